Context: an optimization exercise on an open-source flow, tuned for small area, a short achievable clock period and few clock cycles per item. The choices shown serve that exercise and are no tape-out recipe.
The RTL was checked by simulation tests, not by an equivalence proof against the original design.
Order is by start time. A run may have started before the one above it ended, and the first run may already hold edits.
The series may have gaps, and a smaller design here may also do less where the tests do not look.
Power figures rest on the tool's default switching activity, not on a simulated workload.

$ cat design.v
package cuckoo_pkg;
    function automatic logic [31:0] salt(input int way);
        case (way)
            0:       salt = 32'h0000_0000;
            1:       salt = 32'hFFFF_FFFF;
            2:       salt = 32'hAAAA_AAAA;
            default: salt = 32'h5555_5555;
        endcase
    endfunction
    function automatic logic [31:0] hash_idx(input logic [31:0] key, input int way, input int table_size);
        hash_idx = (key ^ salt(way)) % 32'(table_size);
    endfunction
endpackage
module cuckoo_way_bank
#(
    parameter int TABLE_SIZE  = 50,
    parameter int KEY_WIDTH   = 27,
    parameter int VALUE_WIDTH = 32,
    parameter int IDX_W       = 6
) (
    input  logic                   clk,
    input  logic                   rst,
    input  logic [IDX_W-1:0]       rd_idx,
    output logic                   rd_valid,
    output logic [KEY_WIDTH-1:0]   rd_key,
    output logic [VALUE_WIDTH-1:0] rd_value,
    input  logic                   wr_en,
    input  logic [IDX_W-1:0]       wr_idx,
    input  logic [KEY_WIDTH-1:0]   wr_key,
    input  logic [VALUE_WIDTH-1:0] wr_value,
    input  logic                   clr_en,
    input  logic [IDX_W-1:0]       clr_idx
);
    logic [TABLE_SIZE-1:0]  valid_q;
    logic [KEY_WIDTH-1:0]   key_q [TABLE_SIZE];
    logic [VALUE_WIDTH-1:0] val_q [TABLE_SIZE];
    for (genvar i = 0; i < TABLE_SIZE; i++) begin : g_slot
        always_ff @(posedge clk) begin
            if (!rst) valid_q[i] <= 1'b0;
            else if (wr_en && wr_idx == IDX_W'(i)) valid_q[i] <= 1'b1;
            else if (clr_en && clr_idx == IDX_W'(i)) valid_q[i] <= 1'b0;
            if (wr_en && wr_idx == IDX_W'(i)) begin
                key_q[i] <= wr_key;
                val_q[i] <= wr_value;
            end
        end
    end
    assign rd_valid = valid_q[rd_idx];
    assign rd_key   = key_q[rd_idx];
    assign rd_value = val_q[rd_idx];
endmodule
module cuckoo_hash_engine
#(
    parameter int NUM_WAYS    = 3,
    parameter int TABLE_SIZE  = 50,
    parameter int KEY_WIDTH   = 27,
    parameter int VALUE_WIDTH = 32,
    parameter int MAX_KICKS   = 16
) (
    input  logic                                        clk,
    input  logic                                        rst,
    input  logic                                        req_valid,
    output logic                                        req_ready,
    input  logic [1:0]                                  req_op,
    input  logic [KEY_WIDTH-1:0]                        req_key,
    input  logic [VALUE_WIDTH-1:0]                      req_value,
    output logic                                        rsp_valid,
    output logic [1:0]                                  rsp_status,
    output logic [VALUE_WIDTH-1:0]                      rsp_value,
    output logic [KEY_WIDTH-1:0]                        rsp_key,
    output logic [$clog2(NUM_WAYS*TABLE_SIZE+1)-1:0]    occupancy,
    output logic                                        collision
);
    localparam int IDX_W  = $clog2(TABLE_SIZE);
    localparam int WAY_W  = $clog2(NUM_WAYS);
    localparam int KICK_W = $clog2(MAX_KICKS + 1);
    localparam int OCC_W  = $clog2(NUM_WAYS*TABLE_SIZE + 1);
    localparam logic [1:0] OP_LOOKUP = 2'd0, OP_INSERT = 2'd1, OP_DELETE = 2'd2;
    localparam logic [1:0] ST_OK = 2'd0, ST_NOT_FOUND = 2'd1, ST_FULL = 2'd2, ST_BAD_OP = 2'd3;
    localparam logic [1:0] S_IDLE = 2'd0, S_PROBE = 2'd1, S_KICK = 2'd2, S_RESP = 2'd3;
    logic [1:0]             state_q, state_d;
    logic [1:0]             op_q, op_d;
    logic [KEY_WIDTH-1:0]   key_q, key_d, carry_key_q, carry_key_d, rsp_key_q, rsp_key_d;
    logic [VALUE_WIDTH-1:0] value_q, value_d, carry_val_q, carry_val_d, rsp_value_q, rsp_value_d;
    logic [WAY_W-1:0]       kick_way_q, kick_way_d;
    logic [KICK_W-1:0]      kicks_q, kicks_d;
    logic [OCC_W-1:0]       occ_q, occ_d;
    logic                   coll_q, coll_d, rsp_valid_q, rsp_valid_d;
    logic [1:0]             rsp_status_q, rsp_status_d;
    logic [KEY_WIDTH-1:0]   probe_key;
    logic [IDX_W-1:0]       rd_idx [NUM_WAYS];
    logic                   bank_v [NUM_WAYS];
    logic [KEY_WIDTH-1:0]   bank_k [NUM_WAYS];
    logic [VALUE_WIDTH-1:0] bank_d [NUM_WAYS];
    logic [NUM_WAYS-1:0]    wr_en, clr_en;
    logic [KEY_WIDTH-1:0]   wr_key;
    logic [VALUE_WIDTH-1:0] wr_val;
    logic                   hit, free, stash_hit;
    logic [WAY_W-1:0]       hit_way, free_way;
    logic                   stash_v_q;
    logic [KEY_WIDTH-1:0]   stash_key_q;
    logic [VALUE_WIDTH-1:0] stash_val_q;
    assign probe_key = (state_q == S_KICK) ? carry_key_q : key_q;
    for (genvar w = 0; w < NUM_WAYS; w++) begin : g_way
        assign rd_idx[w] = IDX_W'(cuckoo_pkg::hash_idx(32'(probe_key), w, TABLE_SIZE));
        cuckoo_way_bank #(
            .TABLE_SIZE(TABLE_SIZE), .KEY_WIDTH(KEY_WIDTH), .VALUE_WIDTH(VALUE_WIDTH), .IDX_W(IDX_W)
        ) u_bank (
            .clk(clk), .rst(rst),
            .rd_idx(rd_idx[w]), .rd_valid(bank_v[w]), .rd_key(bank_k[w]), .rd_value(bank_d[w]),
            .wr_en(wr_en[w]), .wr_idx(rd_idx[w]), .wr_key(wr_key), .wr_value(wr_val),
            .clr_en(clr_en[w]), .clr_idx(rd_idx[w])
        );
    end
    always_comb begin
        hit      = 1'b0;
        hit_way  = '0;
        free     = 1'b0;
        free_way = '0;
        for (int i = NUM_WAYS - 1; i >= 0; i--) begin
            if (bank_v[i] && bank_k[i] == key_q) begin
                hit     = 1'b1;
                hit_way = WAY_W'(i);
            end
            if (!bank_v[i]) begin
                free     = 1'b1;
                free_way = WAY_W'(i);
            end
        end
    end
    assign stash_v_q   = 1'b0;
    assign stash_key_q = '0;
    assign stash_val_q = '0;
    assign stash_hit = stash_v_q && stash_key_q == key_q;
    always_comb begin
        state_d      = state_q;
        op_d         = op_q;
        key_d        = key_q;
        value_d      = value_q;
        carry_key_d  = carry_key_q;
        carry_val_d  = carry_val_q;
        kick_way_d   = kick_way_q;
        kicks_d      = kicks_q;
        occ_d        = occ_q;
        coll_d       = coll_q;
        rsp_valid_d  = 1'b0;
        rsp_status_d = ST_OK;
        rsp_key_d    = key_q;
        rsp_value_d  = '0;
        wr_en        = '0;
        clr_en       = '0;
        wr_key       = key_q;
        wr_val       = value_q;
        case (state_q)
            S_IDLE: if (req_valid && req_ready) begin
                op_d    = req_op;
                key_d   = req_key;
                value_d = req_value;
                state_d = S_PROBE;
            end
            S_PROBE: begin
                state_d     = S_RESP;
                rsp_valid_d = 1'b1;
                case (op_q)
                    OP_LOOKUP: begin
                        if (hit) rsp_value_d = bank_d[hit_way];
                        else if (stash_hit) rsp_value_d = stash_val_q;
                        else rsp_status_d = ST_NOT_FOUND;
                    end
                    OP_DELETE: begin
                        if (hit) begin
                            clr_en[hit_way] = 1'b1;
                            occ_d           = occ_q - 1'b1;
                        end else if (stash_hit) begin
                            occ_d = occ_q - 1'b1;
                        end else rsp_status_d = ST_NOT_FOUND;
                    end
                    OP_INSERT: begin
                        if (hit) wr_en[hit_way] = 1'b1;
                        else if (stash_hit) begin
                        end else if (free) begin
                            wr_en[free_way] = 1'b1;
                            occ_d           = occ_q + 1'b1;
                        end else begin
                            wr_en[0]    = 1'b1;
                            carry_key_d = bank_k[0];
                            carry_val_d = bank_d[0];
                            kick_way_d  = WAY_W'(1);
                            kicks_d     = KICK_W'(1);
                            state_d     = S_KICK;
                            rsp_valid_d = 1'b0;
                        end
                    end
                    default: rsp_status_d = ST_BAD_OP;
                endcase
            end
            S_KICK: begin
                wr_key = carry_key_q;
                wr_val = carry_val_q;
                if (!bank_v[kick_way_q]) begin
                    wr_en[kick_way_q] = 1'b1;
                    occ_d             = occ_q + 1'b1;
                    state_d           = S_RESP;
                    rsp_valid_d       = 1'b1;
                end else if (kicks_q == KICK_W'(MAX_KICKS)) begin
                    state_d     = S_RESP;
                    rsp_valid_d = 1'b1;
                    begin
                        rsp_status_d = ST_FULL;
                        rsp_key_d    = carry_key_q;
                        rsp_value_d  = carry_val_q;
                        coll_d       = 1'b1;
                    end
                end else begin
                    wr_en[kick_way_q] = 1'b1;
                    carry_key_d       = bank_k[kick_way_q];
                    carry_val_d       = bank_d[kick_way_q];
                    kick_way_d        = (kick_way_q == WAY_W'(NUM_WAYS - 1)) ? '0 : kick_way_q + 1'b1;
                    kicks_d           = kicks_q + 1'b1;
                end
            end
            default: state_d = S_IDLE;
        endcase
        if (!rsp_valid_d) begin
            rsp_status_d = rsp_status_q;
            rsp_key_d    = rsp_key_q;
            rsp_value_d  = rsp_value_q;
        end
    end
    always_ff @(posedge clk) begin
        if (!rst) begin
            state_q      <= S_IDLE;
            op_q         <= OP_LOOKUP;
            key_q        <= '0;
            value_q      <= '0;
            carry_key_q  <= '0;
            carry_val_q  <= '0;
            kick_way_q   <= '0;
            kicks_q      <= '0;
            occ_q        <= '0;
            coll_q       <= 1'b0;
            rsp_valid_q  <= 1'b0;
            rsp_status_q <= ST_OK;
            rsp_key_q    <= '0;
            rsp_value_q  <= '0;
        end else begin
            state_q      <= state_d;
            op_q         <= op_d;
            key_q        <= key_d;
            value_q      <= value_d;
            carry_key_q  <= carry_key_d;
            carry_val_q  <= carry_val_d;
            kick_way_q   <= kick_way_d;
            kicks_q      <= kicks_d;
            occ_q        <= occ_d;
            coll_q       <= coll_d;
            rsp_valid_q  <= rsp_valid_d;
            rsp_status_q <= rsp_status_d;
            rsp_key_q    <= rsp_key_d;
            rsp_value_q  <= rsp_value_d;
        end
    end
    assign req_ready  = (state_q == S_IDLE) && rst;
    assign rsp_valid  = rsp_valid_q;
    assign rsp_status = rsp_status_q;
    assign rsp_value  = rsp_value_q;
    assign rsp_key    = rsp_key_q;
    assign occupancy  = occ_q;
    assign collision  = coll_q;
endmodule
$ cat run.sh
#!/bin/bash
# synth_recipe.tcl (not shown) runs the flow's synth.tcl, then flattens the netlist and writes it again
# the make line also repeats each setting of config.mk as NAME=value (left out here)
make -C /OpenROAD-flow-scripts/flow DESIGN_CONFIG=/design/flow/config.mk WORK_HOME=/design/flow/orfs CLKGATE_MAP_FILE= SYNTH_SCRIPT=/design/flow/synth_recipe.tcl finish
$ cat config.mk
export PLATFORM = sky130hd
export DESIGN_NAME = cuckoo_hash_engine
export DESIGN_NICKNAME = cuckoo_hash_engine
export VERILOG_FILES = /design/flow/design.v
export SDC_FILE = /design/flow/constraint.sdc
export NUM_CORES = 8
export LEC_CHECK = 0
export CAP_MARGIN = 20
export CORE_MARGIN = 2
export CORE_UTILIZATION = 35
export PLACE_DENSITY = 0.5
export SLEW_MARGIN = 20
$ cat constraint.sdc
create_clock -name core_clock -period 30.0 [get_ports {clk}]
set_input_delay 6.0000 -clock core_clock [delete_from_list [all_inputs] [get_ports {clk}]]
set_output_delay 6.0000 -clock core_clock [all_outputs]
set_load 0.01 [all_outputs]
==> results.cfg, run 1 <==
[cts]
clock_latency_ps = 1330
clockBufferDepth = 5
post_cts_buffers = 0
ctsHoldBuffers = 0
cts_tree = built
cts_root_buffer = clkbuf_16
cts_buffers = 957
numClockSinks = 9200
clk_pin_slew_worst_paths_ps = 60
ctsHtreeMaxLevel = 6

[global_route]
grt_overflow = 0
top_usage_layer = met2
use_met2_pct = 44.64
grt_first_pass_wirelength_mm = 2204
grt_use_met1_pct = 43.98
grt_use_met3_pct = 9.726
grtUsageTotal_pct = 31.36
grt_pass1_vias = 225100
grt_max_degree = 112
antenna_found_initial = 188

[sta]
relSlewSlack_pct = 7.945
final_hold_viol_count = 0
fin_setup_tns_ps = 0
fin_skew_ps = 229.4
fmax_ghz = 0.03449
period_share_pct = 96.65
rsz0062_at_grt = false
setup_violations = 0
worst_pin_slew_ps = 1368
fin_crit_ps = 28990
maxSlewViolCount = 0
setup_ws_ps = 1006

[worst_setup_path]
path_max_fanout = 68
worstSetupPathType = flip-flop to flip-flop
crit_path_start_kind = flip-flop
crit_required_ps = 30840
path_common_cell = nor2_1
critPathCaptureType = flip-flop
cp_slowest_cell = a2111oi_2
cp.arrival_ps = 29840
cpPeakStageDelay_ps = 1150

[synthesis]
synth_top_area_cell = edfxtp_1
syn_inst = 22640
syn_nets = 22740
synth_edf_count = 8850
synthFlopType = edfxtp_1
synth_area_per_cell_um2 = 15.87
synth.distinct_cells = 166
synth_top_cells_by_area = edfxtp_1, a22oi_1, dfxtp_1, nand2_1, a22o_1
async_reset_ff_share_pct = 0
synth_seq_cells = 9200
syn_area_um2 = 359400
synth_seq_area_share_pct = 75.89
synth_top_cell_area_share_pct = 73.94
ys_warn_count = 9

[routing]
drc = 0
drt_iter0_drc = 51590
vias_per_cell = 6.595
drt_pass1_iterations = 10
vias = 251700
postRouteAntennaNets = 0
wl_mm = 1688
drt-wirelength-per-cell_um = 44.24

[place]
placedInstanceArea_um2 = 388800
dp_hpwl_mm = 1071
dp_slack_ps = 1617
gp_congestion = 0.9815
placed_cells_incl_taps = 36290
io_buffers = 135

[floorplanning]
rows = 372
die-area_um2 = 1035000
dieWidth_mm = 1.017
core_um2 = 1025000
initial_core_util_pct = 35.07
boundaryPins = 136
die_h_mm = 1.017

[layout]
syn_to_final_growth_pct = 16.84
design_area_um2 = 420000
seq_area_um2 = 272800
fin_nets = 23700
fill_cells = 92830
fin_cells = 38170
drive_gt1_share_pct = 14.91
multiInputGateArea_um2 = 82130

[run_status]
status = no timing/DRC/antenna violations

[flow_run]
cap_violations = 0

[hold_path]
min_path_type = flip-flop to flip-flop
what timing repair did:
action,CTS,global route
hold endpoints to repair,0,0
setup endpoints to repair,0,2534
resized for setup,0,3
cell usage in the layout, fill, tap and decap left out, drive strengths merged, types with 199 or more instances in the layout:
| cell type | n |
|---|---|
| edfxtp | 8850 |
| a22oi | 1837 |
| nand2 | 1646 |
| buf | 1352 |
| clkbuf | 1217 |
| nand4 | 749 |
| nand3 | 720 |
| a21oi | 669 |
| o21ai | 618 |
| nor2 | 559 |
| a22o | 545 |
| a221oi | 538 |
| clkinv | 478 |
| a222oi | 444 |
| nor3 | 388 |
| dfxtp | 350 |
| inv | 249 |
| nor4 | 214 |
| mux2i | 199 |
synthesized netlist by cell type (48+ instances only):
library cell	number
edfxtp_1	8850
a22oi_1	1834
nand2_1	1633
clkbuf_1	905
nand4_1	747
nand3_1	716
a21oi_1	653
nor2_1	548
a22o_1	545
o21ai_0	540
a221oi_1	532
a222oi_1	444
nor3_1	356
dfxtp_1	350
inv_1	247
buf_1	233
nor4_1	205
buf_2	188
mux2i_1	186
and3_1	170
o22ai_1	149
a31oi_1	114
a32oi_1	114
o31ai_1	102
a21o_1	99
xnor2_1	90
a2111oi_0	89
buf_4	88
a211oi_1	84
mux2_2	82
and2_1	77
o211ai_1	77
or4_1	76
o2111ai_1	74
o21ai_1	65
o32ai_1	57
a32o_1	53
and4_1	53
o41ai_1	53
o221ai_1	48
through the flow:
step	util (%)	hold slack, ps
finish	40.97	468.7
global placement	37.91	449.3
floorplan	-	433.5
global route	40.95	483.1
detailed placement	37.93	454.3
CTS	40.93	462.6
area by class of cell:
cell class / count / area share [%]
diodes: 97 / 0.05780
clock buffers: 1215 / 6.021
clock inverters: 553 / 1.289
inverters: 268 / 0.3286
multi-input cells: 11690 / 19.56
flip-flops and latches: 9200 / 64.95
well taps: 13650 / 4.067
repair buffers: 1488 / 3.730
logic make-up (layout without fill, tap and decap cells):
| family | Yosys count | after routing | share of synthesized area (%) |
|---|---|---|---|
| DFF | 9200 | 9200 | 75.89 |
| AOI/OAI and AO/OA | 6393 | 6393 | 13.83 |
| and+or+nand+nor | 4832 | 4832 | 6.714 |
| buffers and inverters | 1751 | 3524 | 2.134 |
| muxes | 305 | 306 | 0.9838 |
| xor gates and xnor gates | 120 | 120 | 0.3143 |
| adders and majority gates | 42 | 42 | 0.1382 |
| other | 0 | 97 | 0 |
layer usage:
layer	routed length, um	part of all wire [%]	vias to the layer above
met5	600	0.036	-
met4	93460	5.5	68
met3	236600	14	3076
met2	702400	42	20370
met1	655200	39	132000
li1	-	-	96200
state kept, by name, summed over array words and instances, names as in the netlist, 2 cells and up:
| name | count |
|---|---|
| value_q | 32 |
| g_way.u_bank.val_q | 4800 |
| key_q | 27 |
| g_way.u_bank.valid_q | 150 |
| carry_val_q | 32 |
| kicks_q | 5 |
| rsp_key_q | 27 |
| kick_way_q | 2 |
| op_q | 2 |
| carry_key_q | 27 |
| rsp_status_q | 2 |
| state_q | 2 |
| g_way.u_bank.key_q | 4050 |
| rsp_value_q | 32 |
| occ_q | 8 |
path summary, 6_finish.rpt:
check                                                 start                            end  slack, ps  depth (start not counted)
worst max-delay path                             state_q[0]  g_way[2].u_bank.val_q[26][16]       1010                         76
worst min-delay path            g_way[0].u_bank.valid_q[45]    g_way[0].u_bank.valid_q[45]        470                          2
worst max register to register                   state_q[0]  g_way[2].u_bank.val_q[26][16]       1010                         76
worst min register to register  g_way[0].u_bank.valid_q[45]    g_way[0].u_bank.valid_q[45]        470                          2
worst max-delay path: cells and delay by family (launching register included):
family | cells | cell delay [ps]
XOR/XNOR | 1 | 150
AND/OR/NAND/NOR | 16 | 4620
AO/OA/AOI/OAI | 41 | 15650
buffers and inverters | 9 | 2730
multiplexers | 6 | 3220
adder cells (fa/ha/maj) | 3 | 1270
flip-flops | 1 | 340
Testbench counts, summed over its fixed seeds: cycles 73,589, ops 24,000.
Power of run 1 is left out: the tool's default activity adds up to more than one toggle a clock period on the data nets, which glitch-free logic cannot reach.
==> inputs of run 2 (changes only) <==
==> design.v (replaced) <==
package cuckoo_pkg;
    function automatic logic [5:0] r0_0(input logic [4:0] c);
        case (c)
            5'd0: r0_0 = 6'd0;
            5'd1: r0_0 = 6'd1;
            5'd2: r0_0 = 6'd2;
            5'd3: r0_0 = 6'd3;
            5'd4: r0_0 = 6'd4;
            5'd5: r0_0 = 6'd5;
            5'd6: r0_0 = 6'd6;
            5'd7: r0_0 = 6'd7;
            5'd8: r0_0 = 6'd8;
            5'd9: r0_0 = 6'd9;
            5'd10: r0_0 = 6'd10;
            5'd11: r0_0 = 6'd11;
            5'd12: r0_0 = 6'd12;
            5'd13: r0_0 = 6'd13;
            5'd14: r0_0 = 6'd14;
            5'd15: r0_0 = 6'd15;
            5'd16: r0_0 = 6'd16;
            5'd17: r0_0 = 6'd17;
            5'd18: r0_0 = 6'd18;
            5'd19: r0_0 = 6'd19;
            5'd20: r0_0 = 6'd20;
            5'd21: r0_0 = 6'd21;
            5'd22: r0_0 = 6'd22;
            5'd23: r0_0 = 6'd23;
            5'd24: r0_0 = 6'd24;
            5'd25: r0_0 = 6'd25;
            5'd26: r0_0 = 6'd26;
            5'd27: r0_0 = 6'd27;
            5'd28: r0_0 = 6'd28;
            5'd29: r0_0 = 6'd29;
            5'd30: r0_0 = 6'd30;
            5'd31: r0_0 = 6'd31;
            default: r0_0 = 6'd0;
        endcase
    endfunction
    function automatic logic [5:0] r0_1(input logic [4:0] c);
        case (c)
            5'd0: r0_1 = 6'd0;
            5'd1: r0_1 = 6'd32;
            5'd2: r0_1 = 6'd14;
            5'd3: r0_1 = 6'd46;
            5'd4: r0_1 = 6'd28;
            5'd5: r0_1 = 6'd10;
            5'd6: r0_1 = 6'd42;
            5'd7: r0_1 = 6'd24;
            5'd8: r0_1 = 6'd6;
            5'd9: r0_1 = 6'd38;
            5'd10: r0_1 = 6'd20;
            5'd11: r0_1 = 6'd2;
            5'd12: r0_1 = 6'd34;
            5'd13: r0_1 = 6'd16;
            5'd14: r0_1 = 6'd48;
            5'd15: r0_1 = 6'd30;
            5'd16: r0_1 = 6'd12;
            5'd17: r0_1 = 6'd44;
            5'd18: r0_1 = 6'd26;
            5'd19: r0_1 = 6'd8;
            5'd20: r0_1 = 6'd40;
            5'd21: r0_1 = 6'd22;
            5'd22: r0_1 = 6'd4;
            5'd23: r0_1 = 6'd36;
            5'd24: r0_1 = 6'd18;
            5'd25: r0_1 = 6'd0;
            5'd26: r0_1 = 6'd32;
            5'd27: r0_1 = 6'd14;
            5'd28: r0_1 = 6'd46;
            5'd29: r0_1 = 6'd28;
            5'd30: r0_1 = 6'd10;
            5'd31: r0_1 = 6'd42;
            default: r0_1 = 6'd0;
        endcase
    endfunction
    function automatic logic [5:0] r0_2(input logic [4:0] c);
        case (c)
            5'd0: r0_2 = 6'd0;
            5'd1: r0_2 = 6'd24;
            5'd2: r0_2 = 6'd48;
            5'd3: r0_2 = 6'd22;
            5'd4: r0_2 = 6'd46;
            5'd5: r0_2 = 6'd20;
            5'd6: r0_2 = 6'd44;
            5'd7: r0_2 = 6'd18;
            5'd8: r0_2 = 6'd42;
            5'd9: r0_2 = 6'd16;
            5'd10: r0_2 = 6'd40;
            5'd11: r0_2 = 6'd14;
            5'd12: r0_2 = 6'd38;
            5'd13: r0_2 = 6'd12;
            5'd14: r0_2 = 6'd36;
            5'd15: r0_2 = 6'd10;
            5'd16: r0_2 = 6'd34;
            5'd17: r0_2 = 6'd8;
            5'd18: r0_2 = 6'd32;
            5'd19: r0_2 = 6'd6;
            5'd20: r0_2 = 6'd30;
            5'd21: r0_2 = 6'd4;
            5'd22: r0_2 = 6'd28;
            5'd23: r0_2 = 6'd2;
            5'd24: r0_2 = 6'd26;
            5'd25: r0_2 = 6'd0;
            5'd26: r0_2 = 6'd24;
            5'd27: r0_2 = 6'd48;
            5'd28: r0_2 = 6'd22;
            5'd29: r0_2 = 6'd46;
            5'd30: r0_2 = 6'd20;
            5'd31: r0_2 = 6'd44;
            default: r0_2 = 6'd0;
        endcase
    endfunction
    function automatic logic [5:0] r0_3(input logic [4:0] c);
        case (c)
            5'd0: r0_3 = 6'd0;
            5'd1: r0_3 = 6'd18;
            5'd2: r0_3 = 6'd36;
            5'd3: r0_3 = 6'd4;
            5'd4: r0_3 = 6'd22;
            5'd5: r0_3 = 6'd40;
            5'd6: r0_3 = 6'd8;
            5'd7: r0_3 = 6'd26;
            5'd8: r0_3 = 6'd44;
            5'd9: r0_3 = 6'd12;
            5'd10: r0_3 = 6'd30;
            5'd11: r0_3 = 6'd48;
            5'd12: r0_3 = 6'd16;
            5'd13: r0_3 = 6'd34;
            5'd14: r0_3 = 6'd2;
            5'd15: r0_3 = 6'd20;
            5'd16: r0_3 = 6'd38;
            5'd17: r0_3 = 6'd6;
            5'd18: r0_3 = 6'd24;
            5'd19: r0_3 = 6'd42;
            5'd20: r0_3 = 6'd10;
            5'd21: r0_3 = 6'd28;
            5'd22: r0_3 = 6'd46;
            5'd23: r0_3 = 6'd14;
            5'd24: r0_3 = 6'd32;
            5'd25: r0_3 = 6'd0;
            5'd26: r0_3 = 6'd18;
            5'd27: r0_3 = 6'd36;
            5'd28: r0_3 = 6'd4;
            5'd29: r0_3 = 6'd22;
            5'd30: r0_3 = 6'd40;
            5'd31: r0_3 = 6'd8;
            default: r0_3 = 6'd0;
        endcase
    endfunction
    function automatic logic [5:0] r0_4(input logic [4:0] c);
        case (c)
            5'd0: r0_4 = 6'd0;
            5'd1: r0_4 = 6'd26;
            5'd2: r0_4 = 6'd2;
            5'd3: r0_4 = 6'd28;
            5'd4: r0_4 = 6'd4;
            5'd5: r0_4 = 6'd30;
            5'd6: r0_4 = 6'd6;
            5'd7: r0_4 = 6'd32;
            5'd8: r0_4 = 6'd8;
            5'd9: r0_4 = 6'd34;
            5'd10: r0_4 = 6'd10;
            5'd11: r0_4 = 6'd36;
            5'd12: r0_4 = 6'd12;
            5'd13: r0_4 = 6'd38;
            5'd14: r0_4 = 6'd14;
            5'd15: r0_4 = 6'd40;
            5'd16: r0_4 = 6'd16;
            5'd17: r0_4 = 6'd42;
            5'd18: r0_4 = 6'd18;
            5'd19: r0_4 = 6'd44;
            5'd20: r0_4 = 6'd20;
            5'd21: r0_4 = 6'd46;
            5'd22: r0_4 = 6'd22;
            5'd23: r0_4 = 6'd48;
            5'd24: r0_4 = 6'd24;
            5'd25: r0_4 = 6'd0;
            5'd26: r0_4 = 6'd26;
            5'd27: r0_4 = 6'd2;
            5'd28: r0_4 = 6'd28;
            5'd29: r0_4 = 6'd4;
            5'd30: r0_4 = 6'd30;
            5'd31: r0_4 = 6'd6;
            default: r0_4 = 6'd0;
        endcase
    endfunction
    function automatic logic [5:0] r0_5(input logic [1:0] c);
        case (c)
            2'd0: r0_5 = 6'd0;
            2'd1: r0_5 = 6'd32;
            2'd2: r0_5 = 6'd14;
            2'd3: r0_5 = 6'd46;
            default: r0_5 = 6'd0;
        endcase
    endfunction
    function automatic logic [5:0] r1_0(input logic [4:0] c);
        case (c)
            5'd0: r1_0 = 6'd49;
            5'd1: r1_0 = 6'd48;
            5'd2: r1_0 = 6'd47;
            5'd3: r1_0 = 6'd46;
            5'd4: r1_0 = 6'd45;
            5'd5: r1_0 = 6'd44;
            5'd6: r1_0 = 6'd43;
            5'd7: r1_0 = 6'd42;
            5'd8: r1_0 = 6'd41;
            5'd9: r1_0 = 6'd40;
            5'd10: r1_0 = 6'd39;
            5'd11: r1_0 = 6'd38;
            5'd12: r1_0 = 6'd37;
            5'd13: r1_0 = 6'd36;
            5'd14: r1_0 = 6'd35;
            5'd15: r1_0 = 6'd34;
            5'd16: r1_0 = 6'd33;
            5'd17: r1_0 = 6'd32;
            5'd18: r1_0 = 6'd31;
            5'd19: r1_0 = 6'd30;
            5'd20: r1_0 = 6'd29;
            5'd21: r1_0 = 6'd28;
            5'd22: r1_0 = 6'd27;
            5'd23: r1_0 = 6'd26;
            5'd24: r1_0 = 6'd25;
            5'd25: r1_0 = 6'd24;
            5'd26: r1_0 = 6'd23;
            5'd27: r1_0 = 6'd22;
            5'd28: r1_0 = 6'd21;
            5'd29: r1_0 = 6'd20;
            5'd30: r1_0 = 6'd19;
            5'd31: r1_0 = 6'd18;
            default: r1_0 = 6'd0;
        endcase
    endfunction
    function automatic logic [5:0] r1_1(input logic [4:0] c);
        case (c)
            5'd0: r1_1 = 6'd42;
            5'd1: r1_1 = 6'd10;
            5'd2: r1_1 = 6'd28;
            5'd3: r1_1 = 6'd46;
            5'd4: r1_1 = 6'd14;
            5'd5: r1_1 = 6'd32;
            5'd6: r1_1 = 6'd0;
            5'd7: r1_1 = 6'd18;
            5'd8: r1_1 = 6'd36;
            5'd9: r1_1 = 6'd4;
            5'd10: r1_1 = 6'd22;
            5'd11: r1_1 = 6'd40;
            5'd12: r1_1 = 6'd8;
            5'd13: r1_1 = 6'd26;
            5'd14: r1_1 = 6'd44;
            5'd15: r1_1 = 6'd12;
            5'd16: r1_1 = 6'd30;
            5'd17: r1_1 = 6'd48;
            5'd18: r1_1 = 6'd16;
            5'd19: r1_1 = 6'd34;
            5'd20: r1_1 = 6'd2;
            5'd21: r1_1 = 6'd20;
            5'd22: r1_1 = 6'd38;
            5'd23: r1_1 = 6'd6;
            5'd24: r1_1 = 6'd24;
            5'd25: r1_1 = 6'd42;
            5'd26: r1_1 = 6'd10;
            5'd27: r1_1 = 6'd28;
            5'd28: r1_1 = 6'd46;
            5'd29: r1_1 = 6'd14;
            5'd30: r1_1 = 6'd32;
            5'd31: r1_1 = 6'd0;
            default: r1_1 = 6'd0;
        endcase
    endfunction
    function automatic logic [5:0] r1_2(input logic [4:0] c);
        case (c)
            5'd0: r1_2 = 6'd44;
            5'd1: r1_2 = 6'd20;
            5'd2: r1_2 = 6'd46;
            5'd3: r1_2 = 6'd22;
            5'd4: r1_2 = 6'd48;
            5'd5: r1_2 = 6'd24;
            5'd6: r1_2 = 6'd0;
            5'd7: r1_2 = 6'd26;
            5'd8: r1_2 = 6'd2;
            5'd9: r1_2 = 6'd28;
            5'd10: r1_2 = 6'd4;
            5'd11: r1_2 = 6'd30;
            5'd12: r1_2 = 6'd6;
            5'd13: r1_2 = 6'd32;
            5'd14: r1_2 = 6'd8;
            5'd15: r1_2 = 6'd34;
            5'd16: r1_2 = 6'd10;
            5'd17: r1_2 = 6'd36;
            5'd18: r1_2 = 6'd12;
            5'd19: r1_2 = 6'd38;
            5'd20: r1_2 = 6'd14;
            5'd21: r1_2 = 6'd40;
            5'd22: r1_2 = 6'd16;
            5'd23: r1_2 = 6'd42;
            5'd24: r1_2 = 6'd18;
            5'd25: r1_2 = 6'd44;
            5'd26: r1_2 = 6'd20;
            5'd27: r1_2 = 6'd46;
            5'd28: r1_2 = 6'd22;
            5'd29: r1_2 = 6'd48;
            5'd30: r1_2 = 6'd24;
            5'd31: r1_2 = 6'd0;
            default: r1_2 = 6'd0;
        endcase
    endfunction
    function automatic logic [5:0] r1_3(input logic [4:0] c);
        case (c)
            5'd0: r1_3 = 6'd8;
            5'd1: r1_3 = 6'd40;
            5'd2: r1_3 = 6'd22;
            5'd3: r1_3 = 6'd4;
            5'd4: r1_3 = 6'd36;
            5'd5: r1_3 = 6'd18;
            5'd6: r1_3 = 6'd0;
            5'd7: r1_3 = 6'd32;
            5'd8: r1_3 = 6'd14;
            5'd9: r1_3 = 6'd46;
            5'd10: r1_3 = 6'd28;
            5'd11: r1_3 = 6'd10;
            5'd12: r1_3 = 6'd42;
            5'd13: r1_3 = 6'd24;
            5'd14: r1_3 = 6'd6;
            5'd15: r1_3 = 6'd38;
            5'd16: r1_3 = 6'd20;
            5'd17: r1_3 = 6'd2;
            5'd18: r1_3 = 6'd34;
            5'd19: r1_3 = 6'd16;
            5'd20: r1_3 = 6'd48;
            5'd21: r1_3 = 6'd30;
            5'd22: r1_3 = 6'd12;
            5'd23: r1_3 = 6'd44;
            5'd24: r1_3 = 6'd26;
            5'd25: r1_3 = 6'd8;
            5'd26: r1_3 = 6'd40;
            5'd27: r1_3 = 6'd22;
            5'd28: r1_3 = 6'd4;
            5'd29: r1_3 = 6'd36;
            5'd30: r1_3 = 6'd18;
            5'd31: r1_3 = 6'd0;
            default: r1_3 = 6'd0;
        endcase
    endfunction
    function automatic logic [5:0] r1_4(input logic [4:0] c);
        case (c)
            5'd0: r1_4 = 6'd6;
            5'd1: r1_4 = 6'd30;
            5'd2: r1_4 = 6'd4;
            5'd3: r1_4 = 6'd28;
            5'd4: r1_4 = 6'd2;
            5'd5: r1_4 = 6'd26;
            5'd6: r1_4 = 6'd0;
            5'd7: r1_4 = 6'd24;
            5'd8: r1_4 = 6'd48;
            5'd9: r1_4 = 6'd22;
            5'd10: r1_4 = 6'd46;
            5'd11: r1_4 = 6'd20;
            5'd12: r1_4 = 6'd44;
            5'd13: r1_4 = 6'd18;
            5'd14: r1_4 = 6'd42;
            5'd15: r1_4 = 6'd16;
            5'd16: r1_4 = 6'd40;
            5'd17: r1_4 = 6'd14;
            5'd18: r1_4 = 6'd38;
            5'd19: r1_4 = 6'd12;
            5'd20: r1_4 = 6'd36;
            5'd21: r1_4 = 6'd10;
            5'd22: r1_4 = 6'd34;
            5'd23: r1_4 = 6'd8;
            5'd24: r1_4 = 6'd32;
            5'd25: r1_4 = 6'd6;
            5'd26: r1_4 = 6'd30;
            5'd27: r1_4 = 6'd4;
            5'd28: r1_4 = 6'd28;
            5'd29: r1_4 = 6'd2;
            5'd30: r1_4 = 6'd26;
            5'd31: r1_4 = 6'd0;
            default: r1_4 = 6'd0;
        endcase
    endfunction
    function automatic logic [5:0] r1_5(input logic [1:0] c);
        case (c)
            2'd0: r1_5 = 6'd46;
            2'd1: r1_5 = 6'd14;
            2'd2: r1_5 = 6'd32;
            2'd3: r1_5 = 6'd0;
            default: r1_5 = 6'd0;
        endcase
    endfunction
    function automatic logic [5:0] r2_0(input logic [4:0] c);
        case (c)
            5'd0: r2_0 = 6'd48;
            5'd1: r2_0 = 6'd49;
            5'd2: r2_0 = 6'd46;
            5'd3: r2_0 = 6'd47;
            5'd4: r2_0 = 6'd2;
            5'd5: r2_0 = 6'd3;
            5'd6: r2_0 = 6'd0;
            5'd7: r2_0 = 6'd1;
            5'd8: r2_0 = 6'd40;
            5'd9: r2_0 = 6'd41;
            5'd10: r2_0 = 6'd38;
            5'd11: r2_0 = 6'd39;
            5'd12: r2_0 = 6'd44;
            5'd13: r2_0 = 6'd45;
            5'd14: r2_0 = 6'd42;
            5'd15: r2_0 = 6'd43;
            5'd16: r2_0 = 6'd14;
            5'd17: r2_0 = 6'd15;
            5'd18: r2_0 = 6'd12;
            5'd19: r2_0 = 6'd13;
            5'd20: r2_0 = 6'd18;
            5'd21: r2_0 = 6'd19;
            5'd22: r2_0 = 6'd16;
            5'd23: r2_0 = 6'd17;
            5'd24: r2_0 = 6'd6;
            5'd25: r2_0 = 6'd7;
            5'd26: r2_0 = 6'd4;
            5'd27: r2_0 = 6'd5;
            5'd28: r2_0 = 6'd10;
            5'd29: r2_0 = 6'd11;
            5'd30: r2_0 = 6'd8;
            5'd31: r2_0 = 6'd9;
            default: r2_0 = 6'd0;
        endcase
    endfunction
    function automatic logic [5:0] r2_1(input logic [4:0] c);
        case (c)
            5'd0: r2_1 = 6'd22;
            5'd1: r2_1 = 6'd40;
            5'd2: r2_1 = 6'd36;
            5'd3: r2_1 = 6'd4;
            5'd4: r2_1 = 6'd44;
            5'd5: r2_1 = 6'd12;
            5'd6: r2_1 = 6'd8;
            5'd7: r2_1 = 6'd26;
            5'd8: r2_1 = 6'd28;
            5'd9: r2_1 = 6'd46;
            5'd10: r2_1 = 6'd42;
            5'd11: r2_1 = 6'd10;
            5'd12: r2_1 = 6'd0;
            5'd13: r2_1 = 6'd18;
            5'd14: r2_1 = 6'd14;
            5'd15: r2_1 = 6'd32;
            5'd16: r2_1 = 6'd10;
            5'd17: r2_1 = 6'd28;
            5'd18: r2_1 = 6'd24;
            5'd19: r2_1 = 6'd42;
            5'd20: r2_1 = 6'd32;
            5'd21: r2_1 = 6'd0;
            5'd22: r2_1 = 6'd46;
            5'd23: r2_1 = 6'd14;
            5'd24: r2_1 = 6'd16;
            5'd25: r2_1 = 6'd34;
            5'd26: r2_1 = 6'd30;
            5'd27: r2_1 = 6'd48;
            5'd28: r2_1 = 6'd38;
            5'd29: r2_1 = 6'd6;
            5'd30: r2_1 = 6'd2;
            5'd31: r2_1 = 6'd20;
            default: r2_1 = 6'd0;
        endcase
    endfunction
    function automatic logic [5:0] r2_2(input logic [4:0] c);
        case (c)
            5'd0: r2_2 = 6'd40;
            5'd1: r2_2 = 6'd14;
            5'd2: r2_2 = 6'd42;
            5'd3: r2_2 = 6'd16;
            5'd4: r2_2 = 6'd36;
            5'd5: r2_2 = 6'd10;
            5'd6: r2_2 = 6'd38;
            5'd7: r2_2 = 6'd12;
            5'd8: r2_2 = 6'd48;
            5'd9: r2_2 = 6'd22;
            5'd10: r2_2 = 6'd0;
            5'd11: r2_2 = 6'd24;
            5'd12: r2_2 = 6'd44;
            5'd13: r2_2 = 6'd18;
            5'd14: r2_2 = 6'd46;
            5'd15: r2_2 = 6'd20;
            5'd16: r2_2 = 6'd24;
            5'd17: r2_2 = 6'd48;
            5'd18: r2_2 = 6'd26;
            5'd19: r2_2 = 6'd0;
            5'd20: r2_2 = 6'd20;
            5'd21: r2_2 = 6'd44;
            5'd22: r2_2 = 6'd22;
            5'd23: r2_2 = 6'd46;
            5'd24: r2_2 = 6'd32;
            5'd25: r2_2 = 6'd6;
            5'd26: r2_2 = 6'd34;
            5'd27: r2_2 = 6'd8;
            5'd28: r2_2 = 6'd28;
            5'd29: r2_2 = 6'd2;
            5'd30: r2_2 = 6'd30;
            5'd31: r2_2 = 6'd4;
            default: r2_2 = 6'd0;
        endcase
    endfunction
    function automatic logic [5:0] r2_3(input logic [4:0] c);
        case (c)
            5'd0: r2_3 = 6'd28;
            5'd1: r2_3 = 6'd10;
            5'd2: r2_3 = 6'd14;
            5'd3: r2_3 = 6'd46;
            5'd4: r2_3 = 6'd6;
            5'd5: r2_3 = 6'd38;
            5'd6: r2_3 = 6'd42;
            5'd7: r2_3 = 6'd24;
            5'd8: r2_3 = 6'd22;
            5'd9: r2_3 = 6'd4;
            5'd10: r2_3 = 6'd8;
            5'd11: r2_3 = 6'd40;
            5'd12: r2_3 = 6'd0;
            5'd13: r2_3 = 6'd32;
            5'd14: r2_3 = 6'd36;
            5'd15: r2_3 = 6'd18;
            5'd16: r2_3 = 6'd40;
            5'd17: r2_3 = 6'd22;
            5'd18: r2_3 = 6'd26;
            5'd19: r2_3 = 6'd8;
            5'd20: r2_3 = 6'd18;
            5'd21: r2_3 = 6'd0;
            5'd22: r2_3 = 6'd4;
            5'd23: r2_3 = 6'd36;
            5'd24: r2_3 = 6'd34;
            5'd25: r2_3 = 6'd16;
            5'd26: r2_3 = 6'd20;
            5'd27: r2_3 = 6'd2;
            5'd28: r2_3 = 6'd12;
            5'd29: r2_3 = 6'd44;
            5'd30: r2_3 = 6'd48;
            5'd31: r2_3 = 6'd30;
            default: r2_3 = 6'd0;
        endcase
    endfunction
    function automatic logic [5:0] r2_4(input logic [4:0] c);
        case (c)
            5'd0: r2_4 = 6'd10;
            5'd1: r2_4 = 6'd36;
            5'd2: r2_4 = 6'd8;
            5'd3: r2_4 = 6'd34;
            5'd4: r2_4 = 6'd14;
            5'd5: r2_4 = 6'd40;
            5'd6: r2_4 = 6'd12;
            5'd7: r2_4 = 6'd38;
            5'd8: r2_4 = 6'd2;
            5'd9: r2_4 = 6'd28;
            5'd10: r2_4 = 6'd0;
            5'd11: r2_4 = 6'd26;
            5'd12: r2_4 = 6'd6;
            5'd13: r2_4 = 6'd32;
            5'd14: r2_4 = 6'd4;
            5'd15: r2_4 = 6'd30;
            5'd16: r2_4 = 6'd26;
            5'd17: r2_4 = 6'd2;
            5'd18: r2_4 = 6'd24;
            5'd19: r2_4 = 6'd0;
            5'd20: r2_4 = 6'd30;
            5'd21: r2_4 = 6'd6;
            5'd22: r2_4 = 6'd28;
            5'd23: r2_4 = 6'd4;
            5'd24: r2_4 = 6'd18;
            5'd25: r2_4 = 6'd44;
            5'd26: r2_4 = 6'd16;
            5'd27: r2_4 = 6'd42;
            5'd28: r2_4 = 6'd22;
            5'd29: r2_4 = 6'd48;
            5'd30: r2_4 = 6'd20;
            5'd31: r2_4 = 6'd46;
            default: r2_4 = 6'd0;
        endcase
    endfunction
    function automatic logic [5:0] r2_5(input logic [1:0] c);
        case (c)
            2'd0: r2_5 = 6'd32;
            2'd1: r2_5 = 6'd0;
            2'd2: r2_5 = 6'd46;
            2'd3: r2_5 = 6'd14;
            default: r2_5 = 6'd0;
        endcase
    endfunction
    function automatic logic [5:0] hi32(input logic [3:0] h);
        case (h)
            4'd0: hi32 = 6'd0;
            4'd1: hi32 = 6'd32;
            4'd2: hi32 = 6'd14;
            4'd3: hi32 = 6'd46;
            4'd4: hi32 = 6'd28;
            4'd5: hi32 = 6'd10;
            4'd6: hi32 = 6'd42;
            4'd7: hi32 = 6'd24;
            4'd8: hi32 = 6'd6;
            4'd9: hi32 = 6'd38;
            4'd10: hi32 = 6'd20;
            4'd11: hi32 = 6'd2;
            4'd12: hi32 = 6'd34;
            4'd13: hi32 = 6'd16;
            4'd14: hi32 = 6'd48;
            4'd15: hi32 = 6'd30;
            default: hi32 = 6'd0;
        endcase
    endfunction
    function automatic logic [5:0] red50(input logic [8:0] s);
        logic [6:0] t;
        t = 7'(hi32(s[8:5])) + 7'(s[4:0]);
        red50 = (t >= 7'd50) ? 6'(t - 7'd50) : t[5:0];
    endfunction
    function automatic logic [5:0] idx0(input logic [26:0] k);
        idx0 = red50(9'(r0_0(k[4:0])) + 9'(r0_1(k[9:5])) + 9'(r0_2(k[14:10])) + 9'(r0_3(k[19:15])) + 9'(r0_4(k[24:20])) + 9'(r0_5(k[26:25])));
    endfunction
    function automatic logic [5:0] idx1(input logic [26:0] k);
        idx1 = red50(9'(r1_0(k[4:0])) + 9'(r1_1(k[9:5])) + 9'(r1_2(k[14:10])) + 9'(r1_3(k[19:15])) + 9'(r1_4(k[24:20])) + 9'(r1_5(k[26:25])));
    endfunction
    function automatic logic [5:0] idx2(input logic [26:0] k);
        idx2 = red50(9'(r2_0(k[4:0])) + 9'(r2_1(k[9:5])) + 9'(r2_2(k[14:10])) + 9'(r2_3(k[19:15])) + 9'(r2_4(k[24:20])) + 9'(r2_5(k[26:25])));
    endfunction
    function automatic logic [5:0] idx1_from0(input logic [5:0] i0);
        idx1_from0 = (i0 <= 6'd45) ? 6'(6'd45 - i0) : 6'(6'd95 - i0);
    endfunction
endpackage
module cuckoo_way_bank
#(
    parameter int TABLE_SIZE  = 50,
    parameter int KEY_WIDTH   = 27,
    parameter int VALUE_WIDTH = 32,
    parameter int IDX_W       = 6
) (
    input  logic                   clk,
    input  logic                   rst,
    input  logic [IDX_W-1:0]       idx,
    output logic                   rd_valid,
    output logic [KEY_WIDTH-1:0]   rd_key,
    output logic [VALUE_WIDTH-1:0] rd_value,
    input  logic                   wr_en,
    input  logic [KEY_WIDTH-1:0]   wr_key,
    input  logic [VALUE_WIDTH-1:0] wr_value,
    input  logic                   clr_en
);
    logic [TABLE_SIZE-1:0]  sel;
    logic [TABLE_SIZE-1:0]  valid_q;
    logic [KEY_WIDTH-1:0]   key_q [TABLE_SIZE];
    logic [VALUE_WIDTH-1:0] val_q [TABLE_SIZE];
    for (genvar i = 0; i < TABLE_SIZE; i++) begin : g_slot
        assign sel[i] = (idx == IDX_W'(i));
        always_ff @(posedge clk) begin
            if (!rst) valid_q[i] <= 1'b0;
            else if (wr_en && sel[i]) valid_q[i] <= 1'b1;
            else if (clr_en && sel[i]) valid_q[i] <= 1'b0;
            if (wr_en && sel[i]) begin
                key_q[i] <= wr_key;
                val_q[i] <= wr_value;
            end
        end
    end
    always_comb begin
        rd_valid = 1'b0;
        rd_key   = '0;
        rd_value = '0;
        for (int i = 0; i < TABLE_SIZE; i++) begin
            rd_valid = rd_valid | (sel[i] & valid_q[i]);
            rd_key   = rd_key   | ({KEY_WIDTH{sel[i]}} & key_q[i]);
            rd_value = rd_value | ({VALUE_WIDTH{sel[i]}} & val_q[i]);
        end
    end
endmodule
module cuckoo_hash_engine
#(
    parameter int NUM_WAYS    = 3,
    parameter int TABLE_SIZE  = 50,
    parameter int KEY_WIDTH   = 27,
    parameter int VALUE_WIDTH = 32,
    parameter int MAX_KICKS   = 16
) (
    input  logic                                        clk,
    input  logic                                        rst,
    input  logic                                        req_valid,
    output logic                                        req_ready,
    input  logic [1:0]                                  req_op,
    input  logic [KEY_WIDTH-1:0]                        req_key,
    input  logic [VALUE_WIDTH-1:0]                      req_value,
    output logic                                        rsp_valid,
    output logic [1:0]                                  rsp_status,
    output logic [VALUE_WIDTH-1:0]                      rsp_value,
    output logic [KEY_WIDTH-1:0]                        rsp_key,
    output logic [$clog2(NUM_WAYS*TABLE_SIZE+1)-1:0]    occupancy,
    output logic                                        collision
);
    localparam int IDX_W  = $clog2(TABLE_SIZE);
    localparam int KICK_W = $clog2(MAX_KICKS + 1);
    localparam int OCC_W  = $clog2(NUM_WAYS*TABLE_SIZE + 1);
    localparam int KW     = KEY_WIDTH;
    localparam int VW     = VALUE_WIDTH;
    localparam logic [1:0] OP_LOOKUP = 2'd0, OP_INSERT = 2'd1, OP_DELETE = 2'd2;
    localparam logic [1:0] ST_OK = 2'd0, ST_NOT_FOUND = 2'd1, ST_FULL = 2'd2, ST_BAD_OP = 2'd3;
    logic              rdy_q;
    logic              a_v_q;
    logic [1:0]        a_op_q;
    logic [KW-1:0]     a_key_q;
    logic [VW-1:0]     a_val_q;
    logic              t_v_q;
    logic [1:0]        t_op_q;
    logic [KW-1:0]     t_key_q;
    logic [VW-1:0]     t_val_q;
    logic [IDX_W-1:0]  t_idx_q [3];
    logic [IDX_W-1:0]  ridx_q  [3];
    logic              kick_q;
    logic [1:0]        kw_q;
    logic [KICK_W-1:0] kcnt_q;
    logic [KW-1:0]     ck_q;
    logic [VW-1:0]     cv_q;
    logic              rsp_v_q;
    logic [1:0]        rsp_st_q;
    logic [KW-1:0]     rsp_key_q;
    logic [VW-1:0]     rsp_val_q;
    logic [OCC_W-1:0]  occ_q;
    logic              coll_q;
    logic              rd_v   [3];
    logic [KW-1:0]     rd_k   [3];
    logic [VW-1:0]     rd_d   [3];
    logic [2:0]        wr_en, clr_en;
    logic [KW-1:0]     wr_key;
    logic [VW-1:0]     wr_val;
    for (genvar w = 0; w < 3; w++) begin : g_way
        cuckoo_way_bank #(
            .TABLE_SIZE(TABLE_SIZE), .KEY_WIDTH(KW), .VALUE_WIDTH(VW), .IDX_W(IDX_W)
        ) u_bank (
            .clk(clk), .rst(rst), .idx(ridx_q[w]),
            .rd_valid(rd_v[w]), .rd_key(rd_k[w]), .rd_value(rd_d[w]),
            .wr_en(wr_en[w]), .wr_key(wr_key), .wr_value(wr_val), .clr_en(clr_en[w])
        );
    end
    logic [IDX_W-1:0] a_idx [3];
    assign a_idx[0] = cuckoo_pkg::idx0(a_key_q);
    assign a_idx[1] = cuckoo_pkg::idx1(a_key_q);
    assign a_idx[2] = cuckoo_pkg::idx2(a_key_q);
    logic [IDX_W-1:0] ev_idx1, ev_idx2, ev_idx0;
    assign ev_idx1 = cuckoo_pkg::idx1_from0(ridx_q[0]);
    assign ev_idx2 = cuckoo_pkg::idx2(rd_k[1]);
    assign ev_idx0 = cuckoo_pkg::idx0(rd_k[2]);
    logic       hit, free;
    logic [1:0] hit_w, free_w;
    logic [2:0] hit_v;
    always_comb begin
        for (int w = 0; w < 3; w++) hit_v[w] = rd_v[w] && (rd_k[w] == t_key_q);
        hit    = |hit_v;
        hit_w  = hit_v[0] ? 2'd0 : hit_v[1] ? 2'd1 : 2'd2;
        free   = !rd_v[0] || !rd_v[1] || !rd_v[2];
        free_w = !rd_v[0] ? 2'd0 : !rd_v[1] ? 2'd1 : 2'd2;
    end
    logic              kv;        
    logic [KW-1:0]     kk;
    logic [VW-1:0]     kd;
    always_comb begin
        case (kw_q)
            2'd0:    begin kv = rd_v[0]; kk = rd_k[0]; kd = rd_d[0]; end
            2'd1:    begin kv = rd_v[1]; kk = rd_k[1]; kd = rd_d[1]; end
            default: begin kv = rd_v[2]; kk = rd_k[2]; kd = rd_d[2]; end
        endcase
    end
    logic              t_free;
    logic              a_v_d, t_v_d, kick_d, rdy_d;
    logic [1:0]        kw_d;
    logic [KICK_W-1:0] kcnt_d;
    logic [KW-1:0]     ck_d;
    logic [VW-1:0]     cv_d;
    logic              rsp_v_d;
    logic [1:0]        rsp_st_d;
    logic [KW-1:0]     rsp_key_d;
    logic [VW-1:0]     rsp_val_d;
    logic [OCC_W-1:0]  occ_d;
    logic              coll_d;
    logic [IDX_W-1:0]  ridx_d [3];
    assign t_free = !kick_q || !t_v_q;
    always_comb begin
        kick_d    = kick_q;
        kw_d      = kw_q;
        kcnt_d    = kcnt_q;
        ck_d      = ck_q;
        cv_d      = cv_q;
        rsp_v_d   = 1'b0;
        rsp_st_d  = ST_OK;
        rsp_key_d = t_key_q;
        rsp_val_d = '0;
        occ_d     = occ_q;
        coll_d    = coll_q;
        wr_en     = '0;
        clr_en    = '0;
        wr_key    = kick_q ? ck_q : t_key_q;
        wr_val    = kick_q ? cv_q : t_val_q;
        for (int w = 0; w < 3; w++) ridx_d[w] = t_free ? a_idx[w] : t_idx_q[w];
        if (kick_q) begin
            rsp_key_d = rsp_key_q;    
            if (!kv) begin
                wr_en[kw_q] = 1'b1;
                occ_d       = occ_q + 1'b1;
                kick_d      = 1'b0;
                rsp_v_d     = 1'b1;
            end else if (kcnt_q == KICK_W'(MAX_KICKS)) begin
                kick_d    = 1'b0;
                rsp_v_d   = 1'b1;
                rsp_st_d  = ST_FULL;
                rsp_key_d = ck_q;
                rsp_val_d = cv_q;
                coll_d    = 1'b1;
            end else begin
                wr_en[kw_q] = 1'b1;
                ck_d        = kk;
                cv_d        = kd;
                kcnt_d      = kcnt_q + 1'b1;
                case (kw_q)
                    2'd0:    begin kw_d = 2'd1; ridx_d[1] = ev_idx1; end
                    2'd1:    begin kw_d = 2'd2; ridx_d[2] = ev_idx2; end
                    default: begin kw_d = 2'd0; ridx_d[0] = ev_idx0; end
                endcase
            end
        end else if (t_v_q) begin
            rsp_v_d = 1'b1;
            case (t_op_q)
                OP_LOOKUP: begin
                    if (hit) rsp_val_d = rd_d[hit_w];
                    else rsp_st_d = ST_NOT_FOUND;
                end
                OP_DELETE: begin
                    if (hit) begin
                        clr_en[hit_w] = 1'b1;
                        occ_d         = occ_q - 1'b1;
                    end else rsp_st_d = ST_NOT_FOUND;
                end
                OP_INSERT: begin
                    if (hit) wr_en[hit_w] = 1'b1;
                    else if (free) begin
                        wr_en[free_w] = 1'b1;
                        occ_d         = occ_q + 1'b1;
                    end else begin
                        wr_en[0]  = 1'b1;
                        ck_d      = rd_k[0];
                        cv_d      = rd_d[0];
                        kw_d      = 2'd1;
                        kcnt_d    = KICK_W'(1);
                        kick_d    = 1'b1;
                        rsp_v_d   = 1'b0;
                        ridx_d[1] = ridx_q[1];    
                    end
                end
                default: rsp_st_d = ST_BAD_OP;
            endcase
        end
        a_v_d = rdy_q ? req_valid : a_v_q;
        t_v_d = t_free ? a_v_q : t_v_q;
        rdy_d = !(a_v_d && t_v_d && kick_d);
    end
    always_ff @(posedge clk) begin
        if (!rst) begin
            rdy_q   <= 1'b1;
            a_v_q   <= 1'b0;
            t_v_q   <= 1'b0;
            kick_q  <= 1'b0;
            rsp_v_q <= 1'b0;
            occ_q   <= '0;
            coll_q  <= 1'b0;
        end else begin
            rdy_q   <= rdy_d;
            a_v_q   <= a_v_d;
            t_v_q   <= t_v_d;
            kick_q  <= kick_d;
            rsp_v_q <= rsp_v_d;
            occ_q   <= occ_d;
            coll_q  <= coll_d;
        end
    end
    always_ff @(posedge clk) begin
        if (rdy_q) begin
            a_op_q  <= req_op;
            a_key_q <= req_key;
            a_val_q <= req_value;
        end
        if (t_free) begin
            t_op_q  <= a_op_q;
            t_key_q <= a_key_q;
            t_val_q <= a_val_q;
            for (int w = 0; w < 3; w++) t_idx_q[w] <= a_idx[w];
        end
        for (int w = 0; w < 3; w++) ridx_q[w] <= ridx_d[w];
        kw_q      <= kw_d;
        kcnt_q    <= kcnt_d;
        ck_q      <= ck_d;
        cv_q      <= cv_d;
        rsp_st_q  <= rsp_st_d;
        rsp_key_q <= rsp_key_d;
        rsp_val_q <= rsp_val_d;
    end
    assign req_ready  = rdy_q;
    assign rsp_valid  = rsp_v_q;
    assign rsp_status = rsp_st_q;
    assign rsp_value  = rsp_val_q;
    assign rsp_key    = rsp_key_q;
    assign occupancy  = occ_q;
    assign collision  = coll_q;
endmodule
==> run 2 against run 1 <==
Against the previous run:
- hold slack got worse by 92 ps
- via count decreased by 3.6%
- highest routed layer unchanged
- maximum frequency grew 140%
- worst setup slack improved by 17000 ps
- clock-buffer cell count is 37 higher
- non-clock buffer count is 470 lower
- final area is 2.1% lower
- sequential share of layout area grew 2.8 points
- critical path depth fell by 38
- register-to-register slack better by 17000 ps
- area after synthesis is 0.41% lower
- clock skew decreased by 38 ps
==> results.cfg, run 2 <==
[synthesis]
synth_top_cells_by_area = edfxtp_1, a22oi_1, nand3_1, dfxtp_1, nand4_1
syn_nets = 22400
synth_comb_area_leader = compound AO/OA/AOI/OAI gates
yosys.area_share.xor_xnor_pct = 0.3597
synth_area_per_cell_um2 = 16.22
synth_seq_cells = 9374
yosysMostFrequentCell = edfxtp_1
yosys.area_share.simple_pct = 8.478
synth.distinct_cells = 95
synthFlopType = edfxtp_1
synth_top_area_cell = edfxtp_1
syn_area_um2 = 358000
synth_edf_count = 9071
synth_seq_area_share_pct = 77.79
ys_warn_count = 16
yosys-top-cells-count = edfxtp_1, a22oi_1, nand3_1
synth.area.mux_share_pct = 1.134
synthAdderAreaFrac_pct = 1.156
synth_top_cell_area_share_pct = 76.09
synth_compound_area_share_pct = 9.043
async_reset_ff_share_pct = 0
syn_inst = 22070

[global_route]
grt_first_pass_wirelength_mm = 2139
grt_overflow = 0
grt_max_degree = 152
grtUsageTotal_pct = 30.62
antenna_found_initial = 146
grt_pass1_vias = 221000

[cts]
clk_pin_slew_worst_paths_ps = 60
post_cts_buffers = 0
cts_resized = 0
cts_buffers = 970
ctsHoldBuffers = 0
clock_latency_ps = 1290
numClockSinks = 9374
clockBufferDepth = 5
ctsHtreeMaxLevel = 6
cts_tree = built
cts_root_buffer = clkbuf_16

[routing]
vias = 242700
drc = 0
vias_per_cell = 6.543
wl_mm = 1641
highest_layer = met5
drt_pass1_iterations = 8
postRouteAntennaNets = 0
wl_met3_mm = 207.1
drt_iter0_drc = 47380
dr_wl_met2_mm = 732.9
drt-wirelength-per-cell_um = 44.22
wl_met1_mm = 609.0

[hold_path]
min_path_cells = 0
hold_path_startpoint = a_val_q[28]
hold_end = t_val_q[28]
min_path_type = flip-flop to flip-flop

[sta]
relSlewSlack_pct = 10.29
fmax_ghz = 0.08242
maxSlewViolCount = 0
period_share_pct = 40.44
setup_violations = 0
fin_skew_ps = 191.3
rsz0062_at_grt = false
final_hold_viol_count = 0
fin_setup_tns_ps = 0
fin_crit_ps = 12130
worst_pin_slew_ps = 1333

[place]
io_buffers = 135
gp_congestion = 0.8719
placedInstanceArea_um2 = 380200
dp_hpwl_mm = 898.1

[worst_setup_path]
r2r-end = ridx_q[2][1]
cp_slowest_cell = o21ai_0
critPathCaptureType = flip-flop
path_max_fanout = 45
crit_path_start_kind = flip-flop
path_common_cell = buf_4
rr_startpoint = ridx_q[1][3]
worstRegToRegCells = 38
cp.arrival_ps = 13100
crit_required_ps = 30970
reg2reg_setup_slack_ps = 17870
cpPeakStageDelay_ps = 870
worstSetupPathType = flip-flop to flip-flop

[floorplanning]
boundaryPins = 136
die-area_um2 = 1031000
initial_core_util_pct = 35.10
rows = 371
dieWidth_mm = 1.015
die_h_mm = 1.015
core_um2 = 1020000

[layout]
syn_to_final_growth_pct = 14.80
design_area_um2 = 410900
reg_top3 = g_way.u_bank.val_q x4800, g_way.u_bank.key_q x4050, g_way.u_bank.valid_q x150
layout_common_cells = edfxtp_1, a22oi_1, nand3_1
drive_gt1_share_pct = 12.16
final_common_cell = edfxtp_1
fill_cells = 92420
regMostFlops = g_way.u_bank.val_q
fin_nets = 22890
largest_reg_flops = 4800

[run_status]
status = no timing/DRC/antenna violations

[flow_run]
cap_violations = 0
==> run 2: changes by cell type after synthesis, moves of 309 or more <==
cell / change
a21oi_1: -309
nand3_1: +1127
and3_1: +545
a22oi_1: +964
a222oi_1: -415
a221oi_1: -493
nand2_1: -838
a22o_1: -434
==> run 2: how the worst max path moves through the flow <==
| stage | start | end |
|---|---|---|
| after floorplan | ridx_q[0][1] | g_way[0].u_bank.key_q[48][0] |
| after global placement | ridx_q[1][3] | ridx_q[2][1] |
| after detailed placement | ridx_q[1][3] | ridx_q[2][1] |
| after CTS | ridx_q[1][3] | ridx_q[2][1] |
| after global routing | ridx_q[1][3] | ridx_q[2][1] |
| final | ridx_q[1][3] | ridx_q[2][1] |
==> run 2: per-layer routing <==
metal | global-route usage [%] | vias up
met1 | 41.44 | 128200
met3 | 6.704 | 3712
met5 | 0 | -
met2 | 47.45 | 19950
li1 | - | 90840
met4 | 13.81 | 50
==> run 2: cells by family (layout without fill, tap and decap cells) <==
group,after synthesis,in the layout
flops,9374,9374
mux,382,382
xor+xnor,147,147
fa+ha+maj,272,272
compound gates,4460,4460
simple gates,5606,5606
other cells,0,109
buf+inv,1826,3132
==> run 2: layout make-up <==
| type | count | area, um^2 | share of cell area [%] |
|---|---|---|---|
| antenna | 109 | 272.8 | 0.06637 |
| clock buffer | 1252 | 25750 | 6.266 |
| clock inverter | 538 | 4586 | 1.116 |
| inverter | 324 | 1489 | 0.3623 |
| multi-input combinational | 10870 | 74870 | 18.22 |
| sequential | 9374 | 278500 | 67.77 |
| tap | 13610 | 17030 | 4.145 |
| timing repair buffer | 1018 | 8454 | 2.057 |
==> run 2: metrics by stage <==
step	setup WS (ps)	instances	util, %	hold WS (ps)
2_1_floorplan	20830	22070	-	400.3
3_3_place_gp	18020	35190	37.25	404.2
3_5_place_dp	18110	35190	37.28	404.5
4_1_cts	18070	36980	40.25	378.6
5_1_grt	17640	37020	40.28	392.8
6_report	17870	37100	40.30	376.6
==> run 2: worst max-delay path: cells and delay by family, from the launching register on <==
| kind | cells | cell delay (ps) |
|---|---|---|
| and+or+nand+nor | 8 | 2100 |
| adders and majority gates | 8 | 2840 |
| buffers and inverters | 9 | 3090 |
| xor gates and xnor gates | 4 | 990 |
| AOI/OAI and AO/OA | 9 | 2450 |
| DFF | 1 | 330 |
Testbench counts for the RTL of run 2, summed over its fixed seeds: cycles 25,613, ops 24,000.
Power of run 2 is not shown: the default activity estimate is doubtful for this run.
==> run 3: too many edits to list; what changed since run 2 <==
design.v: 901 -> 2987 lines; modules unchanged: 0
  cuckoo_way_bank: edited, 45 -> 42 lines
  cuckoo_hash_engine: edited, 234 -> 276 lines
  code outside the modules changed too, not shown
==> module cuckoo_way_bank as of run 3 <==
module cuckoo_way_bank
#(
    parameter int TABLE_SIZE  = 50,
    parameter int TAG_WIDTH   = 22,
    parameter int VALUE_WIDTH = 32
) (
    input  logic                   clk,
    input  logic                   rst,
    input  logic [TABLE_SIZE-1:0]  sel,
    output logic                   rd_valid,
    output logic [TAG_WIDTH-1:0]   rd_tag,
    output logic [VALUE_WIDTH-1:0] rd_value,
    input  logic                   wr_en,
    input  logic [TAG_WIDTH-1:0]   wr_tag,
    input  logic [VALUE_WIDTH-1:0] wr_value,
    input  logic                   clr_en
);
    logic [TABLE_SIZE-1:0]  valid_q;
    logic [TAG_WIDTH-1:0]   tag_q [TABLE_SIZE];
    logic [VALUE_WIDTH-1:0] val_q [TABLE_SIZE];
    for (genvar i = 0; i < TABLE_SIZE; i++) begin : g_slot
        always_ff @(posedge clk) begin
            if (!rst) valid_q[i] <= 1'b0;
            else if (wr_en && sel[i]) valid_q[i] <= 1'b1;
            else if (clr_en && sel[i]) valid_q[i] <= 1'b0;
            if (wr_en && sel[i]) begin
                tag_q[i] <= wr_tag;
                val_q[i] <= wr_value;
            end
        end
    end
    always_comb begin
        rd_valid = 1'b0;
        rd_tag   = '0;
        rd_value = '0;
        for (int i = 0; i < TABLE_SIZE; i++) begin
            rd_valid = rd_valid | (sel[i] & valid_q[i]);
            rd_tag   = rd_tag   | ({TAG_WIDTH{sel[i]}} & tag_q[i]);
            rd_value = rd_value | ({VALUE_WIDTH{sel[i]}} & val_q[i]);
        end
    end
endmodule
==> module cuckoo_hash_engine as of run 3 <==
module cuckoo_hash_engine
#(
    parameter int NUM_WAYS    = 3,
    parameter int TABLE_SIZE  = 50,
    parameter int KEY_WIDTH   = 27,
    parameter int VALUE_WIDTH = 32,
    parameter int MAX_KICKS   = 16
) (
    input  logic                                        clk,
    input  logic                                        rst,
    input  logic                                        req_valid,
    output logic                                        req_ready,
    input  logic [1:0]                                  req_op,
    input  logic [KEY_WIDTH-1:0]                        req_key,
    input  logic [VALUE_WIDTH-1:0]                      req_value,
    output logic                                        rsp_valid,
    output logic [1:0]                                  rsp_status,
    output logic [VALUE_WIDTH-1:0]                      rsp_value,
    output logic [KEY_WIDTH-1:0]                        rsp_key,
    output logic [$clog2(NUM_WAYS*TABLE_SIZE+1)-1:0]    occupancy,
    output logic                                        collision
);
    localparam int IDX_W  = 6;
    localparam int KICK_W = $clog2(MAX_KICKS + 1);
    localparam int OCC_W  = $clog2(NUM_WAYS*TABLE_SIZE + 1);
    localparam int KW     = KEY_WIDTH;
    localparam int VW     = VALUE_WIDTH;
    localparam int HW     = KW - 5;
    localparam int TS     = TABLE_SIZE;
    localparam logic [1:0] OP_LOOKUP = 2'd0, OP_INSERT = 2'd1, OP_DELETE = 2'd2;
    localparam logic [1:0] ST_OK = 2'd0, ST_NOT_FOUND = 2'd1, ST_FULL = 2'd2, ST_BAD_OP = 2'd3;
    localparam logic [1:0] K_PROBE = 2'd0, K_HASH = 2'd1, K_FULL = 2'd2;
    function automatic logic [TS-1:0] onehot(input logic [IDX_W-1:0] i);
        for (int s = 0; s < TS; s++) onehot[s] = (i == IDX_W'(s));
    endfunction
    logic              rdy_q;
    logic              a_v_q;
    logic [1:0]        a_op_q;
    logic [KW-1:0]     a_key_q;
    logic [VW-1:0]     a_val_q;
    logic              t_v_q;
    logic [1:0]        t_op_q;
    logic [KW-1:0]     t_key_q;
    logic [VW-1:0]     t_val_q;
    logic [IDX_W-1:0]  t_idx_q [3];
    logic [IDX_W-1:0]  cur_idx_q [3];
    logic [TS-1:0]     cur_sel_q [3];
    logic              kick_q;
    logic [1:0]        kph_q;
    logic [1:0]        kw_q;
    logic [KICK_W-1:0] kcnt_q;
    logic [HW-1:0]     ch_q;      
    logic [IDX_W-1:0]  cr_q;      
    logic [VW-1:0]     cv_q;      
    logic              rsp_v_q;
    logic [1:0]        rsp_st_q;
    logic [KW-1:0]     rsp_key_q;
    logic [VW-1:0]     rsp_val_q;
    logic [OCC_W-1:0]  occ_q;
    logic              coll_q;
    logic              rd_v [3];
    logic [HW-1:0]     rd_h [3];
    logic [VW-1:0]     rd_d [3];
    logic [2:0]        wr_en, clr_en;
    logic [HW-1:0]     wr_h;
    logic [VW-1:0]     wr_val;
    for (genvar w = 0; w < 3; w++) begin : g_way
        cuckoo_way_bank #(
            .TABLE_SIZE(TS), .TAG_WIDTH(HW), .VALUE_WIDTH(VW)
        ) u_bank (
            .clk(clk), .rst(rst), .sel(cur_sel_q[w]),
            .rd_valid(rd_v[w]), .rd_tag(rd_h[w]), .rd_value(rd_d[w]),
            .wr_en(wr_en[w]), .wr_tag(wr_h), .wr_value(wr_val), .clr_en(clr_en[w])
        );
    end
    logic [IDX_W-1:0] a_idx [3];
    assign a_idx[0] = cuckoo_pkg::idx0(a_key_q);
    assign a_idx[1] = cuckoo_pkg::idx1(a_key_q);
    assign a_idx[2] = cuckoo_pkg::idx2(a_key_q);
    logic [IDX_W-1:0] kh_idx;
    logic [4:0]       full_lo;
    assign kh_idx  = cuckoo_pkg::move_idx(kw_q == 2'd2, ch_q, cr_q);
    assign full_lo = cuckoo_pkg::key_lo(ch_q, cr_q);
    logic       hit, free;
    logic [1:0] hit_w, free_w;
    logic [2:0] hit_v;
    always_comb begin
        for (int w = 0; w < 3; w++) hit_v[w] = rd_v[w] && (rd_h[w] == t_key_q[KW-1:5]);
        hit    = |hit_v;
        hit_w  = hit_v[0] ? 2'd0 : hit_v[1] ? 2'd1 : 2'd2;
        free   = !rd_v[0] || !rd_v[1] || !rd_v[2];
        free_w = !rd_v[0] ? 2'd0 : !rd_v[1] ? 2'd1 : 2'd2;
    end
    logic          kv;        
    logic [HW-1:0] kh;
    logic [VW-1:0] kd;
    always_comb begin
        case (kw_q)
            2'd0:    begin kv = rd_v[0]; kh = rd_h[0]; kd = rd_d[0]; end
            2'd1:    begin kv = rd_v[1]; kh = rd_h[1]; kd = rd_d[1]; end
            default: begin kv = rd_v[2]; kh = rd_h[2]; kd = rd_d[2]; end
        endcase
    end
    logic              t_free;
    logic              a_v_d, t_v_d, kick_d, rdy_d;
    logic [1:0]        kph_d, kw_d;
    logic [KICK_W-1:0] kcnt_d;
    logic [HW-1:0]     ch_d;
    logic [IDX_W-1:0]  cr_d;
    logic [VW-1:0]     cv_d;
    logic              rsp_v_d;
    logic [1:0]        rsp_st_d;
    logic [KW-1:0]     rsp_key_d;
    logic [VW-1:0]     rsp_val_d;
    logic [OCC_W-1:0]  occ_d;
    logic              coll_d;
    logic [IDX_W-1:0]  cur_idx_d [3];
    assign t_free = !kick_q || !t_v_q;
    always_comb begin
        kick_d    = kick_q;
        kph_d     = kph_q;
        kw_d      = kw_q;
        kcnt_d    = kcnt_q;
        ch_d      = ch_q;
        cr_d      = cr_q;
        cv_d      = cv_q;
        rsp_v_d   = 1'b0;
        rsp_st_d  = ST_OK;
        rsp_key_d = t_key_q;
        rsp_val_d = '0;
        occ_d     = occ_q;
        coll_d    = coll_q;
        wr_en     = '0;
        clr_en    = '0;
        wr_h      = kick_q ? ch_q : t_key_q[KW-1:5];
        wr_val    = kick_q ? cv_q : t_val_q;
        for (int w = 0; w < 3; w++) cur_idx_d[w] = t_free ? a_idx[w] : t_idx_q[w];
        if (kick_q) begin
            rsp_key_d = rsp_key_q;    
            case (kph_q)
                K_HASH: begin
                    kph_d = K_PROBE;
                    cur_idx_d[kw_q] = kh_idx;
                end
                K_FULL: begin
                    kick_d    = 1'b0;
                    rsp_v_d   = 1'b1;
                    rsp_st_d  = ST_FULL;
                    rsp_key_d = {ch_q, full_lo};
                    rsp_val_d = cv_q;
                    coll_d    = 1'b1;
                end
                default: begin
                    if (!kv) begin
                        wr_en[kw_q] = 1'b1;
                        occ_d       = occ_q + 1'b1;
                        kick_d      = 1'b0;
                        rsp_v_d     = 1'b1;
                    end else if (kcnt_q == KICK_W'(MAX_KICKS)) begin
                        kph_d = K_FULL;
                    end else begin
                        wr_en[kw_q] = 1'b1;
                        ch_d        = kh;
                        cv_d        = kd;
                        kcnt_d      = kcnt_q + 1'b1;
                        case (kw_q)
                            2'd0: begin
                                kw_d         = 2'd1;
                                cr_d         = cur_idx_q[0];
                                cur_idx_d[1] = cuckoo_pkg::f45(cur_idx_q[0]);
                            end
                            2'd1: begin
                                kw_d  = 2'd2;
                                cr_d  = cuckoo_pkg::f45(cur_idx_q[1]);
                                kph_d = K_HASH;
                            end
                            default: begin
                                kw_d  = 2'd0;
                                cr_d  = cur_idx_q[2];
                                kph_d = K_HASH;
                            end
                        endcase
                    end
                end
            endcase
        end else if (t_v_q) begin
            rsp_v_d = 1'b1;
            case (t_op_q)
                OP_LOOKUP: begin
                    if (hit) rsp_val_d = rd_d[hit_w];
                    else rsp_st_d = ST_NOT_FOUND;
                end
                OP_DELETE: begin
                    if (hit) begin
                        clr_en[hit_w] = 1'b1;
                        occ_d         = occ_q - 1'b1;
                    end else rsp_st_d = ST_NOT_FOUND;
                end
                OP_INSERT: begin
                    if (hit) wr_en[hit_w] = 1'b1;
                    else if (free) begin
                        wr_en[free_w] = 1'b1;
                        occ_d         = occ_q + 1'b1;
                    end else begin
                        wr_en[0]     = 1'b1;
                        ch_d         = rd_h[0];
                        cv_d         = rd_d[0];
                        cr_d         = cur_idx_q[0];
                        kw_d         = 2'd1;
                        kcnt_d       = KICK_W'(1);
                        kick_d       = 1'b1;
                        kph_d        = K_PROBE;
                        rsp_v_d      = 1'b0;
                        cur_idx_d[1] = cur_idx_q[1];    
                    end
                end
                default: rsp_st_d = ST_BAD_OP;
            endcase
        end
        a_v_d = rdy_q ? req_valid : a_v_q;
        t_v_d = t_free ? a_v_q : t_v_q;
        rdy_d = !(a_v_d && t_v_d && kick_d);
    end
    always_ff @(posedge clk) begin
        if (!rst) begin
            rdy_q   <= 1'b1;
            a_v_q   <= 1'b0;
            t_v_q   <= 1'b0;
            kick_q  <= 1'b0;
            rsp_v_q <= 1'b0;
            occ_q   <= '0;
            coll_q  <= 1'b0;
        end else begin
            rdy_q   <= rdy_d;
            a_v_q   <= a_v_d;
            t_v_q   <= t_v_d;
            kick_q  <= kick_d;
            rsp_v_q <= rsp_v_d;
            occ_q   <= occ_d;
            coll_q  <= coll_d;
        end
    end
    always_ff @(posedge clk) begin
        if (rdy_q) begin
            a_op_q  <= req_op;
            a_key_q <= req_key;
            a_val_q <= req_value;
        end
        if (t_free) begin
            t_op_q  <= a_op_q;
            t_key_q <= a_key_q;
            t_val_q <= a_val_q;
            for (int w = 0; w < 3; w++) t_idx_q[w] <= a_idx[w];
        end
        for (int w = 0; w < 3; w++) begin
            cur_idx_q[w] <= cur_idx_d[w];
            cur_sel_q[w] <= onehot(cur_idx_d[w]);
        end
        kph_q     <= kph_d;
        kw_q      <= kw_d;
        kcnt_q    <= kcnt_d;
        ch_q      <= ch_d;
        cr_q      <= cr_d;
        cv_q      <= cv_d;
        rsp_st_q  <= rsp_st_d;
        rsp_key_q <= rsp_key_d;
        rsp_val_q <= rsp_val_d;
    end
    assign req_ready  = rdy_q;
    assign rsp_valid  = rsp_v_q;
    assign rsp_status = rsp_st_q;
    assign rsp_value  = rsp_val_q;
    assign rsp_key    = rsp_key_q;
    assign occupancy  = occ_q;
    assign collision  = coll_q;
endmodule
==> run 3 against run 2 <==
Against the previous run:
- still clean
- critical path depth down 22
- clock skew shrank 63 ps
- hold slack improved by 26 ps
- final cell count fell by 8.9%
- synthesized cell count is 9.8% lower
- wire length is 6.3% lower
- sequential cell count decreased by 518
- clock-buffer cell count fell by 95
- utilization shrank 0.12 points
- register-to-register slack improved by 3300 ps
- critical path type unchanged
- highest routed layer unchanged
==> results.cfg, run 3 <==
[power_and_ir_drop]
power.internal_mw = 21.99
p_leak_nw = 118.9
switchingPower_mw = 11.81
pwr-share-clk_pct = 32.9
ir_worst_vdd_v = 0.0002430
seq_power_share_pct = 41.3
p_per_area_nw_per_um2 = 88.52
netSwitchingFraction_pct = 34.94
total_power_mw = 33.80
power_frac_comb_pct = 25.9

[synthesis]
syn_inst = 19900
ys_warn_count = 17
synthAdderAreaFrac_pct = 1.311
synth.area.mux_share_pct = 0.8612
synth_seq_cells = 8856
synth_seq_area_share_pct = 78.04
yosys.area_share.xor_xnor_pct = 0.2361
yosys.area_share.simple_pct = 5.018
synth_top_cells_by_area = edfxtp_1, a22oi_1, dfxtp_1, a22o_1, a221oi_1
async_reset_ff_share_pct = 0
synth.distinct_cells = 115
synth_area_per_cell_um2 = 16.78
syn_area_um2 = 333900
synth_compound_area_share_pct = 12.86
synth_edf_count = 8318
syn_nets = 20260
yosysMostFrequentCell = edfxtp_1
yosys-top-cells-count = edfxtp_1, a22oi_1, clkbuf_1
synth_top_area_cell = edfxtp_1
synthFlopType = edfxtp_1
synth_top_cell_area_share_pct = 74.81
synth_comb_area_leader = compound AO/OA/AOI/OAI gates

[layout]
fill_cells = 86160
multiInputGateArea_um2 = 68810
drive_gt1_share_pct = 11.88
regMostFlops = g_way.u_bank.val_q
reg_top3 = g_way.u_bank.val_q x4800, g_way.u_bank.tag_q x3300
syn_to_final_growth_pct = 14.37
design_area_um2 = 381900
largest_reg_flops = 4800
layout_common_cells = edfxtp_1, a22oi_1, clkbuf_16
seq_area_um2 = 261100
fin_cells = 33790
fin_nets = 20720
final_common_cell = edfxtp_1

[worst_setup_path]
path_common_cell = buf_4
crit_family = simple AND/OR/NAND/NOR gates
worstSetupPathType = flip-flop to flip-flop
crit_buf_inv = 5
path_max_fanout = 44
crit_required_ps = 30730
cp_cell_sequence = buf_4 > buf_4 > a22oi_1 > nand4_1 > nor3_1 > and4_1 > nor4b_1 > nand4_1 > nor4_2 > buf_4 > o21ai_0 > or3_1 > o21ai_4 > buf_4 > and2_4 > buf_4
crit_path_start_kind = flip-flop
cp_slowest_cell = buf_4
critPathCaptureType = flip-flop
cpPeakStageDelay_ps = 950
cp.arrival_ps = 9600

[sta]
rsz0062_at_grt = false
final_hold_viol_count = 0
fin_skew_ps = 127.8
setup_violations = 0
relSlewSlack_pct = 13.25
worst_pin_slew_ps = 1301
fin_setup_tns_ps = 0
period_share_pct = 29.56
fin_crit_ps = 8869
fmax_ghz = 0.1128
maxSlewViolCount = 0

[run_status]
status = no timing/DRC/antenna violations

[routing]
drc = 0
drt_iter0_drc = 43320
wl_mm = 1537
vias_per_cell = 6.662
vias = 225100
drt_pass1_iterations = 6
drt-wirelength-per-cell_um = 45.50
postRouteAntennaNets = 0

[global_route]
grt_pass1_vias = 204100
grt_overflow = 0
antenna_found_initial = 103
grtUsageTotal_pct = 30.68
grt_first_pass_wirelength_mm = 1991
grt_max_degree = 152

[place]
placedInstanceArea_um2 = 353100
dp_hpwl_mm = 837.6
io_buffers = 135
placed_cells_incl_taps = 32050
gp_congestion = 0.8603

[cts]
cts_tree = built
numClockSinks = 8856
cts_root_buffer = clkbuf_16
post_cts_buffers = 0
clockBufferDepth = 5
cts_buffers = 908
cts_resized = 0
clk_pin_slew_worst_paths_ps = 60
clock_latency_ps = 1230
ctsHoldBuffers = 0
ctsHtreeMaxLevel = 6

[flow_run]
cap_violations = 0

[floorplanning]
initial_core_util_pct = 35.13
dieWidth_um = 980.7
die_h_um = 980.7
die-area_um2 = 961800
rows = 358
core_um2 = 950500
boundaryPins = 136

[hold_path]
min_path_type = flip-flop to flip-flop
run 3: cell count changes in the layout (fill, tap and decap cells not counted), moves of 184 or more:
| cell | delta |
|---|---|
| nand3_1 | -1551 |
| edfxtp_1 | -753 |
| and3_1 | -667 |
| a221oi_1 | +629 |
| a22o_1 | +565 |
| nor2_1 | +247 |
| a2111oi_0 | -216 |
| nand4_1 | -184 |
run 3: worst paths after layout:
check / start / to / cells after the start / slack [ps]
worst min register to register: a_val_q[27] / t_val_q[27] / 0 / 400
worst max-delay path: cur_sel_q[2][12] / g_way[2].u_bank.tag_q[7][20] / 16 / 21130
worst min-delay path: a_val_q[27] / t_val_q[27] / 0 / 400
worst max register to register: cur_sel_q[2][12] / g_way[2].u_bank.tag_q[7][20] / 16 / 21130
run 3: cell type report:
cell class              instances  share of cell area [%]
diodes                        108                 0.07077
clock buffers                1157                   6.334
clock inverters               467                   1.044
inverters                     158                  0.1573
multi-input cells            9597                   18.02
flip-flops and latches       8856                   68.38
well taps                   12600                   4.128
repair buffers                844                   1.866
run 3: worst reg2reg max path, cell delays in order, from the launching register on:
cell	delay (ps)
dfxtp_4	620
buf_4	710
buf_4	660
a22oi_1	280
nand4_1	150
nor3_1	100
and4_1	210
nor4b_1	580
nand4_1	700
nor4_2	770
buf_4	240
o21ai_0	80
or3_1	380
o21ai_4	280
buf_4	730
and2_4	1000
buf_4	950
run 3: logic make-up (layout without fill, tap and decap cells):
family / count (synthesis) / count (layout)
buffers and inverters: 1445 / 2626
DFF: 8856 / 8856
AOI/OAI and AO/OA: 5731 / 5731
muxes: 263 / 263
other: 0 / 108
adders and majority gates: 294 / 294
xor gates and xnor gates: 90 / 90
and+or+nand+nor: 3219 / 3219
run 3: layer usage:
metal  GRT usage, %  vias to the layer above  part of all wire, %
met1          41.10                   119500                   37
met4          15.07                       40                  5.9
met5         0.1773                        -                0.050
li1               -                    83350                    -
met3          8.128                     3596                   13
met2          46.38                    18610                   44
run 3: power groups by stage:
stage | Combinational (mW) | Clock [mW] | Sequential, mW
6_report | 8.74 | 11.1 | 14.0
5_1_grt | 8.97 | 11.6 | 13.9
4_1_cts | 8.40 | 11.1 | 13.9
3_5_place_dp | 8.37 | 0 | 14.2
3_3_place_gp | 8.35 | 0 | 14.2
2_1_floorplan | 4.46 | 0 | 13.9
run 3: stage by stage:
step / util (%) / hold WS (ps) / setup WS, ps
2_1_floorplan: - / 400.3 / 21330
3_3_place_gp: 37.13 / 405.4 / 21100
3_5_place_dp: 37.15 / 404.5 / 21160
4_1_cts: 40.11 / 419.8 / 21280
5_1_grt: 40.15 / 423.2 / 20750
6_report: 40.17 / 402.3 / 21130
Testbench counts for the RTL of run 3, summed over its fixed seeds: cycles 26,612, ops 24,000.
==> inputs of run 4 (changes only) <==
==> flow/run.sh (new file) <==
#!/bin/bash
# Layout flow: the standard ORFS flow (standard.sh, unchanged synthesis and steps),
# with the timing repair asked to leave a setup margin, so that repair works on the
# paths that set the achieved period instead of stopping at the 30 ns clock.
set -uo pipefail
export SETUP_SLACK_MARGIN=22.5
bash standard.sh > flow_standard.log 2>&1
==> standard.sh (new file) <==
#!/bin/bash
# synth_recipe.tcl (not shown) runs the flow's synth.tcl, then flattens the netlist and writes it again
# the make line also repeats each setting of config.mk as NAME=value (left out here)
make -C /OpenROAD-flow-scripts/flow DESIGN_CONFIG=/design/flow/config.mk WORK_HOME=/design/flow/orfs CLKGATE_MAP_FILE= SYNTH_SCRIPT=/design/flow/synth_recipe.tcl "${@:-finish}"
removed: run.sh
==> run 4 against run 3 <==
Against the previous run:
- sequential cell count stayed put
- maximum frequency rose by 12%
- global-route usage rose by 0.85 points
- first-iteration DRC count grew 6.8%
- non-clock buffer count grew 89
- clock skew is 39 ps higher
- clock-buffer cell count is 17 higher
- die area did not move
- area after synthesis stayed put
- clock power about the same
- critical path depth rose by 8
- largest power group unchanged
==> results.cfg, run 4 <==
[global_route]
grt_first_pass_wirelength_mm = 2038
antenna_found_initial = 134
grt_pass1_vias = 206500
grt_max_degree = 102
grt_overflow = 0
grtUsageTotal_pct = 31.54

[routing]
vias = 228700
postRouteAntennaNets = 0
wl_mm = 1579
drt-wirelength-per-cell_um = 46.49
drt_pass1_iterations = 9
vias_per_cell = 6.731
drc = 0
drt_iter0_drc = 46250

[layout]
regMostFlops = g_way.u_bank.val_q
layout_common_cells = edfxtp_1, a22oi_1, clkbuf_16
fin_nets = 20910
syn_to_final_growth_pct = 15.20
largest_reg_flops = 4800
design_area_um2 = 384600
fill_cells = 85890
final_common_cell = edfxtp_1
fin_cells = 33970
reg_top3 = g_way.u_bank.val_q x4800, g_way.u_bank.tag_q x3300
drive_gt1_share_pct = 13.53

[synthesis]
synthAdderAreaFrac_pct = 1.311
synth.area.mux_share_pct = 0.8612
yosys.area_share.simple_pct = 5.018
synth_area_per_cell_um2 = 16.78
yosys-top-cells-count = edfxtp_1, a22oi_1, clkbuf_1
synth_seq_area_share_pct = 78.04
synth.distinct_cells = 115
async_reset_ff_share_pct = 0
syn_inst = 19900
ys_warn_count = 17
synth_edf_count = 8318
syn_area_um2 = 333900
synth_seq_cells = 8856
syn_nets = 20260
synth_compound_area_share_pct = 12.86
synthFlopType = edfxtp_1
synth_top_area_cell = edfxtp_1
yosys.area_share.xor_xnor_pct = 0.2361
synth_top_cell_area_share_pct = 74.81
yosysMostFrequentCell = edfxtp_1
synth_comb_area_leader = compound AO/OA/AOI/OAI gates
synth_top_cells_by_area = edfxtp_1, a22oi_1, dfxtp_1, a22o_1, a221oi_1

[cts]
cts_root_buffer = clkbuf_16
clockBufferDepth = 5
cts_tree = built
numClockSinks = 8856
clk_pin_slew_worst_paths_ps = 60
ctsHtreeMaxLevel = 6
clock_latency_ps = 1220
cts_buffers = 910
ctsHoldBuffers = 0

[hold_path]
hold_path_startpoint = a_val_q[13]
min_path_type = flip-flop to flip-flop
min_path_cells = 0
hold_end = t_val_q[13]

[place]
dp_hpwl_mm = 844.2
placedInstanceArea_um2 = 353100
io_buffers = 135
gp_congestion = 0.8598
placed_cells_incl_taps = 32040

[power_and_ir_drop]
netSwitchingFraction_pct = 35.29
seq_power_share_pct = 40.5
power.internal_mw = 22.27
p_per_area_nw_per_um2 = 89.49
p_leak_nw = 120.2
total_power_mw = 34.42
power_frac_comb_pct = 27.1
pwr-share-clk_pct = 32.4
switchingPower_mw = 12.15
ir_worst_vdd_v = 0.0001871

[sta]
fin_setup_tns_ps = 0
setup_violations = 0
fin_skew_ps = 166.3
maxSlewViolCount = 0
relSlewSlack_pct = 14.01
whs_ps = 335.3
period_share_pct = 26.38
rsz0062_at_grt = true
worst_pin_slew_ps = 1290
fmax_ghz = 0.1263
final_hold_viol_count = 0
fin_crit_ps = 7915

[worst_setup_path]
reg2reg_setup_slack_ps = 22080
critPathCaptureType = flip-flop
critPathLaunch = cur_sel_q[1][23]
crit_required_ps = 31030
worstRegToRegCells = 24
crit_path_start_kind = flip-flop
worstSetupPathType = flip-flop to flip-flop
path_max_fanout = 29
rr_startpoint = cur_sel_q[1][23]
cp.arrival_ps = 8950

[floorplanning]
initial_core_util_pct = 35.13
die-area_um2 = 961800
rows = 358
dieWidth_um = 980.7
core_um2 = 950500
boundaryPins = 136
die_h_um = 980.7

[flow_run]
cap_violations = 0

[run_status]
status = no timing/DRC/antenna violations
-- run 4: layout make-up --
class                   instances  area, um^2  share of cell area (%)
flip-flops and latches       8856      261200                   67.91
multi-input cells            9688       70160                   18.24
clock buffers                1174       24280                   6.313
well taps                   12600       15770                   4.099
repair buffers                933        8386                   2.180
clock inverters               473        4000                   1.040
inverters                     158       628.1                  0.1633
diodes                         87       217.7                 0.05660
repair inverters                1       5.005                0.001301
-- run 4: logic make-up after synthesis --
| family | count (synthesis) |
|---|---|
| AOI/OAI and AO/OA | 5731 |
| muxes | 263 |
| DFF | 8856 |
| adders and majority gates | 294 |
| buffers and inverters | 1445 |
| and+or+nand+nor | 3219 |
| xor gates and xnor gates | 90 |
-- run 4: worst max-delay path, cell delays in order (launching register included) --
cell and delay [ps]:
dfxtp_4 570, buf_4 610, buf_4 640, a22oi_1 250, nand4_1 140, nor3_1 100, and4_1 200, nor4b_1 720
nand4_1 510, nor4_2 380, buf_4 350, nor4_1 160, a21oi_4 170, buf_6 420, mux2i_2 260, buf_4 280
inv_1 270, ha_1 530, nand2_1 130, o21ai_0 90, a22oi_1 200, a21oi_1 110, a211oi_1 240, nor4_1 90
a31o_2 250
-- run 4: stage by stage --
step	util, %	setup slack [ps]
4_1_cts	40.34	22040
3_5_place_dp	37.15	21110
2_1_floorplan	-	21330
6_report	40.46	22080
5_1_grt	40.44	22080
3_3_place_gp	37.12	21100
-- run 4: power by group through the flow --
stage | registers, mW | logic [mW] | clock network (mW)
2_1_floorplan | 13.9 | 4.47 | 0
3_3_place_gp | 14.2 | 8.38 | 0
3_5_place_dp | 14.2 | 8.43 | 0
4_1_cts | 13.9 | 8.83 | 11.1
5_1_grt | 13.9 | 9.53 | 11.6
6_report | 13.9 | 9.33 | 11.1
-- run 4: what timing repair did --
action | in CTS | in global routing
gates cloned | 90 | 2
setup buffers | 61 | 34
resized for setup | 594 | 78
setup endpoints to repair | 5341 | 2807
pin swaps | 73 | 16
-- run 4: how the worst max path moves through the flow --
| stage | cells after the start | slack (ps) | to |
|---|---|---|---|
| 2_1_floorplan | 6 | 21330 | g_way[0].u_bank.tag_q[0][14] |
| 3_3_place_gp | 16 | 21100 | g_way[2].u_bank.val_q[24][7] |
| 3_5_place_dp | 21 | 21110 | cur_sel_q[2][29] |
| 4_1_cts | 1 | 22040 | rsp_key[14] |
| 5_1_grt | 1 | 22080 | rsp_key[14] |
| 6_report | 24 | 22080 | flip-flop |
-- run 4: metal layers --
metal	vias up	wire, um	GRT usage, %
met5	-	298	0
met4	46	108400	17.24
met3	4212	221900	8.650
met2	20400	673200	46.45
met1	120100	575400	42.41
li1	83880	-	-
==> inputs of run 5 (changes only) <==
==> design.v (replaced) <==
package cuckoo_pkg;
    function automatic logic [10:0] r50_add(input logic [10:0] x, input logic [10:0] y);
        logic [4:0] xb, yb, xa, ya, b, a0, a1;
        logic       c;
        xb = x[5:1]; yb = y[5:1]; xa = x[10:6]; ya = y[10:6];
        b[0]  = (xb[0] & yb[0]) | (xb[1] & yb[4]) | (xb[2] & yb[3]) | (xb[3] & yb[2]) | (xb[4] & yb[1]);
        a0[0] = (xa[0] & ya[0]) | (xa[1] & ya[4]) | (xa[2] & ya[3]) | (xa[3] & ya[2]) | (xa[4] & ya[1]);
        a1[0] = (xa[0] & ya[4]) | (xa[1] & ya[3]) | (xa[2] & ya[2]) | (xa[3] & ya[1]) | (xa[4] & ya[0]);
        b[1]  = (xb[0] & yb[1]) | (xb[1] & yb[0]) | (xb[2] & yb[4]) | (xb[3] & yb[3]) | (xb[4] & yb[2]);
        a0[1] = (xa[0] & ya[1]) | (xa[1] & ya[0]) | (xa[2] & ya[4]) | (xa[3] & ya[3]) | (xa[4] & ya[2]);
        a1[1] = (xa[0] & ya[0]) | (xa[1] & ya[4]) | (xa[2] & ya[3]) | (xa[3] & ya[2]) | (xa[4] & ya[1]);
        b[2]  = (xb[0] & yb[2]) | (xb[1] & yb[1]) | (xb[2] & yb[0]) | (xb[3] & yb[4]) | (xb[4] & yb[3]);
        a0[2] = (xa[0] & ya[2]) | (xa[1] & ya[1]) | (xa[2] & ya[0]) | (xa[3] & ya[4]) | (xa[4] & ya[3]);
        a1[2] = (xa[0] & ya[1]) | (xa[1] & ya[0]) | (xa[2] & ya[4]) | (xa[3] & ya[3]) | (xa[4] & ya[2]);
        b[3]  = (xb[0] & yb[3]) | (xb[1] & yb[2]) | (xb[2] & yb[1]) | (xb[3] & yb[0]) | (xb[4] & yb[4]);
        a0[3] = (xa[0] & ya[3]) | (xa[1] & ya[2]) | (xa[2] & ya[1]) | (xa[3] & ya[0]) | (xa[4] & ya[4]);
        a1[3] = (xa[0] & ya[2]) | (xa[1] & ya[1]) | (xa[2] & ya[0]) | (xa[3] & ya[4]) | (xa[4] & ya[3]);
        b[4]  = (xb[0] & yb[4]) | (xb[1] & yb[3]) | (xb[2] & yb[2]) | (xb[3] & yb[1]) | (xb[4] & yb[0]);
        a0[4] = (xa[0] & ya[4]) | (xa[1] & ya[3]) | (xa[2] & ya[2]) | (xa[3] & ya[1]) | (xa[4] & ya[0]);
        a1[4] = (xa[0] & ya[3]) | (xa[1] & ya[2]) | (xa[2] & ya[1]) | (xa[3] & ya[0]) | (xa[4] & ya[4]);
        c = (xb[1] & yb[4]) | (xb[2] & yb[3]) | (xb[2] & yb[4]) | (xb[3] & yb[2]) | (xb[3] & yb[3]) | (xb[3] & yb[4]) | (xb[4] & yb[1]) | (xb[4] & yb[2]) | (xb[4] & yb[3]) | (xb[4] & yb[4]);
        r50_add = {c ? a1 : a0, b, x[0] ^ y[0]};
    endfunction
    function automatic logic [10:0] r50_neg(input logic [10:0] x);
        logic [4:0] xb, xa, b, a;
        xb = x[5:1]; xa = x[10:6];
        b[0] = xb[0];
        a[0] = xb[0] ? xa[0] : xa[4];
        b[1] = xb[4];
        a[1] = xb[0] ? xa[4] : xa[3];
        b[2] = xb[3];
        a[2] = xb[0] ? xa[3] : xa[2];
        b[3] = xb[2];
        a[3] = xb[0] ? xa[2] : xa[1];
        b[4] = xb[1];
        a[4] = xb[0] ? xa[1] : xa[0];
        r50_neg = {a, b, x[0]};
    endfunction
    function automatic logic [10:0] r50_add45(input logic [10:0] x);
        logic [4:0] xb, xa, b, a;
        logic       c;
        xb = x[5:1]; xa = x[10:6];
        c = 1'b0;
        b[0] = xb[0];
        a[0] = c ? xa[0] : xa[1];
        b[1] = xb[1];
        a[1] = c ? xa[1] : xa[2];
        b[2] = xb[2];
        a[2] = c ? xa[2] : xa[3];
        b[3] = xb[3];
        a[3] = c ? xa[3] : xa[4];
        b[4] = xb[4];
        a[4] = c ? xa[4] : xa[0];
        r50_add45 = {a, b, x[0] ^ 1'b1};
    endfunction
    function automatic logic [10:0] r50_add10(input logic [10:0] x);
        logic [4:0] xb, xa, b, a;
        logic       c;
        xb = x[5:1]; xa = x[10:6];
        c = 1'b0;
        b[0] = xb[0];
        a[0] = c ? xa[2] : xa[3];
        b[1] = xb[1];
        a[1] = c ? xa[3] : xa[4];
        b[2] = xb[2];
        a[2] = c ? xa[4] : xa[0];
        b[3] = xb[3];
        a[3] = c ? xa[0] : xa[1];
        b[4] = xb[4];
        a[4] = c ? xa[1] : xa[2];
        r50_add10 = {a, b, x[0] ^ 1'b0};
    endfunction
    function automatic logic [10:0] r50_add6(input logic [10:0] x);
        logic [4:0] xb, xa, b, a;
        logic       c;
        xb = x[5:1]; xa = x[10:6];
        c = xb[4];
        b[0] = xb[4];
        a[0] = c ? xa[3] : xa[4];
        b[1] = xb[0];
        a[1] = c ? xa[4] : xa[0];
        b[2] = xb[1];
        a[2] = c ? xa[0] : xa[1];
        b[3] = xb[2];
        a[3] = c ? xa[1] : xa[2];
        b[4] = xb[3];
        a[4] = c ? xa[2] : xa[3];
        r50_add6 = {a, b, x[0] ^ 1'b0};
    endfunction
    function automatic logic [10:0] r50_add44(input logic [10:0] x);
        logic [4:0] xb, xa, b, a;
        logic       c;
        xb = x[5:1]; xa = x[10:6];
        c = xb[1] | xb[2] | xb[3] | xb[4];
        b[0] = xb[1];
        a[0] = c ? xa[1] : xa[2];
        b[1] = xb[2];
        a[1] = c ? xa[2] : xa[3];
        b[2] = xb[3];
        a[2] = c ? xa[3] : xa[4];
        b[3] = xb[4];
        a[3] = c ? xa[4] : xa[0];
        b[4] = xb[0];
        a[4] = c ? xa[0] : xa[1];
        r50_add44 = {a, b, x[0] ^ 1'b0};
    endfunction
    function automatic logic [10:0] r50_add40(input logic [10:0] x);
        logic [4:0] xb, xa, b, a;
        logic       c;
        xb = x[5:1]; xa = x[10:6];
        c = 1'b0;
        b[0] = xb[0];
        a[0] = c ? xa[1] : xa[2];
        b[1] = xb[1];
        a[1] = c ? xa[2] : xa[3];
        b[2] = xb[2];
        a[2] = c ? xa[3] : xa[4];
        b[3] = xb[3];
        a[3] = c ? xa[4] : xa[0];
        b[4] = xb[4];
        a[4] = c ? xa[0] : xa[1];
        r50_add40 = {a, b, x[0] ^ 1'b0};
    endfunction
    function automatic logic [10:0] f45(input logic [10:0] x);
        f45 = r50_add45(r50_neg(x));
    endfunction
    function automatic logic [49:0] r50_onehot(input logic [10:0] x);
        r50_onehot[0] = !x[0] & x[6] & x[1];
        r50_onehot[1] = x[0] & x[6] & x[2];
        r50_onehot[2] = !x[0] & x[6] & x[3];
        r50_onehot[3] = x[0] & x[6] & x[4];
        r50_onehot[4] = !x[0] & x[6] & x[5];
        r50_onehot[5] = x[0] & x[7] & x[1];
        r50_onehot[6] = !x[0] & x[7] & x[2];
        r50_onehot[7] = x[0] & x[7] & x[3];
        r50_onehot[8] = !x[0] & x[7] & x[4];
        r50_onehot[9] = x[0] & x[7] & x[5];
        r50_onehot[10] = !x[0] & x[8] & x[1];
        r50_onehot[11] = x[0] & x[8] & x[2];
        r50_onehot[12] = !x[0] & x[8] & x[3];
        r50_onehot[13] = x[0] & x[8] & x[4];
        r50_onehot[14] = !x[0] & x[8] & x[5];
        r50_onehot[15] = x[0] & x[9] & x[1];
        r50_onehot[16] = !x[0] & x[9] & x[2];
        r50_onehot[17] = x[0] & x[9] & x[3];
        r50_onehot[18] = !x[0] & x[9] & x[4];
        r50_onehot[19] = x[0] & x[9] & x[5];
        r50_onehot[20] = !x[0] & x[10] & x[1];
        r50_onehot[21] = x[0] & x[10] & x[2];
        r50_onehot[22] = !x[0] & x[10] & x[3];
        r50_onehot[23] = x[0] & x[10] & x[4];
        r50_onehot[24] = !x[0] & x[10] & x[5];
        r50_onehot[25] = x[0] & x[6] & x[1];
        r50_onehot[26] = !x[0] & x[6] & x[2];
        r50_onehot[27] = x[0] & x[6] & x[3];
        r50_onehot[28] = !x[0] & x[6] & x[4];
        r50_onehot[29] = x[0] & x[6] & x[5];
        r50_onehot[30] = !x[0] & x[7] & x[1];
        r50_onehot[31] = x[0] & x[7] & x[2];
        r50_onehot[32] = !x[0] & x[7] & x[3];
        r50_onehot[33] = x[0] & x[7] & x[4];
        r50_onehot[34] = !x[0] & x[7] & x[5];
        r50_onehot[35] = x[0] & x[8] & x[1];
        r50_onehot[36] = !x[0] & x[8] & x[2];
        r50_onehot[37] = x[0] & x[8] & x[3];
        r50_onehot[38] = !x[0] & x[8] & x[4];
        r50_onehot[39] = x[0] & x[8] & x[5];
        r50_onehot[40] = !x[0] & x[9] & x[1];
        r50_onehot[41] = x[0] & x[9] & x[2];
        r50_onehot[42] = !x[0] & x[9] & x[3];
        r50_onehot[43] = x[0] & x[9] & x[4];
        r50_onehot[44] = !x[0] & x[9] & x[5];
        r50_onehot[45] = x[0] & x[10] & x[1];
        r50_onehot[46] = !x[0] & x[10] & x[2];
        r50_onehot[47] = x[0] & x[10] & x[3];
        r50_onehot[48] = !x[0] & x[10] & x[4];
        r50_onehot[49] = x[0] & x[10] & x[5];
    endfunction
    function automatic logic [5:0] r50_bin(input logic [10:0] x);
        logic [49:0] oh;
        oh = r50_onehot(x);
        r50_bin[0] = oh[1] | oh[3] | oh[5] | oh[7] | oh[9] | oh[11] | oh[13] | oh[15] | oh[17] | oh[19] | oh[21] | oh[23] | oh[25] | oh[27] | oh[29] | oh[31] | oh[33] | oh[35] | oh[37] | oh[39] | oh[41] | oh[43] | oh[45] | oh[47] | oh[49];
        r50_bin[1] = oh[2] | oh[3] | oh[6] | oh[7] | oh[10] | oh[11] | oh[14] | oh[15] | oh[18] | oh[19] | oh[22] | oh[23] | oh[26] | oh[27] | oh[30] | oh[31] | oh[34] | oh[35] | oh[38] | oh[39] | oh[42] | oh[43] | oh[46] | oh[47];
        r50_bin[2] = oh[4] | oh[5] | oh[6] | oh[7] | oh[12] | oh[13] | oh[14] | oh[15] | oh[20] | oh[21] | oh[22] | oh[23] | oh[28] | oh[29] | oh[30] | oh[31] | oh[36] | oh[37] | oh[38] | oh[39] | oh[44] | oh[45] | oh[46] | oh[47];
        r50_bin[3] = oh[8] | oh[9] | oh[10] | oh[11] | oh[12] | oh[13] | oh[14] | oh[15] | oh[24] | oh[25] | oh[26] | oh[27] | oh[28] | oh[29] | oh[30] | oh[31] | oh[40] | oh[41] | oh[42] | oh[43] | oh[44] | oh[45] | oh[46] | oh[47];
        r50_bin[4] = oh[16] | oh[17] | oh[18] | oh[19] | oh[20] | oh[21] | oh[22] | oh[23] | oh[24] | oh[25] | oh[26] | oh[27] | oh[28] | oh[29] | oh[30] | oh[31] | oh[48] | oh[49];
        r50_bin[5] = oh[32] | oh[33] | oh[34] | oh[35] | oh[36] | oh[37] | oh[38] | oh[39] | oh[40] | oh[41] | oh[42] | oh[43] | oh[44] | oh[45] | oh[46] | oh[47] | oh[48] | oh[49];
    endfunction
    function automatic logic [10:0] k0_t0(input logic [5:0] c);
        k0_t0[0] = (c == 6'd1) | (c == 6'd3) | (c == 6'd5) | (c == 6'd7) | (c == 6'd9) | (c == 6'd11) | (c == 6'd13) | (c == 6'd15) | (c == 6'd17) | (c == 6'd19) | (c == 6'd21) | (c == 6'd23) | (c == 6'd25) | (c == 6'd27) | (c == 6'd29) | (c == 6'd31) | (c == 6'd33) | (c == 6'd35) | (c == 6'd37) | (c == 6'd39) | (c == 6'd41) | (c == 6'd43) | (c == 6'd45) | (c == 6'd47) | (c == 6'd49) | (c == 6'd51) | (c == 6'd53) | (c == 6'd55) | (c == 6'd57) | (c == 6'd59) | (c == 6'd61) | (c == 6'd63);
        k0_t0[1] = (c == 6'd0) | (c == 6'd5) | (c == 6'd10) | (c == 6'd15) | (c == 6'd20) | (c == 6'd25) | (c == 6'd30) | (c == 6'd35) | (c == 6'd40) | (c == 6'd45) | (c == 6'd50) | (c == 6'd55) | (c == 6'd60);
        k0_t0[2] = (c == 6'd1) | (c == 6'd6) | (c == 6'd11) | (c == 6'd16) | (c == 6'd21) | (c == 6'd26) | (c == 6'd31) | (c == 6'd36) | (c == 6'd41) | (c == 6'd46) | (c == 6'd51) | (c == 6'd56) | (c == 6'd61);
        k0_t0[3] = (c == 6'd2) | (c == 6'd7) | (c == 6'd12) | (c == 6'd17) | (c == 6'd22) | (c == 6'd27) | (c == 6'd32) | (c == 6'd37) | (c == 6'd42) | (c == 6'd47) | (c == 6'd52) | (c == 6'd57) | (c == 6'd62);
        k0_t0[4] = (c == 6'd3) | (c == 6'd8) | (c == 6'd13) | (c == 6'd18) | (c == 6'd23) | (c == 6'd28) | (c == 6'd33) | (c == 6'd38) | (c == 6'd43) | (c == 6'd48) | (c == 6'd53) | (c == 6'd58) | (c == 6'd63);
        k0_t0[5] = (c == 6'd4) | (c == 6'd9) | (c == 6'd14) | (c == 6'd19) | (c == 6'd24) | (c == 6'd29) | (c == 6'd34) | (c == 6'd39) | (c == 6'd44) | (c == 6'd49) | (c == 6'd54) | (c == 6'd59);
        k0_t0[6] = (c == 6'd0) | (c == 6'd1) | (c == 6'd2) | (c == 6'd3) | (c == 6'd4) | (c == 6'd25) | (c == 6'd26) | (c == 6'd27) | (c == 6'd28) | (c == 6'd29) | (c == 6'd50) | (c == 6'd51) | (c == 6'd52) | (c == 6'd53) | (c == 6'd54);
        k0_t0[7] = (c == 6'd5) | (c == 6'd6) | (c == 6'd7) | (c == 6'd8) | (c == 6'd9) | (c == 6'd30) | (c == 6'd31) | (c == 6'd32) | (c == 6'd33) | (c == 6'd34) | (c == 6'd55) | (c == 6'd56) | (c == 6'd57) | (c == 6'd58) | (c == 6'd59);
        k0_t0[8] = (c == 6'd10) | (c == 6'd11) | (c == 6'd12) | (c == 6'd13) | (c == 6'd14) | (c == 6'd35) | (c == 6'd36) | (c == 6'd37) | (c == 6'd38) | (c == 6'd39) | (c == 6'd60) | (c == 6'd61) | (c == 6'd62) | (c == 6'd63);
        k0_t0[9] = (c == 6'd15) | (c == 6'd16) | (c == 6'd17) | (c == 6'd18) | (c == 6'd19) | (c == 6'd40) | (c == 6'd41) | (c == 6'd42) | (c == 6'd43) | (c == 6'd44);
        k0_t0[10] = (c == 6'd20) | (c == 6'd21) | (c == 6'd22) | (c == 6'd23) | (c == 6'd24) | (c == 6'd45) | (c == 6'd46) | (c == 6'd47) | (c == 6'd48) | (c == 6'd49);
    endfunction
    function automatic logic [10:0] k0_t1(input logic [5:0] c);
        k0_t1[0] = 1'b0;
        k0_t1[1] = (c == 6'd0) | (c == 6'd5) | (c == 6'd10) | (c == 6'd15) | (c == 6'd20) | (c == 6'd25) | (c == 6'd30) | (c == 6'd35) | (c == 6'd40) | (c == 6'd45) | (c == 6'd50) | (c == 6'd55) | (c == 6'd60);
        k0_t1[2] = (c == 6'd4) | (c == 6'd9) | (c == 6'd14) | (c == 6'd19) | (c == 6'd24) | (c == 6'd29) | (c == 6'd34) | (c == 6'd39) | (c == 6'd44) | (c == 6'd49) | (c == 6'd54) | (c == 6'd59);
        k0_t1[3] = (c == 6'd3) | (c == 6'd8) | (c == 6'd13) | (c == 6'd18) | (c == 6'd23) | (c == 6'd28) | (c == 6'd33) | (c == 6'd38) | (c == 6'd43) | (c == 6'd48) | (c == 6'd53) | (c == 6'd58) | (c == 6'd63);
        k0_t1[4] = (c == 6'd2) | (c == 6'd7) | (c == 6'd12) | (c == 6'd17) | (c == 6'd22) | (c == 6'd27) | (c == 6'd32) | (c == 6'd37) | (c == 6'd42) | (c == 6'd47) | (c == 6'd52) | (c == 6'd57) | (c == 6'd62);
        k0_t1[5] = (c == 6'd1) | (c == 6'd6) | (c == 6'd11) | (c == 6'd16) | (c == 6'd21) | (c == 6'd26) | (c == 6'd31) | (c == 6'd36) | (c == 6'd41) | (c == 6'd46) | (c == 6'd51) | (c == 6'd56) | (c == 6'd61);
        k0_t1[6] = (c == 6'd0) | (c == 6'd2) | (c == 6'd9) | (c == 6'd11) | (c == 6'd18) | (c == 6'd25) | (c == 6'd27) | (c == 6'd34) | (c == 6'd36) | (c == 6'd43) | (c == 6'd50) | (c == 6'd52) | (c == 6'd59) | (c == 6'd61);
        k0_t1[7] = (c == 6'd4) | (c == 6'd6) | (c == 6'd13) | (c == 6'd20) | (c == 6'd22) | (c == 6'd29) | (c == 6'd31) | (c == 6'd38) | (c == 6'd45) | (c == 6'd47) | (c == 6'd54) | (c == 6'd56) | (c == 6'd63);
        k0_t1[8] = (c == 6'd1) | (c == 6'd8) | (c == 6'd15) | (c == 6'd17) | (c == 6'd24) | (c == 6'd26) | (c == 6'd33) | (c == 6'd40) | (c == 6'd42) | (c == 6'd49) | (c == 6'd51) | (c == 6'd58);
        k0_t1[9] = (c == 6'd3) | (c == 6'd10) | (c == 6'd12) | (c == 6'd19) | (c == 6'd21) | (c == 6'd28) | (c == 6'd35) | (c == 6'd37) | (c == 6'd44) | (c == 6'd46) | (c == 6'd53) | (c == 6'd60) | (c == 6'd62);
        k0_t1[10] = (c == 6'd5) | (c == 6'd7) | (c == 6'd14) | (c == 6'd16) | (c == 6'd23) | (c == 6'd30) | (c == 6'd32) | (c == 6'd39) | (c == 6'd41) | (c == 6'd48) | (c == 6'd55) | (c == 6'd57);
    endfunction
    function automatic logic [10:0] k0_t2(input logic [5:0] c);
        k0_t2[0] = 1'b0;
        k0_t2[1] = (c == 6'd0) | (c == 6'd5) | (c == 6'd10) | (c == 6'd15) | (c == 6'd20) | (c == 6'd25) | (c == 6'd30) | (c == 6'd35) | (c == 6'd40) | (c == 6'd45) | (c == 6'd50) | (c == 6'd55) | (c == 6'd60);
        k0_t2[2] = (c == 6'd1) | (c == 6'd6) | (c == 6'd11) | (c == 6'd16) | (c == 6'd21) | (c == 6'd26) | (c == 6'd31) | (c == 6'd36) | (c == 6'd41) | (c == 6'd46) | (c == 6'd51) | (c == 6'd56) | (c == 6'd61);
        k0_t2[3] = (c == 6'd2) | (c == 6'd7) | (c == 6'd12) | (c == 6'd17) | (c == 6'd22) | (c == 6'd27) | (c == 6'd32) | (c == 6'd37) | (c == 6'd42) | (c == 6'd47) | (c == 6'd52) | (c == 6'd57) | (c == 6'd62);
        k0_t2[4] = (c == 6'd3) | (c == 6'd8) | (c == 6'd13) | (c == 6'd18) | (c == 6'd23) | (c == 6'd28) | (c == 6'd33) | (c == 6'd38) | (c == 6'd43) | (c == 6'd48) | (c == 6'd53) | (c == 6'd58) | (c == 6'd63);
        k0_t2[5] = (c == 6'd4) | (c == 6'd9) | (c == 6'd14) | (c == 6'd19) | (c == 6'd24) | (c == 6'd29) | (c == 6'd34) | (c == 6'd39) | (c == 6'd44) | (c == 6'd49) | (c == 6'd54) | (c == 6'd59);
        k0_t2[6] = (c == 6'd0) | (c == 6'd6) | (c == 6'd12) | (c == 6'd18) | (c == 6'd24) | (c == 6'd25) | (c == 6'd31) | (c == 6'd37) | (c == 6'd43) | (c == 6'd49) | (c == 6'd50) | (c == 6'd56) | (c == 6'd62);
        k0_t2[7] = (c == 6'd4) | (c == 6'd5) | (c == 6'd11) | (c == 6'd17) | (c == 6'd23) | (c == 6'd29) | (c == 6'd30) | (c == 6'd36) | (c == 6'd42) | (c == 6'd48) | (c == 6'd54) | (c == 6'd55) | (c == 6'd61);
        k0_t2[8] = (c == 6'd3) | (c == 6'd9) | (c == 6'd10) | (c == 6'd16) | (c == 6'd22) | (c == 6'd28) | (c == 6'd34) | (c == 6'd35) | (c == 6'd41) | (c == 6'd47) | (c == 6'd53) | (c == 6'd59) | (c == 6'd60);
        k0_t2[9] = (c == 6'd2) | (c == 6'd8) | (c == 6'd14) | (c == 6'd15) | (c == 6'd21) | (c == 6'd27) | (c == 6'd33) | (c == 6'd39) | (c == 6'd40) | (c == 6'd46) | (c == 6'd52) | (c == 6'd58);
        k0_t2[10] = (c == 6'd1) | (c == 6'd7) | (c == 6'd13) | (c == 6'd19) | (c == 6'd20) | (c == 6'd26) | (c == 6'd32) | (c == 6'd38) | (c == 6'd44) | (c == 6'd45) | (c == 6'd51) | (c == 6'd57) | (c == 6'd63);
    endfunction
    function automatic logic [10:0] k0_t3(input logic [5:0] c);
        k0_t3[0] = 1'b0;
        k0_t3[1] = (c == 6'd0) | (c == 6'd5) | (c == 6'd10) | (c == 6'd15) | (c == 6'd20) | (c == 6'd25) | (c == 6'd30) | (c == 6'd35) | (c == 6'd40) | (c == 6'd45) | (c == 6'd50) | (c == 6'd55) | (c == 6'd60);
        k0_t3[2] = (c == 6'd4) | (c == 6'd9) | (c == 6'd14) | (c == 6'd19) | (c == 6'd24) | (c == 6'd29) | (c == 6'd34) | (c == 6'd39) | (c == 6'd44) | (c == 6'd49) | (c == 6'd54) | (c == 6'd59);
        k0_t3[3] = (c == 6'd3) | (c == 6'd8) | (c == 6'd13) | (c == 6'd18) | (c == 6'd23) | (c == 6'd28) | (c == 6'd33) | (c == 6'd38) | (c == 6'd43) | (c == 6'd48) | (c == 6'd53) | (c == 6'd58) | (c == 6'd63);
        k0_t3[4] = (c == 6'd2) | (c == 6'd7) | (c == 6'd12) | (c == 6'd17) | (c == 6'd22) | (c == 6'd27) | (c == 6'd32) | (c == 6'd37) | (c == 6'd42) | (c == 6'd47) | (c == 6'd52) | (c == 6'd57) | (c == 6'd62);
        k0_t3[5] = (c == 6'd1) | (c == 6'd6) | (c == 6'd11) | (c == 6'd16) | (c == 6'd21) | (c == 6'd26) | (c == 6'd31) | (c == 6'd36) | (c == 6'd41) | (c == 6'd46) | (c == 6'd51) | (c == 6'd56) | (c == 6'd61);
        k0_t3[6] = (c == 6'd0) | (c == 6'd4) | (c == 6'd8) | (c == 6'd12) | (c == 6'd16) | (c == 6'd25) | (c == 6'd29) | (c == 6'd33) | (c == 6'd37) | (c == 6'd41) | (c == 6'd50) | (c == 6'd54) | (c == 6'd58) | (c == 6'd62);
        k0_t3[7] = (c == 6'd3) | (c == 6'd7) | (c == 6'd11) | (c == 6'd20) | (c == 6'd24) | (c == 6'd28) | (c == 6'd32) | (c == 6'd36) | (c == 6'd45) | (c == 6'd49) | (c == 6'd53) | (c == 6'd57) | (c == 6'd61);
        k0_t3[8] = (c == 6'd2) | (c == 6'd6) | (c == 6'd15) | (c == 6'd19) | (c == 6'd23) | (c == 6'd27) | (c == 6'd31) | (c == 6'd40) | (c == 6'd44) | (c == 6'd48) | (c == 6'd52) | (c == 6'd56);
        k0_t3[9] = (c == 6'd1) | (c == 6'd10) | (c == 6'd14) | (c == 6'd18) | (c == 6'd22) | (c == 6'd26) | (c == 6'd35) | (c == 6'd39) | (c == 6'd43) | (c == 6'd47) | (c == 6'd51) | (c == 6'd60);
        k0_t3[10] = (c == 6'd5) | (c == 6'd9) | (c == 6'd13) | (c == 6'd17) | (c == 6'd21) | (c == 6'd30) | (c == 6'd34) | (c == 6'd38) | (c == 6'd42) | (c == 6'd46) | (c == 6'd55) | (c == 6'd59) | (c == 6'd63);
    endfunction
    function automatic logic [10:0] k0_t4(input logic [2:0] c);
        k0_t4[0] = 1'b0;
        k0_t4[1] = (c == 3'd0) | (c == 3'd5);
        k0_t4[2] = (c == 3'd1) | (c == 3'd6);
        k0_t4[3] = (c == 3'd2) | (c == 3'd7);
        k0_t4[4] = (c == 3'd3);
        k0_t4[5] = (c == 3'd4);
        k0_t4[6] = (c == 3'd0);
        k0_t4[7] = (c == 3'd2) | (c == 3'd5);
        k0_t4[8] = (c == 3'd4) | (c == 3'd7);
        k0_t4[9] = (c == 3'd1);
        k0_t4[10] = (c == 3'd3) | (c == 3'd6);
    endfunction
    function automatic logic [10:0] idx0(input logic [26:0] k);
        idx0 = r50_add(r50_add(r50_add(k0_t0(k[5:0]), k0_t1(k[11:6])), r50_add(k0_t2(k[17:12]), k0_t3(k[23:18]))), k0_t4(k[26:24]));
    endfunction
    function automatic logic [10:0] k2_t0(input logic [5:0] c);
        k2_t0[0] = (c == 6'd1) | (c == 6'd3) | (c == 6'd5) | (c == 6'd7) | (c == 6'd9) | (c == 6'd11) | (c == 6'd13) | (c == 6'd15) | (c == 6'd17) | (c == 6'd19) | (c == 6'd21) | (c == 6'd23) | (c == 6'd25) | (c == 6'd27) | (c == 6'd29) | (c == 6'd31) | (c == 6'd33) | (c == 6'd35) | (c == 6'd37) | (c == 6'd39) | (c == 6'd41) | (c == 6'd43) | (c == 6'd45) | (c == 6'd47) | (c == 6'd49) | (c == 6'd51) | (c == 6'd53) | (c == 6'd55) | (c == 6'd57) | (c == 6'd59) | (c == 6'd61) | (c == 6'd63);
        k2_t0[1] = (c == 6'd0) | (c == 6'd5) | (c == 6'd10) | (c == 6'd15) | (c == 6'd19) | (c == 6'd20) | (c == 6'd30) | (c == 6'd38) | (c == 6'd40) | (c == 6'd45) | (c == 6'd49) | (c == 6'd59) | (c == 6'd60);
        k2_t0[2] = (c == 6'd1) | (c == 6'd11) | (c == 6'd12) | (c == 6'd16) | (c == 6'd21) | (c == 6'd26) | (c == 6'd31) | (c == 6'd34) | (c == 6'd39) | (c == 6'd41) | (c == 6'd54) | (c == 6'd56) | (c == 6'd61);
        k2_t0[3] = (c == 6'd6) | (c == 6'd8) | (c == 6'd13) | (c == 6'd17) | (c == 6'd27) | (c == 6'd28) | (c == 6'd35) | (c == 6'd36) | (c == 6'd46) | (c == 6'd50) | (c == 6'd55) | (c == 6'd57);
        k2_t0[4] = (c == 6'd2) | (c == 6'd7) | (c == 6'd9) | (c == 6'd22) | (c == 6'd24) | (c == 6'd29) | (c == 6'd32) | (c == 6'd37) | (c == 6'd42) | (c == 6'd47) | (c == 6'd51) | (c == 6'd52) | (c == 6'd62);
        k2_t0[5] = (c == 6'd3) | (c == 6'd4) | (c == 6'd14) | (c == 6'd18) | (c == 6'd23) | (c == 6'd25) | (c == 6'd33) | (c == 6'd43) | (c == 6'd44) | (c == 6'd48) | (c == 6'd53) | (c == 6'd58) | (c == 6'd63);
        k2_t0[6] = (c == 6'd2) | (c == 6'd3) | (c == 6'd12) | (c == 6'd13) | (c == 6'd15) | (c == 6'd20) | (c == 6'd21) | (c == 6'd36) | (c == 6'd37) | (c == 6'd38) | (c == 6'd39) | (c == 6'd58);
        k2_t0[7] = (c == 6'd0) | (c == 6'd1) | (c == 6'd4) | (c == 6'd6) | (c == 6'd7) | (c == 6'd56) | (c == 6'd57) | (c == 6'd59) | (c == 6'd62) | (c == 6'd63);
        k2_t0[8] = (c == 6'd5) | (c == 6'd24) | (c == 6'd25) | (c == 6'd26) | (c == 6'd27) | (c == 6'd42) | (c == 6'd43) | (c == 6'd48) | (c == 6'd50) | (c == 6'd51) | (c == 6'd60) | (c == 6'd61);
        k2_t0[9] = (c == 6'd18) | (c == 6'd28) | (c == 6'd29) | (c == 6'd30) | (c == 6'd31) | (c == 6'd40) | (c == 6'd41) | (c == 6'd44) | (c == 6'd46) | (c == 6'd47) | (c == 6'd49) | (c == 6'd52) | (c == 6'd53) | (c == 6'd54) | (c == 6'd55);
        k2_t0[10] = (c == 6'd8) | (c == 6'd9) | (c == 6'd10) | (c == 6'd11) | (c == 6'd14) | (c == 6'd16) | (c == 6'd17) | (c == 6'd19) | (c == 6'd22) | (c == 6'd23) | (c == 6'd32) | (c == 6'd33) | (c == 6'd34) | (c == 6'd35) | (c == 6'd45);
    endfunction
    function automatic logic [10:0] k2_t1(input logic [5:0] c);
        k2_t1[0] = 1'b0;
        k2_t1[1] = (c == 6'd2) | (c == 6'd7) | (c == 6'd9) | (c == 6'd22) | (c == 6'd24) | (c == 6'd29) | (c == 6'd32) | (c == 6'd37) | (c == 6'd42) | (c == 6'd47) | (c == 6'd51) | (c == 6'd52) | (c == 6'd62);
        k2_t1[2] = (c == 6'd6) | (c == 6'd8) | (c == 6'd13) | (c == 6'd17) | (c == 6'd27) | (c == 6'd28) | (c == 6'd35) | (c == 6'd36) | (c == 6'd46) | (c == 6'd50) | (c == 6'd55) | (c == 6'd57);
        k2_t1[3] = (c == 6'd1) | (c == 6'd11) | (c == 6'd12) | (c == 6'd16) | (c == 6'd21) | (c == 6'd26) | (c == 6'd31) | (c == 6'd34) | (c == 6'd39) | (c == 6'd41) | (c == 6'd54) | (c == 6'd56) | (c == 6'd61);
        k2_t1[4] = (c == 6'd0) | (c == 6'd5) | (c == 6'd10) | (c == 6'd15) | (c == 6'd19) | (c == 6'd20) | (c == 6'd30) | (c == 6'd38) | (c == 6'd40) | (c == 6'd45) | (c == 6'd49) | (c == 6'd59) | (c == 6'd60);
        k2_t1[5] = (c == 6'd3) | (c == 6'd4) | (c == 6'd14) | (c == 6'd18) | (c == 6'd23) | (c == 6'd25) | (c == 6'd33) | (c == 6'd43) | (c == 6'd44) | (c == 6'd48) | (c == 6'd53) | (c == 6'd58) | (c == 6'd63);
        k2_t1[6] = (c == 6'd1) | (c == 6'd8) | (c == 6'd14) | (c == 6'd17) | (c == 6'd23) | (c == 6'd24) | (c == 6'd30) | (c == 6'd33) | (c == 6'd35) | (c == 6'd40) | (c == 6'd42) | (c == 6'd49) | (c == 6'd51) | (c == 6'd56);
        k2_t1[7] = (c == 6'd5) | (c == 6'd7) | (c == 6'd12) | (c == 6'd18) | (c == 6'd21) | (c == 6'd28) | (c == 6'd39) | (c == 6'd44) | (c == 6'd46) | (c == 6'd53) | (c == 6'd55) | (c == 6'd60) | (c == 6'd62);
        k2_t1[8] = (c == 6'd0) | (c == 6'd2) | (c == 6'd11) | (c == 6'd16) | (c == 6'd25) | (c == 6'd27) | (c == 6'd34) | (c == 6'd37) | (c == 6'd43) | (c == 6'd48) | (c == 6'd50) | (c == 6'd59);
        k2_t1[9] = (c == 6'd4) | (c == 6'd6) | (c == 6'd9) | (c == 6'd15) | (c == 6'd20) | (c == 6'd22) | (c == 6'd31) | (c == 6'd32) | (c == 6'd38) | (c == 6'd41) | (c == 6'd54) | (c == 6'd57) | (c == 6'd63);
        k2_t1[10] = (c == 6'd3) | (c == 6'd10) | (c == 6'd13) | (c == 6'd19) | (c == 6'd26) | (c == 6'd29) | (c == 6'd36) | (c == 6'd45) | (c == 6'd47) | (c == 6'd52) | (c == 6'd58) | (c == 6'd61);
    endfunction
    function automatic logic [10:0] k2_t2(input logic [5:0] c);
        k2_t2[0] = 1'b0;
        k2_t2[1] = (c == 6'd2) | (c == 6'd7) | (c == 6'd9) | (c == 6'd22) | (c == 6'd24) | (c == 6'd29) | (c == 6'd32) | (c == 6'd37) | (c == 6'd42) | (c == 6'd47) | (c == 6'd51) | (c == 6'd52) | (c == 6'd62);
        k2_t2[2] = (c == 6'd3) | (c == 6'd4) | (c == 6'd14) | (c == 6'd18) | (c == 6'd23) | (c == 6'd25) | (c == 6'd33) | (c == 6'd43) | (c == 6'd44) | (c == 6'd48) | (c == 6'd53) | (c == 6'd58) | (c == 6'd63);
        k2_t2[3] = (c == 6'd0) | (c == 6'd5) | (c == 6'd10) | (c == 6'd15) | (c == 6'd19) | (c == 6'd20) | (c == 6'd30) | (c == 6'd38) | (c == 6'd40) | (c == 6'd45) | (c == 6'd49) | (c == 6'd59) | (c == 6'd60);
        k2_t2[4] = (c == 6'd1) | (c == 6'd11) | (c == 6'd12) | (c == 6'd16) | (c == 6'd21) | (c == 6'd26) | (c == 6'd31) | (c == 6'd34) | (c == 6'd39) | (c == 6'd41) | (c == 6'd54) | (c == 6'd56) | (c == 6'd61);
        k2_t2[5] = (c == 6'd6) | (c == 6'd8) | (c == 6'd13) | (c == 6'd17) | (c == 6'd27) | (c == 6'd28) | (c == 6'd35) | (c == 6'd36) | (c == 6'd46) | (c == 6'd50) | (c == 6'd55) | (c == 6'd57);
        k2_t2[6] = (c == 6'd1) | (c == 6'd15) | (c == 6'd18) | (c == 6'd20) | (c == 6'd24) | (c == 6'd27) | (c == 6'd38) | (c == 6'd42) | (c == 6'd44) | (c == 6'd50) | (c == 6'd51) | (c == 6'd53) | (c == 6'd56);
        k2_t2[7] = (c == 6'd0) | (c == 6'd14) | (c == 6'd23) | (c == 6'd26) | (c == 6'd28) | (c == 6'd29) | (c == 6'd33) | (c == 6'd46) | (c == 6'd47) | (c == 6'd52) | (c == 6'd55) | (c == 6'd59) | (c == 6'd61);
        k2_t2[8] = (c == 6'd3) | (c == 6'd5) | (c == 6'd8) | (c == 6'd9) | (c == 6'd17) | (c == 6'd22) | (c == 6'd31) | (c == 6'd32) | (c == 6'd35) | (c == 6'd41) | (c == 6'd54) | (c == 6'd58) | (c == 6'd60);
        k2_t2[9] = (c == 6'd2) | (c == 6'd4) | (c == 6'd11) | (c == 6'd13) | (c == 6'd16) | (c == 6'd30) | (c == 6'd34) | (c == 6'd36) | (c == 6'd37) | (c == 6'd40) | (c == 6'd49) | (c == 6'd63);
        k2_t2[10] = (c == 6'd6) | (c == 6'd7) | (c == 6'd10) | (c == 6'd12) | (c == 6'd19) | (c == 6'd21) | (c == 6'd25) | (c == 6'd39) | (c == 6'd43) | (c == 6'd45) | (c == 6'd48) | (c == 6'd57) | (c == 6'd62);
    endfunction
    function automatic logic [10:0] k2_t3(input logic [5:0] c);
        k2_t3[0] = 1'b0;
        k2_t3[1] = (c == 6'd2) | (c == 6'd7) | (c == 6'd9) | (c == 6'd22) | (c == 6'd24) | (c == 6'd29) | (c == 6'd32) | (c == 6'd37) | (c == 6'd42) | (c == 6'd47) | (c == 6'd51) | (c == 6'd52) | (c == 6'd62);
        k2_t3[2] = (c == 6'd6) | (c == 6'd8) | (c == 6'd13) | (c == 6'd17) | (c == 6'd27) | (c == 6'd28) | (c == 6'd35) | (c == 6'd36) | (c == 6'd46) | (c == 6'd50) | (c == 6'd55) | (c == 6'd57);
        k2_t3[3] = (c == 6'd1) | (c == 6'd11) | (c == 6'd12) | (c == 6'd16) | (c == 6'd21) | (c == 6'd26) | (c == 6'd31) | (c == 6'd34) | (c == 6'd39) | (c == 6'd41) | (c == 6'd54) | (c == 6'd56) | (c == 6'd61);
        k2_t3[4] = (c == 6'd0) | (c == 6'd5) | (c == 6'd10) | (c == 6'd15) | (c == 6'd19) | (c == 6'd20) | (c == 6'd30) | (c == 6'd38) | (c == 6'd40) | (c == 6'd45) | (c == 6'd49) | (c == 6'd59) | (c == 6'd60);
        k2_t3[5] = (c == 6'd3) | (c == 6'd4) | (c == 6'd14) | (c == 6'd18) | (c == 6'd23) | (c == 6'd25) | (c == 6'd33) | (c == 6'd43) | (c == 6'd44) | (c == 6'd48) | (c == 6'd53) | (c == 6'd58) | (c == 6'd63);
        k2_t3[6] = (c == 6'd3) | (c == 6'd11) | (c == 6'd15) | (c == 6'd16) | (c == 6'd20) | (c == 6'd24) | (c == 6'd28) | (c == 6'd34) | (c == 6'd38) | (c == 6'd42) | (c == 6'd46) | (c == 6'd51) | (c == 6'd55) | (c == 6'd58);
        k2_t3[7] = (c == 6'd7) | (c == 6'd10) | (c == 6'd14) | (c == 6'd19) | (c == 6'd23) | (c == 6'd27) | (c == 6'd31) | (c == 6'd33) | (c == 6'd41) | (c == 6'd45) | (c == 6'd50) | (c == 6'd54) | (c == 6'd62);
        k2_t3[8] = (c == 6'd2) | (c == 6'd6) | (c == 6'd18) | (c == 6'd26) | (c == 6'd30) | (c == 6'd37) | (c == 6'd40) | (c == 6'd44) | (c == 6'd49) | (c == 6'd53) | (c == 6'd57) | (c == 6'd61);
        k2_t3[9] = (c == 6'd1) | (c == 6'd5) | (c == 6'd9) | (c == 6'd13) | (c == 6'd22) | (c == 6'd25) | (c == 6'd32) | (c == 6'd36) | (c == 6'd43) | (c == 6'd48) | (c == 6'd56) | (c == 6'd60);
        k2_t3[10] = (c == 6'd0) | (c == 6'd4) | (c == 6'd8) | (c == 6'd12) | (c == 6'd17) | (c == 6'd21) | (c == 6'd29) | (c == 6'd35) | (c == 6'd39) | (c == 6'd47) | (c == 6'd52) | (c == 6'd59) | (c == 6'd63);
    endfunction
    function automatic logic [10:0] k2_t4(input logic [2:0] c);
        k2_t4[0] = 1'b0;
        k2_t4[1] = (c == 3'd2) | (c == 3'd7);
        k2_t4[2] = (c == 3'd3) | (c == 3'd4);
        k2_t4[3] = (c == 3'd0) | (c == 3'd5);
        k2_t4[4] = (c == 3'd1);
        k2_t4[5] = (c == 3'd6);
        k2_t4[6] = (c == 3'd2);
        k2_t4[7] = (c == 3'd0) | (c == 3'd7);
        k2_t4[8] = (c == 3'd5) | (c == 3'd6);
        k2_t4[9] = (c == 3'd3);
        k2_t4[10] = (c == 3'd1) | (c == 3'd4);
    endfunction
    function automatic logic [10:0] idx2(input logic [26:0] k);
        idx2 = r50_add(r50_add(r50_add(k2_t0(k[5:0]), k2_t1(k[11:6])), r50_add(k2_t2(k[17:12]), k2_t3(k[23:18]))), k2_t4(k[26:24]));
    endfunction
    function automatic logic [10:0] mu_t0(input logic [6:0] c);
        mu_t0[0] = 1'b0;
        mu_t0[1] = (c == 7'd0) | (c == 7'd5) | (c == 7'd10) | (c == 7'd15) | (c == 7'd19) | (c == 7'd20) | (c == 7'd30) | (c == 7'd38) | (c == 7'd40) | (c == 7'd45) | (c == 7'd49) | (c == 7'd59) | (c == 7'd60) | (c == 7'd64) | (c == 7'd69) | (c == 7'd74) | (c == 7'd79) | (c == 7'd84) | (c == 7'd89) | (c == 7'd94) | (c == 7'd99) | (c == 7'd104) | (c == 7'd109) | (c == 7'd114) | (c == 7'd119) | (c == 7'd124);
        mu_t0[2] = (c == 7'd2) | (c == 7'd7) | (c == 7'd9) | (c == 7'd22) | (c == 7'd24) | (c == 7'd29) | (c == 7'd32) | (c == 7'd37) | (c == 7'd42) | (c == 7'd47) | (c == 7'd51) | (c == 7'd52) | (c == 7'd62) | (c == 7'd66) | (c == 7'd71) | (c == 7'd76) | (c == 7'd81) | (c == 7'd86) | (c == 7'd91) | (c == 7'd96) | (c == 7'd101) | (c == 7'd106) | (c == 7'd111) | (c == 7'd116) | (c == 7'd121) | (c == 7'd126);
        mu_t0[3] = (c == 7'd1) | (c == 7'd11) | (c == 7'd12) | (c == 7'd16) | (c == 7'd21) | (c == 7'd26) | (c == 7'd31) | (c == 7'd34) | (c == 7'd39) | (c == 7'd41) | (c == 7'd54) | (c == 7'd56) | (c == 7'd61) | (c == 7'd68) | (c == 7'd73) | (c == 7'd78) | (c == 7'd83) | (c == 7'd88) | (c == 7'd93) | (c == 7'd98) | (c == 7'd103) | (c == 7'd108) | (c == 7'd113) | (c == 7'd118) | (c == 7'd123);
        mu_t0[4] = (c == 7'd3) | (c == 7'd4) | (c == 7'd14) | (c == 7'd18) | (c == 7'd23) | (c == 7'd25) | (c == 7'd33) | (c == 7'd43) | (c == 7'd44) | (c == 7'd48) | (c == 7'd53) | (c == 7'd58) | (c == 7'd63) | (c == 7'd65) | (c == 7'd70) | (c == 7'd75) | (c == 7'd80) | (c == 7'd85) | (c == 7'd90) | (c == 7'd95) | (c == 7'd100) | (c == 7'd105) | (c == 7'd110) | (c == 7'd115) | (c == 7'd120) | (c == 7'd125);
        mu_t0[5] = (c == 7'd6) | (c == 7'd8) | (c == 7'd13) | (c == 7'd17) | (c == 7'd27) | (c == 7'd28) | (c == 7'd35) | (c == 7'd36) | (c == 7'd46) | (c == 7'd50) | (c == 7'd55) | (c == 7'd57) | (c == 7'd67) | (c == 7'd72) | (c == 7'd77) | (c == 7'd82) | (c == 7'd87) | (c == 7'd92) | (c == 7'd97) | (c == 7'd102) | (c == 7'd107) | (c == 7'd112) | (c == 7'd117) | (c == 7'd122) | (c == 7'd127);
        mu_t0[6] = (c == 7'd2) | (c == 7'd5) | (c == 7'd6) | (c == 7'd11) | (c == 7'd16) | (c == 7'd25) | (c == 7'd34) | (c == 7'd37) | (c == 7'd43) | (c == 7'd48) | (c == 7'd57) | (c == 7'd60) | (c == 7'd64) | (c == 7'd67) | (c == 7'd71) | (c == 7'd78) | (c == 7'd85) | (c == 7'd89) | (c == 7'd92) | (c == 7'd96) | (c == 7'd103) | (c == 7'd110) | (c == 7'd114) | (c == 7'd117) | (c == 7'd121);
        mu_t0[7] = (c == 7'd3) | (c == 7'd8) | (c == 7'd15) | (c == 7'd17) | (c == 7'd20) | (c == 7'd26) | (c == 7'd29) | (c == 7'd35) | (c == 7'd38) | (c == 7'd47) | (c == 7'd52) | (c == 7'd58) | (c == 7'd61) | (c == 7'd70) | (c == 7'd74) | (c == 7'd77) | (c == 7'd81) | (c == 7'd88) | (c == 7'd95) | (c == 7'd99) | (c == 7'd102) | (c == 7'd106) | (c == 7'd113) | (c == 7'd120) | (c == 7'd124) | (c == 7'd127);
        mu_t0[8] = (c == 7'd7) | (c == 7'd12) | (c == 7'd18) | (c == 7'd21) | (c == 7'd27) | (c == 7'd30) | (c == 7'd39) | (c == 7'd40) | (c == 7'd44) | (c == 7'd49) | (c == 7'd50) | (c == 7'd53) | (c == 7'd62) | (c == 7'd66) | (c == 7'd73) | (c == 7'd80) | (c == 7'd84) | (c == 7'd87) | (c == 7'd91) | (c == 7'd98) | (c == 7'd105) | (c == 7'd109) | (c == 7'd112) | (c == 7'd116) | (c == 7'd123);
        mu_t0[9] = (c == 7'd0) | (c == 7'd4) | (c == 7'd9) | (c == 7'd13) | (c == 7'd22) | (c == 7'd31) | (c == 7'd32) | (c == 7'd36) | (c == 7'd41) | (c == 7'd54) | (c == 7'd59) | (c == 7'd63) | (c == 7'd65) | (c == 7'd69) | (c == 7'd72) | (c == 7'd76) | (c == 7'd83) | (c == 7'd90) | (c == 7'd94) | (c == 7'd97) | (c == 7'd101) | (c == 7'd108) | (c == 7'd115) | (c == 7'd119) | (c == 7'd122) | (c == 7'd126);
        mu_t0[10] = (c == 7'd1) | (c == 7'd10) | (c == 7'd14) | (c == 7'd19) | (c == 7'd23) | (c == 7'd24) | (c == 7'd28) | (c == 7'd33) | (c == 7'd42) | (c == 7'd45) | (c == 7'd46) | (c == 7'd51) | (c == 7'd55) | (c == 7'd56) | (c == 7'd68) | (c == 7'd75) | (c == 7'd79) | (c == 7'd82) | (c == 7'd86) | (c == 7'd93) | (c == 7'd100) | (c == 7'd104) | (c == 7'd107) | (c == 7'd111) | (c == 7'd118) | (c == 7'd125);
    endfunction
    function automatic logic [10:0] ms_t0(input logic [6:0] c);
        ms_t0[0] = 1'b0;
        ms_t0[1] = (c == 7'd0) | (c == 7'd2) | (c == 7'd5) | (c == 7'd7) | (c == 7'd8) | (c == 7'd10) | (c == 7'd13) | (c == 7'd15) | (c == 7'd20) | (c == 7'd22) | (c == 7'd28) | (c == 7'd30) | (c == 7'd32) | (c == 7'd34) | (c == 7'd37) | (c == 7'd39) | (c == 7'd40) | (c == 7'd42) | (c == 7'd45) | (c == 7'd47) | (c == 7'd52) | (c == 7'd54) | (c == 7'd60) | (c == 7'd62) | (c == 7'd64) | (c == 7'd66) | (c == 7'd69) | (c == 7'd71) | (c == 7'd72) | (c == 7'd74) | (c == 7'd77) | (c == 7'd79) | (c == 7'd84) | (c == 7'd86) | (c == 7'd92) | (c == 7'd94) | (c == 7'd96) | (c == 7'd98) | (c == 7'd101) | (c == 7'd103) | (c == 7'd104) | (c == 7'd106) | (c == 7'd109) | (c == 7'd111) | (c == 7'd116) | (c == 7'd118) | (c == 7'd124) | (c == 7'd126);
        ms_t0[2] = (c == 7'd4) | (c == 7'd6) | (c == 7'd12) | (c == 7'd14) | (c == 7'd36) | (c == 7'd38) | (c == 7'd44) | (c == 7'd46) | (c == 7'd65) | (c == 7'd67) | (c == 7'd73) | (c == 7'd75) | (c == 7'd80) | (c == 7'd82) | (c == 7'd85) | (c == 7'd87) | (c == 7'd88) | (c == 7'd90) | (c == 7'd93) | (c == 7'd95) | (c == 7'd97) | (c == 7'd99) | (c == 7'd105) | (c == 7'd107) | (c == 7'd112) | (c == 7'd114) | (c == 7'd117) | (c == 7'd119) | (c == 7'd120) | (c == 7'd122) | (c == 7'd125) | (c == 7'd127);
        ms_t0[3] = (c == 7'd81) | (c == 7'd83) | (c == 7'd89) | (c == 7'd91) | (c == 7'd113) | (c == 7'd115) | (c == 7'd121) | (c == 7'd123);
        ms_t0[4] = (c == 7'd17) | (c == 7'd19) | (c == 7'd25) | (c == 7'd27) | (c == 7'd49) | (c == 7'd51) | (c == 7'd57) | (c == 7'd59);
        ms_t0[5] = (c == 7'd1) | (c == 7'd3) | (c == 7'd9) | (c == 7'd11) | (c == 7'd16) | (c == 7'd18) | (c == 7'd21) | (c == 7'd23) | (c == 7'd24) | (c == 7'd26) | (c == 7'd29) | (c == 7'd31) | (c == 7'd33) | (c == 7'd35) | (c == 7'd41) | (c == 7'd43) | (c == 7'd48) | (c == 7'd50) | (c == 7'd53) | (c == 7'd55) | (c == 7'd56) | (c == 7'd58) | (c == 7'd61) | (c == 7'd63) | (c == 7'd68) | (c == 7'd70) | (c == 7'd76) | (c == 7'd78) | (c == 7'd100) | (c == 7'd102) | (c == 7'd108) | (c == 7'd110);
        ms_t0[6] = (c == 7'd1) | (c == 7'd3) | (c == 7'd9) | (c == 7'd11) | (c == 7'd17) | (c == 7'd19) | (c == 7'd25) | (c == 7'd27) | (c == 7'd33) | (c == 7'd35) | (c == 7'd41) | (c == 7'd43) | (c == 7'd49) | (c == 7'd51) | (c == 7'd57) | (c == 7'd59) | (c == 7'd68) | (c == 7'd70) | (c == 7'd76) | (c == 7'd78) | (c == 7'd100) | (c == 7'd102) | (c == 7'd108) | (c == 7'd110);
        ms_t0[7] = (c == 7'd21) | (c == 7'd23) | (c == 7'd29) | (c == 7'd31) | (c == 7'd53) | (c == 7'd55) | (c == 7'd61) | (c == 7'd63) | (c == 7'd84) | (c == 7'd86) | (c == 7'd92) | (c == 7'd94) | (c == 7'd116) | (c == 7'd118) | (c == 7'd124) | (c == 7'd126);
        ms_t0[8] = (c == 7'd5) | (c == 7'd7) | (c == 7'd13) | (c == 7'd15) | (c == 7'd16) | (c == 7'd18) | (c == 7'd24) | (c == 7'd26) | (c == 7'd37) | (c == 7'd39) | (c == 7'd45) | (c == 7'd47) | (c == 7'd48) | (c == 7'd50) | (c == 7'd56) | (c == 7'd58) | (c == 7'd64) | (c == 7'd66) | (c == 7'd72) | (c == 7'd74) | (c == 7'd80) | (c == 7'd82) | (c == 7'd88) | (c == 7'd90) | (c == 7'd96) | (c == 7'd98) | (c == 7'd104) | (c == 7'd106) | (c == 7'd112) | (c == 7'd114) | (c == 7'd120) | (c == 7'd122);
        ms_t0[9] = (c == 7'd0) | (c == 7'd2) | (c == 7'd8) | (c == 7'd10) | (c == 7'd32) | (c == 7'd34) | (c == 7'd40) | (c == 7'd42) | (c == 7'd69) | (c == 7'd71) | (c == 7'd77) | (c == 7'd79) | (c == 7'd85) | (c == 7'd87) | (c == 7'd93) | (c == 7'd95) | (c == 7'd101) | (c == 7'd103) | (c == 7'd109) | (c == 7'd111) | (c == 7'd117) | (c == 7'd119) | (c == 7'd125) | (c == 7'd127);
        ms_t0[10] = (c == 7'd4) | (c == 7'd6) | (c == 7'd12) | (c == 7'd14) | (c == 7'd20) | (c == 7'd22) | (c == 7'd28) | (c == 7'd30) | (c == 7'd36) | (c == 7'd38) | (c == 7'd44) | (c == 7'd46) | (c == 7'd52) | (c == 7'd54) | (c == 7'd60) | (c == 7'd62) | (c == 7'd65) | (c == 7'd67) | (c == 7'd73) | (c == 7'd75) | (c == 7'd81) | (c == 7'd83) | (c == 7'd89) | (c == 7'd91) | (c == 7'd97) | (c == 7'd99) | (c == 7'd105) | (c == 7'd107) | (c == 7'd113) | (c == 7'd115) | (c == 7'd121) | (c == 7'd123);
    endfunction
    function automatic logic [10:0] mu_t1(input logic [6:0] c);
        mu_t1[0] = 1'b0;
        mu_t1[1] = (c == 7'd1) | (c == 7'd11) | (c == 7'd12) | (c == 7'd16) | (c == 7'd21) | (c == 7'd26) | (c == 7'd31) | (c == 7'd34) | (c == 7'd39) | (c == 7'd41) | (c == 7'd54) | (c == 7'd56) | (c == 7'd61) | (c == 7'd64) | (c == 7'd69) | (c == 7'd74) | (c == 7'd79) | (c == 7'd84) | (c == 7'd89) | (c == 7'd94) | (c == 7'd99) | (c == 7'd104) | (c == 7'd109) | (c == 7'd114) | (c == 7'd119) | (c == 7'd124);
        mu_t1[2] = (c == 7'd2) | (c == 7'd7) | (c == 7'd9) | (c == 7'd22) | (c == 7'd24) | (c == 7'd29) | (c == 7'd32) | (c == 7'd37) | (c == 7'd42) | (c == 7'd47) | (c == 7'd51) | (c == 7'd52) | (c == 7'd62) | (c == 7'd67) | (c == 7'd72) | (c == 7'd77) | (c == 7'd82) | (c == 7'd87) | (c == 7'd92) | (c == 7'd97) | (c == 7'd102) | (c == 7'd107) | (c == 7'd112) | (c == 7'd117) | (c == 7'd122) | (c == 7'd127);
        mu_t1[3] = (c == 7'd0) | (c == 7'd5) | (c == 7'd10) | (c == 7'd15) | (c == 7'd19) | (c == 7'd20) | (c == 7'd30) | (c == 7'd38) | (c == 7'd40) | (c == 7'd45) | (c == 7'd49) | (c == 7'd59) | (c == 7'd60) | (c == 7'd65) | (c == 7'd70) | (c == 7'd75) | (c == 7'd80) | (c == 7'd85) | (c == 7'd90) | (c == 7'd95) | (c == 7'd100) | (c == 7'd105) | (c == 7'd110) | (c == 7'd115) | (c == 7'd120) | (c == 7'd125);
        mu_t1[4] = (c == 7'd6) | (c == 7'd8) | (c == 7'd13) | (c == 7'd17) | (c == 7'd27) | (c == 7'd28) | (c == 7'd35) | (c == 7'd36) | (c == 7'd46) | (c == 7'd50) | (c == 7'd55) | (c == 7'd57) | (c == 7'd68) | (c == 7'd73) | (c == 7'd78) | (c == 7'd83) | (c == 7'd88) | (c == 7'd93) | (c == 7'd98) | (c == 7'd103) | (c == 7'd108) | (c == 7'd113) | (c == 7'd118) | (c == 7'd123);
        mu_t1[5] = (c == 7'd3) | (c == 7'd4) | (c == 7'd14) | (c == 7'd18) | (c == 7'd23) | (c == 7'd25) | (c == 7'd33) | (c == 7'd43) | (c == 7'd44) | (c == 7'd48) | (c == 7'd53) | (c == 7'd58) | (c == 7'd63) | (c == 7'd66) | (c == 7'd71) | (c == 7'd76) | (c == 7'd81) | (c == 7'd86) | (c == 7'd91) | (c == 7'd96) | (c == 7'd101) | (c == 7'd106) | (c == 7'd111) | (c == 7'd116) | (c == 7'd121) | (c == 7'd126);
        mu_t1[6] = (c == 7'd12) | (c == 7'd14) | (c == 7'd15) | (c == 7'd20) | (c == 7'd21) | (c == 7'd23) | (c == 7'd24) | (c == 7'd27) | (c == 7'd33) | (c == 7'd38) | (c == 7'd39) | (c == 7'd42) | (c == 7'd50) | (c == 7'd51) | (c == 7'd64) | (c == 7'd65) | (c == 7'd66) | (c == 7'd77) | (c == 7'd78) | (c == 7'd89) | (c == 7'd90) | (c == 7'd91) | (c == 7'd102) | (c == 7'd103) | (c == 7'd114) | (c == 7'd115) | (c == 7'd116) | (c == 7'd127);
        mu_t1[7] = (c == 7'd4) | (c == 7'd5) | (c == 7'd8) | (c == 7'd9) | (c == 7'd17) | (c == 7'd22) | (c == 7'd26) | (c == 7'd32) | (c == 7'd35) | (c == 7'd60) | (c == 7'd61) | (c == 7'd63) | (c == 7'd67) | (c == 7'd68) | (c == 7'd79) | (c == 7'd80) | (c == 7'd81) | (c == 7'd92) | (c == 7'd93) | (c == 7'd104) | (c == 7'd105) | (c == 7'd106) | (c == 7'd117) | (c == 7'd118);
        mu_t1[8] = (c == 7'd6) | (c == 7'd7) | (c == 7'd10) | (c == 7'd11) | (c == 7'd16) | (c == 7'd18) | (c == 7'd19) | (c == 7'd34) | (c == 7'd44) | (c == 7'd45) | (c == 7'd53) | (c == 7'd57) | (c == 7'd62) | (c == 7'd69) | (c == 7'd70) | (c == 7'd71) | (c == 7'd82) | (c == 7'd83) | (c == 7'd94) | (c == 7'd95) | (c == 7'd96) | (c == 7'd107) | (c == 7'd108) | (c == 7'd119) | (c == 7'd120) | (c == 7'd121);
        mu_t1[9] = (c == 7'd0) | (c == 7'd1) | (c == 7'd3) | (c == 7'd28) | (c == 7'd29) | (c == 7'd46) | (c == 7'd47) | (c == 7'd52) | (c == 7'd55) | (c == 7'd56) | (c == 7'd58) | (c == 7'd59) | (c == 7'd72) | (c == 7'd73) | (c == 7'd84) | (c == 7'd85) | (c == 7'd86) | (c == 7'd97) | (c == 7'd98) | (c == 7'd109) | (c == 7'd110) | (c == 7'd111) | (c == 7'd122) | (c == 7'd123);
        mu_t1[10] = (c == 7'd2) | (c == 7'd13) | (c == 7'd25) | (c == 7'd30) | (c == 7'd31) | (c == 7'd36) | (c == 7'd37) | (c == 7'd40) | (c == 7'd41) | (c == 7'd43) | (c == 7'd48) | (c == 7'd49) | (c == 7'd54) | (c == 7'd74) | (c == 7'd75) | (c == 7'd76) | (c == 7'd87) | (c == 7'd88) | (c == 7'd99) | (c == 7'd100) | (c == 7'd101) | (c == 7'd112) | (c == 7'd113) | (c == 7'd124) | (c == 7'd125) | (c == 7'd126);
    endfunction
    function automatic logic [10:0] ms_t1(input logic [6:0] c);
        ms_t1[0] = 1'b0;
        ms_t1[1] = 1'b0;
        ms_t1[2] = (c == 7'd4) | (c == 7'd6) | (c == 7'd12) | (c == 7'd14) | (c == 7'd36) | (c == 7'd38) | (c == 7'd44) | (c == 7'd46) | (c == 7'd81) | (c == 7'd83) | (c == 7'd89) | (c == 7'd91) | (c == 7'd113) | (c == 7'd115) | (c == 7'd121) | (c == 7'd123);
        ms_t1[3] = (c == 7'd0) | (c == 7'd2) | (c == 7'd5) | (c == 7'd7) | (c == 7'd8) | (c == 7'd10) | (c == 7'd13) | (c == 7'd15) | (c == 7'd20) | (c == 7'd22) | (c == 7'd28) | (c == 7'd30) | (c == 7'd32) | (c == 7'd34) | (c == 7'd37) | (c == 7'd39) | (c == 7'd40) | (c == 7'd42) | (c == 7'd45) | (c == 7'd47) | (c == 7'd52) | (c == 7'd54) | (c == 7'd60) | (c == 7'd62) | (c == 7'd65) | (c == 7'd67) | (c == 7'd73) | (c == 7'd75) | (c == 7'd80) | (c == 7'd82) | (c == 7'd85) | (c == 7'd87) | (c == 7'd88) | (c == 7'd90) | (c == 7'd93) | (c == 7'd95) | (c == 7'd97) | (c == 7'd99) | (c == 7'd105) | (c == 7'd107) | (c == 7'd112) | (c == 7'd114) | (c == 7'd117) | (c == 7'd119) | (c == 7'd120) | (c == 7'd122) | (c == 7'd125) | (c == 7'd127);
        ms_t1[4] = (c == 7'd1) | (c == 7'd3) | (c == 7'd9) | (c == 7'd11) | (c == 7'd16) | (c == 7'd18) | (c == 7'd21) | (c == 7'd23) | (c == 7'd24) | (c == 7'd26) | (c == 7'd29) | (c == 7'd31) | (c == 7'd33) | (c == 7'd35) | (c == 7'd41) | (c == 7'd43) | (c == 7'd48) | (c == 7'd50) | (c == 7'd53) | (c == 7'd55) | (c == 7'd56) | (c == 7'd58) | (c == 7'd61) | (c == 7'd63) | (c == 7'd64) | (c == 7'd66) | (c == 7'd69) | (c == 7'd71) | (c == 7'd72) | (c == 7'd74) | (c == 7'd77) | (c == 7'd79) | (c == 7'd84) | (c == 7'd86) | (c == 7'd92) | (c == 7'd94) | (c == 7'd96) | (c == 7'd98) | (c == 7'd101) | (c == 7'd103) | (c == 7'd104) | (c == 7'd106) | (c == 7'd109) | (c == 7'd111) | (c == 7'd116) | (c == 7'd118) | (c == 7'd124) | (c == 7'd126);
        ms_t1[5] = (c == 7'd17) | (c == 7'd19) | (c == 7'd25) | (c == 7'd27) | (c == 7'd49) | (c == 7'd51) | (c == 7'd57) | (c == 7'd59) | (c == 7'd68) | (c == 7'd70) | (c == 7'd76) | (c == 7'd78) | (c == 7'd100) | (c == 7'd102) | (c == 7'd108) | (c == 7'd110);
        ms_t1[6] = (c == 7'd4) | (c == 7'd6) | (c == 7'd12) | (c == 7'd14) | (c == 7'd16) | (c == 7'd18) | (c == 7'd24) | (c == 7'd26) | (c == 7'd36) | (c == 7'd38) | (c == 7'd44) | (c == 7'd46) | (c == 7'd48) | (c == 7'd50) | (c == 7'd56) | (c == 7'd58) | (c == 7'd69) | (c == 7'd71) | (c == 7'd77) | (c == 7'd79) | (c == 7'd81) | (c == 7'd83) | (c == 7'd89) | (c == 7'd91) | (c == 7'd101) | (c == 7'd103) | (c == 7'd109) | (c == 7'd111) | (c == 7'd113) | (c == 7'd115) | (c == 7'd121) | (c == 7'd123);
        ms_t1[7] = (c == 7'd21) | (c == 7'd23) | (c == 7'd29) | (c == 7'd31) | (c == 7'd53) | (c == 7'd55) | (c == 7'd61) | (c == 7'd63) | (c == 7'd64) | (c == 7'd66) | (c == 7'd72) | (c == 7'd74) | (c == 7'd96) | (c == 7'd98) | (c == 7'd104) | (c == 7'd106);
        ms_t1[8] = (c == 7'd1) | (c == 7'd3) | (c == 7'd9) | (c == 7'd11) | (c == 7'd20) | (c == 7'd22) | (c == 7'd28) | (c == 7'd30) | (c == 7'd33) | (c == 7'd35) | (c == 7'd41) | (c == 7'd43) | (c == 7'd52) | (c == 7'd54) | (c == 7'd60) | (c == 7'd62) | (c == 7'd65) | (c == 7'd67) | (c == 7'd73) | (c == 7'd75) | (c == 7'd84) | (c == 7'd86) | (c == 7'd92) | (c == 7'd94) | (c == 7'd97) | (c == 7'd99) | (c == 7'd105) | (c == 7'd107) | (c == 7'd116) | (c == 7'd118) | (c == 7'd124) | (c == 7'd126);
        ms_t1[9] = (c == 7'd0) | (c == 7'd2) | (c == 7'd8) | (c == 7'd10) | (c == 7'd32) | (c == 7'd34) | (c == 7'd40) | (c == 7'd42) | (c == 7'd85) | (c == 7'd87) | (c == 7'd93) | (c == 7'd95) | (c == 7'd117) | (c == 7'd119) | (c == 7'd125) | (c == 7'd127);
        ms_t1[10] = (c == 7'd5) | (c == 7'd7) | (c == 7'd13) | (c == 7'd15) | (c == 7'd17) | (c == 7'd19) | (c == 7'd25) | (c == 7'd27) | (c == 7'd37) | (c == 7'd39) | (c == 7'd45) | (c == 7'd47) | (c == 7'd49) | (c == 7'd51) | (c == 7'd57) | (c == 7'd59) | (c == 7'd68) | (c == 7'd70) | (c == 7'd76) | (c == 7'd78) | (c == 7'd80) | (c == 7'd82) | (c == 7'd88) | (c == 7'd90) | (c == 7'd100) | (c == 7'd102) | (c == 7'd108) | (c == 7'd110) | (c == 7'd112) | (c == 7'd114) | (c == 7'd120) | (c == 7'd122);
    endfunction
    function automatic logic [10:0] mu_t2(input logic [6:0] c);
        mu_t2[0] = 1'b0;
        mu_t2[1] = (c == 7'd1) | (c == 7'd11) | (c == 7'd12) | (c == 7'd16) | (c == 7'd21) | (c == 7'd26) | (c == 7'd31) | (c == 7'd34) | (c == 7'd39) | (c == 7'd41) | (c == 7'd54) | (c == 7'd56) | (c == 7'd61) | (c == 7'd64) | (c == 7'd69) | (c == 7'd74) | (c == 7'd79) | (c == 7'd84) | (c == 7'd89) | (c == 7'd94) | (c == 7'd99) | (c == 7'd104) | (c == 7'd109) | (c == 7'd114) | (c == 7'd119) | (c == 7'd124);
        mu_t2[2] = (c == 7'd3) | (c == 7'd4) | (c == 7'd14) | (c == 7'd18) | (c == 7'd23) | (c == 7'd25) | (c == 7'd33) | (c == 7'd43) | (c == 7'd44) | (c == 7'd48) | (c == 7'd53) | (c == 7'd58) | (c == 7'd63) | (c == 7'd66) | (c == 7'd71) | (c == 7'd76) | (c == 7'd81) | (c == 7'd86) | (c == 7'd91) | (c == 7'd96) | (c == 7'd101) | (c == 7'd106) | (c == 7'd111) | (c == 7'd116) | (c == 7'd121) | (c == 7'd126);
        mu_t2[3] = (c == 7'd6) | (c == 7'd8) | (c == 7'd13) | (c == 7'd17) | (c == 7'd27) | (c == 7'd28) | (c == 7'd35) | (c == 7'd36) | (c == 7'd46) | (c == 7'd50) | (c == 7'd55) | (c == 7'd57) | (c == 7'd68) | (c == 7'd73) | (c == 7'd78) | (c == 7'd83) | (c == 7'd88) | (c == 7'd93) | (c == 7'd98) | (c == 7'd103) | (c == 7'd108) | (c == 7'd113) | (c == 7'd118) | (c == 7'd123);
        mu_t2[4] = (c == 7'd0) | (c == 7'd5) | (c == 7'd10) | (c == 7'd15) | (c == 7'd19) | (c == 7'd20) | (c == 7'd30) | (c == 7'd38) | (c == 7'd40) | (c == 7'd45) | (c == 7'd49) | (c == 7'd59) | (c == 7'd60) | (c == 7'd65) | (c == 7'd70) | (c == 7'd75) | (c == 7'd80) | (c == 7'd85) | (c == 7'd90) | (c == 7'd95) | (c == 7'd100) | (c == 7'd105) | (c == 7'd110) | (c == 7'd115) | (c == 7'd120) | (c == 7'd125);
        mu_t2[5] = (c == 7'd2) | (c == 7'd7) | (c == 7'd9) | (c == 7'd22) | (c == 7'd24) | (c == 7'd29) | (c == 7'd32) | (c == 7'd37) | (c == 7'd42) | (c == 7'd47) | (c == 7'd51) | (c == 7'd52) | (c == 7'd62) | (c == 7'd67) | (c == 7'd72) | (c == 7'd77) | (c == 7'd82) | (c == 7'd87) | (c == 7'd92) | (c == 7'd97) | (c == 7'd102) | (c == 7'd107) | (c == 7'd112) | (c == 7'd117) | (c == 7'd122) | (c == 7'd127);
        mu_t2[6] = (c == 7'd4) | (c == 7'd7) | (c == 7'd12) | (c == 7'd15) | (c == 7'd20) | (c == 7'd21) | (c == 7'd28) | (c == 7'd38) | (c == 7'd39) | (c == 7'd46) | (c == 7'd55) | (c == 7'd62) | (c == 7'd63) | (c == 7'd64) | (c == 7'd65) | (c == 7'd73) | (c == 7'd81) | (c == 7'd82) | (c == 7'd89) | (c == 7'd90) | (c == 7'd98) | (c == 7'd106) | (c == 7'd107) | (c == 7'd114) | (c == 7'd115) | (c == 7'd123);
        mu_t2[7] = (c == 7'd6) | (c == 7'd9) | (c == 7'd14) | (c == 7'd22) | (c == 7'd23) | (c == 7'd30) | (c == 7'd31) | (c == 7'd32) | (c == 7'd33) | (c == 7'd40) | (c == 7'd41) | (c == 7'd49) | (c == 7'd54) | (c == 7'd57) | (c == 7'd66) | (c == 7'd67) | (c == 7'd74) | (c == 7'd75) | (c == 7'd83) | (c == 7'd91) | (c == 7'd92) | (c == 7'd99) | (c == 7'd100) | (c == 7'd108) | (c == 7'd116) | (c == 7'd117) | (c == 7'd124) | (c == 7'd125);
        mu_t2[8] = (c == 7'd0) | (c == 7'd1) | (c == 7'd8) | (c == 7'd17) | (c == 7'd24) | (c == 7'd25) | (c == 7'd35) | (c == 7'd42) | (c == 7'd43) | (c == 7'd48) | (c == 7'd51) | (c == 7'd56) | (c == 7'd59) | (c == 7'd68) | (c == 7'd76) | (c == 7'd77) | (c == 7'd84) | (c == 7'd85) | (c == 7'd93) | (c == 7'd101) | (c == 7'd102) | (c == 7'd109) | (c == 7'd110) | (c == 7'd118) | (c == 7'd126) | (c == 7'd127);
        mu_t2[9] = (c == 7'd2) | (c == 7'd3) | (c == 7'd10) | (c == 7'd11) | (c == 7'd16) | (c == 7'd19) | (c == 7'd27) | (c == 7'd34) | (c == 7'd37) | (c == 7'd45) | (c == 7'd50) | (c == 7'd58) | (c == 7'd69) | (c == 7'd70) | (c == 7'd78) | (c == 7'd86) | (c == 7'd87) | (c == 7'd94) | (c == 7'd95) | (c == 7'd103) | (c == 7'd111) | (c == 7'd112) | (c == 7'd119) | (c == 7'd120);
        mu_t2[10] = (c == 7'd5) | (c == 7'd13) | (c == 7'd18) | (c == 7'd26) | (c == 7'd29) | (c == 7'd36) | (c == 7'd44) | (c == 7'd47) | (c == 7'd52) | (c == 7'd53) | (c == 7'd60) | (c == 7'd61) | (c == 7'd71) | (c == 7'd72) | (c == 7'd79) | (c == 7'd80) | (c == 7'd88) | (c == 7'd96) | (c == 7'd97) | (c == 7'd104) | (c == 7'd105) | (c == 7'd113) | (c == 7'd121) | (c == 7'd122);
    endfunction
    function automatic logic [10:0] ms_t2(input logic [6:0] c);
        ms_t2[0] = 1'b0;
        ms_t2[1] = 1'b0;
        ms_t2[2] = (c == 7'd17) | (c == 7'd19) | (c == 7'd25) | (c == 7'd27) | (c == 7'd49) | (c == 7'd51) | (c == 7'd57) | (c == 7'd59) | (c == 7'd68) | (c == 7'd70) | (c == 7'd76) | (c == 7'd78) | (c == 7'd100) | (c == 7'd102) | (c == 7'd108) | (c == 7'd110);
        ms_t2[3] = (c == 7'd1) | (c == 7'd3) | (c == 7'd9) | (c == 7'd11) | (c == 7'd16) | (c == 7'd18) | (c == 7'd21) | (c == 7'd23) | (c == 7'd24) | (c == 7'd26) | (c == 7'd29) | (c == 7'd31) | (c == 7'd33) | (c == 7'd35) | (c == 7'd41) | (c == 7'd43) | (c == 7'd48) | (c == 7'd50) | (c == 7'd53) | (c == 7'd55) | (c == 7'd56) | (c == 7'd58) | (c == 7'd61) | (c == 7'd63) | (c == 7'd64) | (c == 7'd66) | (c == 7'd69) | (c == 7'd71) | (c == 7'd72) | (c == 7'd74) | (c == 7'd77) | (c == 7'd79) | (c == 7'd84) | (c == 7'd86) | (c == 7'd92) | (c == 7'd94) | (c == 7'd96) | (c == 7'd98) | (c == 7'd101) | (c == 7'd103) | (c == 7'd104) | (c == 7'd106) | (c == 7'd109) | (c == 7'd111) | (c == 7'd116) | (c == 7'd118) | (c == 7'd124) | (c == 7'd126);
        ms_t2[4] = (c == 7'd0) | (c == 7'd2) | (c == 7'd5) | (c == 7'd7) | (c == 7'd8) | (c == 7'd10) | (c == 7'd13) | (c == 7'd15) | (c == 7'd20) | (c == 7'd22) | (c == 7'd28) | (c == 7'd30) | (c == 7'd32) | (c == 7'd34) | (c == 7'd37) | (c == 7'd39) | (c == 7'd40) | (c == 7'd42) | (c == 7'd45) | (c == 7'd47) | (c == 7'd52) | (c == 7'd54) | (c == 7'd60) | (c == 7'd62) | (c == 7'd65) | (c == 7'd67) | (c == 7'd73) | (c == 7'd75) | (c == 7'd80) | (c == 7'd82) | (c == 7'd85) | (c == 7'd87) | (c == 7'd88) | (c == 7'd90) | (c == 7'd93) | (c == 7'd95) | (c == 7'd97) | (c == 7'd99) | (c == 7'd105) | (c == 7'd107) | (c == 7'd112) | (c == 7'd114) | (c == 7'd117) | (c == 7'd119) | (c == 7'd120) | (c == 7'd122) | (c == 7'd125) | (c == 7'd127);
        ms_t2[5] = (c == 7'd4) | (c == 7'd6) | (c == 7'd12) | (c == 7'd14) | (c == 7'd36) | (c == 7'd38) | (c == 7'd44) | (c == 7'd46) | (c == 7'd81) | (c == 7'd83) | (c == 7'd89) | (c == 7'd91) | (c == 7'd113) | (c == 7'd115) | (c == 7'd121) | (c == 7'd123);
        ms_t2[6] = 1'b0;
        ms_t2[7] = (c == 7'd1) | (c == 7'd3) | (c == 7'd5) | (c == 7'd7) | (c == 7'd9) | (c == 7'd11) | (c == 7'd13) | (c == 7'd15) | (c == 7'd33) | (c == 7'd35) | (c == 7'd37) | (c == 7'd39) | (c == 7'd41) | (c == 7'd43) | (c == 7'd45) | (c == 7'd47) | (c == 7'd80) | (c == 7'd82) | (c == 7'd84) | (c == 7'd86) | (c == 7'd88) | (c == 7'd90) | (c == 7'd92) | (c == 7'd94) | (c == 7'd112) | (c == 7'd114) | (c == 7'd116) | (c == 7'd118) | (c == 7'd120) | (c == 7'd122) | (c == 7'd124) | (c == 7'd126);
        ms_t2[8] = (c == 7'd0) | (c == 7'd2) | (c == 7'd4) | (c == 7'd6) | (c == 7'd8) | (c == 7'd10) | (c == 7'd12) | (c == 7'd14) | (c == 7'd17) | (c == 7'd19) | (c == 7'd21) | (c == 7'd23) | (c == 7'd25) | (c == 7'd27) | (c == 7'd29) | (c == 7'd31) | (c == 7'd32) | (c == 7'd34) | (c == 7'd36) | (c == 7'd38) | (c == 7'd40) | (c == 7'd42) | (c == 7'd44) | (c == 7'd46) | (c == 7'd49) | (c == 7'd51) | (c == 7'd53) | (c == 7'd55) | (c == 7'd57) | (c == 7'd59) | (c == 7'd61) | (c == 7'd63) | (c == 7'd64) | (c == 7'd66) | (c == 7'd68) | (c == 7'd70) | (c == 7'd72) | (c == 7'd74) | (c == 7'd76) | (c == 7'd78) | (c == 7'd81) | (c == 7'd83) | (c == 7'd85) | (c == 7'd87) | (c == 7'd89) | (c == 7'd91) | (c == 7'd93) | (c == 7'd95) | (c == 7'd96) | (c == 7'd98) | (c == 7'd100) | (c == 7'd102) | (c == 7'd104) | (c == 7'd106) | (c == 7'd108) | (c == 7'd110) | (c == 7'd113) | (c == 7'd115) | (c == 7'd117) | (c == 7'd119) | (c == 7'd121) | (c == 7'd123) | (c == 7'd125) | (c == 7'd127);
        ms_t2[9] = (c == 7'd16) | (c == 7'd18) | (c == 7'd20) | (c == 7'd22) | (c == 7'd24) | (c == 7'd26) | (c == 7'd28) | (c == 7'd30) | (c == 7'd48) | (c == 7'd50) | (c == 7'd52) | (c == 7'd54) | (c == 7'd56) | (c == 7'd58) | (c == 7'd60) | (c == 7'd62) | (c == 7'd65) | (c == 7'd67) | (c == 7'd69) | (c == 7'd71) | (c == 7'd73) | (c == 7'd75) | (c == 7'd77) | (c == 7'd79) | (c == 7'd97) | (c == 7'd99) | (c == 7'd101) | (c == 7'd103) | (c == 7'd105) | (c == 7'd107) | (c == 7'd109) | (c == 7'd111);
        ms_t2[10] = 1'b0;
    endfunction
    function automatic logic [10:0] mu_t3(input logic [4:0] c);
        mu_t3[0] = 1'b0;
        mu_t3[1] = (c == 5'd0) | (c == 5'd5) | (c == 5'd10) | (c == 5'd15) | (c == 5'd16) | (c == 5'd21) | (c == 5'd26) | (c == 5'd31);
        mu_t3[2] = (c == 5'd6) | (c == 5'd8) | (c == 5'd13) | (c == 5'd19) | (c == 5'd24) | (c == 5'd29);
        mu_t3[3] = (c == 5'd3) | (c == 5'd4) | (c == 5'd14) | (c == 5'd17) | (c == 5'd22) | (c == 5'd27);
        mu_t3[4] = (c == 5'd1) | (c == 5'd11) | (c == 5'd12) | (c == 5'd20) | (c == 5'd25) | (c == 5'd30);
        mu_t3[5] = (c == 5'd2) | (c == 5'd7) | (c == 5'd9) | (c == 5'd18) | (c == 5'd23) | (c == 5'd28);
        mu_t3[6] = (c == 5'd3) | (c == 5'd5) | (c == 5'd6) | (c == 5'd9) | (c == 5'd12) | (c == 5'd16) | (c == 5'd19) | (c == 5'd22) | (c == 5'd25) | (c == 5'd28);
        mu_t3[7] = (c == 5'd7) | (c == 5'd10) | (c == 5'd18) | (c == 5'd31);
        mu_t3[8] = (c == 5'd0) | (c == 5'd11) | (c == 5'd13) | (c == 5'd14) | (c == 5'd21) | (c == 5'd24) | (c == 5'd27) | (c == 5'd30);
        mu_t3[9] = (c == 5'd1) | (c == 5'd2) | (c == 5'd4) | (c == 5'd17) | (c == 5'd20) | (c == 5'd23);
        mu_t3[10] = (c == 5'd8) | (c == 5'd15) | (c == 5'd26) | (c == 5'd29);
    endfunction
    function automatic logic [10:0] ms_t3(input logic [4:0] c);
        ms_t3[0] = 1'b0;
        ms_t3[1] = (c == 5'd0) | (c == 5'd2) | (c == 5'd5) | (c == 5'd7) | (c == 5'd8) | (c == 5'd10) | (c == 5'd13) | (c == 5'd15) | (c == 5'd16) | (c == 5'd18) | (c == 5'd21) | (c == 5'd23) | (c == 5'd24) | (c == 5'd26) | (c == 5'd29) | (c == 5'd31);
        ms_t3[2] = (c == 5'd1) | (c == 5'd3) | (c == 5'd9) | (c == 5'd11) | (c == 5'd20) | (c == 5'd22) | (c == 5'd28) | (c == 5'd30);
        ms_t3[3] = 1'b0;
        ms_t3[4] = 1'b0;
        ms_t3[5] = (c == 5'd4) | (c == 5'd6) | (c == 5'd12) | (c == 5'd14) | (c == 5'd17) | (c == 5'd19) | (c == 5'd25) | (c == 5'd27);
        ms_t3[6] = (c == 5'd1) | (c == 5'd3) | (c == 5'd9) | (c == 5'd11) | (c == 5'd20) | (c == 5'd22) | (c == 5'd28) | (c == 5'd30);
        ms_t3[7] = 1'b0;
        ms_t3[8] = (c == 5'd0) | (c == 5'd2) | (c == 5'd8) | (c == 5'd10) | (c == 5'd21) | (c == 5'd23) | (c == 5'd29) | (c == 5'd31);
        ms_t3[9] = (c == 5'd5) | (c == 5'd7) | (c == 5'd13) | (c == 5'd15) | (c == 5'd16) | (c == 5'd18) | (c == 5'd24) | (c == 5'd26);
        ms_t3[10] = (c == 5'd4) | (c == 5'd6) | (c == 5'd12) | (c == 5'd14) | (c == 5'd17) | (c == 5'd19) | (c == 5'd25) | (c == 5'd27);
    endfunction
    function automatic logic [10:0] move_u(input logic kw2, input logic [21:0] h, input logic [10:0] e);
        move_u = r50_add(r50_add(r50_add(mu_t0({kw2, h[5:0]}), mu_t1({kw2, h[11:6]})), r50_add(mu_t2({kw2, h[17:12]}), mu_t3({kw2, h[21:18]}))), e);
    endfunction
    function automatic logic [10:0] move_idx(input logic kw2, input logic [21:0] h, input logic [10:0] e);
        logic [10:0] u, s;
        logic        u1, u3;
        logic [49:0] uh;
        u  = move_u(kw2, h, e);
        s  = r50_add(r50_add(r50_add(ms_t0({kw2, h[5:0]}), ms_t1({kw2, h[11:6]})), r50_add(ms_t2({kw2, h[17:12]}), ms_t3({kw2, h[21:18]}))), e);
        uh = r50_onehot(u);
        u1 = uh[2] | uh[3] | uh[6] | uh[7] | uh[10] | uh[11] | uh[14] | uh[15] | uh[18] | uh[19] | uh[22] | uh[23] | uh[26] | uh[27] | uh[30] | uh[31];
        u3 = uh[8] | uh[9] | uh[10] | uh[11] | uh[12] | uh[13] | uh[14] | uh[15] | uh[24] | uh[25] | uh[26] | uh[27] | uh[28] | uh[29] | uh[30] | uh[31];
        case ({u3, u1})
            2'b00: move_idx = r50_add10(s);
            2'b01: move_idx = r50_add6(s);
            2'b10: move_idx = r50_add44(s);
            2'b11: move_idx = r50_add40(s);
        endcase
    endfunction
    function automatic logic [4:0] key_lo(input logic [21:0] h, input logic [10:0] r0);
        logic [5:0] u;
        u = r50_bin(move_u(1'b1, h, r0));
        key_lo = u[4:0];
    endfunction
endpackage
module cuckoo_way_bank
#(
    parameter int TABLE_SIZE  = 50,
    parameter int TAG_WIDTH   = 22,
    parameter int VALUE_WIDTH = 32
) (
    input  logic                   clk,
    input  logic                   rst,
    input  logic [TABLE_SIZE-1:0]  sel,
    output logic                   rd_valid,
    output logic [TAG_WIDTH-1:0]   rd_tag,
    output logic [VALUE_WIDTH-1:0] rd_value,
    input  logic                   wr_en,
    input  logic [TAG_WIDTH-1:0]   wr_tag,
    input  logic [VALUE_WIDTH-1:0] wr_value,
    input  logic                   clr_en
);
    logic [TABLE_SIZE-1:0]  valid_q;
    logic [TAG_WIDTH-1:0]   tag_q [TABLE_SIZE];
    logic [VALUE_WIDTH-1:0] val_q [TABLE_SIZE];
    for (genvar i = 0; i < TABLE_SIZE; i++) begin : g_slot
        always_ff @(posedge clk) begin
            if (!rst) valid_q[i] <= 1'b0;
            else if (wr_en && sel[i]) valid_q[i] <= 1'b1;
            else if (clr_en && sel[i]) valid_q[i] <= 1'b0;
            if (wr_en && sel[i]) begin
                tag_q[i] <= wr_tag;
                val_q[i] <= wr_value;
            end
        end
    end
    always_comb begin
        rd_valid = 1'b0;
        rd_tag   = '0;
        rd_value = '0;
        for (int i = 0; i < TABLE_SIZE; i++) begin
            rd_valid = rd_valid | (sel[i] & valid_q[i]);
            rd_tag   = rd_tag   | ({TAG_WIDTH{sel[i]}} & tag_q[i]);
            rd_value = rd_value | ({VALUE_WIDTH{sel[i]}} & val_q[i]);
        end
    end
endmodule
module cuckoo_hash_engine
#(
    parameter int NUM_WAYS    = 3,
    parameter int TABLE_SIZE  = 50,
    parameter int KEY_WIDTH   = 27,
    parameter int VALUE_WIDTH = 32,
    parameter int MAX_KICKS   = 16
) (
    input  logic                                        clk,
    input  logic                                        rst,
    input  logic                                        req_valid,
    output logic                                        req_ready,
    input  logic [1:0]                                  req_op,
    input  logic [KEY_WIDTH-1:0]                        req_key,
    input  logic [VALUE_WIDTH-1:0]                      req_value,
    output logic                                        rsp_valid,
    output logic [1:0]                                  rsp_status,
    output logic [VALUE_WIDTH-1:0]                      rsp_value,
    output logic [KEY_WIDTH-1:0]                        rsp_key,
    output logic [$clog2(NUM_WAYS*TABLE_SIZE+1)-1:0]    occupancy,
    output logic                                        collision
);
    localparam int RW     = 11;      
    localparam int KICK_W = $clog2(MAX_KICKS + 1);
    localparam int OCC_W  = $clog2(NUM_WAYS*TABLE_SIZE + 1);
    localparam int KW     = KEY_WIDTH;
    localparam int VW     = VALUE_WIDTH;
    localparam int HW     = KW - 5;
    localparam int TS     = TABLE_SIZE;
    localparam logic [1:0] OP_LOOKUP = 2'd0, OP_INSERT = 2'd1, OP_DELETE = 2'd2;
    localparam logic [1:0] ST_OK = 2'd0, ST_NOT_FOUND = 2'd1, ST_FULL = 2'd2, ST_BAD_OP = 2'd3;
    localparam logic [1:0] K_PROBE = 2'd0, K_HASH = 2'd1, K_FULL = 2'd2;
    logic              rdy_q;
    logic              a_v_q;
    logic [1:0]        a_op_q;
    logic [KW-1:0]     a_key_q;
    logic [VW-1:0]     a_val_q;
    logic              t_v_q;
    logic [1:0]        t_op_q;
    logic [KW-1:0]     t_key_q;
    logic [VW-1:0]     t_val_q;
    logic [RW-1:0]     t_idx_q [3];
    logic [RW-1:0]     cur_idx_q [3];
    logic [TS-1:0]     cur_sel_q [3];
    logic              kick_q;
    logic [1:0]        kph_q;
    logic              kw2_q;     
    logic [KICK_W-1:0] kcnt_q;    
    logic [HW-1:0]     ch_q;      
    logic [RW-1:0]     cr_q;      
    logic [VW-1:0]     cv_q;      
    logic [KW-1:0]     kkey_q;    
    logic              rsp_v_q;
    logic [1:0]        rsp_st_q;
    logic [KW-1:0]     rsp_key_q;
    logic [VW-1:0]     rsp_val_q;
    logic [OCC_W-1:0]  occ_q, occ_o_q;    
    logic              coll_q, coll_o_q;
    logic              rd_v [3];
    logic [HW-1:0]     rd_h [3];
    logic [VW-1:0]     rd_d [3];
    logic [2:0]        wr_en, clr_en;
    logic [HW-1:0]     wr_h [3];
    logic [VW-1:0]     wr_val [3];
    for (genvar w = 0; w < 3; w++) begin : g_way
        cuckoo_way_bank #(
            .TABLE_SIZE(TS), .TAG_WIDTH(HW), .VALUE_WIDTH(VW)
        ) u_bank (
            .clk(clk), .rst(rst), .sel(cur_sel_q[w]),
            .rd_valid(rd_v[w]), .rd_tag(rd_h[w]), .rd_value(rd_d[w]),
            .wr_en(wr_en[w]), .wr_tag(wr_h[w]), .wr_value(wr_val[w]), .clr_en(clr_en[w])
        );
    end
    logic [RW-1:0] a_idx [3];
    assign a_idx[0] = cuckoo_pkg::idx0(a_key_q);
    assign a_idx[1] = cuckoo_pkg::f45(a_idx[0]);
    assign a_idx[2] = cuckoo_pkg::idx2(a_key_q);
    logic [RW-1:0] kh_idx, kh_idx1;
    logic [4:0]    full_lo;
    assign kh_idx  = cuckoo_pkg::move_idx(kw2_q, ch_q, cr_q);
    assign kh_idx1 = cuckoo_pkg::f45(kh_idx);
    assign full_lo = cuckoo_pkg::key_lo(ch_q, cr_q);
    logic          hit, free;
    logic [2:0]    hit_v, free_v;
    logic [VW-1:0] hit_d;
    always_comb begin
        for (int w = 0; w < 3; w++) hit_v[w] = rd_v[w] && (rd_h[w] == t_key_q[KW-1:5]);
        hit       = |hit_v;
        free      = !rd_v[0] || !rd_v[1] || !rd_v[2];
        free_v[0] = !rd_v[0];
        free_v[1] = rd_v[0] && !rd_v[1];
        free_v[2] = rd_v[0] && rd_v[1] && !rd_v[2];
        hit_d     = ({VW{hit_v[0]}} & rd_d[0]) | ({VW{hit_v[1]}} & rd_d[1]) | ({VW{hit_v[2]}} & rd_d[2]);
    end
    logic              t_free;
    logic              a_v_d, t_v_d, kick_d, rdy_d;
    logic [1:0]        kph_d;
    logic              kw2_d;
    logic [KICK_W-1:0] kcnt_d;
    logic [HW-1:0]     ch_d;
    logic [RW-1:0]     cr_d;
    logic [VW-1:0]     cv_d;
    logic              rsp_v_d;
    logic [1:0]        rsp_st_d;
    logic [KW-1:0]     rsp_key_d;
    logic [VW-1:0]     rsp_val_d;
    logic [OCC_W-1:0]  occ_d;
    logic              coll_d;
    logic [RW-1:0]     cur_idx_d [3];
    logic              wr1_from0;    
    assign t_free = !kick_q || !t_v_q;
    logic [OCC_W-1:0] occ_up, occ_dn;
    assign occ_up = occ_q + 1'b1;
    assign occ_dn = occ_q - 1'b1;
    always_comb begin
        kick_d    = kick_q;
        kph_d     = kph_q;
        kw2_d     = kw2_q;
        kcnt_d    = kcnt_q;
        ch_d      = ch_q;
        cr_d      = cr_q;
        cv_d      = cv_q;
        rsp_v_d   = 1'b0;
        rsp_st_d  = ST_OK;
        rsp_key_d = t_key_q;
        rsp_val_d = '0;
        occ_d     = occ_q;
        coll_d    = coll_q;
        wr_en     = '0;
        clr_en    = '0;
        for (int w = 0; w < 3; w++) cur_idx_d[w] = t_free ? a_idx[w] : t_idx_q[w];
        if (kick_q) begin
            rsp_key_d = kkey_q;
            case (kph_q)
                K_HASH: begin
                    kph_d = K_PROBE;
                    if (kw2_q) cur_idx_d[2] = kh_idx;
                    else begin
                        cur_idx_d[0] = kh_idx;
                        cur_idx_d[1] = kh_idx1;
                    end
                end
                K_FULL: begin
                    kick_d    = 1'b0;
                    rsp_v_d   = 1'b1;
                    rsp_st_d  = ST_FULL;
                    rsp_key_d = {ch_q, full_lo};
                    rsp_val_d = cv_q;
                    coll_d    = 1'b1;
                end
                default: begin
                    if (kw2_q) begin
                        wr_en[2] = 1'b1;
                        if (!rd_v[2]) begin
                            occ_d   = occ_up;
                            kick_d  = 1'b0;
                            rsp_v_d = 1'b1;
                        end else begin
                            ch_d   = rd_h[2];
                            cv_d   = rd_d[2];
                            cr_d   = cur_idx_q[2];
                            kw2_d  = 1'b0;
                            kcnt_d = kcnt_q + 1'b1;
                            kph_d  = K_HASH;
                        end
                    end else begin
                        wr_en[0] = 1'b1;
                        if (!rd_v[0]) begin
                            occ_d   = occ_up;
                            kick_d  = 1'b0;
                            rsp_v_d = 1'b1;
                        end else if (!rd_v[1]) begin
                            wr_en[1] = 1'b1;
                            occ_d    = occ_up;
                            kick_d   = 1'b0;
                            rsp_v_d  = 1'b1;
                        end else if (kcnt_q == KICK_W'(MAX_KICKS - 1)) begin
                            ch_d  = rd_h[0];
                            cv_d  = rd_d[0];
                            cr_d  = cur_idx_q[0];
                            kph_d = K_FULL;
                        end else begin
                            wr_en[1] = 1'b1;
                            ch_d     = rd_h[1];
                            cv_d     = rd_d[1];
                            cr_d     = cur_idx_q[0];    
                            kw2_d    = 1'b1;
                            kcnt_d   = kcnt_q + 2'd2;
                            kph_d    = K_HASH;
                        end
                    end
                end
            endcase
        end else if (t_v_q) begin
            rsp_v_d = 1'b1;
            case (t_op_q)
                OP_LOOKUP: begin
                    rsp_val_d = hit_d;
                    if (!hit) rsp_st_d = ST_NOT_FOUND;
                end
                OP_DELETE: begin
                    clr_en = hit_v;
                    if (hit) occ_d = occ_dn;
                    else rsp_st_d = ST_NOT_FOUND;
                end
                OP_INSERT: begin
                    if (hit) wr_en = hit_v;
                    else if (free) begin
                        wr_en = free_v;
                        occ_d = occ_up;
                    end else begin
                        wr_en    = 3'b011;
                        ch_d     = rd_h[1];
                        cv_d     = rd_d[1];
                        cr_d     = cur_idx_q[0];
                        kw2_d    = 1'b1;
                        kcnt_d   = KICK_W'(2);
                        kick_d   = 1'b1;
                        kph_d    = K_HASH;
                        rsp_v_d  = 1'b0;
                    end
                end
                default: rsp_st_d = ST_BAD_OP;
            endcase
        end
        a_v_d = rdy_q ? req_valid : a_v_q;
        t_v_d = t_free ? a_v_q : t_v_q;
        rdy_d = !(a_v_d && t_v_d && kick_d);
    end
    assign wr1_from0 = kick_q || !(hit || free);
    always_comb begin
        wr_h[0]   = kick_q ? ch_q : t_key_q[KW-1:5];
        wr_val[0] = kick_q ? cv_q : t_val_q;
        wr_h[1]   = wr1_from0 ? rd_h[0] : t_key_q[KW-1:5];
        wr_val[1] = wr1_from0 ? rd_d[0] : t_val_q;
        wr_h[2]   = kick_q ? ch_q : t_key_q[KW-1:5];
        wr_val[2] = kick_q ? cv_q : t_val_q;
    end
    always_ff @(posedge clk) begin
        if (!rst) begin
            rdy_q   <= 1'b1;
            a_v_q   <= 1'b0;
            t_v_q   <= 1'b0;
            kick_q  <= 1'b0;
            rsp_v_q <= 1'b0;
            occ_q   <= '0;
            coll_q  <= 1'b0;
        end else begin
            rdy_q   <= rdy_d;
            a_v_q   <= a_v_d;
            t_v_q   <= t_v_d;
            kick_q  <= kick_d;
            rsp_v_q <= rsp_v_d;
            occ_q   <= occ_d;
            coll_q  <= coll_d;
        end
    end
    always_ff @(posedge clk) begin
        if (rdy_q) begin
            a_op_q  <= req_op;
            a_key_q <= req_key;
            a_val_q <= req_value;
        end
        if (t_free) begin
            t_op_q  <= a_op_q;
            t_key_q <= a_key_q;
            t_val_q <= a_val_q;
            for (int w = 0; w < 3; w++) t_idx_q[w] <= a_idx[w];
        end
        for (int w = 0; w < 3; w++) begin
            cur_idx_q[w] <= cur_idx_d[w];
            cur_sel_q[w] <= cuckoo_pkg::r50_onehot(cur_idx_d[w]);
        end
        if (!kick_q) kkey_q <= t_key_q;
        occ_o_q   <= occ_d;     
        coll_o_q  <= coll_d;
        kph_q     <= kph_d;
        kw2_q     <= kw2_d;
        kcnt_q    <= kcnt_d;
        ch_q      <= ch_d;
        cr_q      <= cr_d;
        cv_q      <= cv_d;
        rsp_st_q  <= rsp_st_d;
        rsp_key_q <= rsp_key_d;
        rsp_val_q <= rsp_val_d;
    end
    assign req_ready  = rdy_q;
    assign rsp_valid  = rsp_v_q;
    assign rsp_status = rsp_st_q;
    assign rsp_value  = rsp_val_q;
    assign rsp_key    = rsp_key_q;
    assign occupancy  = occ_o_q;
    assign collision  = coll_o_q;
endmodule
==> flow/run.sh (replaced) <==
#!/bin/bash
# Layout flow: the standard ORFS flow (standard.sh: unchanged synthesis, floorplan,
# placement, routing), with two settings passed through the environment:
#  - the timing repair is asked to leave a setup margin, so that it works on the paths
#    that set the achieved period instead of stopping once the 30 ns clock is met;
#  - clock tree synthesis builds larger sink clusters and inserts no dummy loads, which
#    takes fewer clock buffers for the same balanced (zero-target-skew) tree.
# The make output goes to flow_standard.log here; each ORFS step keeps its own log
# under orfs/logs/.
set -uo pipefail
export SETUP_SLACK_MARGIN=22.4
export CTS_ARGS="-sink_clustering_enable -repair_clock_nets -dont_use_dummy_load -sink_clustering_size 24 -sink_clustering_max_diameter 100 -sink_buffer_max_cap_derate 0.05"
bash standard.sh > flow_standard.log 2>&1
==> run 5 against run 4 <==
Against the previous run:
- still clean on timing, DRC and antenna
- die area is 0.78% higher
- worst setup slack better by 110 ps
- area after synthesis up 0.78%
- sequential share of layout area rose by 2.2 points
- final area fell by 3.8%
- clock power is 43% lower
- combinational power shrank about 30%
- global-route usage is 0.54 points lower
- critical path type unchanged
==> results.cfg, run 5 <==
[place]
placedInstanceArea_um2 = 355500
gp_congestion = 0.8628
dp_hpwl_mm = 871.9
io_buffers = 135
placed_cells_incl_taps = 32820
dp_slack_ps = 19290

[power_and_ir_drop]
pwr-share-clk_pct = 23.3
p_leak_nw = 110.9
ir_worst_vdd_v = 0.00006732
switchingPower_mw = 9.388
power_frac_comb_pct = 24.1
seq_power_share_pct = 52.6
power.internal_mw = 17.67
p_per_area_nw_per_um2 = 73.16
netSwitchingFraction_pct = 34.70
total_power_mw = 27.06

[routing]
postRouteAntennaNets = 0
vias = 230200
vias_per_cell = 6.844
drc = 0
drt_pass1_iterations = 14
drt_iter0_drc = 44210
wl_mm = 1569
drt-wirelength-per-cell_um = 46.66

[synthesis]
synth_top_area_cell = edfxtp_1
syn_inst = 20700
yosysMostFrequentCell = edfxtp_1
synth.distinct_cells = 118
synth_seq_cells = 8761
async_reset_ff_share_pct = 0
synth_edf_count = 8322
synth_area_per_cell_um2 = 16.26
syn_area_um2 = 336500
synthFlopType = edfxtp_1
synth_top_cell_area_share_pct = 74.26
yosys-top-cells-count = edfxtp_1, a22oi_1, clkbuf_1
syn_nets = 20770
synth_seq_area_share_pct = 76.88
ys_warn_count = 21
synth_top_cells_by_area = edfxtp_1, a22oi_1, dfxtp_1, a221oi_1, a22o_1

[floorplanning]
boundaryPins = 136
initial_core_util_pct = 35.07
die_h_um = 984.5
die-area_um2 = 969300
dieWidth_um = 984.5
core_um2 = 959400
rows = 360

[worst_setup_path]
critPathCaptureType = flip-flop
cp_cell_sequence = buf_4 > buf_4 > a22oi_1 > nand4_1 > nor2_1 > nand4_1 > xor2_1 > nor4_1 > and4_2 > buf_6 > or3_2 > a21oi_1 > nor2_1 > o21ai_4 > clkbuf_8 > and2_4 > buf_6
cp_slowest_cell = and2_4
crit_family = simple AND/OR/NAND/NOR gates
crit_buf_inv = 5
worstSetupPathType = flip-flop to flip-flop
crit_path_start_kind = flip-flop
cpPeakStageDelay_ps = 930
cp.arrival_ps = 8450
path_max_fanout = 72
crit_required_ps = 30640

[layout]
regMostFlops = g_way.u_bank.val_q
reg_top3 = g_way.u_bank.val_q x4800, g_way.u_bank.tag_q x3300
largest_reg_flops = 4800
fin_nets = 20860
layout_common_cells = edfxtp_1, a22oi_1, nand4_1
fin_cells = 33640
fin_util_pct = 38.55
final_common_cell = edfxtp_1
design_area_um2 = 369800
syn_to_final_growth_pct = 9.903
drive_gt1_share_pct = 10.84

[cts]
clock_latency_ps = 1120
cts_tree = built
numClockSinks = 8761
ctsHoldBuffers = 0
cts_buffers = 416
ctsHtreeMaxLevel = 5
clk_pin_slew_worst_paths_ps = 100
clockBufferDepth = 4
cts_root_buffer = clkbuf_16

[global_route]
grtUsageTotal_pct = 30.99
grt_first_pass_wirelength_mm = 2034
grt_pass1_vias = 207900
grt_overflow = 0
antenna_found_initial = 116
grt_max_degree = 101

[sta]
fin_skew_ps = 181.8
period_share_pct = 26.02
fin_setup_tns_ps = 0
maxSlewViolCount = 0
fin_crit_ps = 7806
relSlewSlack_pct = 11.27
rsz0062_at_grt = true
whs_ps = 397.1
final_hold_viol_count = 0
worst_pin_slew_ps = 1331
setup_ws_ps = 22190
setup_violations = 0
fmax_ghz = 0.1281

[run_status]
status = no timing/DRC/antenna violations

[flow_run]
cap_violations = 0

[hold_path]
min_path_type = flip-flop to flip-flop
==> run 5: cell count changes in the layout (fill, tap and decap cells not counted), sizes merged, moves of 93 or more <==
cell / previous run / this run
clkbuf: 1175 / 424
clkinv: 374 / 10
o22ai: 47 / 273
ha: 201 / 11
nor2b: 164 / 292
nor2: 486 / 608
buf: 869 / 969
a222oi: 2 / 101
dfxtp: 538 / 439
diode: 87 / 185
nand4: 774 / 868
fa: 93 / 0
==> run 5: worst reg2reg max path, cell delays in order (launching register included) <==
cell,delay [ps]
dfxtp_4,660
buf_4,580
buf_4,820
a22oi_1,250
nand4_1,150
nor2_1,70
nand4_1,510
xor2_1,230
nor4_1,90
and4_2,240
buf_6,200
or3_2,810
a21oi_1,220
nor2_1,90
o21ai_4,150
clkbuf_8,600
and2_4,1010
buf_6,700
==> run 5: power groups by stage <==
stage               clock network [mW]  registers [mW]  logic, mW
floorplan                            0            13.8       2.81
global placement                     0            14.5       5.97
detailed placement                   0            14.5       5.99
CTS                               6.28            14.2       6.17
global route                      6.64            14.2       6.55
finish                            6.30            14.2       6.53
==> run 5: final timing paths <==
kind / start / endpoint / slack [ps] / cells after the start
max: cur_sel_q[1][29] / g_way[0].u_bank.val_q[24][13] / 22190 / 17
min: a_val_q[5] / t_val_q[5] / 400 / 0
max reg2reg: cur_sel_q[1][29] / g_way[0].u_bank.val_q[24][13] / 22190 / 17
min reg2reg: a_val_q[5] / t_val_q[5] / 400 / 0
==> run 5: cells by family after synthesis <==
kind of cell | synth area share [%]
multiplexers | 1.146
XOR/XNOR | 0.3172
AND/OR/NAND/NOR | 5.921
AO/OA/AOI/OAI | 13.81
adder cells (fa/ha/maj) | 0.04090
flip-flops | 76.88
buffers and inverters | 1.889
==> run 5: cell type report <==
cell class | count | area [um^2]
flip-flops and latches | 8761 | 259300
inverters | 136 | 526.8
repair buffers | 1064 | 9490
multi-input cells | 10400 | 73780
repair inverters | 1 | 5.005
well taps | 12670 | 15850
fillers | 88220 | 589600
diodes | 185 | 462.9
clock buffers | 416 | 10410
==> run 5: layer usage <==
layer | track usage (%) | vias to the layer above | wire (um)
met5 | 0 | - | 578
met4 | 13.33 | 48 | 84790
met3 | 6.700 | 3191 | 185900
met2 | 49.32 | 18080 | 715300
met1 | 41.15 | 123400 | 582800
li1 | - | 85520 | -
==> run 5: timing repair <==
action	in CTS	in global routing
pin swaps	74	41
setup buffers	97	65
endpoints found under the setup margin	9368	2837
cloned	39	7
gates resized for setup	505	141
Testbench counts for the RTL of run 5, summed over its fixed seeds: cycles 25,984, ops 24,000.
==> inputs of run 6 (changes only) <==
--- a/design.v
+++ b/design.v
@@ -462,2 +462,3 @@
     input  logic [TABLE_SIZE-1:0]  sel,
+    input  logic [TABLE_SIZE-1:0]  vsel,
     output logic                   rd_valid,
@@ -465,6 +466,8 @@
     output logic [VALUE_WIDTH-1:0] rd_value,
-    input  logic                   wr_en,
+    input  logic                   tag_we,
+    input  logic                   val_we,
+    input  logic                   v_set,
+    input  logic                   v_clr,
     input  logic [TAG_WIDTH-1:0]   wr_tag,
-    input  logic [VALUE_WIDTH-1:0] wr_value,
-    input  logic                   clr_en
+    input  logic [VALUE_WIDTH-1:0] wr_value
 );
@@ -476,8 +479,6 @@
             if (!rst) valid_q[i] <= 1'b0;
-            else if (wr_en && sel[i]) valid_q[i] <= 1'b1;
-            else if (clr_en && sel[i]) valid_q[i] <= 1'b0;
-            if (wr_en && sel[i]) begin
-                tag_q[i] <= wr_tag;
-                val_q[i] <= wr_value;
-            end
+            else if (v_set && sel[i]) valid_q[i] <= 1'b1;
+            else if (v_clr && sel[i]) valid_q[i] <= 1'b0;
+            if (tag_we && sel[i]) tag_q[i] <= wr_tag;
+            if (val_we && sel[i]) val_q[i] <= wr_value;
         end
@@ -491,3 +492,3 @@
             rd_tag   = rd_tag   | ({TAG_WIDTH{sel[i]}} & tag_q[i]);
-            rd_value = rd_value | ({VALUE_WIDTH{sel[i]}} & val_q[i]);
+            rd_value = rd_value | ({VALUE_WIDTH{vsel[i]}} & val_q[i]);
         end
@@ -547,2 +548,7 @@
     logic [KW-1:0]     kkey_q;    
+    logic [VW-1:0]     kval_q;    
+    logic [RW-1:0]     p_idx_q [2];   
+    logic [HW-1:0]     r0h_q;     
+    logic [VW-1:0]     r0v_q;
+    logic              fk_q;      
     logic              rsp_v_q;
@@ -556,3 +562,3 @@
     logic [VW-1:0]     rd_d [3];
-    logic [2:0]        wr_en, clr_en;
+    logic [2:0]        tag_we, val_we, v_set, v_clr;
     logic [HW-1:0]     wr_h [3];
@@ -563,5 +569,6 @@
         ) u_bank (
-            .clk(clk), .rst(rst), .sel(cur_sel_q[w]),
+            .clk(clk), .rst(rst), .sel(cur_sel_q[w]), .vsel(cuckoo_pkg::r50_onehot(cur_idx_q[w])),
             .rd_valid(rd_v[w]), .rd_tag(rd_h[w]), .rd_value(rd_d[w]),
-            .wr_en(wr_en[w]), .wr_tag(wr_h[w]), .wr_value(wr_val[w]), .clr_en(clr_en[w])
+            .tag_we(tag_we[w]), .val_we(val_we[w]), .v_set(v_set[w]), .v_clr(v_clr[w]),
+            .wr_tag(wr_h[w]), .wr_value(wr_val[w])
         );
@@ -578,3 +585,3 @@
     logic          hit, free;
-    logic [2:0]    hit_v, free_v;
+    logic [2:0]    hit_v, free_v, vld_m;
     logic [VW-1:0] hit_d;
@@ -587,5 +594,6 @@
         free_v[2] = rd_v[0] && rd_v[1] && !rd_v[2];
+        vld_m    = {rd_v[2], rd_v[1], rd_v[0]};
         hit_d     = ({VW{hit_v[0]}} & rd_d[0]) | ({VW{hit_v[1]}} & rd_d[1]) | ({VW{hit_v[2]}} & rd_d[2]);
     end
-    logic              t_free;
+    logic              t_free, a_free;
     logic              a_v_d, t_v_d, kick_d, rdy_d;
@@ -604,4 +612,5 @@
     logic [RW-1:0]     cur_idx_d [3];
-    logic              wr1_from0;    
+    logic              fk_d;
     assign t_free = !kick_q || !t_v_q;
+    assign a_free = !(a_v_q && t_v_q && kick_q);
     logic [OCC_W-1:0] occ_up, occ_dn;
@@ -617,2 +626,3 @@
         cv_d      = cv_q;
+        fk_d      = fk_q;
         rsp_v_d   = 1'b0;
@@ -623,4 +633,6 @@
         coll_d    = coll_q;
-        wr_en     = '0;
-        clr_en    = '0;
+        tag_we    = '0;
+        val_we    = '0;
+        v_set     = '0;
+        v_clr     = '0;
         for (int w = 0; w < 3; w++) cur_idx_d[w] = t_free ? a_idx[w] : t_idx_q[w];
@@ -631,4 +643,9 @@
                     kph_d = K_PROBE;
-                    if (kw2_q) cur_idx_d[2] = kh_idx;
-                    else begin
+                    if (kw2_q) begin
+                        cur_idx_d[2] = kh_idx;
+                        if (fk_q) begin
+                            cur_idx_d[0] = p_idx_q[0];
+                            cur_idx_d[1] = p_idx_q[1];
+                        end
+                    end else begin
                         cur_idx_d[0] = kh_idx;
@@ -647,3 +664,6 @@
                     if (kw2_q) begin
-                        wr_en[2] = 1'b1;
+                        tag_we = {1'b1, fk_q, fk_q};
+                        val_we = {1'b1, fk_q, fk_q};
+                        v_set  = 3'b100;
+                        fk_d   = 1'b0;
                         if (!rd_v[2]) begin
@@ -661,4 +681,11 @@
                     end else begin
-                        wr_en[0] = 1'b1;
-                        if (!rd_v[0]) begin
+                        tag_we[0] = 1'b1;
+                        val_we[0] = 1'b1;
+                        v_set[0]  = 1'b1;
+                        if (rd_v[0] && !(rd_v[1] && kcnt_q == KICK_W'(MAX_KICKS - 1))) begin
+                            tag_we[1] = 1'b1;
+                            val_we[1] = 1'b1;
+                            v_set[1]  = 1'b1;
+                        end
+                        if (!rd_v[0] || !rd_v[1]) begin
                             occ_d   = occ_up;
@@ -666,7 +693,2 @@
                             rsp_v_d = 1'b1;
-                        end else if (!rd_v[1]) begin
-                            wr_en[1] = 1'b1;
-                            occ_d    = occ_up;
-                            kick_d   = 1'b0;
-                            rsp_v_d  = 1'b1;
                         end else if (kcnt_q == KICK_W'(MAX_KICKS - 1)) begin
@@ -677,9 +699,8 @@
                         end else begin
-                            wr_en[1] = 1'b1;
-                            ch_d     = rd_h[1];
-                            cv_d     = rd_d[1];
-                            cr_d     = cur_idx_q[0];    
-                            kw2_d    = 1'b1;
-                            kcnt_d   = kcnt_q + 2'd2;
-                            kph_d    = K_HASH;
+                            ch_d   = rd_h[1];
+                            cv_d   = rd_d[1];
+                            cr_d   = cur_idx_q[0];    
+                            kw2_d  = 1'b1;
+                            kcnt_d = kcnt_q + 2'd2;
+                            kph_d  = K_HASH;
                         end
@@ -688,35 +709,37 @@
             endcase
-        end else if (t_v_q) begin
-            rsp_v_d = 1'b1;
-            case (t_op_q)
-                OP_LOOKUP: begin
-                    rsp_val_d = hit_d;
-                    if (!hit) rsp_st_d = ST_NOT_FOUND;
-                end
-                OP_DELETE: begin
-                    clr_en = hit_v;
-                    if (hit) occ_d = occ_dn;
-                    else rsp_st_d = ST_NOT_FOUND;
-                end
-                OP_INSERT: begin
-                    if (hit) wr_en = hit_v;
-                    else if (free) begin
-                        wr_en = free_v;
-                        occ_d = occ_up;
-                    end else begin
-                        wr_en    = 3'b011;
-                        ch_d     = rd_h[1];
-                        cv_d     = rd_d[1];
-                        cr_d     = cur_idx_q[0];
-                        kw2_d    = 1'b1;
-                        kcnt_d   = KICK_W'(2);
-                        kick_d   = 1'b1;
-                        kph_d    = K_HASH;
-                        rsp_v_d  = 1'b0;
+        end else begin
+            ch_d   = rd_h[1];
+            cv_d   = rd_d[1];
+            cr_d   = cur_idx_q[0];
+            kw2_d  = 1'b1;
+            kcnt_d = KICK_W'(2);
+            fk_d   = 1'b1;
+            kph_d  = K_HASH;
+            if (t_v_q) begin
+                rsp_v_d = 1'b1;
+                case (t_op_q)
+                    OP_LOOKUP: begin
+                        rsp_val_d = hit_d;
+                        if (!hit) rsp_st_d = ST_NOT_FOUND;
                     end
-                end
-                default: rsp_st_d = ST_BAD_OP;
-            endcase
+                    OP_DELETE: begin
+                        v_clr = hit_v;
+                        if (hit) occ_d = occ_dn;
+                        else rsp_st_d = ST_NOT_FOUND;
+                    end
+                    OP_INSERT: begin
+                        tag_we = ~vld_m;
+                        val_we = ~vld_m | hit_v;
+                        if (!hit) v_set = free_v;
+                        if (!hit && free) occ_d = occ_up;
+                        if (!hit && !free) begin
+                            kick_d  = 1'b1;
+                            rsp_v_d = 1'b0;
+                        end
+                    end
+                    default: rsp_st_d = ST_BAD_OP;
+                endcase
+            end
         end
-        a_v_d = rdy_q ? req_valid : a_v_q;
+        a_v_d = a_free ? req_valid : a_v_q;
         t_v_d = t_free ? a_v_q : t_v_q;
@@ -724,8 +747,7 @@
     end
-    assign wr1_from0 = kick_q || !(hit || free);
     always_comb begin
-        wr_h[0]   = kick_q ? ch_q : t_key_q[KW-1:5];
-        wr_val[0] = kick_q ? cv_q : t_val_q;
-        wr_h[1]   = wr1_from0 ? rd_h[0] : t_key_q[KW-1:5];
-        wr_val[1] = wr1_from0 ? rd_d[0] : t_val_q;
+        wr_h[0]   = kick_q ? (fk_q ? kkey_q[KW-1:5] : ch_q) : t_key_q[KW-1:5];
+        wr_val[0] = kick_q ? (fk_q ? kval_q : cv_q) : t_val_q;
+        wr_h[1]   = kick_q ? (fk_q ? r0h_q : rd_h[0]) : t_key_q[KW-1:5];
+        wr_val[1] = kick_q ? (fk_q ? r0v_q : rd_d[0]) : t_val_q;
         wr_h[2]   = kick_q ? ch_q : t_key_q[KW-1:5];
@@ -753,3 +775,3 @@
     always_ff @(posedge clk) begin
-        if (rdy_q) begin
+        if (a_free) begin
             a_op_q  <= req_op;
@@ -768,3 +790,11 @@
         end
-        if (!kick_q) kkey_q <= t_key_q;
+        if (!kick_q) begin
+            kkey_q   <= t_key_q;
+            kval_q   <= t_val_q;
+            p_idx_q[0] <= cur_idx_q[0];
+            p_idx_q[1] <= cur_idx_q[1];
+            r0h_q    <= rd_h[0];
+            r0v_q    <= rd_d[0];
+        end
+        fk_q      <= fk_d;
         occ_o_q   <= occ_d;     
==> run 6 against run 5 <==
Against the previous run:
- non-clock buffer count rose by 117
- via count increased by 1.8%
- sequential power barely moved
- worst setup slack gained 32 ps
- total power is 11% higher
- largest cell class unchanged
- final cell count grew 3.2%
- still clean
- synthesized cell count rose by 4.6%
- critical endpoint is now occupancy[7]
- final area up 2.7%
- critical path depth down 16
- clock skew grew 28 ps
- wire length fell by 0.65%
==> results.cfg, run 6 <==
[run_status]
status = no timing/DRC/antenna violations

[place]
placed_cells_incl_taps = 34100
io_buffers = 135
gp_congestion = 0.9247
dp_hpwl_mm = 875.9
dp_slack_ps = 20050
placedInstanceArea_um2 = 366600

[floorplanning]
core_um2 = 981900
die-area_um2 = 992500
die_h_um = 996.2
boundaryPins = 136
dieWidth_um = 996.2
initial_core_util_pct = 35.09
rows = 364

[worst_setup_path]
critPathCaptureType = primary output
crit_required_ps = 24000
worstSetupPathType = flip-flop to primary output
r2r-end = g_way[2].u_bank.val_q[8][22]
critPathLaunch = occ_o_q[7]
cp_cell_sequence = buf_8
crit_path_start_kind = flip-flop
crit_family = flip-flops
reg2reg_setup_slack_ps = 22310
cpPeakStageDelay_ps = 510
crit_buf_inv = 1
worstRegToRegCells = 17
cp_num_cells = 1
cp.arrival_ps = 1770
rr_startpoint = cur_sel_q[2][10]
crit_path_end = occupancy[7]
path_max_fanout = 1
cp_slowest_cell = dfxtp_4

[layout]
drive_gt1_share_pct = 12.48
largest_reg_flops = 4800
seq_area_um2 = 262400
syn_to_final_growth_pct = 10.27
fill_cells = 90290
design_area_um2 = 380000
layout_common_cells = edfxtp_1, a22oi_1, buf_4
final_common_cell = edfxtp_1
regMostFlops = g_way.u_bank.val_q
fin_nets = 21700
reg_top3 = g_way.u_bank.val_q x4800, g_way.u_bank.tag_q x3300
multiInputGateArea_um2 = 79520
fin_cells = 34710

[sta]
final_hold_viol_count = 0
fin_skew_ps = 209.4
setup_violations = 0
period_share_pct = 25.92
fin_setup_tns_ps = 0
fmax_ghz = 0.1286
rsz0062_at_grt = true
fin_crit_ps = 7775
worst_pin_slew_ps = 1316
setup_ws_ps = 22230
maxSlewViolCount = 0
relSlewSlack_pct = 12.24

[synthesis]
yosys-top-cells-count = edfxtp_1, a22oi_1, clkbuf_1
synth.distinct_cells = 113
synth_top_area_cell = edfxtp_1
synth_seq_cells = 8881
syn_area_um2 = 344600
syn_nets = 21730
synth_area_per_cell_um2 = 15.91
synthFlopType = edfxtp_1
syn_inst = 21660
async_reset_ff_share_pct = 0
ys_warn_count = 23
synth_edf_count = 8422
synth_seq_area_share_pct = 76.06
yosysMostFrequentCell = edfxtp_1
synth_top_cells_by_area = edfxtp_1, a22oi_1, dfxtp_1, a221oi_1, a22o_1
synth_top_cell_area_share_pct = 73.40

[cts]
clk_pin_slew_worst_paths_ps = 110
cts_tree = built
ctsHtreeMaxLevel = 5
cts_buffers = 421
cts_root_buffer = clkbuf_16
ctsHoldBuffers = 0
clockBufferDepth = 4
clock_latency_ps = 1160
numClockSinks = 8881

[global_route]
grt_overflow = 0
grt_pass1_vias = 212700
antenna_found_initial = 99
grt_max_degree = 129
grtUsageTotal_pct = 30.01
grt_first_pass_wirelength_mm = 2033

[hold_path]
min_path_type = flip-flop to flip-flop

[power_and_ir_drop]
p_per_area_nw_per_um2 = 78.84
ir_worst_vdd_v = 0.0001308
p_leak_nw = 115.5

[routing]
vias = 234300
drt_pass1_iterations = 14
vias_per_cell = 6.750
drt-wirelength-per-cell_um = 44.92
postRouteAntennaNets = 0
drc = 0
wl_mm = 1559
drt_iter0_drc = 45290

[flow_run]
cap_violations = 0
[run 6: cell count changes after synthesis, sizes merged, moves of 84 or more]
cell / before / now
and3: 80 / 172
buf: 489 / 328
clkbuf: 949 / 1307
edfxtp: 8322 / 8422
mux2: 166 / 67
nand2: 670 / 754
nor2b: 292 / 443
o21ai: 291 / 406
[run 6: cells by family (layout without fill, tap and decap cells)]
logic type      after synthesis  in the layout  share of synthesized area, %
flops                      8881           8881                         76.06
other cells                   0             89                             0
simple gates               4185           4186                         6.583
mux                         329            329                         1.005
buf+inv                    1795           1762                         2.030
fa+ha+maj                    12             12                       0.04285
xor+xnor                    115            115                        0.2923
compound gates             6340           6341                         13.98
[run 6: routing by layer]
metal / routed length (um) / GRT usage (%) / up-vias
met5: 92 / 0 / -
met4: 74190 / 11.15 / 14
li1: - / - / 88660
met1: 618400 / 42.88 / 125500
met3: 179500 / 5.446 / 2744
met2: 687000 / 45.90 / 17330
[run 6: worst min-delay path by stage]
stage / startpoint / endpoint / depth (start not counted)
3_5_place_dp: a_val_q[30] / t_val_q[30] / 0
3_3_place_gp: a_val_q[27] / t_val_q[27] / 0
6_report: a_val_q[30] / t_val_q[30] / 0
4_1_cts: a_val_q[30] / t_val_q[30] / 0
2_1_floorplan: a_op_q[0] / t_op_q[0] / 0
5_1_grt: a_val_q[30] / t_val_q[30] / 0
[run 6: metrics by stage]
| step | utilization [%] | power (mW) | hold WS [ps] |
|---|---|---|---|
| final | 38.70 | 29.96 | 396.0 |
| after floorplan | - | 18.74 | 400.3 |
| after global routing | 38.69 | 30.45 | 368.0 |
| after global placement | 37.29 | 23.01 | 403.6 |
| after detailed placement | 37.34 | 23.00 | 405.4 |
| after CTS | 38.50 | 29.30 | 358.6 |
[run 6: area by class of cell]
cell class                 count  share of cell area (%)
sequential                  8881                   69.05
multi-input combinational  10980                   20.93
tap                        12990                   4.278
clock buffer                 421                   2.773
timing repair buffer        1181                   2.739
inverter                     160                  0.1702
antenna                       89                 0.05861
[run 6: timing repair]
action	CTS	global route
gates cloned	4	4
setup endpoints to repair	265	212
pin swaps	18	27
gates resized for setup	520	157
setup buffers	25	40
[run 6: report_power, final]
| group | leakage [nW] | switching, mW | internal, mW | total, mW |
|---|---|---|---|---|
| Sequential | 79.8 | 0.484 | 13.8 | 14.3 |
| Clock | 5.19 | 3.92 | 2.50 | 6.42 |
| Combinational | 30.5 | 6.68 | 2.54 | 9.22 |
Testbench counts for the RTL of run 6, summed over its fixed seeds: cycles 25,984, ops 24,000.
==> inputs of run 7 (changes only) <==
--- a/config.mk
+++ b/config.mk
@@ -9,4 +9,4 @@
 export CORE_MARGIN = 2
-export CORE_UTILIZATION = 35
-export PLACE_DENSITY = 0.5
+export CORE_UTILIZATION = 45
+export PLACE_DENSITY = 0.58
 export SLEW_MARGIN = 20
==> run 7 against run 6 <==
Against the previous run:
- clock-buffer cell count rose by 1
- sequential share of layout area rose by 0.74 points
- final area fell by 1.0%
- global-route usage rose by 6.8 points
- clock power fell by 2%
- non-clock buffer count rose by 30
- sequential cell count did not move
- clock skew fell by 37 ps
- synthesized cell count did not move
- highest routed layer unchanged
==> results.cfg, run 7 <==
[cts]
ctsHtreeMaxLevel = 5
clock_latency_ps = 1180
ctsHoldBuffers = 0
cts_tree = built
clockBufferDepth = 4
clk_pin_slew_worst_paths_ps = 100
numClockSinks = 8881
cts_root_buffer = clkbuf_16
cts_buffers = 422

[layout]
final_common_cell = edfxtp_1
regMostFlops = g_way.u_bank.val_q
fin_util_pct = 49.25
syn_to_final_growth_pct = 9.122
drive_gt1_share_pct = 12.56
multiInputGateArea_um2 = 79290
fin_nets = 21730
design_area_um2 = 376000
fill_cells = 63510
fin_cells = 31930
largest_reg_flops = 4800
reg_top3 = g_way.u_bank.val_q x4800, g_way.u_bank.tag_q x3300
layout_common_cells = edfxtp_1, a22oi_1, buf_4
seq_area_um2 = 262400

[synthesis]
syn_nets = 21730
yosys-top-cells-count = edfxtp_1, a22oi_1, clkbuf_1
synth_seq_cells = 8881
ys_warn_count = 23
synth_top_cell_area_share_pct = 73.40
synth_top_cells_by_area = edfxtp_1, a22oi_1, dfxtp_1, a221oi_1, a22o_1
synth_edf_count = 8422
synth_top_area_cell = edfxtp_1
synth_seq_area_share_pct = 76.06
synthFlopType = edfxtp_1
syn_area_um2 = 344600
async_reset_ff_share_pct = 0
synth.distinct_cells = 113
synth_area_per_cell_um2 = 15.91
syn_inst = 21660
yosysMostFrequentCell = edfxtp_1

[routing]
drt_iter0_drc = 47600
vias = 234600
vias_per_cell = 7.348
drt-wirelength-per-cell_um = 46.33
postRouteAntennaNets = 0
drc = 0
drt_pass1_iterations = 11
wl_mm = 1479

[worst_setup_path]
path_max_fanout = 2
cp.arrival_ps = 1870
cp_slowest_cell = dfxtp_4
cpPeakStageDelay_ps = 560
crit_family = flip-flops
crit_path_start_kind = flip-flop
crit_required_ps = 24000
critPathCaptureType = primary output
worstSetupPathType = flip-flop to primary output
cp_cell_sequence = buf_6
crit_buf_inv = 1

[hold_path]
min_path_type = flip-flop to flip-flop

[sta]
final_hold_viol_count = 0
fin_setup_tns_ps = 0
rsz0062_at_grt = true
fin_skew_ps = 172.2
setup_violations = 0
fmax_ghz = 0.1271
worst_pin_slew_ps = 1354
relSlewSlack_pct = 9.480
period_share_pct = 26.22
maxSlewViolCount = 0
fin_crit_ps = 7866

[floorplanning]
die-area_um2 = 772700
dieWidth_um = 879.1
boundaryPins = 136
rows = 321
initial_core_util_pct = 45.13
die_h_um = 879.1
core_um2 = 763500

[run_status]
status = no timing/DRC/antenna violations

[place]
placed_cells_incl_taps = 31310
gp_congestion = 0.9227
io_buffers = 135
placedInstanceArea_um2 = 362900
dp_hpwl_mm = 823.1

[global_route]
antenna_found_initial = 85
grtUsageTotal_pct = 36.83
grt_first_pass_wirelength_mm = 1940
grt_pass1_vias = 212400
grt_max_degree = 101
grt_overflow = 0

[power_and_ir_drop]
ir_worst_vdd_v = 0.0001275
p_per_area_nw_per_um2 = 79.02
p_leak_nw = 115.3

[flow_run]
cap_violations = 0
-- run 7: cell types whose count changed in the layout (fill, tap and decap cells not counted), sizes merged, moves of 2 or more --
cell / previous run / this run
bufbuf: 2 / 0
buf: 1110 / 1143
clkbuf: 426 / 428
diode: 89 / 99
clkinv: 9 / 11
clkdlybuf4s15: 2 / 0
-- run 7: worst paths after layout --
path | from | to | slack (ps) | depth (start not counted)
hold / removal | a_val_q[23] | t_val_q[23] | 400 | 0
setup reg to reg | cur_sel_q[1][19] | occ_q[3] | 22240 | 20
setup / recovery | rsp_st_q[1] | rsp_status[1] | 22130 | 1
hold reg to reg | a_val_q[23] | t_val_q[23] | 400 | 0
-- run 7: through the flow --
step / power [mW] / setup WS, ps / hold WS (ps)
final: 29.71 / 22130 / 403.3
after global routing: 30.17 / 22140 / 402.6
after CTS: 28.94 / 22120 / 398.6
after detailed placement: 22.74 / 20120 / 411.4
after global placement: 22.75 / 19800 / 409.4
after floorplan: 18.74 / 22800 / 400.3
-- run 7: area by class of cell --
cell class                      instances  share of cell area, %
Antenna cell                           99                0.06589
Clock buffer                          422                  2.808
Inverter                              160                 0.1680
Multi-Input combinational cell      10980                  21.09
Sequential cell                      8881                  69.79
Tap cell                            10170                  3.385
Timing Repair Buffer                 1211                  2.697
-- run 7: report_power, final --
group / switching [mW] / internal (mW) / leakage (nW) / total [mW]
Sequential: 0.533 / 13.8 / 79.8 / 14.4
Clock: 3.82 / 2.50 / 5.20 / 6.32
Combinational: 6.46 / 2.57 / 30.3 / 9.03
-- run 7: timing repair --
item | in CTS | in global routing
setup buffers | 42 | 37
cloned | 0 | 4
resized for setup | 542 | 126
pin swaps | 21 | 29
endpoints found under the setup margin | 257 | 252
-- run 7: per-layer routing --
| layer | up-vias | wire, um | track usage (%) |
|---|---|---|---|
| met3 | 3763 | 209400 | 8.850 |
| met1 | 121600 | 535000 | 51.01 |
| li1 | 88720 | - | - |
| met2 | 20480 | 627700 | 53.76 |
| met4 | 32 | 107200 | 20.49 |
| met5 | - | 184 | 0 |
-- run 7: logic make-up after synthesis --
family	count (synthesis)	share of synthesized area, %
DFF	8881	76.06
AOI/OAI and AO/OA	6340	13.98
and+or+nand+nor	4185	6.583
buffers and inverters	1795	2.030
muxes	329	1.005
xor gates and xnor gates	115	0.2923
adders and majority gates	12	0.04285
==> inputs of run 8 (changes only) <==
--- a/design.v
+++ b/design.v
@@ -529,6 +529,6 @@
     logic              rdy_q;
-    logic              a_v_q;
-    logic [1:0]        a_op_q;
-    logic [KW-1:0]     a_key_q;
-    logic [VW-1:0]     a_val_q;
+    logic              a_v_q, a1_v_q;     
+    logic [1:0]        a_op_q, a1_op_q;
+    logic [KW-1:0]     a_key_q, a1_key_q;
+    logic [VW-1:0]     a_val_q, a1_val_q;
     logic              t_v_q;
@@ -550,4 +550,2 @@
     logic [RW-1:0]     p_idx_q [2];   
-    logic [HW-1:0]     r0h_q;     
-    logic [VW-1:0]     r0v_q;
     logic              fk_q;      
@@ -557,4 +555,11 @@
     logic [VW-1:0]     rsp_val_q;
-    logic [OCC_W-1:0]  occ_q, occ_o_q;    
-    logic              coll_q, coll_o_q;
+    logic [OCC_W-1:0]  occ_q;             
+    logic              occ_inc_q, occ_dec_q;    
+    logic              coll_q;
+    logic              o_v_q;
+    logic [1:0]        o_st_q;
+    logic [KW-1:0]     o_key_q;
+    logic [VW-1:0]     o_val_q;
+    logic [OCC_W-1:0]  o_occ_q;
+    logic              o_coll_q;
     logic              rd_v [3];
@@ -597,3 +602,3 @@
     end
-    logic              t_free, a_free;
+    logic              t_free, a_mv, a1_v_d;
     logic              a_v_d, t_v_d, kick_d, rdy_d;
@@ -609,3 +614,3 @@
     logic [VW-1:0]     rsp_val_d;
-    logic [OCC_W-1:0]  occ_d;
+    logic              occ_inc, occ_dec;
     logic              coll_d;
@@ -614,6 +619,5 @@
     assign t_free = !kick_q || !t_v_q;
-    assign a_free = !(a_v_q && t_v_q && kick_q);
-    logic [OCC_W-1:0] occ_up, occ_dn;
-    assign occ_up = occ_q + 1'b1;
-    assign occ_dn = occ_q - 1'b1;
+    assign a_mv   = a_v_q && t_free;     
+    logic [OCC_W-1:0] occ_now;
+    assign occ_now = occ_q + {{(OCC_W-1){occ_dec_q}}, occ_inc_q | occ_dec_q};
     always_comb begin
@@ -631,3 +635,4 @@
         rsp_val_d = '0;
-        occ_d     = occ_q;
+        occ_inc   = 1'b0;
+        occ_dec   = 1'b0;
         coll_d    = coll_q;
@@ -669,3 +674,3 @@
                         if (!rd_v[2]) begin
-                            occ_d   = occ_up;
+                            occ_inc = 1'b1;
                             kick_d  = 1'b0;
@@ -690,3 +695,3 @@
                         if (!rd_v[0] || !rd_v[1]) begin
-                            occ_d   = occ_up;
+                            occ_inc = 1'b1;
                             kick_d  = 1'b0;
@@ -726,3 +731,3 @@
                         v_clr = hit_v;
-                        if (hit) occ_d = occ_dn;
+                        if (hit) occ_dec = 1'b1;
                         else rsp_st_d = ST_NOT_FOUND;
@@ -733,3 +738,3 @@
                         if (!hit) v_set = free_v;
-                        if (!hit && free) occ_d = occ_up;
+                        if (!hit && free) occ_inc = 1'b1;
                         if (!hit && !free) begin
@@ -743,5 +748,6 @@
         end
-        a_v_d = a_free ? req_valid : a_v_q;
-        t_v_d = t_free ? a_v_q : t_v_q;
-        rdy_d = !(a_v_d && t_v_d && kick_d);
+        a_v_d  = a_mv ? (a1_v_q || (rdy_q && req_valid)) : (a_v_q || (rdy_q && req_valid));
+        a1_v_d = a_mv ? (a1_v_q && rdy_q && req_valid) : (a1_v_q || (a_v_q && rdy_q && req_valid));
+        t_v_d  = t_free ? a_v_q : t_v_q;
+        rdy_d  = !a1_v_d;
     end
@@ -750,4 +756,4 @@
         wr_val[0] = kick_q ? (fk_q ? kval_q : cv_q) : t_val_q;
-        wr_h[1]   = kick_q ? (fk_q ? r0h_q : rd_h[0]) : t_key_q[KW-1:5];
-        wr_val[1] = kick_q ? (fk_q ? r0v_q : rd_d[0]) : t_val_q;
+        wr_h[1]   = kick_q ? rd_h[0] : t_key_q[KW-1:5];
+        wr_val[1] = kick_q ? rd_d[0] : t_val_q;
         wr_h[2]   = kick_q ? ch_q : t_key_q[KW-1:5];
@@ -759,2 +765,4 @@
             a_v_q   <= 1'b0;
+            a1_v_q  <= 1'b0;
+            o_v_q   <= 1'b0;
             t_v_q   <= 1'b0;
@@ -763,2 +771,4 @@
             occ_q   <= '0;
+            occ_inc_q <= 1'b0;
+            occ_dec_q <= 1'b0;
             coll_q  <= 1'b0;
@@ -767,2 +777,4 @@
             a_v_q   <= a_v_d;
+            a1_v_q  <= a1_v_d;
+            o_v_q   <= rsp_v_q;
             t_v_q   <= t_v_d;
@@ -770,3 +782,5 @@
             rsp_v_q <= rsp_v_d;
-            occ_q   <= occ_d;
+            occ_q   <= occ_now;
+            occ_inc_q <= occ_inc;
+            occ_dec_q <= occ_dec;
             coll_q  <= coll_d;
@@ -775,6 +789,11 @@
     always_ff @(posedge clk) begin
-        if (a_free) begin
-            a_op_q  <= req_op;
-            a_key_q <= req_key;
-            a_val_q <= req_value;
+        if (a_mv || !a_v_q) begin
+            a_op_q  <= (a_mv && a1_v_q) ? a1_op_q  : req_op;
+            a_key_q <= (a_mv && a1_v_q) ? a1_key_q : req_key;
+            a_val_q <= (a_mv && a1_v_q) ? a1_val_q : req_value;
+        end
+        if (a_mv || !a1_v_q) begin
+            a1_op_q  <= req_op;
+            a1_key_q <= req_key;
+            a1_val_q <= req_value;
         end
@@ -795,8 +814,9 @@
             p_idx_q[1] <= cur_idx_q[1];
-            r0h_q    <= rd_h[0];
-            r0v_q    <= rd_d[0];
         end
         fk_q      <= fk_d;
-        occ_o_q   <= occ_d;     
-        coll_o_q  <= coll_d;
+        o_st_q    <= rsp_st_q;
+        o_key_q   <= rsp_key_q;
+        o_val_q   <= rsp_val_q;
+        o_occ_q   <= occ_now;
+        o_coll_q  <= coll_q;
         kph_q     <= kph_d;
@@ -812,8 +832,8 @@
     assign req_ready  = rdy_q;
-    assign rsp_valid  = rsp_v_q;
-    assign rsp_status = rsp_st_q;
-    assign rsp_value  = rsp_val_q;
-    assign rsp_key    = rsp_key_q;
-    assign occupancy  = occ_o_q;
-    assign collision  = coll_o_q;
+    assign rsp_valid  = o_v_q;
+    assign rsp_status = o_st_q;
+    assign rsp_value  = o_val_q;
+    assign rsp_key    = o_key_q;
+    assign occupancy  = o_occ_q;
+    assign collision  = o_coll_q;
 endmodule
==> run 8 against run 7 <==
Against the previous run:
- die area is 0.45% higher
- wire length is 1.1% higher
- sequential cell count is 72 higher
- critical endpoint is now rsp_value[16]
- hold slack worse by 140 ps
- synthesized cell count is 0.14% higher
- utilization is 0.053 points lower
- global-route usage is 0.12 points higher
- final cell count hardly changed
- clock power hardly changed
- register-to-register slack better by 60 ps
- non-clock buffer count is 28 lower
- via count is 1.1% higher
==> results.cfg, run 8 <==
[sta]
fin_setup_tns_ps = 0
setup_ws_ps = 22250
setup_violations = 0
fin_skew_ps = 191.2
fin_crit_ps = 7753
period_share_pct = 25.84
final_hold_viol_count = 0
maxSlewViolCount = 0
worst_pin_slew_ps = 1285
fmax_ghz = 0.1290
whs_ps = 262.5
relSlewSlack_pct = 14.32
rsz0062_at_grt = true

[synthesis]
async_reset_ff_share_pct = 0
synth_seq_cells = 8953
synth_area_per_cell_um2 = 15.96
syn_area_um2 = 346100
synth_edf_count = 8429
synth_seq_area_share_pct = 76.16
synth_top_cells_by_area = edfxtp_1, a22oi_1, dfxtp_1, a221oi_1, a22o_1
synth.distinct_cells = 124
synth_top_area_cell = edfxtp_1
syn_nets = 21760
ys_warn_count = 23
synth_top_cell_area_share_pct = 73.13
synthFlopType = edfxtp_1
yosysMostFrequentCell = edfxtp_1
yosys-top-cells-count = edfxtp_1, a22oi_1, clkbuf_1
syn_inst = 21690

[floorplanning]
die_h_um = 881.0
die-area_um2 = 776200
dieWidth_um = 881.0
initial_core_util_pct = 45.10
rows = 322
boundaryPins = 136
core_um2 = 767500

[global_route]
grt_first_pass_wirelength_mm = 1948
grtUsageTotal_pct = 36.95
grt_pass1_vias = 212300
grt_overflow = 0
antenna_found_initial = 99
grt_max_degree = 109

[cts]
clk_pin_slew_worst_paths_ps = 100
clock_latency_ps = 1150
clockBufferDepth = 4
cts_buffers = 421
ctsHoldBuffers = 0
cts_tree = built
cts_root_buffer = clkbuf_16
ctsHtreeMaxLevel = 5
numClockSinks = 8953

[routing]
drt_pass1_iterations = 12
postRouteAntennaNets = 0
wl_mm = 1496
drt_iter0_drc = 49730
vias_per_cell = 7.420
drt-wirelength-per-cell_um = 46.81
vias = 237100
drc = 0

[worst_setup_path]
worstRegToRegCells = 17
cpPeakStageDelay_ps = 440
cp.arrival_ps = 1750
reg2reg_setup_slack_ps = 22300
cp_slowest_cell = dfxtp_4
critPathLaunch = o_val_q[16]
crit_required_ps = 24000
crit_family = flip-flops
crit_buf_inv = 1
path_max_fanout = 1
critPathCaptureType = primary output
worstSetupPathType = flip-flop to primary output
crit_path_start_kind = flip-flop
r2r-end = rsp_val_q[31]
cp_cell_sequence = buf_6
rr_startpoint = cur_sel_q[0][44]

[power_and_ir_drop]
p_per_area_nw_per_um2 = 82.69
p_leak_nw = 116.2
ir_worst_vdd_v = 0.0001495

[hold_path]
hold_end = o_val_q[27]
min_path_type = flip-flop to flip-flop
min_path_cells = 0
hold_path_startpoint = rsp_val_q[27]

[layout]
reg_top3 = g_way.u_bank.val_q x4800, g_way.u_bank.tag_q x3300
fill_cells = 63910
layout_common_cells = edfxtp_1, a22oi_1, buf_4
syn_to_final_growth_pct = 9.081
fin_util_pct = 49.19
largest_reg_flops = 4800
drive_gt1_share_pct = 13.07
final_common_cell = edfxtp_1
regMostFlops = g_way.u_bank.val_q
fin_nets = 21760

[place]
dp_slack_ps = 19050
io_buffers = 135
gp_congestion = 0.9056
dp_hpwl_mm = 824.0

[run_status]
status = no timing/DRC/antenna violations

[flow_run]
cap_violations = 0
[run 8: kinds of logic after synthesis]
family / Yosys count / share of synthesized area, %
flip-flops: 8953 / 76.16
AO/OA/AOI/OAI: 6190 / 13.70
AND/OR/NAND/NOR: 4245 / 6.527
buffers and inverters: 1771 / 2.042
multiplexers: 396 / 1.220
XOR/XNOR: 119 / 0.3076
adder cells (fa/ha/maj): 13 / 0.04916
[run 8: area by class of cell]
cell class | count | area, um^2 | area share, %
sequential | 8953 | 263900 | 69.89
multi-input combinational | 10970 | 79050 | 20.94
tap | 10210 | 12770 | 3.382
clock buffer | 421 | 10540 | 2.790
timing repair buffer | 1183 | 10510 | 2.784
inverter | 159 | 640.6 | 0.1697
antenna | 69 | 172.7 | 0.04573
[run 8: per-layer routing]
metal | global-route usage [%] | vias to the layer above | routed length, um
li1 | - | 88550 | -
met1 | 50.60 | 122700 | 530400
met2 | 54.26 | 21690 | 639100
met3 | 10.34 | 4118 | 227800
met4 | 18.78 | 57 | 98390
met5 | 0 | - | 445
[run 8: metrics by stage]
stage | total power, mW | cells | instance area, um^2
after floorplan | 19.69 | 21690 | 346100
after global placement | 23.84 | 31320 | 363300
after detailed placement | 23.87 | 31320 | 363400
after CTS | 30.24 | 31790 | 375100
after global routing | 31.77 | 31900 | 377400
final | 31.22 | 31960 | 377600
[run 8: worst max path at each step]
stage	cells after the start	endpoint	slack (ps)
finish	1	rsp_value[16]	22250
CTS	1	occupancy[7]	22210
global route	1	rsp_value[16]	22250
global placement	25	cur_sel_q[1][39]	19030
floorplan	4	g_way[2].u_bank.valid_q[27]	23170
detailed placement	25	cur_sel_q[1][39]	19050
[run 8: where the power goes]
part | total, mW | internal, mW | leakage [nW] | switching [mW]
clock | 6.35 | 2.50 | 5.19 | 3.85
combinational | 10.6 | 3.26 | 30.4 | 7.34
sequential | 14.3 | 13.9 | 80.6 | 0.398
[run 8: repair_timing]
action / 4_1_cts / 5_1_grt
pin swaps: 27 / 45
setup buffers: 41 / 53
setup endpoints to repair: 320 / 283
resized for setup: 569 / 175
cloned: 4 / 12
Testbench counts for the RTL of run 8, summed over its fixed seeds: cycles 25,992, ops 24,000.
==> inputs of run 9 (changes only) <==
--- a/design.v
+++ b/design.v
@@ -447,2 +447,21 @@
     endfunction
+    function automatic logic [87:0] move_tab(input logic kw2, input logic [21:0] h);
+        move_tab = {ms_t3({kw2, h[21:18]}), ms_t2({kw2, h[17:12]}), ms_t1({kw2, h[11:6]}), ms_t0({kw2, h[5:0]}), mu_t3({kw2, h[21:18]}), mu_t2({kw2, h[17:12]}), mu_t1({kw2, h[11:6]}), mu_t0({kw2, h[5:0]})};
+    endfunction
+    function automatic logic [10:0] move_idx_t(input logic [87:0] t, input logic [10:0] e);
+        logic [10:0] u, s;
+        logic        u1, u3;
+        logic [49:0] uh;
+        u  = r50_add(r50_add(r50_add(t[10:0], t[21:11]), r50_add(t[32:22], t[43:33])), e);
+        s  = r50_add(r50_add(r50_add(t[54:44], t[65:55]), r50_add(t[76:66], t[87:77])), e);
+        uh = r50_onehot(u);
+        u1 = uh[2] | uh[3] | uh[6] | uh[7] | uh[10] | uh[11] | uh[14] | uh[15] | uh[18] | uh[19] | uh[22] | uh[23] | uh[26] | uh[27] | uh[30] | uh[31];
+        u3 = uh[8] | uh[9] | uh[10] | uh[11] | uh[12] | uh[13] | uh[14] | uh[15] | uh[24] | uh[25] | uh[26] | uh[27] | uh[28] | uh[29] | uh[30] | uh[31];
+        case ({u3, u1})
+            2'b00: move_idx_t = r50_add10(s);
+            2'b01: move_idx_t = r50_add6(s);
+            2'b10: move_idx_t = r50_add44(s);
+            2'b11: move_idx_t = r50_add40(s);
+        endcase
+    endfunction
     function automatic logic [4:0] key_lo(input logic [21:0] h, input logic [10:0] r0);
@@ -586,3 +605,8 @@
     logic [4:0]    full_lo;
-    assign kh_idx  = cuckoo_pkg::move_idx(kw2_q, ch_q, cr_q);
+    localparam int TABW = 88;
+    logic [TABW-1:0] ktab_q;
+    always_ff @(posedge clk)
+        ktab_q <= (kick_q && kw2_q) ? cuckoo_pkg::move_tab(1'b0, rd_h[2])
+                                    : cuckoo_pkg::move_tab(1'b1, rd_h[1]);
+    assign kh_idx  = cuckoo_pkg::move_idx_t(ktab_q, cr_q);
     assign kh_idx1 = cuckoo_pkg::f45(kh_idx);
==> run 9 against run 8 <==
Against the previous run:
- final area fell by 0.23%
- clock skew rose by 7.9 ps
- sequential share of layout area rose by 0.53 points
- utilization fell by 0.11 points
- synthesized cell count fell by 0.32%
- wire length fell by 3.0%
- first-iteration DRC count fell by 5.7%
- non-clock buffer count fell by 94
- final cell count barely moved
- largest cell class unchanged
- largest power group unchanged
==> results.cfg, run 9 <==
[sta]
fin_crit_ps = 7741
relSlewSlack_pct = 9.448
fin_setup_tns_ps = 0
period_share_pct = 25.80
setup_ws_ps = 22260
rsz0062_at_grt = true
final_hold_viol_count = 0
setup_violations = 0
maxSlewViolCount = 0
fin_skew_ps = 199.1
worst_pin_slew_ps = 1341
fmax_ghz = 0.1292

[floorplanning]
dieWidth_um = 881.0
die-area_um2 = 776100
boundaryPins = 136
initial_core_util_pct = 45.09
rows = 322
core_um2 = 767500
die_h_um = 881.0

[power_and_ir_drop]
ir_worst_vdd_v = 0.0001539
pwr-share-clk_pct = 21.0
p_leak_nw = 115.3
switchingPower_mw = 11.31
power.internal_mw = 19.21
p_per_area_nw_per_um2 = 81.02
power_frac_comb_pct = 31.4
seq_power_share_pct = 47.6
netSwitchingFraction_pct = 37.04

[cts]
ctsHoldBuffers = 0
cts_root_buffer = clkbuf_16
cts_tree = built
numClockSinks = 9024
clock_latency_ps = 1200
ctsHtreeMaxLevel = 5
clockBufferDepth = 4
clk_pin_slew_worst_paths_ps = 90
cts_buffers = 426

[layout]
syn_to_final_growth_pct = 8.843
reg_top3 = g_way.u_bank.val_q x4800, g_way.u_bank.tag_q x3300
fin_util_pct = 49.08
largest_reg_flops = 4800
drive_gt1_share_pct = 11.88
final_common_cell = edfxtp_1
layout_common_cells = edfxtp_1, a22oi_1, buf_4
fin_nets = 21670
design_area_um2 = 376700
regMostFlops = g_way.u_bank.val_q

[routing]
drc = 0
drt_pass1_iterations = 13
vias = 234200
drt_iter0_drc = 46890
postRouteAntennaNets = 0
wl_mm = 1451
vias_per_cell = 7.331
drt-wirelength-per-cell_um = 45.43

[worst_setup_path]
cpPeakStageDelay_ps = 430
critPathCaptureType = primary output
path_max_fanout = 3
cp.arrival_ps = 1740
worstSetupPathType = flip-flop to primary output
cp_cell_sequence = buf_6
cp_slowest_cell = dfxtp_4
crit_required_ps = 24000
crit_buf_inv = 1
crit_path_start_kind = flip-flop
critPathLaunch = rdy_q
rr_startpoint = cur_sel_q[0][14]
crit_family = flip-flops

[synthesis]
synth.distinct_cells = 112
syn_nets = 21690
syn_inst = 21620
synthFlopType = edfxtp_1
synth_area_per_cell_um2 = 16.01
synth_seq_area_share_pct = 76.58
synth_edf_count = 8429
yosysMostFrequentCell = edfxtp_1
yosys-top-cells-count = edfxtp_1, a22oi_1, clkbuf_1
ys_warn_count = 23
synth_top_area_cell = edfxtp_1
synth_seq_cells = 9024
synth_top_cell_area_share_pct = 73.14
synth_top_cells_by_area = edfxtp_1, a22oi_1, dfxtp_1, a221oi_1, a22o_1
syn_area_um2 = 346100
async_reset_ff_share_pct = 0

[global_route]
grtUsageTotal_pct = 36.01
grt_overflow = 0
grt_first_pass_wirelength_mm = 1906
antenna_found_initial = 91
grt_pass1_vias = 211000
grt_max_degree = 100

[hold_path]
hold_path_startpoint = rsp_key_q[0]
min_path_type = flip-flop to flip-flop

[place]
dp_hpwl_mm = 817.0
placedInstanceArea_um2 = 365100
io_buffers = 135
gp_congestion = 0.9172
dp_slack_ps = 21930

[flow_run]
cap_violations = 0

[run_status]
status = no timing/DRC/antenna violations
run 9: cells by family after synthesis:
logic type,Yosys count,synth area share (%)
simple gates,4165,6.322
mux,369,1.153
xor+xnor,119,0.3012
flops,9024,76.58
buf+inv,1716,1.907
compound gates,6211,13.69
fa+ha+maj,13,0.04917
run 9: layout make-up:
type / instances / area (um^2)
antenna: 149 / 372.9
sequential: 9024 / 265300
clock buffer: 426 / 10660
fill: 64100 / 390800
timing repair buffer: 1089 / 8929
inverter: 172 / 669.4
tap: 10210 / 12770
multi-input combinational: 10880 / 78030
run 9: power by group through the flow:
stage / Sequential, mW / Combinational [mW] / Clock, mW
global route: 14.5 / 9.74 / 6.74
CTS: 14.5 / 9.14 / 6.36
finish: 14.5 / 9.59 / 6.40
floorplan: 14.4 / 5.07 / 0
global placement: 14.8 / 9.09 / 0
detailed placement: 14.8 / 9.11 / 0
run 9: worst paths after layout:
path,end,slack (ps),depth (start not counted)
worst min-delay path,o_key_q[0],260,0
worst max register to register,g_way[0].u_bank.val_q[28][8],22520,17
worst max-delay path,req_ready,22260,1
worst min register to register,o_key_q[0],260,0
run 9: stage by stage:
stage | instances | power (mW) | hold slack (ps)
final | 31940 | 30.52 | 258.9
after global routing | 31900 | 31.00 | 273.8
after CTS | 31770 | 29.99 | 278.9
after detailed placement | 31340 | 23.89 | 314.7
after global placement | 31330 | 23.87 | 318.7
after floorplan | 21620 | 19.47 | 309.6
run 9: layer usage:
metal,track usage [%],vias to the layer above,share of wire (%)
met5,0.04922,-,0.021
met4,19.84,38,7.3
met3,8.740,3981,14
met2,53.02,20620,43
met1,49.47,121200,36
li1,-,88340,-
run 9: what timing repair did:
item                       in CTS  in global routing
setup buffers                   0                  3
setup endpoints to repair      72                 69
resized for setup             327                 19
Testbench counts for the RTL of run 9, summed over its fixed seeds: cycles 25,992, ops 24,000.
==> inputs of run 10 (changes only) <==
==> design.v (replaced) <==
package cuckoo_pkg;
    function automatic logic [10:0] r50_add(input logic [10:0] x, input logic [10:0] y);
        logic [4:0] xb, yb, xa, ya, b, a0, a1;
        logic       c;
        xb = x[5:1]; yb = y[5:1]; xa = x[10:6]; ya = y[10:6];
        b[0]  = (xb[0] & yb[0]) | (xb[1] & yb[4]) | (xb[2] & yb[3]) | (xb[3] & yb[2]) | (xb[4] & yb[1]);
        a0[0] = (xa[0] & ya[0]) | (xa[1] & ya[4]) | (xa[2] & ya[3]) | (xa[3] & ya[2]) | (xa[4] & ya[1]);
        a1[0] = (xa[0] & ya[4]) | (xa[1] & ya[3]) | (xa[2] & ya[2]) | (xa[3] & ya[1]) | (xa[4] & ya[0]);
        b[1]  = (xb[0] & yb[1]) | (xb[1] & yb[0]) | (xb[2] & yb[4]) | (xb[3] & yb[3]) | (xb[4] & yb[2]);
        a0[1] = (xa[0] & ya[1]) | (xa[1] & ya[0]) | (xa[2] & ya[4]) | (xa[3] & ya[3]) | (xa[4] & ya[2]);
        a1[1] = (xa[0] & ya[0]) | (xa[1] & ya[4]) | (xa[2] & ya[3]) | (xa[3] & ya[2]) | (xa[4] & ya[1]);
        b[2]  = (xb[0] & yb[2]) | (xb[1] & yb[1]) | (xb[2] & yb[0]) | (xb[3] & yb[4]) | (xb[4] & yb[3]);
        a0[2] = (xa[0] & ya[2]) | (xa[1] & ya[1]) | (xa[2] & ya[0]) | (xa[3] & ya[4]) | (xa[4] & ya[3]);
        a1[2] = (xa[0] & ya[1]) | (xa[1] & ya[0]) | (xa[2] & ya[4]) | (xa[3] & ya[3]) | (xa[4] & ya[2]);
        b[3]  = (xb[0] & yb[3]) | (xb[1] & yb[2]) | (xb[2] & yb[1]) | (xb[3] & yb[0]) | (xb[4] & yb[4]);
        a0[3] = (xa[0] & ya[3]) | (xa[1] & ya[2]) | (xa[2] & ya[1]) | (xa[3] & ya[0]) | (xa[4] & ya[4]);
        a1[3] = (xa[0] & ya[2]) | (xa[1] & ya[1]) | (xa[2] & ya[0]) | (xa[3] & ya[4]) | (xa[4] & ya[3]);
        b[4]  = (xb[0] & yb[4]) | (xb[1] & yb[3]) | (xb[2] & yb[2]) | (xb[3] & yb[1]) | (xb[4] & yb[0]);
        a0[4] = (xa[0] & ya[4]) | (xa[1] & ya[3]) | (xa[2] & ya[2]) | (xa[3] & ya[1]) | (xa[4] & ya[0]);
        a1[4] = (xa[0] & ya[3]) | (xa[1] & ya[2]) | (xa[2] & ya[1]) | (xa[3] & ya[0]) | (xa[4] & ya[4]);
        c = (xb[1] & yb[4]) | (xb[2] & yb[3]) | (xb[2] & yb[4]) | (xb[3] & yb[2]) | (xb[3] & yb[3]) | (xb[3] & yb[4]) | (xb[4] & yb[1]) | (xb[4] & yb[2]) | (xb[4] & yb[3]) | (xb[4] & yb[4]);
        r50_add = {c ? a1 : a0, b, x[0] ^ y[0]};
    endfunction
    function automatic logic [10:0] r50_neg(input logic [10:0] x);
        logic [4:0] xb, xa, b, a;
        xb = x[5:1]; xa = x[10:6];
        b[0] = xb[0];
        a[0] = xb[0] ? xa[0] : xa[4];
        b[1] = xb[4];
        a[1] = xb[0] ? xa[4] : xa[3];
        b[2] = xb[3];
        a[2] = xb[0] ? xa[3] : xa[2];
        b[3] = xb[2];
        a[3] = xb[0] ? xa[2] : xa[1];
        b[4] = xb[1];
        a[4] = xb[0] ? xa[1] : xa[0];
        r50_neg = {a, b, x[0]};
    endfunction
    function automatic logic [10:0] r50_add45(input logic [10:0] x);
        logic [4:0] xb, xa, b, a;
        logic       c;
        xb = x[5:1]; xa = x[10:6];
        c = 1'b0;
        b[0] = xb[0];
        a[0] = c ? xa[0] : xa[1];
        b[1] = xb[1];
        a[1] = c ? xa[1] : xa[2];
        b[2] = xb[2];
        a[2] = c ? xa[2] : xa[3];
        b[3] = xb[3];
        a[3] = c ? xa[3] : xa[4];
        b[4] = xb[4];
        a[4] = c ? xa[4] : xa[0];
        r50_add45 = {a, b, x[0] ^ 1'b1};
    endfunction
    function automatic logic [10:0] r50_add10(input logic [10:0] x);
        logic [4:0] xb, xa, b, a;
        logic       c;
        xb = x[5:1]; xa = x[10:6];
        c = 1'b0;
        b[0] = xb[0];
        a[0] = c ? xa[2] : xa[3];
        b[1] = xb[1];
        a[1] = c ? xa[3] : xa[4];
        b[2] = xb[2];
        a[2] = c ? xa[4] : xa[0];
        b[3] = xb[3];
        a[3] = c ? xa[0] : xa[1];
        b[4] = xb[4];
        a[4] = c ? xa[1] : xa[2];
        r50_add10 = {a, b, x[0] ^ 1'b0};
    endfunction
    function automatic logic [10:0] r50_add6(input logic [10:0] x);
        logic [4:0] xb, xa, b, a;
        logic       c;
        xb = x[5:1]; xa = x[10:6];
        c = xb[4];
        b[0] = xb[4];
        a[0] = c ? xa[3] : xa[4];
        b[1] = xb[0];
        a[1] = c ? xa[4] : xa[0];
        b[2] = xb[1];
        a[2] = c ? xa[0] : xa[1];
        b[3] = xb[2];
        a[3] = c ? xa[1] : xa[2];
        b[4] = xb[3];
        a[4] = c ? xa[2] : xa[3];
        r50_add6 = {a, b, x[0] ^ 1'b0};
    endfunction
    function automatic logic [10:0] r50_add44(input logic [10:0] x);
        logic [4:0] xb, xa, b, a;
        logic       c;
        xb = x[5:1]; xa = x[10:6];
        c = xb[1] | xb[2] | xb[3] | xb[4];
        b[0] = xb[1];
        a[0] = c ? xa[1] : xa[2];
        b[1] = xb[2];
        a[1] = c ? xa[2] : xa[3];
        b[2] = xb[3];
        a[2] = c ? xa[3] : xa[4];
        b[3] = xb[4];
        a[3] = c ? xa[4] : xa[0];
        b[4] = xb[0];
        a[4] = c ? xa[0] : xa[1];
        r50_add44 = {a, b, x[0] ^ 1'b0};
    endfunction
    function automatic logic [10:0] r50_add40(input logic [10:0] x);
        logic [4:0] xb, xa, b, a;
        logic       c;
        xb = x[5:1]; xa = x[10:6];
        c = 1'b0;
        b[0] = xb[0];
        a[0] = c ? xa[1] : xa[2];
        b[1] = xb[1];
        a[1] = c ? xa[2] : xa[3];
        b[2] = xb[2];
        a[2] = c ? xa[3] : xa[4];
        b[3] = xb[3];
        a[3] = c ? xa[4] : xa[0];
        b[4] = xb[4];
        a[4] = c ? xa[0] : xa[1];
        r50_add40 = {a, b, x[0] ^ 1'b0};
    endfunction
    function automatic logic [10:0] f45(input logic [10:0] x);
        f45 = r50_add45(r50_neg(x));
    endfunction
    function automatic logic [49:0] r50_onehot(input logic [10:0] x);
        r50_onehot[0] = !x[0] & x[6] & x[1];
        r50_onehot[1] = x[0] & x[6] & x[2];
        r50_onehot[2] = !x[0] & x[6] & x[3];
        r50_onehot[3] = x[0] & x[6] & x[4];
        r50_onehot[4] = !x[0] & x[6] & x[5];
        r50_onehot[5] = x[0] & x[7] & x[1];
        r50_onehot[6] = !x[0] & x[7] & x[2];
        r50_onehot[7] = x[0] & x[7] & x[3];
        r50_onehot[8] = !x[0] & x[7] & x[4];
        r50_onehot[9] = x[0] & x[7] & x[5];
        r50_onehot[10] = !x[0] & x[8] & x[1];
        r50_onehot[11] = x[0] & x[8] & x[2];
        r50_onehot[12] = !x[0] & x[8] & x[3];
        r50_onehot[13] = x[0] & x[8] & x[4];
        r50_onehot[14] = !x[0] & x[8] & x[5];
        r50_onehot[15] = x[0] & x[9] & x[1];
        r50_onehot[16] = !x[0] & x[9] & x[2];
        r50_onehot[17] = x[0] & x[9] & x[3];
        r50_onehot[18] = !x[0] & x[9] & x[4];
        r50_onehot[19] = x[0] & x[9] & x[5];
        r50_onehot[20] = !x[0] & x[10] & x[1];
        r50_onehot[21] = x[0] & x[10] & x[2];
        r50_onehot[22] = !x[0] & x[10] & x[3];
        r50_onehot[23] = x[0] & x[10] & x[4];
        r50_onehot[24] = !x[0] & x[10] & x[5];
        r50_onehot[25] = x[0] & x[6] & x[1];
        r50_onehot[26] = !x[0] & x[6] & x[2];
        r50_onehot[27] = x[0] & x[6] & x[3];
        r50_onehot[28] = !x[0] & x[6] & x[4];
        r50_onehot[29] = x[0] & x[6] & x[5];
        r50_onehot[30] = !x[0] & x[7] & x[1];
        r50_onehot[31] = x[0] & x[7] & x[2];
        r50_onehot[32] = !x[0] & x[7] & x[3];
        r50_onehot[33] = x[0] & x[7] & x[4];
        r50_onehot[34] = !x[0] & x[7] & x[5];
        r50_onehot[35] = x[0] & x[8] & x[1];
        r50_onehot[36] = !x[0] & x[8] & x[2];
        r50_onehot[37] = x[0] & x[8] & x[3];
        r50_onehot[38] = !x[0] & x[8] & x[4];
        r50_onehot[39] = x[0] & x[8] & x[5];
        r50_onehot[40] = !x[0] & x[9] & x[1];
        r50_onehot[41] = x[0] & x[9] & x[2];
        r50_onehot[42] = !x[0] & x[9] & x[3];
        r50_onehot[43] = x[0] & x[9] & x[4];
        r50_onehot[44] = !x[0] & x[9] & x[5];
        r50_onehot[45] = x[0] & x[10] & x[1];
        r50_onehot[46] = !x[0] & x[10] & x[2];
        r50_onehot[47] = x[0] & x[10] & x[3];
        r50_onehot[48] = !x[0] & x[10] & x[4];
        r50_onehot[49] = x[0] & x[10] & x[5];
    endfunction
    function automatic logic [5:0] r50_bin(input logic [10:0] x);
        logic [49:0] oh;
        oh = r50_onehot(x);
        r50_bin[0] = oh[1] | oh[3] | oh[5] | oh[7] | oh[9] | oh[11] | oh[13] | oh[15] | oh[17] | oh[19] | oh[21] | oh[23] | oh[25] | oh[27] | oh[29] | oh[31] | oh[33] | oh[35] | oh[37] | oh[39] | oh[41] | oh[43] | oh[45] | oh[47] | oh[49];
        r50_bin[1] = oh[2] | oh[3] | oh[6] | oh[7] | oh[10] | oh[11] | oh[14] | oh[15] | oh[18] | oh[19] | oh[22] | oh[23] | oh[26] | oh[27] | oh[30] | oh[31] | oh[34] | oh[35] | oh[38] | oh[39] | oh[42] | oh[43] | oh[46] | oh[47];
        r50_bin[2] = oh[4] | oh[5] | oh[6] | oh[7] | oh[12] | oh[13] | oh[14] | oh[15] | oh[20] | oh[21] | oh[22] | oh[23] | oh[28] | oh[29] | oh[30] | oh[31] | oh[36] | oh[37] | oh[38] | oh[39] | oh[44] | oh[45] | oh[46] | oh[47];
        r50_bin[3] = oh[8] | oh[9] | oh[10] | oh[11] | oh[12] | oh[13] | oh[14] | oh[15] | oh[24] | oh[25] | oh[26] | oh[27] | oh[28] | oh[29] | oh[30] | oh[31] | oh[40] | oh[41] | oh[42] | oh[43] | oh[44] | oh[45] | oh[46] | oh[47];
        r50_bin[4] = oh[16] | oh[17] | oh[18] | oh[19] | oh[20] | oh[21] | oh[22] | oh[23] | oh[24] | oh[25] | oh[26] | oh[27] | oh[28] | oh[29] | oh[30] | oh[31] | oh[48] | oh[49];
        r50_bin[5] = oh[32] | oh[33] | oh[34] | oh[35] | oh[36] | oh[37] | oh[38] | oh[39] | oh[40] | oh[41] | oh[42] | oh[43] | oh[44] | oh[45] | oh[46] | oh[47] | oh[48] | oh[49];
    endfunction
    function automatic logic [10:0] k0_t0(input logic [4:0] c);
        k0_t0[0] = (c == 5'd1) | (c == 5'd3) | (c == 5'd5) | (c == 5'd7) | (c == 5'd9) | (c == 5'd11) | (c == 5'd13) | (c == 5'd15) | (c == 5'd17) | (c == 5'd19) | (c == 5'd21) | (c == 5'd23) | (c == 5'd25) | (c == 5'd27) | (c == 5'd29) | (c == 5'd31);
        k0_t0[1] = (c == 5'd0) | (c == 5'd5) | (c == 5'd10) | (c == 5'd15) | (c == 5'd20) | (c == 5'd25) | (c == 5'd30);
        k0_t0[2] = (c == 5'd1) | (c == 5'd6) | (c == 5'd11) | (c == 5'd16) | (c == 5'd21) | (c == 5'd26) | (c == 5'd31);
        k0_t0[3] = (c == 5'd2) | (c == 5'd7) | (c == 5'd12) | (c == 5'd17) | (c == 5'd22) | (c == 5'd27);
        k0_t0[4] = (c == 5'd3) | (c == 5'd8) | (c == 5'd13) | (c == 5'd18) | (c == 5'd23) | (c == 5'd28);
        k0_t0[5] = (c == 5'd4) | (c == 5'd9) | (c == 5'd14) | (c == 5'd19) | (c == 5'd24) | (c == 5'd29);
        k0_t0[6] = (c == 5'd0) | (c == 5'd1) | (c == 5'd2) | (c == 5'd3) | (c == 5'd4) | (c == 5'd25) | (c == 5'd26) | (c == 5'd27) | (c == 5'd28) | (c == 5'd29);
        k0_t0[7] = (c == 5'd5) | (c == 5'd6) | (c == 5'd7) | (c == 5'd8) | (c == 5'd9) | (c == 5'd30) | (c == 5'd31);
        k0_t0[8] = (c == 5'd10) | (c == 5'd11) | (c == 5'd12) | (c == 5'd13) | (c == 5'd14);
        k0_t0[9] = (c == 5'd15) | (c == 5'd16) | (c == 5'd17) | (c == 5'd18) | (c == 5'd19);
        k0_t0[10] = (c == 5'd20) | (c == 5'd21) | (c == 5'd22) | (c == 5'd23) | (c == 5'd24);
    endfunction
    function automatic logic [10:0] k0_t1(input logic [4:0] c);
        k0_t1[0] = 1'b0;
        k0_t1[1] = (c == 5'd0) | (c == 5'd5) | (c == 5'd10) | (c == 5'd15) | (c == 5'd20) | (c == 5'd25) | (c == 5'd30);
        k0_t1[2] = (c == 5'd3) | (c == 5'd8) | (c == 5'd13) | (c == 5'd18) | (c == 5'd23) | (c == 5'd28);
        k0_t1[3] = (c == 5'd1) | (c == 5'd6) | (c == 5'd11) | (c == 5'd16) | (c == 5'd21) | (c == 5'd26) | (c == 5'd31);
        k0_t1[4] = (c == 5'd4) | (c == 5'd9) | (c == 5'd14) | (c == 5'd19) | (c == 5'd24) | (c == 5'd29);
        k0_t1[5] = (c == 5'd2) | (c == 5'd7) | (c == 5'd12) | (c == 5'd17) | (c == 5'd22) | (c == 5'd27);
        k0_t1[6] = (c == 5'd0) | (c == 5'd4) | (c == 5'd11) | (c == 5'd18) | (c == 5'd22) | (c == 5'd25) | (c == 5'd29);
        k0_t1[7] = (c == 5'd1) | (c == 5'd8) | (c == 5'd12) | (c == 5'd15) | (c == 5'd19) | (c == 5'd26);
        k0_t1[8] = (c == 5'd2) | (c == 5'd5) | (c == 5'd9) | (c == 5'd16) | (c == 5'd23) | (c == 5'd27) | (c == 5'd30);
        k0_t1[9] = (c == 5'd6) | (c == 5'd13) | (c == 5'd17) | (c == 5'd20) | (c == 5'd24) | (c == 5'd31);
        k0_t1[10] = (c == 5'd3) | (c == 5'd7) | (c == 5'd10) | (c == 5'd14) | (c == 5'd21) | (c == 5'd28);
    endfunction
    function automatic logic [10:0] k0_t2(input logic [4:0] c);
        k0_t2[0] = 1'b0;
        k0_t2[1] = (c == 5'd0) | (c == 5'd5) | (c == 5'd10) | (c == 5'd15) | (c == 5'd20) | (c == 5'd25) | (c == 5'd30);
        k0_t2[2] = (c == 5'd4) | (c == 5'd9) | (c == 5'd14) | (c == 5'd19) | (c == 5'd24) | (c == 5'd29);
        k0_t2[3] = (c == 5'd3) | (c == 5'd8) | (c == 5'd13) | (c == 5'd18) | (c == 5'd23) | (c == 5'd28);
        k0_t2[4] = (c == 5'd2) | (c == 5'd7) | (c == 5'd12) | (c == 5'd17) | (c == 5'd22) | (c == 5'd27);
        k0_t2[5] = (c == 5'd1) | (c == 5'd6) | (c == 5'd11) | (c == 5'd16) | (c == 5'd21) | (c == 5'd26) | (c == 5'd31);
        k0_t2[6] = (c == 5'd0) | (c == 5'd21) | (c == 5'd22) | (c == 5'd23) | (c == 5'd24) | (c == 5'd25);
        k0_t2[7] = (c == 5'd16) | (c == 5'd17) | (c == 5'd18) | (c == 5'd19) | (c == 5'd20);
        k0_t2[8] = (c == 5'd11) | (c == 5'd12) | (c == 5'd13) | (c == 5'd14) | (c == 5'd15);
        k0_t2[9] = (c == 5'd6) | (c == 5'd7) | (c == 5'd8) | (c == 5'd9) | (c == 5'd10) | (c == 5'd31);
        k0_t2[10] = (c == 5'd1) | (c == 5'd2) | (c == 5'd3) | (c == 5'd4) | (c == 5'd5) | (c == 5'd26) | (c == 5'd27) | (c == 5'd28) | (c == 5'd29) | (c == 5'd30);
    endfunction
    function automatic logic [10:0] k0_t3(input logic [4:0] c);
        k0_t3[0] = 1'b0;
        k0_t3[1] = (c == 5'd0) | (c == 5'd5) | (c == 5'd10) | (c == 5'd15) | (c == 5'd20) | (c == 5'd25) | (c == 5'd30);
        k0_t3[2] = (c == 5'd2) | (c == 5'd7) | (c == 5'd12) | (c == 5'd17) | (c == 5'd22) | (c == 5'd27);
        k0_t3[3] = (c == 5'd4) | (c == 5'd9) | (c == 5'd14) | (c == 5'd19) | (c == 5'd24) | (c == 5'd29);
        k0_t3[4] = (c == 5'd1) | (c == 5'd6) | (c == 5'd11) | (c == 5'd16) | (c == 5'd21) | (c == 5'd26) | (c == 5'd31);
        k0_t3[5] = (c == 5'd3) | (c == 5'd8) | (c == 5'd13) | (c == 5'd18) | (c == 5'd23) | (c == 5'd28);
        k0_t3[6] = (c == 5'd0) | (c == 5'd3) | (c == 5'd7) | (c == 5'd14) | (c == 5'd21) | (c == 5'd25) | (c == 5'd28);
        k0_t3[7] = (c == 5'd6) | (c == 5'd10) | (c == 5'd13) | (c == 5'd17) | (c == 5'd24) | (c == 5'd31);
        k0_t3[8] = (c == 5'd2) | (c == 5'd9) | (c == 5'd16) | (c == 5'd20) | (c == 5'd23) | (c == 5'd27);
        k0_t3[9] = (c == 5'd1) | (c == 5'd5) | (c == 5'd8) | (c == 5'd12) | (c == 5'd19) | (c == 5'd26) | (c == 5'd30);
        k0_t3[10] = (c == 5'd4) | (c == 5'd11) | (c == 5'd15) | (c == 5'd18) | (c == 5'd22) | (c == 5'd29);
    endfunction
    function automatic logic [10:0] k0_t4(input logic [4:0] c);
        k0_t4[0] = 1'b0;
        k0_t4[1] = (c == 5'd0) | (c == 5'd5) | (c == 5'd10) | (c == 5'd15) | (c == 5'd20) | (c == 5'd25) | (c == 5'd30);
        k0_t4[2] = (c == 5'd1) | (c == 5'd6) | (c == 5'd11) | (c == 5'd16) | (c == 5'd21) | (c == 5'd26) | (c == 5'd31);
        k0_t4[3] = (c == 5'd2) | (c == 5'd7) | (c == 5'd12) | (c == 5'd17) | (c == 5'd22) | (c == 5'd27);
        k0_t4[4] = (c == 5'd3) | (c == 5'd8) | (c == 5'd13) | (c == 5'd18) | (c == 5'd23) | (c == 5'd28);
        k0_t4[5] = (c == 5'd4) | (c == 5'd9) | (c == 5'd14) | (c == 5'd19) | (c == 5'd24) | (c == 5'd29);
        k0_t4[6] = (c == 5'd0) | (c == 5'd1) | (c == 5'd2) | (c == 5'd3) | (c == 5'd4) | (c == 5'd25) | (c == 5'd26) | (c == 5'd27) | (c == 5'd28) | (c == 5'd29);
        k0_t4[7] = (c == 5'd5) | (c == 5'd6) | (c == 5'd7) | (c == 5'd8) | (c == 5'd9) | (c == 5'd30) | (c == 5'd31);
        k0_t4[8] = (c == 5'd10) | (c == 5'd11) | (c == 5'd12) | (c == 5'd13) | (c == 5'd14);
        k0_t4[9] = (c == 5'd15) | (c == 5'd16) | (c == 5'd17) | (c == 5'd18) | (c == 5'd19);
        k0_t4[10] = (c == 5'd20) | (c == 5'd21) | (c == 5'd22) | (c == 5'd23) | (c == 5'd24);
    endfunction
    function automatic logic [10:0] k0_t5(input logic [1:0] c);
        k0_t5[0] = 1'b0;
        k0_t5[1] = (c == 2'd0);
        k0_t5[2] = (c == 2'd3);
        k0_t5[3] = (c == 2'd1);
        k0_t5[4] = 1'b0;
        k0_t5[5] = (c == 2'd2);
        k0_t5[6] = (c == 2'd0);
        k0_t5[7] = (c == 2'd1);
        k0_t5[8] = (c == 2'd2);
        k0_t5[9] = 1'b0;
        k0_t5[10] = (c == 2'd3);
    endfunction
    function automatic logic [10:0] idx0(input logic [26:0] k);
        idx0 = r50_add(r50_add(r50_add(k0_t0(k[4:0]), k0_t1(k[9:5])), r50_add(k0_t2(k[14:10]), k0_t3(k[19:15]))), r50_add(k0_t4(k[24:20]), k0_t5(k[26:25])));
    endfunction
    function automatic logic [10:0] k2_t0(input logic [4:0] c);
        k2_t0[0] = (c == 5'd1) | (c == 5'd3) | (c == 5'd5) | (c == 5'd7) | (c == 5'd9) | (c == 5'd11) | (c == 5'd13) | (c == 5'd15) | (c == 5'd17) | (c == 5'd19) | (c == 5'd21) | (c == 5'd23) | (c == 5'd25) | (c == 5'd27) | (c == 5'd29) | (c == 5'd31);
        k2_t0[1] = (c == 5'd6) | (c == 5'd8) | (c == 5'd13) | (c == 5'd17) | (c == 5'd27) | (c == 5'd28);
        k2_t0[2] = (c == 5'd2) | (c == 5'd7) | (c == 5'd9) | (c == 5'd22) | (c == 5'd24) | (c == 5'd29);
        k2_t0[3] = (c == 5'd3) | (c == 5'd4) | (c == 5'd14) | (c == 5'd18) | (c == 5'd23) | (c == 5'd25);
        k2_t0[4] = (c == 5'd0) | (c == 5'd5) | (c == 5'd10) | (c == 5'd15) | (c == 5'd19) | (c == 5'd20) | (c == 5'd30);
        k2_t0[5] = (c == 5'd1) | (c == 5'd11) | (c == 5'd12) | (c == 5'd16) | (c == 5'd21) | (c == 5'd26) | (c == 5'd31);
        k2_t0[6] = (c == 5'd4) | (c == 5'd5) | (c == 5'd6) | (c == 5'd7) | (c == 5'd26);
        k2_t0[7] = (c == 5'd24) | (c == 5'd25) | (c == 5'd27) | (c == 5'd30) | (c == 5'd31);
        k2_t0[8] = (c == 5'd10) | (c == 5'd11) | (c == 5'd16) | (c == 5'd18) | (c == 5'd19) | (c == 5'd28) | (c == 5'd29);
        k2_t0[9] = (c == 5'd8) | (c == 5'd9) | (c == 5'd12) | (c == 5'd14) | (c == 5'd15) | (c == 5'd17) | (c == 5'd20) | (c == 5'd21) | (c == 5'd22) | (c == 5'd23);
        k2_t0[10] = (c == 5'd0) | (c == 5'd1) | (c == 5'd2) | (c == 5'd3) | (c == 5'd13);
    endfunction
    function automatic logic [10:0] k2_t1(input logic [4:0] c);
        k2_t1[0] = 1'b0;
        k2_t1[1] = (c == 5'd1) | (c == 5'd11) | (c == 5'd12) | (c == 5'd16) | (c == 5'd21) | (c == 5'd26) | (c == 5'd31);
        k2_t1[2] = (c == 5'd2) | (c == 5'd7) | (c == 5'd9) | (c == 5'd22) | (c == 5'd24) | (c == 5'd29);
        k2_t1[3] = (c == 5'd0) | (c == 5'd5) | (c == 5'd10) | (c == 5'd15) | (c == 5'd19) | (c == 5'd20) | (c == 5'd30);
        k2_t1[4] = (c == 5'd6) | (c == 5'd8) | (c == 5'd13) | (c == 5'd17) | (c == 5'd27) | (c == 5'd28);
        k2_t1[5] = (c == 5'd3) | (c == 5'd4) | (c == 5'd14) | (c == 5'd18) | (c == 5'd23) | (c == 5'd25);
        k2_t1[6] = (c == 5'd3) | (c == 5'd7) | (c == 5'd8) | (c == 5'd12) | (c == 5'd17) | (c == 5'd21) | (c == 5'd30);
        k2_t1[7] = (c == 5'd6) | (c == 5'd15) | (c == 5'd20) | (c == 5'd25) | (c == 5'd26) | (c == 5'd29);
        k2_t1[8] = (c == 5'd2) | (c == 5'd5) | (c == 5'd11) | (c == 5'd14) | (c == 5'd16) | (c == 5'd23) | (c == 5'd28);
        k2_t1[9] = (c == 5'd1) | (c == 5'd4) | (c == 5'd10) | (c == 5'd13) | (c == 5'd19) | (c == 5'd24);
        k2_t1[10] = (c == 5'd0) | (c == 5'd9) | (c == 5'd18) | (c == 5'd22) | (c == 5'd27) | (c == 5'd31);
    endfunction
    function automatic logic [10:0] k2_t2(input logic [4:0] c);
        k2_t2[0] = 1'b0;
        k2_t2[1] = (c == 5'd0) | (c == 5'd5) | (c == 5'd10) | (c == 5'd15) | (c == 5'd19) | (c == 5'd20) | (c == 5'd30);
        k2_t2[2] = (c == 5'd3) | (c == 5'd4) | (c == 5'd14) | (c == 5'd18) | (c == 5'd23) | (c == 5'd25);
        k2_t2[3] = (c == 5'd2) | (c == 5'd7) | (c == 5'd9) | (c == 5'd22) | (c == 5'd24) | (c == 5'd29);
        k2_t2[4] = (c == 5'd6) | (c == 5'd8) | (c == 5'd13) | (c == 5'd17) | (c == 5'd27) | (c == 5'd28);
        k2_t2[5] = (c == 5'd1) | (c == 5'd11) | (c == 5'd12) | (c == 5'd16) | (c == 5'd21) | (c == 5'd26) | (c == 5'd31);
        k2_t2[6] = (c == 5'd10) | (c == 5'd18) | (c == 5'd19) | (c == 5'd28) | (c == 5'd29) | (c == 5'd31);
        k2_t2[7] = (c == 5'd24) | (c == 5'd25) | (c == 5'd26) | (c == 5'd27) | (c == 5'd30);
        k2_t2[8] = (c == 5'd1) | (c == 5'd4) | (c == 5'd5) | (c == 5'd6) | (c == 5'd7);
        k2_t2[9] = (c == 5'd0) | (c == 5'd2) | (c == 5'd3) | (c == 5'd12) | (c == 5'd13) | (c == 5'd21);
        k2_t2[10] = (c == 5'd8) | (c == 5'd9) | (c == 5'd11) | (c == 5'd14) | (c == 5'd15) | (c == 5'd16) | (c == 5'd17) | (c == 5'd20) | (c == 5'd22) | (c == 5'd23);
    endfunction
    function automatic logic [10:0] k2_t3(input logic [4:0] c);
        k2_t3[0] = 1'b0;
        k2_t3[1] = (c == 5'd1) | (c == 5'd11) | (c == 5'd12) | (c == 5'd16) | (c == 5'd21) | (c == 5'd26) | (c == 5'd31);
        k2_t3[2] = (c == 5'd3) | (c == 5'd4) | (c == 5'd14) | (c == 5'd18) | (c == 5'd23) | (c == 5'd25);
        k2_t3[3] = (c == 5'd6) | (c == 5'd8) | (c == 5'd13) | (c == 5'd17) | (c == 5'd27) | (c == 5'd28);
        k2_t3[4] = (c == 5'd0) | (c == 5'd5) | (c == 5'd10) | (c == 5'd15) | (c == 5'd19) | (c == 5'd20) | (c == 5'd30);
        k2_t3[5] = (c == 5'd2) | (c == 5'd7) | (c == 5'd9) | (c == 5'd22) | (c == 5'd24) | (c == 5'd29);
        k2_t3[6] = (c == 5'd0) | (c == 5'd9) | (c == 5'd12) | (c == 5'd18) | (c == 5'd21) | (c == 5'd22) | (c == 5'd27);
        k2_t3[7] = (c == 5'd4) | (c == 5'd10) | (c == 5'd13) | (c == 5'd19) | (c == 5'd24) | (c == 5'd31);
        k2_t3[8] = (c == 5'd1) | (c == 5'd2) | (c == 5'd5) | (c == 5'd14) | (c == 5'd23) | (c == 5'd28);
        k2_t3[9] = (c == 5'd6) | (c == 5'd11) | (c == 5'd15) | (c == 5'd16) | (c == 5'd20) | (c == 5'd25) | (c == 5'd29);
        k2_t3[10] = (c == 5'd3) | (c == 5'd7) | (c == 5'd8) | (c == 5'd17) | (c == 5'd26) | (c == 5'd30);
    endfunction
    function automatic logic [10:0] k2_t4(input logic [4:0] c);
        k2_t4[0] = 1'b0;
        k2_t4[1] = (c == 5'd0) | (c == 5'd5) | (c == 5'd10) | (c == 5'd15) | (c == 5'd19) | (c == 5'd20) | (c == 5'd30);
        k2_t4[2] = (c == 5'd1) | (c == 5'd11) | (c == 5'd12) | (c == 5'd16) | (c == 5'd21) | (c == 5'd26) | (c == 5'd31);
        k2_t4[3] = (c == 5'd6) | (c == 5'd8) | (c == 5'd13) | (c == 5'd17) | (c == 5'd27) | (c == 5'd28);
        k2_t4[4] = (c == 5'd2) | (c == 5'd7) | (c == 5'd9) | (c == 5'd22) | (c == 5'd24) | (c == 5'd29);
        k2_t4[5] = (c == 5'd3) | (c == 5'd4) | (c == 5'd14) | (c == 5'd18) | (c == 5'd23) | (c == 5'd25);
        k2_t4[6] = (c == 5'd8) | (c == 5'd9) | (c == 5'd10) | (c == 5'd11) | (c == 5'd14) | (c == 5'd16) | (c == 5'd17) | (c == 5'd19) | (c == 5'd22) | (c == 5'd23);
        k2_t4[7] = (c == 5'd2) | (c == 5'd3) | (c == 5'd12) | (c == 5'd13) | (c == 5'd15) | (c == 5'd20) | (c == 5'd21);
        k2_t4[8] = (c == 5'd0) | (c == 5'd1) | (c == 5'd4) | (c == 5'd6) | (c == 5'd7);
        k2_t4[9] = (c == 5'd5) | (c == 5'd24) | (c == 5'd25) | (c == 5'd26) | (c == 5'd27);
        k2_t4[10] = (c == 5'd18) | (c == 5'd28) | (c == 5'd29) | (c == 5'd30) | (c == 5'd31);
    endfunction
    function automatic logic [10:0] k2_t5(input logic [1:0] c);
        k2_t5[0] = 1'b0;
        k2_t5[1] = (c == 2'd1);
        k2_t5[2] = (c == 2'd2);
        k2_t5[3] = (c == 2'd0);
        k2_t5[4] = 1'b0;
        k2_t5[5] = (c == 2'd3);
        k2_t5[6] = (c == 2'd1);
        k2_t5[7] = (c == 2'd0);
        k2_t5[8] = (c == 2'd3);
        k2_t5[9] = 1'b0;
        k2_t5[10] = (c == 2'd2);
    endfunction
    function automatic logic [10:0] idx2(input logic [26:0] k);
        idx2 = r50_add(r50_add(r50_add(k2_t0(k[4:0]), k2_t1(k[9:5])), r50_add(k2_t2(k[14:10]), k2_t3(k[19:15]))), r50_add(k2_t4(k[24:20]), k2_t5(k[26:25])));
    endfunction
    function automatic logic [10:0] mu_t0(input logic [5:0] c);
        mu_t0[0] = 1'b0;
        mu_t0[1] = (c == 6'd0) | (c == 6'd5) | (c == 6'd10) | (c == 6'd15) | (c == 6'd19) | (c == 6'd20) | (c == 6'd30) | (c == 6'd32) | (c == 6'd37) | (c == 6'd42) | (c == 6'd47) | (c == 6'd52) | (c == 6'd57) | (c == 6'd62);
        mu_t0[2] = (c == 6'd2) | (c == 6'd7) | (c == 6'd9) | (c == 6'd22) | (c == 6'd24) | (c == 6'd29) | (c == 6'd34) | (c == 6'd39) | (c == 6'd44) | (c == 6'd49) | (c == 6'd54) | (c == 6'd59);
        mu_t0[3] = (c == 6'd1) | (c == 6'd11) | (c == 6'd12) | (c == 6'd16) | (c == 6'd21) | (c == 6'd26) | (c == 6'd31) | (c == 6'd36) | (c == 6'd41) | (c == 6'd46) | (c == 6'd51) | (c == 6'd56) | (c == 6'd61);
        mu_t0[4] = (c == 6'd3) | (c == 6'd4) | (c == 6'd14) | (c == 6'd18) | (c == 6'd23) | (c == 6'd25) | (c == 6'd33) | (c == 6'd38) | (c == 6'd43) | (c == 6'd48) | (c == 6'd53) | (c == 6'd58) | (c == 6'd63);
        mu_t0[5] = (c == 6'd6) | (c == 6'd8) | (c == 6'd13) | (c == 6'd17) | (c == 6'd27) | (c == 6'd28) | (c == 6'd35) | (c == 6'd40) | (c == 6'd45) | (c == 6'd50) | (c == 6'd55) | (c == 6'd60);
        mu_t0[6] = (c == 6'd2) | (c == 6'd5) | (c == 6'd6) | (c == 6'd11) | (c == 6'd16) | (c == 6'd25) | (c == 6'd32) | (c == 6'd35) | (c == 6'd39) | (c == 6'd46) | (c == 6'd53) | (c == 6'd57) | (c == 6'd60);
        mu_t0[7] = (c == 6'd3) | (c == 6'd8) | (c == 6'd15) | (c == 6'd17) | (c == 6'd20) | (c == 6'd26) | (c == 6'd29) | (c == 6'd38) | (c == 6'd42) | (c == 6'd45) | (c == 6'd49) | (c == 6'd56) | (c == 6'd63);
        mu_t0[8] = (c == 6'd7) | (c == 6'd12) | (c == 6'd18) | (c == 6'd21) | (c == 6'd27) | (c == 6'd30) | (c == 6'd34) | (c == 6'd41) | (c == 6'd48) | (c == 6'd52) | (c == 6'd55) | (c == 6'd59);
        mu_t0[9] = (c == 6'd0) | (c == 6'd4) | (c == 6'd9) | (c == 6'd13) | (c == 6'd22) | (c == 6'd31) | (c == 6'd33) | (c == 6'd37) | (c == 6'd40) | (c == 6'd44) | (c == 6'd51) | (c == 6'd58) | (c == 6'd62);
        mu_t0[10] = (c == 6'd1) | (c == 6'd10) | (c == 6'd14) | (c == 6'd19) | (c == 6'd23) | (c == 6'd24) | (c == 6'd28) | (c == 6'd36) | (c == 6'd43) | (c == 6'd47) | (c == 6'd50) | (c == 6'd54) | (c == 6'd61);
    endfunction
    function automatic logic [10:0] ms_t0(input logic [5:0] c);
        ms_t0[0] = 1'b0;
        ms_t0[1] = (c == 6'd0) | (c == 6'd2) | (c == 6'd5) | (c == 6'd7) | (c == 6'd8) | (c == 6'd10) | (c == 6'd13) | (c == 6'd15) | (c == 6'd20) | (c == 6'd22) | (c == 6'd28) | (c == 6'd30) | (c == 6'd32) | (c == 6'd34) | (c == 6'd37) | (c == 6'd39) | (c == 6'd40) | (c == 6'd42) | (c == 6'd45) | (c == 6'd47) | (c == 6'd52) | (c == 6'd54) | (c == 6'd60) | (c == 6'd62);
        ms_t0[2] = (c == 6'd4) | (c == 6'd6) | (c == 6'd12) | (c == 6'd14) | (c == 6'd33) | (c == 6'd35) | (c == 6'd41) | (c == 6'd43) | (c == 6'd48) | (c == 6'd50) | (c == 6'd53) | (c == 6'd55) | (c == 6'd56) | (c == 6'd58) | (c == 6'd61) | (c == 6'd63);
        ms_t0[3] = (c == 6'd49) | (c == 6'd51) | (c == 6'd57) | (c == 6'd59);
        ms_t0[4] = (c == 6'd17) | (c == 6'd19) | (c == 6'd25) | (c == 6'd27);
        ms_t0[5] = (c == 6'd1) | (c == 6'd3) | (c == 6'd9) | (c == 6'd11) | (c == 6'd16) | (c == 6'd18) | (c == 6'd21) | (c == 6'd23) | (c == 6'd24) | (c == 6'd26) | (c == 6'd29) | (c == 6'd31) | (c == 6'd36) | (c == 6'd38) | (c == 6'd44) | (c == 6'd46);
        ms_t0[6] = (c == 6'd1) | (c == 6'd3) | (c == 6'd9) | (c == 6'd11) | (c == 6'd17) | (c == 6'd19) | (c == 6'd25) | (c == 6'd27) | (c == 6'd36) | (c == 6'd38) | (c == 6'd44) | (c == 6'd46);
        ms_t0[7] = (c == 6'd21) | (c == 6'd23) | (c == 6'd29) | (c == 6'd31) | (c == 6'd52) | (c == 6'd54) | (c == 6'd60) | (c == 6'd62);
        ms_t0[8] = (c == 6'd5) | (c == 6'd7) | (c == 6'd13) | (c == 6'd15) | (c == 6'd16) | (c == 6'd18) | (c == 6'd24) | (c == 6'd26) | (c == 6'd32) | (c == 6'd34) | (c == 6'd40) | (c == 6'd42) | (c == 6'd48) | (c == 6'd50) | (c == 6'd56) | (c == 6'd58);
        ms_t0[9] = (c == 6'd0) | (c == 6'd2) | (c == 6'd8) | (c == 6'd10) | (c == 6'd37) | (c == 6'd39) | (c == 6'd45) | (c == 6'd47) | (c == 6'd53) | (c == 6'd55) | (c == 6'd61) | (c == 6'd63);
        ms_t0[10] = (c == 6'd4) | (c == 6'd6) | (c == 6'd12) | (c == 6'd14) | (c == 6'd20) | (c == 6'd22) | (c == 6'd28) | (c == 6'd30) | (c == 6'd33) | (c == 6'd35) | (c == 6'd41) | (c == 6'd43) | (c == 6'd49) | (c == 6'd51) | (c == 6'd57) | (c == 6'd59);
    endfunction
    function automatic logic [10:0] mu_t1(input logic [5:0] c);
        mu_t1[0] = 1'b0;
        mu_t1[1] = (c == 6'd0) | (c == 6'd5) | (c == 6'd10) | (c == 6'd15) | (c == 6'd19) | (c == 6'd20) | (c == 6'd30) | (c == 6'd32) | (c == 6'd37) | (c == 6'd42) | (c == 6'd47) | (c == 6'd52) | (c == 6'd57) | (c == 6'd62);
        mu_t1[2] = (c == 6'd1) | (c == 6'd11) | (c == 6'd12) | (c == 6'd16) | (c == 6'd21) | (c == 6'd26) | (c == 6'd31) | (c == 6'd33) | (c == 6'd38) | (c == 6'd43) | (c == 6'd48) | (c == 6'd53) | (c == 6'd58) | (c == 6'd63);
        mu_t1[3] = (c == 6'd6) | (c == 6'd8) | (c == 6'd13) | (c == 6'd17) | (c == 6'd27) | (c == 6'd28) | (c == 6'd34) | (c == 6'd39) | (c == 6'd44) | (c == 6'd49) | (c == 6'd54) | (c == 6'd59);
        mu_t1[4] = (c == 6'd2) | (c == 6'd7) | (c == 6'd9) | (c == 6'd22) | (c == 6'd24) | (c == 6'd29) | (c == 6'd35) | (c == 6'd40) | (c == 6'd45) | (c == 6'd50) | (c == 6'd55) | (c == 6'd60);
        mu_t1[5] = (c == 6'd3) | (c == 6'd4) | (c == 6'd14) | (c == 6'd18) | (c == 6'd23) | (c == 6'd25) | (c == 6'd36) | (c == 6'd41) | (c == 6'd46) | (c == 6'd51) | (c == 6'd56) | (c == 6'd61);
        mu_t1[6] = (c == 6'd8) | (c == 6'd9) | (c == 6'd10) | (c == 6'd11) | (c == 6'd14) | (c == 6'd16) | (c == 6'd17) | (c == 6'd19) | (c == 6'd22) | (c == 6'd23) | (c == 6'd32) | (c == 6'd33) | (c == 6'd34) | (c == 6'd35) | (c == 6'd36) | (c == 6'd57) | (c == 6'd58) | (c == 6'd59) | (c == 6'd60) | (c == 6'd61);
        mu_t1[7] = (c == 6'd2) | (c == 6'd3) | (c == 6'd12) | (c == 6'd13) | (c == 6'd15) | (c == 6'd20) | (c == 6'd21) | (c == 6'd37) | (c == 6'd38) | (c == 6'd39) | (c == 6'd40) | (c == 6'd41) | (c == 6'd62) | (c == 6'd63);
        mu_t1[8] = (c == 6'd0) | (c == 6'd1) | (c == 6'd4) | (c == 6'd6) | (c == 6'd7) | (c == 6'd42) | (c == 6'd43) | (c == 6'd44) | (c == 6'd45) | (c == 6'd46);
        mu_t1[9] = (c == 6'd5) | (c == 6'd24) | (c == 6'd25) | (c == 6'd26) | (c == 6'd27) | (c == 6'd47) | (c == 6'd48) | (c == 6'd49) | (c == 6'd50) | (c == 6'd51);
        mu_t1[10] = (c == 6'd18) | (c == 6'd28) | (c == 6'd29) | (c == 6'd30) | (c == 6'd31) | (c == 6'd52) | (c == 6'd53) | (c == 6'd54) | (c == 6'd55) | (c == 6'd56);
    endfunction
    function automatic logic [10:0] ms_t1(input logic [5:0] c);
        ms_t1[0] = 1'b0;
        ms_t1[1] = (c == 6'd0) | (c == 6'd1) | (c == 6'd4) | (c == 6'd5) | (c == 6'd10) | (c == 6'd11) | (c == 6'd14) | (c == 6'd15) | (c == 6'd16) | (c == 6'd17) | (c == 6'd20) | (c == 6'd21) | (c == 6'd26) | (c == 6'd27) | (c == 6'd30) | (c == 6'd31) | (c == 6'd32) | (c == 6'd33) | (c == 6'd36) | (c == 6'd37) | (c == 6'd42) | (c == 6'd43) | (c == 6'd46) | (c == 6'd47) | (c == 6'd48) | (c == 6'd49) | (c == 6'd52) | (c == 6'd53) | (c == 6'd58) | (c == 6'd59) | (c == 6'd62) | (c == 6'd63);
        ms_t1[2] = (c == 6'd2) | (c == 6'd3) | (c == 6'd6) | (c == 6'd7) | (c == 6'd18) | (c == 6'd19) | (c == 6'd22) | (c == 6'd23) | (c == 6'd40) | (c == 6'd41) | (c == 6'd44) | (c == 6'd45) | (c == 6'd56) | (c == 6'd57) | (c == 6'd60) | (c == 6'd61);
        ms_t1[3] = 1'b0;
        ms_t1[4] = 1'b0;
        ms_t1[5] = (c == 6'd8) | (c == 6'd9) | (c == 6'd12) | (c == 6'd13) | (c == 6'd24) | (c == 6'd25) | (c == 6'd28) | (c == 6'd29) | (c == 6'd34) | (c == 6'd35) | (c == 6'd38) | (c == 6'd39) | (c == 6'd50) | (c == 6'd51) | (c == 6'd54) | (c == 6'd55);
        ms_t1[6] = 1'b0;
        ms_t1[7] = (c == 6'd2) | (c == 6'd3) | (c == 6'd6) | (c == 6'd7) | (c == 6'd18) | (c == 6'd19) | (c == 6'd22) | (c == 6'd23) | (c == 6'd40) | (c == 6'd41) | (c == 6'd44) | (c == 6'd45) | (c == 6'd56) | (c == 6'd57) | (c == 6'd60) | (c == 6'd61);
        ms_t1[8] = (c == 6'd0) | (c == 6'd1) | (c == 6'd4) | (c == 6'd5) | (c == 6'd16) | (c == 6'd17) | (c == 6'd20) | (c == 6'd21) | (c == 6'd42) | (c == 6'd43) | (c == 6'd46) | (c == 6'd47) | (c == 6'd58) | (c == 6'd59) | (c == 6'd62) | (c == 6'd63);
        ms_t1[9] = (c == 6'd8) | (c == 6'd9) | (c == 6'd10) | (c == 6'd11) | (c == 6'd12) | (c == 6'd13) | (c == 6'd14) | (c == 6'd15) | (c == 6'd24) | (c == 6'd25) | (c == 6'd26) | (c == 6'd27) | (c == 6'd28) | (c == 6'd29) | (c == 6'd30) | (c == 6'd31) | (c == 6'd32) | (c == 6'd33) | (c == 6'd34) | (c == 6'd35) | (c == 6'd36) | (c == 6'd37) | (c == 6'd38) | (c == 6'd39) | (c == 6'd48) | (c == 6'd49) | (c == 6'd50) | (c == 6'd51) | (c == 6'd52) | (c == 6'd53) | (c == 6'd54) | (c == 6'd55);
        ms_t1[10] = 1'b0;
    endfunction
    function automatic logic [10:0] mu_t2(input logic [5:0] c);
        mu_t2[0] = 1'b0;
        mu_t2[1] = (c == 6'd1) | (c == 6'd11) | (c == 6'd12) | (c == 6'd16) | (c == 6'd21) | (c == 6'd26) | (c == 6'd31) | (c == 6'd32) | (c == 6'd37) | (c == 6'd42) | (c == 6'd47) | (c == 6'd52) | (c == 6'd57) | (c == 6'd62);
        mu_t2[2] = (c == 6'd2) | (c == 6'd7) | (c == 6'd9) | (c == 6'd22) | (c == 6'd24) | (c == 6'd29) | (c == 6'd35) | (c == 6'd40) | (c == 6'd45) | (c == 6'd50) | (c == 6'd55) | (c == 6'd60);
        mu_t2[3] = (c == 6'd0) | (c == 6'd5) | (c == 6'd10) | (c == 6'd15) | (c == 6'd19) | (c == 6'd20) | (c == 6'd30) | (c == 6'd33) | (c == 6'd38) | (c == 6'd43) | (c == 6'd48) | (c == 6'd53) | (c == 6'd58) | (c == 6'd63);
        mu_t2[4] = (c == 6'd6) | (c == 6'd8) | (c == 6'd13) | (c == 6'd17) | (c == 6'd27) | (c == 6'd28) | (c == 6'd36) | (c == 6'd41) | (c == 6'd46) | (c == 6'd51) | (c == 6'd56) | (c == 6'd61);
        mu_t2[5] = (c == 6'd3) | (c == 6'd4) | (c == 6'd14) | (c == 6'd18) | (c == 6'd23) | (c == 6'd25) | (c == 6'd34) | (c == 6'd39) | (c == 6'd44) | (c == 6'd49) | (c == 6'd54) | (c == 6'd59);
        mu_t2[6] = (c == 6'd3) | (c == 6'd7) | (c == 6'd8) | (c == 6'd12) | (c == 6'd17) | (c == 6'd21) | (c == 6'd30) | (c == 6'd32) | (c == 6'd36) | (c == 6'd43) | (c == 6'd50) | (c == 6'd54) | (c == 6'd57) | (c == 6'd61);
        mu_t2[7] = (c == 6'd6) | (c == 6'd15) | (c == 6'd20) | (c == 6'd25) | (c == 6'd26) | (c == 6'd29) | (c == 6'd33) | (c == 6'd40) | (c == 6'd44) | (c == 6'd47) | (c == 6'd51) | (c == 6'd58);
        mu_t2[8] = (c == 6'd2) | (c == 6'd5) | (c == 6'd11) | (c == 6'd14) | (c == 6'd16) | (c == 6'd23) | (c == 6'd28) | (c == 6'd34) | (c == 6'd37) | (c == 6'd41) | (c == 6'd48) | (c == 6'd55) | (c == 6'd59) | (c == 6'd62);
        mu_t2[9] = (c == 6'd1) | (c == 6'd4) | (c == 6'd10) | (c == 6'd13) | (c == 6'd19) | (c == 6'd24) | (c == 6'd38) | (c == 6'd45) | (c == 6'd49) | (c == 6'd52) | (c == 6'd56) | (c == 6'd63);
        mu_t2[10] = (c == 6'd0) | (c == 6'd9) | (c == 6'd18) | (c == 6'd22) | (c == 6'd27) | (c == 6'd31) | (c == 6'd35) | (c == 6'd39) | (c == 6'd42) | (c == 6'd46) | (c == 6'd53) | (c == 6'd60);
    endfunction
    function automatic logic [10:0] ms_t2(input logic [5:0] c);
        ms_t2[0] = 1'b0;
        ms_t2[1] = 1'b0;
        ms_t2[2] = (c == 6'd4) | (c == 6'd6) | (c == 6'd12) | (c == 6'd14) | (c == 6'd49) | (c == 6'd51) | (c == 6'd57) | (c == 6'd59);
        ms_t2[3] = (c == 6'd0) | (c == 6'd2) | (c == 6'd5) | (c == 6'd7) | (c == 6'd8) | (c == 6'd10) | (c == 6'd13) | (c == 6'd15) | (c == 6'd20) | (c == 6'd22) | (c == 6'd28) | (c == 6'd30) | (c == 6'd33) | (c == 6'd35) | (c == 6'd41) | (c == 6'd43) | (c == 6'd48) | (c == 6'd50) | (c == 6'd53) | (c == 6'd55) | (c == 6'd56) | (c == 6'd58) | (c == 6'd61) | (c == 6'd63);
        ms_t2[4] = (c == 6'd1) | (c == 6'd3) | (c == 6'd9) | (c == 6'd11) | (c == 6'd16) | (c == 6'd18) | (c == 6'd21) | (c == 6'd23) | (c == 6'd24) | (c == 6'd26) | (c == 6'd29) | (c == 6'd31) | (c == 6'd32) | (c == 6'd34) | (c == 6'd37) | (c == 6'd39) | (c == 6'd40) | (c == 6'd42) | (c == 6'd45) | (c == 6'd47) | (c == 6'd52) | (c == 6'd54) | (c == 6'd60) | (c == 6'd62);
        ms_t2[5] = (c == 6'd17) | (c == 6'd19) | (c == 6'd25) | (c == 6'd27) | (c == 6'd36) | (c == 6'd38) | (c == 6'd44) | (c == 6'd46);
        ms_t2[6] = (c == 6'd5) | (c == 6'd7) | (c == 6'd13) | (c == 6'd15) | (c == 6'd21) | (c == 6'd23) | (c == 6'd29) | (c == 6'd31) | (c == 6'd32) | (c == 6'd34) | (c == 6'd40) | (c == 6'd42) | (c == 6'd48) | (c == 6'd50) | (c == 6'd56) | (c == 6'd58);
        ms_t2[7] = (c == 6'd1) | (c == 6'd3) | (c == 6'd9) | (c == 6'd11) | (c == 6'd17) | (c == 6'd19) | (c == 6'd25) | (c == 6'd27) | (c == 6'd36) | (c == 6'd38) | (c == 6'd44) | (c == 6'd46) | (c == 6'd52) | (c == 6'd54) | (c == 6'd60) | (c == 6'd62);
        ms_t2[8] = 1'b0;
        ms_t2[9] = (c == 6'd4) | (c == 6'd6) | (c == 6'd12) | (c == 6'd14) | (c == 6'd20) | (c == 6'd22) | (c == 6'd28) | (c == 6'd30) | (c == 6'd33) | (c == 6'd35) | (c == 6'd41) | (c == 6'd43) | (c == 6'd49) | (c == 6'd51) | (c == 6'd57) | (c == 6'd59);
        ms_t2[10] = (c == 6'd0) | (c == 6'd2) | (c == 6'd8) | (c == 6'd10) | (c == 6'd16) | (c == 6'd18) | (c == 6'd24) | (c == 6'd26) | (c == 6'd37) | (c == 6'd39) | (c == 6'd45) | (c == 6'd47) | (c == 6'd53) | (c == 6'd55) | (c == 6'd61) | (c == 6'd63);
    endfunction
    function automatic logic [10:0] mu_t3(input logic [5:0] c);
        mu_t3[0] = 1'b0;
        mu_t3[1] = (c == 6'd0) | (c == 6'd5) | (c == 6'd10) | (c == 6'd15) | (c == 6'd19) | (c == 6'd20) | (c == 6'd30) | (c == 6'd32) | (c == 6'd37) | (c == 6'd42) | (c == 6'd47) | (c == 6'd52) | (c == 6'd57) | (c == 6'd62);
        mu_t3[2] = (c == 6'd3) | (c == 6'd4) | (c == 6'd14) | (c == 6'd18) | (c == 6'd23) | (c == 6'd25) | (c == 6'd36) | (c == 6'd41) | (c == 6'd46) | (c == 6'd51) | (c == 6'd56) | (c == 6'd61);
        mu_t3[3] = (c == 6'd2) | (c == 6'd7) | (c == 6'd9) | (c == 6'd22) | (c == 6'd24) | (c == 6'd29) | (c == 6'd35) | (c == 6'd40) | (c == 6'd45) | (c == 6'd50) | (c == 6'd55) | (c == 6'd60);
        mu_t3[4] = (c == 6'd6) | (c == 6'd8) | (c == 6'd13) | (c == 6'd17) | (c == 6'd27) | (c == 6'd28) | (c == 6'd34) | (c == 6'd39) | (c == 6'd44) | (c == 6'd49) | (c == 6'd54) | (c == 6'd59);
        mu_t3[5] = (c == 6'd1) | (c == 6'd11) | (c == 6'd12) | (c == 6'd16) | (c == 6'd21) | (c == 6'd26) | (c == 6'd31) | (c == 6'd33) | (c == 6'd38) | (c == 6'd43) | (c == 6'd48) | (c == 6'd53) | (c == 6'd58) | (c == 6'd63);
        mu_t3[6] = (c == 6'd10) | (c == 6'd18) | (c == 6'd19) | (c == 6'd28) | (c == 6'd29) | (c == 6'd31) | (c == 6'd32) | (c == 6'd53) | (c == 6'd54) | (c == 6'd55) | (c == 6'd56) | (c == 6'd57);
        mu_t3[7] = (c == 6'd24) | (c == 6'd25) | (c == 6'd26) | (c == 6'd27) | (c == 6'd30) | (c == 6'd48) | (c == 6'd49) | (c == 6'd50) | (c == 6'd51) | (c == 6'd52);
        mu_t3[8] = (c == 6'd1) | (c == 6'd4) | (c == 6'd5) | (c == 6'd6) | (c == 6'd7) | (c == 6'd43) | (c == 6'd44) | (c == 6'd45) | (c == 6'd46) | (c == 6'd47);
        mu_t3[9] = (c == 6'd0) | (c == 6'd2) | (c == 6'd3) | (c == 6'd12) | (c == 6'd13) | (c == 6'd21) | (c == 6'd38) | (c == 6'd39) | (c == 6'd40) | (c == 6'd41) | (c == 6'd42) | (c == 6'd63);
        mu_t3[10] = (c == 6'd8) | (c == 6'd9) | (c == 6'd11) | (c == 6'd14) | (c == 6'd15) | (c == 6'd16) | (c == 6'd17) | (c == 6'd20) | (c == 6'd22) | (c == 6'd23) | (c == 6'd33) | (c == 6'd34) | (c == 6'd35) | (c == 6'd36) | (c == 6'd37) | (c == 6'd58) | (c == 6'd59) | (c == 6'd60) | (c == 6'd61) | (c == 6'd62);
    endfunction
    function automatic logic [10:0] ms_t3(input logic [5:0] c);
        ms_t3[0] = 1'b0;
        ms_t3[1] = (c == 6'd0) | (c == 6'd1) | (c == 6'd4) | (c == 6'd5) | (c == 6'd10) | (c == 6'd11) | (c == 6'd14) | (c == 6'd15) | (c == 6'd16) | (c == 6'd17) | (c == 6'd20) | (c == 6'd21) | (c == 6'd26) | (c == 6'd27) | (c == 6'd30) | (c == 6'd31) | (c == 6'd32) | (c == 6'd33) | (c == 6'd36) | (c == 6'd37) | (c == 6'd42) | (c == 6'd43) | (c == 6'd46) | (c == 6'd47) | (c == 6'd48) | (c == 6'd49) | (c == 6'd52) | (c == 6'd53) | (c == 6'd58) | (c == 6'd59) | (c == 6'd62) | (c == 6'd63);
        ms_t3[2] = (c == 6'd8) | (c == 6'd9) | (c == 6'd12) | (c == 6'd13) | (c == 6'd24) | (c == 6'd25) | (c == 6'd28) | (c == 6'd29) | (c == 6'd34) | (c == 6'd35) | (c == 6'd38) | (c == 6'd39) | (c == 6'd50) | (c == 6'd51) | (c == 6'd54) | (c == 6'd55);
        ms_t3[3] = 1'b0;
        ms_t3[4] = 1'b0;
        ms_t3[5] = (c == 6'd2) | (c == 6'd3) | (c == 6'd6) | (c == 6'd7) | (c == 6'd18) | (c == 6'd19) | (c == 6'd22) | (c == 6'd23) | (c == 6'd40) | (c == 6'd41) | (c == 6'd44) | (c == 6'd45) | (c == 6'd56) | (c == 6'd57) | (c == 6'd60) | (c == 6'd61);
        ms_t3[6] = 1'b0;
        ms_t3[7] = (c == 6'd8) | (c == 6'd9) | (c == 6'd12) | (c == 6'd13) | (c == 6'd24) | (c == 6'd25) | (c == 6'd28) | (c == 6'd29) | (c == 6'd34) | (c == 6'd35) | (c == 6'd38) | (c == 6'd39) | (c == 6'd50) | (c == 6'd51) | (c == 6'd54) | (c == 6'd55);
        ms_t3[8] = (c == 6'd10) | (c == 6'd11) | (c == 6'd14) | (c == 6'd15) | (c == 6'd26) | (c == 6'd27) | (c == 6'd30) | (c == 6'd31) | (c == 6'd32) | (c == 6'd33) | (c == 6'd36) | (c == 6'd37) | (c == 6'd48) | (c == 6'd49) | (c == 6'd52) | (c == 6'd53);
        ms_t3[9] = (c == 6'd0) | (c == 6'd1) | (c == 6'd2) | (c == 6'd3) | (c == 6'd4) | (c == 6'd5) | (c == 6'd6) | (c == 6'd7) | (c == 6'd16) | (c == 6'd17) | (c == 6'd18) | (c == 6'd19) | (c == 6'd20) | (c == 6'd21) | (c == 6'd22) | (c == 6'd23) | (c == 6'd40) | (c == 6'd41) | (c == 6'd42) | (c == 6'd43) | (c == 6'd44) | (c == 6'd45) | (c == 6'd46) | (c == 6'd47) | (c == 6'd56) | (c == 6'd57) | (c == 6'd58) | (c == 6'd59) | (c == 6'd60) | (c == 6'd61) | (c == 6'd62) | (c == 6'd63);
        ms_t3[10] = 1'b0;
    endfunction
    function automatic logic [10:0] mu_t4(input logic [2:0] c);
        mu_t4[0] = 1'b0;
        mu_t4[1] = (c == 3'd1) | (c == 3'd4);
        mu_t4[2] = (c == 3'd3) | (c == 3'd6);
        mu_t4[3] = 1'b0;
        mu_t4[4] = (c == 3'd0) | (c == 3'd5);
        mu_t4[5] = (c == 3'd2) | (c == 3'd7);
        mu_t4[6] = (c == 3'd1) | (c == 3'd2) | (c == 3'd4) | (c == 3'd7);
        mu_t4[7] = 1'b0;
        mu_t4[8] = (c == 3'd3) | (c == 3'd6);
        mu_t4[9] = (c == 3'd0) | (c == 3'd5);
        mu_t4[10] = 1'b0;
    endfunction
    function automatic logic [10:0] ms_t4(input logic [2:0] c);
        ms_t4[0] = 1'b0;
        ms_t4[1] = 1'b0;
        ms_t4[2] = 1'b0;
        ms_t4[3] = (c == 3'd1) | (c == 3'd3) | (c == 3'd4) | (c == 3'd6);
        ms_t4[4] = (c == 3'd0) | (c == 3'd2) | (c == 3'd5) | (c == 3'd7);
        ms_t4[5] = 1'b0;
        ms_t4[6] = 1'b0;
        ms_t4[7] = (c == 3'd1) | (c == 3'd3) | (c == 3'd4) | (c == 3'd6);
        ms_t4[8] = 1'b0;
        ms_t4[9] = (c == 3'd0) | (c == 3'd2) | (c == 3'd5) | (c == 3'd7);
        ms_t4[10] = 1'b0;
    endfunction
    function automatic logic [10:0] move_u(input logic kw2, input logic [21:0] h, input logic [10:0] e);
        move_u = r50_add(r50_add(r50_add(mu_t0({kw2, h[4:0]}), mu_t1({kw2, h[9:5]})), r50_add(mu_t2({kw2, h[14:10]}), mu_t3({kw2, h[19:15]}))), r50_add(mu_t4({kw2, h[21:20]}), e));
    endfunction
    function automatic logic [10:0] move_idx(input logic kw2, input logic [21:0] h, input logic [10:0] e);
        logic [10:0] u, s;
        logic        u1, u3;
        logic [49:0] uh;
        u  = move_u(kw2, h, e);
        s  = r50_add(r50_add(r50_add(ms_t0({kw2, h[4:0]}), ms_t1({kw2, h[9:5]})), r50_add(ms_t2({kw2, h[14:10]}), ms_t3({kw2, h[19:15]}))), r50_add(ms_t4({kw2, h[21:20]}), e));
        uh = r50_onehot(u);
        u1 = uh[2] | uh[3] | uh[6] | uh[7] | uh[10] | uh[11] | uh[14] | uh[15] | uh[18] | uh[19] | uh[22] | uh[23] | uh[26] | uh[27] | uh[30] | uh[31];
        u3 = uh[8] | uh[9] | uh[10] | uh[11] | uh[12] | uh[13] | uh[14] | uh[15] | uh[24] | uh[25] | uh[26] | uh[27] | uh[28] | uh[29] | uh[30] | uh[31];
        case ({u3, u1})
            2'b00: move_idx = r50_add10(s);
            2'b01: move_idx = r50_add6(s);
            2'b10: move_idx = r50_add44(s);
            2'b11: move_idx = r50_add40(s);
        endcase
    endfunction
    localparam int MOVE_TABW = 110;
    function automatic logic [109:0] move_tab(input logic kw2, input logic [21:0] h);
        move_tab = {ms_t4({kw2, h[21:20]}), ms_t3({kw2, h[19:15]}), ms_t2({kw2, h[14:10]}), ms_t1({kw2, h[9:5]}), ms_t0({kw2, h[4:0]}), mu_t4({kw2, h[21:20]}), mu_t3({kw2, h[19:15]}), mu_t2({kw2, h[14:10]}), mu_t1({kw2, h[9:5]}), mu_t0({kw2, h[4:0]})};
    endfunction
    function automatic logic [10:0] move_idx_t(input logic [109:0] t, input logic [10:0] e);
        logic [10:0] u, s;
        logic        u1, u3;
        logic [49:0] uh;
        u  = r50_add(r50_add(r50_add(t[10:0], t[21:11]), r50_add(t[32:22], t[43:33])), r50_add(t[54:44], e));
        s  = r50_add(r50_add(r50_add(t[65:55], t[76:66]), r50_add(t[87:77], t[98:88])), r50_add(t[109:99], e));
        uh = r50_onehot(u);
        u1 = uh[2] | uh[3] | uh[6] | uh[7] | uh[10] | uh[11] | uh[14] | uh[15] | uh[18] | uh[19] | uh[22] | uh[23] | uh[26] | uh[27] | uh[30] | uh[31];
        u3 = uh[8] | uh[9] | uh[10] | uh[11] | uh[12] | uh[13] | uh[14] | uh[15] | uh[24] | uh[25] | uh[26] | uh[27] | uh[28] | uh[29] | uh[30] | uh[31];
        case ({u3, u1})
            2'b00: move_idx_t = r50_add10(s);
            2'b01: move_idx_t = r50_add6(s);
            2'b10: move_idx_t = r50_add44(s);
            2'b11: move_idx_t = r50_add40(s);
        endcase
    endfunction
    function automatic logic [10:0] move_u_t(input logic [109:0] t, input logic [10:0] e);
        move_u_t = r50_add(r50_add(r50_add(t[10:0], t[21:11]), r50_add(t[32:22], t[43:33])), r50_add(t[54:44], e));
    endfunction
    function automatic logic [4:0] key_lo(input logic [21:0] h, input logic [10:0] r0);
        logic [5:0] u;
        u = r50_bin(move_u(1'b1, h, r0));
        key_lo = u[4:0];
    endfunction
endpackage
module cuckoo_way_bank
#(
    parameter int TABLE_SIZE  = 50,
    parameter int TAG_WIDTH   = 22,
    parameter int VALUE_WIDTH = 32
) (
    input  logic                   clk,
    input  logic                   rst,
    input  logic [TABLE_SIZE-1:0]  sel,
    input  logic [TABLE_SIZE-1:0]  vsel,
    output logic                   rd_valid,
    output logic [TAG_WIDTH-1:0]   rd_tag,
    output logic [VALUE_WIDTH-1:0] rd_value,
    input  logic                   tag_we,
    input  logic                   val_we,
    input  logic                   v_set,
    input  logic                   v_clr,
    input  logic [TAG_WIDTH-1:0]   wr_tag,
    input  logic [VALUE_WIDTH-1:0] wr_value
);
    logic [TABLE_SIZE-1:0]  valid_q;
    logic [TAG_WIDTH-1:0]   tag_q [TABLE_SIZE];
    logic [VALUE_WIDTH-1:0] val_q [TABLE_SIZE];
    for (genvar i = 0; i < TABLE_SIZE; i++) begin : g_slot
        always_ff @(posedge clk) begin
            if (!rst) valid_q[i] <= 1'b0;
            else if (v_set && sel[i]) valid_q[i] <= 1'b1;
            else if (v_clr && sel[i]) valid_q[i] <= 1'b0;
            if (tag_we && sel[i]) tag_q[i] <= wr_tag;
            if (val_we && sel[i]) val_q[i] <= wr_value;
        end
    end
    always_comb begin
        rd_valid = 1'b0;
        rd_tag   = '0;
        rd_value = '0;
        for (int i = 0; i < TABLE_SIZE; i++) begin
            rd_valid = rd_valid | (sel[i] & valid_q[i]);
            rd_tag   = rd_tag   | ({TAG_WIDTH{sel[i]}} & tag_q[i]);
            rd_value = rd_value | ({VALUE_WIDTH{vsel[i]}} & val_q[i]);
        end
    end
endmodule
module cuckoo_hash_engine
#(
    parameter int NUM_WAYS    = 3,
    parameter int TABLE_SIZE  = 50,
    parameter int KEY_WIDTH   = 27,
    parameter int VALUE_WIDTH = 32,
    parameter int MAX_KICKS   = 16
) (
    input  logic                                        clk,
    input  logic                                        rst,
    input  logic                                        req_valid,
    output logic                                        req_ready,
    input  logic [1:0]                                  req_op,
    input  logic [KEY_WIDTH-1:0]                        req_key,
    input  logic [VALUE_WIDTH-1:0]                      req_value,
    output logic                                        rsp_valid,
    output logic [1:0]                                  rsp_status,
    output logic [VALUE_WIDTH-1:0]                      rsp_value,
    output logic [KEY_WIDTH-1:0]                        rsp_key,
    output logic [$clog2(NUM_WAYS*TABLE_SIZE+1)-1:0]    occupancy,
    output logic                                        collision
);
    localparam int RW     = 11;      
    localparam int KICK_W = $clog2(MAX_KICKS + 1);
    localparam int OCC_W  = $clog2(NUM_WAYS*TABLE_SIZE + 1);
    localparam int KW     = KEY_WIDTH;
    localparam int VW     = VALUE_WIDTH;
    localparam int HW     = KW - 5;
    localparam int TS     = TABLE_SIZE;
    localparam logic [1:0] OP_LOOKUP = 2'd0, OP_INSERT = 2'd1, OP_DELETE = 2'd2;
    localparam logic [1:0] ST_OK = 2'd0, ST_NOT_FOUND = 2'd1, ST_FULL = 2'd2, ST_BAD_OP = 2'd3;
    localparam logic [1:0] K_PROBE = 2'd0, K_HASH = 2'd1, K_FULL = 2'd2;
    logic              rdy_q;
    logic              a_v_q;
    logic [1:0]        a_op_q;
    logic [KW-1:0]     a_key_q;
    logic [VW-1:0]     a_val_q;
    logic              t_v_q;
    logic [1:0]        t_op_q;
    logic [KW-1:0]     t_key_q;
    logic [VW-1:0]     t_val_q;
    logic [RW-1:0]     t_idx_q [3];
    logic [RW-1:0]     cur_idx_q [3];
    logic [TS-1:0]     cur_sel_q [3];
    logic              kick_q;
    logic [1:0]        kph_q;
    logic              kw2_q;     
    logic [KICK_W-1:0] kcnt_q;    
    logic [HW-1:0]     ch_q;      
    logic [RW-1:0]     cr_q;      
    logic [VW-1:0]     cv_q;      
    logic [KW-1:0]     kkey_q;    
    logic [VW-1:0]     kval_q;    
    logic              fk_q;      
    logic              rsp_v_q;
    logic [1:0]        rsp_st_q;
    logic [KW-1:0]     rsp_key_q;
    logic [VW-1:0]     rsp_val_q;
    logic [OCC_W-1:0]  occ_q;             
    logic              occ_inc_q, occ_dec_q;    
    logic              coll_q;
    logic              o_v_q;
    logic [1:0]        o_st_q;
    logic [KW-1:0]     o_key_q;
    logic [VW-1:0]     o_val_q;
    logic [OCC_W-1:0]  o_occ_q;
    logic              o_coll_q;
    logic              rd_v [3];
    logic [HW-1:0]     rd_h [3];
    logic [VW-1:0]     rd_d [3];
    logic [2:0]        tag_we, val_we, v_set, v_clr;
    logic [HW-1:0]     wr_h [3];
    logic [VW-1:0]     wr_val [3];
    for (genvar w = 0; w < 3; w++) begin : g_way
        cuckoo_way_bank #(
            .TABLE_SIZE(TS), .TAG_WIDTH(HW), .VALUE_WIDTH(VW)
        ) u_bank (
            .clk(clk), .rst(rst), .sel(cur_sel_q[w]), .vsel(cuckoo_pkg::r50_onehot(cur_idx_q[w])),
            .rd_valid(rd_v[w]), .rd_tag(rd_h[w]), .rd_value(rd_d[w]),
            .tag_we(tag_we[w]), .val_we(val_we[w]), .v_set(v_set[w]), .v_clr(v_clr[w]),
            .wr_tag(wr_h[w]), .wr_value(wr_val[w])
        );
    end
    logic [RW-1:0] a_idx [3];
    assign a_idx[0] = cuckoo_pkg::idx0(a_key_q);
    assign a_idx[1] = cuckoo_pkg::f45(a_idx[0]);
    assign a_idx[2] = cuckoo_pkg::idx2(a_key_q);
    logic [RW-1:0] kh_idx, kh_idx1;
    logic [4:0]    full_lo;
    localparam int TABW = cuckoo_pkg::MOVE_TABW;
    logic [TABW-1:0] ktab_q;
    always_ff @(posedge clk)
        ktab_q <= (kick_q && kw2_q) ? cuckoo_pkg::move_tab(1'b0, rd_h[2])
                : (kick_q && kcnt_q == KICK_W'(MAX_KICKS - 1)) ? cuckoo_pkg::move_tab(1'b1, rd_h[0])
                                    : cuckoo_pkg::move_tab(1'b1, rd_h[1]);
    assign kh_idx  = cuckoo_pkg::move_idx_t(ktab_q, cr_q);
    assign kh_idx1 = cuckoo_pkg::f45(kh_idx);
    logic [RW-1:0] cr_f45;
    assign cr_f45  = cuckoo_pkg::f45(cr_q);
    logic [RW-1:0] full_u;
    logic [5:0]    full_b;
    assign full_u  = cuckoo_pkg::move_u_t(ktab_q, cr_q);
    assign full_b  = cuckoo_pkg::r50_bin(full_u);
    assign full_lo = full_b[4:0];
    logic          hit, free;
    logic [2:0]    hit_v, free_v, vld_m;
    logic [VW-1:0] hit_d;
    always_comb begin
        for (int w = 0; w < 3; w++) hit_v[w] = rd_v[w] && (rd_h[w] == t_key_q[KW-1:5]);
        hit       = |hit_v;
        free      = !rd_v[0] || !rd_v[1] || !rd_v[2];
        free_v[0] = !rd_v[0];
        free_v[1] = rd_v[0] && !rd_v[1];
        free_v[2] = rd_v[0] && rd_v[1] && !rd_v[2];
        vld_m    = {rd_v[2], rd_v[1], rd_v[0]};
        hit_d     = ({VW{hit_v[0]}} & rd_d[0]) | ({VW{hit_v[1]}} & rd_d[1]) | ({VW{hit_v[2]}} & rd_d[2]);
    end
    logic              t_free, a_free;
    logic              a_v_d, t_v_d, kick_d, rdy_d;
    logic [1:0]        kph_d;
    logic              kw2_d;
    logic [KICK_W-1:0] kcnt_d;
    logic [HW-1:0]     ch_d;
    logic [RW-1:0]     cr_d;
    logic [VW-1:0]     cv_d;
    logic              rsp_v_d;
    logic [1:0]        rsp_st_d;
    logic [KW-1:0]     rsp_key_d;
    logic [VW-1:0]     rsp_val_d;
    logic              occ_inc, occ_dec;
    logic              coll_d;
    logic [RW-1:0]     cur_idx_d [3];
    logic              fk_d;
    assign t_free = !kick_q || !t_v_q;
    assign a_free = !(a_v_q && t_v_q && kick_q);
    logic [OCC_W-1:0] occ_now;
    assign occ_now = occ_q + {{(OCC_W-1){occ_dec_q}}, occ_inc_q | occ_dec_q};
    always_comb begin
        kick_d    = kick_q;
        kph_d     = kph_q;
        kw2_d     = kw2_q;
        kcnt_d    = kcnt_q;
        ch_d      = ch_q;
        cr_d      = cr_q;
        cv_d      = cv_q;
        fk_d      = fk_q;
        rsp_v_d   = 1'b0;
        rsp_st_d  = ST_OK;
        rsp_key_d = t_key_q;
        rsp_val_d = '0;
        occ_inc   = 1'b0;
        occ_dec   = 1'b0;
        coll_d    = coll_q;
        tag_we    = '0;
        val_we    = '0;
        v_set     = '0;
        v_clr     = '0;
        for (int w = 0; w < 3; w++) cur_idx_d[w] = t_free ? a_idx[w] : t_idx_q[w];
        if (kick_q) begin
            rsp_key_d = kkey_q;
            case (kph_q)
                K_HASH: begin
                    kph_d = K_PROBE;
                    if (kw2_q) begin
                        cur_idx_d[2] = kh_idx;
                        if (fk_q) begin
                            cur_idx_d[0] = cr_q;
                            cur_idx_d[1] = cr_f45;
                        end
                    end else begin
                        cur_idx_d[0] = kh_idx;
                        cur_idx_d[1] = kh_idx1;
                    end
                end
                K_FULL: begin
                    kick_d    = 1'b0;
                    rsp_v_d   = 1'b1;
                    rsp_st_d  = ST_FULL;
                    rsp_key_d = {ch_q, full_lo};
                    rsp_val_d = cv_q;
                    coll_d    = 1'b1;
                end
                default: begin
                    if (kw2_q) begin
                        tag_we = {1'b1, fk_q, fk_q};
                        val_we = {1'b1, fk_q, fk_q};
                        v_set  = 3'b100;
                        fk_d   = 1'b0;
                        if (!rd_v[2]) begin
                            occ_inc = 1'b1;
                            kick_d  = 1'b0;
                            rsp_v_d = 1'b1;
                        end else begin
                            ch_d   = rd_h[2];
                            cv_d   = rd_d[2];
                            cr_d   = cur_idx_q[2];
                            kw2_d  = 1'b0;
                            kcnt_d = kcnt_q + 1'b1;
                            kph_d  = K_HASH;
                        end
                    end else begin
                        tag_we[0] = 1'b1;
                        val_we[0] = 1'b1;
                        v_set[0]  = 1'b1;
                        if (rd_v[0] && !(rd_v[1] && kcnt_q == KICK_W'(MAX_KICKS - 1))) begin
                            tag_we[1] = 1'b1;
                            val_we[1] = 1'b1;
                            v_set[1]  = 1'b1;
                        end
                        if (!rd_v[0] || !rd_v[1]) begin
                            occ_inc = 1'b1;
                            kick_d  = 1'b0;
                            rsp_v_d = 1'b1;
                        end else if (kcnt_q == KICK_W'(MAX_KICKS - 1)) begin
                            ch_d  = rd_h[0];
                            cv_d  = rd_d[0];
                            cr_d  = cur_idx_q[0];
                            kph_d = K_FULL;
                        end else begin
                            ch_d   = rd_h[1];
                            cv_d   = rd_d[1];
                            cr_d   = cur_idx_q[0];    
                            kw2_d  = 1'b1;
                            kcnt_d = kcnt_q + 2'd2;
                            kph_d  = K_HASH;
                        end
                    end
                end
            endcase
        end else begin
            ch_d   = rd_h[1];
            cv_d   = rd_d[1];
            cr_d   = cur_idx_q[0];
            kw2_d  = 1'b1;
            kcnt_d = KICK_W'(2);
            fk_d   = 1'b1;
            kph_d  = K_HASH;
            if (t_v_q) begin
                rsp_v_d = 1'b1;
                case (t_op_q)
                    OP_LOOKUP: begin
                        rsp_val_d = hit_d;
                        if (!hit) rsp_st_d = ST_NOT_FOUND;
                    end
                    OP_DELETE: begin
                        v_clr = hit_v;
                        if (hit) occ_dec = 1'b1;
                        else rsp_st_d = ST_NOT_FOUND;
                    end
                    OP_INSERT: begin
                        tag_we = ~vld_m;
                        val_we = ~vld_m | hit_v;
                        if (!hit) v_set = free_v;
                        if (!hit && free) occ_inc = 1'b1;
                        if (!hit && !free) begin
                            kick_d  = 1'b1;
                            rsp_v_d = 1'b0;
                        end
                    end
                    default: rsp_st_d = ST_BAD_OP;
                endcase
            end
        end
        a_v_d = a_free ? req_valid : a_v_q;
        t_v_d = t_free ? a_v_q : t_v_q;
        rdy_d = !(a_v_d && t_v_d && kick_d);
    end
    always_comb begin
        wr_h[0]   = kick_q ? (fk_q ? kkey_q[KW-1:5] : ch_q) : t_key_q[KW-1:5];
        wr_val[0] = kick_q ? (fk_q ? kval_q : cv_q) : t_val_q;
        wr_h[1]   = kick_q ? rd_h[0] : t_key_q[KW-1:5];
        wr_val[1] = kick_q ? rd_d[0] : t_val_q;
        wr_h[2]   = kick_q ? ch_q : t_key_q[KW-1:5];
        wr_val[2] = kick_q ? cv_q : t_val_q;
    end
    always_ff @(posedge clk) begin
        if (!rst) begin
            rdy_q   <= 1'b1;
            a_v_q   <= 1'b0;
            o_v_q   <= 1'b0;
            t_v_q   <= 1'b0;
            kick_q  <= 1'b0;
            rsp_v_q <= 1'b0;
            occ_q   <= '0;
            occ_inc_q <= 1'b0;
            occ_dec_q <= 1'b0;
            coll_q  <= 1'b0;
        end else begin
            rdy_q   <= rdy_d;
            a_v_q   <= a_v_d;
            o_v_q   <= rsp_v_q;
            t_v_q   <= t_v_d;
            kick_q  <= kick_d;
            rsp_v_q <= rsp_v_d;
            occ_q   <= occ_now;
            occ_inc_q <= occ_inc;
            occ_dec_q <= occ_dec;
            coll_q  <= coll_d;
        end
    end
    always_ff @(posedge clk) begin
        if (a_free) begin
            a_op_q  <= req_op;
            a_key_q <= req_key;
            a_val_q <= req_value;
        end
        if (t_free) begin
            t_op_q  <= a_op_q;
            t_key_q <= a_key_q;
            t_val_q <= a_val_q;
            for (int w = 0; w < 3; w++) t_idx_q[w] <= a_idx[w];
        end
        for (int w = 0; w < 3; w++) begin
            cur_idx_q[w] <= cur_idx_d[w];
            cur_sel_q[w] <= cuckoo_pkg::r50_onehot(cur_idx_d[w]);
        end
        if (!kick_q) begin
            kkey_q   <= t_key_q;
            kval_q   <= t_val_q;
        end
        fk_q      <= fk_d;
        o_st_q    <= rsp_st_q;
        o_key_q   <= rsp_key_q;
        o_val_q   <= rsp_val_q;
        o_occ_q   <= occ_now;
        o_coll_q  <= coll_q;
        kph_q     <= kph_d;
        kw2_q     <= kw2_d;
        kcnt_q    <= kcnt_d;
        ch_q      <= ch_d;
        cr_q      <= cr_d;
        cv_q      <= cv_d;
        rsp_st_q  <= rsp_st_d;
        rsp_key_q <= rsp_key_d;
        rsp_val_q <= rsp_val_d;
    end
    assign req_ready  = rdy_q;
    assign rsp_valid  = o_v_q;
    assign rsp_status = o_st_q;
    assign rsp_value  = o_val_q;
    assign rsp_key    = o_key_q;
    assign occupancy  = o_occ_q;
    assign collision  = o_coll_q;
endmodule
==> run 10 against run 9 <==
Against the previous run:
- still clean
- clock skew down 0.79 ps
- clock power down 0.8%
- combinational power up 2.2%
- critical path type unchanged
- critical endpoint is now rsp_status[1]
- highest routed layer unchanged
==> results.cfg, run 10 <==
[floorplanning]
rows = 318
boundaryPins = 136
die_h_um = 870.7
core_um2 = 749200
die-area_um2 = 758100
initial_core_util_pct = 45.12
dieWidth_um = 870.7

[worst_setup_path]
critPathCaptureType = primary output
worstRegToRegCells = 15
worstSetupPathType = flip-flop to primary output
crit_family = flip-flops
cp_cell_sequence = buf_6
cpPeakStageDelay_ps = 330
crit_path_start_kind = flip-flop
crit_buf_inv = 1
path_max_fanout = 1
critPathLaunch = o_st_q[1]
rr_startpoint = cur_sel_q[2][8]
crit_required_ps = 24000
cp_slowest_cell = dfxtp_2
cp.arrival_ps = 1620
cp_num_cells = 1

[cts]
cts_tree = built
clockBufferDepth = 4
ctsHtreeMaxLevel = 5
numClockSinks = 8944
clock_latency_ps = 1210
cts_buffers = 423
ctsHoldBuffers = 0
cts_root_buffer = clkbuf_16
clk_pin_slew_worst_paths_ps = 100

[routing]
drc = 0
drt-wirelength-per-cell_um = 46.66
wl_mm = 1433
vias = 226800
drt_pass1_iterations = 11
drt_iter0_drc = 46330
postRouteAntennaNets = 0
vias_per_cell = 7.385

[synthesis]
yosys-top-cells-count = edfxtp_1, a22oi_1, clkbuf_1
synth_comb_area_leader = compound AO/OA/AOI/OAI gates
synth_area_per_cell_um2 = 16.38
yosys.area_share.simple_pct = 5.885
synth_seq_cells = 8944
synth_edf_count = 8346
syn_area_um2 = 338000
synth_top_area_cell = edfxtp_1
ys_warn_count = 21
synth.area.mux_share_pct = 0.9905
synth_top_cell_area_share_pct = 74.14
syn_inst = 20640
yosysMostFrequentCell = edfxtp_1
synth_compound_area_share_pct = 13.29
synthAdderAreaFrac_pct = 0.09476
syn_nets = 20730
synth.distinct_cells = 102
synth_seq_area_share_pct = 77.68
async_reset_ff_share_pct = 0
synth_top_cells_by_area = edfxtp_1, a22oi_1, dfxtp_1, a221oi_1, a22o_1
yosys.area_share.xor_xnor_pct = 0.2876
synthFlopType = edfxtp_1

[layout]
fin_util_pct = 49.18
layout_common_cells = edfxtp_1, a22oi_1, buf_4
syn_to_final_growth_pct = 9.004
reg_top3 = g_way.u_bank.val_q x4800, g_way.u_bank.tag_q x3300
fin_nets = 20800
regMostFlops = g_way.u_bank.val_q
largest_reg_flops = 4800
drive_gt1_share_pct = 11.68
final_common_cell = edfxtp_1

[hold_path]
min_path_cells = 0
hold_path_startpoint = rsp_val_q[4]
min_path_type = flip-flop to flip-flop

[sta]
fin_setup_tns_ps = 0
rsz0062_at_grt = true
final_hold_viol_count = 0
worst_pin_slew_ps = 1302
setup_violations = 0
period_share_pct = 25.41
fin_crit_ps = 7623
fin_skew_ps = 198.3
fmax_ghz = 0.1312
relSlewSlack_pct = 13.21
maxSlewViolCount = 0

[global_route]
grtUsageTotal_pct = 36.32
antenna_found_initial = 86
grt_overflow = 0
grt_first_pass_wirelength_mm = 1871
grt_max_degree = 90
grt_pass1_vias = 204100

[flow_run]
cap_violations = 0

[place]
dp_hpwl_mm = 799.8
gp_congestion = 0.9169
io_buffers = 135

[power_and_ir_drop]
ir_worst_vdd_v = 0.00008169
p_per_area_nw_per_um2 = 83.21
p_leak_nw = 113.0

[run_status]
status = no timing/DRC/antenna violations
run 10: cell count changes after synthesis, moves of 36 or more:
cell	delta
clkbuf_1	-60
o22ai_1	-43
a21oi_1	-47
nor2b_1	+69
buf_2	-36
mux2_2	-82
a221oi_1	-70
edfxtp_1	-83
nor2_1	-238
a22o_1	-78
a22oi_1	+103
nor3_1	-52
o21ai_0	-47
run 10: final timing paths:
check,slack (ps),to
worst max-delay path,22380,rsp_status[1]
worst min-delay path,330,o_val_q[4]
worst max register to register,22430,g_way[2].u_bank.val_q[24][6]
worst min register to register,330,o_val_q[4]
run 10: per-stage QoR:
stage | std cells | total power, mW | hold slack, ps | instance area [um^2] | setup WS [ps]
final | 30710 | 30.66 | 333.7 | 368500 | 22380
after global routing | 30640 | 31.03 | 342.4 | 368300 | 22340
after CTS | 30590 | 30.07 | 335.1 | 367300 | 22320
after detailed placement | 30160 | 24.01 | 312.1 | 356900 | 21870
after global placement | 30140 | 23.96 | 314.4 | 356400 | 21890
after floorplan | 20640 | 19.29 | 309.6 | 338000 | 23360
run 10: cells by family after synthesis:
family | after synthesis
flip-flops | 8944
AO/OA/AOI/OAI | 5901
AND/OR/NAND/NOR | 3765
buffers and inverters | 1579
multiplexers | 318
XOR/XNOR | 111
adder cells (fa/ha/maj) | 25
run 10: area by class of cell:
class | count | area, um^2
inverter | 142 | 544.3
multi-input combinational | 10120 | 72740
timing repair buffer | 1076 | 9154
sequential | 8944 | 262800
antenna | 82 | 205.2
tap | 9920 | 12410
clock buffer | 423 | 10590
fill | 62120 | 380700
run 10: report_power, final:
part           leakage (nW)  internal (mW)  switching (mW)
Combinational          27.5           2.65            7.15
Sequential             80.3           14.0           0.559
Clock                  5.21           2.51            3.84
Total                   113           19.1            11.6
run 10: per-layer routing:
metal | global-route usage [%] | up-vias | wire, um
met5 | 0.1500 | - | 478
met2 | 53.27 | 21450 | 609600
met1 | 48.99 | 116400 | 499600
met3 | 10.27 | 4292 | 218100
met4 | 20.27 | 48 | 105100
li1 | - | 84600 | -
run 10: what timing repair did:
item                                    in CTS  in global routing
pin swaps                                    0                  0
endpoints found under the setup margin      72                 51
setup buffers                                0                  1
gates resized for setup                    325                 21
Testbench counts for the RTL of run 10, summed over its fixed seeds: cycles 25,992, ops 24,000.
==> inputs of run 11 (changes only) <==
--- a/design.v
+++ b/design.v
@@ -622,4 +622,2 @@
     logic [VW-1:0]     cv_q;      
-    logic [KW-1:0]     kkey_q;    
-    logic [VW-1:0]     kval_q;    
     logic              fk_q;      
@@ -627,3 +625,3 @@
     logic [1:0]        rsp_st_q;
-    logic [KW-1:0]     rsp_key_q;
+    logic [KW-1:0]     rsp_key_q;    
     logic [VW-1:0]     rsp_val_q;
@@ -730,3 +728,4 @@
         if (kick_q) begin
-            rsp_key_d = kkey_q;
+            rsp_key_d = rsp_key_q;
+            rsp_val_d = rsp_val_q;
             case (kph_q)
@@ -760,5 +759,6 @@
                         if (!rd_v[2]) begin
-                            occ_inc = 1'b1;
-                            kick_d  = 1'b0;
-                            rsp_v_d = 1'b1;
+                            occ_inc   = 1'b1;
+                            kick_d    = 1'b0;
+                            rsp_v_d   = 1'b1;
+                            rsp_val_d = '0;
                         end else begin
@@ -781,5 +781,6 @@
                         if (!rd_v[0] || !rd_v[1]) begin
-                            occ_inc = 1'b1;
-                            kick_d  = 1'b0;
-                            rsp_v_d = 1'b1;
+                            occ_inc   = 1'b1;
+                            kick_d    = 1'b0;
+                            rsp_v_d   = 1'b1;
+                            rsp_val_d = '0;
                         end else if (kcnt_q == KICK_W'(MAX_KICKS - 1)) begin
@@ -826,4 +827,5 @@
                         if (!hit && !free) begin
-                            kick_d  = 1'b1;
-                            rsp_v_d = 1'b0;
+                            kick_d    = 1'b1;
+                            rsp_v_d   = 1'b0;
+                            rsp_val_d = t_val_q;
                         end
@@ -839,4 +841,4 @@
     always_comb begin
-        wr_h[0]   = kick_q ? (fk_q ? kkey_q[KW-1:5] : ch_q) : t_key_q[KW-1:5];
-        wr_val[0] = kick_q ? (fk_q ? kval_q : cv_q) : t_val_q;
+        wr_h[0]   = kick_q ? (fk_q ? rsp_key_q[KW-1:5] : ch_q) : t_key_q[KW-1:5];
+        wr_val[0] = kick_q ? (fk_q ? rsp_val_q : cv_q) : t_val_q;
         wr_h[1]   = kick_q ? rd_h[0] : t_key_q[KW-1:5];
@@ -887,6 +889,2 @@
         end
-        if (!kick_q) begin
-            kkey_q   <= t_key_q;
-            kval_q   <= t_val_q;
-        end
         fk_q      <= fk_d;
==> run 11 against run 10 <==
Against the previous run:
- first-iteration DRC count is 1.2% higher
- clock power fell by 0.6%
- utilization is essentially flat
- clock skew is 61 ps lower
- final area down 0.61%
- critical path type unchanged
- largest cell class unchanged
- highest routed layer unchanged
==> results.cfg, run 11 <==
[run_status]
status = no timing/DRC/antenna violations

[cts]
cts_root_buffer = clkbuf_16
cts_tree = built
ctsHtreeMaxLevel = 5
numClockSinks = 8885
clockBufferDepth = 4
cts_buffers = 418
post_cts_buffers = 0
ctsHoldBuffers = 0
clock_latency_ps = 1160
clk_pin_slew_worst_paths_ps = 90

[floorplanning]
core_um2 = 745300
die-area_um2 = 754900
die_h_um = 868.9
initial_core_util_pct = 45.17
dieWidth_um = 868.9
boundaryPins = 136
rows = 317

[global_route]
grt_first_pass_wirelength_mm = 1904
use_met2_pct = 55.47
grt_use_met1_pct = 49.00
grt_max_degree = 111
antenna_found_initial = 118
top_usage_layer = met2
grt_overflow = 0
grtUsageTotal_pct = 37.43
grt_pass1_vias = 204100
grt_use_met3_pct = 11.35

[worst_setup_path]
r2r-end = g_way[2].u_bank.val_q[31][29]
cp_slowest_cell = dfxtp_1
cp_cell_sequence = buf_2
rr_startpoint = cur_sel_q[2][6]
cp_num_cells = 1
crit_path_start_kind = flip-flop
critPathCaptureType = primary output
cp.arrival_ps = 1620
crit_required_ps = 24000
worstRegToRegCells = 17
crit_buf_inv = 1
crit_family = flip-flops
path_max_fanout = 1
cpPeakStageDelay_ps = 340
worstSetupPathType = flip-flop to primary output
critPathLaunch = rdy_q
reg2reg_setup_slack_ps = 22450

[routing]
drt_pass1_iterations = 13
drt-wirelength-per-cell_um = 47.82
drc = 0
postRouteAntennaNets = 0
wl_mm = 1463
drt_iter0_drc = 46880
vias = 227800
vias_per_cell = 7.448

[sta]
maxSlewViolCount = 0
fin_crit_ps = 7625
setup_violations = 0
worst_pin_slew_ps = 1354
whs_ps = 338.0
fin_skew_ps = 136.9
relSlewSlack_pct = 9.454
fmax_ghz = 0.1312
rsz0062_at_grt = true
final_hold_viol_count = 0
fin_setup_tns_ps = 0
period_share_pct = 25.42

[synthesis]
yosysMostFrequentCell = edfxtp_1
synth.distinct_cells = 108
yosys-top-cells-count = edfxtp_1, a22oi_1, clkbuf_1
synth_top_cell_area_share_pct = 74.46
synth_area_per_cell_um2 = 16.34
synth_top_area_cell = edfxtp_1
async_reset_ff_share_pct = 0
synth_edf_count = 8346
syn_area_um2 = 336600
synthFlopType = edfxtp_1
ys_warn_count = 21
syn_inst = 20600
syn_nets = 20690
synth_seq_cells = 8885
synth_seq_area_share_pct = 77.66
synth_top_cells_by_area = edfxtp_1, a22oi_1, dfxtp_1, a221oi_1, a22o_1

[layout]
layout_common_cells = edfxtp_1, a22oi_1, buf_4
fill_cells = 61770
fin_nets = 20710
seq_area_um2 = 261600
final_common_cell = edfxtp_1
drive_gt1_share_pct = 11.72
regMostFlops = g_way.u_bank.val_q
largest_reg_flops = 4800
multiInputGateArea_um2 = 72130
fin_cells = 30590
syn_to_final_growth_pct = 8.793
reg_top3 = g_way.u_bank.val_q x4800, g_way.u_bank.tag_q x3300

[hold_path]
min_path_cells = 0
min_path_type = flip-flop to flip-flop
hold_end = o_st_q[1]
hold_path_startpoint = rsp_st_q[1]

[place]
gp_congestion = 0.9536
dp_hpwl_mm = 831.6
placed_cells_incl_taps = 30050
io_buffers = 135

[power_and_ir_drop]
ir_worst_vdd_v = 0.0001725
p_per_area_nw_per_um2 = 87.95
p_leak_nw = 112.1

[flow_run]
cap_violations = 0
run 11: cell types whose count changed in the layout (fill, tap and decap cells not counted), moves of 37 or more:
cell,before,now
and2_1,79,35
dfxtp_1,417,364
nor3_1,180,250
and2_4,14,91
o221ai_1,79,21
nor2_1,535,660
and2_2,164,88
and3_2,77,122
nor2b_4,200,150
o21ai_0,250,292
nor4_1,98,47
nand2_1,748,700
nand4_1,778,815
run 11: worst max path at each step:
stage	slack, ps	endpoint
after global placement	21990	g_way[2].u_bank.val_q[13][24]
after global routing	22370	req_ready
final	22380	req_ready
after detailed placement	22140	occ_dec_q
after CTS	22340	rsp_key[17]
after floorplan	23360	g_way[0].u_bank.valid_q[0]
run 11: kinds of logic (layout without fill, tap and decap cells):
group | after synthesis | count (layout) | synth area share, %
fa+ha+maj | 25 | 25 | 0.09516
buf+inv | 1582 | 1607 | 1.796
flops | 8885 | 8885 | 77.66
xor+xnor | 103 | 103 | 0.2680
mux | 317 | 317 | 0.9873
simple gates | 3803 | 3803 | 5.907
compound gates | 5883 | 5883 | 13.29
other cells | 0 | 77 | 0
run 11: metrics by stage:
| step | utilization, % | instance area [um^2] | power [mW] | worst slack (ps) |
|---|---|---|---|---|
| after floorplan | - | 336600 | 20.26 | 23360 |
| after global placement | 47.55 | 354400 | 25.43 | 21990 |
| after detailed placement | 47.60 | 354700 | 25.47 | 22140 |
| after CTS | 48.97 | 364900 | 31.48 | 22340 |
| after global routing | 49.12 | 366100 | 32.64 | 22370 |
| final | 49.14 | 366200 | 32.21 | 22380 |
run 11: power by group:
part | switching (mW) | total, mW | leakage (nW) | internal, mW
logic | 8.50 | 11.6 | 27.1 | 3.08
registers | 0.476 | 14.3 | 79.9 | 13.8
clock network | 3.82 | 6.31 | 5.15 | 2.48
run 11: cell type report:
class | count | share of cell area, %
Sequential cell | 8885 | 71.45
Antenna cell | 77 | 0.05262
Timing Repair Buffer | 1053 | 2.427
Clock buffer | 418 | 2.856
Inverter | 136 | 0.1418
Multi-Input combinational cell | 10130 | 19.70
Tap cell | 9889 | 3.379
run 11: what timing repair did:
| action | CTS | global route |
|---|---|---|
| pin swaps | 0 | 0 |
| setup endpoints to repair | 390 | 441 |
| resized for setup | 317 | 8 |
run 11: metal layers:
metal	up-vias	part of all wire, %
met2	21300	43
met4	50	7.7
li1	84370	-
met3	4511	15
met5	-	0.044
met1	117600	34
Testbench counts for the RTL of run 11, summed over its fixed seeds: cycles 25,992, ops 24,000.
==> inputs of run 12 (changes only) <==
--- a/config.mk
+++ b/config.mk
@@ -9,4 +9,4 @@
 export CORE_MARGIN = 2
-export CORE_UTILIZATION = 45
-export PLACE_DENSITY = 0.58
+export CORE_UTILIZATION = 55
+export PLACE_DENSITY = 0.66
 export SLEW_MARGIN = 20
==> run 12 against run 11 <==
Against the previous run:
- still clean on timing, DRC and antenna
- non-clock buffer count shrank 54
- total power shrank 0.68%
- combinational power is essentially flat
- clock-buffer cell count is 1 lower
- synthesized cell count unchanged
- maximum frequency is 0.49% lower
- die area down 18%
- utilization up 10 points
- clock power decreased by 1%
- first-iteration DRC count rose by 7.4%
- sequential power barely moved
- largest cell class unchanged
==> results.cfg, run 12 <==
[run_status]
status = no timing/DRC/antenna violations

[power_and_ir_drop]
p_leak_nw = 111.7
power.internal_mw = 19.38
switchingPower_mw = 12.61
p_per_area_nw_per_um2 = 88.06
power_frac_comb_pct = 35.8
ir_worst_vdd_v = 0.0001248
seq_power_share_pct = 44.8
netSwitchingFraction_pct = 39.41
pwr-share-clk_pct = 19.5

[cts]
numClockSinks = 8885
clockBufferDepth = 4
ctsHoldBuffers = 0
cts_root_buffer = clkbuf_16
cts_tree = built
cts_buffers = 417
clk_pin_slew_worst_paths_ps = 100
ctsHtreeMaxLevel = 5
clock_latency_ps = 1230

[sta]
whs_ps = 333.1
relSlewSlack_pct = 14.45
setup_ws_ps = 22340
rsz0062_at_grt = true
fin_setup_tns_ps = 0
fin_crit_ps = 7662
maxSlewViolCount = 0
worst_pin_slew_ps = 1283
final_hold_viol_count = 0
setup_violations = 0
period_share_pct = 25.54
fin_skew_ps = 171.2
fmax_ghz = 0.1305

[synthesis]
synth_top_area_cell = edfxtp_1
async_reset_ff_share_pct = 0
synth_top_cells_by_area = edfxtp_1, a22oi_1, dfxtp_1, a221oi_1, a22o_1
synth.distinct_cells = 108
synth_top_cell_area_share_pct = 74.46
syn_inst = 20600
synth_seq_area_share_pct = 77.66
ys_warn_count = 21
synth_seq_cells = 8885
yosys-top-cells-count = edfxtp_1, a22oi_1, clkbuf_1
synthFlopType = edfxtp_1
synth_area_per_cell_um2 = 16.34
syn_area_um2 = 336600
synth_edf_count = 8346
yosysMostFrequentCell = edfxtp_1
syn_nets = 20690

[worst_setup_path]
cpPeakStageDelay_ps = 950
crit_required_ps = 30790
path_common_cell = buf_4
crit_buf_inv = 5
worstSetupPathType = flip-flop to flip-flop
cp_cell_sequence = buf_4 > a22o_1 > a221oi_1 > nand4_1 > nor2_1 > nand2_1 > xor2_1 > nor4_1 > nand4_1 > nor4_1 > buf_2 > and3_1 > a21o_1 > buf_4 > and2_2 > buf_4 > buf_4
path_max_fanout = 50
crit_path_start_kind = flip-flop
cp_slowest_cell = nor2_1
cp.arrival_ps = 8450
crit_family = simple AND/OR/NAND/NOR gates
critPathCaptureType = flip-flop

[global_route]
antenna_found_initial = 85
grtUsageTotal_pct = 43.77
grt_overflow = 0
grt_pass1_vias = 205900
grt_first_pass_wirelength_mm = 1823
grt_max_degree = 105

[floorplanning]
boundaryPins = 136
dieWidth_um = 786.3
die_h_um = 786.3
core_um2 = 610500
die-area_um2 = 618300
rows = 287
initial_core_util_pct = 55.14

[routing]
drc = 0
vias = 226500
wl_mm = 1386
drt_iter0_drc = 50330
drt-wirelength-per-cell_um = 48.17
drt_pass1_iterations = 10
postRouteAntennaNets = 0
vias_per_cell = 7.873

[flow_run]
cap_violations = 0

[layout]
final_common_cell = edfxtp_1
regMostFlops = g_way.u_bank.val_q
design_area_um2 = 363300
largest_reg_flops = 4800
drive_gt1_share_pct = 11.44
fill_cells = 44970
layout_common_cells = edfxtp_1, a22oi_1, nand4_1
syn_to_final_growth_pct = 7.924
fin_nets = 20660
reg_top3 = g_way.u_bank.val_q x4800, g_way.u_bank.tag_q x3300
multiInputGateArea_um2 = 71890
seq_area_um2 = 261600
fin_cells = 28770

[place]
placed_cells_incl_taps = 28220
dp_slack_ps = 22000
gp_congestion = 0.9811
io_buffers = 135
dp_hpwl_mm = 785.4
placedInstanceArea_um2 = 352200

[hold_path]
min_path_type = flip-flop to flip-flop
-- run 12: changes by cell type in the layout (fill, tap and decap cells not counted), moves of 7 or more --
| cell | change |
|---|---|
| and2_4 | -11 |
| nor2_4 | -7 |
| buf_6 | +8 |
| buf_2 | -7 |
| and2_2 | +11 |
| buf_16 | -7 |
| nor2_2 | +7 |
| buf_4 | -50 |
| a21oi_2 | +15 |
| a21oi_4 | -16 |
| diode_2 | +33 |
-- run 12: cells by family (layout without fill, tap and decap cells) --
| kind of cell | Yosys count | count (layout) | share of synthesized area (%) |
|---|---|---|---|
| compound gates | 5883 | 5883 | 13.29 |
| xor+xnor | 103 | 103 | 0.2680 |
| fa+ha+maj | 25 | 25 | 0.09516 |
| buf+inv | 1582 | 1552 | 1.796 |
| flops | 8885 | 8885 | 77.66 |
| mux | 317 | 317 | 0.9873 |
| other cells | 0 | 110 | 0 |
| simple gates | 3803 | 3803 | 5.907 |
-- run 12: power by group through the flow --
stage | clock (mW) | combinational, mW | sequential (mW)
floorplan | 0 | 6.05 | 14.2
global placement | 0 | 10.8 | 14.6
detailed placement | 0 | 10.8 | 14.6
CTS | 6.13 | 10.8 | 14.3
global route | 6.51 | 11.6 | 14.3
finish | 6.22 | 11.4 | 14.3
-- run 12: layer usage --
metal	share of wire [%]	global-route usage, %
met1	32	57.16
met2	42	62.32
met3	17	15.13
met4	8.9	29.22
met5	0.053	0.1475
-- run 12: timing repair --
action / 4_1_cts / 5_1_grt
gates resized for setup: 319 / 14
setup buffers: 0 / 2
setup endpoints to repair: 72 / 96
-- run 12: area by class of cell --
cell class	instances	share of cell area, %
clock buffers	417	2.872
flip-flops and latches	8885	72.02
inverters	136	0.1422
repair buffers	999	2.311
multi-input cells	10130	19.79
well taps	8092	2.787
diodes	110	0.07577
-- run 12: worst paths after layout --
path	startpoint	to	slack, ps	depth (start not counted)
max reg2reg	cur_sel_q[1][3]	g_way[1].u_bank.val_q[28][12]	22340	17
min	rsp_st_q[1]	o_st_q[1]	330	0
max	cur_sel_q[1][3]	g_way[1].u_bank.val_q[28][12]	22340	17
min reg2reg	rsp_st_q[1]	o_st_q[1]	330	0
-- run 12: through the flow --
step,utilization (%),power (mW)
2_1_floorplan,-,20.26
3_3_place_gp,57.59,25.39
3_5_place_dp,57.69,25.36
4_1_cts,59.36,31.24
5_1_grt,59.46,32.39
6_report,59.51,31.99
-- run 12: worst reg2reg max path, delay by kind of cell (launching register included) --
family / cells / cell delay, ps
DFF: 1 / 600
AOI/OAI and AO/OA: 3 / 650
buffers and inverters: 5 / 2520
xor gates and xnor gates: 1 / 290
and+or+nand+nor: 8 / 3240
==> inputs of run 13 (changes only) <==
--- a/design.v
+++ b/design.v
@@ -612,3 +612,3 @@
     logic [VW-1:0]     t_val_q;
-    logic [RW-1:0]     t_idx_q [3];
+    logic [RW-1:0]     t_idx0_q, t_idx2_q;    
     logic [RW-1:0]     cur_idx_q [3];
@@ -666,3 +666,4 @@
     assign kh_idx1 = cuckoo_pkg::f45(kh_idx);
-    logic [RW-1:0] cr_f45;
+    logic [RW-1:0] cr_f45, t_idx1;
+    assign t_idx1  = cuckoo_pkg::f45(t_idx0_q);
     assign cr_f45  = cuckoo_pkg::f45(cr_q);
@@ -726,3 +727,5 @@
         v_clr     = '0;
-        for (int w = 0; w < 3; w++) cur_idx_d[w] = t_free ? a_idx[w] : t_idx_q[w];
+        cur_idx_d[0] = t_free ? a_idx[0] : t_idx0_q;
+        cur_idx_d[1] = t_free ? a_idx[1] : t_idx1;
+        cur_idx_d[2] = t_free ? a_idx[2] : t_idx2_q;
         if (kick_q) begin
@@ -883,3 +886,4 @@
             t_val_q <= a_val_q;
-            for (int w = 0; w < 3; w++) t_idx_q[w] <= a_idx[w];
+            t_idx0_q <= a_idx[0];
+            t_idx2_q <= a_idx[2];
         end
--- a/flow/run.sh
+++ b/flow/run.sh
@@ -11,3 +11,3 @@
 export SETUP_SLACK_MARGIN=22.4
-export CTS_ARGS="-sink_clustering_enable -repair_clock_nets -dont_use_dummy_load -sink_clustering_size 24 -sink_clustering_max_diameter 100 -sink_buffer_max_cap_derate 0.05"
+export CTS_ARGS="-sink_clustering_enable -repair_clock_nets -dont_use_dummy_load -sink_clustering_size 28 -sink_clustering_max_diameter 100 -sink_buffer_max_cap_derate 0.05"
 bash standard.sh > flow_standard.log 2>&1
--- a/config.mk
+++ b/config.mk
@@ -9,4 +9,4 @@
 export CORE_MARGIN = 2
-export CORE_UTILIZATION = 55
-export PLACE_DENSITY = 0.66
+export CORE_UTILIZATION = 45
+export PLACE_DENSITY = 0.58
 export SLEW_MARGIN = 20
==> run 13 against run 12 <==
Against the previous run:
- clock-buffer cell count is 48 lower
- wire length is 4.6% higher
- via count barely moved
- hold slack better by 4.5 ps
==> results.cfg, run 13 <==
[synthesis]
synth_top_cells_by_area = edfxtp_1, a22oi_1, dfxtp_1, a221oi_1, a22o_1
synth_seq_cells = 8869
syn_nets = 20640
synth_top_area_cell = edfxtp_1
synth.distinct_cells = 102
yosys-top-cells-count = edfxtp_1, a22oi_1, clkbuf_1
synth_seq_area_share_pct = 77.67
async_reset_ff_share_pct = 0
synth_top_cell_area_share_pct = 74.56
synth_edf_count = 8346
synth_area_per_cell_um2 = 16.36
yosysMostFrequentCell = edfxtp_1
syn_inst = 20550
syn_area_um2 = 336200
synthFlopType = edfxtp_1
ys_warn_count = 19

[worst_setup_path]
cp.arrival_ps = 8540
worstSetupPathType = flip-flop to flip-flop
crit_required_ps = 30760
critPathCaptureType = flip-flop
crit_path_start_kind = flip-flop
crit_buf_inv = 3
crit_family = simple AND/OR/NAND/NOR gates
path_max_fanout = 50
cpPeakStageDelay_ps = 980
cp_slowest_cell = nor4_1
cp_cell_sequence = buf_4 > a22oi_1 > nand4_1 > nor4_2 > nand2_1 > xor2_1 > nor4_1 > nand4_1 > nor4_4 > and3_1 > a21o_1 > buf_4 > and2_4 > buf_4
path_common_cell = buf_4
worstRegToRegCells = 14
cp_num_cells = 14

[sta]
rsz0062_at_grt = true
final_hold_viol_count = 0
setup_violations = 0
fmax_ghz = 0.1285
period_share_pct = 25.94
fin_crit_ps = 7781
worst_pin_slew_ps = 1298
maxSlewViolCount = 0
relSlewSlack_pct = 13.48
setup_ws_ps = 22220
fin_skew_ps = 193.2
fin_setup_tns_ps = 0

[cts]
cts_tree = built
cts_buffers = 369
cts_root_buffer = clkbuf_16
clockBufferDepth = 4
clock_latency_ps = 1150
numClockSinks = 8869
ctsHoldBuffers = 0
clk_pin_slew_worst_paths_ps = 120
ctsHtreeMaxLevel = 5

[floorplanning]
initial_core_util_pct = 45.13
boundaryPins = 136
dieWidth_um = 868.3
core_um2 = 744900
rows = 317
die-area_um2 = 753900
die_h_um = 868.3

[global_route]
use_met2_pct = 54.97
antenna_found_initial = 91
grtUsageTotal_pct = 37.12
top_usage_layer = met2
grt_max_degree = 109
grt_use_met1_pct = 48.64
grt_pass1_vias = 203000
grt_use_met3_pct = 10.32
grt_overflow = 0
grt_first_pass_wirelength_mm = 1888

[routing]
vias_per_cell = 7.390
drt-wirelength-per-cell_um = 47.31
drt_pass1_iterations = 13
wl_mm = 1449
drt_iter0_drc = 46750
postRouteAntennaNets = 0
drc = 0
vias = 226400

[power_and_ir_drop]
p_per_area_nw_per_um2 = 84.74
ir_worst_vdd_v = 0.0001534
p_leak_nw = 111.8

[layout]
regMostFlops = g_way.u_bank.val_q
layout_common_cells = edfxtp_1, a22oi_1, buf_4
reg_top3 = g_way.u_bank.val_q x4800, g_way.u_bank.tag_q x3300
final_common_cell = edfxtp_1
fin_nets = 20650
fill_cells = 61960
drive_gt1_share_pct = 11.73
syn_to_final_growth_pct = 8.664
fin_util_pct = 49.04
largest_reg_flops = 4800

[hold_path]
min_path_type = flip-flop to flip-flop
min_path_cells = 0

[place]
dp_slack_ps = 21830
gp_congestion = 0.9300
io_buffers = 135
dp_hpwl_mm = 835.8

[flow_run]
cap_violations = 0

[run_status]
status = no timing/DRC/antenna violations
-- run 13: cell types whose count changed after synthesis, moves of 29 or more --
| cell | before | now |
|---|---|---|
| nor4_1 | 67 | 113 |
| nand2_1 | 704 | 735 |
| nor2b_1 | 390 | 353 |
| a22oi_1 | 3043 | 2909 |
| a221oi_1 | 721 | 787 |
| clkbuf_1 | 1185 | 1232 |
| nor2_1 | 712 | 614 |
| a21oi_1 | 392 | 421 |
| nand4_1 | 815 | 759 |
| a22o_1 | 703 | 774 |
-- run 13: path summary, 6_finish.rpt --
path / startpoint / endpoint / slack [ps]
hold / removal: rsp_st_q[1] / o_st_q[1] / 340
hold reg to reg: rsp_st_q[1] / o_st_q[1] / 340
setup / recovery: cur_sel_q[1][29] / g_way[1].u_bank.val_q[9][14] / 22220
setup reg to reg: cur_sel_q[1][29] / g_way[1].u_bank.val_q[9][14] / 22220
-- run 13: layout make-up --
type	instances	area, um^2	area share [%]
Sequential cell	8869	261300	71.55
Clock buffer	369	9234	2.528
Tap cell	9889	12370	3.387
Antenna cell	190	475.5	0.1302
Inverter	139	525.5	0.1439
Timing Repair Buffer	1091	9303	2.547
Multi-Input combinational cell	10090	72030	19.72
-- run 13: worst register-to-register path, stage by stage (launching register included) --
cell     delay (ps)
dfxtp_2         480
buf_4           440
a22oi_1         270
nand4_1         150
nor4_2          940
nand2_1         670
xor2_1          310
nor4_1          980
nand4_1         280
nor4_4          610
and3_1          290
a21o_1          110
buf_4           510
and2_4          550
buf_4           750
-- run 13: repair_timing --
action                     4_1_cts  5_1_grt
pin swaps                        1        0
setup endpoints to repair      188      720
resized for setup              376       20
setup buffers                    6        4
-- run 13: metrics by stage --
stage	hold WS (ps)	cells	cell area, um^2	power [mW]
floorplan	309.6	20550	336200	19.61
global placement	315.2	30020	354200	24.52
detailed placement	313.6	30030	354600	24.57
CTS	338.9	30410	363800	30.22
global route	349.9	30580	365100	31.28
finish	337.6	30630	365300	30.96
-- run 13: power breakdown --
group	switching [mW]	internal (mW)	total (mW)
Clock	3.75	2.21	5.96
Combinational	7.71	2.85	10.6
Sequential	0.604	13.8	14.4
Total	12.1	18.9	31.0
-- run 13: kinds of logic (layout without fill, tap and decap cells) --
kind of cell / count (synthesis) / after routing / share of synthesized area [%]
other cells: 0 / 190 / 0
fa+ha+maj: 25 / 25 / 0.09529
mux: 293 / 293 / 0.9238
flops: 8869 / 8869 / 77.67
buf+inv: 1594 / 1599 / 1.791
simple gates: 3740 / 3740 / 5.834
xor+xnor: 109 / 109 / 0.2840
compound gates: 5919 / 5919 / 13.40
-- run 13: layer usage --
| layer | routed length [um] | up-vias | share of wire [%] |
|---|---|---|---|
| li1 | - | 84340 | - |
| met5 | 168 | - | 0.012 |
| met2 | 622100 | 21140 | 43 |
| met1 | 496000 | 116500 | 34 |
| met3 | 213400 | 4383 | 15 |
| met4 | 117400 | 25 | 8.1 |
Testbench counts for the RTL of run 13, summed over its fixed seeds: cycles 25,992, ops 24,000.
==> inputs of run 14 (changes only) <==
--- a/flow/run.sh
+++ b/flow/run.sh
@@ -10,3 +10,3 @@
 set -uo pipefail
-export SETUP_SLACK_MARGIN=22.4
+export SETUP_SLACK_MARGIN=22.55
 export CTS_ARGS="-sink_clustering_enable -repair_clock_nets -dont_use_dummy_load -sink_clustering_size 28 -sink_clustering_max_diameter 100 -sink_buffer_max_cap_derate 0.05"
==> run 14 against run 13 <==
Against the previous run:
- clock-buffer cell count unchanged
- area after synthesis did not move
- total power is essentially flat
- global-route usage hardly changed
- utilization about the same
- maximum frequency is 1.5% higher
- first-iteration DRC count is 0.19% higher
- critical path type unchanged
- wire length barely moved
- die area stayed put
==> results.cfg, run 14 <==
[power_and_ir_drop]
ir_worst_vdd_v = 0.0001606
p_leak_nw = 111.9
switchingPower_mw = 12.07
p_per_area_nw_per_um2 = 84.73
netSwitchingFraction_pct = 38.97
seq_power_share_pct = 46.6
pwr-share-clk_pct = 19.2
power.internal_mw = 18.90
power_frac_comb_pct = 34.1

[layout]
final_common_cell = edfxtp_1
drive_gt1_share_pct = 11.86
seq_area_um2 = 261300
syn_to_final_growth_pct = 8.752
multiInputGateArea_um2 = 72050
design_area_um2 = 365600
fill_cells = 61960
reg_top3 = g_way.u_bank.val_q x4800, g_way.u_bank.tag_q x3300
regMostFlops = g_way.u_bank.val_q
fin_util_pct = 49.08
fin_nets = 20670
layout_common_cells = edfxtp_1, a22oi_1, buf_4
largest_reg_flops = 4800

[cts]
clk_pin_slew_worst_paths_ps = 110
ctsHoldBuffers = 0
clock_latency_ps = 1210
numClockSinks = 8869
ctsHtreeMaxLevel = 5
clockBufferDepth = 4
cts_root_buffer = clkbuf_16
cts_tree = built
cts_buffers = 369

[sta]
fin_setup_tns_ps = 0
fmax_ghz = 0.1305
fin_crit_ps = 7665
maxSlewViolCount = 0
setup_ws_ps = 22340
period_share_pct = 25.55
relSlewSlack_pct = 6.625
whs_ps = 338.2
fin_skew_ps = 193.9
final_hold_viol_count = 0
setup_violations = 0
rsz0062_at_grt = true
worst_pin_slew_ps = 1398

[synthesis]
synth_top_area_cell = edfxtp_1
synth_edf_count = 8346
synthFlopType = edfxtp_1
ys_warn_count = 19
synth_seq_area_share_pct = 77.67
synth_top_cell_area_share_pct = 74.56
yosysMostFrequentCell = edfxtp_1
syn_nets = 20640
syn_inst = 20550
async_reset_ff_share_pct = 0
synth_seq_cells = 8869
yosys-top-cells-count = edfxtp_1, a22oi_1, clkbuf_1
synth_area_per_cell_um2 = 16.36
syn_area_um2 = 336200
synth_top_cells_by_area = edfxtp_1, a22oi_1, dfxtp_1, a221oi_1, a22o_1
synth.distinct_cells = 102

[routing]
drt-wirelength-per-cell_um = 47.28
vias = 226100
postRouteAntennaNets = 0
wl_mm = 1449
drc = 0
drt_iter0_drc = 46840
drt_pass1_iterations = 14
vias_per_cell = 7.377

[hold_path]
min_path_cells = 0
hold_end = o_st_q[1]
min_path_type = flip-flop to flip-flop
hold_path_startpoint = rsp_st_q[1]

[global_route]
grt_first_pass_wirelength_mm = 1888
antenna_found_initial = 86
grt_pass1_vias = 203200
grtUsageTotal_pct = 37.12
grt_max_degree = 109
grt_overflow = 0

[place]
dp_hpwl_mm = 835.8
gp_congestion = 0.9300
dp_slack_ps = 21830
io_buffers = 135
placedInstanceArea_um2 = 354600

[floorplanning]
dieWidth_um = 868.3
core_um2 = 744900
boundaryPins = 136
rows = 317
die-area_um2 = 753900
die_h_um = 868.3
initial_core_util_pct = 45.13

[worst_setup_path]
path_max_fanout = 50
critPathCaptureType = flip-flop
cp.arrival_ps = 8490
crit_required_ps = 30820
r2r-end = g_way[1].u_bank.val_q[9][14]
worstSetupPathType = flip-flop to flip-flop
worstRegToRegCells = 15
crit_path_start_kind = flip-flop
rr_startpoint = cur_sel_q[1][31]
reg2reg_setup_slack_ps = 22340

[run_status]
status = no timing/DRC/antenna violations

[flow_run]
cap_violations = 0
-- run 14: cell counts after synthesis --
No cell type changed its count.
-- run 14: worst max-delay path by stage --
stage                           startpoint                      endpoint  slack [ps]
after floorplan                        rst    g_way[1].u_bank.valid_q[1]       23360
after global placement                 rst   g_way[2].u_bank.valid_q[12]       21810
after detailed placement               rst   g_way[2].u_bank.valid_q[25]       21830
after CTS                      o_val_q[23]                 rsp_value[23]       22310
after global routing             o_st_q[1]                 rsp_status[1]       22310
final                     cur_sel_q[1][31]  g_way[1].u_bank.val_q[9][14]       22340
-- run 14: per-stage QoR --
stage	power, mW	instances
floorplan	19.61	20550
global placement	24.52	30020
detailed placement	24.57	30030
CTS	30.22	30410
global route	31.31	30600
finish	30.98	30660
-- run 14: power groups by stage --
| stage | combinational [mW] | clock, mW | sequential, mW |
|---|---|---|---|
| 5_1_grt | 10.6 | 6.27 | 14.4 |
| 2_1_floorplan | 5.42 | 0 | 14.2 |
| 3_5_place_dp | 9.90 | 0 | 14.7 |
| 3_3_place_gp | 9.86 | 0 | 14.7 |
| 6_report | 10.6 | 5.96 | 14.4 |
| 4_1_cts | 9.94 | 5.90 | 14.4 |
-- run 14: logic make-up (layout without fill, tap and decap cells) --
| logic type | count (synthesis) | after routing | share of synthesized area, % |
|---|---|---|---|
| simple gates | 3740 | 3740 | 5.834 |
| flops | 8869 | 8869 | 77.67 |
| mux | 293 | 293 | 0.9238 |
| other cells | 0 | 194 | 0 |
| buf+inv | 1594 | 1619 | 1.791 |
| compound gates | 5919 | 5919 | 13.40 |
| fa+ha+maj | 25 | 25 | 0.09529 |
| xor+xnor | 109 | 109 | 0.2840 |
-- run 14: cell type report --
class | count | area share (%)
well taps | 9889 | 3.385
inverters | 139 | 0.1437
diodes | 194 | 0.1328
multi-input cells | 10090 | 19.71
clock buffers | 369 | 2.526
flip-flops and latches | 8869 | 71.49
repair buffers | 1111 | 2.613
-- run 14: repair_timing --
action,in CTS,in global routing
pin swaps,1,3
setup endpoints to repair,837,719
setup buffers,6,23
resized for setup,380,40
-- run 14: metal layers --
layer  up-vias  part of all wire [%]  GRT usage [%]
li1      84400                     -              -
met3      4349                    15          10.32
met2     21100                    43          54.96
met1    116300                    34          48.62
met4        34                   8.1          23.39
met5         -                 0.036        0.05715
-- run 14: critical path: stages (launching register included) --
cell and delay, ps:
dfxtp_2 340, buf_4 220, buf_4 320, a22oi_1 250, nand4_1 230, nor4_4 640
nand2_1 560, xor2_1 280, nor4_1 1000, nand4_1 220, nor4_2 910, and3_1 300
a21o_1 110, buf_4 510, and2_4 510, buf_4 720

[what the ideal ports hide]
In the flow no input, the clock included, has a driving cell. The finished layouts below were timed again as built, in two steps.
Step 1 assumes that a clkbuf_16 drives the clock port and a buf_2 every other input.
Step 2, shift: input delay + t, output delay - t, t = (earliest + latest rising clock arrival at the registers) / 2. This alone moves slack from input paths to output paths.
Three values: ideal ports, drivers, drivers and shift; two values: the first two.
run	t (ns)	slack for setup (ns)	latest minus earliest clock arrival (ns)	slew at the worst register clock pin (ns)
run 1	1.397	1.006 / 1.006 / 1.006	0.229 / 0.230	0.07 / 0.07
run 2	1.350	17.867 / 17.867 / 17.867	0.191 / 0.192	0.08 / 0.08
run 3	1.345	21.131 / 21.131 / 21.131	0.128 / 0.128	0.07 / 0.07
run 4	1.294	22.085 / 21.970 / 21.431	0.168 / 0.167	0.07 / 0.07
run 5	1.184	22.194 / 22.169 / 21.618	0.191 / 0.191	0.11 / 0.11
run 6	1.222	22.226 / 22.065 / 22.284	0.213 / 0.213	0.11 / 0.11
run 7	1.231	22.134 / 21.993 / 21.976	0.176 / 0.176	0.11 / 0.11
run 8	1.240	22.247 / 22.084 / 21.448	0.233 / 0.233	0.11 / 0.11
run 9	1.248	22.259 / 22.112 / 21.854	0.219 / 0.219	0.11 / 0.11
run 10	1.260	22.377 / 22.224 / 21.603	0.209 / 0.210	0.11 / 0.11
run 11	1.252	22.375 / 22.229 / 22.008	0.156 / 0.157	0.11 / 0.11
run 12	1.244	22.338 / 22.237 / 21.816	0.175 / 0.175	0.11 / 0.11
run 13	1.206	22.219 / 22.219 / 21.384	0.200 / 0.201	0.12 / 0.12
run 14	1.227	22.335 / 22.227 / 21.383	0.200 / 0.200	0.12 / 0.12
After both steps setup and hold are still met in every run listed. The setup slack of run 14, which loses most, moves by -0.108 ns with the drivers and by -0.952 ns with both steps.
